What follows belongs to an exercise in optimizing a design on an open flow for small area and a short achievable clock period; a production flow would make more cautious choices. At most, simulation tests tie the RTL to the original design; equivalence was not proved. Order is by start time. A run may have started before the one above it ended, and the first run may already hold edits. Not every run is shown, and edits may drop behaviour that the tests do not exercise. For runs 2 to 7 and 11 to 14, only the layout was checked, not whether the RTL still works. Power figures rest on the tool's default switching activity, not on a simulated workload.

`constraint.sdc`:
```
create_clock -name core_clock -period 32.0 [get_ports {clk}]
set_input_delay 6.4000 -clock core_clock [delete_from_list [all_inputs] [get_ports {clk}]]
set_output_delay 6.4000 -clock core_clock [all_outputs]
set_load 0.01 [all_outputs]
```
`run.sh`:
```
#!/bin/bash
# synth_recipe.tcl (not shown) runs the flow's synth.tcl, then flattens the netlist and writes it again
# the make line also repeats each setting of config.mk as NAME=value (left out here)
make -C /OpenROAD-flow-scripts/flow DESIGN_CONFIG=/design/flow/config.mk WORK_HOME=/design/flow/orfs CLKGATE_MAP_FILE= SYNTH_SCRIPT=/design/flow/synth_recipe.tcl finish
```
`config.mk`:
```
export PLATFORM = sky130hd
export DESIGN_NAME = execStage
export DESIGN_NICKNAME = execStage
export VERILOG_FILES = /design/flow/design.v
export SDC_FILE = /design/flow/constraint.sdc
export NUM_CORES = 4
export LEC_CHECK = 0
export CAP_MARGIN = 20
export CORE_MARGIN = 2
export CORE_UTILIZATION = 40
export PLACE_DENSITY = 0.6
export SLEW_MARGIN = 20
```
`design.v`:
```
package execPkg;
    localparam int DataWidth = 16;    
    localparam int AddrWidth = 16;    
    localparam int ShiftBits = 4;     
    typedef enum logic [5:0] {
        OpLw1  = 6'd0,     
        OpLw2  = 6'd1,     
        OpLw3  = 6'd2,     
        OpSw1  = 6'd3,     
        OpSw2  = 6'd4,     
        OpMov  = 6'd5,
        OpAdd  = 6'd6,
        OpSub  = 6'd7,
        OpMul  = 6'd8,
        OpDiv  = 6'd9,
        OpAnd  = 6'd10,
        OpOr   = 6'd11,
        OpShl  = 6'd12,
        OpShr  = 6'd13,
        OpCmp  = 6'd14,    
        OpNot  = 6'd15,
        OpJr   = 6'd16,    
        OpJpc  = 6'd17,    
        OpBrfl = 6'd18,    
        OpCall = 6'd19,
        OpRet  = 6'd20,
        OpNop  = 6'd21
    } opcodeE;
    typedef enum logic [1:0] {
        CondAlways = 2'd0,
        CondLess   = 2'd1,
        CondEqual  = 2'd2
    } condE;
endpackage
`timescale 1ns/1ps
import execPkg::*;
module controlDecoder (
    input  execPkg::opcodeE opcode,
    output logic   regWrite,
    output logic   memRead,
    output logic   memWrite,
    output logic   memToReg,
    output logic   branch,
    output logic   branchMode,     
    output execPkg::condE   branchCond,
    output logic   stackPush,
    output logic   stackPop,
    output logic   isCompare,
    output logic   illegal
);
    always_comb begin
        regWrite   = 1'b0;
        memRead    = 1'b0;
        memWrite   = 1'b0;
        memToReg   = 1'b0;
        branch     = 1'b0;
        branchMode = 1'b0;
        branchCond = CondAlways;
        stackPush  = 1'b0;
        stackPop   = 1'b0;
        isCompare  = 1'b0;
        illegal    = 1'b0;
        case (opcode)
            OpLw1, OpLw2: begin
                regWrite = 1'b1;
                memRead  = 1'b1;
                memToReg = 1'b1;          
            end
            OpLw3, OpMov, OpAdd, OpSub, OpMul, OpDiv,
            OpAnd, OpOr, OpShl, OpShr, OpNot: begin
                regWrite = 1'b1;
            end
            OpSw1, OpSw2: begin
                memWrite = 1'b1;
            end
            OpCmp: begin
                isCompare = 1'b1;
            end
            OpJr: begin
                branch     = 1'b1;
                branchMode = 1'b1;
            end
            OpJpc: begin
                branch     = 1'b1;
                branchCond = CondLess;    
            end
            OpBrfl: begin
                branch     = 1'b1;
                branchMode = 1'b1;
                branchCond = CondEqual;   
            end
            OpCall: begin
                regWrite   = 1'b1;        
                branch     = 1'b1;
                branchMode = 1'b1;
                stackPush  = 1'b1;
            end
            OpRet: begin
                branch     = 1'b1;
                branchMode = 1'b1;
                stackPop   = 1'b1;
            end
            OpNop: begin
            end
            default: begin
                illegal = 1'b1;           
            end
        endcase
    end
endmodule
`timescale 1ns/1ps
import execPkg::*;
module aluCore (
    input  execPkg::opcodeE               opcode,
    input  logic [execPkg::DataWidth-1:0] operandA,
    input  logic [execPkg::DataWidth-1:0] operandB,
    input  logic [execPkg::DataWidth-1:0] immediate,
    input  logic [execPkg::AddrWidth-1:0] pc,
    output logic [execPkg::DataWidth-1:0] aluResult,
    output logic [execPkg::AddrWidth-1:0] memAddrRaw,
    output logic                 cmpEqual,
    output logic                 cmpLess
);
    logic [ShiftBits-1:0] shiftAmount;
    logic [AddrWidth-1:0] linkAddr;
    assign shiftAmount = operandB[ShiftBits-1:0];
    assign linkAddr    = pc + AddrWidth'(1);    
    always_comb begin
        aluResult = '0;
        case (opcode)
            OpLw3: aluResult = immediate;
            OpMov: aluResult = operandB;
            OpAdd: aluResult = operandA + operandB;
            OpSub: aluResult = operandA - operandB;
            OpMul: aluResult = operandA * operandB;     
            OpDiv: begin
                if (operandB == '0) begin
                    aluResult = '1;                     
                end else begin
                    aluResult = operandA / operandB;
                end
            end
            OpAnd:  aluResult = operandA & operandB;
            OpOr:   aluResult = operandA | operandB;
            OpShl:  aluResult = operandA << shiftAmount;
            OpShr:  aluResult = operandA >> shiftAmount;
            OpNot:  aluResult = ~operandA;
            OpCall: aluResult = DataWidth'(linkAddr);
            default: aluResult = '0;
        endcase
    end
    always_comb begin
        case (opcode)
            OpLw1, OpSw1: memAddrRaw = AddrWidth'(operandA + immediate);
            default:      memAddrRaw = AddrWidth'(operandA);
        endcase
    end
    assign cmpEqual = (operandA == operandB);
    assign cmpLess  = (operandA < operandB);
endmodule
`timescale 1ns/1ps
import execPkg::*;
module commitStage (
    input  logic                 clk,
    input  logic                 rstN,
    input  logic                 inValid,
    input  logic                 regWrite,
    input  logic                 memRead,
    input  logic                 memWrite,
    input  logic                 memToReg,
    input  logic                 branch,
    input  logic                 branchMode,
    input  execPkg::condE                 branchCond,
    input  logic                 stackPush,
    input  logic                 stackPop,
    input  logic                 isCompare,
    input  logic                 illegal,
    input  logic [execPkg::DataWidth-1:0] aluResult,
    input  logic [execPkg::AddrWidth-1:0] memAddrRaw,
    input  logic                 cmpEqual,
    input  logic                 cmpLess,
    input  logic [execPkg::DataWidth-1:0] operandA,
    input  logic [execPkg::DataWidth-1:0] operandB,
    input  logic [execPkg::DataWidth-1:0] immediate,
    input  logic [execPkg::AddrWidth-1:0] pc,
    input  logic [execPkg::AddrWidth-1:0] stackTop,
    output logic                 outValid,
    output logic                 regWriteEn,
    output logic                 writeFromMem,
    output logic [execPkg::DataWidth-1:0] writeData,
    output logic                 memReadEn,
    output logic                 memWriteEn,
    output logic [execPkg::AddrWidth-1:0] memAddr,
    output logic [execPkg::DataWidth-1:0] memWriteData,
    output logic                 branchTaken,
    output logic [execPkg::AddrWidth-1:0] branchTarget,
    output logic                 pushReturn,
    output logic                 popReturn,
    output logic                 illegalOp
);
    logic                 flagEqual;
    logic                 flagLess;
    logic                 condMet;
    logic [AddrWidth-1:0] target;
    always_comb begin
        case (branchCond)
            CondAlways: condMet = 1'b1;
            CondLess:   condMet = flagLess;
            CondEqual:  condMet = flagEqual;
            default:    condMet = 1'b0;
        endcase
    end
    always_comb begin
        if (stackPop) begin
            target = stackTop;                                  
        end else if (branchMode && branchCond == CondEqual) begin
            target = AddrWidth'(immediate);                     
        end else if (branchMode) begin
            target = AddrWidth'(operandA);                      
        end else begin
            target = pc + AddrWidth'(immediate);                
        end
    end
    always_ff @(posedge clk) begin
        if (!rstN) begin
            flagEqual    <= 1'b0;
            flagLess     <= 1'b0;
            outValid     <= 1'b0;
            regWriteEn   <= 1'b0;
            writeFromMem <= 1'b0;
            memReadEn    <= 1'b0;
            memWriteEn   <= 1'b0;
            branchTaken  <= 1'b0;
            pushReturn   <= 1'b0;
            popReturn    <= 1'b0;
            illegalOp    <= 1'b0;
        end else begin
            if (inValid && isCompare) begin
                flagEqual <= cmpEqual;
                flagLess  <= cmpLess;
            end
            outValid     <= inValid;
            regWriteEn   <= inValid && regWrite;
            writeFromMem <= inValid && memToReg;
            memReadEn    <= inValid && memRead;
            memWriteEn   <= inValid && memWrite;
            branchTaken  <= inValid && branch && condMet;       
            pushReturn   <= inValid && stackPush;
            popReturn    <= inValid && stackPop;
            illegalOp    <= inValid && illegal;
        end
    end
    always_ff @(posedge clk) begin
        if (inValid) begin
            writeData    <= aluResult;
            memAddr      <= memAddrRaw;
            memWriteData <= operandB;
            branchTarget <= target;
        end
    end
endmodule
`timescale 1ns/1ps
import execPkg::*;
module execStage (
    input  logic                 clk,
    input  logic                 rstN,
    input  logic                 inValid,
    input  execPkg::opcodeE               opcode,
    input  logic [execPkg::DataWidth-1:0] operandA,
    input  logic [execPkg::DataWidth-1:0] operandB,
    input  logic [execPkg::DataWidth-1:0] immediate,
    input  logic [execPkg::AddrWidth-1:0] pc,
    input  logic [execPkg::AddrWidth-1:0] stackTop,
    output logic                 outValid,
    output logic                 regWriteEn,
    output logic                 writeFromMem,
    output logic [execPkg::DataWidth-1:0] writeData,
    output logic                 memReadEn,
    output logic                 memWriteEn,
    output logic [execPkg::AddrWidth-1:0] memAddr,
    output logic [execPkg::DataWidth-1:0] memWriteData,
    output logic                 branchTaken,
    output logic [execPkg::AddrWidth-1:0] branchTarget,
    output logic                 pushReturn,
    output logic                 popReturn,
    output logic                 illegalOp
);
    logic                 regWrite;
    logic                 memRead;
    logic                 memWrite;
    logic                 memToReg;
    logic                 branch;
    logic                 branchMode;
    execPkg::condE        branchCond;
    logic                 stackPush;
    logic                 stackPop;
    logic                 isCompare;
    logic                 illegal;
    logic [DataWidth-1:0] aluResult;
    logic [AddrWidth-1:0] memAddrRaw;
    logic                 cmpEqual;
    logic                 cmpLess;
    controlDecoder controlDecoder_i (
        .opcode(opcode), .regWrite(regWrite), .memRead(memRead), .memWrite(memWrite),
        .memToReg(memToReg), .branch(branch), .branchMode(branchMode),
        .branchCond(branchCond), .stackPush(stackPush), .stackPop(stackPop),
        .isCompare(isCompare), .illegal(illegal)
    );
    aluCore aluCore_i (
        .opcode(opcode), .operandA(operandA), .operandB(operandB),
        .immediate(immediate), .pc(pc), .aluResult(aluResult),
        .memAddrRaw(memAddrRaw), .cmpEqual(cmpEqual), .cmpLess(cmpLess)
    );
    commitStage commitStage_i (
        .clk(clk), .rstN(rstN), .inValid(inValid),
        .regWrite(regWrite), .memRead(memRead), .memWrite(memWrite),
        .memToReg(memToReg), .branch(branch), .branchMode(branchMode),
        .branchCond(branchCond), .stackPush(stackPush), .stackPop(stackPop),
        .isCompare(isCompare), .illegal(illegal),
        .aluResult(aluResult), .memAddrRaw(memAddrRaw),
        .cmpEqual(cmpEqual), .cmpLess(cmpLess),
        .operandA(operandA), .operandB(operandB), .immediate(immediate),
        .pc(pc), .stackTop(stackTop),
        .outValid(outValid), .regWriteEn(regWriteEn), .writeFromMem(writeFromMem),
        .writeData(writeData), .memReadEn(memReadEn), .memWriteEn(memWriteEn),
        .memAddr(memAddr), .memWriteData(memWriteData), .branchTaken(branchTaken),
        .branchTarget(branchTarget), .pushReturn(pushReturn), .popReturn(popReturn),
        .illegalOp(illegalOp)
    );
endmodule
```
==> out/qor.yml, run 1 <==
crit_type: "input pin to flop"
fin_tns_setup_ns: 0
period_share: 0.9675
p_comb_frac: 0.772
synth_nets: 2991
io_buffers: 161
final_net_count: 3473
ys_ff_latch: 74
nFillCells: 4578
ant_nets: 0
holdWs_ns: 0.5427
synth_area_um2: 19370
syn_to_final_growth_pct: 31.94
yosys_warnings: 3
grt_usage: 0.3584
crit-reg2reg-launch: "commitStage_i.flagLess"
routed_wl_um: 92340
r2r_slack_ns: 31.10
worstPathArrival_ns: 31.09
whs_endpoint: "commitStage_i.flagLess"
synth_edf_count: 64
clock.fmax_ghz: 0.03230
slew_viol_final: 0
power_switching_uw: 494.9
grt-ovfl-total: 0
start_util: 0.4057
timing.critical_path.to_type: "flop"
multiInputGateArea_um2: 16730
die_w_um: 224.1
yosys.area.top_type: "ha_1"
fin_worst_skew_ns: 0.01112
min_from: "commitStage_i.flagLess"
hold_depth: 2
rows: 80
cts_hold_buf: 0
syn_avg_cell_area_um2: 7.599
clock_latency_ns: 0.38
hpwl_um: 70360
final-setup-viol-count: 0
cpPeakStageDelay_ns: 0.53
cp.required_ns: 32.13
hold_violations: 0
numCtsBuffers: 9
cts_tree: "done"
clk_pin_slew_ns: 0.07
die_h_um: 224.1
vdd_drop_max_mv: 0.04660
async_flop_share: 0
worst-slew-pin-transition_ns: 1.113
cp-start-kind: "input pin"
max_slew_margin: 0.2516
synth_cell_types: 93
netlist.area_leader.share: 0.1738
synth_cells: 2549
powerDensity_nw_per_um2: 40.01
htreeDepth: 3
synth_area_leaders: "ha_1, edfxtp_1, fa_1"
grt_antenna_before_repair: 1
wl_per_cell_um: 25.29
fin_crit_ns: 30.96
status: "no timing/DRC/antenna violations"
drtPass1Iterations: 7
die-area_um2: 50200
cts_buffer_depth: 2
power.share.clock: 0.111
core_area_um2: 47750
reg2reg_to: "commitStage_i.branchTaken"
final_layout_size_suffix_gt1_frac: 0.2095
p_leak_nw: 11.46
reg2reg_depth: 4
yosys_most_used_dff: "edfxtp_1"
crit_top_cell: "ha_1"
hp-class: "flop to flop"
internal-power_uw: 527.6
synth-seq-area-share: 0.1095
grt_pass1_vias: 22107
regArea_um2: 2122
swShare: 0.4840
viasPerCell: 6.185
cp_slowest_cell: "or4b_4"
worstPathMaxFanout: 8
grt_pass1_wl_um: 135800
clock-sinks: 74
setup_slack_ns: 1.040
ios: 162
place_ws_ns: -0.6846
drv_cap: 0
grt_max_degree: 65
place.gp.congestion: 1.022
p_seq_frac: 0.117
drt_iter0_drc: 1979
drcViolationCount: 0
cts_root_buf: "clkbuf_16"
vias: 22586
final_core_util: 0.5353
worst max-delay path: cells and delay by family:
kind | cells | cell delay [ns]
mux | 5 | 1.45
buf+inv | 15 | 2.45
fa+ha+maj | 15 | 4.08
simple gates | 29 | 6.17
compound gates | 54 | 10.47
stage by stage:
step,area [um^2],cells,power [mW]
after floorplan,19440,2549,0.6025
after global placement,24330,3606,0.8626
after detailed placement,24330,3606,0.8711
after CTS,24690,3624,0.9906
after global routing,25560,3651,1.097
final,25560,3652,1.023
cell usage in the layout (no fill, tap or decap), types with 22 or more instances in the layout:
master,n
a211oi_1,26
a21o_1,44
a21oi_1,163
a221oi_1,28
a22oi_1,22
a31oi_1,28
and3_1,27
buf_4,422
clkdlybuf4s50_1,154
edfxtp_1,64
fa_1,84
ha_1,256
inv_1,194
mux2_2,23
mux2i_1,22
nand2_1,239
nand2b_1,29
nand3_1,50
nand4_1,24
nor2_1,252
nor2b_1,22
nor3_1,61
o211ai_1,33
o21a_1,40
o21ai_0,134
o22ai_1,22
or3_1,22
xnor2_1,88
xor2_1,58
Yosys cell counts (all sizes together), types with 44 or more instances:
cell	count
nand2	243
fa	84
clkbuf	97
a21oi	182
xnor2	88
ha	269
nor2	260
nor3	72
a21o	44
edfxtp	64
inv	198
xor2	58
nand3	53
o21ai	156
flip-flops by register name, summed over array words and instances (netlist names):
register,cells
commitStage_i.illegalOp,1
commitStage_i.memWriteEn,1
commitStage_i.flagLess,1
commitStage_i.branchTaken,1
commitStage_i.memAddr,16
commitStage_i.branchTarget,16
commitStage_i.popReturn,1
commitStage_i.outValid,1
commitStage_i.memReadEn,1
commitStage_i.regWriteEn,1
commitStage_i.writeData,16
commitStage_i.pushReturn,1
commitStage_i.flagEqual,1
commitStage_i.memWriteData,16
power groups by stage:
| stage | combinational (mW) | sequential, mW | clock (mW) |
|---|---|---|---|
| 2_1_floorplan | 0.476 | 0.127 | 0 |
| 6_report | 0.789 | 0.120 | 0.114 |
| 3_3_place_gp | 0.741 | 0.121 | 0 |
| 5_1_grt | 0.859 | 0.120 | 0.118 |
| 4_1_cts | 0.755 | 0.120 | 0.116 |
| 3_5_place_dp | 0.749 | 0.122 | 0 |
what timing repair did:
| item | 4_1_cts | 5_1_grt |
|---|---|---|
| gates resized for setup | 7 | 155 |
| setup buffers | 2 | 25 |
| cloned | 0 | 2 |
| endpoints found under the setup margin | 1 | 2 |
| pin swaps | 2 | 61 |
final cells by class:
cell class | instances | share of cell area
Antenna cell | 1 | 0.00009791
Clock buffer | 10 | 0.009350
Clock inverter | 6 | 0.002741
Inverter | 202 | 0.02967
Multi-Input combinational cell | 2154 | 0.6548
Sequential cell | 74 | 0.08303
Tap cell | 615 | 0.03011
Timing Repair Buffer | 590 | 0.1902
cells by family (layout without fill, tap and decap cells):
| logic type | Yosys count | in the layout | synth area share |
|---|---|---|---|
| AND/OR/NAND/NOR | 837 | 837 | 0.2021 |
| AO/OA/AOI/OAI | 762 | 762 | 0.2630 |
| adder cells (fa/ha/maj) | 353 | 353 | 0.2606 |
| buffers and inverters | 321 | 808 | 0.06362 |
| XOR/XNOR | 146 | 146 | 0.06601 |
| flip-flops | 74 | 74 | 0.1095 |
| multiplexers | 56 | 56 | 0.03520 |
| other | 0 | 1 | 0 |
layer usage:
layer,track usage,wire length (um),part of all wire
met1,0.4400,36320,0.39
met2,0.5984,42320,0.46
met3,0.05640,7705,0.083
met4,0.2013,5993,0.065
met5,0,0,0
worst max-delay path by stage:
| stage | from | to | slack (ns) | depth (start not counted) |
|---|---|---|---|---|
| 4_1_cts | operandB[8] | commitStage_i.writeData[0] | 0.03 | 117 |
| 3_3_place_gp | operandB[8] | commitStage_i.writeData[0] | -0.09 | 115 |
| 3_5_place_dp | operandB[8] | commitStage_i.writeData[0] | -0.68 | 117 |
| 5_1_grt | operandB[12] | commitStage_i.writeData[0] | -0.32 | 122 |
| 6_report | operandB[12] | commitStage_i.writeData[0] | 1.04 | 118 |
| 2_1_floorplan | operandB[15] | commitStage_i.writeData[0] | 0.06 | 121 |
==> run 2, diff against run 1 <==
==> design.v (replaced) <==
package execPkg;
    localparam int DataWidth = 16;    
    localparam int AddrWidth = 16;    
    localparam int ShiftBits = 4;     
    typedef enum logic [5:0] {
        OpLw1  = 6'd0,     
        OpLw2  = 6'd1,     
        OpLw3  = 6'd2,     
        OpSw1  = 6'd3,     
        OpSw2  = 6'd4,     
        OpMov  = 6'd5,
        OpAdd  = 6'd6,
        OpSub  = 6'd7,
        OpMul  = 6'd8,
        OpDiv  = 6'd9,
        OpAnd  = 6'd10,
        OpOr   = 6'd11,
        OpShl  = 6'd12,
        OpShr  = 6'd13,
        OpCmp  = 6'd14,    
        OpNot  = 6'd15,
        OpJr   = 6'd16,    
        OpJpc  = 6'd17,    
        OpBrfl = 6'd18,    
        OpCall = 6'd19,
        OpRet  = 6'd20,
        OpNop  = 6'd21
    } opcodeE;
    typedef enum logic [1:0] {
        CondAlways = 2'd0,
        CondLess   = 2'd1,
        CondEqual  = 2'd2
    } condE;
endpackage
`timescale 1ns/1ps
import execPkg::*;
module controlDecoder (
    input  logic [5:0] opcode,
    output logic       regWrite,
    output logic       memRead,
    output logic       memWrite,
    output logic       isBranch,     
    output logic       isJpc,
    output logic       isBrfl,
    output logic       stackPush,
    output logic       stackPop,
    output logic       isCompare,
    output logic       illegal
);
    always_comb begin
        regWrite  = 1'b0;
        memRead   = 1'b0;
        memWrite  = 1'b0;
        isBranch  = 1'b0;
        isJpc     = 1'b0;
        isBrfl    = 1'b0;
        stackPush = 1'b0;
        stackPop  = 1'b0;
        isCompare = 1'b0;
        illegal   = 1'b0;
        case (opcode)
            6'd0, 6'd1: begin
                regWrite = 1'b1;
                memRead  = 1'b1;
            end
            6'd2, 6'd5, 6'd6, 6'd7, 6'd8, 6'd9, 6'd10, 6'd11, 6'd12, 6'd13, 6'd15:
                regWrite = 1'b1;
            6'd3, 6'd4: memWrite  = 1'b1;
            6'd14:      isCompare = 1'b1;
            6'd16:      isBranch  = 1'b1;
            6'd17:      isJpc     = 1'b1;
            6'd18:      isBrfl    = 1'b1;
            6'd19: begin
                regWrite  = 1'b1;
                isBranch  = 1'b1;
                stackPush = 1'b1;
            end
            6'd20: begin
                isBranch = 1'b1;
                stackPop = 1'b1;
            end
            6'd21: ;
            default: illegal = 1'b1;
        endcase
    end
endmodule
`timescale 1ns/1ps
import execPkg::*;
module aluCore (
    input  logic [5:0]  opcode,
    input  logic [15:0] operandA,
    input  logic [15:0] operandB,
    input  logic [15:0] immediate,
    input  logic [15:0] pc,
    input  logic [15:0] stackTop,
    output logic [15:0] dataResult,
    output logic [15:0] addrResult,
    output logic        cmpEqual,
    output logic        cmpLess
);
    logic [17:0] b3;
    assign b3 = {2'b0, operandB} + {1'b0, operandB, 1'b0};
    logic [15:0] quot;
    logic [15:0] rem [0:8];
    assign rem[0] = '0;
    for (genvar k = 0; k < 8; k++) begin : gDiv
        localparam int I = 14 - 2*k;
        localparam int W = 2*k + 2;
        logic [W-1:0] t;
        logic [W:0]   d1, d2, d3;
        logic         z1, z2, z3;
        logic         c1, c2, c3;
        if (W == 2) begin : gT1
            assign t = operandA[I+1:I];
        end else begin : gTn
            assign t = {rem[k][W-3:0], operandA[I+1:I]};
        end
        subBorrow #(.W(W), .ARCH(1)) uS1 (.t(t), .y(operandB[W-1:0]), .d(d1[W-1:0]), .borrow(d1[W]));
        subBorrow #(.W(W), .ARCH(1)) uS2 (.t(t), .y({operandB[W-2:0], 1'b0}), .d(d2[W-1:0]), .borrow(d2[W]));
        subBorrow #(.W(W), .ARCH(1)) uS3 (.t(t), .y(b3[W-1:0]), .d(d3[W-1:0]), .borrow(d3[W]));
        if (W == 16) begin : gZ16
            assign z1 = 1'b1;
        end else begin : gZn
            assign z1 = ~|operandB[15:W];
        end
        assign z2 = ~|operandB[15:W-1];
        assign z3 = ~|b3[17:W];
        assign c1 = z1 & ~d1[W];
        assign c2 = z2 & ~d2[W];
        assign c3 = z3 & ~d3[W];
        assign quot[I+1] = c2;
        assign quot[I]   = c3 | (c1 & ~c2);
        assign rem[k+1] = 16'(c3 ? d3[W-1:0] : c2 ? d2[W-1:0] : c1 ? d1[W-1:0] : t);
    end
    logic [15:0] product;
    assign product = operandA * operandB;
    logic opMem1, opMem, opAdd, opSub, opCall, opJpc;
    assign opMem1 = (opcode == 6'd0) || (opcode == 6'd3);
    assign opMem  = opMem1 || (opcode == 6'd1) || (opcode == 6'd4);
    assign opAdd  = (opcode == 6'd6);
    assign opSub  = (opcode == 6'd7) || (opcode == 6'd14);
    assign opCall = (opcode == 6'd19);
    assign opJpc  = (opcode == 6'd17);
    logic [15:0] addX, addY;
    logic [16:0] sum;
    assign addX = (opCall || opJpc) ? pc : operandA;
    always_comb begin
        if (opAdd)                    addY = operandB;
        else if (opSub)               addY = ~operandB;
        else if (opMem1 || opJpc)     addY = immediate;
        else                          addY = '0;
    end
    assign sum = {1'b0, addX} + {1'b0, addY} + 17'(opSub || opCall);
    assign cmpLess  = ~sum[16];
    assign cmpEqual = (sum[15:0] == '0);
    logic        isShl;
    logic [15:0] shIn, shOut, shOutRev, aRev;
    assign isShl = (opcode == 6'd12);
    for (genvar b = 0; b < 16; b++) begin : gRev
        assign aRev[b]     = operandA[15-b];
        assign shOutRev[b] = shOut[15-b];
    end
    assign shIn  = isShl ? aRev : operandA;
    assign shOut = shIn >> operandB[3:0];
    always_comb begin
        case (opcode)
            6'd0, 6'd1, 6'd3, 6'd4, 6'd6, 6'd7, 6'd19:
                           dataResult = sum[15:0];
            6'd2:          dataResult = immediate;
            6'd8:          dataResult = product;
            6'd9:          dataResult = quot;
            6'd10:         dataResult = operandA & operandB;
            6'd11:         dataResult = operandA | operandB;
            6'd12:         dataResult = shOutRev;
            6'd13:         dataResult = shOut;
            6'd15:         dataResult = ~operandA;
            default:       dataResult = operandB;     
        endcase
    end
    always_comb begin
        case (opcode)
            6'd17:         addrResult = sum[15:0];    
            6'd18:         addrResult = immediate;    
            6'd20:         addrResult = stackTop;     
            6'd16, 6'd19:  addrResult = operandA;     
            default:       addrResult = operandB;     
        endcase
    end
endmodule
module subBorrow #(parameter int W = 4, parameter int ARCH = 1) (
    input  logic [W-1:0] t,
    input  logic [W-1:0] y,
    output logic [W-1:0] d,
    output logic         borrow
);
    localparam int L = (W <= 1) ? 1 : $clog2(W);
    logic [W-1:0] g, p, bIn;
    assign g = ~t & y;
    assign p = ~(t ^ y);
    if (ARCH == 0 || W == 1) begin : gRip
        logic [W:0] c;
        assign c[0] = 1'b0;
        for (genvar i = 0; i < W; i++) begin : gB
            assign c[i+1] = g[i] | (p[i] & c[i]);
        end
        assign bIn = c[W-1:0];
        assign borrow = c[W];
    end else begin : gPre
        logic [W-1:0] gl [0:L];
        logic [W-1:0] pl [0:L];
        assign gl[0] = g;
        assign pl[0] = p;
        for (genvar l = 0; l < L; l++) begin : gL
            for (genvar i = 0; i < W; i++) begin : gI
                localparam int J = (ARCH == 1) ? (((i >> l) << l) - 1) : (i - (1 << l));
                localparam bit DO = (ARCH == 1) ? (((i >> l) & 1) == 1) : (i >= (1 << l));
                if (DO) begin : gC
                    assign gl[l+1][i] = gl[l][i] | (pl[l][i] & gl[l][J]);
                    assign pl[l+1][i] = pl[l][i] & pl[l][J];
                end else begin : gP
                    assign gl[l+1][i] = gl[l][i];
                    assign pl[l+1][i] = pl[l][i];
                end
            end
        end
        assign bIn = {gl[L][W-2:0], 1'b0};
        assign borrow = gl[L][W-1];
    end
    assign d = ~p ^ bIn;
endmodule
`timescale 1ns/1ps
import execPkg::*;
module commitStage (
    input  logic        clk,
    input  logic        rstN,
    input  logic        inValid,
    input  logic        regWrite,
    input  logic        memRead,
    input  logic        memWrite,
    input  logic        isBranch,
    input  logic        isJpc,
    input  logic        isBrfl,
    input  logic        stackPush,
    input  logic        stackPop,
    input  logic        isCompare,
    input  logic        illegal,
    input  logic [15:0] dataResult,
    input  logic [15:0] addrResult,
    input  logic        cmpEqual,
    input  logic        cmpLess,
    output logic        outValid,
    output logic        regWriteEn,
    output logic        writeFromMem,
    output logic [15:0] writeData,
    output logic        memReadEn,
    output logic        memWriteEn,
    output logic [15:0] memAddr,
    output logic [15:0] memWriteData,
    output logic        branchTaken,
    output logic [15:0] branchTarget,
    output logic        pushReturn,
    output logic        popReturn,
    output logic        illegalOp
);
    logic        flagEqual;
    logic        flagLess;
    logic [15:0] dataQ;
    logic [15:0] addrQ;
    logic        memReadQ;
    always_ff @(posedge clk) begin
        if (!rstN) begin
            flagEqual  <= 1'b0;
            flagLess   <= 1'b0;
            outValid   <= 1'b0;
            regWriteEn <= 1'b0;
            memReadQ   <= 1'b0;
            memWriteEn <= 1'b0;
            branchTaken <= 1'b0;
            pushReturn <= 1'b0;
            popReturn  <= 1'b0;
            illegalOp  <= 1'b0;
        end else begin
            if (inValid && isCompare) begin
                flagEqual <= cmpEqual;
                flagLess  <= cmpLess;
            end
            outValid    <= inValid;
            regWriteEn  <= inValid && regWrite;
            memReadQ    <= inValid && memRead;
            memWriteEn  <= inValid && memWrite;
            branchTaken <= inValid && (isBranch || (isJpc && flagLess) || (isBrfl && flagEqual));
            pushReturn  <= inValid && stackPush;
            popReturn   <= inValid && stackPop;
            illegalOp   <= inValid && illegal;
        end
    end
    always_ff @(posedge clk) begin
        dataQ <= dataResult;
        addrQ <= addrResult;
    end
    assign memReadEn    = memReadQ;
    assign writeFromMem = memReadQ;
    assign writeData    = dataQ;
    assign memWriteData = addrQ;
    assign memAddr      = dataQ;
    assign branchTarget = addrQ;
endmodule
`timescale 1ns/1ps
import execPkg::*;
module execStage (
    input  logic                 clk,
    input  logic                 rstN,
    input  logic                 inValid,
    input  execPkg::opcodeE               opcode,
    input  logic [execPkg::DataWidth-1:0] operandA,
    input  logic [execPkg::DataWidth-1:0] operandB,
    input  logic [execPkg::DataWidth-1:0] immediate,
    input  logic [execPkg::AddrWidth-1:0] pc,
    input  logic [execPkg::AddrWidth-1:0] stackTop,
    output logic                 outValid,
    output logic                 regWriteEn,
    output logic                 writeFromMem,
    output logic [execPkg::DataWidth-1:0] writeData,
    output logic                 memReadEn,
    output logic                 memWriteEn,
    output logic [execPkg::AddrWidth-1:0] memAddr,
    output logic [execPkg::DataWidth-1:0] memWriteData,
    output logic                 branchTaken,
    output logic [execPkg::AddrWidth-1:0] branchTarget,
    output logic                 pushReturn,
    output logic                 popReturn,
    output logic                 illegalOp
);
    logic        regWrite, memRead, memWrite, isBranch, isJpc, isBrfl;
    logic        stackPush, stackPop, isCompare, illegal;
    logic [15:0] dataResult, addrResult;
    logic        cmpEqual, cmpLess;
    controlDecoder controlDecoder_i (
        .opcode(opcode), .regWrite(regWrite), .memRead(memRead), .memWrite(memWrite),
        .isBranch(isBranch), .isJpc(isJpc), .isBrfl(isBrfl),
        .stackPush(stackPush), .stackPop(stackPop),
        .isCompare(isCompare), .illegal(illegal)
    );
    aluCore aluCore_i (
        .opcode(opcode), .operandA(operandA), .operandB(operandB),
        .immediate(immediate), .pc(pc), .stackTop(stackTop),
        .dataResult(dataResult), .addrResult(addrResult),
        .cmpEqual(cmpEqual), .cmpLess(cmpLess)
    );
    commitStage commitStage_i (
        .clk(clk), .rstN(rstN), .inValid(inValid),
        .regWrite(regWrite), .memRead(memRead), .memWrite(memWrite),
        .isBranch(isBranch), .isJpc(isJpc), .isBrfl(isBrfl),
        .stackPush(stackPush), .stackPop(stackPop),
        .isCompare(isCompare), .illegal(illegal),
        .dataResult(dataResult), .addrResult(addrResult),
        .cmpEqual(cmpEqual), .cmpLess(cmpLess),
        .outValid(outValid), .regWriteEn(regWriteEn), .writeFromMem(writeFromMem),
        .writeData(writeData), .memReadEn(memReadEn), .memWriteEn(memWriteEn),
        .memAddr(memAddr), .memWriteData(memWriteData), .branchTaken(branchTaken),
        .branchTarget(branchTarget), .pushReturn(pushReturn), .popReturn(popReturn),
        .illegalOp(illegalOp)
    );
endmodule
--- a/config.mk
+++ b/config.mk
@@ -6,4 +6,5 @@
 export NUM_CORES = 4
 export LEC_CHECK = 0
+export ABC_AREA = 1
 export CAP_MARGIN = 20
 export CORE_MARGIN = 2
==> run 2 against run 1 <==
Effect of this change:
- still clean
- count of clock-buffer cells in the layout down 5
- synthesized cell count rose by 7.0%
- fmax increased by 29%
- sequential share of layout area shrank 4.2 points
- non-clock buffer count down 383
==> out/qor.yml, run 2 <==
fin_tns_setup_ns: 0  # unchanged
final_net_count: 3361  # was 3473
async_flop_share: 0  # unchanged
cts_resized: 0  # was 7
power_switching_uw: 395.9  # was 494.9 uW
vias: 19278  # was 22586
clk_pin_slew_ns: 0.06  # was 0.07 ns
final-setup-viol-count: 0  # unchanged
cts_buffer_depth: 2  # unchanged
cts_hold_buf: 0  # unchanged
cts_setup_buffers: 0  # was 2
regArea_um2: 840.8  # was 2122 um^2
multiInputGateArea_um2: 15060  # was 16730 um^2
synth_nets: 3256  # was 2991
p_leak_nw: 10.69  # was 11.46 nW
fin_worst_skew_ns: 0.01914  # was 0.01112 ns
final_cell_mix: "nand2_1, inv_1, ha_1, nor2_1, clkdlybuf4s50_1"  # was buf_4, ha_1, nor2_1, nand2_1, inv_1
p_seq_frac: 0.083  # was 0.117
die_w_um: 217.8  # was 224.1 um
syn_to_final_growth_pct: 12.72  # was 31.94%
period_share: 0.7504  # was 0.9675
clock-sinks: 42  # was 74
internal-power_uw: 334.8  # was 527.6 uW
wl_per_cell_um: 21.42  # was 25.29 um
crit-reg2reg-launch: "commitStage_i.flagEqual"  # was commitStage_i.flagLess
cts_root_buf: "clkbuf_16"  # unchanged
htreeDepth: 2  # was 3
drv_cap: 0  # unchanged
cp_slowest_cell: "fa_1"  # was or4b_4
yosys_warnings: 28  # was 3
crit_top_cell: "nand2_1"  # was ha_1
grt_max_degree: 45  # was 65
die-area_um2: 47430  # was 50200 um^2
hpwl_um: 58290  # was 70360 um
worst-slew-pin-transition_ns: 0.9862  # was 1.113 ns
min_from: "commitStage_i.flagEqual"  # was commitStage_i.flagLess
powerDensity_nw_per_um2: 35.46  # was 40.01 nW/um^2
rows: 78  # was 80
synth_edf_count: 0  # was 64
power.share.clock: 0.086  # was 0.111
cts_tree: "done"  # unchanged
start_util: 0.4037  # was 0.4057
swShare: 0.5418  # was 0.4840
drcViolationCount: 0  # unchanged
slew_viol_final: 0  # unchanged
grt-ovfl-total: 0  # unchanged
clock_latency_ns: 0.31  # was 0.38 ns
fin_crit_ns: 24.01  # was 30.96 ns
grt_pass1_vias: 19237  # was 22107
routed_wl_um: 73530  # was 92340 um
yosys_most_used_dff: "dfxtp_1"  # was edfxtp_1
rsz0062_at_grt: "no"
hold_violations: 0  # unchanged
layout_commonest_cell: "nand2_1"  # was buf_4
ios: 162  # unchanged
p_comb_frac: 0.831  # was 0.772
synth_area_leaders: "ha_1, fa_1, nand2_1"  # was ha_1, edfxtp_1, fa_1
setup_slack_ns: 7.987  # was 1.040 ns
drt_iter0_drc: 1814  # was 1979
vdd_drop_max_mv: 0.03951  # was 0.04660 mV
cpPeakStageDelay_ns: 0.70  # was 0.53 ns
netlist.area_leader.share: 0.2060  # was 0.1738
grt_pass1_wl_um: 112400  # was 135800 um
place.gp.congestion: 1.045  # was 1.022
r2r_slack_ns: 31.22  # was 31.10 ns
cp.required_ns: 32.20  # was 32.13 ns
grt_antenna_before_repair: 1  # unchanged
cp-start-kind: "input pin"  # unchanged
io_buffers: 161  # unchanged
crit_type: "input pin to flop"  # unchanged
max_slew_margin: 0.3371  # was 0.2516
synth-seq-area-share: 0.04599  # was 0.1095
ys_ff_latch: 42  # was 74
diodes: 0  # was 1
synth.most_common_cell: "nand2_1"  # was ha_1
reg2reg_depth: 3  # was 4
viasPerCell: 5.615  # was 6.185
yosys.area.top_type: "ha_1"  # unchanged
synth_cells: 2727  # was 2549
syn_avg_cell_area_um2: 6.704  # was 7.599 um^2
clock.fmax_ghz: 0.04164  # was 0.03230 GHz
place_ws_ns: 7.974  # was -0.6846 ns
timing.critical_path.to_type: "flop"  # unchanged
worstPathArrival_ns: 24.21  # was 31.09 ns
synth_common_cells: "nand2_1, inv_1, ha_1"  # was ha_1, nor2_1, nand2_1
synth_area_um2: 18280  # was 19370 um^2
hp-class: "flop to flop"  # unchanged
synth_cell_types: 67  # was 93
hold_depth: 2  # unchanged
ant_nets: 0  # unchanged
whs_endpoint: "commitStage_i.flagEqual"  # was commitStage_i.flagLess
grt_usage: 0.3095  # was 0.3584
core_area_um2: 45280  # was 47750 um^2
die_h_um: 217.8  # was 224.1 um
worstPathMaxFanout: 20  # was 8
nFillCells: 4677  # was 4578
largest_registers: "commitStage_i.addrQ: 16 flops, commitStage_i.dataQ: 16 flops"
final_layout_size_suffix_gt1_frac: 0.04518  # was 0.2095
reg2reg_to: "commitStage_i.branchTaken"  # unchanged
numCtsBuffers: 5  # was 9
drtPass1Iterations: 7  # unchanged
status: "no timing/DRC/antenna violations"  # unchanged
-- run 2: how the worst max path moves through the flow --
stage | endpoint | depth (start not counted) | slack, ns | from
3_5_place_dp | commitStage_i.dataQ[1] | 81 | 7.97 | operandB[2]
6_report | commitStage_i.dataQ[1] | 81 | 7.99 | operandB[2]
3_3_place_gp | commitStage_i.dataQ[1] | 86 | 8.73 | operandB[14]
5_1_grt | commitStage_i.dataQ[1] | 88 | 6.34 | operandB[2]
4_1_cts | commitStage_i.dataQ[1] | 81 | 8.24 | operandB[2]
2_1_floorplan | commitStage_i.dataQ[0] | 92 | 11.47 | operandB[1]
-- run 2: logic make-up (layout without fill, tap and decap cells) --
kind of cell             after synthesis  count (layout)  synth area share
adder cells (fa/ha/maj)              440             440            0.3582
buffers and inverters                602             708            0.1314
AND/OR/NAND/NOR                     1010            1010            0.2304
AO/OA/AOI/OAI                        519             519            0.1793
multiplexers                           1               1         0.0005475
XOR/XNOR                             113             113           0.05413
flip-flops                            42              42           0.04599
-- run 2: final cells by class --
cell class | instances | share of cell area
tap | 600 | 0.03643
clock inverter | 3 | 0.002368
sequential | 42 | 0.04080
inverter | 493 | 0.08979
clock buffer | 5 | 0.006071
timing repair buffer | 207 | 0.09374
multi-input combinational | 2083 | 0.7308
-- run 2: worst max-delay path: cells and delay by family --
| kind | cells | cell delay [ns] |
|---|---|---|
| simple gates | 43 | 7.55 |
| buf+inv | 9 | 2.36 |
| fa+ha+maj | 8 | 3.01 |
| compound gates | 21 | 4.83 |
-- run 2: through the flow --
stage,hold WS [ns],util,instance area (um^2),power (mW),instances
after floorplan,0.4415,-,18280,0.4858,2727
after global placement,0.4682,0.4512,20430,0.6557,3425
after detailed placement,0.4744,0.4512,20430,0.6652,3425
after CTS,0.4854,0.4551,20610,0.7322,3433
after global routing,0.5066,0.4551,20610,0.8201,3433
final,0.4880,0.4551,20610,0.7307,3433
-- run 2: power by group through the flow --
stage | clock network (mW) | registers, mW | logic [mW]
global placement | 0 | 0.0616 | 0.594
CTS | 0.0632 | 0.0607 | 0.608
detailed placement | 0 | 0.0619 | 0.603
floorplan | 0 | 0.0634 | 0.422
finish | 0.0631 | 0.0605 | 0.607
global route | 0.0648 | 0.0611 | 0.694
-- run 2: routing by layer --
metal | track usage | part of all wire | vias up
met5 | 0 | 0.00016 | -
met4 | 0.1281 | 0.048 | 2
met3 | 0.03598 | 0.069 | 186
met2 | 0.5324 | 0.46 | 879
met1 | 0.3923 | 0.42 | 9108
li1 | - | - | 9103
==> run 3, diff against run 2 <==
--- a/design.v
+++ b/design.v
@@ -46,4 +46,5 @@
     output logic       stackPop,
     output logic       isCompare,
+    output logic       isDiv,
     output logic       illegal
 );
@@ -58,4 +59,5 @@
         stackPop  = 1'b0;
         isCompare = 1'b0;
+        isDiv     = 1'b0;
         illegal   = 1'b0;
         case (opcode)
@@ -64,6 +66,10 @@
                 memRead  = 1'b1;
             end
-            6'd2, 6'd5, 6'd6, 6'd7, 6'd8, 6'd9, 6'd10, 6'd11, 6'd12, 6'd13, 6'd15:
+            6'd2, 6'd5, 6'd6, 6'd7, 6'd8, 6'd10, 6'd11, 6'd12, 6'd13, 6'd15:
                 regWrite = 1'b1;
+            6'd9: begin
+                regWrite = 1'b1;
+                isDiv    = 1'b1;
+            end
             6'd3, 6'd4: memWrite  = 1'b1;
             6'd14:      isCompare = 1'b1;
@@ -96,46 +102,27 @@
     output logic [15:0] dataResult,
     output logic [15:0] addrResult,
+    output logic [17:0] divB3,        
     output logic        cmpEqual,
     output logic        cmpLess
 );
-    logic [17:0] b3;
-    assign b3 = {2'b0, operandB} + {1'b0, operandB, 1'b0};
-    logic [15:0] quot;
-    logic [15:0] rem [0:8];
+    assign divB3 = {2'b0, operandB} + {1'b0, operandB, 1'b0};
+    logic [7:0] quotHi;
+    logic [7:0] rem [0:4];
     assign rem[0] = '0;
-    for (genvar k = 0; k < 8; k++) begin : gDiv
-        localparam int I = 14 - 2*k;
+    for (genvar k = 0; k < 4; k++) begin : gDiv
         localparam int W = 2*k + 2;
-        logic [W-1:0] t;
-        logic [W:0]   d1, d2, d3;
-        logic         z1, z2, z3;
-        logic         c1, c2, c3;
-        if (W == 2) begin : gT1
-            assign t = operandA[I+1:I];
+        logic [W-1:0] t, r;
+        if (k == 0) begin : gT0
+            assign t = operandA[15:14];
         end else begin : gTn
-            assign t = {rem[k][W-3:0], operandA[I+1:I]};
+            assign t = {rem[k][W-3:0], operandA[15-2*k:14-2*k]};
         end
-        subBorrow #(.W(W), .ARCH(1)) uS1 (.t(t), .y(operandB[W-1:0]), .d(d1[W-1:0]), .borrow(d1[W]));
-        subBorrow #(.W(W), .ARCH(1)) uS2 (.t(t), .y({operandB[W-2:0], 1'b0}), .d(d2[W-1:0]), .borrow(d2[W]));
-        subBorrow #(.W(W), .ARCH(1)) uS3 (.t(t), .y(b3[W-1:0]), .d(d3[W-1:0]), .borrow(d3[W]));
-        if (W == 16) begin : gZ16
-            assign z1 = 1'b1;
-        end else begin : gZn
-            assign z1 = ~|operandB[15:W];
-        end
-        assign z2 = ~|operandB[15:W-1];
-        assign z3 = ~|b3[17:W];
-        assign c1 = z1 & ~d1[W];
-        assign c2 = z2 & ~d2[W];
-        assign c3 = z3 & ~d3[W];
-        assign quot[I+1] = c2;
-        assign quot[I]   = c3 | (c1 & ~c2);
-        assign rem[k+1] = 16'(c3 ? d3[W-1:0] : c2 ? d2[W-1:0] : c1 ? d1[W-1:0] : t);
+        divStep4 #(.W(W)) uStep (.t(t), .b(operandB), .b3(divB3), .q(quotHi[7-2*k:6-2*k]), .r(r));
+        assign rem[k+1] = 8'(r);
     end
     logic [15:0] product;
-    assign product = operandA * operandB;
-    logic opMem1, opMem, opAdd, opSub, opCall, opJpc;
+    mulLow16 uMul (.a(operandA), .b(operandB), .p(product));
+    logic opMem1, opAdd, opSub, opCall, opJpc;
     assign opMem1 = (opcode == 6'd0) || (opcode == 6'd3);
-    assign opMem  = opMem1 || (opcode == 6'd1) || (opcode == 6'd4);
     assign opAdd  = (opcode == 6'd6);
     assign opSub  = (opcode == 6'd7) || (opcode == 6'd14);
@@ -169,5 +156,5 @@
             6'd2:          dataResult = immediate;
             6'd8:          dataResult = product;
-            6'd9:          dataResult = quot;
+            6'd9:          dataResult = {quotHi, rem[4]};
             6'd10:         dataResult = operandA & operandB;
             6'd11:         dataResult = operandA | operandB;
@@ -188,5 +175,54 @@
     end
 endmodule
-module subBorrow #(parameter int W = 4, parameter int ARCH = 1) (
+module divTail (
+    input  logic [7:0]  quotHi,
+    input  logic [7:0]  remIn,       
+    input  logic [7:0]  aLow,        
+    input  logic [15:0] b,
+    input  logic [17:0] b3,
+    output logic [15:0] quot
+);
+    logic [15:0] rem [0:4];
+    assign rem[0] = 16'(remIn);
+    assign quot[15:8] = quotHi;
+    for (genvar k = 0; k < 4; k++) begin : gDiv
+        localparam int W = 2*k + 10;
+        logic [W-1:0] t, r;
+        assign t = {rem[k][W-3:0], aLow[7-2*k:6-2*k]};
+        divStep4 #(.W(W)) uStep (.t(t), .b(b), .b3(b3), .q(quot[7-2*k:6-2*k]), .r(r));
+        assign rem[k+1] = 16'(r);
+    end
+endmodule
+module divStep4 #(parameter int W = 2) (
+    input  logic [W-1:0] t,
+    input  logic [15:0]  b,
+    input  logic [17:0]  b3,
+    output logic [1:0]   q,
+    output logic [W-1:0] r
+);
+    logic [W-1:0] d1, d2, d3;
+    logic         o1, o2, o3;      
+    logic         z1, z2, z3;      
+    logic         c1, c2, c3;      
+    logic [W-1:0] b2;
+    assign b2 = {b[W-2:0], 1'b0};
+    subBorrow #(.W(W)) uS1 (.t(t), .y(b[W-1:0]),  .d(d1), .borrow(o1));
+    subBorrow #(.W(W)) uS2 (.t(t), .y(b2),        .d(d2), .borrow(o2));
+    subBorrow #(.W(W)) uS3 (.t(t), .y(b3[W-1:0]), .d(d3), .borrow(o3));
+    if (W == 16) begin : gZ16
+        assign z1 = 1'b1;
+    end else begin : gZn
+        assign z1 = ~|b[15:W];
+    end
+    assign z2 = ~|b[15:W-1];
+    assign z3 = ~|b3[17:W];
+    assign c1 = z1 & ~o1;
+    assign c2 = z2 & ~o2;
+    assign c3 = z3 & ~o3;
+    assign q[1] = c2;
+    assign q[0] = c3 | (c1 & ~c2);
+    assign r = c3 ? d3 : c2 ? d2 : c1 ? d1 : t;
+endmodule
+module subBorrow #(parameter int W = 4) (
     input  logic [W-1:0] t,
     input  logic [W-1:0] y,
@@ -196,37 +232,282 @@
     localparam int L = (W <= 1) ? 1 : $clog2(W);
     logic [W-1:0] g, p, bIn;
-    assign g = ~t & y;
-    assign p = ~(t ^ y);
-    if (ARCH == 0 || W == 1) begin : gRip
-        logic [W:0] c;
-        assign c[0] = 1'b0;
-        for (genvar i = 0; i < W; i++) begin : gB
-            assign c[i+1] = g[i] | (p[i] & c[i]);
-        end
-        assign bIn = c[W-1:0];
-        assign borrow = c[W];
-    end else begin : gPre
-        logic [W-1:0] gl [0:L];
-        logic [W-1:0] pl [0:L];
-        assign gl[0] = g;
-        assign pl[0] = p;
-        for (genvar l = 0; l < L; l++) begin : gL
-            for (genvar i = 0; i < W; i++) begin : gI
-                localparam int J = (ARCH == 1) ? (((i >> l) << l) - 1) : (i - (1 << l));
-                localparam bit DO = (ARCH == 1) ? (((i >> l) & 1) == 1) : (i >= (1 << l));
-                if (DO) begin : gC
-                    assign gl[l+1][i] = gl[l][i] | (pl[l][i] & gl[l][J]);
-                    assign pl[l+1][i] = pl[l][i] & pl[l][J];
-                end else begin : gP
-                    assign gl[l+1][i] = gl[l][i];
-                    assign pl[l+1][i] = pl[l][i];
-                end
+    logic [W-1:0] gl [0:L];
+    logic [W-1:0] pl [0:L];
+    assign g = ~t & y;           
+    assign p = ~(t ^ y);         
+    assign gl[0] = g;
+    assign pl[0] = p;
+    for (genvar l = 0; l < L; l++) begin : gL
+        for (genvar i = 0; i < W; i++) begin : gI
+            localparam int J = ((i >> l) << l) - 1;
+            if (((i >> l) & 1) == 1) begin : gC
+                assign gl[l+1][i] = gl[l][i] | (pl[l][i] & gl[l][J]);
+                assign pl[l+1][i] = pl[l][i] & pl[l][J];
+            end else begin : gP
+                assign gl[l+1][i] = gl[l][i];
+                assign pl[l+1][i] = pl[l][i];
             end
         end
+    end
+    if (W == 1) begin : gB1
+        assign bIn = 1'b0;
+    end else begin : gBn
         assign bIn = {gl[L][W-2:0], 1'b0};
-        assign borrow = gl[L][W-1];
     end
+    assign borrow = gl[L][W-1];
     assign d = ~p ^ bIn;
 endmodule
+module mulLow16 (
+    input  logic [15:0] a,
+    input  logic [15:0] b,
+    output logic [15:0] p
+);
+    logic [15:0] pp [0:15];
+    for (genvar i = 0; i < 16; i++) begin : gPp
+        assign pp[i] = a & {16{b[i]}};
+    end
+    logic w1, w2, w3, w4, w5, w6, w7, w8, w9, w10, w11, w12, w13, w14, w15, w16, w17, w18, w19, w20, w21, w22, w23, w24, w25, w26, w27, w28, w29, w30, w31, w32, w33, w34, w35, w36, w37, w38, w39, w40, w41, w42, w43, w44, w45, w46, w47, w48, w49, w50, w51, w52, w53, w54, w55, w56, w57, w58, w59, w60, w61, w62, w63, w64, w65, w66, w67, w68, w69, w70, w71, w72, w73, w74, w75, w76, w77, w78, w79, w80, w81, w82, w83, w84, w85, w86, w87, w88, w89, w90, w91, w92, w93, w94, w95, w96, w97, w98, w99, w100, w101, w102, w103, w104, w105, w106, w107, w108, w109, w110, w111, w112, w113, w114, w115, w116, w117, w118, w119, w120, w121, w122, w123, w124, w125, w126, w127, w128, w129, w130, w131, w132, w133, w134, w135, w136, w137, w138, w139, w140, w141, w142, w143, w144, w145, w146, w147, w148, w149, w150, w151, w152, w153, w154, w155, w156, w157, w158, w159, w160, w161, w162, w163, w164, w165, w166, w167, w168, w169, w170, w171, w172, w173, w174, w175, w176, w177, w178, w179, w180, w181, w182, w183, w184, w185, w186, w187, w188, w189, w190, w191, w192, w193, w194, w195, w196, w197, w198, w199, w200, w201, w202, w203, w204, w205, w206, w207, w208, w209, w210, w211, w212, w213, w214, w215, w216, w217, w218, w219, w220, w221, w222, w223, w224, w225;
+    assign p[0] = pp[0][0];
+    assign w1 = pp[0][1] ^ pp[1][0];
+    assign w2 = pp[0][1] & pp[1][0];
+    assign p[1] = w1;
+    assign w3 = pp[0][2] ^ pp[1][1] ^ pp[2][0];
+    assign w4 = (pp[0][2] & pp[1][1]) | (pp[2][0] & (pp[0][2] ^ pp[1][1]));
+    assign w5 = w2 ^ w3;
+    assign w6 = w2 & w3;
+    assign p[2] = w5;
+    assign w7 = pp[0][3] ^ pp[1][2] ^ pp[2][1];
+    assign w8 = (pp[0][3] & pp[1][2]) | (pp[2][1] & (pp[0][3] ^ pp[1][2]));
+    assign w9 = pp[3][0] ^ w4 ^ w7;
+    assign w10 = (pp[3][0] & w4) | (w7 & (pp[3][0] ^ w4));
+    assign w11 = w6 ^ w9;
+    assign w12 = w6 & w9;
+    assign p[3] = w11;
+    assign w13 = pp[0][4] ^ pp[1][3] ^ pp[2][2];
+    assign w14 = (pp[0][4] & pp[1][3]) | (pp[2][2] & (pp[0][4] ^ pp[1][3]));
+    assign w15 = pp[3][1] ^ pp[4][0] ^ w8;
+    assign w16 = (pp[3][1] & pp[4][0]) | (w8 & (pp[3][1] ^ pp[4][0]));
+    assign w17 = w13 ^ w10 ^ w15;
+    assign w18 = (w13 & w10) | (w15 & (w13 ^ w10));
+    assign w19 = w12 ^ w17;
+    assign w20 = w12 & w17;
+    assign p[4] = w19;
+    assign w21 = pp[0][5] ^ pp[1][4] ^ pp[2][3];
+    assign w22 = (pp[0][5] & pp[1][4]) | (pp[2][3] & (pp[0][5] ^ pp[1][4]));
+    assign w23 = pp[3][2] ^ pp[4][1] ^ pp[5][0];
+    assign w24 = (pp[3][2] & pp[4][1]) | (pp[5][0] & (pp[3][2] ^ pp[4][1]));
+    assign w25 = w14 ^ w21 ^ w23;
+    assign w26 = (w14 & w21) | (w23 & (w14 ^ w21));
+    assign w27 = w16 ^ w25 ^ w18;
+    assign w28 = (w16 & w25) | (w18 & (w16 ^ w25));
+    assign w29 = w20 ^ w27;
+    assign w30 = w20 & w27;
+    assign p[5] = w29;
+    assign w31 = pp[0][6] ^ pp[1][5] ^ pp[2][4];
+    assign w32 = (pp[0][6] & pp[1][5]) | (pp[2][4] & (pp[0][6] ^ pp[1][5]));
+    assign w33 = pp[3][3] ^ pp[4][2] ^ pp[5][1];
+    assign w34 = (pp[3][3] & pp[4][2]) | (pp[5][1] & (pp[3][3] ^ pp[4][2]));
+    assign w35 = pp[6][0] ^ w22 ^ w24;
+    assign w36 = (pp[6][0] & w22) | (w24 & (pp[6][0] ^ w22));
+    assign w37 = w31 ^ w33 ^ w26;
+    assign w38 = (w31 & w33) | (w26 & (w31 ^ w33));
+    assign w39 = w35 ^ w37 ^ w28;
+    assign w40 = (w35 & w37) | (w28 & (w35 ^ w37));
+    assign w41 = w30 ^ w39;
+    assign w42 = w30 & w39;
+    assign p[6] = w41;
+    assign w43 = pp[0][7] ^ pp[1][6] ^ pp[2][5];
+    assign w44 = (pp[0][7] & pp[1][6]) | (pp[2][5] & (pp[0][7] ^ pp[1][6]));
+    assign w45 = pp[3][4] ^ pp[4][3] ^ pp[5][2];
+    assign w46 = (pp[3][4] & pp[4][3]) | (pp[5][2] & (pp[3][4] ^ pp[4][3]));
+    assign w47 = pp[6][1] ^ pp[7][0] ^ w32;
+    assign w48 = (pp[6][1] & pp[7][0]) | (w32 & (pp[6][1] ^ pp[7][0]));
+    assign w49 = w34 ^ w43 ^ w45;
+    assign w50 = (w34 & w43) | (w45 & (w34 ^ w43));
+    assign w51 = w36 ^ w47 ^ w49;
+    assign w52 = (w36 & w47) | (w49 & (w36 ^ w47));
+    assign w53 = w38 ^ w51 ^ w40;
+    assign w54 = (w38 & w51) | (w40 & (w38 ^ w51));
+    assign w55 = w42 ^ w53;
+    assign w56 = w42 & w53;
+    assign p[7] = w55;
+    assign w57 = pp[0][8] ^ pp[1][7] ^ pp[2][6];
+    assign w58 = (pp[0][8] & pp[1][7]) | (pp[2][6] & (pp[0][8] ^ pp[1][7]));
+    assign w59 = pp[3][5] ^ pp[4][4] ^ pp[5][3];
+    assign w60 = (pp[3][5] & pp[4][4]) | (pp[5][3] & (pp[3][5] ^ pp[4][4]));
+    assign w61 = pp[6][2] ^ pp[7][1] ^ pp[8][0];
+    assign w62 = (pp[6][2] & pp[7][1]) | (pp[8][0] & (pp[6][2] ^ pp[7][1]));
+    assign w63 = w44 ^ w46 ^ w57;
+    assign w64 = (w44 & w46) | (w57 & (w44 ^ w46));
+    assign w65 = w59 ^ w61 ^ w48;
+    assign w66 = (w59 & w61) | (w48 & (w59 ^ w61));
+    assign w67 = w50 ^ w63 ^ w65;
+    assign w68 = (w50 & w63) | (w65 & (w50 ^ w63));
+    assign w69 = w52 ^ w67 ^ w54;
+    assign w70 = (w52 & w67) | (w54 & (w52 ^ w67));
+    assign w71 = w56 ^ w69;
+    assign w72 = w56 & w69;
+    assign p[8] = w71;
+    assign w73 = pp[0][9] ^ pp[1][8] ^ pp[2][7];
+    assign w74 = (pp[0][9] & pp[1][8]) | (pp[2][7] & (pp[0][9] ^ pp[1][8]));
+    assign w75 = pp[3][6] ^ pp[4][5] ^ pp[5][4];
+    assign w76 = (pp[3][6] & pp[4][5]) | (pp[5][4] & (pp[3][6] ^ pp[4][5]));
+    assign w77 = pp[6][3] ^ pp[7][2] ^ pp[8][1];
+    assign w78 = (pp[6][3] & pp[7][2]) | (pp[8][1] & (pp[6][3] ^ pp[7][2]));
+    assign w79 = pp[9][0] ^ w58 ^ w60;
+    assign w80 = (pp[9][0] & w58) | (w60 & (pp[9][0] ^ w58));
+    assign w81 = w62 ^ w73 ^ w75;
+    assign w82 = (w62 & w73) | (w75 & (w62 ^ w73));
+    assign w83 = w77 ^ w64 ^ w79;
+    assign w84 = (w77 & w64) | (w79 & (w77 ^ w64));
+    assign w85 = w81 ^ w66 ^ w83;
+    assign w86 = (w81 & w66) | (w83 & (w81 ^ w66));
+    assign w87 = w68 ^ w85 ^ w70;
+    assign w88 = (w68 & w85) | (w70 & (w68 ^ w85));
+    assign w89 = w72 ^ w87;
+    assign w90 = w72 & w87;
+    assign p[9] = w89;
+    assign w91 = pp[0][10] ^ pp[10][0] ^ pp[1][9];
+    assign w92 = (pp[0][10] & pp[10][0]) | (pp[1][9] & (pp[0][10] ^ pp[10][0]));
+    assign w93 = pp[2][8] ^ pp[3][7] ^ pp[4][6];
+    assign w94 = (pp[2][8] & pp[3][7]) | (pp[4][6] & (pp[2][8] ^ pp[3][7]));
+    assign w95 = pp[5][5] ^ pp[6][4] ^ pp[7][3];
+    assign w96 = (pp[5][5] & pp[6][4]) | (pp[7][3] & (pp[5][5] ^ pp[6][4]));
+    assign w97 = pp[8][2] ^ pp[9][1] ^ w74;
+    assign w98 = (pp[8][2] & pp[9][1]) | (w74 & (pp[8][2] ^ pp[9][1]));
+    assign w99 = w76 ^ w78 ^ w91;
+    assign w100 = (w76 & w78) | (w91 & (w76 ^ w78));
+    assign w101 = w93 ^ w95 ^ w80;
+    assign w102 = (w93 & w95) | (w80 & (w93 ^ w95));
+    assign w103 = w82 ^ w97 ^ w99;
+    assign w104 = (w82 & w97) | (w99 & (w82 ^ w97));
+    assign w105 = w101 ^ w84 ^ w103;
+    assign w106 = (w101 & w84) | (w103 & (w101 ^ w84));
+    assign w107 = w86 ^ w105 ^ w88;
+    assign w108 = (w86 & w105) | (w88 & (w86 ^ w105));
+    assign w109 = w90 ^ w107;
+    assign w110 = w90 & w107;
+    assign p[10] = w109;
+    assign w111 = pp[0][11] ^ pp[10][1] ^ pp[11][0];
+    assign w112 = (pp[0][11] & pp[10][1]) | (pp[11][0] & (pp[0][11] ^ pp[10][1]));
+    assign w113 = pp[1][10] ^ pp[2][9] ^ pp[3][8];
+    assign w114 = (pp[1][10] & pp[2][9]) | (pp[3][8] & (pp[1][10] ^ pp[2][9]));
+    assign w115 = pp[4][7] ^ pp[5][6] ^ pp[6][5];
+    assign w116 = (pp[4][7] & pp[5][6]) | (pp[6][5] & (pp[4][7] ^ pp[5][6]));
+    assign w117 = pp[7][4] ^ pp[8][3] ^ pp[9][2];
+    assign w118 = (pp[7][4] & pp[8][3]) | (pp[9][2] & (pp[7][4] ^ pp[8][3]));
+    assign w119 = w92 ^ w94 ^ w96;
+    assign w120 = (w92 & w94) | (w96 & (w92 ^ w94));
+    assign w121 = w111 ^ w113 ^ w115;
+    assign w122 = (w111 & w113) | (w115 & (w111 ^ w113));
+    assign w123 = w117 ^ w98 ^ w100;
+    assign w124 = (w117 & w98) | (w100 & (w117 ^ w98));
+    assign w125 = w119 ^ w121 ^ w102;
+    assign w126 = (w119 & w121) | (w102 & (w119 ^ w121));
+    assign w127 = w104 ^ w123 ^ w125;
+    assign w128 = (w104 & w123) | (w125 & (w104 ^ w123));
+    assign w129 = w106 ^ w127 ^ w108;
+    assign w130 = (w106 & w127) | (w108 & (w106 ^ w127));
+    assign w131 = w110 ^ w129;
+    assign w132 = w110 & w129;
+    assign p[11] = w131;
+    assign w133 = pp[0][12] ^ pp[10][2] ^ pp[11][1];
+    assign w134 = (pp[0][12] & pp[10][2]) | (pp[11][1] & (pp[0][12] ^ pp[10][2]));
+    assign w135 = pp[12][0] ^ pp[1][11] ^ pp[2][10];
+    assign w136 = (pp[12][0] & pp[1][11]) | (pp[2][10] & (pp[12][0] ^ pp[1][11]));
+    assign w137 = pp[3][9] ^ pp[4][8] ^ pp[5][7];
+    assign w138 = (pp[3][9] & pp[4][8]) | (pp[5][7] & (pp[3][9] ^ pp[4][8]));
+    assign w139 = pp[6][6] ^ pp[7][5] ^ pp[8][4];
+    assign w140 = (pp[6][6] & pp[7][5]) | (pp[8][4] & (pp[6][6] ^ pp[7][5]));
+    assign w141 = pp[9][3] ^ w112 ^ w114;
+    assign w142 = (pp[9][3] & w112) | (w114 & (pp[9][3] ^ w112));
+    assign w143 = w116 ^ w118 ^ w133;
+    assign w144 = (w116 & w118) | (w133 & (w116 ^ w118));
+    assign w145 = w135 ^ w137 ^ w139;
+    assign w146 = (w135 & w137) | (w139 & (w135 ^ w137));
+    assign w147 = w120 ^ w122 ^ w141;
+    assign w148 = (w120 & w122) | (w141 & (w120 ^ w122));
+    assign w149 = w143 ^ w145 ^ w124;
+    assign w150 = (w143 & w145) | (w124 & (w143 ^ w145));
+    assign w151 = w147 ^ w126 ^ w149;
+    assign w152 = (w147 & w126) | (w149 & (w147 ^ w126));
+    assign w153 = w128 ^ w151 ^ w130;
+    assign w154 = (w128 & w151) | (w130 & (w128 ^ w151));
+    assign w155 = w132 ^ w153;
+    assign w156 = w132 & w153;
+    assign p[12] = w155;
+    assign w157 = pp[0][13] ^ pp[10][3] ^ pp[11][2];
+    assign w158 = (pp[0][13] & pp[10][3]) | (pp[11][2] & (pp[0][13] ^ pp[10][3]));
+    assign w159 = pp[12][1] ^ pp[13][0] ^ pp[1][12];
+    assign w160 = (pp[12][1] & pp[13][0]) | (pp[1][12] & (pp[12][1] ^ pp[13][0]));
+    assign w161 = pp[2][11] ^ pp[3][10] ^ pp[4][9];
+    assign w162 = (pp[2][11] & pp[3][10]) | (pp[4][9] & (pp[2][11] ^ pp[3][10]));
+    assign w163 = pp[5][8] ^ pp[6][7] ^ pp[7][6];
+    assign w164 = (pp[5][8] & pp[6][7]) | (pp[7][6] & (pp[5][8] ^ pp[6][7]));
+    assign w165 = pp[8][5] ^ pp[9][4] ^ w134;
+    assign w166 = (pp[8][5] & pp[9][4]) | (w134 & (pp[8][5] ^ pp[9][4]));
+    assign w167 = w136 ^ w138 ^ w140;
+    assign w168 = (w136 & w138) | (w140 & (w136 ^ w138));
+    assign w169 = w157 ^ w159 ^ w161;
+    assign w170 = (w157 & w159) | (w161 & (w157 ^ w159));
+    assign w171 = w163 ^ w142 ^ w144;
+    assign w172 = (w163 & w142) | (w144 & (w163 ^ w142));
+    assign w173 = w146 ^ w165 ^ w167;
+    assign w174 = (w146 & w165) | (w167 & (w146 ^ w165));
+    assign w175 = w169 ^ w148 ^ w171;
+    assign w176 = (w169 & w148) | (w171 & (w169 ^ w148));
+    assign w177 = w173 ^ w150 ^ w175;
+    assign w178 = (w173 & w150) | (w175 & (w173 ^ w150));
+    assign w179 = w152 ^ w177 ^ w154;
+    assign w180 = (w152 & w177) | (w154 & (w152 ^ w177));
+    assign w181 = w156 ^ w179;
+    assign w182 = w156 & w179;
+    assign p[13] = w181;
+    assign w183 = pp[0][14] ^ pp[10][4] ^ pp[11][3];
+    assign w184 = (pp[0][14] & pp[10][4]) | (pp[11][3] & (pp[0][14] ^ pp[10][4]));
+    assign w185 = pp[12][2] ^ pp[13][1] ^ pp[14][0];
+    assign w186 = (pp[12][2] & pp[13][1]) | (pp[14][0] & (pp[12][2] ^ pp[13][1]));
+    assign w187 = pp[1][13] ^ pp[2][12] ^ pp[3][11];
+    assign w188 = (pp[1][13] & pp[2][12]) | (pp[3][11] & (pp[1][13] ^ pp[2][12]));
+    assign w189 = pp[4][10] ^ pp[5][9] ^ pp[6][8];
+    assign w190 = (pp[4][10] & pp[5][9]) | (pp[6][8] & (pp[4][10] ^ pp[5][9]));
+    assign w191 = pp[7][7] ^ pp[8][6] ^ pp[9][5];
+    assign w192 = (pp[7][7] & pp[8][6]) | (pp[9][5] & (pp[7][7] ^ pp[8][6]));
+    assign w193 = w158 ^ w160 ^ w162;
+    assign w194 = (w158 & w160) | (w162 & (w158 ^ w160));
+    assign w195 = w164 ^ w183 ^ w185;
+    assign w196 = (w164 & w183) | (w185 & (w164 ^ w183));
+    assign w197 = w187 ^ w189 ^ w191;
+    assign w198 = (w187 & w189) | (w191 & (w187 ^ w189));
+    assign w199 = w166 ^ w168 ^ w170;
+    assign w200 = (w166 & w168) | (w170 & (w166 ^ w168));
+    assign w201 = w193 ^ w195 ^ w197;
+    assign w202 = (w193 & w195) | (w197 & (w193 ^ w195));
+    assign w203 = w172 ^ w174 ^ w199;
+    assign w204 = (w172 & w174) | (w199 & (w172 ^ w174));
+    assign w205 = w201 ^ w176 ^ w203;
+    assign w206 = (w201 & w176) | (w203 & (w201 ^ w176));
+    assign w207 = w178 ^ w205 ^ w180;
+    assign w208 = (w178 & w205) | (w180 & (w178 ^ w205));
+    assign w209 = w182 ^ w207;
+    assign w210 = w182 & w207;
+    assign p[14] = w209;
+    assign w211 = pp[0][15] ^ pp[10][5] ^ pp[11][4];
+    assign w212 = pp[12][3] ^ pp[13][2] ^ pp[14][1];
+    assign w213 = pp[15][0] ^ pp[1][14] ^ pp[2][13];
+    assign w214 = pp[3][12] ^ pp[4][11] ^ pp[5][10];
+    assign w215 = pp[6][9] ^ pp[7][8] ^ pp[8][7];
+    assign w216 = pp[9][6] ^ w184 ^ w186;
+    assign w217 = w188 ^ w190 ^ w192;
+    assign w218 = w211 ^ w212 ^ w213;
+    assign w219 = w214 ^ w215 ^ w194;
+    assign w220 = w196 ^ w198 ^ w216;
+    assign w221 = w217 ^ w218 ^ w200;
+    assign w222 = w219 ^ w202 ^ w220;
+    assign w223 = w204 ^ w221 ^ w222;
+    assign w224 = w206 ^ w223 ^ w208;
+    assign w225 = w210 ^ w224;
+    assign p[15] = w225;
+endmodule
 `timescale 1ns/1ps
 import execPkg::*;
@@ -244,7 +525,10 @@
     input  logic        stackPop,
     input  logic        isCompare,
+    input  logic        isDiv,
     input  logic        illegal,
     input  logic [15:0] dataResult,
     input  logic [15:0] addrResult,
+    input  logic [17:0] divB3,
+    input  logic [7:0]  divALow,
     input  logic        cmpEqual,
     input  logic        cmpLess,
@@ -267,17 +551,20 @@
     logic [15:0] dataQ;
     logic [15:0] addrQ;
+    logic [17:0] b3Q;
+    logic [7:0]  aLowQ;
+    logic        isDivQ;
     logic        memReadQ;
     always_ff @(posedge clk) begin
         if (!rstN) begin
-            flagEqual  <= 1'b0;
-            flagLess   <= 1'b0;
-            outValid   <= 1'b0;
-            regWriteEn <= 1'b0;
-            memReadQ   <= 1'b0;
-            memWriteEn <= 1'b0;
+            flagEqual   <= 1'b0;
+            flagLess    <= 1'b0;
+            outValid    <= 1'b0;
+            regWriteEn  <= 1'b0;
+            memReadQ    <= 1'b0;
+            memWriteEn  <= 1'b0;
             branchTaken <= 1'b0;
-            pushReturn <= 1'b0;
-            popReturn  <= 1'b0;
-            illegalOp  <= 1'b0;
+            pushReturn  <= 1'b0;
+            popReturn   <= 1'b0;
+            illegalOp   <= 1'b0;
         end else begin
             if (inValid && isCompare) begin
@@ -296,12 +583,20 @@
     end
     always_ff @(posedge clk) begin
-        dataQ <= dataResult;
-        addrQ <= addrResult;
+        dataQ  <= dataResult;
+        addrQ  <= addrResult;
+        b3Q    <= divB3;
+        aLowQ  <= divALow;
+        isDivQ <= isDiv;
     end
+    logic [15:0] quot;
+    divTail divTail_i (
+        .quotHi(dataQ[15:8]), .remIn(dataQ[7:0]), .aLow(aLowQ),
+        .b(addrQ), .b3(b3Q), .quot(quot)
+    );
     assign memReadEn    = memReadQ;
     assign writeFromMem = memReadQ;
-    assign writeData    = dataQ;
-    assign memWriteData = addrQ;
+    assign writeData    = isDivQ ? quot : dataQ;
     assign memAddr      = dataQ;
+    assign memWriteData = addrQ;
     assign branchTarget = addrQ;
 endmodule
@@ -333,5 +628,6 @@
 );
     logic        regWrite, memRead, memWrite, isBranch, isJpc, isBrfl;
-    logic        stackPush, stackPop, isCompare, illegal;
+    logic        stackPush, stackPop, isCompare, isDiv, illegal;
+    logic [17:0] divB3;
     logic [15:0] dataResult, addrResult;
     logic        cmpEqual, cmpLess;
@@ -340,10 +636,10 @@
         .isBranch(isBranch), .isJpc(isJpc), .isBrfl(isBrfl),
         .stackPush(stackPush), .stackPop(stackPop),
-        .isCompare(isCompare), .illegal(illegal)
+        .isCompare(isCompare), .isDiv(isDiv), .illegal(illegal)
     );
     aluCore aluCore_i (
         .opcode(opcode), .operandA(operandA), .operandB(operandB),
         .immediate(immediate), .pc(pc), .stackTop(stackTop),
-        .dataResult(dataResult), .addrResult(addrResult),
+        .dataResult(dataResult), .addrResult(addrResult), .divB3(divB3),
         .cmpEqual(cmpEqual), .cmpLess(cmpLess)
     );
@@ -353,6 +649,7 @@
         .isBranch(isBranch), .isJpc(isJpc), .isBrfl(isBrfl),
         .stackPush(stackPush), .stackPop(stackPop),
-        .isCompare(isCompare), .illegal(illegal),
+        .isCompare(isCompare), .isDiv(isDiv), .illegal(illegal),
         .dataResult(dataResult), .addrResult(addrResult),
+        .divB3(divB3), .divALow(operandA[7:0]),
         .cmpEqual(cmpEqual), .cmpLess(cmpLess),
         .outValid(outValid), .regWriteEn(regWriteEn), .writeFromMem(writeFromMem),
==> run 3 against run 2 <==
Effect of this change:
- flip-flop and latch count up 27
- sequential power increased by 93%
- still clean
- largest cell class unchanged
- utilization grew 0.29 points
- synthesized cell count increased by 2.1%
- highest routed layer unchanged
- critical endpoint is now writeData[1]
- final area increased by 3.0%
==> out/qor.yml, run 3 <==
status: "no timing/DRC/antenna violations"  # unchanged
drv_cap: 0  # unchanged
grt_pass1_vias: 19492  # was 19237
final-setup-viol-count: 0  # unchanged
vias: 19791  # was 19278
netlist.area_leader.share: 0.1723  # was 0.2060
grt_usage: 0.3275  # was 0.3095
yosys.area.top_type: "ha_1"  # unchanged
min_from: "commitStage_i.flagLess"  # was commitStage_i.flagEqual
synth_cells: 2783  # was 2727
yosys_warnings: 32  # was 28
rows: 79  # was 78
ys_ff_latch: 69  # was 42
htreeDepth: 3  # was 2
place_ws_ns: 15.03  # was 7.974 ns
core_area_um2: 46360  # was 45280 um^2
power_switching_uw: 479.8  # was 395.9 uW
final_net_count: 3389  # was 3361
synth_common_cells: "nand2_1, inv_1, ha_1"  # unchanged
worstPathArrival_ns: 11.05  # was 24.21 ns
cts_root_buf: "clkbuf_16"  # unchanged
worstPathMaxFanout: 17  # was 20
synth_cell_types: 67  # unchanged
hp-class: "flop to flop"  # unchanged
cpPeakStageDelay_ns: 0.85  # was 0.70 ns
die_h_um: 220.4  # was 217.8 um
crit_path_start: "commitStage_i.addrQ[1]"  # was operandB[2]
synth_area_um2: 18740  # was 18280 um^2
crit_type: "flop to primary output"  # was input pin to flop
grt_antenna_before_repair: 5  # was 1
internal-power_uw: 429.5  # was 334.8 uW
synth.most_common_cell: "nand2_1"  # unchanged
worst-slew-pin-transition_ns: 0.9433  # was 0.9862 ns
period_share: 0.5453  # was 0.7504
hpwl_um: 63050  # was 58290 um
final_layout_size_suffix_gt1_frac: 0.04523  # was 0.04518
top_register: "commitStage_i.b3Q"
async_flop_share: 0  # unchanged
syn_to_final_growth_pct: 13.32  # was 12.72%
cts_setup_buffers: 0  # unchanged
drcViolationCount: 0  # unchanged
crit-reg2reg-launch: "commitStage_i.flagLess"  # was commitStage_i.flagEqual
die_w_um: 220.4  # was 217.8 um
synth_nets: 3280  # was 3256
cts_tree: "done"  # unchanged
yosys_most_used_dff: "dfxtp_1"  # unchanged
powerDensity_nw_per_um2: 42.82  # was 35.46 nW/um^2
routed_wl_um: 79030  # was 73530 um
cp-start-kind: "flop"  # was input pin
grt_max_degree: 44  # was 45
clk_pin_slew_ns: 0.06  # about the same
grt-ovfl-total: 0  # unchanged
drtPass1Iterations: 6  # was 7
p_seq_frac: 0.129  # was 0.083
synth_area_leaders: "ha_1, fa_1, nand2_1"  # unchanged
clock-sinks: 69  # was 42
cp.required_ns: 25.60  # was 32.20 ns
power.share.clock: 0.120  # was 0.086
setup_slack_ns: 14.55  # was 7.987 ns
crit_top_cell: "nand2_1"  # unchanged
largest_register_ffs: 18
clock.fmax_ghz: 0.05731  # was 0.04164 GHz
timing.critical_path.to_type: "primary output"  # was flop
max_slew_margin: 0.3692  # was 0.3371
viasPerCell: 5.645  # was 5.615
swShare: 0.5277  # was 0.5418
numCtsBuffers: 9  # was 5
cts_buffer_depth: 2  # unchanged
cp_slowest_cell: "dfxtp_1"  # was fa_1
vdd_drop_max_mv: 0.02856  # was 0.03951 mV
layout_commonest_cell: "nand2_1"  # unchanged
clock_latency_ns: 0.36  # was 0.31 ns
p_leak_nw: 10.94  # was 10.69 nW
synth-seq-area-share: 0.07373  # was 0.04599
place.gp.congestion: 0.9971  # was 1.045
rsz0062_at_grt: "no"  # unchanged
start_util: 0.4041  # was 0.4037
wl_per_cell_um: 22.54  # was 21.42 um
syn_avg_cell_area_um2: 6.732  # was 6.704 um^2
cts_resized: 0  # unchanged
grt_pass1_wl_um: 117900  # was 112400 um
hold_violations: 0  # unchanged
final_cell_mix: "nand2_1, inv_1, ha_1, clkdlybuf4s50_1, nor2_1"  # was nand2_1, inv_1, ha_1, nor2_1, clkdlybuf4s50_1
fin_tns_setup_ns: 0  # unchanged
holdWs_ns: 0.4754  # was 0.4880 ns
io_buffers: 161  # unchanged
slew_viol_final: 0  # unchanged
ant_nets: 0  # unchanged
die-area_um2: 48590  # was 47430 um^2
p_comb_frac: 0.751  # was 0.831
fin_crit_ns: 17.45  # was 24.01 ns
cts_hold_buf: 0  # unchanged
fin_worst_skew_ns: 0.001749  # was 0.01914 ns
largest_registers: "commitStage_i.b3Q: 18 flops, commitStage_i.addrQ: 16 flops, commitStage_i.dataQ: 16 flops"  # was commitStage_i.addrQ: 16 flops, commitStage_i.dataQ: 16 flops
drt_iter0_drc: 1801  # was 1814
ios: 162  # unchanged
synth_edf_count: 0  # unchanged
run 3: cell types whose count changed in the layout (fill, tap and decap cells not counted), moves of 9 or more:
cell	delta
nand2_1	+64
ha_1	-43
nor2_1	-10
fa_1	+11
dfxtp_1	+27
inv_1	+13
o21ai_1	+15
o21ai_0	+9
a21oi_1	-40
run 3: area by class of cell:
type                            count  area [um^2]
Fill cell                        4804        25130
Tap cell                          607        759.5
Multi-Input combinational cell   2106        14980
Antenna cell                        3        7.507
Clock inverter                      4        73.82
Clock buffer                       11        232.7
Sequential cell                    69         1381
Timing Repair Buffer              204         1914
Inverter                          502         1884
run 3: kinds of logic after synthesis:
| logic type | synth area share |
|---|---|
| muxes | 0.001069 |
| adders and majority gates | 0.3326 |
| xor gates and xnor gates | 0.05049 |
| DFF | 0.07373 |
| AOI/OAI and AO/OA | 0.1716 |
| and+or+nand+nor | 0.2415 |
| buffers and inverters | 0.1291 |
run 3: metal layers:
metal	wire, um	GRT usage	part of all wire	vias up
met3	6377	0.05058	0.081	240
met4	4622	0.1752	0.058	4
met1	31760	0.4064	0.40	9271
met2	36240	0.5463	0.46	1042
met5	34	0	0.00043	-
li1	-	-	-	9234
run 3: critical path: cells and delay by family, from the launching register on:
kind | cells | cell delay, ns
AOI/OAI and AO/OA | 13 | 2.91
adders and majority gates | 4 | 1.54
DFF | 1 | 0.85
and+or+nand+nor | 26 | 3.52
buffers and inverters | 9 | 1.84
run 3: worst paths after layout:
check / slack (ns) / endpoint / depth (start not counted)
worst max register to register: 31.21 / commitStage_i.branchTaken / 2
worst max-delay path: 14.55 / writeData[1] / 52
worst min-delay path: 0.48 / commitStage_i.flagLess / 2
worst min register to register: 0.48 / commitStage_i.flagLess / 2
run 3: per-stage QoR:
stage | power [mW] | utilization | area, um^2 | cells
global placement | 0.7883 | 0.4510 | 20910 | 3488
CTS | 0.9098 | 0.4579 | 21230 | 3503
detailed placement | 0.7963 | 0.4512 | 20920 | 3488
global route | 1.001 | 0.4578 | 21220 | 3503
finish | 0.9092 | 0.4580 | 21230 | 3506
floorplan | 0.5743 | - | 18740 | 2783
run 3: power by group through the flow:
stage / Clock, mW / Sequential (mW) / Combinational (mW)
after floorplan: 0 / 0.110 / 0.465
after global placement: 0 / 0.119 / 0.670
after detailed placement: 0 / 0.119 / 0.678
after CTS: 0.111 / 0.117 / 0.682
after global routing: 0.114 / 0.118 / 0.769
final: 0.110 / 0.117 / 0.683
==> run 4, diff against run 3 <==
==> flow/run.sh (new file) <==
#!/bin/bash
# Standard layout; port buffers from buf_2 and timing repair aimed at a setup margin
bash standard.sh SETUP_SLACK_MARGIN=16 "BUFFER_PORTS_ARGS=-buffer_cell sky130_fd_sc_hd__buf_2" finish > standard.log 2>&1
==> standard.sh (new file) <==
#!/bin/bash
# synth_recipe.tcl (not shown) runs the flow's synth.tcl, then flattens the netlist and writes it again
# the make line also repeats each setting of config.mk as NAME=value (left out here)
make -C /OpenROAD-flow-scripts/flow DESIGN_CONFIG=/design/flow/config.mk WORK_HOME=/design/flow/orfs CLKGATE_MAP_FILE= SYNTH_SCRIPT=/design/flow/synth_recipe.tcl "${@:-finish}"
removed: run.sh
==> run 4 against run 3 <==
Effect of this change:
- flip-flop and latch count is the same
- hold slack lost 0.0077 ns
- setup slack gained 2.0 ns
- sequential power is essentially flat
- highest routed layer unchanged
==> out/qor.yml, run 4 <==
p_seq_frac: 0.130  # was 0.129
fin_worst_skew_ns: 0.0003499  # was 0.001749 ns
netlist.area_leader.share: 0.1723  # unchanged
clk_pin_slew_ns: 0.06  # about the same
drv_cap: 0  # unchanged
hold_violations: 0  # unchanged
grt-ovfl-total: 0  # unchanged
ys_ff_latch: 69  # unchanged
synth_edf_count: 0  # unchanged
top_register: "commitStage_i.b3Q"  # unchanged
powerDensity_nw_per_um2: 43.44  # was 42.82 nW/um^2
vias: 19664  # was 19791
layout_commonest_cell: "nand2_1"  # unchanged
synth_cell_types: 67  # unchanged
drtPass1Iterations: 6  # unchanged
synth-seq-area-share: 0.07373  # unchanged
syn_to_final_growth_pct: 9.035  # was 13.32%
grt_antenna_before_repair: 2  # was 5
rsz0062_at_grt: "no"  # unchanged
crit_family: "compound AO/OA/AOI/OAI gates"  # was simple AND/OR/NAND/NOR gates
worstPathMaxFanout: 18  # was 17
start_util: 0.4041  # unchanged
hold_depth: 2  # unchanged
rows: 79  # unchanged
internal-power_uw: 405.4  # was 429.5 uW
synth_area_leaders: "ha_1, fa_1, nand2_1"  # unchanged
grt_max_degree: 44  # unchanged
p_leak_nw: 10.92  # was 10.94 nW
synth_common_cells: "nand2_1, inv_1, ha_1"  # unchanged
clock-sinks: 69  # unchanged
wl_per_cell_um: 22.51  # was 22.54 um
synth.most_common_cell: "nand2_1"  # unchanged
grt_pass1_wl_um: 117800  # was 117900 um
syn_avg_cell_area_um2: 6.732  # unchanged
vdd_drop_max_mv: 0.03162  # was 0.02856 mV
grt_pass1_vias: 19501  # was 19492
largest_register_ffs: 18  # unchanged
cts_tree: "done"  # unchanged
power.share.clock: 0.114  # was 0.120
cp-start-kind: "flop"  # unchanged
cts_hold_buf: 0  # unchanged
power_switching_uw: 482.1  # was 479.8 uW
grt_usage: 0.3267  # was 0.3275
clock_latency_ns: 0.37  # was 0.36 ns
crit_buf_inv: 8  # was 9
die_w_um: 220.4  # unchanged
swShare: 0.5432  # was 0.5277
async_flop_share: 0  # unchanged
yosys_most_used_dff: "dfxtp_1"  # unchanged
timing.critical_path.to_type: "primary output"  # unchanged
cpPeakStageDelay_ns: 0.45  # was 0.85 ns
hp-class: "flop to flop"  # unchanged
slew_viol_final: 0  # unchanged
die-area_um2: 48590  # unchanged
reg2reg_depth: 2  # unchanged
drt_iter0_drc: 1617  # was 1801
synth_cells: 2783  # unchanged
cp.required_ns: 25.60  # about the same
ios: 162  # unchanged
layout.cells.non_filler: 3495  # was 3506
worst-slew-pin-transition_ns: 1.107  # was 0.9433 ns
numCtsBuffers: 9  # unchanged
hpwl_um: 63350  # was 63050 um
crit_top_cell: "nand2_1"  # unchanged
period_share: 0.4826  # was 0.5453
final-setup-viol-count: 0  # unchanged
place.gp.congestion: 1.024  # was 0.9971
dp_cells: 3473  # was 3488
cp_slowest_cell: "a21boi_1"  # was dfxtp_1
ant_nets: 0  # unchanged
worstPathArrival_ns: 9.04  # was 11.05 ns
die_h_um: 220.4  # unchanged
fin_tns_setup_ns: 0  # unchanged
core_area_um2: 46360  # unchanged
crit_type: "flop to primary output"  # unchanged
final_layout_size_suffix_gt1_frac: 0.1018  # was 0.04523
path_depth: 47  # was 52
yosys.area.top_type: "ha_1"  # unchanged
status: "no timing/DRC/antenna violations"  # unchanged
yosys_warnings: 32  # unchanged
io_buffers: 161  # unchanged
cts_root_buf: "clkbuf_16"  # unchanged
p_comb_frac: 0.757  # was 0.751
drcViolationCount: 0  # unchanged
final_cell_mix: "nand2_1, inv_1, ha_1, buf_2, nor2_1"  # was nand2_1, inv_1, ha_1, clkdlybuf4s50_1, nor2_1
viasPerCell: 5.626  # was 5.645
routed_wl_um: 78680  # was 79030 um
synth_nets: 3280  # unchanged
htreeDepth: 3  # unchanged
cts_buffer_depth: 2  # unchanged
max_slew_margin: 0.2565  # was 0.3692
final_net_count: 3379  # was 3389
fin_crit_ns: 15.44  # was 17.45 ns
clock.fmax_ghz: 0.06475  # was 0.05731 GHz
largest_registers: "commitStage_i.b3Q: 18 flops, commitStage_i.addrQ: 16 flops, commitStage_i.dataQ: 16 flops"  # unchanged
synth_area_um2: 18740  # unchanged
## run 4: cell types whose count changed in the layout (fill, tap and decap cells not counted), moves of 3 or more
cell,before,now
buf_2,4,161
clkdlybuf4s50_1,157,0
buf_4,43,32
dfxtp_1,69,64
clkinvlp_4,0,3
dfxtp_2,0,3
nand2_1,685,682
nand3_1,116,113
## run 4: path summary, 6_finish.rpt
kind	startpoint	endpoint	slack, ns
worst max-delay path	commitStage_i.b3Q[0]	writeData[0]	16.56
worst min-delay path	commitStage_i.flagLess	commitStage_i.flagLess	0.47
worst max register to register	commitStage_i.flagLess	commitStage_i.branchTaken	31.11
worst min register to register	commitStage_i.flagLess	commitStage_i.flagLess	0.47
## run 4: final cells by class
cell class,count,area (um^2)
diodes,1,2.502
flip-flops and latches,69,1393
clock inverters,5,33.78
clock buffers,11,252.7
multi-input cells,2106,15030
well taps,607,759.5
repair buffers,194,1066
fillers,4960,25930
inverters,502,1891
## run 4: logic make-up after synthesis
| logic type | Yosys count | share of synthesized area |
|---|---|---|
| AOI/OAI and AO/OA | 507 | 0.1716 |
| xor gates and xnor gates | 108 | 0.05049 |
| adders and majority gates | 408 | 0.3326 |
| buffers and inverters | 608 | 0.1291 |
| DFF | 69 | 0.07373 |
| muxes | 2 | 0.001069 |
| and+or+nand+nor | 1081 | 0.2415 |
## run 4: metrics by stage
step | setup slack (ns) | hold slack [ns] | util | power (mW) | cell area, um^2
finish | 16.56 | 0.4678 | 0.4407 | 0.8875 | 20430
global route | 16.00 | 0.4817 | 0.4406 | 0.9787 | 20430
CTS | 16.04 | 0.4672 | 0.4380 | 0.8833 | 20300
detailed placement | 15.47 | 0.4563 | 0.4314 | 0.7775 | 20000
global placement | 15.55 | 0.4522 | 0.4314 | 0.7701 | 20000
floorplan | 18.25 | 0.4413 | - | 0.5743 | 18740
## run 4: routing by layer
metal | vias up | share of wire | global-route usage
met5 | - | 0.00023 | 0
met1 | 9347 | 0.41 | 0.4106
li1 | 9207 | - | -
met4 | 2 | 0.055 | 0.1694
met2 | 903 | 0.46 | 0.5482
met3 | 205 | 0.071 | 0.04137
## run 4: worst register-to-register path: cells and delay by family (launching register included)
kind	cells	cell delay (ns)
simple gates	1	0.08
flops	1	0.31
compound gates	1	0.38
## run 4: what timing repair did
| item | 4_1_cts | 5_1_grt |
|---|---|---|
| gates resized for setup | 8 | 20 |
| setup endpoints to repair | 2 | 2 |
| pin swaps | 0 | 1 |
| setup buffers | 0 | 5 |
## run 4: power groups by stage
stage          sequential (mW)  clock, mW  combinational [mW]
3_5_place_dp             0.117          0               0.660
4_1_cts                  0.116      0.103               0.665
5_1_grt                  0.116      0.105               0.757
2_1_floorplan            0.110          0               0.465
6_report                 0.115      0.101               0.671
3_3_place_gp             0.117          0               0.653
==> run 5, diff against run 4 <==
==> design.v (replaced) <==
package execPkg;
    localparam int DataWidth = 16;    
    localparam int AddrWidth = 16;    
    localparam int ShiftBits = 4;     
    typedef enum logic [5:0] {
        OpLw1  = 6'd0,     
        OpLw2  = 6'd1,     
        OpLw3  = 6'd2,     
        OpSw1  = 6'd3,     
        OpSw2  = 6'd4,     
        OpMov  = 6'd5,
        OpAdd  = 6'd6,
        OpSub  = 6'd7,
        OpMul  = 6'd8,
        OpDiv  = 6'd9,
        OpAnd  = 6'd10,
        OpOr   = 6'd11,
        OpShl  = 6'd12,
        OpShr  = 6'd13,
        OpCmp  = 6'd14,    
        OpNot  = 6'd15,
        OpJr   = 6'd16,    
        OpJpc  = 6'd17,    
        OpBrfl = 6'd18,    
        OpCall = 6'd19,
        OpRet  = 6'd20,
        OpNop  = 6'd21
    } opcodeE;
    typedef enum logic [1:0] {
        CondAlways = 2'd0,
        CondLess   = 2'd1,
        CondEqual  = 2'd2
    } condE;
endpackage
`timescale 1ns/1ps
import execPkg::*;
module controlDecoder (
    input  logic [5:0] opcode,
    output logic       regWrite,
    output logic       memRead,
    output logic       memWrite,
    output logic       isBranch,     
    output logic       isJpc,
    output logic       isBrfl,
    output logic       stackPush,
    output logic       stackPop,
    output logic       isCompare,
    output logic       isDiv,
    output logic       illegal
);
    always_comb begin
        regWrite  = 1'b0;
        memRead   = 1'b0;
        memWrite  = 1'b0;
        isBranch  = 1'b0;
        isJpc     = 1'b0;
        isBrfl    = 1'b0;
        stackPush = 1'b0;
        stackPop  = 1'b0;
        isCompare = 1'b0;
        isDiv     = 1'b0;
        illegal   = 1'b0;
        case (opcode)
            6'd0, 6'd1: begin
                regWrite = 1'b1;
                memRead  = 1'b1;
            end
            6'd2, 6'd5, 6'd6, 6'd7, 6'd8, 6'd10, 6'd11, 6'd12, 6'd13, 6'd15:
                regWrite = 1'b1;
            6'd9: begin
                regWrite = 1'b1;
                isDiv    = 1'b1;
            end
            6'd3, 6'd4: memWrite  = 1'b1;
            6'd14:      isCompare = 1'b1;
            6'd16:      isBranch  = 1'b1;
            6'd17:      isJpc     = 1'b1;
            6'd18:      isBrfl    = 1'b1;
            6'd19: begin
                regWrite  = 1'b1;
                isBranch  = 1'b1;
                stackPush = 1'b1;
            end
            6'd20: begin
                isBranch = 1'b1;
                stackPop = 1'b1;
            end
            6'd21: ;
            default: illegal = 1'b1;
        endcase
    end
endmodule
`timescale 1ns/1ps
import execPkg::*;
module aluCore (
    input  logic [5:0]  opcode,
    input  logic [15:0] operandA,
    input  logic [15:0] operandB,
    input  logic [15:0] immediate,
    input  logic [15:0] pc,
    input  logic [15:0] stackTop,
    output logic [15:0] dataResult,
    output logic [15:0] addrResult,
    output logic [17:0] divB3,        
    output logic        cmpEqual,
    output logic        cmpLess
);
    assign divB3 = {2'b0, operandB} + {1'b0, operandB, 1'b0};
    logic [7:0] quotHi;
    logic [7:0] rem [0:4];
    assign rem[0] = '0;
    for (genvar k = 0; k < 4; k++) begin : gDiv
        localparam int W = 2*k + 2;
        logic [W-1:0] t, r;
        if (k == 0) begin : gT0
            assign t = operandA[15:14];
        end else begin : gTn
            assign t = {rem[k][W-3:0], operandA[15-2*k:14-2*k]};
        end
        divStep4 #(.W(W)) uStep (.t(t), .b(operandB), .b3(divB3), .q(quotHi[7-2*k:6-2*k]), .r(r));
        assign rem[k+1] = 8'(r);
    end
    logic        isShl, isShr;
    logic [15:0] aRev, mulA, mulB, product, productRev, shiftOneHot;
    assign isShl = (opcode == 6'd12);
    assign isShr = (opcode == 6'd13);
    assign shiftOneHot = 16'd1 << operandB[3:0];
    for (genvar b = 0; b < 16; b++) begin : gRev
        assign aRev[b]       = operandA[15-b];
        assign productRev[b] = product[15-b];
    end
    assign mulA = isShr ? aRev : operandA;
    assign mulB = (isShl || isShr) ? shiftOneHot : operandB;
    mulLow16 uMul (.a(mulA), .b(mulB), .p(product));
    logic opMem1, opAdd, opSub, opCall, opJpc;
    assign opMem1 = (opcode == 6'd0) || (opcode == 6'd3);
    assign opAdd  = (opcode == 6'd6);
    assign opSub  = (opcode == 6'd7) || (opcode == 6'd14);
    assign opCall = (opcode == 6'd19);
    assign opJpc  = (opcode == 6'd17);
    logic [15:0] addX, addY;
    logic [16:0] sum;
    assign addX = (opCall || opJpc) ? pc : operandA;
    always_comb begin
        if (opAdd)                    addY = operandB;
        else if (opSub)               addY = ~operandB;
        else if (opMem1 || opJpc)     addY = immediate;
        else                          addY = '0;
    end
    assign sum = {1'b0, addX} + {1'b0, addY} + 17'(opSub || opCall);
    assign cmpLess  = ~sum[16];
    assign cmpEqual = (sum[15:0] == '0);
    always_comb begin
        case (opcode)
            6'd0, 6'd1, 6'd3, 6'd4, 6'd6, 6'd7, 6'd19:
                           dataResult = sum[15:0];
            6'd2:          dataResult = immediate;
            6'd8, 6'd12:   dataResult = product;
            6'd9:          dataResult = {quotHi, rem[4]};
            6'd10:         dataResult = operandA & operandB;
            6'd11:         dataResult = operandA | operandB;
            6'd13:         dataResult = productRev;
            6'd15:         dataResult = ~operandA;
            default:       dataResult = operandB;     
        endcase
    end
    always_comb begin
        case (opcode)
            6'd17:         addrResult = sum[15:0];    
            6'd18:         addrResult = immediate;    
            6'd20:         addrResult = stackTop;     
            6'd16, 6'd19:  addrResult = operandA;     
            default:       addrResult = operandB;     
        endcase
    end
endmodule
module divTail (
    input  logic [7:0]  quotHi,
    input  logic [7:0]  remIn,       
    input  logic [7:0]  aLow,        
    input  logic [15:0] b,
    input  logic [17:0] b3,
    output logic [15:0] quot
);
    logic [15:0] rem [0:4];
    assign rem[0] = 16'(remIn);
    assign quot[15:8] = quotHi;
    for (genvar k = 0; k < 4; k++) begin : gDiv
        localparam int W = 2*k + 10;
        logic [W-1:0] t, r;
        assign t = {rem[k][W-3:0], aLow[7-2*k:6-2*k]};
        divStep4 #(.W(W)) uStep (.t(t), .b(b), .b3(b3), .q(quot[7-2*k:6-2*k]), .r(r));
        assign rem[k+1] = 16'(r);
    end
endmodule
module divStep4 #(parameter int W = 2) (
    input  logic [W-1:0] t,
    input  logic [15:0]  b,
    input  logic [17:0]  b3,
    output logic [1:0]   q,
    output logic [W-1:0] r
);
    logic [W-1:0] d1, d2, d3;
    logic         o1, o2, o3;      
    logic         z1, z2, z3;      
    logic         c1, c2, c3;      
    logic [W-1:0] b2;
    assign b2 = {b[W-2:0], 1'b0};
    subBorrow #(.W(W)) uS1 (.t(t), .y(b[W-1:0]),  .d(d1), .borrow(o1));
    subBorrow #(.W(W)) uS2 (.t(t), .y(b2),        .d(d2), .borrow(o2));
    subBorrow #(.W(W)) uS3 (.t(t), .y(b3[W-1:0]), .d(d3), .borrow(o3));
    if (W == 16) begin : gZ16
        assign z1 = 1'b1;
    end else begin : gZn
        assign z1 = ~|b[15:W];
    end
    assign z2 = ~|b[15:W-1];
    assign z3 = ~|b3[17:W];
    assign c1 = z1 & ~o1;
    assign c2 = z2 & ~o2;
    assign c3 = z3 & ~o3;
    assign q[1] = c2;
    assign q[0] = c3 | (c1 & ~c2);
    assign r = c3 ? d3 : c2 ? d2 : c1 ? d1 : t;
endmodule
module subBorrow #(parameter int W = 4) (
    input  logic [W-1:0] t,
    input  logic [W-1:0] y,
    output logic [W-1:0] d,
    output logic         borrow
);
    localparam int L = (W <= 1) ? 1 : $clog2(W);
    logic [W-1:0] g, p, bIn;
    logic [W-1:0] gl [0:L];
    logic [W-1:0] pl [0:L];
    assign g = ~t & y;           
    assign p = ~(t ^ y);         
    assign gl[0] = g;
    assign pl[0] = p;
    for (genvar l = 0; l < L; l++) begin : gL
        for (genvar i = 0; i < W; i++) begin : gI
            localparam int J = ((i >> l) << l) - 1;
            if (((i >> l) & 1) == 1) begin : gC
                assign gl[l+1][i] = gl[l][i] | (pl[l][i] & gl[l][J]);
                assign pl[l+1][i] = pl[l][i] & pl[l][J];
            end else begin : gP
                assign gl[l+1][i] = gl[l][i];
                assign pl[l+1][i] = pl[l][i];
            end
        end
    end
    if (W == 1) begin : gB1
        assign bIn = 1'b0;
    end else begin : gBn
        assign bIn = {gl[L][W-2:0], 1'b0};
    end
    assign borrow = gl[L][W-1];
    assign d = ~p ^ bIn;
endmodule
module mulLow16 (
    input  logic [15:0] a,
    input  logic [15:0] b,
    output logic [15:0] p
);
    logic [15:0] pp [0:15];
    logic [15:0] x, y;
    for (genvar i = 0; i < 16; i++) begin : gPp
        assign pp[i] = a & {16{b[i]}};
    end
    logic w1, w2, w3, w4, w5, w6, w7, w8, w9, w10, w11, w12, w13, w14, w15, w16, w17, w18, w19, w20, w21, w22, w23, w24, w25, w26, w27, w28, w29, w30, w31, w32, w33, w34, w35, w36, w37, w38, w39, w40, w41, w42, w43, w44, w45, w46, w47, w48, w49, w50, w51, w52, w53, w54, w55, w56, w57, w58, w59, w60, w61, w62, w63, w64, w65, w66, w67, w68, w69, w70, w71, w72, w73, w74, w75, w76, w77, w78, w79, w80, w81, w82, w83, w84, w85, w86, w87, w88, w89, w90, w91, w92, w93, w94, w95, w96, w97, w98, w99, w100, w101, w102, w103, w104, w105, w106, w107, w108, w109, w110, w111, w112, w113, w114, w115, w116, w117, w118, w119, w120, w121, w122, w123, w124, w125, w126, w127, w128, w129, w130, w131, w132, w133, w134, w135, w136, w137, w138, w139, w140, w141, w142, w143, w144, w145, w146, w147, w148, w149, w150, w151, w152, w153, w154, w155, w156, w157, w158, w159, w160, w161, w162, w163, w164, w165, w166, w167, w168, w169, w170, w171, w172, w173, w174, w175, w176, w177, w178, w179, w180, w181, w182, w183, w184, w185, w186, w187, w188, w189, w190, w191, w192, w193, w194, w195, w196;
    assign x[0] = pp[0][0];
    assign y[0] = 1'b0;
    assign x[1] = pp[0][1];
    assign y[1] = pp[1][0];
    assign w1 = pp[0][2] ^ pp[1][1];
    assign w2 = pp[0][2] & pp[1][1];
    assign x[2] = pp[2][0];
    assign y[2] = w1;
    assign w3 = pp[0][3] ^ pp[1][2] ^ pp[2][1];
    assign w4 = (pp[0][3] & pp[1][2]) | (pp[2][1] & (pp[0][3] ^ pp[1][2]));
    assign w5 = pp[3][0] ^ w2;
    assign w6 = pp[3][0] & w2;
    assign x[3] = w5;
    assign y[3] = w3;
    assign w7 = pp[0][4] ^ pp[1][3] ^ pp[2][2];
    assign w8 = (pp[0][4] & pp[1][3]) | (pp[2][2] & (pp[0][4] ^ pp[1][3]));
    assign w9 = pp[3][1] ^ pp[4][0] ^ w4;
    assign w10 = (pp[3][1] & pp[4][0]) | (w4 & (pp[3][1] ^ pp[4][0]));
    assign w11 = w6 ^ w7;
    assign w12 = w6 & w7;
    assign x[4] = w11;
    assign y[4] = w9;
    assign w13 = pp[0][5] ^ pp[1][4] ^ pp[2][3];
    assign w14 = (pp[0][5] & pp[1][4]) | (pp[2][3] & (pp[0][5] ^ pp[1][4]));
    assign w15 = pp[3][2] ^ pp[4][1] ^ pp[5][0];
    assign w16 = (pp[3][2] & pp[4][1]) | (pp[5][0] & (pp[3][2] ^ pp[4][1]));
    assign w17 = w8 ^ w13 ^ w15;
    assign w18 = (w8 & w13) | (w15 & (w8 ^ w13));
    assign w19 = w12 ^ w10;
    assign w20 = w12 & w10;
    assign x[5] = w17;
    assign y[5] = w19;
    assign w21 = pp[0][6] ^ pp[1][5] ^ pp[2][4];
    assign w22 = (pp[0][6] & pp[1][5]) | (pp[2][4] & (pp[0][6] ^ pp[1][5]));
    assign w23 = pp[3][3] ^ pp[4][2] ^ pp[5][1];
    assign w24 = (pp[3][3] & pp[4][2]) | (pp[5][1] & (pp[3][3] ^ pp[4][2]));
    assign w25 = pp[6][0] ^ w14 ^ w16;
    assign w26 = (pp[6][0] & w14) | (w16 & (pp[6][0] ^ w14));
    assign w27 = w21 ^ w23 ^ w18;
    assign w28 = (w21 & w23) | (w18 & (w21 ^ w23));
    assign w29 = w25 ^ w20;
    assign w30 = w25 & w20;
    assign x[6] = w29;
    assign y[6] = w27;
    assign w31 = pp[0][7] ^ pp[1][6] ^ pp[2][5];
    assign w32 = (pp[0][7] & pp[1][6]) | (pp[2][5] & (pp[0][7] ^ pp[1][6]));
    assign w33 = pp[3][4] ^ pp[4][3] ^ pp[5][2];
    assign w34 = (pp[3][4] & pp[4][3]) | (pp[5][2] & (pp[3][4] ^ pp[4][3]));
    assign w35 = pp[6][1] ^ pp[7][0] ^ w22;
    assign w36 = (pp[6][1] & pp[7][0]) | (w22 & (pp[6][1] ^ pp[7][0]));
    assign w37 = w24 ^ w31 ^ w33;
    assign w38 = (w24 & w31) | (w33 & (w24 ^ w31));
    assign w39 = w26 ^ w35 ^ w37;
    assign w40 = (w26 & w35) | (w37 & (w26 ^ w35));
    assign w41 = w30 ^ w28;
    assign w42 = w30 & w28;
    assign x[7] = w39;
    assign y[7] = w41;
    assign w43 = pp[0][8] ^ pp[1][7] ^ pp[2][6];
    assign w44 = (pp[0][8] & pp[1][7]) | (pp[2][6] & (pp[0][8] ^ pp[1][7]));
    assign w45 = pp[3][5] ^ pp[4][4] ^ pp[5][3];
    assign w46 = (pp[3][5] & pp[4][4]) | (pp[5][3] & (pp[3][5] ^ pp[4][4]));
    assign w47 = pp[6][2] ^ pp[7][1] ^ pp[8][0];
    assign w48 = (pp[6][2] & pp[7][1]) | (pp[8][0] & (pp[6][2] ^ pp[7][1]));
    assign w49 = w32 ^ w34 ^ w43;
    assign w50 = (w32 & w34) | (w43 & (w32 ^ w34));
    assign w51 = w45 ^ w47 ^ w36;
    assign w52 = (w45 & w47) | (w36 & (w45 ^ w47));
    assign w53 = w38 ^ w49 ^ w51;
    assign w54 = (w38 & w49) | (w51 & (w38 ^ w49));
    assign w55 = w40 ^ w42;
    assign w56 = w40 & w42;
    assign x[8] = w53;
    assign y[8] = w55;
    assign w57 = pp[0][9] ^ pp[1][8] ^ pp[2][7];
    assign w58 = (pp[0][9] & pp[1][8]) | (pp[2][7] & (pp[0][9] ^ pp[1][8]));
    assign w59 = pp[3][6] ^ pp[4][5] ^ pp[5][4];
    assign w60 = (pp[3][6] & pp[4][5]) | (pp[5][4] & (pp[3][6] ^ pp[4][5]));
    assign w61 = pp[6][3] ^ pp[7][2] ^ pp[8][1];
    assign w62 = (pp[6][3] & pp[7][2]) | (pp[8][1] & (pp[6][3] ^ pp[7][2]));
    assign w63 = pp[9][0] ^ w44 ^ w46;
    assign w64 = (pp[9][0] & w44) | (w46 & (pp[9][0] ^ w44));
    assign w65 = w48 ^ w57 ^ w59;
    assign w66 = (w48 & w57) | (w59 & (w48 ^ w57));
    assign w67 = w61 ^ w50 ^ w63;
    assign w68 = (w61 & w50) | (w63 & (w61 ^ w50));
    assign w69 = w65 ^ w52 ^ w67;
    assign w70 = (w65 & w52) | (w67 & (w65 ^ w52));
    assign w71 = w54 ^ w56;
    assign w72 = w54 & w56;
    assign x[9] = w69;
    assign y[9] = w71;
    assign w73 = pp[0][10] ^ pp[10][0] ^ pp[1][9];
    assign w74 = (pp[0][10] & pp[10][0]) | (pp[1][9] & (pp[0][10] ^ pp[10][0]));
    assign w75 = pp[2][8] ^ pp[3][7] ^ pp[4][6];
    assign w76 = (pp[2][8] & pp[3][7]) | (pp[4][6] & (pp[2][8] ^ pp[3][7]));
    assign w77 = pp[5][5] ^ pp[6][4] ^ pp[7][3];
    assign w78 = (pp[5][5] & pp[6][4]) | (pp[7][3] & (pp[5][5] ^ pp[6][4]));
    assign w79 = pp[8][2] ^ pp[9][1] ^ w58;
    assign w80 = (pp[8][2] & pp[9][1]) | (w58 & (pp[8][2] ^ pp[9][1]));
    assign w81 = w60 ^ w62 ^ w73;
    assign w82 = (w60 & w62) | (w73 & (w60 ^ w62));
    assign w83 = w75 ^ w77 ^ w64;
    assign w84 = (w75 & w77) | (w64 & (w75 ^ w77));
    assign w85 = w66 ^ w79 ^ w81;
    assign w86 = (w66 & w79) | (w81 & (w66 ^ w79));
    assign w87 = w68 ^ w83 ^ w85;
    assign w88 = (w68 & w83) | (w85 & (w68 ^ w83));
    assign w89 = w70 ^ w72;
    assign w90 = w70 & w72;
    assign x[10] = w87;
    assign y[10] = w89;
    assign w91 = pp[0][11] ^ pp[10][1] ^ pp[11][0];
    assign w92 = (pp[0][11] & pp[10][1]) | (pp[11][0] & (pp[0][11] ^ pp[10][1]));
    assign w93 = pp[1][10] ^ pp[2][9] ^ pp[3][8];
    assign w94 = (pp[1][10] & pp[2][9]) | (pp[3][8] & (pp[1][10] ^ pp[2][9]));
    assign w95 = pp[4][7] ^ pp[5][6] ^ pp[6][5];
    assign w96 = (pp[4][7] & pp[5][6]) | (pp[6][5] & (pp[4][7] ^ pp[5][6]));
    assign w97 = pp[7][4] ^ pp[8][3] ^ pp[9][2];
    assign w98 = (pp[7][4] & pp[8][3]) | (pp[9][2] & (pp[7][4] ^ pp[8][3]));
    assign w99 = w74 ^ w76 ^ w78;
    assign w100 = (w74 & w76) | (w78 & (w74 ^ w76));
    assign w101 = w91 ^ w93 ^ w95;
    assign w102 = (w91 & w93) | (w95 & (w91 ^ w93));
    assign w103 = w97 ^ w80 ^ w82;
    assign w104 = (w97 & w80) | (w82 & (w97 ^ w80));
    assign w105 = w99 ^ w101 ^ w84;
    assign w106 = (w99 & w101) | (w84 & (w99 ^ w101));
    assign w107 = w86 ^ w103 ^ w105;
    assign w108 = (w86 & w103) | (w105 & (w86 ^ w103));
    assign w109 = w88 ^ w90;
    assign w110 = w88 & w90;
    assign x[11] = w107;
    assign y[11] = w109;
    assign w111 = pp[0][12] ^ pp[10][2] ^ pp[11][1];
    assign w112 = (pp[0][12] & pp[10][2]) | (pp[11][1] & (pp[0][12] ^ pp[10][2]));
    assign w113 = pp[12][0] ^ pp[1][11] ^ pp[2][10];
    assign w114 = (pp[12][0] & pp[1][11]) | (pp[2][10] & (pp[12][0] ^ pp[1][11]));
    assign w115 = pp[3][9] ^ pp[4][8] ^ pp[5][7];
    assign w116 = (pp[3][9] & pp[4][8]) | (pp[5][7] & (pp[3][9] ^ pp[4][8]));
    assign w117 = pp[6][6] ^ pp[7][5] ^ pp[8][4];
    assign w118 = (pp[6][6] & pp[7][5]) | (pp[8][4] & (pp[6][6] ^ pp[7][5]));
    assign w119 = pp[9][3] ^ w92 ^ w94;
    assign w120 = (pp[9][3] & w92) | (w94 & (pp[9][3] ^ w92));
    assign w121 = w96 ^ w98 ^ w111;
    assign w122 = (w96 & w98) | (w111 & (w96 ^ w98));
    assign w123 = w113 ^ w115 ^ w117;
    assign w124 = (w113 & w115) | (w117 & (w113 ^ w115));
    assign w125 = w100 ^ w102 ^ w119;
    assign w126 = (w100 & w102) | (w119 & (w100 ^ w102));
    assign w127 = w121 ^ w123 ^ w104;
    assign w128 = (w121 & w123) | (w104 & (w121 ^ w123));
    assign w129 = w125 ^ w106 ^ w127;
    assign w130 = (w125 & w106) | (w127 & (w125 ^ w106));
    assign w131 = w108 ^ w129;
    assign w132 = w108 & w129;
    assign x[12] = w110;
    assign y[12] = w131;
    assign w133 = pp[0][13] ^ pp[10][3] ^ pp[11][2];
    assign w134 = (pp[0][13] & pp[10][3]) | (pp[11][2] & (pp[0][13] ^ pp[10][3]));
    assign w135 = pp[12][1] ^ pp[13][0] ^ pp[1][12];
    assign w136 = (pp[12][1] & pp[13][0]) | (pp[1][12] & (pp[12][1] ^ pp[13][0]));
    assign w137 = pp[2][11] ^ pp[3][10] ^ pp[4][9];
    assign w138 = (pp[2][11] & pp[3][10]) | (pp[4][9] & (pp[2][11] ^ pp[3][10]));
    assign w139 = pp[5][8] ^ pp[6][7] ^ pp[7][6];
    assign w140 = (pp[5][8] & pp[6][7]) | (pp[7][6] & (pp[5][8] ^ pp[6][7]));
    assign w141 = pp[8][5] ^ pp[9][4] ^ w112;
    assign w142 = (pp[8][5] & pp[9][4]) | (w112 & (pp[8][5] ^ pp[9][4]));
    assign w143 = w114 ^ w116 ^ w118;
    assign w144 = (w114 & w116) | (w118 & (w114 ^ w116));
    assign w145 = w133 ^ w135 ^ w137;
    assign w146 = (w133 & w135) | (w137 & (w133 ^ w135));
    assign w147 = w139 ^ w120 ^ w122;
    assign w148 = (w139 & w120) | (w122 & (w139 ^ w120));
    assign w149 = w124 ^ w141 ^ w143;
    assign w150 = (w124 & w141) | (w143 & (w124 ^ w141));
    assign w151 = w145 ^ w126 ^ w147;
    assign w152 = (w145 & w126) | (w147 & (w145 ^ w126));
    assign w153 = w149 ^ w128 ^ w151;
    assign w154 = (w149 & w128) | (w151 & (w149 ^ w128));
    assign w155 = w130 ^ w153;
    assign w156 = w130 & w153;
    assign x[13] = w132;
    assign y[13] = w155;
    assign w157 = pp[0][14] ^ pp[10][4] ^ pp[11][3];
    assign w158 = (pp[0][14] & pp[10][4]) | (pp[11][3] & (pp[0][14] ^ pp[10][4]));
    assign w159 = pp[12][2] ^ pp[13][1] ^ pp[14][0];
    assign w160 = (pp[12][2] & pp[13][1]) | (pp[14][0] & (pp[12][2] ^ pp[13][1]));
    assign w161 = pp[1][13] ^ pp[2][12] ^ pp[3][11];
    assign w162 = (pp[1][13] & pp[2][12]) | (pp[3][11] & (pp[1][13] ^ pp[2][12]));
    assign w163 = pp[4][10] ^ pp[5][9] ^ pp[6][8];
    assign w164 = (pp[4][10] & pp[5][9]) | (pp[6][8] & (pp[4][10] ^ pp[5][9]));
    assign w165 = pp[7][7] ^ pp[8][6] ^ pp[9][5];
    assign w166 = (pp[7][7] & pp[8][6]) | (pp[9][5] & (pp[7][7] ^ pp[8][6]));
    assign w167 = w134 ^ w136 ^ w138;
    assign w168 = (w134 & w136) | (w138 & (w134 ^ w136));
    assign w169 = w140 ^ w157 ^ w159;
    assign w170 = (w140 & w157) | (w159 & (w140 ^ w157));
    assign w171 = w161 ^ w163 ^ w165;
    assign w172 = (w161 & w163) | (w165 & (w161 ^ w163));
    assign w173 = w142 ^ w144 ^ w146;
    assign w174 = (w142 & w144) | (w146 & (w142 ^ w144));
    assign w175 = w167 ^ w169 ^ w171;
    assign w176 = (w167 & w169) | (w171 & (w167 ^ w169));
    assign w177 = w148 ^ w150 ^ w173;
    assign w178 = (w148 & w150) | (w173 & (w148 ^ w150));
    assign w179 = w175 ^ w152 ^ w177;
    assign w180 = (w175 & w152) | (w177 & (w175 ^ w152));
    assign w181 = w154 ^ w179;
    assign w182 = w154 & w179;
    assign x[14] = w156;
    assign y[14] = w181;
    assign w183 = pp[0][15] ^ pp[10][5] ^ pp[11][4];
    assign w184 = pp[12][3] ^ pp[13][2] ^ pp[14][1];
    assign w185 = pp[15][0] ^ pp[1][14] ^ pp[2][13];
    assign w186 = pp[3][12] ^ pp[4][11] ^ pp[5][10];
    assign w187 = pp[6][9] ^ pp[7][8] ^ pp[8][7];
    assign w188 = pp[9][6] ^ w158 ^ w160;
    assign w189 = w162 ^ w164 ^ w166;
    assign w190 = w183 ^ w184 ^ w185;
    assign w191 = w186 ^ w187 ^ w168;
    assign w192 = w170 ^ w172 ^ w188;
    assign w193 = w189 ^ w190 ^ w174;
    assign w194 = w191 ^ w176 ^ w192;
    assign w195 = w178 ^ w193 ^ w194;
    assign w196 = w180 ^ w195;
    assign x[15] = w182;
    assign y[15] = w196;
    assign p = x + y;
endmodule
`timescale 1ns/1ps
import execPkg::*;
module commitStage (
    input  logic        clk,
    input  logic        rstN,
    input  logic        inValid,
    input  logic        regWrite,
    input  logic        memRead,
    input  logic        memWrite,
    input  logic        isBranch,
    input  logic        isJpc,
    input  logic        isBrfl,
    input  logic        stackPush,
    input  logic        stackPop,
    input  logic        isCompare,
    input  logic        isDiv,
    input  logic        illegal,
    input  logic [15:0] dataResult,
    input  logic [15:0] addrResult,
    input  logic [17:0] divB3,
    input  logic [7:0]  divALow,
    input  logic        cmpEqual,
    input  logic        cmpLess,
    output logic        outValid,
    output logic        regWriteEn,
    output logic        writeFromMem,
    output logic [15:0] writeData,
    output logic        memReadEn,
    output logic        memWriteEn,
    output logic [15:0] memAddr,
    output logic [15:0] memWriteData,
    output logic        branchTaken,
    output logic [15:0] branchTarget,
    output logic        pushReturn,
    output logic        popReturn,
    output logic        illegalOp
);
    logic        flagEqual;
    logic        flagLess;
    logic [15:0] dataQ;
    logic [15:0] addrQ;
    logic [17:0] b3Q;
    logic [7:0]  aLowQ;
    logic        isDivQ;
    logic        memReadQ;
    always_ff @(posedge clk) begin
        if (!rstN) begin
            flagEqual   <= 1'b0;
            flagLess    <= 1'b0;
            outValid    <= 1'b0;
            regWriteEn  <= 1'b0;
            memReadQ    <= 1'b0;
            memWriteEn  <= 1'b0;
            branchTaken <= 1'b0;
            pushReturn  <= 1'b0;
            popReturn   <= 1'b0;
            illegalOp   <= 1'b0;
        end else begin
            if (inValid && isCompare) begin
                flagEqual <= cmpEqual;
                flagLess  <= cmpLess;
            end
            outValid    <= inValid;
            regWriteEn  <= inValid && regWrite;
            memReadQ    <= inValid && memRead;
            memWriteEn  <= inValid && memWrite;
            branchTaken <= inValid && (isBranch || (isJpc && flagLess) || (isBrfl && flagEqual));
            pushReturn  <= inValid && stackPush;
            popReturn   <= inValid && stackPop;
            illegalOp   <= inValid && illegal;
        end
    end
    always_ff @(posedge clk) begin
        dataQ  <= dataResult;
        addrQ  <= addrResult;
        b3Q    <= divB3;
        aLowQ  <= divALow;
        isDivQ <= isDiv;
    end
    logic [15:0] quot;
    divTail divTail_i (
        .quotHi(dataQ[15:8]), .remIn(dataQ[7:0]), .aLow(aLowQ),
        .b(addrQ), .b3(b3Q), .quot(quot)
    );
    assign memReadEn    = memReadQ;
    assign writeFromMem = memReadQ;
    assign writeData    = isDivQ ? quot : dataQ;
    assign memAddr      = dataQ;
    assign memWriteData = addrQ;
    assign branchTarget = addrQ;
endmodule
`timescale 1ns/1ps
import execPkg::*;
module execStage (
    input  logic                 clk,
    input  logic                 rstN,
    input  logic                 inValid,
    input  execPkg::opcodeE               opcode,
    input  logic [execPkg::DataWidth-1:0] operandA,
    input  logic [execPkg::DataWidth-1:0] operandB,
    input  logic [execPkg::DataWidth-1:0] immediate,
    input  logic [execPkg::AddrWidth-1:0] pc,
    input  logic [execPkg::AddrWidth-1:0] stackTop,
    output logic                 outValid,
    output logic                 regWriteEn,
    output logic                 writeFromMem,
    output logic [execPkg::DataWidth-1:0] writeData,
    output logic                 memReadEn,
    output logic                 memWriteEn,
    output logic [execPkg::AddrWidth-1:0] memAddr,
    output logic [execPkg::DataWidth-1:0] memWriteData,
    output logic                 branchTaken,
    output logic [execPkg::AddrWidth-1:0] branchTarget,
    output logic                 pushReturn,
    output logic                 popReturn,
    output logic                 illegalOp
);
    logic        regWrite, memRead, memWrite, isBranch, isJpc, isBrfl;
    logic        stackPush, stackPop, isCompare, isDiv, illegal;
    logic [17:0] divB3;
    logic [15:0] dataResult, addrResult;
    logic        cmpEqual, cmpLess;
    controlDecoder controlDecoder_i (
        .opcode(opcode), .regWrite(regWrite), .memRead(memRead), .memWrite(memWrite),
        .isBranch(isBranch), .isJpc(isJpc), .isBrfl(isBrfl),
        .stackPush(stackPush), .stackPop(stackPop),
        .isCompare(isCompare), .isDiv(isDiv), .illegal(illegal)
    );
    aluCore aluCore_i (
        .opcode(opcode), .operandA(operandA), .operandB(operandB),
        .immediate(immediate), .pc(pc), .stackTop(stackTop),
        .dataResult(dataResult), .addrResult(addrResult), .divB3(divB3),
        .cmpEqual(cmpEqual), .cmpLess(cmpLess)
    );
    commitStage commitStage_i (
        .clk(clk), .rstN(rstN), .inValid(inValid),
        .regWrite(regWrite), .memRead(memRead), .memWrite(memWrite),
        .isBranch(isBranch), .isJpc(isJpc), .isBrfl(isBrfl),
        .stackPush(stackPush), .stackPop(stackPop),
        .isCompare(isCompare), .isDiv(isDiv), .illegal(illegal),
        .dataResult(dataResult), .addrResult(addrResult),
        .divB3(divB3), .divALow(operandA[7:0]),
        .cmpEqual(cmpEqual), .cmpLess(cmpLess),
        .outValid(outValid), .regWriteEn(regWriteEn), .writeFromMem(writeFromMem),
        .writeData(writeData), .memReadEn(memReadEn), .memWriteEn(memWriteEn),
        .memAddr(memAddr), .memWriteData(memWriteData), .branchTaken(branchTaken),
        .branchTarget(branchTarget), .pushReturn(pushReturn), .popReturn(popReturn),
        .illegalOp(illegalOp)
    );
endmodule
==> flow/run.sh (replaced) <==
#!/bin/bash
# The standard ORFS flow with three changes: synthesis leaves adders to ABC
# (no full/half-adder cell extraction), ports are buffered with buf_2, and
# timing repair aims at a setup slack margin. Each tool's log is under orfs/logs.
bash standard.sh ADDER_MAP_FILE= SETUP_SLACK_MARGIN=18 "BUFFER_PORTS_ARGS=-buffer_cell sky130_fd_sc_hd__buf_2" finish > standard.log 2>&1
==> run 5 against run 4 <==
Effect of this change:
- critical path depth shrank 1
- clock power grew 11%
- combinational power grew 8.0%
- setup slack gained 2.0 ns
- non-clock buffer count shrank 16
- sequential power grew 4%
- hold slack gained 0.0015 ns
- clock skew grew 0.0027 ns
- global-route usage grew 0.45 points
- largest power group unchanged
==> out/qor.yml, run 5 <==
die-area_um2: 50100  # was 48590 um^2
synth_nets: 3809  # was 3280
timing.critical_path.to_type: "primary output"  # unchanged
yosys.area_share.simple: 0.5322  # was 0.2415
swShare: 0.5917  # was 0.5432
reg2reg_depth: 3  # was 2
place.gp.congestion: 1.040  # was 1.024
drtPass1Iterations: 8  # was 6
synth_cells: 3720  # was 2783
htreeDepth: 3  # unchanged
ys_ff_latch: 69  # unchanged
layout_commonest_cell: "nand2_1"  # unchanged
grt_usage: 0.3312  # was 0.3267
power_uw: 957.0  # was 887.5 uW
drt_iter0_drc: 2594  # was 1617
reg2reg_to: "commitStage_i.branchTaken"  # unchanged
worst-slew-pin-transition_ns: 1.082  # was 1.107 ns
vias: 24885  # was 19664
internal-power_uw: 390.7  # was 405.4 uW
worstPathArrival_ns: 7.01  # was 9.04 ns
crit_type: "flop to primary output"  # unchanged
synthMuxAreaShare: 0  # was 0.001069
clk_pin_slew_ns: 0.06  # about the same
core_area_um2: 47750  # was 46360 um^2
power.share.clock: 0.117  # was 0.114
synth_cell_types: 67  # unchanged
r2r_slack_ns: 31.11  # about the same
clock-sinks: 69  # unchanged
crit_buf_inv: 7  # was 8
synthAdderAreaFrac: 0.004660  # was 0.3326
synth-xor-area-share: 0.09832  # was 0.05049
cts_buffer_depth: 2  # unchanged
p_comb_frac: 0.758  # was 0.757
rows: 80  # was 79
slew_viol_final: 0  # unchanged
crit_family: "simple AND/OR/NAND/NOR gates"  # was compound AO/OA/AOI/OAI gates
synth_common_cells: "nand2_1, nor2_1, nand3_1"  # was nand2_1, inv_1, ha_1
period_share: 0.4190  # was 0.4826
p_seq_frac: 0.125  # was 0.130
cts_tree: "done"  # unchanged
yosys_most_used_dff: "dfxtp_1"  # unchanged
grt_pass1_vias: 22786  # was 19501
max_slew_margin: 0.2710  # was 0.2565
grt_max_degree: 41  # was 44
synth_edf_count: 0  # unchanged
cp.required_ns: 25.60  # about the same
synth_area_leaders: "nand2_1, nand3_1, nor2_1"  # was ha_1, fa_1, nand2_1
powerDensity_nw_per_um2: 46.18  # was 43.44 nW/um^2
netlist.area_leader.share: 0.2417  # was 0.1723
fin_worst_skew_ns: 0.003016  # was 0.0003499 ns
hpwl_um: 69760  # was 63350 um
clock_latency_ns: 0.35  # was 0.37 ns
nFillCells: 5452  # was 4960
final_cell_mix: "nand2_1, nor2_1, nand3_1, inv_1, buf_2"  # was nand2_1, inv_1, ha_1, buf_2, nor2_1
worstPathMaxFanout: 17  # was 18
cts_setup_buffers: 0  # unchanged
rsz0062_at_grt: "no"  # unchanged
ant_nets: 0  # unchanged
fin_tns_setup_ns: 0  # unchanged
top_register: "commitStage_i.b3Q"  # unchanged
cp-start-kind: "flop"  # unchanged
synth.most_common_cell: "nand2_1"  # unchanged
final_layout_size_suffix_gt1_frac: 0.1293  # was 0.1018
crit_path_start: "commitStage_i.addrQ[5]"  # was commitStage_i.b3Q[0]
path_depth: 46  # was 47
synth-seq-area-share: 0.07146  # was 0.07373
grt_antenna_before_repair: 8  # was 2
final-setup-viol-count: 0  # unchanged
wl_per_cell_um: 19.38  # was 22.51 um
viasPerCell: 5.643  # was 5.626
crit-reg2reg-launch: "commitStage_i.flagLess"  # unchanged
vdd_drop_max_mv: 0.03884  # was 0.03162 mV
power_switching_uw: 566.3  # was 482.1 uW
p_leak_nw: 11.22  # was 10.92 nW
endpoint: "writeData[1]"  # was writeData[0]
syn_to_final_growth_pct: 7.210  # was 9.035%
drv_cap: 0  # unchanged
syn_avg_cell_area_um2: 5.197  # was 6.732 um^2
async_flop_share: 0  # unchanged
grt-ovfl-total: 0  # unchanged
grt_pass1_wl_um: 130100  # was 117800 um
drcViolationCount: 0  # unchanged
final_net_count: 3873  # was 3379
synth_area_um2: 19330  # was 18740 um^2
synth_comb_area_leader: "simple AND/OR/NAND/NOR gates"  # was adder cells
cts_root_buf: "clkbuf_16"  # unchanged
largest_register_ffs: 18  # unchanged
numCtsBuffers: 9  # unchanged
routed_wl_um: 85460  # was 78680 um
ios: 162  # unchanged
hold_violations: 0  # unchanged
cp_slowest_cell: "dfxtp_2"  # was a21boi_1
die_w_um: 223.8  # was 220.4 um
final_core_util: 0.4341  # was 0.4407
status: "no timing/DRC/antenna violations"  # unchanged
largest_registers: "commitStage_i.b3Q: 18 flops, commitStage_i.addrQ: 16 flops, commitStage_i.dataQ: 16 flops"  # unchanged
hp-class: "flop to flop"  # unchanged
start_util: 0.4049  # was 0.4041
die_h_um: 223.8  # was 220.4 um
yosys.area.top_type: "nand2_1"  # was ha_1
synth-compound-area-share: 0.1683  # was 0.1716
fin_crit_ns: 13.41  # was 15.44 ns
clock.fmax_ghz: 0.07459  # was 0.06475 GHz
io_buffers: 161  # unchanged
yosys_warnings: 32  # unchanged
cpPeakStageDelay_ns: 0.62  # was 0.45 ns
crit_top_cell: "nand2_1"  # unchanged
## run 5: how the worst min path moves through the flow
stage | slack [ns] | endpoint | depth (start not counted) | startpoint
floorplan | 0.44 | commitStage_i.flagEqual | 2 | commitStage_i.flagEqual
global placement | 0.46 | commitStage_i.flagLess | 2 | commitStage_i.flagLess
detailed placement | 0.46 | commitStage_i.flagLess | 2 | commitStage_i.flagLess
CTS | 0.47 | commitStage_i.flagLess | 2 | commitStage_i.flagLess
global route | 0.49 | commitStage_i.flagLess | 2 | commitStage_i.flagLess
finish | 0.47 | commitStage_i.flagLess | 2 | commitStage_i.flagLess
## run 5: area by class of cell
class / count / area (um^2) / area share
Multi-Input combinational cell: 3075 / 15580 / 0.7516
Tap cell: 615 / 769.5 / 0.03713
Inverter: 451 / 1704 / 0.08223
Antenna cell: 6 / 15.01 / 0.0007245
Clock inverter: 7 / 106.4 / 0.005132
Timing Repair Buffer: 178 / 933.4 / 0.04504
Clock buffer: 9 / 225.2 / 0.01087
Sequential cell: 69 / 1394 / 0.06725
## run 5: worst register-to-register path: cells and delay by family (launching register included)
kind | cells | cell delay (ns)
flip-flops | 1 | 0.31
AO/OA/AOI/OAI | 1 | 0.28
AND/OR/NAND/NOR | 1 | 0.15
buffers and inverters | 1 | 0.05
## run 5: metal layers
layer	part of all wire	vias up	wire length, um	track usage
li1	-	12178	-	-
met1	0.38	11095	32660	0.3935
met2	0.46	1281	38930	0.5590
met3	0.087	323	7431	0.04853
met4	0.075	8	6402	0.2123
met5	0.00043	-	37	0
## run 5: cells by family (layout without fill, tap and decap cells)
kind of cell | count (synthesis) | after routing
AO/OA/AOI/OAI | 529 | 529
XOR/XNOR | 217 | 217
adder cells (fa/ha/maj) | 9 | 9
buffers and inverters | 576 | 645
flip-flops | 69 | 69
other | 0 | 6
AND/OR/NAND/NOR | 2320 | 2320
## run 5: power groups by stage
stage	sequential, mW	clock (mW)	combinational (mW)
floorplan	0.108	0	0.520
global placement	0.120	0	0.709
detailed placement	0.120	0	0.707
CTS	0.118	0.113	0.710
global route	0.120	0.116	0.800
finish	0.120	0.112	0.725
## run 5: stage by stage
stage | hold slack [ns] | setup WS, ns | instance area (um^2) | cells
after floorplan | 0.4416 | 20.99 | 19330 | 3720
after global placement | 0.4568 | 18.51 | 20320 | 4387
after detailed placement | 0.4609 | 18.54 | 20320 | 4387
after CTS | 0.4698 | 18.15 | 20650 | 4403
after global routing | 0.4860 | 18.01 | 20710 | 4404
final | 0.4693 | 18.59 | 20720 | 4410
## run 5: repair_timing
item,in CTS,in global routing
gates resized for setup,0,15
endpoints found under the setup margin,0,2
hold buffers,0,0
==> run 6, diff against run 5 <==
==> flow/run.sh (replaced) <==
#!/bin/bash
# The standard ORFS flow with three changes: synthesis leaves adders to ABC
# (no full/half-adder cell extraction), ports are buffered with buf_2, and
# timing repair aims at a setup slack margin. Each tool's log is under orfs/logs.
bash standard.sh ADDER_MAP_FILE= SETUP_SLACK_MARGIN=20 "BUFFER_PORTS_ARGS=-buffer_cell sky130_fd_sc_hd__buf_2" finish > standard.log 2>&1
==> run 6 against run 5 <==
Effect of this change:
- die area unchanged
- critical path type unchanged
- via count increased by 2.7%
- total power increased by 6.4%
- non-clock buffer count increased by 102
- area after synthesis unchanged
- setup slack improved by 0.99 ns
==> out/qor.yml, run 6 <==
worstPathArrival_ns: 6.01  # was 7.01 ns
cpPeakStageDelay_ns: 0.53  # was 0.62 ns
vias: 25552  # was 24885
worstPathMaxFanout: 12  # was 17
synth_cells: 3720  # unchanged
clock.fmax_ghz: 0.08055  # was 0.07459 GHz
p_leak_nw: 11.82  # was 11.22 nW
place.gp.congestion: 1.040  # unchanged
fin_crit_ns: 12.41  # was 13.41 ns
r2r_slack_ns: 31.11  # about the same
max_slew_margin: 0.3768  # was 0.2710
drv_cap: 0  # unchanged
drcViolationCount: 0  # unchanged
largest_registers: "commitStage_i.b3Q: 18 flops, commitStage_i.addrQ: 16 flops, commitStage_i.dataQ: 16 flops"  # unchanged
die_w_um: 223.8  # unchanged
vdd_drop_max_mv: 0.04617  # was 0.03884 mV
crit_buf_inv: 10  # was 7
async_flop_share: 0  # unchanged
grt_pass1_vias: 23335  # was 22786
io_buffers: 161  # unchanged
layout_commonest_cell: "nand2_1"  # unchanged
top_register: "commitStage_i.b3Q"  # unchanged
hold_depth: 2  # unchanged
grt_max_degree: 41  # unchanged
grt_pass1_wl_um: 133300  # was 130100 um
internal-power_uw: 422.3  # was 390.7 uW
gr-usage-met1: 0.4000  # was 0.3935
final-setup-viol-count: 0  # unchanged
timing.critical_path.to_type: "primary output"  # unchanged
yosys.area.top_type: "nand2_1"  # unchanged
p_seq_frac: 0.118  # was 0.125
layout.cells.non_filler: 4514  # was 4410
synth_area_leaders: "nand2_1, nand3_1, nor2_1"  # unchanged
hpwl_um: 69760  # unchanged
period_share: 0.3880  # was 0.4190
clock-sinks: 69  # unchanged
core_area_um2: 47750  # unchanged
syn_to_final_growth_pct: 15.96  # was 7.210%
synth.most_common_cell: "nand2_1"  # unchanged
fin_tns_setup_ns: 0  # unchanged
status: "no timing/DRC/antenna violations"  # unchanged
hp-class: "flop to flop"  # unchanged
syn_avg_cell_area_um2: 5.197  # unchanged
routed_wl_um: 88380  # was 85460 um
synth_cell_types: 67  # unchanged
cts_hold_buf: 0  # unchanged
power.share.clock: 0.110  # was 0.117
htreeDepth: 3  # unchanged
grt_usage: 0.3404  # was 0.3312
slew_viol_final: 0  # unchanged
ant_nets: 0  # unchanged
cp_slowest_cell: "dfxtp_1"  # was dfxtp_2
start_util: 0.4049  # unchanged
cp-start-kind: "flop"  # unchanged
synth_nets: 3809  # unchanged
die-area_um2: 50100  # unchanged
crit-reg2reg-launch: "commitStage_i.flagLess"  # unchanged
swShare: 0.5854  # was 0.5917
reg2reg_to: "commitStage_i.branchTaken"  # unchanged
crit_family: "simple AND/OR/NAND/NOR gates"  # unchanged
numCtsBuffers: 9  # unchanged
clk_pin_slew_ns: 0.06  # about the same
hold_violations: 0  # unchanged
ios: 162  # unchanged
grt_most_used_layer: "met2"  # unchanged
drtPass1Iterations: 7  # was 8
final_layout_size_suffix_gt1_frac: 0.1857  # was 0.1293
synth-seq-area-share: 0.07146  # unchanged
grt_antenna_before_repair: 5  # was 8
synth_edf_count: 0  # unchanged
min_from: "commitStage_i.flagLess"  # unchanged
reg2reg_depth: 3  # unchanged
path_depth: 45  # was 46
crit_path_start: "commitStage_i.b3Q[9]"  # was commitStage_i.addrQ[5]
clock_latency_ns: 0.35  # about the same
synth_common_cells: "nand2_1, nor2_1, nand3_1"  # unchanged
netlist.area_leader.share: 0.2417  # unchanged
p_comb_frac: 0.772  # was 0.758
yosys_warnings: 32  # unchanged
final_cell_mix: "nand2_1, nor2_1, nand3_1, inv_1, buf_2"  # unchanged
wl_per_cell_um: 19.58  # was 19.38 um
powerDensity_nw_per_um2: 45.44  # was 46.18 nW/um^2
rows: 80  # unchanged
holdWs_ns: 0.4665  # was 0.4693 ns
cts_buffer_depth: 2  # unchanged
cp.required_ns: 25.60  # about the same
final_core_util: 0.4695  # was 0.4341
dp_cells: 4387  # unchanged
cts_root_buf: "clkbuf_16"  # unchanged
cts_tree: "done"  # unchanged
yosys_most_used_dff: "dfxtp_1"  # unchanged
grt-ovfl-total: 0  # unchanged
synth_area_um2: 19330  # unchanged
worst-slew-pin-transition_ns: 0.9250  # was 1.082 ns
die_h_um: 223.8  # unchanged
grtUsageMet2: 0.5695  # was 0.5590
drt_iter0_drc: 2541  # was 2594
largest_register_ffs: 18  # unchanged
fin_worst_skew_ns: 0.003318  # was 0.003016 ns
whs_endpoint: "commitStage_i.flagLess"  # unchanged
viasPerCell: 5.661  # was 5.643
ys_ff_latch: 69  # unchanged
final_net_count: 3982  # was 3873
rsz0062_at_grt: "yes"  # was no
use_met3: 0.05010  # was 0.04853
power_switching_uw: 596.3  # was 566.3 uW
crit_top_cell: "nand2_1"  # unchanged
crit_type: "flop to primary output"  # unchanged
run 6: metrics by stage:
step / worst slack (ns) / total power [mW] / cell area [um^2]
3_5_place_dp: 18.54 / 0.8269 / 20320
3_3_place_gp: 18.51 / 0.8288 / 20320
6_report: 19.59 / 1.019 / 22420
4_1_cts: 19.67 / 0.9751 / 21610
2_1_floorplan: 20.99 / 0.6278 / 19330
5_1_grt: 19.12 / 1.096 / 22410
run 6: kinds of logic after synthesis:
kind of cell	Yosys count	synth area share
AND/OR/NAND/NOR	2320	0.5322
buffers and inverters	576	0.1250
AO/OA/AOI/OAI	529	0.1684
adder cells (fa/ha/maj)	9	0.004660
flip-flops	69	0.07146
XOR/XNOR	217	0.09832
run 6: worst max-delay path by stage:
stage,end,slack [ns]
global placement,writeData[1],18.51
floorplan,writeData[1],20.99
global route,writeData[0],19.12
CTS,writeData[0],19.67
finish,writeData[0],19.59
detailed placement,writeData[1],18.54
run 6: what timing repair did:
action,4_1_cts,5_1_grt
gates cloned,6,1
pin swaps,32,20
gates resized for setup,142,106
setup buffers,54,49
endpoints found under the hold margin,0,0
setup endpoints to repair,11,28
run 6: final cells by class:
type / count / area [um^2]
Clock inverter: 7 / 106.4
Timing Repair Buffer: 280 / 1886
Sequential cell: 69 / 1443
Timing Repair inverter: 1 / 5.005
Fill cell: 5353 / 25330
Multi-Input combinational cell: 3081 / 16160
Antenna cell: 1 / 2.502
Inverter: 451 / 1824
Tap cell: 615 / 769.5
Clock buffer: 9 / 225.2
run 6: power by group through the flow:
stage | clock (mW) | combinational [mW] | sequential (mW)
final | 0.112 | 0.786 | 0.120
after global routing | 0.116 | 0.860 | 0.120
after CTS | 0.113 | 0.743 | 0.119
after detailed placement | 0 | 0.707 | 0.120
after global placement | 0 | 0.709 | 0.120
after floorplan | 0 | 0.520 | 0.108
run 6: tightest hold or removal path, stage by stage, from the launching register on:
cell and delay, ns:
dfxtp_1 0.31, nand2_1 0.06, a21oi_1 0.06
run 6: metal layers:
layer,vias to the layer above,routed length [um]
met4,6,7397
met5,-,32
li1,12405,-
met2,1397,39800
met3,380,7605
met1,11364,33550
==> run 7, diff against run 6 <==
==> design.v (replaced) <==
package execPkg;
    localparam int DataWidth = 16;    
    localparam int AddrWidth = 16;    
    localparam int ShiftBits = 4;     
    typedef enum logic [5:0] {
        OpLw1  = 6'd0,     
        OpLw2  = 6'd1,     
        OpLw3  = 6'd2,     
        OpSw1  = 6'd3,     
        OpSw2  = 6'd4,     
        OpMov  = 6'd5,
        OpAdd  = 6'd6,
        OpSub  = 6'd7,
        OpMul  = 6'd8,
        OpDiv  = 6'd9,
        OpAnd  = 6'd10,
        OpOr   = 6'd11,
        OpShl  = 6'd12,
        OpShr  = 6'd13,
        OpCmp  = 6'd14,    
        OpNot  = 6'd15,
        OpJr   = 6'd16,    
        OpJpc  = 6'd17,    
        OpBrfl = 6'd18,    
        OpCall = 6'd19,
        OpRet  = 6'd20,
        OpNop  = 6'd21
    } opcodeE;
    typedef enum logic [1:0] {
        CondAlways = 2'd0,
        CondLess   = 2'd1,
        CondEqual  = 2'd2
    } condE;
endpackage
`timescale 1ns/1ps
import execPkg::*;
module controlDecoder (
    input  logic [5:0] opcode,
    output logic       regWrite,
    output logic       memRead,
    output logic       memWrite,
    output logic       isBranch,     
    output logic       isJpc,
    output logic       isBrfl,
    output logic       stackPush,
    output logic       stackPop,
    output logic       isCompare,
    output logic       isDiv,
    output logic       illegal
);
    always_comb begin
        regWrite  = 1'b0;
        memRead   = 1'b0;
        memWrite  = 1'b0;
        isBranch  = 1'b0;
        isJpc     = 1'b0;
        isBrfl    = 1'b0;
        stackPush = 1'b0;
        stackPop  = 1'b0;
        isCompare = 1'b0;
        isDiv     = 1'b0;
        illegal   = 1'b0;
        case (opcode)
            6'd0, 6'd1: begin
                regWrite = 1'b1;
                memRead  = 1'b1;
            end
            6'd2, 6'd5, 6'd6, 6'd7, 6'd8, 6'd10, 6'd11, 6'd12, 6'd13, 6'd15:
                regWrite = 1'b1;
            6'd9: begin
                regWrite = 1'b1;
                isDiv    = 1'b1;
            end
            6'd3, 6'd4: memWrite  = 1'b1;
            6'd14:      isCompare = 1'b1;
            6'd16:      isBranch  = 1'b1;
            6'd17:      isJpc     = 1'b1;
            6'd18:      isBrfl    = 1'b1;
            6'd19: begin
                regWrite  = 1'b1;
                isBranch  = 1'b1;
                stackPush = 1'b1;
            end
            6'd20: begin
                isBranch = 1'b1;
                stackPop = 1'b1;
            end
            6'd21: ;
            default: illegal = 1'b1;
        endcase
    end
endmodule
`timescale 1ns/1ps
import execPkg::*;
module aluCore (
    input  logic [5:0]  opcode,
    input  logic [15:0] operandA,
    input  logic [15:0] operandB,
    input  logic [15:0] immediate,
    input  logic [15:0] pc,
    input  logic [15:0] stackTop,
    output logic [15:0] dataResult,
    output logic [15:0] addrResult,
    output logic [15:0] divB3,        
    output logic        cmpEqual,
    output logic        cmpLess
);
    assign divB3 = operandB + {operandB[14:0], 1'b0};
    logic [7:0] quotHi;
    logic [7:0] rem [0:4];
    assign rem[0] = '0;
    for (genvar k = 0; k < 4; k++) begin : gDiv
        localparam int W = 2*k + 2;
        logic [W-1:0] t, r;
        if (k == 0) begin : gT0
            assign t = operandA[15:14];
        end else begin : gTn
            assign t = {rem[k][W-3:0], operandA[15-2*k:14-2*k]};
        end
        divStep4 #(.W(W)) uStep (.t(t), .b(operandB), .b3(divB3), .q(quotHi[7-2*k:6-2*k]), .r(r));
        assign rem[k+1] = 8'(r);
    end
    logic        isShl, isShr;
    logic [15:0] aRev, mulA, mulB, product, productRev, shiftOneHot;
    assign isShl = (opcode == 6'd12);
    assign isShr = (opcode == 6'd13);
    assign shiftOneHot = 16'd1 << operandB[3:0];
    for (genvar b = 0; b < 16; b++) begin : gRev
        assign aRev[b]       = operandA[15-b];
        assign productRev[b] = product[15-b];
    end
    assign mulA = isShr ? aRev : operandA;
    assign mulB = (isShl || isShr) ? shiftOneHot : operandB;
    mulLow16 uMul (.a(mulA), .b(mulB), .p(product));
    logic opMem1, opAdd, opSub, opCall, opJpc;
    assign opMem1 = (opcode == 6'd0) || (opcode == 6'd3);
    assign opAdd  = (opcode == 6'd6);
    assign opSub  = (opcode == 6'd7) || (opcode == 6'd14);
    assign opCall = (opcode == 6'd19);
    assign opJpc  = (opcode == 6'd17);
    logic [15:0] addX, addY;
    logic [16:0] sum;
    assign addX = (opCall || opJpc) ? pc : operandA;
    always_comb begin
        if (opAdd)                    addY = operandB;
        else if (opSub)               addY = ~operandB;
        else if (opMem1 || opJpc)     addY = immediate;
        else                          addY = '0;
    end
    assign sum = {1'b0, addX} + {1'b0, addY} + 17'(opSub || opCall);
    assign cmpLess  = ~sum[16];
    assign cmpEqual = (sum[15:0] == '0);
    always_comb begin
        case (opcode)
            6'd0, 6'd1, 6'd3, 6'd4, 6'd6, 6'd7, 6'd19:
                           dataResult = sum[15:0];
            6'd2:          dataResult = immediate;
            6'd8, 6'd12:   dataResult = product;
            6'd9:          dataResult = {quotHi, rem[4]};
            6'd10:         dataResult = operandA & operandB;
            6'd11:         dataResult = operandA | operandB;
            6'd13:         dataResult = productRev;
            6'd15:         dataResult = ~operandA;
            default:       dataResult = operandB;     
        endcase
    end
    always_comb begin
        case (opcode)
            6'd17:         addrResult = sum[15:0];    
            6'd18:         addrResult = immediate;    
            6'd20:         addrResult = stackTop;     
            6'd16, 6'd19:  addrResult = operandA;     
            default:       addrResult = operandB;     
        endcase
    end
endmodule
module divTail (
    input  logic [7:0]  quotHi,
    input  logic [7:0]  remIn,       
    input  logic [7:0]  aLow,        
    input  logic [15:0] b,
    input  logic [15:0] b3,
    output logic [15:0] quot
);
    logic [15:0] rem [0:4];
    assign rem[0] = 16'(remIn);
    assign quot[15:8] = quotHi;
    for (genvar k = 0; k < 4; k++) begin : gDiv
        localparam int W = 2*k + 10;
        logic [W-1:0] t, r;
        assign t = {rem[k][W-3:0], aLow[7-2*k:6-2*k]};
        divStep4 #(.W(W)) uStep (.t(t), .b(b), .b3(b3), .q(quot[7-2*k:6-2*k]), .r(r));
        assign rem[k+1] = 16'(r);
    end
endmodule
module divStep4 #(parameter int W = 2) (
    input  logic [W-1:0] t,
    input  logic [15:0]  b,
    input  logic [15:0]  b3,
    output logic [1:0]   q,
    output logic [W-1:0] r
);
    logic [W-1:0] d1, d2, d3;
    logic         o1, o2, o3;      
    logic         z1, z2, z3;      
    logic         c1, c2, c3;      
    logic [W-1:0] b2;
    assign b2 = {b[W-2:0], 1'b0};
    subBorrow #(.W(W)) uS1 (.t(t), .y(b[W-1:0]),  .d(d1), .borrow(o1));
    subBorrow #(.W(W)) uS2 (.t(t), .y(b2),        .d(d2), .borrow(o2));
    subBorrow #(.W(W)) uS3 (.t(t), .y(b3[W-1:0]), .d(d3), .borrow(o3));
    if (W == 16) begin : gZ16
        assign z1 = 1'b1;
    end else begin : gZn
        assign z1 = ~|b[15:W];
    end
    assign z2 = ~|b[15:W-1];
    assign z3 = (b <= 16'(((1 << W) - 1) / 3));    
    assign c1 = z1 & ~o1;
    assign c2 = z2 & ~o2;
    assign c3 = z3 & ~o3;
    assign q[1] = c2;
    assign q[0] = c3 | (c1 & ~c2);
    assign r = c3 ? d3 : c2 ? d2 : c1 ? d1 : t;
endmodule
module subBorrow #(parameter int W = 4) (
    input  logic [W-1:0] t,
    input  logic [W-1:0] y,
    output logic [W-1:0] d,
    output logic         borrow
);
    localparam int L = (W <= 1) ? 1 : $clog2(W);
    logic [W-1:0] yn, g, a, c;
    logic [W-1:0] gl [0:L];
    logic [W-1:0] al [0:L];
    assign yn = ~y;
    assign g = t & yn;
    assign a = t | yn;
    assign gl[0] = {g[W-1:1], a[0]};
    assign al[0] = a;
    for (genvar l = 0; l < L; l++) begin : gL
        for (genvar i = 0; i < W; i++) begin : gI
            localparam int J = ((i >> l) << l) - 1;
            if (((i >> l) & 1) == 1) begin : gC
                assign gl[l+1][i] = gl[l][i] | (al[l][i] & gl[l][J]);
                assign al[l+1][i] = al[l][i] & al[l][J];
            end else begin : gP
                assign gl[l+1][i] = gl[l][i];
                assign al[l+1][i] = al[l][i];
            end
        end
    end
    if (W == 1) begin : gC1
        assign c = 1'b1;
    end else begin : gCn
        assign c = {gl[L][W-2:0], 1'b1};
    end
    assign borrow = ~gl[L][W-1];
    assign d = (t ^ c) ^ yn;
endmodule
module mulLow16 (
    input  logic [15:0] a,
    input  logic [15:0] b,
    output logic [15:0] p
);
    logic [7:0]  neg, one, two;
    logic [16:0] bx;
    logic [16:0] ax;
    assign bx = {b, 1'b0};
    assign ax = {a, 1'b0};
    for (genvar j = 0; j < 8; j++) begin : gEnc
        assign neg[j] = bx[2*j+2];
        assign one[j] = bx[2*j+1] ^ bx[2*j];
        assign two[j] = (bx[2*j+2] & ~bx[2*j+1] & ~bx[2*j]) | (~bx[2*j+2] & bx[2*j+1] & bx[2*j]);
    end
    logic [15:0] pp0;
    for (genvar i = 0; i < 16; i++) begin : gPp0
        assign pp0[i] = ((one[0] & ax[i+1]) | (two[0] & ax[i])) ^ neg[0];
    end
    logic [13:0] pp1;
    for (genvar i = 0; i < 14; i++) begin : gPp1
        assign pp1[i] = ((one[1] & ax[i+1]) | (two[1] & ax[i])) ^ neg[1];
    end
    logic [11:0] pp2;
    for (genvar i = 0; i < 12; i++) begin : gPp2
        assign pp2[i] = ((one[2] & ax[i+1]) | (two[2] & ax[i])) ^ neg[2];
    end
    logic [9:0] pp3;
    for (genvar i = 0; i < 10; i++) begin : gPp3
        assign pp3[i] = ((one[3] & ax[i+1]) | (two[3] & ax[i])) ^ neg[3];
    end
    logic [7:0] pp4;
    for (genvar i = 0; i < 8; i++) begin : gPp4
        assign pp4[i] = ((one[4] & ax[i+1]) | (two[4] & ax[i])) ^ neg[4];
    end
    logic [5:0] pp5;
    for (genvar i = 0; i < 6; i++) begin : gPp5
        assign pp5[i] = ((one[5] & ax[i+1]) | (two[5] & ax[i])) ^ neg[5];
    end
    logic [3:0] pp6;
    for (genvar i = 0; i < 4; i++) begin : gPp6
        assign pp6[i] = ((one[6] & ax[i+1]) | (two[6] & ax[i])) ^ neg[6];
    end
    logic [1:0] pp7;
    for (genvar i = 0; i < 2; i++) begin : gPp7
        assign pp7[i] = ((one[7] & ax[i+1]) | (two[7] & ax[i])) ^ neg[7];
    end
    logic [15:0] x, y;
    logic w1, w2, w3, w4, w5, w6, w7, w8, w9, w10, w11, w12, w13, w14, w15, w16, w17, w18, w19, w20, w21, w22, w23, w24, w25, w26, w27, w28, w29, w30, w31, w32, w33, w34, w35, w36, w37, w38, w39, w40, w41, w42, w43, w44, w45, w46, w47, w48, w49, w50, w51, w52, w53, w54, w55, w56, w57, w58, w59, w60, w61, w62, w63, w64, w65, w66, w67, w68, w69, w70, w71, w72, w73, w74, w75, w76, w77, w78, w79, w80, w81, w82, w83, w84, w85, w86, w87, w88, w89, w90, w91, w92, w93, w94, w95, w96, w97, w98, w99, w100, w101, w102, w103, w104, w105;
    assign x[0] = neg[0];
    assign y[0] = pp0[0];
    assign x[1] = pp0[1];
    assign y[1] = 1'b0;
    assign w1 = neg[1] ^ pp0[2];
    assign w2 = neg[1] & pp0[2];
    assign x[2] = pp1[0];
    assign y[2] = w1;
    assign w3 = pp0[3] ^ pp1[1];
    assign w4 = pp0[3] & pp1[1];
    assign x[3] = w2;
    assign y[3] = w3;
    assign w5 = neg[2] ^ pp0[4] ^ pp1[2];
    assign w6 = (neg[2] & pp0[4]) | (pp1[2] & (neg[2] ^ pp0[4]));
    assign w7 = pp2[0] ^ w4;
    assign w8 = pp2[0] & w4;
    assign x[4] = w5;
    assign y[4] = w7;
    assign w9 = pp0[5] ^ pp1[3] ^ pp2[1];
    assign w10 = (pp0[5] & pp1[3]) | (pp2[1] & (pp0[5] ^ pp1[3]));
    assign w11 = w8 ^ w6;
    assign w12 = w8 & w6;
    assign x[5] = w9;
    assign y[5] = w11;
    assign w13 = neg[3] ^ pp0[6] ^ pp1[4];
    assign w14 = (neg[3] & pp0[6]) | (pp1[4] & (neg[3] ^ pp0[6]));
    assign w15 = pp2[2] ^ pp3[0] ^ w10;
    assign w16 = (pp2[2] & pp3[0]) | (w10 & (pp2[2] ^ pp3[0]));
    assign w17 = w13 ^ w12;
    assign w18 = w13 & w12;
    assign x[6] = w15;
    assign y[6] = w17;
    assign w19 = pp0[7] ^ pp1[5] ^ pp2[3];
    assign w20 = (pp0[7] & pp1[5]) | (pp2[3] & (pp0[7] ^ pp1[5]));
    assign w21 = pp3[1] ^ w14 ^ w19;
    assign w22 = (pp3[1] & w14) | (w19 & (pp3[1] ^ w14));
    assign w23 = w16 ^ w18;
    assign w24 = w16 & w18;
    assign x[7] = w21;
    assign y[7] = w23;
    assign w25 = neg[4] ^ pp0[8] ^ pp1[6];
    assign w26 = (neg[4] & pp0[8]) | (pp1[6] & (neg[4] ^ pp0[8]));
    assign w27 = pp2[4] ^ pp3[2] ^ pp4[0];
    assign w28 = (pp2[4] & pp3[2]) | (pp4[0] & (pp2[4] ^ pp3[2]));
    assign w29 = w20 ^ w25 ^ w27;
    assign w30 = (w20 & w25) | (w27 & (w20 ^ w25));
    assign w31 = w22 ^ w24;
    assign w32 = w22 & w24;
    assign x[8] = w29;
    assign y[8] = w31;
    assign w33 = pp0[9] ^ pp1[7] ^ pp2[5];
    assign w34 = (pp0[9] & pp1[7]) | (pp2[5] & (pp0[9] ^ pp1[7]));
    assign w35 = pp3[3] ^ pp4[1] ^ w26;
    assign w36 = (pp3[3] & pp4[1]) | (w26 & (pp3[3] ^ pp4[1]));
    assign w37 = w28 ^ w33 ^ w30;
    assign w38 = (w28 & w33) | (w30 & (w28 ^ w33));
    assign w39 = w35 ^ w32;
    assign w40 = w35 & w32;
    assign x[9] = w37;
    assign y[9] = w39;
    assign w41 = neg[5] ^ pp0[10] ^ pp1[8];
    assign w42 = (neg[5] & pp0[10]) | (pp1[8] & (neg[5] ^ pp0[10]));
    assign w43 = pp2[6] ^ pp3[4] ^ pp4[2];
    assign w44 = (pp2[6] & pp3[4]) | (pp4[2] & (pp2[6] ^ pp3[4]));
    assign w45 = pp5[0] ^ w34 ^ w41;
    assign w46 = (pp5[0] & w34) | (w41 & (pp5[0] ^ w34));
    assign w47 = w43 ^ w36 ^ w45;
    assign w48 = (w43 & w36) | (w45 & (w43 ^ w36));
    assign w49 = w38 ^ w40;
    assign w50 = w38 & w40;
    assign x[10] = w47;
    assign y[10] = w49;
    assign w51 = pp0[11] ^ pp1[9] ^ pp2[7];
    assign w52 = (pp0[11] & pp1[9]) | (pp2[7] & (pp0[11] ^ pp1[9]));
    assign w53 = pp3[5] ^ pp4[3] ^ pp5[1];
    assign w54 = (pp3[5] & pp4[3]) | (pp5[1] & (pp3[5] ^ pp4[3]));
    assign w55 = w42 ^ w44 ^ w51;
    assign w56 = (w42 & w44) | (w51 & (w42 ^ w44));
    assign w57 = w53 ^ w46 ^ w55;
    assign w58 = (w53 & w46) | (w55 & (w53 ^ w46));
    assign w59 = w48 ^ w57;
    assign w60 = w48 & w57;
    assign x[11] = w50;
    assign y[11] = w59;
    assign w61 = neg[6] ^ pp0[12] ^ pp1[10];
    assign w62 = (neg[6] & pp0[12]) | (pp1[10] & (neg[6] ^ pp0[12]));
    assign w63 = pp2[8] ^ pp3[6] ^ pp4[4];
    assign w64 = (pp2[8] & pp3[6]) | (pp4[4] & (pp2[8] ^ pp3[6]));
    assign w65 = pp5[2] ^ pp6[0] ^ w52;
    assign w66 = (pp5[2] & pp6[0]) | (w52 & (pp5[2] ^ pp6[0]));
    assign w67 = w54 ^ w61 ^ w63;
    assign w68 = (w54 & w61) | (w63 & (w54 ^ w61));
    assign w69 = w56 ^ w65 ^ w67;
    assign w70 = (w56 & w65) | (w67 & (w56 ^ w65));
    assign w71 = w58 ^ w69;
    assign w72 = w58 & w69;
    assign x[12] = w60;
    assign y[12] = w71;
    assign w73 = pp0[13] ^ pp1[11] ^ pp2[9];
    assign w74 = (pp0[13] & pp1[11]) | (pp2[9] & (pp0[13] ^ pp1[11]));
    assign w75 = pp3[7] ^ pp4[5] ^ pp5[3];
    assign w76 = (pp3[7] & pp4[5]) | (pp5[3] & (pp3[7] ^ pp4[5]));
    assign w77 = pp6[1] ^ w62 ^ w64;
    assign w78 = (pp6[1] & w62) | (w64 & (pp6[1] ^ w62));
    assign w79 = w73 ^ w75 ^ w66;
    assign w80 = (w73 & w75) | (w66 & (w73 ^ w75));
    assign w81 = w68 ^ w77 ^ w79;
    assign w82 = (w68 & w77) | (w79 & (w68 ^ w77));
    assign w83 = w70 ^ w72;
    assign w84 = w70 & w72;
    assign x[13] = w81;
    assign y[13] = w83;
    assign w85 = neg[7] ^ pp0[14] ^ pp1[12];
    assign w86 = (neg[7] & pp0[14]) | (pp1[12] & (neg[7] ^ pp0[14]));
    assign w87 = pp2[10] ^ pp3[8] ^ pp4[6];
    assign w88 = (pp2[10] & pp3[8]) | (pp4[6] & (pp2[10] ^ pp3[8]));
    assign w89 = pp5[4] ^ pp6[2] ^ pp7[0];
    assign w90 = (pp5[4] & pp6[2]) | (pp7[0] & (pp5[4] ^ pp6[2]));
    assign w91 = w74 ^ w76 ^ w85;
    assign w92 = (w74 & w76) | (w85 & (w74 ^ w76));
    assign w93 = w87 ^ w89 ^ w78;
    assign w94 = (w87 & w89) | (w78 & (w87 ^ w89));
    assign w95 = w91 ^ w80 ^ w93;
    assign w96 = (w91 & w80) | (w93 & (w91 ^ w80));
    assign w97 = w82 ^ w95;
    assign w98 = w82 & w95;
    assign x[14] = w84;
    assign y[14] = w97;
    assign w99 = pp0[15] ^ pp1[13] ^ pp2[11];
    assign w100 = pp3[9] ^ pp4[7] ^ pp5[5];
    assign w101 = pp6[3] ^ pp7[1] ^ w86;
    assign w102 = w88 ^ w90 ^ w100;
    assign w103 = w99 ^ w101 ^ w92;
    assign w104 = w102 ^ w94 ^ w103;
    assign w105 = w96 ^ w104;
    assign x[15] = w98;
    assign y[15] = w105;
    assign p = x + y;
endmodule
`timescale 1ns/1ps
import execPkg::*;
module commitStage (
    input  logic        clk,
    input  logic        rstN,
    input  logic        inValid,
    input  logic        regWrite,
    input  logic        memRead,
    input  logic        memWrite,
    input  logic        isBranch,
    input  logic        isJpc,
    input  logic        isBrfl,
    input  logic        stackPush,
    input  logic        stackPop,
    input  logic        isCompare,
    input  logic        isDiv,
    input  logic        illegal,
    input  logic [15:0] dataResult,
    input  logic [15:0] addrResult,
    input  logic [15:0] divB3,
    input  logic [7:0]  divALow,
    input  logic        cmpEqual,
    input  logic        cmpLess,
    output logic        outValid,
    output logic        regWriteEn,
    output logic        writeFromMem,
    output logic [15:0] writeData,
    output logic        memReadEn,
    output logic        memWriteEn,
    output logic [15:0] memAddr,
    output logic [15:0] memWriteData,
    output logic        branchTaken,
    output logic [15:0] branchTarget,
    output logic        pushReturn,
    output logic        popReturn,
    output logic        illegalOp
);
    logic        flagEqual;
    logic        flagLess;
    logic [15:0] dataQ;
    logic [15:0] addrQ;
    logic [15:0] b3Q;
    logic [7:0]  aLowQ;
    logic        isDivQ;
    logic        memReadQ;
    always_ff @(posedge clk) begin
        if (!rstN) begin
            flagEqual   <= 1'b0;
            flagLess    <= 1'b0;
            outValid    <= 1'b0;
            regWriteEn  <= 1'b0;
            memReadQ    <= 1'b0;
            memWriteEn  <= 1'b0;
            branchTaken <= 1'b0;
            pushReturn  <= 1'b0;
            popReturn   <= 1'b0;
            illegalOp   <= 1'b0;
        end else begin
            if (inValid && isCompare) begin
                flagEqual <= cmpEqual;
                flagLess  <= cmpLess;
            end
            outValid    <= inValid;
            regWriteEn  <= inValid && regWrite;
            memReadQ    <= inValid && memRead;
            memWriteEn  <= inValid && memWrite;
            branchTaken <= inValid && (isBranch || (isJpc && flagLess) || (isBrfl && flagEqual));
            pushReturn  <= inValid && stackPush;
            popReturn   <= inValid && stackPop;
            illegalOp   <= inValid && illegal;
        end
    end
    always_ff @(posedge clk) begin
        dataQ  <= dataResult;
        addrQ  <= addrResult;
        b3Q    <= divB3;
        aLowQ  <= divALow;
        isDivQ <= isDiv;
    end
    logic [15:0] quot;
    divTail divTail_i (
        .quotHi(dataQ[15:8]), .remIn(dataQ[7:0]), .aLow(aLowQ),
        .b(addrQ), .b3(b3Q), .quot(quot)
    );
    assign memReadEn    = memReadQ;
    assign writeFromMem = memReadQ;
    assign writeData    = isDivQ ? quot : dataQ;
    assign memAddr      = dataQ;
    assign memWriteData = addrQ;
    assign branchTarget = addrQ;
endmodule
`timescale 1ns/1ps
import execPkg::*;
module execStage (
    input  logic                 clk,
    input  logic                 rstN,
    input  logic                 inValid,
    input  execPkg::opcodeE               opcode,
    input  logic [execPkg::DataWidth-1:0] operandA,
    input  logic [execPkg::DataWidth-1:0] operandB,
    input  logic [execPkg::DataWidth-1:0] immediate,
    input  logic [execPkg::AddrWidth-1:0] pc,
    input  logic [execPkg::AddrWidth-1:0] stackTop,
    output logic                 outValid,
    output logic                 regWriteEn,
    output logic                 writeFromMem,
    output logic [execPkg::DataWidth-1:0] writeData,
    output logic                 memReadEn,
    output logic                 memWriteEn,
    output logic [execPkg::AddrWidth-1:0] memAddr,
    output logic [execPkg::DataWidth-1:0] memWriteData,
    output logic                 branchTaken,
    output logic [execPkg::AddrWidth-1:0] branchTarget,
    output logic                 pushReturn,
    output logic                 popReturn,
    output logic                 illegalOp
);
    logic        regWrite, memRead, memWrite, isBranch, isJpc, isBrfl;
    logic        stackPush, stackPop, isCompare, isDiv, illegal;
    logic [15:0] divB3;
    logic [15:0] dataResult, addrResult;
    logic        cmpEqual, cmpLess;
    controlDecoder controlDecoder_i (
        .opcode(opcode), .regWrite(regWrite), .memRead(memRead), .memWrite(memWrite),
        .isBranch(isBranch), .isJpc(isJpc), .isBrfl(isBrfl),
        .stackPush(stackPush), .stackPop(stackPop),
        .isCompare(isCompare), .isDiv(isDiv), .illegal(illegal)
    );
    aluCore aluCore_i (
        .opcode(opcode), .operandA(operandA), .operandB(operandB),
        .immediate(immediate), .pc(pc), .stackTop(stackTop),
        .dataResult(dataResult), .addrResult(addrResult), .divB3(divB3),
        .cmpEqual(cmpEqual), .cmpLess(cmpLess)
    );
    commitStage commitStage_i (
        .clk(clk), .rstN(rstN), .inValid(inValid),
        .regWrite(regWrite), .memRead(memRead), .memWrite(memWrite),
        .isBranch(isBranch), .isJpc(isJpc), .isBrfl(isBrfl),
        .stackPush(stackPush), .stackPop(stackPop),
        .isCompare(isCompare), .isDiv(isDiv), .illegal(illegal),
        .dataResult(dataResult), .addrResult(addrResult),
        .divB3(divB3), .divALow(operandA[7:0]),
        .cmpEqual(cmpEqual), .cmpLess(cmpLess),
        .outValid(outValid), .regWriteEn(regWriteEn), .writeFromMem(writeFromMem),
        .writeData(writeData), .memReadEn(memReadEn), .memWriteEn(memWriteEn),
        .memAddr(memAddr), .memWriteData(memWriteData), .branchTaken(branchTaken),
        .branchTarget(branchTarget), .pushReturn(pushReturn), .popReturn(popReturn),
        .illegalOp(illegalOp)
    );
endmodule
==> flow/run.sh (replaced) <==
#!/bin/bash
# The standard ORFS flow with three changes: synthesis leaves adders to ABC
# (no full/half-adder cell extraction), ports are buffered with buf_1, and
# timing repair aims at a setup slack margin of 19 ns. make's output goes to
# standard.log; each tool's own log is under orfs/logs.
bash standard.sh ADDER_MAP_FILE= SETUP_SLACK_MARGIN=19 "BUFFER_PORTS_ARGS=-buffer_cell sky130_fd_sc_hd__buf_1" finish > standard.log 2>&1
==> run 7 against run 6 <==
Effect of this change:
- sequential share of layout area grew 0.49 points
- flip-flop and latch count shrank 2
- critical path type unchanged
- clock power is essentially flat
- register-to-register slack gained 0.11 ns
- first-iteration DRC count shrank 2.4%
- largest cell class unchanged
- total power grew 3.2%
- critical endpoint unchanged
- still clean
- clock skew is essentially flat
- wire length shrank 12%
- via count shrank 8.8%
- die area shrank 5.4%
- area after synthesis shrank 5.5%
- hold slack lost 0.00062 ns
==> out/qor.yml, run 7 <==
status: "no timing/DRC/antenna violations"  # unchanged
routed_wl_um: 77690  # was 88380 um
cp.required_ns: 25.60  # about the same
hpwl_um: 61400  # was 69760 um
rows: 78  # was 80
cts_root_buf: "clkbuf_16"  # unchanged
grt_usage: 0.3189  # was 0.3404
netlist.area_leader.share: 0.2404  # was 0.2417
min_from: "commitStage_i.flagEqual"  # was commitStage_i.flagLess
ios: 162  # unchanged
syn_avg_cell_area_um2: 5.280  # was 5.197 um^2
reg2reg_to: "commitStage_i.branchTaken"  # unchanged
die_h_um: 217.7  # was 223.8 um
io_buffers: 161  # unchanged
crit_top_cell: "nand2_1"  # unchanged
core_area_um2: 45190  # was 47750 um^2
fin_crit_ns: 12.58  # was 12.41 ns
synth_area_leaders: "nand2_1, xor2_1, nand3_1"  # was nand2_1, nand3_1, nor2_1
wl_per_cell_um: 18.59  # was 19.58 um
viasPerCell: 5.577  # was 5.661
synth_nets: 3549  # was 3809
synth_cell_types: 73  # was 67
drt_iter0_drc: 2481  # was 2541
timing.critical_path.to_type: "primary output"  # unchanged
fin_area_um2: 19970  # was 22420 um^2
p_leak_nw: 10.46  # was 11.82 nW
worstPathMaxFanout: 15  # was 12
synth.most_common_cell: "nand2_1"  # unchanged
ant_nets: 0  # unchanged
powerDensity_nw_per_um2: 52.64  # was 45.44 nW/um^2
ys_ff_latch: 67  # was 69
drtPass1Iterations: 8  # was 7
cp_slowest_cell: "dfxtp_1"  # unchanged
rsz0062_at_grt: "yes"  # unchanged
grt_pass1_vias: 20740  # was 23335
hold_violations: 0  # unchanged
yosys_warnings: 30  # was 32
r2r_slack_ns: 31.22  # was 31.11 ns
cpPeakStageDelay_ns: 0.39  # was 0.53 ns
die-area_um2: 47400  # was 50100 um^2
place.gp.congestion: 1.074  # was 1.040
final_layout_size_suffix_gt1_frac: 0.09955  # was 0.1857
synth_area_um2: 18270  # was 19330 um^2
cts_buffer_depth: 2  # unchanged
clock-sinks: 67  # was 69
drv_cap: 0  # unchanged
cp-start-kind: "flop"  # unchanged
async_flop_share: 0  # unchanged
syn_to_final_growth_pct: 9.328  # was 15.96%
grt_pass1_wl_um: 117500  # was 133300 um
yosys_most_used_dff: "dfxtp_1"  # unchanged
die_w_um: 217.7  # was 223.8 um
clk_pin_slew_ns: 0.06  # about the same
fin_worst_skew_ns: 0.003702  # was 0.003318 ns
final_net_count: 3660  # was 3982
dpl_cell_area_um2: 19120  # was 20320 um^2
start_util: 0.4043  # was 0.4049
synth_cells: 3460  # was 3720
vias: 23307  # was 25552
synth-seq-area-share: 0.07342  # was 0.07146
numCtsBuffers: 9  # unchanged
grt_max_degree: 42  # was 41
fin_tns_setup_ns: 0  # unchanged
clock.fmax_ghz: 0.07952  # was 0.08055 GHz
htreeDepth: 3  # unchanged
slew_viol_final: 0  # unchanged
vdd_drop_max_mv: 0.08109  # was 0.04617 mV
crit-reg2reg-launch: "commitStage_i.flagEqual"  # was commitStage_i.flagLess
worstPathArrival_ns: 6.18  # was 6.01 ns
whs_endpoint: "commitStage_i.flagEqual"  # was commitStage_i.flagLess
period_share: 0.3930  # was 0.3880
cts_tree: "done"  # unchanged
worst-slew-pin-transition_ns: 0.9467  # was 0.9250 ns
synth_common_cells: "nand2_1, inv_1, nand3_1"  # was nand2_1, nor2_1, nand3_1
hp-class: "flop to flop"  # unchanged
final_cell_mix: "nand2_1, inv_1, nand3_1, nor2_1, xor2_1"  # was nand2_1, nor2_1, nand3_1, inv_1, buf_2
largest_registers: "commitStage_i.addrQ: 16 flops, commitStage_i.b3Q: 16 flops, commitStage_i.dataQ: 16 flops"  # was commitStage_i.b3Q: 18 flops, commitStage_i.addrQ: 16 flops, commitStage_i.dataQ: 16 flops
synth_edf_count: 0  # unchanged
crit_type: "flop to primary output"  # unchanged
grt_antenna_before_repair: 6  # was 5
layout_commonest_cell: "nand2_1"  # unchanged
grt-ovfl-total: 0  # unchanged
yosys.area.top_type: "nand2_1"  # unchanged
reg2reg_depth: 4  # was 3
max_slew_margin: 0.3622  # was 0.3768
hold_depth: 2  # unchanged
drcViolationCount: 0  # unchanged
clock_latency_ns: 0.37  # was 0.35 ns
final-setup-viol-count: 0  # unchanged
==> run 7: changes by cell type in the layout (fill, tap and decap cells not counted), moves of 21 or more <==
cell and delta:
buf_1 +161, buf_2 -155, nor2_1 -93, xor2_1 +71, nand2_1 -53, o22ai_1 +45
buf_4 -41, inv_2 -27, nand4_1 -27, xnor2_1 -25, nand3_1 -22, inv_1 +21
==> run 7: worst max-delay path by stage <==
stage / startpoint / endpoint / depth (start not counted)
after global placement: commitStage_i.addrQ[15] / writeData[0] / 44
after global routing: commitStage_i.addrQ[5] / writeData[0] / 48
after detailed placement: commitStage_i.addrQ[15] / writeData[0] / 44
after CTS: commitStage_i.dataQ[4] / writeData[0] / 47
final: commitStage_i.addrQ[5] / writeData[0] / 47
after floorplan: commitStage_i.addrQ[2] / writeData[1] / 46
==> run 7: timing repair <==
item	4_1_cts	5_1_grt
setup buffers	3	32
hold buffers	0	0
gates resized for setup	13	67
pin swaps	3	8
setup endpoints to repair	3	7
==> run 7: layout make-up <==
| type | count | area, um^2 |
|---|---|---|
| Fill cell | 5118 | 25210 |
| Multi-Input combinational cell | 2835 | 14730 |
| Inverter | 432 | 1659 |
| Sequential cell | 67 | 1383 |
| Timing Repair Buffer | 226 | 1112 |
| Tap cell | 600 | 750.7 |
| Clock buffer | 9 | 225.2 |
| Clock inverter | 7 | 107.6 |
| Antenna cell | 3 | 7.507 |
==> run 7: power by group <==
part,switching (mW),leakage (nW),internal (mW)
Clock,0.0426,0.160,0.0695
Sequential,0.0199,0.564,0.0937
Combinational,0.568,9.74,0.257
Total,0.631,10.5,0.421
==> run 7: routing by layer <==
| metal | GRT usage | vias up | routed length, um |
|---|---|---|---|
| met5 | 0 | - | 21 |
| met4 | 0.2014 | 4 | 5495 |
| met3 | 0.05119 | 299 | 7732 |
| met2 | 0.4971 | 1232 | 33010 |
| met1 | 0.4088 | 10346 | 31440 |
| li1 | - | 11426 | - |
==> run 7: critical path, delay by kind of cell, from the launching register on <==
kind | cells | cell delay, ns
buffers and inverters | 8 | 0.85
AND/OR/NAND/NOR | 36 | 3.98
AO/OA/AOI/OAI | 3 | 0.55
flip-flops | 1 | 0.39
==> run 7: logic make-up (layout without fill, tap and decap cells) <==
kind of cell | Yosys count | after routing | synth area share
compound gates | 523 | 523 | 0.1807
xor+xnor | 261 | 261 | 0.1255
fa+ha+maj | 8 | 8 | 0.004452
buf+inv | 558 | 674 | 0.1291
flops | 67 | 67 | 0.07342
mux | 1 | 1 | 0.0006164
other cells | 0 | 3 | 0
simple gates | 2042 | 2042 | 0.4861
==> run 7: stage by stage <==
step / total power [mW] / instances / hold WS [ns] / setup slack, ns / util
final: 1.051 / 4179 / 0.4659 / 19.42 / 0.4420
after global routing: 1.138 / 4176 / 0.5106 / 18.91 / 0.4419
after CTS: 1.027 / 4144 / 0.4654 / 19.01 / 0.4321
after detailed placement: 0.9091 / 4125 / 0.4573 / 18.45 / 0.4232
after global placement: 0.9104 / 4125 / 0.4576 / 18.62 / 0.4232
after floorplan: 0.6829 / 3460 / 0.4418 / 21.04 / -
==> run 8, diff against run 7 <==
--- a/design.v
+++ b/design.v
@@ -230,5 +230,5 @@
     output logic         borrow
 );
-    localparam int L = (W <= 1) ? 1 : $clog2(W);
+    localparam int L = (W <= 2) ? 1 : (W <= 4) ? 2 : (W <= 8) ? 3 : (W <= 16) ? 4 : 5;
     logic [W-1:0] yn, g, a, c;
     logic [W-1:0] gl [0:L];
==> flow/run.sh (replaced) <==
#!/bin/bash
# The standard ORFS flow with three changes: synthesis leaves adders to ABC
# (no full/half-adder cell extraction), ports are buffered with buf_2, and
# timing repair aims at a setup slack margin of 19 ns. make's output goes to
# standard.log; each tool's own log is under orfs/logs.
bash standard.sh ADDER_MAP_FILE= SETUP_SLACK_MARGIN=19 "BUFFER_PORTS_ARGS=-buffer_cell sky130_fd_sc_hd__buf_2" finish > standard.log 2>&1
==> run 8 against run 7 <==
Effect of this change:
- still clean on timing, DRC and antenna
- first-iteration DRC count grew 1.9%
- hold slack gained 0.0065 ns
- combinational power is essentially flat
- area after synthesis is the same
- non-clock buffer count shrank 16
- largest power group unchanged
- highest routed layer is now met4
==> out/qor.yml, run 8 <==
status: "no timing/DRC/antenna violations"  # unchanged
synth_area_leaders: "nand2_1, xor2_1, nand3_1"  # unchanged
yosys_most_used_dff: "dfxtp_1"  # unchanged
yosys.area_share.simple: 0.4861  # unchanged
hp-class: "flop to flop"  # unchanged
grt-ovfl-total: 0  # unchanged
fin_crit_ns: 12.54  # was 12.58 ns
viasPerCell: 5.570  # was 5.577
ant_nets: 0  # unchanged
timing.critical_path.to_type: "primary output"  # unchanged
hold_violations: 0  # unchanged
drv_cap: 0  # unchanged
rows: 78  # unchanged
async_flop_share: 0  # unchanged
drt_iter0_drc: 2527  # was 2481
clock.fmax_ghz: 0.07974  # was 0.07952 GHz
syn_to_final_growth_pct: 9.917  # was 9.328%
synth_edf_count: 0  # unchanged
final_core_util: 0.4444  # was 0.4420
yosys.area.top_type: "nand2_1"  # unchanged
power_mw: 1.056  # was 1.051 mW
synth_cells: 3460  # unchanged
p_leak_nw: 10.85  # was 10.46 nW
final-setup-viol-count: 0  # unchanged
start_util: 0.4043  # unchanged
die_h_um: 217.7  # unchanged
grt_pass1_vias: 20538  # was 20740
crit-reg2reg-launch: "commitStage_i.flagEqual"  # unchanged
synth_area_um2: 18270  # unchanged
cp-start-kind: "flop"  # unchanged
crit_top_cell: "nand2_1"  # unchanged
grt_usage: 0.3239  # was 0.3189
whs_endpoint: "commitStage_i.flagLess"  # was commitStage_i.flagEqual
synth.most_common_cell: "nand2_1"  # unchanged
holdWs_ns: 0.4724  # was 0.4659 ns
clock-sinks: 67  # unchanged
cts_root_buf: "clkbuf_16"  # unchanged
largest_registers: "commitStage_i.addrQ: 16 flops, commitStage_i.b3Q: 16 flops, commitStage_i.dataQ: 16 flops"  # unchanged
grt_antenna_before_repair: 3  # was 6
max_slew_margin: 0.3373  # was 0.3622
synth-seq-area-share: 0.07342  # unchanged
reg2reg_depth: 4  # unchanged
min_from: "commitStage_i.flagLess"  # was commitStage_i.flagEqual
cts_tree: "done"  # unchanged
synth_common_cells: "nand2_1, inv_1, nand3_1"  # unchanged
synth_cell_types: 73  # unchanged
cts_buffer_depth: 2  # unchanged
worst-slew-pin-transition_ns: 0.9904  # was 0.9467 ns
dp_cells: 4118  # was 4125
reg2reg_to: "commitStage_i.branchTaken"  # unchanged
final_layout_size_suffix_gt1_frac: 0.1401  # was 0.09955
clk_pin_slew_ns: 0.06  # about the same
drcViolationCount: 0  # unchanged
hold_depth: 2  # unchanged
vdd_drop_max_mv: 0.06574  # was 0.08109 mV
vias: 23201  # was 23307
setup_slack_ns: 19.46  # was 19.42 ns
ios: 162  # unchanged
fin_tns_setup_ns: 0  # unchanged
dpl_cell_area_um2: 19270  # was 19120 um^2
netlist.area_leader.share: 0.2404  # unchanged
worstPathMaxFanout: 15  # unchanged
place.gp.congestion: 1.059  # was 1.074
grt_max_degree: 30  # was 42
fin_area_um2: 20080  # was 19970 um^2
final_cell_mix: "nand2_1, inv_1, nand3_1, nor2_1, xor2_1"  # unchanged
rsz0062_at_grt: "yes"  # unchanged
die-area_um2: 47400  # unchanged
crit_type: "flop to primary output"  # unchanged
place_ws_ns: 18.45  # about the same
synth-xor-area-share: 0.1255  # unchanged
powerDensity_nw_per_um2: 52.59  # was 52.64 nW/um^2
die_w_um: 217.7  # unchanged
io_buffers: 161  # unchanged
wl_per_cell_um: 18.98  # was 18.59 um
layout_commonest_cell: "nand2_1"  # unchanged
fin_worst_skew_ns: 0.004305  # was 0.003702 ns
grt_pass1_wl_um: 118700  # was 117500 um
synthAdderAreaFrac: 0.004452  # unchanged
slew_viol_final: 0  # unchanged
core_area_um2: 45190  # unchanged
cp.required_ns: 25.60  # about the same
worstPathArrival_ns: 6.14  # was 6.18 ns
r2r_slack_ns: 31.20  # was 31.22 ns
cp_slowest_cell: "dfxtp_1"  # unchanged
synth-compound-area-share: 0.1807  # unchanged
drtPass1Iterations: 6  # was 8
layout.cells.non_filler: 4165  # was 4179
period_share: 0.3919  # was 0.3930
cpPeakStageDelay_ns: 0.37  # was 0.39 ns
ys_ff_latch: 67  # unchanged
clock_latency_ns: 0.36  # was 0.37 ns
yosys_warnings: 30  # unchanged
final_net_count: 3646  # was 3660
synth_comb_area_leader: "simple AND/OR/NAND/NOR gates"  # unchanged
routed_wl_um: 79050  # was 77690 um
hpwl_um: 62540  # was 61400 um
numCtsBuffers: 9  # unchanged
synth_nets: 3549  # unchanged
syn_avg_cell_area_um2: 5.280  # unchanged
htreeDepth: 3  # unchanged
synthMuxAreaShare: 0.0006164  # unchanged
==> run 8: final cells by class <==
type / instances / area [um^2]
antenna: 3 / 7.507
clock buffer: 9 / 225.2
clock inverter: 7 / 107.6
fill: 5106 / 25110
sequential: 67 / 1381
tap: 600 / 750.7
multi-input combinational: 2837 / 14720
inverter: 432 / 1653
timing repair buffer: 210 / 1234
==> run 8: cells by family (layout without fill, tap and decap cells) <==
logic type      after synthesis  count (layout)
simple gates               2042            2044
xor+xnor                    261             261
fa+ha+maj                     8               8
compound gates              523             523
flops                        67              67
mux                           1               1
other cells                   0               3
buf+inv                     558             658
==> run 8: what timing repair did <==
item / CTS / global route
hold endpoints to repair: 0 / 0
hold buffers: 0 / 0
gates resized for setup: 13 / 60
pin swaps: 3 / 12
cloned: 0 / 2
setup endpoints to repair: 4 / 5
setup buffers: 3 / 23
==> run 8: worst max-delay path, delay by kind of cell, from the launching register on <==
family / cells / cell delay (ns)
flops: 1 / 0.37
buf+inv: 8 / 0.96
compound gates: 1 / 0.12
simple gates: 41 / 4.34
==> run 8: metal layers <==
metal	wire, um	vias up	GRT usage	part of all wire
li1	-	11382	-	-
met1	32260	10300	0.4211	0.41
met2	33740	1256	0.5075	0.43
met3	7575	263	0.04268	0.096
met4	5472	0	0.1986	0.069
met5	0	-	0	0
==> run 8: worst max path at each step <==
stage                                        from           end  slack, ns  cells past startpoint
after global placement    commitStage_i.addrQ[14]  writeData[0]      18.46                     42
after global routing       commitStage_i.addrQ[5]  writeData[0]      18.94                     48
after floorplan            commitStage_i.addrQ[2]  writeData[1]      21.04                     46
final                      commitStage_i.addrQ[5]  writeData[0]      19.46                     50
after detailed placement  commitStage_i.addrQ[14]  writeData[0]      18.45                     42
after CTS                  commitStage_i.addrQ[5]  writeData[0]      19.01                     47
==> run 8: power breakdown <==
group / internal (mW) / switching (mW)
clock network: 0.0696 / 0.0429
registers: 0.0937 / 0.0206
logic: 0.261 / 0.569
total: 0.424 / 0.632
==> run 9, diff against run 8 <==
==> flow/run.sh (replaced) <==
#!/bin/bash
# The standard ORFS flow with four changes:
#  - synthesis (flow/my_synth.tcl, the standard flow's own synthesis script otherwise) maps
#    with ABC script flow/abc.script;
#  - synthesis leaves adders to ABC (no full/half-adder cell extraction);
#  - ports are buffered with buf_2;
#  - timing repair aims at a setup slack margin of 19 ns.
# make's output goes to standard.log; each tool's own log is under orfs/logs.
HERE=$(pwd)
export MY_ABC_SCRIPT=$HERE/flow/abc.script
bash standard.sh SYNTH_SCRIPT=$HERE/flow/my_synth.tcl ADDER_MAP_FILE= SETUP_SLACK_MARGIN=19 "BUFFER_PORTS_ARGS=-buffer_cell sky130_fd_sc_hd__buf_2" finish > standard.log 2>&1
==> flow/abc.script (new file) <==
strash
dch
map -D 5000
topo
stime -c
buffer -c
upsize -c -D 5000
dnsize -c -D 5000
==> flow/my_synth.tcl (new file) <==
# The standard synthesis (synth_recipe.tcl) with one change: ABC maps with
# the script named by MY_ABC_SCRIPT instead of ORFS's abc_area/abc_speed.
proc synth {args} { yosys synth -nofsm -noshare {*}$args }
set f [open $::env(SCRIPTS_DIR)/synth.tcl]
set src [read $f]
close $f
set hook {source $::env(SCRIPTS_DIR)/synth_preamble.tcl}
set n [string first $hook $src]
if { $n < 0 } { error "synth.tcl no longer sources synth_preamble.tcl" }
set src [string replace $src $n [expr { $n + [string length $hook] - 1 }] \
  "$hook\nset abc_args \[lreplace \$abc_args 1 1 \$::env(MY_ABC_SCRIPT)\]\nputs \"abc args: \$abc_args\""]
eval $src
# left out here: clear keep_hierarchy, flatten, clean up, hide names made inside functions, write 1_2_yosys.v
==> run 9 against run 8 <==
Effect of this change:
- still clean
- critical path depth is 9 lower
- register-to-register slack improved by 0.16 ns
- clock power shrank 7%
- fmax decreased by 6.2%
- global-route usage increased by 3.8 points
- utilization increased by 6.6 points
- critical endpoint is now writeData[1]
==> out/qor.yml, run 9 <==
syn_avg_cell_area_um2: 5.742  # was 5.280 um^2
slew_viol_final: 0  # unchanged
yosys_warnings: 30  # unchanged
htreeDepth: 3  # unchanged
ys_ff_latch: 67  # unchanged
powerDensity_nw_per_um2: 53.20  # was 52.59 nW/um^2
period_share: 0.4180  # was 0.3919
synth_edf_count: 0  # unchanged
yosys_most_used_dff: "dfxtp_1"  # unchanged
vdd_drop_max_mv: 0.04944  # was 0.06574 mV
dp_cells: 3541  # was 4118
diodes: 0  # was 3
start_util: 0.4036  # was 0.4043
worstPathArrival_ns: 6.98  # was 6.14 ns
grt_pass1_vias: 20666  # was 20538
hold_depth: 2  # unchanged
power_mw: 1.134  # was 1.056 mW
netlist.area_leader.share: 0.1314  # was 0.2404
timing.critical_path.to_type: "primary output"  # unchanged
clk_pin_slew_ns: 0.06  # about the same
crit_type: "flop to primary output"  # unchanged
cts_tree: "done"  # unchanged
viasPerCell: 5.961  # was 5.570
fin_worst_skew_ns: 0.00008807  # was 0.004305 ns
synth_area_um2: 16850  # was 18270 um^2
rsz0062_at_grt: "yes"  # unchanged
power.share.clock: 0.092  # was 0.107
die_h_um: 209.3  # was 217.7 um
async_flop_share: 0  # unchanged
largest_registers: "commitStage_i.addrQ: 16 flops, commitStage_i.b3Q: 16 flops, commitStage_i.dataQ: 16 flops"  # unchanged
cts_root_buf: "clkbuf_16"  # unchanged
drt_iter0_drc: 2642  # was 2527
synth_cell_types: 94  # was 73
final-setup-viol-count: 0  # unchanged
grt_pass1_wl_um: 121500  # was 118700 um
drv_cap: 0  # unchanged
clock-sinks: 67  # unchanged
cts_hold_buf: 0  # unchanged
status: "no timing/DRC/antenna violations"  # unchanged
routed_wl_um: 84360  # was 79050 um
clock_latency_ns: 0.35  # was 0.36 ns
cp_slowest_cell: "dfxtp_1"  # unchanged
final_layout_size_suffix_gt1_frac: 0.2642  # was 0.1401
cp.required_ns: 25.60  # about the same
die_w_um: 209.3  # was 217.7 um
r2r_slack_ns: 31.36  # was 31.20 ns
internal-power_uw: 489.4  # was 423.8 uW
rows: 75  # was 78
fin_tns_setup_ns: 0  # unchanged
crit-reg2reg-launch: "commitStage_i.flagLess"  # was commitStage_i.flagEqual
cpPeakStageDelay_ns: 0.39  # was 0.37 ns
min_from: "commitStage_i.flagLess"  # unchanged
worst-slew-pin-transition_ns: 1.225  # was 0.9904 ns
fin_crit_ns: 13.38  # was 12.54 ns
synth_area_leaders: "nand2_1, nor2_1, xor2_1"  # was nand2_1, xor2_1, nand3_1
layout_commonest_cell: "nand2_1"  # unchanged
place.gp.congestion: 1.035  # was 1.059
synth-seq-area-share: 0.07959  # was 0.07342
synth_common_cells: "nand2_1, nor2_1, inv_1"  # was nand2_1, inv_1, nand3_1
hold_violations: 0  # unchanged
grt_usage: 0.3617  # was 0.3239
wl_per_cell_um: 22.28  # was 18.98 um
vias: 22570  # was 23201
cp-start-kind: "flop"  # unchanged
grt_antenna_before_repair: 3  # unchanged
reg2reg_to: "commitStage_i.branchTaken"  # unchanged
p_seq_frac: 0.102  # was 0.108
holdWs_ns: 0.4751  # was 0.4724 ns
p_comb_frac: 0.806  # was 0.785
synth_nets: 3024  # was 3549
clock.fmax_ghz: 0.07476  # was 0.07974 GHz
grt_max_degree: 42  # was 30
hpwl_um: 62250  # was 62540 um
cts_buffer_depth: 2  # unchanged
whs_endpoint: "commitStage_i.flagLess"  # unchanged
grt-ovfl-total: 0  # unchanged
ios: 162  # unchanged
max_slew_margin: 0.1774  # was 0.3373
reg2reg_depth: 2  # was 4
synth_cells: 2935  # was 3460
drcViolationCount: 0  # unchanged
synth.most_common_cell: "nand2_1"  # unchanged
final_net_count: 3331  # was 3646
drtPass1Iterations: 8  # was 6
worstPathMaxFanout: 10  # was 15
yosys.area.top_type: "nand2_1"  # unchanged
hp-class: "flop to flop"  # unchanged
swShare: 0.5683  # was 0.5987
die-area_um2: 43790  # was 47400 um^2
nFillCells: 4338  # was 5106
ant_nets: 0  # unchanged
core_area_um2: 41760  # was 45190 um^2
numCtsBuffers: 9  # unchanged
final_cell_mix: "nand2_1, nor2_1, inv_1, buf_4, xor2_1"  # was nand2_1, inv_1, nand3_1, nor2_1, xor2_1
syn_to_final_growth_pct: 26.43  # was 9.917%
p_leak_nw: 9.865  # was 10.85 nW
layout.cells.non_filler: 3786  # was 4165
power_switching_uw: 644.2  # was 632.3 uW
io_buffers: 161  # unchanged
-- run 9: per-layer routing --
metal / vias to the layer above / global-route usage / part of all wire
li1: 10415 / - / -
met5: - / 0 / 0.00017
met2: 1432 / 0.6084 / 0.45
met4: 2 / 0.2525 / 0.081
met3: 367 / 0.04968 / 0.092
met1: 10354 / 0.4266 / 0.37
-- run 9: worst max path at each step --
stage	start	to	cells after the start
2_1_floorplan	commitStage_i.addrQ[4]	writeData[1]	46
3_3_place_gp	commitStage_i.addrQ[5]	writeData[0]	45
3_5_place_dp	commitStage_i.addrQ[2]	writeData[0]	45
4_1_cts	commitStage_i.addrQ[4]	writeData[1]	46
5_1_grt	commitStage_i.addrQ[14]	writeData[0]	42
6_report	commitStage_i.addrQ[14]	writeData[1]	41
-- run 9: area by class of cell --
type,count,area (um^2),share of cell area
Inverter,368,1514,0.07106
Multi-Input combinational cell,2390,14560,0.6835
Sequential cell,67,1406,0.06601
Tap cell,539,674.4,0.03165
Clock buffer,10,229.0,0.01075
Clock inverter,6,66.31,0.003112
Timing Repair Buffer,406,2853,0.1339
-- run 9: kinds of logic (layout without fill, tap and decap cells) --
| kind of cell | Yosys count | in the layout | share of synthesized area |
|---|---|---|---|
| compound gates | 725 | 727 | 0.2936 |
| xor+xnor | 275 | 275 | 0.1434 |
| fa+ha+maj | 9 | 9 | 0.005346 |
| buf+inv | 490 | 790 | 0.1321 |
| flops | 67 | 67 | 0.07959 |
| mux | 1 | 1 | 0.0006682 |
| simple gates | 1368 | 1378 | 0.3453 |
-- run 9: power groups by stage --
stage                     clock network [mW]  logic, mW  registers [mW]
after floorplan                            0      0.549           0.105
after detailed placement                   0      0.747           0.116
final                                  0.104      0.914           0.116
after CTS                              0.104      0.823           0.113
after global placement                     0      0.742           0.116
after global routing                   0.107      0.974           0.116
-- run 9: timing repair --
item                       4_1_cts  5_1_grt
hold endpoints to repair         0        0
gates cloned                    10        3
pin swaps                       86      106
gates resized for setup        225      157
setup endpoints to repair       13       16
setup buffers                  123       93
-- run 9: metrics by stage --
stage          cell area [um^2]  utilization  worst slack (ns)
5_1_grt                   21310       0.5102             18.27
2_1_floorplan             16850            -             19.93
3_5_place_dp              17720       0.4244             17.25
4_1_cts                   19930       0.4773             18.66
3_3_place_gp              17720       0.4244             17.38
6_report                  21310       0.5102             18.62
-- run 9: critical path, delay by kind of cell (launching register included) --
kind | cells | cell delay [ns]
and+or+nand+nor | 23 | 3.14
xor gates and xnor gates | 1 | 0.18
buffers and inverters | 3 | 0.34
DFF | 1 | 0.39
AOI/OAI and AO/OA | 14 | 2.58
==> run 10, diff against run 9 <==
==> flow/abc.script (replaced) <==
strash
dch
map -D 4500
topo
stime -c
buffer -c
upsize -c -D 4500
dnsize -c -D 4500
==> run 10 against run 9 <==
Effect of this change:
- still clean on timing, DRC and antenna
- critical path depth increased by 3
- final area decreased by 4.5%
- fmax barely moved
- hold slack lost 0.0073 ns
- clock power barely moved
- via count shrank 1.0%
- largest power group unchanged
==> out/qor.yml, run 10 <==
status: "no timing/DRC/antenna violations"  # unchanged
p_leak_nw: 9.465  # was 9.865 nW
p_comb_frac: 0.794  # was 0.806
core_area_um2: 41850  # was 41760 um^2
syn_avg_cell_area_um2: 5.606  # was 5.742 um^2
drtPass1Iterations: 6  # was 8
netlist.area_leader.share: 0.1430  # was 0.1314
min_from: "commitStage_i.flagEqual"  # was commitStage_i.flagLess
final_cell_mix: "nand2_1, nor2_1, inv_1, xor2_1, buf_2"  # was nand2_1, nor2_1, inv_1, buf_4, xor2_1
grt-ovfl-total: 0  # unchanged
fin_tns_setup_ns: 0  # unchanged
hp-class: "flop to flop"  # unchanged
worstPathArrival_ns: 6.96  # was 6.98 ns
die-area_um2: 43930  # was 43790 um^2
reg2reg_depth: 2  # unchanged
synth_edf_count: 0  # unchanged
cp.required_ns: 25.60  # about the same
vias: 22335  # was 22570
async_flop_share: 0  # unchanged
ios: 162  # unchanged
power_switching_uw: 600.4  # was 644.2 uW
fin_worst_skew_ns: 0.004890  # was 0.00008807 ns
grt_usage: 0.3729  # was 0.3617
whs_endpoint: "commitStage_i.flagEqual"  # was commitStage_i.flagLess
final-setup-viol-count: 0  # unchanged
synth-seq-area-share: 0.07933  # was 0.07959
synth_common_cells: "nand2_1, nor2_1, inv_1"  # unchanged
grt_pass1_wl_um: 124700  # was 121500 um
dp_cells: 3625  # was 3541
drv_cap: 0  # unchanged
setup_slack_ns: 18.64  # was 18.62 ns
ys_ff_latch: 67  # unchanged
grt_pass1_vias: 21016  # was 20666
crit-reg2reg-launch: "commitStage_i.flagLess"  # unchanged
synth_cells: 3016  # was 2935
htreeDepth: 3  # unchanged
p_seq_frac: 0.106  # was 0.102
crit_top_cell: "nand2_2"
grt_max_degree: 42  # unchanged
yosys.area.top_type: "nand2_1"  # unchanged
cts_buffer_depth: 2  # unchanged
max_slew_margin: 0.2661  # was 0.1774
power.share.clock: 0.099  # was 0.092
clock_latency_ns: 0.35  # about the same
die_w_um: 209.6  # was 209.3 um
slew_viol_final: 0  # unchanged
cpPeakStageDelay_ns: 0.40  # was 0.39 ns
hold_violations: 0  # unchanged
synth_cell_types: 92  # was 94
place_ws_ns: 16.67  # was 17.25 ns
yosys_warnings: 30  # unchanged
hold_depth: 2  # unchanged
cts_tree: "done"  # unchanged
crit_type: "flop to primary output"  # unchanged
timing.critical_path.to_type: "primary output"  # unchanged
clock.fmax_ghz: 0.07482  # was 0.07476 GHz
clock-sinks: 67  # unchanged
final_core_util: 0.4862  # was 0.5102
cts_hold_buf: 0  # unchanged
worst-slew-pin-transition_ns: 1.098  # was 1.225 ns
synth.most_common_cell: "nand2_1"  # unchanged
cts_root_buf: "clkbuf_16"  # unchanged
r2r_slack_ns: 31.30  # was 31.36 ns
synth_area_um2: 16910  # was 16850 um^2
final_net_count: 3304  # was 3331
viasPerCell: 5.940  # was 5.961
die_h_um: 209.6  # was 209.3 um
vdd_drop_max_mv: 0.07267  # was 0.04944 mV
period_share: 0.4177  # was 0.4180
rows: 75  # unchanged
syn_to_final_growth_pct: 20.36  # was 26.43%
synth_area_leaders: "nand2_1, nor2_1, xor2_1"  # unchanged
swShare: 0.5677  # was 0.5683
synth_nets: 3105  # was 3024
drt_iter0_drc: 2210  # was 2642
clk_pin_slew_ns: 0.06  # about the same
powerDensity_nw_per_um2: 51.97  # was 53.20 nW/um^2
internal-power_uw: 457.3  # was 489.4 uW
wl_per_cell_um: 22.51  # was 22.28 um
place.gp.congestion: 1.093  # was 1.035
layout.cells.non_filler: 3760  # was 3786
reg2reg_to: "commitStage_i.branchTaken"  # unchanged
worstPathMaxFanout: 7  # was 10
final_layout_size_suffix_gt1_frac: 0.2096  # was 0.2642
holdWs_ns: 0.4679  # was 0.4751 ns
numCtsBuffers: 9  # unchanged
hpwl_um: 65860  # was 62250 um
io_buffers: 161  # unchanged
grt_antenna_before_repair: 1  # was 3
ant_nets: 0  # unchanged
start_util: 0.4040  # was 0.4036
routed_wl_um: 84630  # was 84360 um
yosys_most_used_dff: "dfxtp_1"  # unchanged
layout_commonest_cell: "nand2_1"  # unchanged
cp-start-kind: "flop"  # unchanged
cp_slowest_cell: "a311o_1"  # was dfxtp_1
rsz0062_at_grt: "yes"  # unchanged
fin_crit_ns: 13.36  # was 13.38 ns
largest_registers: "commitStage_i.addrQ: 16 flops, commitStage_i.b3Q: 16 flops, commitStage_i.dataQ: 16 flops"  # unchanged
drcViolationCount: 0  # unchanged
==> run 10: logic make-up (layout without fill, tap and decap cells) <==
kind of cell | Yosys count | count (layout) | share of synthesized area
DFF | 67 | 67 | 0.07933
xor gates and xnor gates | 257 | 257 | 0.1331
and+or+nand+nor | 1467 | 1470 | 0.3706
adders and majority gates | 8 | 8 | 0.004736
other | 0 | 1 | 0
AOI/OAI and AO/OA | 727 | 728 | 0.2910
muxes | 1 | 1 | 0.0006659
buffers and inverters | 489 | 689 | 0.1206
==> run 10: critical path: cells and delay by family, from the launching register on <==
kind            cells  cell delay [ns]
simple gates       17             1.89
flops               1             0.37
buf+inv             7             0.86
compound gates     20             3.49
==> run 10: power groups by stage <==
stage / Combinational, mW / Sequential [mW] / Clock (mW)
floorplan: 0.547 / 0.105 / 0
global placement: 0.734 / 0.113 / 0
detailed placement: 0.739 / 0.114 / 0
CTS: 0.804 / 0.112 / 0.107
global route: 0.910 / 0.113 / 0.109
finish: 0.840 / 0.113 / 0.105
==> run 10: layout make-up <==
| cell class | instances | area, um^2 |
|---|---|---|
| fillers | 4539 | 21500 |
| multi-input cells | 2464 | 14490 |
| repair buffers | 306 | 2036 |
| inverters | 367 | 1459 |
| flip-flops and latches | 67 | 1383 |
| well taps | 539 | 674.4 |
| clock buffers | 10 | 239.0 |
| clock inverters | 6 | 65.06 |
| diodes | 1 | 2.502 |
==> run 10: per-stage QoR <==
step,power [mW],area [um^2]
floorplan,0.6515,16910
global placement,0.8475,17980
detailed placement,0.8530,17980
CTS,1.022,19850
global route,1.133,20350
finish,1.058,20350
==> run 10: timing repair <==
action,4_1_cts,5_1_grt
gates resized for setup,203,87
pin swaps,59,43
setup buffers,86,25
setup endpoints to repair,15,16
cloned,7,0
==> run 10: routing by layer <==
| layer | part of all wire | track usage |
|---|---|---|
| met3 | 0.082 | 0.05402 |
| met4 | 0.073 | 0.2470 |
| met2 | 0.46 | 0.6354 |
| met1 | 0.38 | 0.4360 |
| met5 | 0 | 0 |
==> run 10: worst max-delay path by stage <==
stage	from	endpoint	slack [ns]	depth (start not counted)
after CTS	commitStage_i.aLowQ[6]	writeData[1]	18.68	42
after global routing	commitStage_i.aLowQ[7]	writeData[1]	18.34	44
after detailed placement	commitStage_i.addrQ[15]	writeData[1]	16.67	39
after global placement	commitStage_i.addrQ[15]	writeData[1]	16.46	39
final	commitStage_i.aLowQ[7]	writeData[1]	18.64	44
after floorplan	commitStage_i.addrQ[0]	writeData[1]	19.96	47
==> run 11, diff against run 10 <==
--- a/design.v
+++ b/design.v
@@ -151,27 +151,37 @@
     assign cmpLess  = ~sum[16];
     assign cmpEqual = (sum[15:0] == '0);
+    logic [3:0]  logicTable;
+    logic [15:0] logicResult;
     always_comb begin
         case (opcode)
-            6'd0, 6'd1, 6'd3, 6'd4, 6'd6, 6'd7, 6'd19:
-                           dataResult = sum[15:0];
-            6'd2:          dataResult = immediate;
-            6'd8, 6'd12:   dataResult = product;
-            6'd9:          dataResult = {quotHi, rem[4]};
-            6'd10:         dataResult = operandA & operandB;
-            6'd11:         dataResult = operandA | operandB;
-            6'd13:         dataResult = productRev;
-            6'd15:         dataResult = ~operandA;
-            default:       dataResult = operandB;     
+            6'd5:    logicTable = 4'b1010;     
+            6'd10:   logicTable = 4'b1000;     
+            6'd11:   logicTable = 4'b1110;     
+            6'd15:   logicTable = 4'b0011;     
+            default: logicTable = 4'b0000;
         endcase
     end
-    always_comb begin
-        case (opcode)
-            6'd17:         addrResult = sum[15:0];    
-            6'd18:         addrResult = immediate;    
-            6'd20:         addrResult = stackTop;     
-            6'd16, 6'd19:  addrResult = operandA;     
-            default:       addrResult = operandB;     
-        endcase
+    for (genvar b = 0; b < 16; b++) begin : gLogic
+        assign logicResult[b] = logicTable[{operandA[b], operandB[b]}];
     end
+    logic selSum, selImm, selProd, selProdRev, isDivOp;
+    assign selSum     = (opcode == 6'd0) || (opcode == 6'd1) || (opcode == 6'd3) || (opcode == 6'd4) ||
+                        (opcode == 6'd6) || (opcode == 6'd7) || (opcode == 6'd19);
+    assign selImm     = (opcode == 6'd2);
+    assign selProd    = (opcode == 6'd8) || (opcode == 6'd12);
+    assign selProdRev = (opcode == 6'd13);
+    assign isDivOp    = (opcode == 6'd9);
+    logic [15:0] otherResult;
+    assign otherResult = ({16{selSum}} & sum[15:0]) | ({16{selImm}} & immediate) |
+                         ({16{selProd}} & product) | ({16{selProdRev}} & productRev) | logicResult;
+    assign dataResult = isDivOp ? {quotHi, rem[4]} : otherResult;
+    logic selB, selA, selSum2, selImm2, selStack;
+    assign selB     = (opcode == 6'd3) || (opcode == 6'd4) || (opcode == 6'd9);
+    assign selA     = (opcode == 6'd16) || (opcode == 6'd19);
+    assign selSum2  = (opcode == 6'd17);
+    assign selImm2  = (opcode == 6'd18);
+    assign selStack = (opcode == 6'd20);
+    assign addrResult = ({16{selB}} & operandB) | ({16{selA}} & operandA) | ({16{selSum2}} & sum[15:0]) |
+                        ({16{selImm2}} & immediate) | ({16{selStack}} & stackTop);
 endmodule
 module divTail (
==> flow/run.sh (replaced) <==
#!/bin/bash
# The standard ORFS flow with three changes: synthesis leaves adders to ABC
# (no full/half-adder cell extraction), ports are buffered with buf_2, and
# timing repair aims at a setup slack margin of 19 ns. make's output goes to
# standard.log; each tool's own log is under orfs/logs.
bash standard.sh ADDER_MAP_FILE= SETUP_SLACK_MARGIN=19 "BUFFER_PORTS_ARGS=-buffer_cell sky130_fd_sc_hd__buf_2" finish > standard.log 2>&1
--- a/config.mk
+++ b/config.mk
@@ -9,5 +9,5 @@
 export CAP_MARGIN = 20
 export CORE_MARGIN = 2
-export CORE_UTILIZATION = 40
-export PLACE_DENSITY = 0.6
+export CORE_UTILIZATION = 55
+export PLACE_DENSITY = 0.7
 export SLEW_MARGIN = 20
removed: flow/abc.script
removed: flow/my_synth.tcl
==> run 11 against run 10 <==
Effect of this change:
- still clean on timing, DRC and antenna
- die area is 21% lower
- flip-flop and latch count stayed put
- via count is 6.0% higher
- fmax is 5.5% higher
- utilization is 12 points higher
- wire length is 11% lower
- global-route usage is 5.3 points higher
- largest power group unchanged
- highest routed layer is now met5
==> out/qor.yml, run 11 <==
status: "no timing/DRC/antenna violations"  # unchanged
io_buffers: 161  # unchanged
synth_cells: 3437  # was 3016
cpPeakStageDelay_ns: 0.45  # was 0.40 ns
async_flop_share: 0  # unchanged
hold_violations: 0  # unchanged
numCtsBuffers: 9  # unchanged
synth_area_leaders: "nand2_1, xor2_1, nand3_1"  # was nand2_1, nor2_1, xor2_1
synth_cell_types: 61  # was 92
rsz0062_at_grt: "yes"  # unchanged
netlist.area_leader.share: 0.2365  # was 0.1430
vdd_drop_max_mv: 0.09344  # was 0.07267 mV
power_mw: 1.869  # was 1.058 mW
worst-slew-pin-transition_ns: 1.116  # was 1.098 ns
cp_slowest_cell: "dfxtp_4"  # was a311o_1
fin_crit_ns: 12.67  # was 13.36 ns
start_util: 0.5596  # was 0.4040
final_net_count: 3615  # was 3304
period_share: 0.3959  # was 0.4177
crit_type: "flop to primary output"  # unchanged
viasPerCell: 5.959  # was 5.940
cts_buffer_depth: 2  # unchanged
cp.required_ns: 25.60  # about the same
grt-ovfl-total: 0  # unchanged
cts_root_buf: "clkbuf_16"  # unchanged
crit_top_cell: "nand2_1"  # was nand2_2
yosys_warnings: 30  # unchanged
clock.fmax_ghz: 0.07894  # was 0.07482 GHz
clk_pin_slew_ns: 0.08  # was 0.06 ns
p_leak_nw: 10.83  # was 9.465 nW
core_area_um2: 32540  # was 41850 um^2
grt_max_degree: 39  # was 42
layout_commonest_cell: "nand2_1"  # unchanged
multiInputGateArea_um2: 14620  # was 14490 um^2
synth_area_um2: 18210  # was 16910 um^2
cts_hold_buf: 0  # unchanged
nFillCells: 3341  # was 4539
largest_registers: "commitStage_i.addrQ: 16 flops, commitStage_i.b3Q: 16 flops, commitStage_i.dataQ: 16 flops"  # unchanged
clock_latency_ns: 0.35  # about the same
final_core_util: 0.6064  # was 0.4862
fin_worst_skew_ns: 0.0006804  # was 0.004890 ns
drtPass1Iterations: 7  # was 6
die-area_um2: 34580  # was 43930 um^2
max_slew_margin: 0.2532  # was 0.2661
synth_edf_count: 0  # unchanged
synth_common_cells: "nand2_1, inv_1, nand3_1"  # was nand2_1, nor2_1, inv_1
crit-reg2reg-launch: "commitStage_i.flagLess"  # unchanged
crit_path_start: "commitStage_i.dataQ[1]"  # was commitStage_i.aLowQ[7]
syn_avg_cell_area_um2: 5.297  # was 5.606 um^2
diodes: 0  # was 1
final_layout_size_suffix_gt1_frac: 0.1504  # was 0.2096
synth.most_common_cell: "nand2_1"  # unchanged
fin_tns_setup_ns: 0  # unchanged
drv_cap: 0  # unchanged
place.gp.congestion: 1.025  # was 1.093
ios: 162  # unchanged
grt_usage: 0.4262  # was 0.3729
endpoint: "writeData[1]"  # unchanged
ant_nets: 0  # unchanged
hpwl_um: 59600  # was 65860 um
cp-start-kind: "flop"  # unchanged
ys_ff_latch: 67  # unchanged
drcViolationCount: 0  # unchanged
r2r_slack_ns: 31.23  # was 31.30 ns
wl_per_cell_um: 19.06  # was 22.51 um
worstPathMaxFanout: 20  # was 7
grt_pass1_vias: 21146  # was 21016
timing.critical_path.to_type: "primary output"  # unchanged
yosys_most_used_dff: "dfxtp_1"  # unchanged
reg2reg_to: "commitStage_i.branchTaken"  # unchanged
htreeDepth: 3  # unchanged
die_h_um: 185.9  # was 209.6 um
synth-seq-area-share: 0.07367  # was 0.07933
final_cell_mix: "nand2_1, inv_1, nand3_1, nor2_1, xor2_1"  # was nand2_1, nor2_1, inv_1, xor2_1, buf_2
cts_tree: "done"  # unchanged
vias: 23676  # was 22335
synth_nets: 3526  # was 3105
routed_wl_um: 75740  # was 84630 um
hp-class: "flop to flop"  # unchanged
reg2reg_depth: 4  # was 2
rows: 66  # was 75
powerDensity_nw_per_um2: 94.71  # was 51.97 nW/um^2
worstPathArrival_ns: 6.27  # was 6.96 ns
final-setup-viol-count: 0  # unchanged
syn_to_final_growth_pct: 8.370  # was 20.36%
regArea_um2: 1386  # was 1383 um^2
drt_iter0_drc: 2583  # was 2210
yosys.area.top_type: "nand2_1"  # unchanged
clock-sinks: 67  # unchanged
die_w_um: 185.9  # was 209.6 um
grt_antenna_before_repair: 3  # was 1
slew_viol_final: 0  # unchanged
grt_pass1_wl_um: 114200  # was 124700 um
run 11: cell types whose count changed after synthesis, sizes merged, moves of 16 or more:
| cell | delta |
|---|---|
| nand2 | +567 |
| o21ai | +16 |
| buf | +26 |
| nor3 | -22 |
| a22oi | -53 |
| nor2 | -200 |
| clkbuf | -17 |
| o2111ai | -18 |
| nand3 | +222 |
| a21oi | -40 |
| inv | +66 |
| xor2 | +19 |
| nand4 | -17 |
| a31oi | -31 |
run 11: layer usage:
| metal | global-route usage | vias up | wire (um) |
|---|---|---|---|
| li1 | - | 11233 | - |
| met1 | 0.5037 | 10549 | 27570 |
| met2 | 0.6931 | 1493 | 33640 |
| met3 | 0.06261 | 397 | 7872 |
| met4 | 0.3313 | 4 | 6635 |
| met5 | 0 | - | 28 |
run 11: stage by stage:
stage          setup WS [ns]  instances  area (um^2)  hold WS (ns)
5_1_grt                18.92       3973        19730        0.5099
3_5_place_dp           18.59       3926        18910        0.4600
2_1_floorplan          21.02       3437        18210        0.4418
6_report               19.33       3973        19730        0.4752
3_3_place_gp           18.71       3926        18900        0.4544
4_1_cts                19.01       3944        19280        0.4732
run 11: cells by family after synthesis:
family,Yosys count,share of synthesized area
AO/OA/AOI/OAI,524,0.1767
XOR/XNOR,266,0.1280
adder cells (fa/ha/maj),8,0.004467
buffers and inverters,556,0.1313
flip-flops,67,0.07367
AND/OR/NAND/NOR,2016,0.4859
run 11: what timing repair did:
action                                  in CTS  in global routing
setup buffers                                2                 29
pin swaps                                    2                  9
gates resized for setup                     18                 65
endpoints found under the hold margin        0                  0
endpoints found under the setup margin       2                  6
run 11: worst min path at each step:
stage,startpoint,to,slack [ns],cells after the start
3_3_place_gp,commitStage_i.flagLess,commitStage_i.flagLess,0.45,2
2_1_floorplan,commitStage_i.flagEqual,commitStage_i.flagEqual,0.44,2
3_5_place_dp,commitStage_i.flagEqual,commitStage_i.flagEqual,0.46,2
5_1_grt,commitStage_i.flagLess,commitStage_i.flagLess,0.51,2
4_1_cts,commitStage_i.flagEqual,commitStage_i.flagEqual,0.47,2
6_report,commitStage_i.flagEqual,commitStage_i.flagEqual,0.48,2
run 11: report_power, final:
part,internal (mW),switching (mW)
logic,0.528,1.12
registers,0.0931,0.0182
clock network,0.0688,0.0433
total,0.690,1.18
run 11: critical path: cells and delay by family (launching register included):
kind                   cells  cell delay (ns)
AND/OR/NAND/NOR           31             3.26
AO/OA/AOI/OAI              7             1.25
buffers and inverters      7             0.91
flip-flops                 1             0.45
run 11: layout make-up:
class,instances,area share
multi-input combinational,2814,0.7407
inverter,425,0.08332
sequential,67,0.07026
timing repair buffer,209,0.06119
tap,442,0.02803
clock buffer,9,0.01141
clock inverter,7,0.005073
==> run 12, diff against run 11 <==
--- a/config.mk
+++ b/config.mk
@@ -9,5 +9,5 @@
 export CAP_MARGIN = 20
 export CORE_MARGIN = 2
-export CORE_UTILIZATION = 55
-export PLACE_DENSITY = 0.7
+export CORE_UTILIZATION = 40
+export PLACE_DENSITY = 0.6
 export SLEW_MARGIN = 20
==> run 12 against run 11 <==
Effect of this change:
- sequential power about the same
- setup slack improved by 0.12 ns
- area after synthesis unchanged
- utilization decreased by 17 points
- count of clock-buffer cells in the layout unchanged
- largest cell class unchanged
- largest power group unchanged
- highest routed layer is now met4
==> out/qor.yml, run 12 <==
diodes: 0  # unchanged
synth_common_cells: "nand2_1, inv_1, nand3_1"  # unchanged
cts_root_buf: "clkbuf_16"  # unchanged
worstPathArrival_ns: 6.15  # was 6.27 ns
crit-reg2reg-launch: "commitStage_i.flagLess"  # unchanged
ys_ff_latch: 67  # unchanged
min_from: "commitStage_i.flagEqual"  # unchanged
numCtsBuffers: 9  # unchanged
largest_registers: "commitStage_i.addrQ: 16 flops, commitStage_i.b3Q: 16 flops, commitStage_i.dataQ: 16 flops"  # unchanged
final-setup-viol-count: 0  # unchanged
worst-slew-pin-transition_ns: 1.065  # was 1.116 ns
clk_pin_slew_ns: 0.06  # was 0.08 ns
r2r_slack_ns: 31.22  # was 31.23 ns
start_util: 0.4029  # was 0.5596
clock-sinks: 67  # unchanged
hp-class: "flop to flop"  # unchanged
grt_pass1_vias: 20216  # was 21146
hpwl_um: 58770  # was 59600 um
synth_edf_count: 0  # unchanged
reg2reg_depth: 4  # unchanged
timing.critical_path.to_type: "primary output"  # unchanged
synth_cell_types: 61  # unchanged
syn_to_final_growth_pct: 9.043  # was 8.370%
synth_cells: 3437  # unchanged
syn_avg_cell_area_um2: 5.297  # unchanged
powerDensity_nw_per_um2: 90.72  # was 94.71 nW/um^2
rows: 78  # was 66
cpPeakStageDelay_ns: 0.41  # was 0.45 ns
reg2reg_to: "commitStage_i.branchTaken"  # unchanged
die_h_um: 217.4  # was 185.9 um
layout_commonest_cell: "nand2_1"  # unchanged
cts_tree: "done"  # unchanged
drt_iter0_drc: 2585  # was 2583
final_core_util: 0.4394  # was 0.6064
synth_nets: 3526  # unchanged
yosys_most_used_dff: "dfxtp_1"  # unchanged
io_buffers: 161  # unchanged
crit_path_start: "commitStage_i.dataQ[3]"  # was commitStage_i.dataQ[1]
drtPass1Iterations: 7  # unchanged
wl_per_cell_um: 17.69  # was 19.06 um
grt_usage: 0.3015  # was 0.4262
die_w_um: 217.4  # was 185.9 um
hold_violations: 0  # unchanged
crit_type: "flop to primary output"  # unchanged
routed_wl_um: 73080  # was 75740 um
final_layout_size_suffix_gt1_frac: 0.1486  # was 0.1504
fin_tns_setup_ns: 0  # unchanged
place.gp.congestion: 1.001  # was 1.025
p_seq_frac: 0.061  # was 0.060
grt_pass1_wl_um: 112600  # was 114200 um
async_flop_share: 0  # unchanged
fin_crit_ns: 12.55  # was 12.67 ns
yosys_warnings: 30  # unchanged
final_cell_mix: "nand2_1, inv_1, nand3_1, nor2_1, xor2_1"  # unchanged
power_switching_mw: 1.117  # was 1.178 mW
dp_cells: 4091  # was 3926
status: "no timing/DRC/antenna violations"  # unchanged
fin_worst_skew_ns: 0.0004916  # was 0.0006804 ns
yosys.area.top_type: "nand2_1"  # unchanged
grt_antenna_before_repair: 0  # was 3
grt-ovfl-total: 0  # unchanged
layout.cells.non_filler: 4132  # was 3973
ant_nets: 0  # unchanged
vdd_drop_max_mv: 0.09092  # was 0.09344 mV
p_leak_nw: 10.81  # was 10.83 nW
synth.most_common_cell: "nand2_1"  # unchanged
endpoint: "writeData[0]"  # was writeData[1]
swShare: 0.6202  # was 0.6306
cts_buffer_depth: 2  # unchanged
vias: 22509  # was 23676
drcViolationCount: 0  # unchanged
netlist.area_leader.share: 0.2365  # unchanged
p_comb_frac: 0.874  # was 0.880
final_net_count: 3616  # was 3615
power.share.clock: 0.065  # was 0.060
ios: 162  # unchanged
period_share: 0.3921  # was 0.3959
cp-start-kind: "flop"  # unchanged
crit_top_cell: "nand2_1"  # unchanged
core_area_um2: 45190  # was 32540 um^2
cp_slowest_cell: "dfxtp_2"  # was dfxtp_4
die-area_um2: 47240  # was 34580 um^2
synth_area_leaders: "nand2_1, xor2_1, nand3_1"  # unchanged
synth-seq-area-share: 0.07367  # unchanged
clock.fmax_ghz: 0.07969  # was 0.07894 GHz
max_slew_margin: 0.2838  # was 0.2532
synth_area_um2: 18210  # unchanged
viasPerCell: 5.447  # was 5.959
internal-power_uw: 684.1  # was 690.3 uW
grt_max_degree: 39  # unchanged
drv_cap: 0  # unchanged
htreeDepth: 3  # unchanged
worstPathMaxFanout: 20  # unchanged
nFillCells: 5079  # was 3341
cts_hold_buf: 0  # unchanged
rsz0062_at_grt: "yes"  # unchanged
cp.required_ns: 25.60  # about the same
slew_viol_final: 0  # unchanged
clock_latency_ns: 0.35  # about the same
run 12: worst min-delay path by stage:
stage,to,cells after the start
floorplan,commitStage_i.flagEqual,2
global placement,commitStage_i.flagEqual,2
detailed placement,commitStage_i.flagEqual,2
CTS,commitStage_i.flagEqual,2
global route,commitStage_i.flagLess,2
finish,commitStage_i.flagEqual,2
run 12: power groups by stage:
| stage | Sequential, mW | Combinational (mW) | Clock, mW |
|---|---|---|---|
| CTS | 0.109 | 1.52 | 0.116 |
| global placement | 0.111 | 1.52 | 0 |
| detailed placement | 0.111 | 1.51 | 0 |
| floorplan | 0.104 | 1.21 | 0 |
| global route | 0.111 | 1.78 | 0.119 |
| finish | 0.111 | 1.57 | 0.117 |
run 12: final cells by class:
type	count	area [um^2]	share of cell area
multi-input combinational	2816	14600	0.7356
tap	600	750.7	0.03781
inverter	425	1630	0.08211
sequential	67	1381	0.06957
clock inverter	7	100.1	0.005042
clock buffer	9	225.2	0.01134
timing repair buffer	208	1162	0.05855
run 12: cell families after synthesis:
group / count (synthesis) / synth area share
XOR/XNOR: 266 / 0.1280
adder cells (fa/ha/maj): 8 / 0.004467
buffers and inverters: 556 / 0.1313
flip-flops: 67 / 0.07367
AND/OR/NAND/NOR: 2016 / 0.4859
AO/OA/AOI/OAI: 524 / 0.1767
run 12: what timing repair did:
action | in CTS | in global routing
endpoints found under the setup margin | 2 | 8
pin swaps | 2 | 11
endpoints found under the hold margin | 0 | 0
cloned | 0 | 2
gates resized for setup | 7 | 58
setup buffers | 2 | 21
run 12: per-layer routing:
layer / routed length, um / track usage / part of all wire
met3: 6444 / 0.03704 / 0.088
met4: 4446 / 0.1655 / 0.061
met5: 0 / 0 / 0
met2: 31980 / 0.4909 / 0.44
met1: 30220 / 0.3861 / 0.41
run 12: stage by stage:
stage | power (mW) | setup slack, ns | instance area, um^2 | hold slack, ns
finish | 1.801 | 19.45 | 19850 | 0.4779
global placement | 1.626 | 19.12 | 19150 | 0.4565
floorplan | 1.312 | 21.02 | 18210 | 0.4418
global route | 2.005 | 18.91 | 19850 | 0.5011
CTS | 1.743 | 19.01 | 19510 | 0.4725
detailed placement | 1.621 | 18.98 | 19150 | 0.4583
run 12: worst max-delay path: cells and delay by family (launching register included):
family                 cells  cell delay, ns
AO/OA/AOI/OAI              5            0.86
buffers and inverters      6            0.90
flip-flops                 1            0.41
AND/OR/NAND/NOR           34            3.61
==> run 13, diff against run 12 <==
==> flow/run.sh (replaced) <==
#!/bin/bash
# The standard ORFS flow with three changes: synthesis leaves adders to ABC
# (no full/half-adder cell extraction), ports are buffered with buf_2, and
# timing repair aims at a setup slack margin of 19.5 ns on the worst 10% of endpoints. make's output goes to
# standard.log; each tool's own log is under orfs/logs.
bash standard.sh ADDER_MAP_FILE= SETUP_SLACK_MARGIN=19.5 TNS_END_PERCENT=10 "BUFFER_PORTS_ARGS=-buffer_cell sky130_fd_sc_hd__buf_2" finish > standard.log 2>&1
==> run 13 against run 12 <==
Effect of this change:
- area after synthesis did not move
- hold slack got worse by 0.0032 ns
- first-iteration DRC count increased by 7.4%
- combinational power increased by 11%
- still clean on timing, DRC and antenna
- register-to-register slack got worse by 0.02 ns
- final area rose by 6.9%
==> out/qor.yml, run 13 <==
start_util: 0.4029  # unchanged
ant_nets: 0  # unchanged
grt_antenna_before_repair: 0  # unchanged
grt_max_degree: 39  # unchanged
syn_to_final_growth_pct: 16.60  # was 9.043%
min_from: "commitStage_i.flagEqual"  # unchanged
fin_worst_skew_ns: 0.0005659  # was 0.0004916 ns
p_leak_nw: 11.37  # was 10.81 nW
cts_buffer_depth: 2  # unchanged
crit-reg2reg-launch: "commitStage_i.flagLess"  # unchanged
cp_slowest_cell: "dfxtp_4"  # was dfxtp_2
rsz0062_at_grt: "yes"  # unchanged
crit_top_cell: "nand2_2"  # was nand2_1
clock-sinks: 67  # unchanged
cp.required_ns: 25.60  # about the same
slew_viol_final: 0  # unchanged
grt_usage: 0.3021  # was 0.3015
synth_cell_types: 61  # unchanged
die_w_um: 217.4  # unchanged
internal-power_uw: 761.5  # was 684.1 uW
max_slew_margin: 0.2982  # was 0.2838
netlist.area_leader.share: 0.2365  # unchanged
reg2reg_to: "commitStage_i.branchTaken"  # unchanged
largest_registers: "commitStage_i.addrQ: 16 flops, commitStage_i.b3Q: 16 flops, commitStage_i.dataQ: 16 flops"  # unchanged
layout_commonest_cell: "nand2_1"  # unchanged
grt_pass1_wl_um: 112800  # was 112600 um
drt_iter0_drc: 2775  # was 2585
period_share: 0.3838  # was 0.3921
place_ws_ns: 18.98  # unchanged
routed_wl_um: 76210  # was 73080 um
hold_depth: 2  # unchanged
worstPathMaxFanout: 7  # was 20
crit_type: "flop to primary output"  # unchanged
p_comb_frac: 0.885  # was 0.874
syn_avg_cell_area_um2: 5.297  # unchanged
hpwl_um: 58770  # unchanged
setup_slack_ns: 19.72  # was 19.45 ns
worstPathArrival_ns: 5.88  # was 6.15 ns
clock.fmax_ghz: 0.08143  # was 0.07969 GHz
synth_edf_count: 0  # unchanged
p_seq_frac: 0.056  # was 0.061
yosys.area.top_type: "nand2_1"  # unchanged
final_cell_mix: "nand2_1, inv_1, nand3_1, nor2_1, xor2_1"  # unchanged
cts_hold_buf: 0  # unchanged
synth_common_cells: "nand2_1, inv_1, nand3_1"  # unchanged
synth.most_common_cell: "nand2_1"  # unchanged
synth_nets: 3526  # unchanged
synth_area_um2: 18210  # unchanged
layout.cells.non_filler: 4212  # was 4132
whs_endpoint: "commitStage_i.flagEqual"  # unchanged
power_switching_mw: 1.210  # was 1.117 mW
rows: 78  # unchanged
r2r_slack_ns: 31.20  # was 31.22 ns
ios: 162  # unchanged
clock_latency_ns: 0.36  # was 0.35 ns
diodes: 0  # unchanged
hp-class: "flop to flop"  # unchanged
fin_crit_ns: 12.28  # was 12.55 ns
die_h_um: 217.4  # unchanged
drtPass1Iterations: 9  # was 7
power.share.clock: 0.059  # was 0.065
yosys_most_used_dff: "dfxtp_1"  # unchanged
cpPeakStageDelay_ns: 0.38  # was 0.41 ns
grt-ovfl-total: 0  # unchanged
yosys_warnings: 30  # unchanged
grt_pass1_vias: 20286  # was 20216
numCtsBuffers: 9  # unchanged
die-area_um2: 47240  # unchanged
htreeDepth: 3  # unchanged
vdd_drop_max_mv: 0.09094  # was 0.09092 mV
timing.critical_path.to_type: "primary output"  # unchanged
cts_root_buf: "clkbuf_16"  # unchanged
final_net_count: 3696  # was 3616
powerDensity_nw_per_um2: 92.89  # was 90.72 nW/um^2
hold_violations: 0  # unchanged
async_flop_share: 0  # unchanged
synth_cells: 3437  # unchanged
wl_per_cell_um: 18.09  # was 17.69 um
final_layout_size_suffix_gt1_frac: 0.1977  # was 0.1486
swShare: 0.6138  # was 0.6202
worst-slew-pin-transition_ns: 1.044  # was 1.065 ns
reg2reg_depth: 4  # unchanged
place.gp.congestion: 1.001  # unchanged
cp-start-kind: "flop"  # unchanged
synth_area_leaders: "nand2_1, xor2_1, nand3_1"  # unchanged
dp_cells: 4091  # unchanged
drv_cap: 0  # unchanged
synth-seq-area-share: 0.07367  # unchanged
viasPerCell: 5.513  # was 5.447
drcViolationCount: 0  # unchanged
vias: 23220  # was 22509
cts_tree: "done"  # unchanged
io_buffers: 161  # unchanged
core_area_um2: 45190  # unchanged
final-setup-viol-count: 0  # unchanged
status: "no timing/DRC/antenna violations"  # unchanged
fin_tns_setup_ns: 0  # unchanged
clk_pin_slew_ns: 0.06  # about the same
ys_ff_latch: 67  # unchanged
nFillCells: 4944  # was 5079
run 13: cell types whose count changed in the layout (fill, tap and decap cells not counted), moves of 6 or more:
cell	before	now
inv_1	353	347
dfxtp_4	6	14
nor2_1	277	260
a21oi_1	126	117
buf_4	46	102
nand2_1	1142	1097
a21oi_2	10	17
nor2_2	15	29
nand3_1	338	316
nand2_2	74	102
nand3_2	28	46
nand2_4	14	35
nand2_8	6	14
run 13: area by class of cell:
cell class,instances,area [um^2],area share
inverter,425,1688,0.07951
clock buffer,9,225.2,0.01061
tap,600,750.7,0.03536
sequential,67,1406,0.06625
multi-input combinational,2828,15290,0.7203
clock inverter,7,100.1,0.004715
timing repair buffer,275,1759,0.08287
timing repair inverter,1,8.758,0.0004126
run 13: what timing repair did:
item                                    in CTS  in global routing
gates cloned                                 0                 16
setup buffers                                8                 81
pin swaps                                    3                 64
gates resized for setup                     42                208
hold endpoints to repair                     0                  0
endpoints found under the setup margin       3                 20
run 13: power groups by stage:
stage / logic (mW) / clock network, mW / registers [mW]
floorplan: 1.21 / 0 / 0.104
global placement: 1.52 / 0 / 0.111
detailed placement: 1.51 / 0 / 0.111
CTS: 1.54 / 0.116 / 0.110
global route: 1.94 / 0.120 / 0.110
finish: 1.75 / 0.117 / 0.110
run 13: per-stage QoR:
| step | area (um^2) | utilization | hold slack [ns] | total power [mW] |
|---|---|---|---|---|
| after global placement | 19150 | 0.4239 | 0.4565 | 1.626 |
| final | 21230 | 0.4698 | 0.4748 | 1.972 |
| after detailed placement | 19150 | 0.4239 | 0.4583 | 1.621 |
| after global routing | 21230 | 0.4698 | 0.5011 | 2.171 |
| after CTS | 19660 | 0.4350 | 0.4725 | 1.768 |
| after floorplan | 18210 | - | 0.4418 | 1.312 |
run 13: cells by family after synthesis:
kind of cell,Yosys count,synth area share
flops,67,0.07367
compound gates,524,0.1767
xor+xnor,266,0.1280
fa+ha+maj,8,0.004467
buf+inv,556,0.1313
simple gates,2016,0.4859
run 13: worst max path at each step:
stage,start,to,slack [ns],cells past startpoint
3_5_place_dp,commitStage_i.addrQ[14],writeData[1],18.98,45
5_1_grt,commitStage_i.addrQ[5],writeData[0],19.39,45
2_1_floorplan,commitStage_i.addrQ[4],writeData[1],21.02,48
3_3_place_gp,commitStage_i.addrQ[14],writeData[1],19.12,45
6_report,commitStage_i.addrQ[5],writeData[1],19.72,44
4_1_cts,opcode[4],commitStage_i.dataQ[12],19.51,27
run 13: critical path: cells and delay by family, from the launching register on:
family / cells / cell delay, ns
AO/OA/AOI/OAI: 6 / 0.92
buffers and inverters: 7 / 1.06
flip-flops: 1 / 0.38
AND/OR/NAND/NOR: 31 / 3.09
run 13: metal layers:
| metal | GRT usage | share of wire | up-vias | wire, um |
|---|---|---|---|---|
| li1 | - | - | 11435 | - |
| met1 | 0.3864 | 0.40 | 10265 | 30590 |
| met2 | 0.4922 | 0.44 | 1246 | 33700 |
| met3 | 0.03941 | 0.097 | 274 | 7359 |
| met4 | 0.1630 | 0.060 | 0 | 4558 |
| met5 | 0 | 0 | - | 0 |
==> run 14, diff against run 13 <==
==> flow/run.sh (replaced) <==
#!/bin/bash
# The standard ORFS flow with three changes: synthesis leaves adders to ABC
# (no full/half-adder cell extraction), ports are buffered with buf_2, and
# timing repair aims at a setup slack margin of 19.5 ns. make's output goes to
# standard.log; each tool's own log is under orfs/logs.
bash standard.sh ADDER_MAP_FILE= SETUP_SLACK_MARGIN=19.5 "BUFFER_PORTS_ARGS=-buffer_cell sky130_fd_sc_hd__buf_2" finish > standard.log 2>&1
==> run 14 against run 13 <==
Effect of this change:
- still clean
- first-iteration DRC count fell by 1.5%
- die area did not move
- synthesized cell count did not move
- via count rose by 0.62%
- critical path depth did not move
- area after synthesis did not move
- clock skew barely moved
- sequential share of layout area barely moved
- wire length rose by 0.31%
- global-route usage did not move
- utilization rose by 0.20 points
- flip-flop and latch count did not move
- critical endpoint unchanged
- highest routed layer unchanged
==> out/qor.yml, run 14 <==
status: "no timing/DRC/antenna violations"  # unchanged
synth_area_um2: 18210  # unchanged
crit_top_cell: "nand2_2"  # unchanged
yosys_warnings: 30  # unchanged
holdWs_ns: 0.4748  # about the same
cp_slowest_cell: "dfxtp_2"  # was dfxtp_4
syn_avg_cell_area_um2: 5.297  # unchanged
synth_nets: 3526  # unchanged
power_mw: 1.992  # was 1.972 mW
cpPeakStageDelay_ns: 0.41  # was 0.38 ns
final-setup-viol-count: 0  # unchanged
hp-class: "flop to flop"  # unchanged
worstPathMaxFanout: 7  # unchanged
place.gp.congestion: 1.001  # unchanged
synth_cell_types: 61  # unchanged
drtPass1Iterations: 6  # was 9
final_net_count: 3703  # was 3696
final_cell_mix: "nand2_1, inv_1, nand3_1, nor2_1, xor2_1"  # unchanged
cp-start-kind: "flop"  # unchanged
max_slew_margin: 0.2850  # was 0.2982
rsz0062_at_grt: "yes"  # unchanged
crit_buf_inv: 5  # was 7
ys_ff_latch: 67  # unchanged
worst-slew-pin-transition_ns: 1.063  # was 1.044 ns
layout_commonest_cell: "nand2_1"  # unchanged
period_share: 0.3856  # was 0.3838
synth_edf_count: 0  # unchanged
vias: 23365  # was 23220
drt_iter0_drc: 2733  # was 2775
p_leak_nw: 11.42  # was 11.37 nW
die_h_um: 217.4  # unchanged
core_area_um2: 45190  # unchanged
die-area_um2: 47240  # unchanged
fin_tns_setup_ns: 0  # unchanged
drv_cap: 0  # unchanged
slew_viol_final: 0  # unchanged
powerDensity_nw_per_um2: 93.42  # was 92.89 nW/um^2
viasPerCell: 5.538  # was 5.513
synth.most_common_cell: "nand2_1"  # unchanged
yosys.area.top_type: "nand2_1"  # unchanged
cts_hold_buf: 0  # unchanged
numCtsBuffers: 9  # unchanged
hpwl_um: 58770  # unchanged
cts_root_buf: "clkbuf_16"  # unchanged
ios: 162  # unchanged
fin_worst_skew_ns: 0.0005704  # was 0.0005659 ns
syn_to_final_growth_pct: 17.09  # was 16.60%
htreeDepth: 3  # unchanged
final_layout_size_suffix_gt1_frac: 0.2006  # was 0.1977
timing.critical_path.to_type: "primary output"  # unchanged
crit_type: "flop to primary output"  # unchanged
grt_pass1_vias: 20286  # unchanged
cp.required_ns: 25.60  # about the same
synth_area_leaders: "nand2_1, xor2_1, nand3_1"  # unchanged
grt_max_degree: 39  # unchanged
io_buffers: 161  # unchanged
clk_pin_slew_ns: 0.06  # about the same
synth_cells: 3437  # unchanged
vdd_drop_max_mv: 0.09108  # was 0.09094 mV
hold_violations: 0  # unchanged
crit_family: "simple AND/OR/NAND/NOR gates"  # unchanged
clock_latency_ns: 0.36  # about the same
wl_per_cell_um: 18.12  # was 18.09 um
netlist.area_leader.share: 0.2365  # unchanged
fin_crit_ns: 12.34  # was 12.28 ns
async_flop_share: 0  # unchanged
ant_nets: 0  # unchanged
grt_usage: 0.3021  # unchanged
yosys_most_used_dff: "dfxtp_1"  # unchanged
largest_registers: "commitStage_i.addrQ: 16 flops, commitStage_i.b3Q: 16 flops, commitStage_i.dataQ: 16 flops"  # unchanged
grt_pass1_wl_um: 112800  # unchanged
clock.fmax_ghz: 0.08104  # was 0.08143 GHz
synth_common_cells: "nand2_1, inv_1, nand3_1"  # unchanged
synth-seq-area-share: 0.07367  # unchanged
nFillCells: 4944  # unchanged
cts_buffer_depth: 2  # unchanged
rows: 78  # unchanged
start_util: 0.4029  # unchanged
grt_antenna_before_repair: 0  # unchanged
diodes: 0  # unchanged
cts_tree: "done"  # unchanged
drcViolationCount: 0  # unchanged
routed_wl_um: 76450  # was 76210 um
grt-ovfl-total: 0  # unchanged
die_w_um: 217.4  # unchanged
clock-sinks: 67  # unchanged
worstPathArrival_ns: 5.94  # was 5.88 ns
run 14: worst min-delay path, stage by stage (launching register included):
cell	delay, ns
dfxtp_1	0.31
nand2_1	0.06
a21oi_1	0.06
run 14: layer usage:
metal / vias up / track usage / wire [um]
met1: 10384 / 0.3864 / 30700
met2: 1279 / 0.4922 / 33910
met5: - / 0 / 0
li1: 11442 / - / -
met3: 260 / 0.03941 / 7325
met4: 0 / 0.1630 / 4508
run 14: logic make-up (layout without fill, tap and decap cells):
group           after synthesis  count (layout)  share of synthesized area
simple gates               2016            2030                     0.4859
buf+inv                     556             724                     0.1313
compound gates              524             524                     0.1767
xor+xnor                    266             266                     0.1280
flops                        67              67                    0.07367
fa+ha+maj                     8               8                   0.004467
run 14: power breakdown:
group / switching [mW] / internal [mW] / total, mW
clock network: 0.0476 / 0.0689 / 0.117
registers: 0.0164 / 0.0932 / 0.110
logic: 1.15 / 0.614 / 1.77
total: 1.22 / 0.776 / 1.99
run 14: what timing repair did:
action                                  in CTS  in global routing
pin swaps                                    3                 69
gates cloned                                 0                 16
setup buffers                                8                 88
endpoints found under the setup margin       3                 20
gates resized for setup                     42                218
run 14: cell type report:
cell class | instances | area, um^2 | area share
Multi-Input combinational cell | 2828 | 15320 | 0.7187
Timing Repair Buffer | 282 | 1815 | 0.08516
Sequential cell | 67 | 1409 | 0.06608
Inverter | 425 | 1688 | 0.07917
Clock inverter | 7 | 100.1 | 0.004695
Clock buffer | 9 | 225.2 | 0.01056
Tap cell | 600 | 750.7 | 0.03521
Timing Repair inverter | 1 | 8.758 | 0.0004108
run 14: per-stage QoR:
stage,worst slack (ns),cells,instance area (um^2),utilization
4_1_cts,19.51,4115,19660,0.4350
3_3_place_gp,19.12,4091,19150,0.4239
6_report,19.66,4219,21320,0.4718
3_5_place_dp,18.98,4091,19150,0.4239
5_1_grt,19.37,4219,21320,0.4718
2_1_floorplan,21.02,3437,18210,-
run 14: worst paths after layout:
check                          startpoint                         to  slack, ns  depth (start not counted)
setup / recovery  commitStage_i.addrQ[13]               writeData[1]      19.66                         44
setup reg to reg   commitStage_i.flagLess  commitStage_i.branchTaken      31.20                          4
hold reg to reg   commitStage_i.flagEqual    commitStage_i.flagEqual       0.47                          2
hold / removal    commitStage_i.flagEqual    commitStage_i.flagEqual       0.47                          2
==> run 15, diff against run 14 <==
--- a/design.v
+++ b/design.v
@@ -121,16 +121,15 @@
         assign rem[k+1] = 8'(r);
     end
-    logic        isShl, isShr;
-    logic [15:0] aRev, mulA, mulB, product, productRev, shiftOneHot;
+    logic [15:0] product;
+    logic        isShl;
+    logic [15:0] shIn, shOut, shOutRev, aRev;
     assign isShl = (opcode == 6'd12);
-    assign isShr = (opcode == 6'd13);
-    assign shiftOneHot = 16'd1 << operandB[3:0];
     for (genvar b = 0; b < 16; b++) begin : gRev
-        assign aRev[b]       = operandA[15-b];
-        assign productRev[b] = product[15-b];
+        assign aRev[b]     = operandA[15-b];
+        assign shOutRev[b] = shOut[15-b];
     end
-    assign mulA = isShr ? aRev : operandA;
-    assign mulB = (isShl || isShr) ? shiftOneHot : operandB;
-    mulLow16 uMul (.a(mulA), .b(mulB), .p(product));
+    assign shIn  = isShl ? aRev : operandA;
+    assign shOut = shIn >> operandB[3:0];
+    mulLow16 uMul (.a(operandA), .b(operandB), .p(product));
     logic opMem1, opAdd, opSub, opCall, opJpc;
     assign opMem1 = (opcode == 6'd0) || (opcode == 6'd3);
@@ -165,14 +164,16 @@
         assign logicResult[b] = logicTable[{operandA[b], operandB[b]}];
     end
-    logic selSum, selImm, selProd, selProdRev, isDivOp;
+    logic selSum, selImm, selProd, selShl, selShr, isDivOp;
     assign selSum     = (opcode == 6'd0) || (opcode == 6'd1) || (opcode == 6'd3) || (opcode == 6'd4) ||
                         (opcode == 6'd6) || (opcode == 6'd7) || (opcode == 6'd19);
     assign selImm     = (opcode == 6'd2);
-    assign selProd    = (opcode == 6'd8) || (opcode == 6'd12);
-    assign selProdRev = (opcode == 6'd13);
+    assign selProd    = (opcode == 6'd8);
+    assign selShl     = (opcode == 6'd12);
+    assign selShr     = (opcode == 6'd13);
     assign isDivOp    = (opcode == 6'd9);
     logic [15:0] otherResult;
     assign otherResult = ({16{selSum}} & sum[15:0]) | ({16{selImm}} & immediate) |
-                         ({16{selProd}} & product) | ({16{selProdRev}} & productRev) | logicResult;
+                         ({16{selProd}} & product) | ({16{selShl}} & shOutRev) |
+                         ({16{selShr}} & shOut) | logicResult;
     assign dataResult = isDivOp ? {quotHi, rem[4]} : otherResult;
     logic selB, selA, selSum2, selImm2, selStack;
==> flow/run.sh (replaced) <==
#!/bin/bash
# The standard ORFS flow with three changes: synthesis leaves adders to ABC
# (no full/half-adder cell extraction), ports are buffered with buf_2, and
# timing repair aims at a setup slack margin of 18.5 ns. make's output goes to
# standard.log; each tool's own log is under orfs/logs.
bash standard.sh ADDER_MAP_FILE= SETUP_SLACK_MARGIN=18.5 "BUFFER_PORTS_ARGS=-buffer_cell sky130_fd_sc_hd__buf_2" finish > standard.log 2>&1
==> run 15 against run 14 <==
Effect of this change:
- fmax is 5.1% lower
- highest routed layer unchanged
- final area is 7.4% lower
- critical path type unchanged
- clock skew is 0.0073 ns higher
- area after synthesis hardly changed
- largest power group unchanged
==> out/qor.yml, run 15 <==
slew_viol_final: 0  # unchanged
powerDensity_nw_per_um2: 75.24  # was 93.42 nW/um^2
dr_wl_met3_um: 6710  # was 7325 um
largest_registers: "commitStage_i.addrQ: 16 flops, commitStage_i.b3Q: 16 flops, commitStage_i.dataQ: 16 flops"  # unchanged
grt_antenna_before_repair: 1  # was 0
io_buffers: 161  # unchanged
cts_root_buf: "clkbuf_16"  # unchanged
rows: 78  # unchanged
timing.critical_path.to_type: "primary output"  # unchanged
synth_area_leaders: "nand2_1, nand3_1, xor2_1"  # was nand2_1, xor2_1, nand3_1
htreeDepth: 3  # unchanged
ios: 162  # unchanged
fin_crit_ns: 13.01  # was 12.34 ns
synth_nets: 3515  # was 3526
yosys_warnings: 30  # unchanged
p_leak_nw: 10.56  # was 11.42 nW
power_mw: 1.485  # was 1.992 mW
start_util: 0.4032  # was 0.4029
fin_worst_skew_ns: 0.007824  # was 0.0005704 ns
cp-start-kind: "flop"  # unchanged
final-setup-viol-count: 0  # unchanged
synth_common_cells: "nand2_1, nand3_1, inv_1"  # was nand2_1, inv_1, nand3_1
async_flop_share: 0  # unchanged
drv_cap: 0  # unchanged
final_net_count: 3591  # was 3703
worstPathMaxFanout: 17  # was 7
crit_type: "flop to primary output"  # unchanged
yosys.area.top_type: "nand2_1"  # unchanged
clk_pin_slew_ns: 0.07  # was 0.06 ns
fin_tns_setup_ns: 0  # unchanged
layout.cells.non_filler: 4107  # was 4219
place.gp.congestion: 1.032  # was 1.001
drcViolationCount: 0  # unchanged
synth-xor-area-share: 0.1144  # was 0.1280
dp_cells: 4079  # was 4091
vdd_drop_max_mv: 0.05531  # was 0.09108 mV
synth_comb_area_leader: "simple AND/OR/NAND/NOR gates"  # unchanged
synth_area_um2: 18220  # was 18210 um^2
status: "no timing/DRC/antenna violations"  # unchanged
clock_latency_ns: 0.35  # was 0.36 ns
synth_cells: 3426  # was 3437
cp_slowest_cell: "a21oi_2"  # was dfxtp_2
clock-sinks: 67  # unchanged
grt_pass1_wl_um: 119400  # was 112800 um
syn_avg_cell_area_um2: 5.318  # was 5.297 um^2
drtPass1Iterations: 6  # unchanged
vias: 23133  # was 23365
drt-met1-wl_um: 31980  # was 30700 um
synth_cell_types: 67  # was 61
final_layout_size_suffix_gt1_frac: 0.1354  # was 0.2006
hpwl_um: 62050  # was 58770 um
grt_pass1_vias: 20839  # was 20286
rsz0062_at_grt: "no"  # was yes
crit_top_cell: "nand2_1"  # was nand2_2
numCtsBuffers: 9  # unchanged
cpPeakStageDelay_ns: 0.45  # was 0.41 ns
die_w_um: 217.4  # about the same
cp.required_ns: 25.60  # about the same
diodes: 0  # unchanged
netlist.area_leader.share: 0.2301  # was 0.2365
die-area_um2: 47270  # was 47240 um^2
synth_edf_count: 0  # unchanged
hold_violations: 0  # unchanged
routed.top_layer: "met4"  # unchanged
yosys.area_share.simple: 0.4886  # was 0.4859
layout_commonest_cell: "nand2_1"  # unchanged
synth-compound-area-share: 0.1922  # was 0.1767
clock.fmax_ghz: 0.07688  # was 0.08104 GHz
core_area_um2: 45190  # unchanged
drt_iter0_drc: 2544  # was 2733
period_share: 0.4065  # was 0.3856
routed_wl_um: 79370  # was 76450 um
worst-slew-pin-transition_ns: 1.132  # was 1.063 ns
viasPerCell: 5.633  # was 5.538
cts_buffer_depth: 2  # unchanged
synth-seq-area-share: 0.07362  # was 0.07367
final_cell_mix: "nand2_1, nand3_1, inv_1, nor2_1, xor2_1"  # was nand2_1, inv_1, nand3_1, nor2_1, xor2_1
wl_per_cell_um: 19.33  # was 18.12 um
max_slew_margin: 0.2401  # was 0.2850
syn_to_final_growth_pct: 8.310  # was 17.09%
ys_ff_latch: 67  # unchanged
ant_nets: 0  # unchanged
die_h_um: 217.4  # about the same
cts_hold_buf: 0  # unchanged
worstPathArrival_ns: 6.61  # was 5.94 ns
nFillCells: 5122  # was 4944
grt-ovfl-total: 0  # unchanged
synth.most_common_cell: "nand2_1"  # unchanged
cts_tree: "done"  # unchanged
hp-class: "flop to flop"  # unchanged
grt_usage: 0.3240  # was 0.3021
yosys_most_used_dff: "dfxtp_1"  # unchanged
synthMuxAreaShare: 0.001099  # was 0
grt_max_degree: 35  # was 39
wl_met2_um: 35250  # was 33910 um
synthAdderAreaFrac: 0.004945  # was 0.004467
run 15: power breakdown:
| part | leakage [nW] | switching, mW | total, mW | internal (mW) |
|---|---|---|---|---|
| clock network | 0.134 | 0.0391 | 0.0997 | 0.0606 |
| registers | 0.555 | 0.0141 | 0.105 | 0.0910 |
| logic | 9.87 | 0.847 | 1.28 | 0.433 |
run 15: path summary, 6_finish.rpt:
check	startpoint	end	slack [ns]	cells past startpoint
worst min-delay path	commitStage_i.flagEqual	commitStage_i.flagEqual	0.47	2
worst max register to register	commitStage_i.flagEqual	commitStage_i.branchTaken	31.20	4
worst max-delay path	commitStage_i.addrQ[14]	writeData[1]	18.99	41
worst min register to register	commitStage_i.flagEqual	commitStage_i.flagEqual	0.47	2
run 15: final cells by class:
type / count / area [um^2] / share of cell area
tap: 600 / 750.7 / 0.03804
multi-input combinational: 2835 / 14700 / 0.7452
clock inverter: 7 / 77.57 / 0.003931
inverter: 388 / 1471 / 0.07457
timing repair buffer: 201 / 1160 / 0.05878
clock buffer: 9 / 225.2 / 0.01141
sequential: 67 / 1344 / 0.06810
run 15: timing repair:
item / CTS / global route
pin swaps: 0 / 7
resized for setup: 6 / 15
gates cloned: 0 / 1
endpoints found under the hold margin: 0 / 0
setup buffers: 0 / 11
setup endpoints to repair: 3 / 2
run 15: per-layer routing:
metal / GRT usage / vias up
li1: - / 11326
met1: 0.4033 / 10395
met2: 0.5273 / 1142
met3: 0.04254 / 270
met4: 0.2064 / 0
met5: 0 / -
run 15: kinds of logic after synthesis:
| family | after synthesis |
|---|---|
| DFF | 67 |
| AOI/OAI and AO/OA | 559 |
| muxes | 2 |
| and+or+nand+nor | 2026 |
| xor gates and xnor gates | 238 |
| adders and majority gates | 9 |
| buffers and inverters | 525 |
run 15: stage by stage:
stage	area [um^2]	hold slack [ns]	utilization	setup WS, ns
detailed placement	19190	0.4565	0.4246	17.88
global placement	19180	0.4566	0.4244	18.06
finish	19730	0.4661	0.4367	18.99
CTS	19520	0.4670	0.4320	18.57
floorplan	18220	0.4418	-	21.10
global route	19730	0.4999	0.4367	18.46
run 15: critical path: cells and delay by family (launching register included):
kind | cells | cell delay (ns)
AND/OR/NAND/NOR | 34 | 4.27
flip-flops | 1 | 0.38
buffers and inverters | 3 | 0.53
AO/OA/AOI/OAI | 4 | 1.05
==> run 16, diff against run 15 <==
==> flow/run.sh (replaced) <==
#!/bin/bash
# The standard ORFS flow with four changes:
#  - synthesis (flow/my_synth.tcl, the standard flow's own synthesis script otherwise) maps
#    with ABC script flow/abc.script;
#  - synthesis leaves adders to ABC (no full/half-adder cell extraction);
#  - ports are buffered with buf_2;
#  - timing repair aims at a setup slack margin of 19 ns.
# make's output goes to standard.log; each tool's own log is under orfs/logs.
HERE=$(pwd)
export MY_ABC_SCRIPT=$HERE/flow/abc.script
bash standard.sh SYNTH_SCRIPT=$HERE/flow/my_synth.tcl ADDER_MAP_FILE= SETUP_SLACK_MARGIN=19 "BUFFER_PORTS_ARGS=-buffer_cell sky130_fd_sc_hd__buf_2" finish > standard.log 2>&1
==> flow/abc.script (new file) <==
strash
dch
map -B 0.9
topo
stime -c
==> flow/my_synth.tcl (new file) <==
# The standard synthesis (synth_recipe.tcl) with one change: ABC maps with
# the script named by MY_ABC_SCRIPT instead of ORFS's abc_area/abc_speed.
proc synth {args} { yosys synth -nofsm -noshare {*}$args }
set f [open $::env(SCRIPTS_DIR)/synth.tcl]
set src [read $f]
close $f
set hook {source $::env(SCRIPTS_DIR)/synth_preamble.tcl}
set n [string first $hook $src]
if { $n < 0 } { error "synth.tcl no longer sources synth_preamble.tcl" }
set src [string replace $src $n [expr { $n + [string length $hook] - 1 }] \
  "$hook\nset abc_args \[lreplace \$abc_args 1 1 \$::env(MY_ABC_SCRIPT)\]\nputs \"abc args: \$abc_args\""]
eval $src
# left out here: clear keep_hierarchy, flatten, clean up, hide names made inside functions, write 1_2_yosys.v
==> run 16 against run 15 <==
Effect of this change:
- area after synthesis is 7.1% lower
- clock power hardly changed
- setup slack better by 0.37 ns
- cell count is 0.49% lower
- non-clock buffer count is 35 higher
- total power is 3.1% higher
- final area is 1.0% higher
- combinational power is 3% higher
- hold slack better by 0.020 ns
- die area is 7.0% lower
- global-route usage is 2.3 points higher
- register-to-register slack better by 0.03 ns
- critical path type unchanged
- largest power group unchanged
- highest routed layer unchanged
==> out/qor.yml, run 16 <==
yosys_warnings: 30  # unchanged
start_util: 0.4043  # was 0.4032
final_layout_size_suffix_gt1_frac: 0.1426  # was 0.1354
rsz0062_at_grt: "yes"  # was no
synth.most_common_cell: "nand2_1"  # unchanged
grt_pass1_wl_um: 119600  # was 119400 um
cts_root_buf: "clkbuf_16"  # unchanged
vias: 23696  # was 23133
worst-slew-pin-transition_ns: 1.088  # was 1.132 ns
power_switching_uw: 927.6  # was 899.8 uW
timing.critical_path.to_type: "primary output"  # unchanged
clock.fmax_ghz: 0.07915  # was 0.07688 GHz
io_buffers: 161  # unchanged
drcViolationCount: 0  # unchanged
async_flop_share: 0  # unchanged
grt_usage: 0.3471  # was 0.3240
layout.cells.non_filler: 4087  # was 4107
routed_wl_um: 79600  # was 79370 um
fin_crit_ns: 12.63  # was 13.01 ns
worstPathMaxFanout: 12  # was 17
synth_edf_count: 0  # unchanged
yosys_most_used_dff: "dfxtp_1"  # unchanged
cts_hold_buf: 0  # unchanged
vdd_drop_max_mv: 0.04908  # was 0.05531 mV
layout_commonest_cell: "nand2_1"  # unchanged
max_slew_margin: 0.2697  # was 0.2401
drt_iter0_drc: 2718  # was 2544
clock_latency_ns: 0.37  # was 0.35 ns
ys_ff_latch: 67  # unchanged
final_cell_mix: "nand2_1, nand3_1, clkinv_1, nor2_1, o21ai_0"  # was nand2_1, nand3_1, inv_1, nor2_1, xor2_1
die_w_um: 209.7  # was 217.4 um
netlist.area_leader.share: 0.2677  # was 0.2301
final_net_count: 3632  # was 3591
core_area_um2: 41850  # was 45190 um^2
synth_nets: 3403  # was 3515
crit_top_cell: "nand2_1"  # unchanged
holdWs_ns: 0.4861  # was 0.4661 ns
p_seq_frac: 0.070  # was 0.071
setup_slack_ns: 19.37  # was 18.99 ns
diodes: 0  # unchanged
place_ws_ns: 16.80  # was 17.88 ns
crit_type: "flop to primary output"  # unchanged
ant_nets: 0  # unchanged
internal-power_uw: 602.8  # was 584.8 uW
drtPass1Iterations: 6  # unchanged
syn_to_final_growth_pct: 17.79  # was 8.310%
slew_viol_final: 0  # unchanged
rows: 75  # was 78
cp.required_ns: 25.60  # about the same
nFillCells: 4690  # was 5122
cts_tree: "done"  # unchanged
place.gp.congestion: 1.048  # was 1.032
viasPerCell: 5.798  # was 5.633
ios: 162  # unchanged
largest_registers: "commitStage_i.addrQ: 16 flops, commitStage_i.b3Q: 16 flops, commitStage_i.dataQ: 16 flops"  # unchanged
drv_cap: 0  # unchanged
power.share.clock: 0.068  # was 0.067
worstPathArrival_ns: 6.23  # was 6.61 ns
cts_buffer_depth: 2  # unchanged
period_share: 0.3948  # was 0.4065
clock-sinks: 67  # unchanged
cpPeakStageDelay_ns: 0.33  # was 0.45 ns
die_h_um: 209.7  # was 217.4 um
cp-start-kind: "flop"  # unchanged
p_leak_nw: 9.536  # was 10.56 nW
htreeDepth: 3  # unchanged
status: "no timing/DRC/antenna violations"  # unchanged
p_comb_frac: 0.863  # was 0.862
dp_cells: 4023  # was 4079
synth_cell_types: 37  # was 67
synth-seq-area-share: 0.07927  # was 0.07362
yosys.area.top_type: "nand2_1"  # unchanged
fin_tns_setup_ns: 0  # unchanged
clk_pin_slew_ns: 0.08  # was 0.07 ns
numCtsBuffers: 9  # unchanged
final-setup-viol-count: 0  # unchanged
grt_antenna_before_repair: 0  # was 1
powerDensity_nw_per_um2: 76.78  # was 75.24 nW/um^2
fin_worst_skew_ns: 0.0001659  # was 0.007824 ns
cp_slowest_cell: "dfxtp_1"  # was a21oi_2
grt_pass1_vias: 20900  # was 20839
synth_common_cells: "nand2_1, clkinv_1, nand3_1"  # was nand2_1, nand3_1, inv_1
swShare: 0.6061  # about the same
hp-class: "flop to flop"  # unchanged
synth_area_leaders: "nand2_1, nand3_1, xor2_1"  # unchanged
grt-ovfl-total: 0  # unchanged
grt_max_degree: 35  # unchanged
hpwl_um: 60860  # was 62050 um
syn_avg_cell_area_um2: 5.106  # was 5.318 um^2
die-area_um2: 43960  # was 47270 um^2
synth_area_um2: 16920  # was 18220 um^2
synth_cells: 3314  # was 3426
hold_violations: 0  # unchanged
wl_per_cell_um: 19.48  # was 19.33 um
run 16: changes by cell type after synthesis, moves of 25 or more:
cell	before	now
clkbuf_1	54	0
clkinv_1	11	388
inv_1	333	0
inv_2	41	0
nand2_1	1117	1207
nand2_2	73	0
nand3_1	362	388
nand3_2	25	0
run 16: metal layers:
layer,up-vias,routed length [um],GRT usage
met1,10527,31400,0.4365
met2,1375,34720,0.5564
li1,11484,-,-
met5,-,0,0
met4,0,5564,0.2079
met3,310,7909,0.05925
run 16: per-stage QoR:
stage | instance area, um^2 | utilization | power [mW]
after global routing | 19930 | 0.4762 | 1.679
after CTS | 19190 | 0.4586 | 1.396
after floorplan | 16940 | - | 0.9829
final | 19930 | 0.4762 | 1.530
after detailed placement | 18500 | 0.4421 | 1.248
after global placement | 18500 | 0.4421 | 1.248
run 16: path summary, 6_finish.rpt:
path                            from                         to  slack, ns  cells past startpoint
min reg2reg  commitStage_i.flagEqual    commitStage_i.flagEqual       0.49                      2
max reg2reg  commitStage_i.flagEqual  commitStage_i.branchTaken      31.23                      4
max           commitStage_i.addrQ[7]               writeData[0]      19.37                     40
min          commitStage_i.flagEqual    commitStage_i.flagEqual       0.49                      2
run 16: power by group through the flow:
stage          combinational (mW)  clock (mW)  sequential [mW]
3_5_place_dp                 1.14           0            0.106
5_1_grt                      1.46       0.107            0.107
6_report                     1.32       0.103            0.106
2_1_floorplan               0.881           0            0.102
4_1_cts                      1.19       0.105            0.105
3_3_place_gp                 1.14           0            0.106
run 16: cell families after synthesis:
group,after synthesis,synth area share
compound gates,559,0.1979
xor+xnor,238,0.1232
fa+ha+maj,9,0.005324
buf+inv,413,0.09716
flops,67,0.07927
mux,2,0.001183
simple gates,2026,0.4960
run 16: final cells by class:
cell class	count	area (um^2)	share of cell area
Multi-Input combinational cell	2841	14650	0.7348
Inverter	388	1511	0.07583
Timing Repair Buffer	236	1425	0.07150
Sequential cell	67	1373	0.06886
Tap cell	539	674.4	0.03384
Clock buffer	9	225.2	0.01130
Clock inverter	7	77.57	0.003892
run 16: timing repair:
action / CTS / global route
resized for setup: 77 / 170
pin swaps: 11 / 27
cloned: 1 / 6
setup endpoints to repair: 12 / 15
setup buffers: 16 / 25
run 16: worst max-delay path, delay by kind of cell (launching register included):
family,cells,cell delay (ns)
AND/OR/NAND/NOR,26,3.18
AO/OA/AOI/OAI,7,1.23
buffers and inverters,7,1.10
flip-flops,1,0.33
==> run 17, diff against run 16 <==
==> flow/run.sh (replaced) <==
#!/bin/bash
# The standard ORFS flow with three changes: synthesis leaves adders to ABC
# (no full/half-adder cell extraction), ports are buffered with buf_2, and
# timing repair aims at a setup slack margin of 19 ns. make's output goes to
# standard.log; each tool's own log is under orfs/logs.
bash standard.sh ADDER_MAP_FILE= SETUP_SLACK_MARGIN=19 "BUFFER_PORTS_ARGS=-buffer_cell sky130_fd_sc_hd__buf_2" finish > standard.log 2>&1
removed: flow/abc.script
removed: flow/my_synth.tcl
==> run 17 against run 16 <==
Effect of this change:
- still clean on timing, DRC and antenna
- clock skew up 0.0056 ns
- non-clock buffer count down 23
- final area barely moved
- synthesized cell count rose by 3.4%
- critical endpoint is now writeData[1]
- largest cell class unchanged
==> out/qor.yml, run 17 <==
status: "no timing/DRC/antenna violations"  # unchanged
powerDensity_nw_per_um2: 75.06  # was 76.78 nW/um^2
drv_cap: 0  # unchanged
die-area_um2: 47270  # was 43960 um^2
yosys.area_share.simple: 0.4886  # was 0.4960
grt_pass1_wl_um: 119900  # was 119600 um
clk_pin_slew_ns: 0.07  # was 0.08 ns
grt-ovfl-total: 0  # unchanged
synth_cells: 3426  # was 3314
numCtsBuffers: 9  # unchanged
ys_ff_latch: 67  # unchanged
fin_tns_setup_ns: 0  # unchanged
p_seq_frac: 0.070  # about the same
async_flop_share: 0  # unchanged
yosys_warnings: 30  # unchanged
rsz0062_at_grt: "no"  # was yes
setup_slack_ns: 19.45  # was 19.37 ns
cp_slowest_cell: "dfxtp_2"  # was dfxtp_1
worstPathArrival_ns: 6.15  # was 6.23 ns
layout_commonest_cell: "nand2_1"  # unchanged
internal-power_uw: 590.6  # was 602.8 uW
final_net_count: 3605  # was 3632
die_w_um: 217.4  # was 209.7 um
synth_common_cells: "nand2_1, nand3_1, inv_1"  # was nand2_1, clkinv_1, nand3_1
synth.most_common_cell: "nand2_1"  # unchanged
grt_pass1_vias: 20902  # was 20900
swShare: 0.6056  # was 0.6061
routed_wl_um: 79750  # was 79600 um
fin_crit_ns: 12.55  # was 12.63 ns
wl_per_cell_um: 19.35  # was 19.48 um
drtPass1Iterations: 6  # unchanged
io_buffers: 161  # unchanged
viasPerCell: 5.604  # was 5.798
clock.fmax_ghz: 0.07966  # was 0.07915 GHz
diodes: 0  # unchanged
drcViolationCount: 0  # unchanged
largest_registers: "commitStage_i.addrQ: 16 flops, commitStage_i.b3Q: 16 flops, commitStage_i.dataQ: 16 flops"  # unchanged
grt_max_degree: 35  # unchanged
slew_viol_final: 0  # unchanged
holdWs_ns: 0.4651  # was 0.4861 ns
htreeDepth: 3  # unchanged
worst-slew-pin-transition_ns: 1.141  # was 1.088 ns
power_mw: 1.498  # was 1.530 mW
cp.required_ns: 25.60  # about the same
grt_usage: 0.3256  # was 0.3471
worstPathMaxFanout: 12  # unchanged
final-setup-viol-count: 0  # unchanged
vias: 23096  # was 23696
cts_root_buf: "clkbuf_16"  # unchanged
vdd_drop_max_mv: 0.06183  # was 0.04908 mV
drt_iter0_drc: 2573  # was 2718
p_comb_frac: 0.863  # about the same
rows: 78  # was 75
max_slew_margin: 0.2340  # was 0.2697
yosys_most_used_dff: "dfxtp_1"  # unchanged
cp-start-kind: "flop"  # unchanged
cpPeakStageDelay_ns: 0.36  # was 0.33 ns
timing.critical_path.to_type: "primary output"  # unchanged
final_cell_mix: "nand2_1, nand3_1, inv_1, nor2_1, xor2_1"  # was nand2_1, nand3_1, clkinv_1, nor2_1, o21ai_0
synth_area_um2: 18220  # was 16920 um^2
hp-class: "flop to flop"  # unchanged
syn_avg_cell_area_um2: 5.318  # was 5.106 um^2
grt_antenna_before_repair: 1  # was 0
cts_tree: "done"  # unchanged
ant_nets: 0  # unchanged
hold_violations: 0  # unchanged
ios: 162  # unchanged
crit_type: "flop to primary output"  # unchanged
fin_worst_skew_ns: 0.005812  # was 0.0001659 ns
synth-seq-area-share: 0.07362  # was 0.07927
power.share.clock: 0.067  # was 0.068
period_share: 0.3923  # was 0.3948
power_switching_uw: 907.0  # was 927.6 uW
clock_latency_ns: 0.35  # was 0.37 ns
synth_cell_types: 67  # was 37
synth_area_leaders: "nand2_1, nand3_1, xor2_1"  # unchanged
syn_to_final_growth_pct: 9.505  # was 17.79%
synth_nets: 3515  # was 3403
yosys.area.top_type: "nand2_1"  # unchanged
clock-sinks: 67  # unchanged
crit_top_cell: "nand2_1"  # unchanged
synth_comb_area_leader: "simple AND/OR/NAND/NOR gates"  # unchanged
final_layout_size_suffix_gt1_frac: 0.1431  # was 0.1426
synth-xor-area-share: 0.1144  # was 0.1232
place.gp.congestion: 1.032  # was 1.048
synthAdderAreaFrac: 0.004945  # was 0.005324
hpwl_um: 62050  # was 60860 um
start_util: 0.4032  # was 0.4043
cts_hold_buf: 0  # unchanged
p_leak_nw: 10.63  # was 9.536 nW
netlist.area_leader.share: 0.2301  # was 0.2677
die_h_um: 217.4  # was 209.7 um
cts_buffer_depth: 2  # unchanged
synth_edf_count: 0  # unchanged
synthMuxAreaShare: 0.001099  # was 0.001183
core_area_um2: 45190  # was 41850 um^2
synth-compound-area-share: 0.1922  # was 0.1979
place_ws_ns: 17.88  # was 16.80 ns
run 17: final timing paths:
| path | start | endpoint | slack (ns) | cells after the start |
|---|---|---|---|---|
| max | commitStage_i.addrQ[15] | writeData[1] | 19.45 | 44 |
| max reg2reg | commitStage_i.flagEqual | commitStage_i.branchTaken | 31.21 | 4 |
| min | commitStage_i.flagEqual | commitStage_i.flagEqual | 0.47 | 2 |
| min reg2reg | commitStage_i.flagEqual | commitStage_i.flagEqual | 0.47 | 2 |
run 17: repair_timing:
item                                    4_1_cts  5_1_grt
gates resized for setup                      11       40
gates cloned                                  1        2
pin swaps                                     5        9
endpoints found under the hold margin         0        0
setup buffers                                 9       14
endpoints found under the setup margin        4        2
run 17: layout make-up:
class | instances | area (um^2)
flip-flops and latches | 67 | 1355
clock buffers | 9 | 225.2
well taps | 600 | 750.7
clock inverters | 7 | 77.57
fillers | 5110 | 25240
multi-input cells | 2837 | 14790
inverters | 388 | 1485
repair buffers | 213 | 1266
run 17: layer usage:
layer,up-vias,part of all wire,global-route usage
li1,11350,-,-
met5,-,0,0
met4,0,0.070,0.2025
met3,284,0.086,0.04351
met1,10266,0.40,0.4044
met2,1196,0.44,0.5327
run 17: through the flow:
step	area, um^2	cells	utilization
after floorplan	18220	3426	-
after global placement	19180	4078	0.4244
after detailed placement	19190	4079	0.4246
after CTS	19610	4105	0.4339
after global routing	19950	4121	0.4415
final	19950	4121	0.4415
run 17: critical path, delay by kind of cell (launching register included):
| family | cells | cell delay [ns] |
|---|---|---|
| flops | 1 | 0.36 |
| buf+inv | 5 | 0.70 |
| simple gates | 34 | 3.73 |
| compound gates | 5 | 0.97 |
run 17: cells by family (layout without fill, tap and decap cells):
| group | count (synthesis) | in the layout |
|---|---|---|
| AO/OA/AOI/OAI | 559 | 560 |
| XOR/XNOR | 238 | 238 |
| adder cells (fa/ha/maj) | 9 | 9 |
| buffers and inverters | 525 | 617 |
| flip-flops | 67 | 67 |
| multiplexers | 2 | 2 |
| AND/OR/NAND/NOR | 2026 | 2028 |
run 17: power by group through the flow:
stage | combinational (mW) | sequential (mW) | clock (mW)
after CTS | 1.24 | 0.105 | 0.102
after global placement | 1.21 | 0.106 | 0
after floorplan | 0.984 | 0.101 | 0
after global routing | 1.45 | 0.106 | 0.105
after detailed placement | 1.22 | 0.107 | 0
final | 1.29 | 0.105 | 0.0999
==> run 18, diff against run 17 <==
==> flow/run.sh (replaced) <==
#!/bin/bash
# The standard ORFS flow with three changes: synthesis leaves adders to ABC
# (no full/half-adder cell extraction), ports are buffered with buf_1, and
# timing repair aims at a setup slack margin of 19 ns. make's output goes to
# standard.log; each tool's own log is under orfs/logs.
bash standard.sh ADDER_MAP_FILE= SETUP_SLACK_MARGIN=19 "BUFFER_PORTS_ARGS=-buffer_cell sky130_fd_sc_hd__buf_1" finish > standard.log 2>&1
--- a/config.mk
+++ b/config.mk
@@ -10,4 +10,5 @@
 export CORE_MARGIN = 2
 export CORE_UTILIZATION = 40
+export CTS_BUF_LIST = sky130_fd_sc_hd__clkbuf_4 sky130_fd_sc_hd__clkbuf_8
 export PLACE_DENSITY = 0.6
 export SLEW_MARGIN = 20
==> run 18 against run 17 <==
Effect of this change:
- global-route usage is 0.19 points lower
- fmax down 1.3%
- critical endpoint is now writeData[0]
- sequential power about the same
- still clean
==> out/qor.yml, run 18 <==
die_w_um: 217.4  # unchanged
fin_worst_skew_ns: 0.01763  # was 0.005812 ns
syn_avg_cell_area_um2: 5.318  # unchanged
clock.fmax_ghz: 0.07862  # was 0.07966 GHz
wl_per_cell_um: 19.15  # was 19.35 um
cts_buffer_depth: 2  # unchanged
yosys.area.top_type: "nand2_1"  # unchanged
fin_tns_setup_ns: 0  # unchanged
clock_latency_ns: 0.38  # was 0.35 ns
worstPathArrival_ns: 6.32  # was 6.15 ns
io_buffers: 161  # unchanged
place.gp.congestion: 1.061  # was 1.032
final_layout_size_suffix_gt1_frac: 0.1085  # was 0.1431
holdWs_ns: 0.4744  # was 0.4651 ns
crit-reg2reg-launch: "commitStage_i.flagEqual"  # unchanged
async_flop_share: 0  # unchanged
synth_cells: 3426  # unchanged
hp-class: "flop to flop"  # unchanged
layout_commonest_cell: "nand2_1"  # unchanged
worst-slew-pin-transition_ns: 1.211  # was 1.141 ns
internal-power_uw: 590.9  # was 590.6 uW
hpwl_um: 61730  # was 62050 um
yosys_warnings: 30  # unchanged
grt_usage: 0.3236  # was 0.3256
clk_pin_slew_ns: 0.10  # was 0.07 ns
drtPass1Iterations: 8  # was 6
clock-sinks: 67  # unchanged
grt_max_degree: 35  # unchanged
cp-start-kind: "flop"  # unchanged
grt-ovfl-total: 0  # unchanged
timing.critical_path.to_type: "primary output"  # unchanged
p_seq_frac: 0.070  # about the same
min_from: "commitStage_i.flagEqual"  # unchanged
synth_common_cells: "nand2_1, nand3_1, inv_1"  # unchanged
cp.required_ns: 25.60  # about the same
die_h_um: 217.4  # unchanged
cts_tree: "done"  # unchanged
synth_area_um2: 18220  # unchanged
netlist.area_leader.share: 0.2301  # unchanged
start_util: 0.4032  # unchanged
synth_edf_count: 0  # unchanged
regArea_um2: 1350  # was 1355 um^2
ys_ff_latch: 67  # unchanged
fin_crit_ns: 12.72  # was 12.55 ns
rsz0062_at_grt: "yes"  # was no
worstPathMaxFanout: 14  # was 12
drv_cap: 0  # unchanged
swShare: 0.6064  # was 0.6056
path_depth: 46  # was 44
dp_cells: 4092  # was 4079
slew_viol_final: 0  # unchanged
synth_nets: 3515  # unchanged
period_share: 0.3975  # was 0.3923
numCtsBuffers: 9  # unchanged
multiInputGateArea_um2: 14820  # was 14790 um^2
syn_to_final_growth_pct: 9.546  # was 9.505%
drcViolationCount: 0  # unchanged
p_comb_frac: 0.871  # was 0.863
power_mw: 1.501  # was 1.498 mW
synth_cell_types: 67  # unchanged
reg2reg_to: "commitStage_i.branchTaken"  # unchanged
synth-seq-area-share: 0.07362  # unchanged
core_area_um2: 45190  # unchanged
crit_buf_inv: 10  # was 5
vdd_drop_max_mv: 0.05416  # was 0.06183 mV
powerDensity_nw_per_um2: 75.22  # was 75.06 nW/um^2
grt_antenna_before_repair: 2  # was 1
synth_area_leaders: "nand2_1, nand3_1, xor2_1"  # unchanged
die-area_um2: 47270  # unchanged
drt_iter0_drc: 2558  # was 2573
layout.cells.non_filler: 4151  # was 4121
synth.most_common_cell: "nand2_1"  # unchanged
grt_pass1_wl_um: 119600  # was 119900 um
final_cell_mix: "nand2_1, nand3_1, inv_1, nor2_1, xor2_1"  # unchanged
grt_pass1_vias: 20969  # was 20902
ant_nets: 0  # unchanged
p_leak_nw: 10.21  # was 10.63 nW
max_slew_margin: 0.1872  # was 0.2340
final_core_util: 0.4417  # was 0.4415
vias: 23425  # was 23096
nFillCells: 5093  # was 5110
status: "no timing/DRC/antenna violations"  # unchanged
final-setup-viol-count: 0  # unchanged
crit_family: "simple AND/OR/NAND/NOR gates"  # unchanged
power.share.clock: 0.059  # was 0.067
cp_slowest_cell: "dfxtp_1"  # was dfxtp_2
rows: 78  # unchanged
ios: 162  # unchanged
endpoint: "writeData[0]"  # was writeData[1]
hold_violations: 0  # unchanged
htreeDepth: 3  # unchanged
routed_wl_um: 79490  # was 79750 um
cts_root_buf: "clkbuf_8"  # was clkbuf_16
largest_registers: "commitStage_i.addrQ: 16 flops, commitStage_i.b3Q: 16 flops, commitStage_i.dataQ: 16 flops"  # unchanged
final_net_count: 3633  # was 3605
crit_type: "flop to primary output"  # unchanged
power_switching_uw: 910.3  # was 907.0 uW
cpPeakStageDelay_ns: 0.38  # was 0.36 ns
crit_path_start: "commitStage_i.addrQ[15]"  # unchanged
viasPerCell: 5.643  # was 5.604
reg2reg_depth: 4  # unchanged
yosys_most_used_dff: "dfxtp_1"  # unchanged
crit_top_cell: "nand2_1"  # unchanged
r2r_slack_ns: 31.17  # was 31.21 ns
[run 18: cell type report]
| type | count | share of cell area |
|---|---|---|
| Inverter | 388 | 0.07473 |
| Clock inverter | 7 | 0.006269 |
| Sequential cell | 67 | 0.06764 |
| Tap cell | 600 | 0.03762 |
| Clock buffer | 9 | 0.006207 |
| Antenna cell | 2 | 0.0002508 |
| Multi-Input combinational cell | 2835 | 0.7426 |
| Timing Repair Buffer | 243 | 0.06470 |
[run 18: what timing repair did]
action | 4_1_cts | 5_1_grt
endpoints found under the setup margin | 4 | 4
pin swaps | 5 | 10
gates resized for setup | 10 | 58
hold buffers | 0 | 0
cloned | 1 | 0
hold endpoints to repair | 0 | 0
setup buffers | 8 | 32
[run 18: kinds of logic after synthesis]
kind of cell,after synthesis,share of synthesized area
buffers and inverters,525,0.1251
adder cells (fa/ha/maj),9,0.004945
multiplexers,2,0.001099
AND/OR/NAND/NOR,2026,0.4886
AO/OA/AOI/OAI,559,0.1922
flip-flops,67,0.07362
XOR/XNOR,238,0.1144
[run 18: metrics by stage]
stage          worst slack (ns)  instance area, um^2
6_report                  19.28                19960
5_1_grt                   18.95                19950
4_1_cts                   19.06                19470
3_5_place_dp              17.91                19080
3_3_place_gp              18.09                19080
2_1_floorplan             21.10                18220
[run 18: worst min-delay path by stage]
stage,end,slack (ns),cells past startpoint
floorplan,commitStage_i.flagLess,0.44,2
global placement,commitStage_i.flagEqual,0.45,2
detailed placement,commitStage_i.flagEqual,0.46,2
CTS,commitStage_i.flagEqual,0.47,2
global route,commitStage_i.flagEqual,0.51,2
finish,commitStage_i.flagEqual,0.47,2
[run 18: routing by layer]
layer	track usage	share of wire	vias up
li1	-	-	11407
met1	0.4069	0.40	10485
met2	0.5322	0.45	1256
met3	0.04268	0.092	277
met4	0.1833	0.061	0
met5	0	0	-
[run 18: power groups by stage]
| stage | Clock, mW | Combinational (mW) | Sequential, mW |
|---|---|---|---|
| 2_1_floorplan | 0 | 0.984 | 0.101 |
| 3_3_place_gp | 0 | 1.21 | 0.106 |
| 3_5_place_dp | 0 | 1.21 | 0.107 |
| 4_1_cts | 0.0906 | 1.24 | 0.105 |
| 5_1_grt | 0.0941 | 1.46 | 0.106 |
| 6_report | 0.0887 | 1.31 | 0.105 |
[run 18: worst min-delay path, stage by stage (launching register included)]
cell and delay [ns]:
dfxtp_1 0.33, nand2_1 0.06, a21oi_1 0.05
==> run 19, diff against run 18 <==
--- a/design.v
+++ b/design.v
@@ -149,5 +149,5 @@
     assign sum = {1'b0, addX} + {1'b0, addY} + 17'(opSub || opCall);
     assign cmpLess  = ~sum[16];
-    assign cmpEqual = (sum[15:0] == '0);
+    assign cmpEqual = (operandA == operandB);
     logic [3:0]  logicTable;
     logic [15:0] logicResult;
==> flow/run.sh (replaced) <==
#!/bin/bash
# The standard ORFS flow with three changes: synthesis leaves adders to ABC
# (no full/half-adder cell extraction), ports are buffered with buf_2, and
# timing repair aims at a setup slack margin of 19 ns. make's output goes to
# standard.log; each tool's own log is under orfs/logs.
bash standard.sh ADDER_MAP_FILE= SETUP_SLACK_MARGIN=19 "BUFFER_PORTS_ARGS=-buffer_cell sky130_fd_sc_hd__buf_2" finish > standard.log 2>&1
--- a/config.mk
+++ b/config.mk
@@ -10,5 +10,4 @@
 export CORE_MARGIN = 2
 export CORE_UTILIZATION = 40
-export CTS_BUF_LIST = sky130_fd_sc_hd__clkbuf_4 sky130_fd_sc_hd__clkbuf_8
 export PLACE_DENSITY = 0.6
 export SLEW_MARGIN = 20
==> run 19 against run 18 <==
Effect of this change:
- still clean
- via count shrank 1.7%
- total power shrank 0.92%
- global-route usage grew 1.1 points
- flip-flop and latch count is the same
- critical path depth shrank 9
- count of clock-buffer cells in the layout is the same
- utilization shrank 0.16 points
- critical path type is now input pin to flop
- critical endpoint is now commitStage_i.dataQ[7]
==> out/qor.yml, run 19 <==
vias: 23026  # was 23425
largest_registers: "commitStage_i.addrQ: 16 flops, commitStage_i.b3Q: 16 flops, commitStage_i.dataQ: 16 flops"  # unchanged
final_net_count: 3565  # was 3633
synth_area_um2: 18170  # was 18220 um^2
synth_edf_count: 0  # unchanged
drtPass1Iterations: 8  # unchanged
diodes: 0  # was 2
holdWs_ns: 0.4794  # was 0.4744 ns
crit_type: "input pin to flop"  # was flop to primary output
yosys_most_used_dff: "dfxtp_1"  # unchanged
crit_path_start: "operandB[3]"  # was commitStage_i.addrQ[15]
r2r_slack_ns: 31.25  # was 31.17 ns
die-area_um2: 47140  # was 47270 um^2
worstPathMaxFanout: 36  # was 14
final-setup-viol-count: 0  # unchanged
synth_cells: 3395  # was 3426
cts_root_buf: "clkbuf_16"  # was clkbuf_8
final_layout_size_suffix_gt1_frac: 0.1479  # was 0.1085
crit_top_cell: "nand2_1"  # unchanged
syn_avg_cell_area_um2: 5.351  # was 5.318 um^2
drcViolationCount: 0  # unchanged
drt_iter0_drc: 2698  # was 2558
hp-class: "flop to flop"  # unchanged
rsz0062_at_grt: "no"  # was yes
rows: 78  # unchanged
fin_crit_ns: 12.69  # was 12.72 ns
viasPerCell: 5.642  # was 5.643
grt_max_degree: 37  # was 35
ant_nets: 0  # unchanged
htreeDepth: 3  # unchanged
fin_tns_setup_ns: 0  # unchanged
synthMuxAreaShare: 0.0005510  # was 0.001099
synth_cell_types: 66  # was 67
cts_tree: "done"  # unchanged
clock_latency_ns: 0.34  # was 0.38 ns
cp-start-kind: "input pin"  # was flop
ys_ff_latch: 67  # unchanged
hold_violations: 0  # unchanged
fin_worst_skew_ns: 0.0003097  # was 0.01763 ns
core_area_um2: 45090  # was 45190 um^2
nFillCells: 5144  # was 5093
synth.most_common_cell: "nand2_1"  # unchanged
cts_buffer_depth: 2  # unchanged
syn_to_final_growth_pct: 9.229  # was 9.546%
slew_viol_final: 0  # unchanged
synth_area_leaders: "nand2_1, xor2_1, nand3_1"  # was nand2_1, nand3_1, xor2_1
yosys.area.top_type: "nand2_1"  # unchanged
async_flop_share: 0  # unchanged
die_w_um: 217.1  # was 217.4 um
wl_per_cell_um: 19.96  # was 19.15 um
hpwl_um: 63640  # was 61730 um
reg2reg_depth: 4  # unchanged
layout_commonest_cell: "nand2_1"  # unchanged
synth_comb_area_leader: "simple AND/OR/NAND/NOR gates"  # unchanged
cp_slowest_cell: "xnor2_1"  # was dfxtp_1
ios: 162  # unchanged
cpPeakStageDelay_ns: 0.91  # was 0.38 ns
final_cell_mix: "nand2_1, inv_1, nand3_1, nor2_1, o21ai_0"  # was nand2_1, nand3_1, inv_1, nor2_1, xor2_1
timing.critical_path.to_type: "flop"  # was primary output
synth-xor-area-share: 0.1205  # was 0.1144
p_leak_nw: 10.52  # was 10.21 nW
max_slew_margin: 0.2298  # was 0.1872
start_util: 0.4029  # was 0.4032
numCtsBuffers: 9  # unchanged
status: "no timing/DRC/antenna violations"  # unchanged
place.gp.congestion: 1.013  # was 1.061
grt_pass1_wl_um: 121700  # was 119600 um
endpoint: "commitStage_i.dataQ[7]"  # was writeData[0]
powerDensity_nw_per_um2: 74.96  # was 75.22 nW/um^2
netlist.area_leader.share: 0.2186  # was 0.2301
die_h_um: 217.1  # was 217.4 um
clock-sinks: 67  # unchanged
yosys.area_share.simple: 0.4684  # was 0.4886
vdd_drop_max_mv: 0.05919  # was 0.05416 mV
synth_nets: 3484  # was 3515
reg2reg_to: "commitStage_i.branchTaken"  # unchanged
clock.fmax_ghz: 0.07883  # was 0.07862 GHz
period_share: 0.3964  # was 0.3975
yosys_warnings: 30  # unchanged
synth-compound-area-share: 0.2047  # was 0.1922
grt-ovfl-total: 0  # unchanged
routed_wl_um: 81470  # was 79490 um
drv_cap: 0  # unchanged
synthAdderAreaFrac: 0.006612  # was 0.004945
synth-seq-area-share: 0.07383  # was 0.07362
grt_usage: 0.3344  # was 0.3236
clk_pin_slew_ns: 0.06  # was 0.10 ns
io_buffers: 161  # unchanged
grt_pass1_vias: 20802  # was 20969
cp.required_ns: 32.10  # was 25.60 ns
grt_antenna_before_repair: 2  # unchanged
worstPathArrival_ns: 12.79  # was 6.32 ns
crit-reg2reg-launch: "commitStage_i.flagEqual"  # unchanged
worst-slew-pin-transition_ns: 1.147  # was 1.211 ns
synth_common_cells: "nand2_1, inv_1, nand3_1"  # was nand2_1, nand3_1, inv_1
run 19: logic make-up (layout without fill, tap and decap cells):
kind of cell | count (synthesis) | after routing
flip-flops | 67 | 67
AND/OR/NAND/NOR | 1918 | 1918
buffers and inverters | 545 | 631
adder cells (fa/ha/maj) | 12 | 12
XOR/XNOR | 250 | 250
multiplexers | 1 | 1
AO/OA/AOI/OAI | 602 | 602
run 19: routing by layer:
metal	up-vias	track usage	part of all wire
li1	11248	-	-
met3	270	0.03997	0.088
met4	0	0.2059	0.068
met5	-	0	0
met1	10336	0.4200	0.40
met2	1172	0.5458	0.45
run 19: how the worst min path moves through the flow:
stage                                       from  cells after the start                endpoint  slack (ns)
after floorplan           commitStage_i.flagLess                      2  commitStage_i.flagLess        0.45
after global placement    commitStage_i.flagLess                      2  commitStage_i.flagLess        0.47
after detailed placement  commitStage_i.flagLess                      2  commitStage_i.flagLess        0.47
after CTS                 commitStage_i.flagLess                      2  commitStage_i.flagLess        0.48
after global routing      commitStage_i.flagLess                      2  commitStage_i.flagLess        0.53
final                     commitStage_i.flagLess                      2  commitStage_i.flagLess        0.48
run 19: where the power goes:
part	internal [mW]	switching, mW
registers	0.0914	0.0160
clock network	0.0687	0.0393
logic	0.424	0.848
total	0.584	0.903
run 19: worst max-delay path: cells and delay by family:
family | cells | cell delay, ns
xor+xnor | 1 | 0.91
simple gates | 22 | 2.77
buf+inv | 5 | 1.20
compound gates | 9 | 1.48
run 19: layout make-up:
type                    instances  area (um^2)  area share
well taps                     600        750.7     0.03783
flip-flops and latches         67         1369     0.06898
multi-input cells            2783        14640      0.7378
inverters                     409         1573     0.07926
clock inverters                 7        101.3    0.005107
repair buffers                206         1184     0.05965
clock buffers                   9        225.2     0.01135
run 19: repair_timing:
action | 4_1_cts | 5_1_grt
endpoints found under the setup margin | 2 | 2
resized for setup | 6 | 51
setup buffers | 1 | 17
gates cloned | 0 | 0
pin swaps | 1 | 8
hold buffers | 0 | 0
run 19: metrics by stage:
| stage | area, um^2 | worst slack, ns | cells | utilization | power, mW |
|---|---|---|---|---|---|
| after global placement | 19200 | 19.07 | 4047 | 0.4258 | 1.333 |
| after global routing | 19840 | 18.98 | 4081 | 0.4401 | 1.643 |
| after CTS | 19540 | 19.02 | 4064 | 0.4335 | 1.446 |
| after detailed placement | 19200 | 19.05 | 4047 | 0.4258 | 1.330 |
| final | 19840 | 19.31 | 4081 | 0.4401 | 1.487 |
| after floorplan | 18170 | 21.12 | 3395 | - | 1.075 |
==> run 20, diff against run 19 <==
==> flow/run.sh (replaced) <==
#!/bin/bash
# The standard ORFS flow with three changes: synthesis leaves adders to ABC
# (no full/half-adder cell extraction), ports are buffered with buf_2, and
# timing repair aims at a setup slack margin of 19 ns on the worst 10% of endpoints. make's output goes to
# standard.log; each tool's own log is under orfs/logs.
bash standard.sh ADDER_MAP_FILE= SETUP_SLACK_MARGIN=19 TNS_END_PERCENT=10 "BUFFER_PORTS_ARGS=-buffer_cell sky130_fd_sc_hd__buf_2" finish > standard.log 2>&1
==> run 20 against run 19 <==
Effect of this change:
- still clean
- count of clock-buffer cells in the layout stayed put
- global-route usage stayed put
- hold slack stayed put
- sequential share of layout area stayed put
- die area stayed put
- sequential power hardly changed
- combinational power hardly changed
- critical path depth stayed put
- clock skew stayed put
- fmax stayed put
- largest cell class unchanged
==> out/qor.yml, run 20 <==
cts_root_buf: "clkbuf_16"  # unchanged
reg2reg_to: "commitStage_i.branchTaken"  # unchanged
drv_cap: 0  # unchanged
core_area_um2: 45090  # unchanged
clock-sinks: 67  # unchanged
final_layout_size_suffix_gt1_frac: 0.1479  # unchanged
place.gp.congestion: 1.013  # unchanged
numCtsBuffers: 9  # unchanged
fin_tns_setup_ns: 0  # unchanged
ant_nets: 0  # unchanged
use_met3: 0.03997  # unchanged
synth_cell_types: 66  # unchanged
synth-compound-area-share: 0.2047  # unchanged
syn_to_final_growth_pct: 9.229  # unchanged
layout_commonest_cell: "nand2_1"  # unchanged
drtPass1Iterations: 8  # unchanged
die-area_um2: 47140  # unchanged
start_util: 0.4029  # unchanged
async_flop_share: 0  # unchanged
grt-ovfl-total: 0  # unchanged
final_net_count: 3565  # unchanged
grt_pass1_wl_um: 121700  # unchanged
slew_viol_final: 0  # unchanged
synth_edf_count: 0  # unchanged
reg2reg_depth: 4  # unchanged
cp_slowest_cell: "xnor2_1"  # unchanged
layout.cells.non_filler: 4081  # unchanged
synth_common_cells: "nand2_1, inv_1, nand3_1"  # unchanged
syn_avg_cell_area_um2: 5.351  # unchanged
synth-xor-area-share: 0.1205  # unchanged
synth.most_common_cell: "nand2_1"  # unchanged
ios: 162  # unchanged
netlist.area_leader.share: 0.2186  # unchanged
period_share: 0.3964  # unchanged
fin_crit_ns: 12.69  # unchanged
fin_worst_skew_ns: 0.0003097  # unchanged
crit-reg2reg-launch: "commitStage_i.flagEqual"  # unchanged
gr-usage-met1: 0.4200  # unchanged
place_ws_ns: 19.05  # unchanged
drcViolationCount: 0  # unchanged
nFillCells: 5144  # unchanged
grt_max_degree: 37  # unchanged
hp-class: "flop to flop"  # unchanged
grt_antenna_before_repair: 2  # unchanged
ys_ff_latch: 67  # unchanged
endpoint: "commitStage_i.dataQ[7]"  # unchanged
yosys.area_share.simple: 0.4684  # unchanged
synth_nets: 3484  # unchanged
cp-start-kind: "input pin"  # unchanged
routed_wl_um: 81470  # unchanged
dpl_cell_area_um2: 19200  # unchanged
wl_per_cell_um: 19.96  # unchanged
drt_iter0_drc: 2698  # unchanged
rows: 78  # unchanged
diodes: 0  # unchanged
cts_buffer_depth: 2  # unchanged
worstPathArrival_ns: 12.79  # about the same
final-setup-viol-count: 0  # unchanged
yosys_warnings: 30  # unchanged
synth_area_um2: 18170  # unchanged
crit_type: "input pin to flop"  # unchanged
hpwl_um: 63640  # unchanged
yosys.area.top_type: "nand2_1"  # unchanged
grt_usage: 0.3344  # unchanged
max_slew_margin: 0.2298  # unchanged
p_leak_nw: 10.52  # unchanged
rsz0062_at_grt: "no"  # unchanged
die_w_um: 217.1  # unchanged
r2r_slack_ns: 31.25  # about the same
clk_pin_slew_ns: 0.06  # about the same
grt_most_used_layer: "met2"  # unchanged
htreeDepth: 3  # unchanged
viasPerCell: 5.642  # unchanged
synthAdderAreaFrac: 0.006612  # unchanged
crit_top_cell: "nand2_1"  # unchanged
largest_registers: "commitStage_i.addrQ: 16 flops, commitStage_i.b3Q: 16 flops, commitStage_i.dataQ: 16 flops"  # unchanged
cts_hold_buf: 0  # unchanged
clock_latency_ns: 0.34  # about the same
synth-seq-area-share: 0.07383  # unchanged
synth_comb_area_leader: "simple AND/OR/NAND/NOR gates"  # unchanged
dp_cells: 4047  # unchanged
yosys_most_used_dff: "dfxtp_1"  # unchanged
worstPathMaxFanout: 36  # unchanged
vdd_drop_max_mv: 0.05919  # unchanged
crit_path_start: "operandB[3]"  # unchanged
synthMuxAreaShare: 0.0005510  # unchanged
powerDensity_nw_per_um2: 74.96  # unchanged
die_h_um: 217.1  # unchanged
setup_slack_ns: 19.31  # unchanged
io_buffers: 161  # unchanged
grt_pass1_vias: 20802  # unchanged
worst-slew-pin-transition_ns: 1.147  # unchanged
clock.fmax_ghz: 0.07883  # unchanged
final_cell_mix: "nand2_1, inv_1, nand3_1, nor2_1, o21ai_0"  # unchanged
vias: 23026  # unchanged
cp.required_ns: 32.10  # about the same
synth_area_leaders: "nand2_1, xor2_1, nand3_1"  # unchanged
grtUsageMet2: 0.5458  # unchanged
timing.critical_path.to_type: "flop"  # unchanged
cpPeakStageDelay_ns: 0.91  # about the same
status: "no timing/DRC/antenna violations"  # unchanged
power_mw: 1.487  # unchanged
fin_area_um2: 19840  # unchanged
cts_tree: "done"  # unchanged
synth_cells: 3395  # unchanged
hold_violations: 0  # unchanged
[run 20: cells by family (layout without fill, tap and decap cells)]
logic type,after synthesis,after routing
compound gates,602,602
xor+xnor,250,250
fa+ha+maj,12,12
buf+inv,545,631
flops,67,67
mux,1,1
simple gates,1918,1918
[run 20: stage by stage]
stage                 util  hold slack [ns]
finish              0.4401           0.4794
global route        0.4401           0.5284
CTS                 0.4335           0.4784
detailed placement  0.4258           0.4689
global placement    0.4258           0.4701
floorplan                -           0.4519
[run 20: worst min-delay path by stage]
stage | from | cells past startpoint | slack [ns] | to
finish | commitStage_i.flagLess | 2 | 0.48 | commitStage_i.flagLess
global placement | commitStage_i.flagLess | 2 | 0.47 | commitStage_i.flagLess
CTS | commitStage_i.flagLess | 2 | 0.48 | commitStage_i.flagLess
floorplan | commitStage_i.flagLess | 2 | 0.45 | commitStage_i.flagLess
detailed placement | commitStage_i.flagLess | 2 | 0.47 | commitStage_i.flagLess
global route | commitStage_i.flagLess | 2 | 0.53 | commitStage_i.flagLess
[run 20: where the power goes]
part           internal [mW]  leakage, nW  switching (mW)  total, mW
Sequential            0.0914        0.560          0.0160      0.107
Clock                 0.0687        0.152          0.0393      0.108
Combinational          0.424         9.81           0.848       1.27
[run 20: layout make-up]
class | count | area (um^2) | area share
Multi-Input combinational cell | 2783 | 14640 | 0.7378
Clock inverter | 7 | 101.3 | 0.005107
Clock buffer | 9 | 225.2 | 0.01135
Timing Repair Buffer | 206 | 1184 | 0.05965
Sequential cell | 67 | 1369 | 0.06898
Tap cell | 600 | 750.7 | 0.03783
Inverter | 409 | 1573 | 0.07926
[run 20: repair_timing]
item,CTS,global route
pin swaps,1,8
gates resized for setup,6,51
endpoints found under the setup margin,2,2
setup buffers,1,17
[run 20: critical path: cells and delay by family]
family | cells | cell delay, ns
AND/OR/NAND/NOR | 22 | 2.77
XOR/XNOR | 1 | 0.91
buffers and inverters | 5 | 1.20
AO/OA/AOI/OAI | 9 | 1.48
[run 20: routing by layer]
layer / part of all wire / up-vias
met3: 0.088 / 270
li1: - / 11248
met4: 0.068 / 0
met5: 0 / -
met1: 0.40 / 10336
met2: 0.45 / 1172
==> run 21, diff against run 20 <==
--- a/design.v
+++ b/design.v
@@ -149,5 +149,5 @@
     assign sum = {1'b0, addX} + {1'b0, addY} + 17'(opSub || opCall);
     assign cmpLess  = ~sum[16];
-    assign cmpEqual = (operandA == operandB);
+    assign cmpEqual = (sum[15:0] == '0);
     logic [3:0]  logicTable;
     logic [15:0] logicResult;
==> flow/run.sh (replaced) <==
#!/bin/bash
# The standard ORFS flow with four changes:
#  - synthesis (flow/my_synth.tcl, the standard flow's own synthesis script otherwise) maps
#    with ABC script flow/abc.script;
#  - synthesis leaves adders to ABC (no full/half-adder cell extraction);
#  - ports are buffered with buf_2;
#  - timing repair aims at a setup slack margin of 19 ns.
# make's output goes to standard.log; each tool's own log is under orfs/logs.
HERE=$(pwd)
export MY_ABC_SCRIPT=$HERE/flow/abc.script
bash standard.sh SYNTH_SCRIPT=$HERE/flow/my_synth.tcl ADDER_MAP_FILE= SETUP_SLACK_MARGIN=19 "BUFFER_PORTS_ARGS=-buffer_cell sky130_fd_sc_hd__buf_2" finish > standard.log 2>&1
==> flow/abc.script (new file) <==
strash
dch
map -B 0.9
strash
dch
map -B 0.9
topo
stime -c
buffer -c
upsize -c
dnsize -c
==> flow/my_synth.tcl (new file) <==
# The standard synthesis (synth_recipe.tcl) with one change: ABC maps with
# the script named by MY_ABC_SCRIPT instead of ORFS's abc_area/abc_speed.
proc synth {args} { yosys synth -nofsm -noshare {*}$args }
set f [open $::env(SCRIPTS_DIR)/synth.tcl]
set src [read $f]
close $f
set hook {source $::env(SCRIPTS_DIR)/synth_preamble.tcl}
set n [string first $hook $src]
if { $n < 0 } { error "synth.tcl no longer sources synth_preamble.tcl" }
set src [string replace $src $n [expr { $n + [string length $hook] - 1 }] \
  "$hook\nset abc_args \[lreplace \$abc_args 1 1 \$::env(MY_ABC_SCRIPT)\]\nputs \"abc args: \$abc_args\""]
eval $src
# left out here: clear keep_hierarchy, flatten, clean up, hide names made inside functions, write 1_2_yosys.v
==> run 21 against run 20 <==
Effect of this change:
- final area decreased by 1.8%
- synthesized cell count increased by 2.2%
- via count decreased by 0.27%
- area after synthesis decreased by 0.98%
- utilization about the same
- critical path depth increased by 8
- global-route usage decreased by 0.087 points
- wire length decreased by 1.1%
- highest routed layer is now met5
==> out/qor.yml, run 21 <==
grt-ovfl-total: 0  # unchanged
crit_top_cell: "nand2_1"  # unchanged
synth-seq-area-share: 0.07456  # was 0.07383
grt_antenna_before_repair: 2  # unchanged
crit_path_start: "commitStage_i.addrQ[14]"  # was operandB[3]
hpwl_um: 64420  # was 63640 um
die-area_um2: 46680  # was 47140 um^2
grt_pass1_vias: 20870  # was 20802
power_switching_uw: 837.9  # was 903.3 uW
holdWs_ns: 0.4642  # was 0.4794 ns
cts_hold_buf: 0  # unchanged
place_ws_ns: 18.90  # was 19.05 ns
synth_cell_types: 68  # was 66
cts_tree: "done"  # unchanged
worst-slew-pin-transition_ns: 1.137  # was 1.147 ns
swShare: 0.6160  # was 0.6073
hp-class: "flop to flop"  # unchanged
drv_cap: 0  # unchanged
fin_worst_skew_ns: 0.005032  # was 0.0003097 ns
place.gp.congestion: 1.077  # was 1.013
ant_nets: 0  # unchanged
vdd_drop_max_mv: 0.05201  # was 0.05919 mV
worstPathArrival_ns: 6.10  # was 12.79 ns
reg2reg_depth: 4  # unchanged
clock_latency_ns: 0.34  # about the same
worstPathMaxFanout: 18  # was 36
io_buffers: 161  # unchanged
die_h_um: 216.1  # was 217.1 um
syn_to_final_growth_pct: 8.340  # was 9.229%
use_met3: 0.05235  # was 0.03997
numCtsBuffers: 9  # unchanged
largest_registers: "commitStage_i.addrQ: 16 flops, commitStage_i.b3Q: 16 flops, commitStage_i.dataQ: 16 flops"  # unchanged
rows: 77  # was 78
synth_common_cells: "nand2_1, inv_1, nand3_1, nor2_1, xor2_1"  # was nand2_1, inv_1, nand3_1
timing.critical_path.to_type: "primary output"  # was flop
cts_buffer_depth: 2  # unchanged
grt_most_used_layer: "met2"  # unchanged
gr-usage-met1: 0.4161  # was 0.4200
drtPass1Iterations: 7  # was 8
die_w_um: 216.1  # was 217.1 um
start_util: 0.4059  # was 0.4029
wl_per_cell_um: 19.45  # was 19.96 um
hold_violations: 0  # unchanged
yosys_warnings: 30  # unchanged
drcViolationCount: 0  # unchanged
final-setup-viol-count: 0  # unchanged
crit_buf_inv: 6  # was 5
synth_nets: 3557  # was 3484
crit_type: "flop to primary output"  # was input pin to flop
cp.required_ns: 25.60  # was 32.10 ns
p_comb_frac: 0.856  # was 0.855
rsz0062_at_grt: "yes"  # was no
final_net_count: 3634  # was 3565
synth.most_common_cell: "nand2_1"  # unchanged
yosys_most_used_dff: "dfxtp_1"  # unchanged
core_area_um2: 44320  # was 45090 um^2
power_mw: 1.360  # was 1.487 mW
routed_wl_um: 80580  # was 81470 um
cp_slowest_cell: "dfxtp_1"  # was xnor2_1
htreeDepth: 3  # unchanged
power.share.clock: 0.066  # was 0.073
fin_crit_ns: 12.50  # was 12.69 ns
setup_slack_ns: 19.50  # was 19.31 ns
grt_pass1_wl_um: 121500  # was 121700 um
yosys.area.top_type: "nand2_1"  # unchanged
cp-start-kind: "flop"  # was input pin
clock-sinks: 67  # unchanged
crit_family: "simple AND/OR/NAND/NOR gates"  # unchanged
vias: 22964  # was 23026
crit-reg2reg-launch: "commitStage_i.flagLess"  # was commitStage_i.flagEqual
cts_root_buf: "clkbuf_16"  # unchanged
synth_area_leaders: "nand2_1, nand3_1, inv_1"  # was nand2_1, xor2_1, nand3_1
min_from: "commitStage_i.flagEqual"  # was commitStage_i.flagLess
viasPerCell: 5.544  # was 5.642
status: "no timing/DRC/antenna violations"  # unchanged
grtUsageMet2: 0.5388  # was 0.5458
synth_cells: 3468  # was 3395
layout_commonest_cell: "nand2_1"  # unchanged
drt_iter0_drc: 2441  # was 2698
layout.cells.non_filler: 4142  # was 4081
slew_viol_final: 0  # unchanged
ys_ff_latch: 67  # unchanged
grt_max_degree: 38  # was 37
powerDensity_nw_per_um2: 69.80  # was 74.96 nW/um^2
final_layout_size_suffix_gt1_frac: 0.1403  # was 0.1479
p_seq_frac: 0.078  # was 0.072
hold_depth: 2  # unchanged
netlist.area_leader.share: 0.2575  # was 0.2186
p_leak_nw: 10.91  # was 10.52 nW
clk_pin_slew_ns: 0.06  # about the same
synth_area_um2: 17990  # was 18170 um^2
final_cell_mix: "nand2_1, inv_1, nand3_1, nor2_1, buf_2"  # was nand2_1, inv_1, nand3_1, nor2_1, o21ai_0
max_slew_margin: 0.2422  # was 0.2298
path_depth: 45  # was 37
clock.fmax_ghz: 0.07997  # was 0.07883 GHz
async_flop_share: 0  # unchanged
grt_usage: 0.3335  # was 0.3344
internal-power_uw: 522.4  # was 584.1 uW
fin_tns_setup_ns: 0  # unchanged
ios: 162  # unchanged
dp_cells: 4114  # was 4047
syn_avg_cell_area_um2: 5.187  # was 5.351 um^2
synth_edf_count: 0  # unchanged
cpPeakStageDelay_ns: 0.39  # was 0.91 ns
period_share: 0.3908  # was 0.3964
-- run 21: power by group through the flow --
| stage | clock network [mW] | registers (mW) | logic (mW) |
|---|---|---|---|
| 5_1_grt | 0.0940 | 0.107 | 1.31 |
| 4_1_cts | 0.0907 | 0.106 | 1.13 |
| 3_3_place_gp | 0 | 0.107 | 1.13 |
| 3_5_place_dp | 0 | 0.107 | 1.12 |
| 2_1_floorplan | 0 | 0.100 | 0.899 |
| 6_report | 0.0895 | 0.106 | 1.16 |
-- run 21: repair_timing --
item / CTS / global route
pin swaps: 1 / 1
endpoints found under the hold margin: 0 / 0
setup endpoints to repair: 2 / 4
resized for setup: 5 / 41
setup buffers: 5 / 7
-- run 21: metal layers --
metal  up-vias  wire [um]
met2      1174      35520
met1     10168      31960
met3       300       7290
met5         -         12
li1      11320          -
met4         2       5807
-- run 21: layout make-up --
class	count	area, um^2
diodes	1	2.502
clock buffers	11	242.7
clock inverters	4	27.53
fillers	5116	24830
inverters	446	1705
multi-input cells	2828	14320
flip-flops and latches	67	1376
well taps	592	740.7
repair buffers	193	1071
-- run 21: per-stage QoR --
stage / instance area, um^2 / util
global route: 19490 / 0.4398
finish: 19490 / 0.4398
detailed placement: 18970 / 0.4280
floorplan: 17990 / -
CTS: 19290 / 0.4354
global placement: 18970 / 0.4280
-- run 21: cell families after synthesis --
group	count (synthesis)	share of synthesized area
flip-flops	67	0.07456
AO/OA/AOI/OAI	524	0.1807
adder cells (fa/ha/maj)	2	0.001113
buffers and inverters	573	0.1335
XOR/XNOR	203	0.09884
multiplexers	5	0.002852
AND/OR/NAND/NOR	2094	0.5085
-- run 21: worst paths after layout --
| path | to | slack [ns] |
|---|---|---|
| worst min-delay path | commitStage_i.flagEqual | 0.46 |
| worst min register to register | commitStage_i.flagEqual | 0.46 |
| worst max register to register | commitStage_i.branchTaken | 31.21 |
| worst max-delay path | writeData[1] | 19.50 |
-- run 21: worst reg2reg max path: stages (launching register included) --
cell     delay [ns]
dfxtp_1        0.32
a21oi_1        0.13
nand3_1        0.11
nand3_1        0.09
inv_1          0.04

-- what the ideal ports hide --
Ports are ideal in the flow. The routed layouts listed here were re-timed in OpenROAD. Step 1 sets driving cells, clkbuf_16 on the clock port and buf_2 on the other inputs (assumed; they add their load-dependent delay and slew). Step 2 moves the port delays by t, midway between the first and last clock arrival at a register: inputs arrive t later, outputs are due t later. That takes back most of the time a late clock gives input paths. Slacks: ideal / step 1 / step 2; pairs: ideal / step 1.
run	t (ns)	slack for setup (ns)	worst hold slack (ns)	pins driven straight from the clock port
run 1	0.423	1.040 / 1.069 / 0.646	0.543 / 0.543 / 0.543	1
run 2	0.350	7.987 / 8.004 / 7.654	0.488 / 0.488 / 0.488	1
run 3	0.421	14.551 / 14.493 / 14.914	0.475 / 0.475 / 0.475	1
run 4	0.422	16.557 / 16.501 / 16.773	0.468 / 0.468 / 0.468	1
run 5	0.392	18.593 / 18.545 / 18.937	0.469 / 0.469 / 0.469	1
run 6	0.392	19.586 / 19.537 / 19.929	0.467 / 0.467 / 0.467	1
run 7	0.413	19.424 / 19.378 / 19.254	0.466 / 0.466 / 0.466	1
run 8	0.407	19.459 / 19.411 / 19.170	0.472 / 0.472 / 0.472	1
run 9	0.402	18.625 / 18.576 / 18.881	0.475 / 0.475 / 0.475	1
run 10	0.405	18.635 / 18.586 / 18.962	0.468 / 0.468 / 0.468	1
run 11	0.404	19.333 / 19.284 / 19.193	0.475 / 0.475 / 0.475	1
run 12	0.409	19.452 / 19.400 / 19.309	0.478 / 0.478 / 0.478	1
run 13	0.414	19.719 / 19.669 / 19.605	0.475 / 0.475 / 0.475	1
run 14	0.410	19.661 / 19.611 / 19.577	0.475 / 0.475 / 0.475	1
run 15	0.383	18.993 / 18.953 / 19.162	0.466 / 0.466 / 0.466	1
run 16	0.411	19.366 / 19.312 / 19.096	0.486 / 0.486 / 0.486	1
run 17	0.383	19.447 / 19.407 / 19.161	0.465 / 0.465 / 0.465	1
run 18	0.406	19.281 / 19.237 / 19.282	0.474 / 0.474 / 0.474	1
run 19	0.382	19.314 / 19.321 / 18.939	0.479 / 0.479 / 0.479	1
run 20	0.382	19.314 / 19.321 / 18.939	0.479 / 0.479 / 0.479	1
run 21	0.372	19.496 / 19.458 / 19.230	0.464 / 0.464 / 0.464	1
After both steps every run listed still meets setup and hold. The setup slack of run 1, which loses most, moves by +0.029 ns with the drivers and by -0.394 ns with both steps.
